What follows belongs to an exercise in optimizing a design on an open flow for small area and a short achievable clock period; a production flow would make more cautious choices.
RTL that was checked went through simulation tests only; none was proved equivalent to the original.
Order is by start time. A run may have started before the one above it ended, and the first run may already hold edits.
The series may have gaps, and a smaller design here may also do less where the tests do not look.
Function not checked in runs 3 to 5, 8 to 15, 22, 24, 26 and 36: the RTL went through the layout flow alone.
Power is estimated from default activity; no workload was simulated.

File: flow/config.mk
export PLATFORM = sky130hd
export DESIGN_NAME = obstacle_field
export DESIGN_NICKNAME = obstacle_field
export VERILOG_FILES = /design/flow/design.v
export SDC_FILE = /design/flow/constraint.sdc
export NUM_CORES = 4
export LEC_CHECK = 0
export CAP_MARGIN = 20
export CORE_MARGIN = 2
export CORE_UTILIZATION = 40
export SLEW_MARGIN = 20
File: flow/constraint.sdc
create_clock -name core_clock -period 13.0 [get_ports {clk}]
set_input_delay 2.6000 -clock core_clock [delete_from_list [all_inputs] [get_ports {clk}]]
set_output_delay 2.6000 -clock core_clock [all_outputs]
set_load 0.01 [all_outputs]
File: flow/design.v
`default_nettype none
package playfield_pkg;
    localparam int screen_width = 640;
    localparam int upper_bound  = 20;
    localparam int lower_bound  = 460;
    localparam int x_bits = 10;
    localparam int y_bits = 9;
    localparam logic [x_bits-1:0] x_offscreen = x_bits'(700);
    localparam logic [y_bits-1:0] y_offscreen = y_bits'(500);
    localparam int score_bits = 14;
    localparam logic [score_bits-1:0] score_max = score_bits'(9999);
    localparam logic [1:0] mode_idle = 2'd0;
    localparam logic [1:0] mode_run  = 2'd1;
endpackage
`default_nettype wire
`default_nettype none
package spawn_pkg;
    typedef union packed {
        struct packed {
            logic [7:0] placement;
            logic [7:0] gap;
            logic [7:0] height;
            logic [7:0] width;
        } byte_view;
        struct packed {
            logic [1:0]  zone;
            logic [5:0]  offset;
            logic [23:0] size_bytes;
        } edge_view;
    } spawn_rand_u;
    localparam logic [1:0] zone_upper = 2'd0;
    localparam logic [1:0] zone_lower = 2'd1;
    localparam logic [31:0] lfsr_seed = 32'h1d87_2b41;
    localparam logic [31:0] lfsr_taps = 32'h8020_0003;
    localparam int min_width  = 20;
    localparam int max_width  = 80;
    localparam int min_height = 20;
    localparam int max_height = 150;
    localparam int min_gap    = 80;
    localparam int max_gap    = 180;
    localparam int gap_bits   = 8;
    localparam int edge_zone = 60;
endpackage
`default_nettype wire
`default_nettype none
module spawn_rng (
    input  logic                   clk,
    input  logic                   rst_n,
    output spawn_pkg::spawn_rand_u rand_word
);
    logic [31:0] lfsr;
    logic        feedback;
    assign feedback = ^(lfsr & spawn_pkg::lfsr_taps);
    always_ff @(posedge clk or negedge rst_n) begin
        if (!rst_n) begin
            lfsr <= spawn_pkg::lfsr_seed;
        end else begin
            lfsr <= {lfsr[30:0], feedback};
        end
    end
    assign rand_word = lfsr;
endmodule
`default_nettype wire
`default_nettype none
module spawn_shaper (
    input  spawn_pkg::spawn_rand_u                  rand_word,
    output logic [6:0]                              width,
    output logic [7:0]                              height,
    output logic [playfield_pkg::y_bits-1:0]        top,
    output logic [spawn_pkg::gap_bits-1:0]          gap
);
    localparam int y_w = playfield_pkg::y_bits;
    localparam int g_w = spawn_pkg::gap_bits;
    localparam int width_span  = spawn_pkg::max_width - spawn_pkg::min_width + 1;
    localparam int height_span = spawn_pkg::max_height - spawn_pkg::min_height + 1;
    localparam int gap_span    = spawn_pkg::max_gap - spawn_pkg::min_gap + 1;
    localparam logic [y_w-1:0] top_min = y_w'(playfield_pkg::upper_bound);
    localparam logic [y_w-1:0] floor_y = y_w'(playfield_pkg::lower_bound);
    logic [y_w-1:0] max_top;
    logic [y_w-1:0] span;
    logic [y_w-1:0] edge_off;
    logic [y_w-1:0] top_raw;
    assign width  = 7'(spawn_pkg::min_width)
                  + 7'(rand_word.byte_view.width % 8'(width_span));
    assign height = 8'(spawn_pkg::min_height)
                  + (rand_word.byte_view.height % 8'(height_span));
    assign gap    = g_w'(spawn_pkg::min_gap)
                  + g_w'(rand_word.byte_view.gap % 8'(gap_span));
    always_comb begin
        max_top  = floor_y - y_w'(height);
        span     = max_top - top_min;
        edge_off = y_w'(rand_word.edge_view.offset % 6'(spawn_pkg::edge_zone));
        case (rand_word.edge_view.zone)
            spawn_pkg::zone_upper: begin
                top_raw = top_min + edge_off;
            end
            spawn_pkg::zone_lower: begin
                top_raw = max_top - edge_off;
            end
            default: begin
                top_raw = top_min + (y_w'(rand_word.byte_view.placement) % span);
            end
        endcase
        if (top_raw < top_min) begin
            top = top_min;
        end else if (top_raw > max_top) begin
            top = max_top;
        end else begin
            top = top_raw;
        end
    end
endmodule
`default_nettype wire
`default_nettype none
module obstacle_slots #(
    parameter int NUM_OBSTACLES = 10,
    parameter int SCROLL_SPEED  = 4
) (
    input  logic                                                   clk,
    input  logic                                                   rst_n,
    input  logic                                                   clear,
    input  logic                                                   advance,
    input  logic                                                   spawn_en,
    input  logic [$clog2(NUM_OBSTACLES)-1:0]                       spawn_slot,
    input  logic [6:0]                                             width,
    input  logic [7:0]                                             height,
    input  logic [playfield_pkg::y_bits-1:0]                       top,
    output logic [NUM_OBSTACLES-1:0]                               free_mask,
    output logic [$clog2(NUM_OBSTACLES):0]                         retire_count,
    output logic [NUM_OBSTACLES-1:0][playfield_pkg::x_bits-1:0]    box_left,
    output logic [NUM_OBSTACLES-1:0][playfield_pkg::x_bits-1:0]    box_right,
    output logic [NUM_OBSTACLES-1:0][playfield_pkg::y_bits-1:0]    box_top,
    output logic [NUM_OBSTACLES-1:0][playfield_pkg::y_bits-1:0]    box_bottom
);
    localparam int x_w = playfield_pkg::x_bits;
    localparam int y_w = playfield_pkg::y_bits;
    localparam logic [x_w-1:0] right_edge = x_w'(playfield_pkg::screen_width);
    localparam logic [x_w-1:0] step       = x_w'(SCROLL_SPEED);
    logic [NUM_OBSTACLES-1:0] active;
    logic [NUM_OBSTACLES-1:0] retiring;
    logic [x_w-1:0]           pos_x   [NUM_OBSTACLES];
    logic [y_w-1:0]           pos_top [NUM_OBSTACLES];
    logic [6:0]               obs_w   [NUM_OBSTACLES];
    logic [7:0]               obs_h   [NUM_OBSTACLES];
    always_comb begin
        retire_count = '0;
        for (int i = 0; i < NUM_OBSTACLES; i++) begin
            retiring[i] = advance && active[i] && (pos_x[i] < step);
            if (retiring[i]) begin
                retire_count = retire_count + 1'b1;
            end
        end
    end
    assign free_mask = ~active;
    always_ff @(posedge clk or negedge rst_n) begin
        if (!rst_n) begin
            active <= '0;
        end else if (clear) begin
            active <= '0;
        end else if (advance) begin
            for (int i = 0; i < NUM_OBSTACLES; i++) begin
                if (spawn_en && (spawn_slot == i)) begin
                    active[i] <= 1'b1;
                end else if (retiring[i]) begin
                    active[i] <= 1'b0;
                end
            end
        end
    end
    always_ff @(posedge clk) begin
        if (advance && !clear) begin
            for (int i = 0; i < NUM_OBSTACLES; i++) begin
                if (spawn_en && (spawn_slot == i)) begin
                    pos_x[i]   <= right_edge;
                    pos_top[i] <= top;
                    obs_w[i]   <= width;
                    obs_h[i]   <= height;
                end else if (active[i] && !retiring[i]) begin
                    pos_x[i] <= pos_x[i] - step;
                end
            end
        end
    end
    always_comb begin
        for (int i = 0; i < NUM_OBSTACLES; i++) begin
            if (active[i] && (pos_x[i] < right_edge)) begin
                box_left[i]   = pos_x[i];
                box_right[i]  = pos_x[i] + x_w'(obs_w[i]);
                box_top[i]    = pos_top[i];
                box_bottom[i] = pos_top[i] + y_w'(obs_h[i]);
            end else begin
                box_left[i]   = playfield_pkg::x_offscreen;
                box_right[i]  = playfield_pkg::x_offscreen;
                box_top[i]    = playfield_pkg::y_offscreen;
                box_bottom[i] = playfield_pkg::y_offscreen;
            end
        end
    end
endmodule
`default_nettype wire
`default_nettype none
module obstacle_ctrl #(
    parameter int NUM_OBSTACLES = 10,
    parameter int SCROLL_SPEED  = 4
) (
    input  logic                                   clk,
    input  logic                                   rst_n,
    input  logic [1:0]                             gamemode,
    input  logic [NUM_OBSTACLES-1:0]               free_mask,
    input  logic [$clog2(NUM_OBSTACLES):0]         retire_count,
    input  logic [spawn_pkg::gap_bits-1:0]         gap,
    output logic                                   clear,
    output logic                                   advance,
    output logic                                   spawn_en,
    output logic [$clog2(NUM_OBSTACLES)-1:0]       spawn_slot,
    output logic [playfield_pkg::score_bits-1:0]   score
);
    localparam int idx_bits = $clog2(NUM_OBSTACLES);
    localparam int cnt_w    = 12;
    localparam int sum_w    = playfield_pkg::score_bits + 1;
    localparam logic signed [cnt_w-1:0] spawn_line = cnt_w'(playfield_pkg::screen_width);
    localparam logic signed [cnt_w-1:0] first_gap  =
        cnt_w'(playfield_pkg::screen_width + spawn_pkg::min_gap);
    localparam logic signed [cnt_w-1:0] step = cnt_w'(SCROLL_SPEED);
    logic signed [cnt_w-1:0] countdown;
    logic [sum_w-1:0]        score_sum;
    assign clear   = (gamemode == playfield_pkg::mode_idle);
    assign advance = rst_n && (gamemode == playfield_pkg::mode_run);
    always_comb begin
        spawn_slot = '0;
        for (int i = NUM_OBSTACLES - 1; i >= 0; i--) begin
            if (free_mask[i]) begin
                spawn_slot = idx_bits'(i);
            end
        end
    end
    assign spawn_en = advance && (countdown <= spawn_line) && (|free_mask);
    always_ff @(posedge clk or negedge rst_n) begin
        if (!rst_n) begin
            countdown <= first_gap;
        end else if (clear) begin
            countdown <= first_gap;
        end else if (advance) begin
            if (spawn_en) begin
                countdown <= $signed(spawn_line + cnt_w'(gap));
            end else if (countdown >= 0) begin
                countdown <= countdown - step;
            end
        end
    end
    assign score_sum = {1'b0, score} + sum_w'(retire_count);
    always_ff @(posedge clk or negedge rst_n) begin
        if (!rst_n) begin
            score <= '0;
        end else if (clear) begin
            score <= '0;
        end else if (advance) begin
            if (score_sum > sum_w'(playfield_pkg::score_max)) begin
                score <= playfield_pkg::score_max;
            end else begin
                score <= score_sum[playfield_pkg::score_bits-1:0];
            end
        end
    end
endmodule
`default_nettype wire
`default_nettype none
module obstacle_field #(
    parameter int NUM_OBSTACLES = 10,
    parameter int SCROLL_SPEED  = 4
) (
    input  logic                                                   clk,
    input  logic                                                   rst_n,
    input  logic [1:0]                                             gamemode,
    output logic [playfield_pkg::score_bits-1:0]                   score,
    output logic [NUM_OBSTACLES-1:0][playfield_pkg::x_bits-1:0]    box_left,
    output logic [NUM_OBSTACLES-1:0][playfield_pkg::x_bits-1:0]    box_right,
    output logic [NUM_OBSTACLES-1:0][playfield_pkg::y_bits-1:0]    box_top,
    output logic [NUM_OBSTACLES-1:0][playfield_pkg::y_bits-1:0]    box_bottom
);
    spawn_pkg::spawn_rand_u                rand_word;
    logic [6:0]                            width;
    logic [7:0]                            height;
    logic [playfield_pkg::y_bits-1:0]      top;
    logic [spawn_pkg::gap_bits-1:0]        gap;
    logic                                  clear;
    logic                                  advance;
    logic                                  spawn_en;
    logic [$clog2(NUM_OBSTACLES)-1:0]      spawn_slot;
    logic [NUM_OBSTACLES-1:0]              free_mask;
    logic [$clog2(NUM_OBSTACLES):0]        retire_count;
    spawn_rng spawn_rng_inst (
        .clk       (clk),
        .rst_n     (rst_n),
        .rand_word (rand_word)
    );
    spawn_shaper spawn_shaper_inst (
        .rand_word (rand_word),
        .width     (width),
        .height    (height),
        .top       (top),
        .gap       (gap)
    );
    obstacle_ctrl #(
        .NUM_OBSTACLES (NUM_OBSTACLES),
        .SCROLL_SPEED  (SCROLL_SPEED)
    ) obstacle_ctrl_inst (
        .clk          (clk),
        .rst_n        (rst_n),
        .gamemode     (gamemode),
        .free_mask    (free_mask),
        .retire_count (retire_count),
        .gap          (gap),
        .clear        (clear),
        .advance      (advance),
        .spawn_en     (spawn_en),
        .spawn_slot   (spawn_slot),
        .score        (score)
    );
    obstacle_slots #(
        .NUM_OBSTACLES (NUM_OBSTACLES),
        .SCROLL_SPEED  (SCROLL_SPEED)
    ) obstacle_slots_inst (
        .clk          (clk),
        .rst_n        (rst_n),
        .clear        (clear),
        .advance      (advance),
        .spawn_en     (spawn_en),
        .spawn_slot   (spawn_slot),
        .width        (width),
        .height       (height),
        .top          (top),
        .free_mask    (free_mask),
        .retire_count (retire_count),
        .box_left     (box_left),
        .box_right    (box_right),
        .box_top      (box_top),
        .box_bottom   (box_bottom)
    );
endmodule
`default_nettype wire
File: flow/run.sh
#!/bin/bash
# synth_recipe.tcl (not shown) runs the flow's synth.tcl, then flattens the netlist and writes it again
# the make line also repeats each setting of config.mk as NAME=value (left out here)
make -C /OpenROAD-flow-scripts/flow DESIGN_CONFIG=/design/flow/config.mk WORK_HOME=/design/flow/orfs CLKGATE_MAP_FILE= SYNTH_SCRIPT=/design/flow/synth_recipe.tcl finish
==> results of run 1 <==
## state kept, by name, summed over array words and instances (netlist names)
name	flops
obstacle_ctrl_inst.countdown	12
obstacle_slots_inst.pos_x	80
obstacle_slots_inst.obs_w	70
obstacle_slots_inst.pos_top	90
obstacle_slots_inst.active	10
obstacle_ctrl_inst.score	14
spawn_rng_inst.lfsr	32
obstacle_slots_inst.obs_h	80
## worst paths after layout
check / from / endpoint / slack (ps)
setup / recovery: spawn_rng_inst.lfsr[14]$_DFF_PN0_ / obstacle_slots_inst.pos_top[5][4]$_DFFE_PP_ / 800
hold / removal: spawn_rng_inst.lfsr[23]$_DFF_PN1_ / spawn_rng_inst.lfsr[24]$_DFF_PN1_ / 370
setup reg to reg: spawn_rng_inst.lfsr[14]$_DFF_PN0_ / obstacle_slots_inst.pos_top[5][4]$_DFFE_PP_ / 800
hold reg to reg: spawn_rng_inst.lfsr[23]$_DFF_PN1_ / spawn_rng_inst.lfsr[24]$_DFF_PN1_ / 370
max in group asynchronous: rst_n / spawn_rng_inst.lfsr[19]$_DFF_PN0_ / 10000
min in group asynchronous: rst_n / obstacle_slots_inst.active[0]$_DFFE_PN0P_ / 2370
## cells in the final DEF, fill, tap and decap left out, types with 23 or more instances in the layout
cell type / n
clkdlybuf4s50_1: 376
edfxtp_1: 320
nand2_1: 252
ha_1: 221
nor2_1: 215
xnor2_1: 164
nand2b_1: 152
inv_1: 152
a21oi_1: 146
o21ai_0: 91
and3_1: 75
nor2b_1: 66
nor3_1: 64
a21o_1: 51
xor2_1: 51
buf_4: 50
dfrtp_1: 50
o21bai_1: 47
clkbuf_16: 47
and2_1: 44
nand3_1: 29
fa_1: 23
## logic make-up (layout without fill, tap and decap cells)
kind of cell,Yosys count,in the layout
simple gates,1001,1001
xor+xnor,228,228
flops,388,388
other cells,1,22
mux,29,29
buf+inv,258,671
compound gates,480,481
fa+ha+maj,246,246
## cells in the mapped netlist, types with 29 or more instances
master      n  share of area (%)
and3_1     75                1.8
a21oi_1   150                2.9
clkbuf_1   73                1.0
nand2b_1  152                3.6
o21bai_1   47                1.3
a21o_1     51                1.5
xnor2_1   171                5.7
and2_1     45                1.1
nand3_1    29               0.55
edfxtp_1  320                 37
dfrtp_1    50                4.8
xor2_1     53                1.8
nand2_1   252                3.6
o21ai_0    95                1.8
nor2b_1    68                1.6
inv_1     156                2.2
ha_1      221                 11
nor2_1    217                3.1
nor3_1     64                1.2
## layout make-up
cell class / count / area, um2 / share of cell area, %
tap: 855 / 1070 / 3.26
antenna: 1 / 2.50 / 0.00762
inverter: 157 / 589 / 1.79
sequential: 388 / 11300 / 34.5
timing repair buffer: 430 / 4220 / 12.9
clock inverter: 25 / 238 / 0.724
clock buffer: 59 / 1230 / 3.74
multi-input combinational: 2006 / 14200 / 43.1
## worst max-delay path, delay by kind of cell (launching register included)
kind                     cells  cell delay (ps)
XOR/XNOR                     2              330
adder cells (fa/ha/maj)      7             2120
AND/OR/NAND/NOR             14             2470
buffers and inverters        9             1150
multiplexers                 2              600
AO/OA/AOI/OAI               26             4820
flip-flops                   1              430
## per-stage QoR
| step | setup slack [ps] | util [%] | TNS [ps] | hold slack (ps) |
|---|---|---|---|---|
| floorplan | 1330 | - | 0 | 349 |
| global placement | 762 | 48.4 | 0 | 367 |
| detailed placement | 539 | 48.4 | 0 | 362 |
| CTS | 464 | 50.6 | 0 | 374 |
| global route | -45.5 | 50.9 | -235 | 386 |
| finish | 798 | 50.9 | 0 | 372 |
## per-layer routing
layer / part of all wire [%] / track usage, %
met4: 2.7 / 7.23
met2: 47 / 40.9
met5: 0 / 0
met3: 6.3 / 3.05
met1: 44 / 34.2
## what timing repair did
item	CTS	global route
endpoints found under the hold margin	0	0
endpoints found under the setup margin	0	90
setup buffers	0	3
resized for setup	0	12
==> results.txt, run 1 <==
SYNTH
-------------------------------------------------------------------------------------
Number of flops mapped to enable cells by yosys ........................          320
Avg Inst Size Synth ....................................................     9.97 um2
Synthesized-area fraction occupied by adder cells ......................        12.4%
Number of cells produced by synthesis ..................................         2631
Share of the synthesized area in compound gates (AO/OA/AOI/OAI) ........        11.8%
Largest family of logic cells by synthesized area ...................... simple AND/OR/NAND/NOR gates
Simple-gate area share of the yosys netlist ............................        19.5%
Synth async-reset ratio ................................................        17.5%
Flip-flop and latch count after synthesis ..............................          388
Number of warnings printed during yosys synthesis ......................            8
Total standard cell area after synthesis ...............................    26200 um2
Share of the yosys chip area belonging to registers ....................        43.2%
Multiplexer share of the synthesized area ..............................        1.19%
Synth cell types .......................................................           95
Primary FF master, synth ...............................................     edfxtp_1
Xor and xnor fraction of the mapped netlist area .......................        7.77%

DIE
-------------------------------------------------------------------------------------
Effective utilization at floorplan .....................................        40.6%
Core box area ..........................................................    64600 um2
Die extent in x ........................................................       260 um
Die outline area .......................................................    67600 um2
Row cnt ................................................................           93
Boundary Pins ..........................................................          398
Die height .............................................................       260 um

GRT
-------------------------------------------------------------------------------------
Global-route congestion overflow total .................................            0
Largest net degree at the start of global routing ......................           70
Number of antenna violations at the first check in global routing ......           12
Wire length of the first global-routing pass ...........................    127000 um
Number of global-route vias before repair ..............................        20.7k
Global Route Usage Sum .................................................        24.8%

WORST SETUP PATH
-------------------------------------------------------------------------------------
Count of cells along the worst register-to-register path ...............           60
Critical path class .................................................... flop to flop
Maximum net fanout on the critical path ................................           20
Highest-delay cell along the critical path .............................        or4_4
Data arrival time of the critical path .................................     12470 ps
Crit path launch type ..................................................         flop
Critical Path Sink Type ................................................         flop
Required time of the worst setup path ..................................     13270 ps
Largest stage delay on the critical path ...............................       590 ps

PLACED DESIGN
-------------------------------------------------------------------------------------
Quantity of I/O buffers inserted on ports ..............................          377
Placement Cell Area ....................................................    31200 um2
DP HPWL ................................................................     64000 um
Post-placement cell count ..............................................         3831
Final GP Congestion ....................................................        0.924

WORST HOLD PATH
-------------------------------------------------------------------------------------
Hold path depth ........................................................            0
Path category of the worst min-delay check ............................. flop to flop

FINAL LAYOUT
-------------------------------------------------------------------------------------
Final nets .............................................................         3277
Final Cell Area ........................................................    32800 um2
Fill cell total of the finished layout .................................         5847
Layout Area Growth over Synthesis ......................................        25.3%
Post-layout instance count excluding filler cells ......................         3921
Fraction of final layout cells with drive strength greater than 1 ......        7.37%

STA
-------------------------------------------------------------------------------------
Final count of hold timing violations ..................................            0
Worst clock skew .......................................................      16.5 ps
Transition time at the pin with the least slew margin ..................      1110 ps
Share of the clock period used by the worst path .......................        93.9%
Min cycle time layout ..................................................     12200 ps
Worst relative slew slack ..............................................        25.7%
Setup Viol. Count Final ................................................            0
Final Slew Violations ..................................................            0
Maximum frequency from static timing analysis ..........................     82.0 MHz

CLOCKING
-------------------------------------------------------------------------------------
Clock-pin slew of the registers on the worst-case setup and hold paths .        60 ps
Number of hold buffers added after cts .................................            0
CTS H-tree depth .......................................................            2
Latest clock arrival within the worst-skew pair ........................       570 ps
Total CTS buffers ......................................................           46
Sink count of the clock tree ...........................................          388
CTS tree ...............................................................        built
Clock Path Buffers .....................................................            3
Master cell of the clock root buffer ...................................    clkbuf_16

RUN STATUS
-------------------------------------------------------------------------------------
Result of the run ......................................................  no timing/DRC/antenna violations

DRT
-------------------------------------------------------------------------------------
Final ANT Viol Nets ....................................................            0
Via density per instance ...............................................         5.43
Number of DRC violations after detailed routing ........................            0
Drt first pass iters ...................................................            5
Average wire per cell in the routed design .............................      22.1 um
Detailed Route Iter0 Violations ........................................         1782
Total via count after detailed routing .................................        21.3k
Detailed Route WL ......................................................     86500 um

FLOW RUN
-------------------------------------------------------------------------------------
Total of max-cap violations ............................................            0

Power of run 1 is not shown: the default activity estimate is doubtful for this run.
==> run 2, diff against run 1 <==
==> flow/design.v (replaced) <==
`default_nettype none
package playfield_pkg;
    localparam int screen_width = 640;
    localparam int upper_bound  = 20;
    localparam int lower_bound  = 460;
    localparam int x_bits = 10;
    localparam int y_bits = 9;
    localparam logic [x_bits-1:0] x_offscreen = x_bits'(700);
    localparam logic [y_bits-1:0] y_offscreen = y_bits'(500);
    localparam int score_bits = 14;
    localparam logic [score_bits-1:0] score_max = score_bits'(9999);
    localparam logic [1:0] mode_idle = 2'd0;
    localparam logic [1:0] mode_run  = 2'd1;
endpackage
`default_nettype wire
`default_nettype none
package spawn_pkg;
    typedef union packed {
        struct packed {
            logic [7:0] placement;
            logic [7:0] gap;
            logic [7:0] height;
            logic [7:0] width;
        } byte_view;
        struct packed {
            logic [1:0]  zone;
            logic [5:0]  offset;
            logic [23:0] size_bytes;
        } edge_view;
    } spawn_rand_u;
    localparam logic [1:0] zone_upper = 2'd0;
    localparam logic [1:0] zone_lower = 2'd1;
    localparam logic [31:0] lfsr_seed = 32'h1d87_2b41;
    localparam logic [31:0] lfsr_taps = 32'h8020_0003;
    localparam int min_width  = 20;
    localparam int max_width  = 80;
    localparam int min_height = 20;
    localparam int max_height = 150;
    localparam int min_gap    = 80;
    localparam int max_gap    = 180;
    localparam int gap_bits   = 8;
    localparam int edge_zone = 60;
endpackage
`default_nettype wire
`default_nettype none
module spawn_rng (
    input  logic                              clk,
    input  logic                              rst_n,
    output logic [1:0]                        right_lo,
    output logic [7:0]                        right_hi,
    output logic [playfield_pkg::y_bits-1:0]  top,
    output logic [playfield_pkg::y_bits-1:0]  bottom,
    output logic [5:0]                        wait_steps
);
    logic [31:0] lfsr;
    logic [31:0] lfsr_next;
    logic [1:0]  n_right_lo;
    logic [7:0]  n_right_hi;
    logic [8:0]  n_top;
    logic [8:0]  n_bottom;
    logic [5:0]  n_wait;
    assign lfsr_next = {lfsr[30:0], ^(lfsr & spawn_pkg::lfsr_taps)};
    spawn_shaper shaper_next (
        .rand_word  (lfsr_next),
        .right_lo   (n_right_lo),
        .right_hi   (n_right_hi),
        .top        (n_top),
        .bottom     (n_bottom),
        .wait_steps (n_wait)
    );
    always_ff @(posedge clk or negedge rst_n) begin
        if (!rst_n) begin
            lfsr       <= spawn_pkg::lfsr_seed;
            right_lo   <= 2'd0;
            right_hi   <= 8'd166;
            top        <= 9'd49;
            bottom     <= 9'd112;
            wait_steps <= 6'd29;
        end else begin
            lfsr       <= lfsr_next;
            right_lo   <= n_right_lo;
            right_hi   <= n_right_hi;
            top        <= n_top;
            bottom     <= n_bottom;
            wait_steps <= n_wait;
        end
    end
endmodule
`default_nettype wire
`default_nettype none
module spawn_shaper (
    input  spawn_pkg::spawn_rand_u                  rand_word,
    output logic [1:0]                              right_lo,    
    output logic [7:0]                              right_hi,    
    output logic [playfield_pkg::y_bits-1:0]        top,
    output logic [playfield_pkg::y_bits-1:0]        bottom,
    output logic [5:0]                              wait_steps   
);
    logic [7:0] b0, b1, b2, b3;
    logic [5:0] m0;      
    logic [7:0] m1;      
    logic [6:0] m2;      
    logic [5:0] eo;      
    logic [1:0] zone;
    assign b0 = rand_word.byte_view.width;
    assign b1 = rand_word.byte_view.height;
    assign b2 = rand_word.byte_view.gap;
    assign b3 = rand_word.byte_view.placement;
    assign zone = rand_word.edge_view.zone;
    always_comb begin
        if      (b0 >= 8'd244) m0 = 6'(b0 - 8'd244);
        else if (b0 >= 8'd183) m0 = 6'(b0 - 8'd183);
        else if (b0 >= 8'd122) m0 = 6'(b0 - 8'd122);
        else if (b0 >= 8'd61)  m0 = 6'(b0 - 8'd61);
        else                   m0 = 6'(b0);
        if (b1 >= 8'd131) m1 = b1 - 8'd131;
        else              m1 = b1;
        if      (b2 >= 8'd202) m2 = 7'(b2 - 8'd202);
        else if (b2 >= 8'd101) m2 = 7'(b2 - 8'd101);
        else                   m2 = 7'(b2);
        if (b3[5:0] >= 6'd60) eo = b3[5:0] - 6'd60;
        else                  eo = b3[5:0];
    end
    assign right_lo   = m0[1:0];
    assign right_hi   = 8'd165 + 8'(m0[5:2]);
    assign wait_steps = 6'd20 + 6'((m2 + 7'd3) >> 2);
    always_comb begin
        case (zone)
            spawn_pkg::zone_upper: begin
                top    = 9'd20 + 9'(eo);
                bottom = 9'd40 + 9'(m1) + 9'(eo);
            end
            spawn_pkg::zone_lower: begin
                top    = 9'd440 - 9'(m1) - 9'(eo);
                bottom = 9'd460 - 9'(eo);
            end
            default: begin
                top    = 9'd20 + 9'(b3);
                bottom = 9'd40 + 9'(b3) + 9'(m1);
            end
        endcase
    end
endmodule
`default_nettype wire
`default_nettype none
module obstacle_slots #(
    parameter int NUM_OBSTACLES = 10
) (
    input  logic                                                   clk,
    input  logic                                                   rst_n,
    input  logic                                                   clear,
    input  logic                                                   advance,
    input  logic [NUM_OBSTACLES-1:0]                               load,
    input  logic [1:0]                                             right_lo,
    input  logic [7:0]                                             right_hi,
    input  logic [playfield_pkg::y_bits-1:0]                       top,
    input  logic [playfield_pkg::y_bits-1:0]                       bottom,
    output logic [NUM_OBSTACLES-1:0]                               active,
    output logic                                                   retire,
    output logic [NUM_OBSTACLES-1:0][playfield_pkg::x_bits-1:0]    box_left,
    output logic [NUM_OBSTACLES-1:0][playfield_pkg::x_bits-1:0]    box_right,
    output logic [NUM_OBSTACLES-1:0][playfield_pkg::y_bits-1:0]    box_top,
    output logic [NUM_OBSTACLES-1:0][playfield_pkg::y_bits-1:0]    box_bottom
);
    localparam int y_w = playfield_pkg::y_bits;
    logic [NUM_OBSTACLES-1:0] visible;
    logic [NUM_OBSTACLES-1:0] at_zero;
    logic [7:0]               left_q  [NUM_OBSTACLES];
    logic [7:0]               right_q [NUM_OBSTACLES];
    logic [1:0]               rlo_q   [NUM_OBSTACLES];
    logic [y_w-1:0]           top_q   [NUM_OBSTACLES];
    logic [y_w-1:0]           bot_q   [NUM_OBSTACLES];
    always_comb begin
        for (int i = 0; i < NUM_OBSTACLES; i++) begin
            at_zero[i] = (left_q[i] == 8'd0);
        end
    end
    assign retire = |(active & at_zero);
    always_ff @(posedge clk or negedge rst_n) begin
        if (!rst_n) begin
            active  <= '0;
            visible <= '0;
        end else if (clear) begin
            active  <= '0;
            visible <= '0;
        end else if (advance) begin
            active  <= load | (active & ~at_zero);
            visible <= active & ~at_zero;
        end
    end
    always_ff @(posedge clk) begin
        for (int i = 0; i < NUM_OBSTACLES; i++) begin
            if (advance) begin
                left_q[i]  <= load[i] ? 8'd160   : left_q[i] - 8'd1;
                right_q[i] <= load[i] ? right_hi : right_q[i] - 8'd1;
            end
            if (load[i]) begin
                rlo_q[i] <= right_lo;
                top_q[i] <= top;
                bot_q[i] <= bottom;
            end
        end
    end
    always_comb begin
        for (int i = 0; i < NUM_OBSTACLES; i++) begin
            if (visible[i]) begin
                box_left[i]   = {left_q[i], 2'b00};
                box_right[i]  = {right_q[i], rlo_q[i]};
                box_top[i]    = top_q[i];
                box_bottom[i] = bot_q[i];
            end else begin
                box_left[i]   = playfield_pkg::x_offscreen;
                box_right[i]  = playfield_pkg::x_offscreen;
                box_top[i]    = playfield_pkg::y_offscreen;
                box_bottom[i] = playfield_pkg::y_offscreen;
            end
        end
    end
endmodule
`default_nettype wire
`default_nettype none
module obstacle_ctrl #(
    parameter int NUM_OBSTACLES = 10
) (
    input  logic                                   clk,
    input  logic                                   rst_n,
    input  logic [1:0]                             gamemode,
    input  logic [NUM_OBSTACLES-1:0]               active,
    input  logic                                   retire,
    input  logic [5:0]                             wait_steps,
    output logic                                   clear,
    output logic                                   advance,
    output logic [NUM_OBSTACLES-1:0]               load,
    output logic [playfield_pkg::score_bits-1:0]   score
);
    logic [5:0]               steps;
    logic                     ready;
    logic [NUM_OBSTACLES-1:0] pick;
    assign clear   = (gamemode == playfield_pkg::mode_idle);
    assign advance = (gamemode == playfield_pkg::mode_run);
    assign ready   = (steps == 6'd0);
    always_comb begin
        logic lower_busy;
        lower_busy = ready;
        for (int i = 0; i < NUM_OBSTACLES; i++) begin
            pick[i]    = lower_busy && !active[i];
            lower_busy = lower_busy && active[i];
        end
    end
    assign load = advance ? pick : '0;
    always_ff @(posedge clk or negedge rst_n) begin
        if (!rst_n) begin
            steps <= 6'd20;
        end else if (clear) begin
            steps <= 6'd20;
        end else if (advance) begin
            if (|pick) begin
                steps <= wait_steps;
            end else if (!ready) begin
                steps <= steps - 6'd1;
            end
        end
    end
    always_ff @(posedge clk or negedge rst_n) begin
        if (!rst_n) begin
            score <= '0;
        end else if (clear) begin
            score <= '0;
        end else if (advance && retire && (score != playfield_pkg::score_max)) begin
            score <= score + 1'b1;
        end
    end
endmodule
`default_nettype wire
`default_nettype none
module obstacle_field #(
    parameter int NUM_OBSTACLES = 10,
    parameter int SCROLL_SPEED  = 4
) (
    input  logic                                                   clk,
    input  logic                                                   rst_n,
    input  logic [1:0]                                             gamemode,
    output logic [playfield_pkg::score_bits-1:0]                   score,
    output logic [NUM_OBSTACLES-1:0][playfield_pkg::x_bits-1:0]    box_left,
    output logic [NUM_OBSTACLES-1:0][playfield_pkg::x_bits-1:0]    box_right,
    output logic [NUM_OBSTACLES-1:0][playfield_pkg::y_bits-1:0]    box_top,
    output logic [NUM_OBSTACLES-1:0][playfield_pkg::y_bits-1:0]    box_bottom
);
    logic [1:0]                       right_lo;
    logic [7:0]                       right_hi;
    logic [playfield_pkg::y_bits-1:0] top;
    logic [playfield_pkg::y_bits-1:0] bottom;
    logic [5:0]                       wait_steps;
    logic                             clear;
    logic                             advance;
    logic                             retire;
    logic [NUM_OBSTACLES-1:0]         active;
    logic [NUM_OBSTACLES-1:0]         load;
    spawn_rng spawn_rng_inst (
        .clk        (clk),
        .rst_n      (rst_n),
        .right_lo   (right_lo),
        .right_hi   (right_hi),
        .top        (top),
        .bottom     (bottom),
        .wait_steps (wait_steps)
    );
    obstacle_ctrl #(
        .NUM_OBSTACLES (NUM_OBSTACLES)
    ) obstacle_ctrl_inst (
        .clk        (clk),
        .rst_n      (rst_n),
        .gamemode   (gamemode),
        .active     (active),
        .retire     (retire),
        .wait_steps (wait_steps),
        .clear      (clear),
        .advance    (advance),
        .load       (load),
        .score      (score)
    );
    obstacle_slots #(
        .NUM_OBSTACLES (NUM_OBSTACLES)
    ) obstacle_slots_inst (
        .clk        (clk),
        .rst_n      (rst_n),
        .clear      (clear),
        .advance    (advance),
        .load       (load),
        .right_lo   (right_lo),
        .right_hi   (right_hi),
        .top        (top),
        .bottom     (bottom),
        .active     (active),
        .retire     (retire),
        .box_left   (box_left),
        .box_right  (box_right),
        .box_top    (box_top),
        .box_bottom (box_bottom)
    );
endmodule
`default_nettype wire
==> run 2 against run 1 <==
Against the previous run:
- area after synthesis down 12%
- sequential share of layout area up 11 points
- setup slack better by 6400 ps
- first-iteration DRC count down 20%
- cell count down 18%
- worst hold slack better by 21 ps
- critical path depth down 53
- die area down 11%
- via count down 22%
- critical path type is now input port to flop
- highest routed layer is now met5
==> results.txt, run 2 <==
RUN STATUS
-------------------------------------------------------------------------------------
Result of the run ......................................................  no timing/DRC/antenna violations

FINAL LAYOUT
-------------------------------------------------------------------------------------
Commonest cells after routing, fill and taps aside ..................... clkdlybuf4s50_1, edfxtp_1, nand2b_1
Largest registers in the final layout .................................. obstacle_slots_inst.bot_q: 90 flops, obstacle_slots_inst.top_q: 90 flops
Final nets .............................................................         2515
Leading cell type in the layout, fill and taps excluded ................ clkdlybuf4s50_1
Area of the multi-input gates ..........................................     9030 um2
Layout Area Growth over Synthesis ......................................        26.9%
Fraction of final layout cells with drive strength greater than 1 ......        6.74%
Combined flip-flop and latch cell area .................................    13400 um2
Fill cell total of the finished layout .................................         5092

GRT
-------------------------------------------------------------------------------------
Wire length of the first global-routing pass ...........................    101000 um
Number of antenna violations at the first check in global routing ......            8
Number of global-route vias before repair ..............................        16.1k
Largest net degree at the start of global routing ......................           94
Global Route Usage Sum .................................................        22.4%
Global-route congestion overflow total .................................            0

DRT
-------------------------------------------------------------------------------------
Number of DRC violations after detailed routing ........................            0
Average wire per cell in the routed design .............................      21.1 um
Via density per instance ...............................................         5.13
Detailed Route Iter0 Violations ........................................         1433
Detailed Route WL ......................................................     68100 um
Drt first pass iters ...................................................            5
Final ANT Viol Nets ....................................................            0
Total via count after detailed routing .................................        16.6k

CLOCKING
-------------------------------------------------------------------------------------
Number of hold buffers added after cts .................................            0
CTS H-tree depth .......................................................            2
Total CTS buffers ......................................................           49
Clock Path Buffers .....................................................            3
Post-cts repair resize count ...........................................            0
Post-CTS setup buffer count ............................................            0
Sink count of the clock tree ...........................................          463
Master cell of the clock root buffer ...................................    clkbuf_16
CTS tree ...............................................................        built
Clock-pin slew of the registers on the worst-case setup and hold paths .        70 ps
Latest clock arrival within the worst-skew pair ........................       600 ps

DIE
-------------------------------------------------------------------------------------
Die extent in x ........................................................       245 um
Row cnt ................................................................           88
Die outline area .......................................................    59900 um2
Core box area ..........................................................    57500 um2
Effective utilization at floorplan .....................................        40.3%
Die height .............................................................       245 um
Boundary Pins ..........................................................          398

PLACED DESIGN
-------------------------------------------------------------------------------------
DP HPWL ................................................................     46900 um
Quantity of I/O buffers inserted on ports ..............................          377
Pre-CTS setup slack ....................................................      6490 ps
Final GP Congestion ....................................................        0.857

PWR
-------------------------------------------------------------------------------------
P_leak .................................................................      11.2 nW
Worst IR drop on VDD ...................................................  0.0000817 V
Power density over the cells ...........................................   110 nW/um2

SYNTH
-------------------------------------------------------------------------------------
Synth async-reset ratio ................................................        22.2%
Synth cell types .......................................................           79
Avg Inst Size Synth ....................................................     11.3 um2
Top cells by instance count after synthesis ............................ edfxtp_1, nand2b_1, nand2_1, nor2_1, and2_1
Number of cells produced by synthesis ..................................         2046
Number of warnings printed during yosys synthesis ......................            9
Flip-flop and latch count after synthesis ..............................          463
Leading cell type by number of instances after synthesis ...............     edfxtp_1
Share of the yosys chip area belonging to registers ....................        57.9%
Total standard cell area after synthesis ...............................    23200 um2
Largest cells by area after synthesis .................................. edfxtp_1, dfrtp_1, nand2b_1
Primary FF master, synth ...............................................     edfxtp_1
Post-synth top area share ..............................................        46.6%
Cell taking the most area after synthesis ..............................     edfxtp_1
Number of flops mapped to enable cells by yosys ........................          360

FLOW RUN
-------------------------------------------------------------------------------------
Total of max-cap violations ............................................            0

WORST HOLD PATH
-------------------------------------------------------------------------------------
Hold_sp ................................................................ spawn_rng_inst.lfsr[8]$_DFF_PN1_
Path category of the worst min-delay check ............................. flop to flop

STA
-------------------------------------------------------------------------------------
Slack of the critical path .............................................      7180 ps
Transition time at the pin with the least slew margin ..................      1130 ps
Worst clock skew .......................................................      19.2 ps
Share of the clock period used by the worst path .......................        44.7%
Aggregate negative setup slack .........................................         0 ps
Final Slew Violations ..................................................            0
Final count of hold timing violations ..................................            0
Min cycle time layout ..................................................      5820 ps
Unrepaired setup endpoints after global routing ........................        false
Setup Viol. Count Final ................................................            0
Worst relative slew slack ..............................................        23.9%
Maximum frequency from static timing analysis ..........................      172 MHz

WORST SETUP PATH
-------------------------------------------------------------------------------------
Critical path class .................................................... input port to flop
Reg2Reg Launch Point ................................................... spawn_rng_inst.lfsr[26]$_DFF_PN1_
Critical Path Sink Type ................................................         flop
Data arrival time of the critical path .................................      6120 ps
Crit. Startpoint .......................................................  gamemode[0]
Crit path launch type ..................................................   input port
Maximum net fanout on the critical path ................................           93
Required time of the worst setup path ..................................     13300 ps

[run 2: cell types whose count changed after synthesis, sizes merged, moves of 40 or more]
cell,previous run,this run
nor2b,68,10
nand2b,152,211
and2,46,125
and3,75,4
edfxtp,320,360
inv,157,98
xnor2,174,103
a21o,51,4
a21oi,151,62
ha,221,87
nand2,252,200
[run 2: logic make-up (layout without fill, tap and decap cells)]
group / Yosys count / count (layout) / synth area share [%]
fa+ha+maj: 89 / 89 / 4.82
simple gates: 882 / 882 / 19.9
xor+xnor: 184 / 184 / 7.02
mux: 14 / 14 / 0.637
compound gates: 222 / 222 / 6.10
buf+inv: 191 / 588 / 3.58
flops: 463 / 463 / 57.9
other cells: 1 / 21 / 0.0162
[run 2: report_power, final]
| group | total, mW | switching (mW) | internal, mW | leakage (nW) |
|---|---|---|---|---|
| registers | 1.66 | 0.0300 | 1.62 | 4.99 |
| clock network | 1.47 | 0.598 | 0.870 | 0.815 |
| logic | 0.119 | 0.0707 | 0.0484 | 5.35 |
| total | 3.24 | 0.699 | 2.54 | 11.2 |
[run 2: worst paths after layout]
path                                                               end  slack, ps  cells after the start
max                        obstacle_slots_inst.right_q[8][2]$_DFFE_PP_       7180                      7
min                                   spawn_rng_inst.lfsr[9]$_DFF_PN1_        390                      0
max reg2reg                         spawn_rng_inst.bottom[7]$_DFF_PN0_       9060                     16
min reg2reg                           spawn_rng_inst.lfsr[9]$_DFF_PN1_        390                      0
max in group asynchronous   obstacle_slots_inst.visible[3]$_DFFE_PN0P_       9760                      2
min in group asynchronous     obstacle_ctrl_inst.score[11]$_DFFE_PN0P_       2080                      1
[run 2: worst max-delay path: stages]
cell	delay, ps
clkdlybuf4s50_1	700
nand2b_1	440
inv_8	610
nand2_1	250
or3_1	490
nor2_4	750
o21ai_0	230
[run 2: layout make-up]
| class | instances | area share (%) |
|---|---|---|
| Sequential cell | 463 | 45.6 |
| Inverter | 100 | 1.30 |
| Clock buffer | 63 | 4.56 |
| Antenna cell | 1 | 0.00850 |
| Tap cell | 765 | 3.25 |
| Multi-Input combinational cell | 1411 | 30.7 |
| Timing Repair Buffer | 398 | 13.4 |
| Clock inverter | 27 | 1.15 |
[run 2: per-stage QoR]
stage                     utilization, %  total power, mW  hold slack (ps)  instance area (um2)  cells
after global routing                51.2             3.35              400                29400   3227
after CTS                           51.1             3.27              392                29400   3225
after detailed placement            48.2             1.80              382                27700   3135
after global placement              48.2             1.80              381                27700   3135
final                               51.2             3.24              393                29400   3228
after floorplan                        -             1.76              352                23300   2065
[run 2: per-layer routing]
layer / vias to the layer above / routed length, um / part of all wire, % / GRT usage [%]
met4: 2 / 1740 / 2.6 / 6.13
met2: 595 / 32500 / 48 / 37.1
met1: 8141 / 29200 / 43 / 30.2
li1: 7738 / - / - / -
met5: - / 13 / 0.019 / 0
met3: 87 / 4570 / 6.7 / 4.15
==> run 3, diff against run 2 <==
--- a/flow/design.v
+++ b/flow/design.v
@@ -125,19 +125,16 @@
     assign right_hi   = 8'd165 + 8'(m0[5:2]);
     assign wait_steps = 6'd20 + 6'((m2 + 7'd3) >> 2);
+    logic [7:0] v;
+    logic [8:0] a;
+    assign v = zone[1] ? b3 : {2'b00, eo};
+    assign a = 9'(m1) + 9'(v);
     always_comb begin
-        case (zone)
-            spawn_pkg::zone_upper: begin
-                top    = 9'd20 + 9'(eo);
-                bottom = 9'd40 + 9'(m1) + 9'(eo);
-            end
-            spawn_pkg::zone_lower: begin
-                top    = 9'd440 - 9'(m1) - 9'(eo);
-                bottom = 9'd460 - 9'(eo);
-            end
-            default: begin
-                top    = 9'd20 + 9'(b3);
-                bottom = 9'd40 + 9'(b3) + 9'(m1);
-            end
-        endcase
+        if (zone == spawn_pkg::zone_lower) begin
+            top    = 9'd440 - a;
+            bottom = 9'd460 - 9'(v);
+        end else begin
+            top    = 9'd20 + 9'(v);
+            bottom = 9'd40 + a;
+        end
     end
 endmodule
@@ -151,5 +148,5 @@
     input  logic                                                   clear,
     input  logic                                                   advance,
-    input  logic [NUM_OBSTACLES-1:0]                               load,
+    input  logic [NUM_OBSTACLES-1:0]                               pick,
     input  logic [1:0]                                             right_lo,
     input  logic [7:0]                                             right_hi,
@@ -185,5 +182,5 @@
             visible <= '0;
         end else if (advance) begin
-            active  <= load | (active & ~at_zero);
+            active  <= pick | (active & ~at_zero);
             visible <= active & ~at_zero;
         end
@@ -192,8 +189,8 @@
         for (int i = 0; i < NUM_OBSTACLES; i++) begin
             if (advance) begin
-                left_q[i]  <= load[i] ? 8'd160   : left_q[i] - 8'd1;
-                right_q[i] <= load[i] ? right_hi : right_q[i] - 8'd1;
+                left_q[i]  <= pick[i] ? 8'd160   : left_q[i] - 8'd1;
+                right_q[i] <= pick[i] ? right_hi : right_q[i] - 8'd1;
             end
-            if (load[i]) begin
+            if (advance && pick[i]) begin
                 rlo_q[i] <= right_lo;
                 top_q[i] <= top;
@@ -231,10 +228,9 @@
     output logic                                   clear,
     output logic                                   advance,
-    output logic [NUM_OBSTACLES-1:0]               load,
+    output logic [NUM_OBSTACLES-1:0]               pick,
     output logic [playfield_pkg::score_bits-1:0]   score
 );
     logic [5:0]               steps;
     logic                     ready;
-    logic [NUM_OBSTACLES-1:0] pick;
     assign clear   = (gamemode == playfield_pkg::mode_idle);
     assign advance = (gamemode == playfield_pkg::mode_run);
@@ -248,5 +244,4 @@
         end
     end
-    assign load = advance ? pick : '0;
     always_ff @(posedge clk or negedge rst_n) begin
         if (!rst_n) begin
@@ -296,5 +291,5 @@
     logic                             retire;
     logic [NUM_OBSTACLES-1:0]         active;
-    logic [NUM_OBSTACLES-1:0]         load;
+    logic [NUM_OBSTACLES-1:0]         pick;
     spawn_rng spawn_rng_inst (
         .clk        (clk),
@@ -317,5 +312,5 @@
         .clear      (clear),
         .advance    (advance),
-        .load       (load),
+        .pick       (pick),
         .score      (score)
     );
@@ -327,5 +322,5 @@
         .clear      (clear),
         .advance    (advance),
-        .load       (load),
+        .pick       (pick),
         .right_lo   (right_lo),
         .right_hi   (right_hi),
--- a/flow/config.mk
+++ b/flow/config.mk
@@ -8,4 +8,5 @@
 export CAP_MARGIN = 20
 export CORE_MARGIN = 2
-export CORE_UTILIZATION = 40
+export CORE_UTILIZATION = 60
+export CTS_BUF_LIST = sky130_fd_sc_hd__clkbuf_8
 export SLEW_MARGIN = 20
==> run 3 against run 2 <==
Against the previous run:
- worst hold slack worse by 16 ps
- critical path depth decreased by 5
- combinational power fell by 11%
- largest power group unchanged
- count of clock-buffer cells in the layout is 13 higher
- critical endpoint is now box_top[54]
==> results.txt, run 3 <==
SYNTH
-------------------------------------------------------------------------------------
Total standard cell area after synthesis ...............................    22300 um2
Share of the yosys chip area belonging to registers ....................        60.1%
Synth async-reset ratio ................................................        22.2%
Top cells by instance count after synthesis ............................ edfxtp_1, nand2b_1, nor2_1, nand2_1, and2_1
Avg Inst Size Synth ....................................................     11.4 um2
Number of flops mapped to enable cells by yosys ........................          360
Post-synth top area share ..............................................        48.4%
Flip-flop and latch count after synthesis ..............................          463
Primary FF master, synth ...............................................     edfxtp_1
Leading cell type by number of instances after synthesis ...............     edfxtp_1
Number of warnings printed during yosys synthesis ......................            9
Cell taking the most area after synthesis ..............................     edfxtp_1
Largest cells by area after synthesis .................................. edfxtp_1, dfrtp_1, nand2b_1
Synth cell types .......................................................           71
Number of cells produced by synthesis ..................................         1954

CLOCKING
-------------------------------------------------------------------------------------
Post-CTS setup buffer count ............................................            0
Number of hold buffers added after cts .................................            0
CTS tree ...............................................................        built
CTS H-tree depth .......................................................            3
Latest clock arrival within the worst-skew pair ........................       640 ps
Clock Path Buffers .....................................................            3
Clock-pin slew of the registers on the worst-case setup and hold paths .        60 ps
Master cell of the clock root buffer ...................................     clkbuf_8
Total CTS buffers ......................................................           73
Post-cts repair resize count ...........................................            0
Sink count of the clock tree ...........................................          463

WORST SETUP PATH
-------------------------------------------------------------------------------------
Critical path class .................................................... flop to output port
Required time of the worst setup path ..................................     10400 ps
Critical Path Sink Type ................................................  output port
Largest stage delay on the critical path ...............................      1030 ps
Crit path launch type ..................................................         flop
Largest delay share family, worst path .................................   flip-flops
Buffers plus inverters on the worst setup path .........................            1
Highest-delay cell along the critical path .............................      dfrtp_1
Data arrival time of the critical path .................................      2540 ps
Maximum net fanout on the critical path ................................           37
Cells along the critical path .......................................... and2_1 > clkdlybuf4s50_1

DIE
-------------------------------------------------------------------------------------
Die extent in x ........................................................       197 um
Row cnt ................................................................           70
Die height .............................................................       197 um
Effective utilization at floorplan .....................................        61.0%
Die outline area .......................................................    38800 um2
Boundary Pins ..........................................................          398
Core box area ..........................................................    36600 um2

STA
-------------------------------------------------------------------------------------
Aggregate negative setup slack .........................................         0 ps
Transition time at the pin with the least slew margin ..................      1130 ps
Final count of hold timing violations ..................................            0
Min cycle time layout ..................................................      5140 ps
Setup Viol. Count Final ................................................            0
Maximum frequency from static timing analysis ..........................      194 MHz
Share of the clock period used by the worst path .......................        39.6%
Worst relative slew slack ..............................................        24.6%
Worst clock skew .......................................................      33.4 ps
Final Slew Violations ..................................................            0
Unrepaired setup endpoints after global routing ........................        false
Slack of the critical path .............................................      7860 ps

FINAL LAYOUT
-------------------------------------------------------------------------------------
Antenna diode count ....................................................            0
Leading cell type in the layout, fill and taps excluded ................ clkdlybuf4s50_1
Layout Utilization .....................................................        76.2%
Final nets .............................................................         2420
Fill cell total of the finished layout .................................         2527
Post-layout instance count excluding filler cells ......................         2878
Area of the multi-input gates ..........................................     8340 um2
Commonest cells after routing, fill and taps aside ..................... clkdlybuf4s50_1, edfxtp_1, nand2b_1
Combined flip-flop and latch cell area .................................    13400 um2
Largest registers in the final layout .................................. obstacle_slots_inst.bot_q: 90 flops, obstacle_slots_inst.top_q: 90 flops
Fraction of final layout cells with drive strength greater than 1 ......        7.43%
Layout Area Growth over Synthesis ......................................        24.8%

PLACED DESIGN
-------------------------------------------------------------------------------------
Post-placement cell count ..............................................         2743
Pre-CTS setup slack ....................................................      7370 ps
DP HPWL ................................................................     42300 um
Quantity of I/O buffers inserted on ports ..............................          377
Final GP Congestion ....................................................        0.918

RUN STATUS
-------------------------------------------------------------------------------------
Result of the run ......................................................  no timing/DRC/antenna violations

DRT
-------------------------------------------------------------------------------------
Drt first pass iters ...................................................            5
Number of DRC violations after detailed routing ........................            0
Detailed Route WL ......................................................     61600 um
Routed length on met1 ..................................................     24300 um
Routed met3 length .....................................................      5370 um
Detailed Route Iter0 Violations ........................................         1497
Final ANT Viol Nets ....................................................            0
Routed length on met2 ..................................................     29500 um
Total via count after detailed routing .................................        16.3k
Average wire per cell in the routed design .............................      21.4 um
Top routing layer used .................................................         met4
Via density per instance ...............................................         5.67

FLOW RUN
-------------------------------------------------------------------------------------
Total of max-cap violations ............................................            0

GRT
-------------------------------------------------------------------------------------
Number of global-route vias before repair ..............................        15.7k
Largest net degree at the start of global routing ......................           83
Wire length of the first global-routing pass ...........................     92100 um
Number of antenna violations at the first check in global routing ......            5
Global-route congestion overflow total .................................            0
Global Route Usage Sum .................................................        31.8%

PWR
-------------------------------------------------------------------------------------
Power density over the cells ...........................................   105 nW/um2
Design Power ...........................................................      2.92 mW
P_leak .................................................................      10.3 nW
Worst IR drop on VDD ...................................................  0.0000721 V

WORST HOLD PATH
-------------------------------------------------------------------------------------
Path category of the worst min-delay check ............................. flop to flop

[run 3: cell families (layout without fill, tap and decap cells)]
logic type,count (synthesis),after routing,synth area share (%)
buf+inv,165,602,3.16
xor+xnor,178,178,7.08
compound gates,198,198,5.42
other cells,1,20,0.0168
fa+ha+maj,65,65,3.67
mux,7,7,0.358
flops,463,463,60.1
simple gates,877,877,20.2
[run 3: worst reg2reg max path, stage by stage (launching register included)]
cell and delay, ps:
dfstp_2 670, inv_1 170, ha_1 350, xor3_1 660, inv_2 100, ha_1 190
o21a_1 200, o31ai_1 410, nor2_1 120, o31ai_1 260, xnor2_1 160, mux2i_1 120
ha_1 240, nor2_1 110, nor2_1 50
[run 3: path summary, 6_finish.rpt]
kind,slack [ps],endpoint,depth (start not counted),from
min,380,spawn_rng_inst.lfsr[28]$_DFF_PN1_,0,spawn_rng_inst.lfsr[27]$_DFF_PN1_
max,7860,box_top[54],2,obstacle_slots_inst.visible[6]$_DFFE_PN0P_
min in group asynchronous,1870,obstacle_ctrl_inst.score[1]$_DFFE_PN0P_,1,rst_n
max in group asynchronous,10070,obstacle_slots_inst.visible[2]$_DFFE_PN0P_,2,rst_n
max reg2reg,9080,spawn_rng_inst.right_hi[4]$_DFF_PN0_,14,spawn_rng_inst.lfsr[0]$_DFF_PN1_
min reg2reg,380,spawn_rng_inst.lfsr[28]$_DFF_PN1_,0,spawn_rng_inst.lfsr[27]$_DFF_PN1_
[run 3: metal layers]
layer / vias to the layer above / global-route usage, %
met2: 818 / 52.3
met1: 7898 / 42.4
li1: 7485 / -
met3: 119 / 5.08
met5: - / 0
met4: 0 / 13.6
[run 3: cell type report]
| cell class | instances | share of cell area [%] |
|---|---|---|
| sequential | 463 | 48.1 |
| clock inverter | 58 | 1.13 |
| timing repair buffer | 391 | 13.9 |
| tap | 468 | 2.10 |
| clock buffer | 76 | 3.75 |
| multi-input combinational | 1345 | 29.9 |
| inverter | 77 | 1.05 |
[run 3: where the power goes]
group / switching [mW] / internal, mW / leakage, nW
sequential: 0.0271 / 1.62 / 4.78
combinational: 0.0646 / 0.0415 / 4.78
clock: 0.577 / 0.588 / 0.771
[run 3: stage by stage]
| stage | area, um2 | hold slack, ps |
|---|---|---|
| finish | 27900 | 377 |
| CTS | 27900 | 379 |
| floorplan | 22400 | 349 |
| global placement | 26500 | 372 |
| global route | 27900 | 394 |
| detailed placement | 26500 | 378 |
==> run 4, diff against run 3 <==
==> flow/flow/run.sh (new file) <==
#!/bin/bash
# Standard layout, with the smallest buffer on every port and timing repair
# aiming at a shorter period than the constraint asks.
set -euo pipefail
export BUFFER_PORTS_ARGS="-buffer_cell sky130_fd_sc_hd__buf_1"
export SETUP_SLACK_MARGIN=9
bash standard.sh > standard.log 2>&1
==> flow/standard.sh (new file) <==
#!/bin/bash
# synth_recipe.tcl (not shown) runs the flow's synth.tcl, then flattens the netlist and writes it again
# the make line also repeats each setting of config.mk as NAME=value (left out here)
make -C /OpenROAD-flow-scripts/flow DESIGN_CONFIG=/design/flow/config.mk WORK_HOME=/design/flow/orfs CLKGATE_MAP_FILE= SYNTH_SCRIPT=/design/flow/synth_recipe.tcl "${@:-finish}"
removed: flow/run.sh
==> run 4 against run 3 <==
Against the previous run:
- cell count grew 1.6%
- sequential share of layout area grew 0.42 points
- count of clock-buffer cells in the layout grew 9
- global-route usage grew 0.37 points
- non-clock buffer count grew 42
- utilization shrank 0.51 points
- setup slack gained 930 ps
- clock power is essentially flat
- via count grew 1.8%
- register-to-register slack gained 130 ps
==> results.txt, run 4 <==
DRT
-------------------------------------------------------------------------------------
Total via count after detailed routing .................................        16.6k
Via density per instance ...............................................         5.68
Detailed Route Iter0 Violations ........................................         1615
Final ANT Viol Nets ....................................................            0
Detailed Route WL ......................................................     64200 um
Average wire per cell in the routed design .............................      22.0 um
Drt first pass iters ...................................................            5
Number of DRC violations after detailed routing ........................            0

FINAL LAYOUT
-------------------------------------------------------------------------------------
Final nets .............................................................         2466
Commonest cells after routing, fill and taps aside ..................... edfxtp_1, buf_2, nor2_1
Fraction of final layout cells with drive strength greater than 1 ......        25.3%
Layout Area Growth over Synthesis ......................................        24.0%
Post-layout instance count excluding filler cells ......................         2924
Final Cell Area ........................................................    27700 um2
Largest registers in the final layout .................................. obstacle_slots_inst.bot_q: 90 flops, obstacle_slots_inst.top_q: 90 flops
Leading cell type in the layout, fill and taps excluded ................     edfxtp_1

STA
-------------------------------------------------------------------------------------
Final count of hold timing violations ..................................            0
Hold slack .............................................................       382 ps
Min cycle time layout ..................................................      4220 ps
Final Slew Violations ..................................................            0
Aggregate negative setup slack .........................................         0 ps
Share of the clock period used by the worst path .......................        32.4%
Maximum frequency from static timing analysis ..........................      237 MHz
Worst relative slew slack ..............................................        27.6%
Setup Viol. Count Final ................................................            0
Worst clock skew .......................................................      31.0 ps
Unrepaired setup endpoints after global routing ........................         true
Transition time at the pin with the least slew margin ..................      1080 ps

SYNTH
-------------------------------------------------------------------------------------
Top cells by instance count after synthesis ............................ edfxtp_1, nand2b_1, nor2_1, nand2_1, and2_1
Avg Inst Size Synth ....................................................     11.4 um2
Post-synth top area share ..............................................        48.4%
Leading cell type by number of instances after synthesis ...............     edfxtp_1
Synth cell types .......................................................           71
Primary FF master, synth ...............................................     edfxtp_1
Total standard cell area after synthesis ...............................    22300 um2
Synth async-reset ratio ................................................        22.2%
Number of flops mapped to enable cells by yosys ........................          360
Largest cells by area after synthesis .................................. edfxtp_1, dfrtp_1, nand2b_1
Number of cells produced by synthesis ..................................         1954
Flip-flop and latch count after synthesis ..............................          463
Number of warnings printed during yosys synthesis ......................            9
Share of the yosys chip area belonging to registers ....................        60.1%
Cell taking the most area after synthesis ..............................     edfxtp_1

WORST SETUP PATH
-------------------------------------------------------------------------------------
Crit path launch type ..................................................         flop
Buffers plus inverters on the worst setup path .........................            2
Maximum net fanout on the critical path ................................           18
Critical path class .................................................... flop to output port
Largest delay share family, worst path .................................   flip-flops
Required time of the worst setup path ..................................     10400 ps
Critical Path Sink Type ................................................  output port
Cells along the critical path .......................................... clkbuf_16 > nand2b_1 > buf_4
Highest-delay cell along the critical path .............................      dfrtp_2
Largest stage delay on the critical path ...............................       510 ps
Data arrival time of the critical path .................................      1620 ps

CLOCKING
-------------------------------------------------------------------------------------
Clock Path Buffers .....................................................            3
CTS H-tree depth .......................................................            3
Latest clock arrival within the worst-skew pair ........................       630 ps
Sink count of the clock tree ...........................................          463
Clock-pin slew of the registers on the worst-case setup and hold paths .        60 ps
Total CTS buffers ......................................................           75
Master cell of the clock root buffer ...................................     clkbuf_8
CTS tree ...............................................................        built
Number of hold buffers added after cts .................................            0

DIE
-------------------------------------------------------------------------------------
Die outline area .......................................................    38800 um2
Die height .............................................................       197 um
Effective utilization at floorplan .....................................        61.0%
Row cnt ................................................................           70
Core box area ..........................................................    36600 um2
Die extent in x ........................................................       197 um
Boundary Pins ..........................................................          398

PLACED DESIGN
-------------------------------------------------------------------------------------
Final GP Congestion ....................................................        0.893
Placement Cell Area ....................................................    24100 um2
Quantity of I/O buffers inserted on ports ..............................          377
Post-placement cell count ..............................................         2744
DP HPWL ................................................................     40700 um

PWR
-------------------------------------------------------------------------------------
Design Power ...........................................................      2.96 mW
Power density over the cells ...........................................   107 nW/um2
Clock power share ......................................................        40.3%
Internal power of the cells ............................................      2.29 mW
P_leak .................................................................      10.7 nW
Worst IR drop on VDD ...................................................  0.0000912 V
Net switching power ....................................................     0.668 mW
Relative contribution of sequential cells to total power ...............        55.9%
Switching portion of total power .......................................        22.6%
Combinational Power Share ..............................................         3.8%

GRT
-------------------------------------------------------------------------------------
Global Route Usage Sum .................................................        32.2%
Number of global-route vias before repair ..............................        15.4k
Global-route congestion overflow total .................................            0
Largest net degree at the start of global routing ......................           77
Wire length of the first global-routing pass ...........................     92600 um
Number of antenna violations at the first check in global routing ......            3

WORST HOLD PATH
-------------------------------------------------------------------------------------
Path category of the worst min-delay check ............................. flop to flop

RUN STATUS
-------------------------------------------------------------------------------------
Result of the run ......................................................  no timing/DRC/antenna violations

FLOW RUN
-------------------------------------------------------------------------------------
Total of max-cap violations ............................................            0

==> run 4: cell types whose count changed in the layout (fill, tap and decap cells not counted), sizes merged <==
cell	previous run	this run
clkdlybuf4s50	376	0
buf	15	379
clkbuf	76	137
clkinv	31	12
inv	98	111
bufbuf	0	2
nand2b	215	217
bufinv	2	1
clkinvlp	4	3
diode	0	1
==> run 4: layout make-up <==
type	count	area, um2
inverter	77	297
tap	468	586
clock inverter	50	243
sequential	463	13500
multi-input combinational	1347	8760
antenna	1	2.50
timing repair buffer	433	3190
fill	2536	8910
clock buffer	85	1170
==> run 4: cells by family (layout without fill, tap and decap cells) <==
family / after synthesis / after routing / synth area share (%)
AND/OR/NAND/NOR: 877 / 879 / 20.2
flip-flops: 463 / 463 / 60.1
AO/OA/AOI/OAI: 198 / 198 / 5.42
XOR/XNOR: 178 / 178 / 7.08
buffers and inverters: 165 / 645 / 3.16
adder cells (fa/ha/maj): 65 / 65 / 3.67
multiplexers: 7 / 7 / 0.358
other: 1 / 21 / 0.0168
==> run 4: per-stage QoR <==
stage	util (%)	worst slack [ps]
floorplan	-	8690
global placement	66.0	6570
detailed placement	66.0	6550
CTS	73.9	8770
global route	75.7	8750
finish	75.7	8780
==> run 4: power groups by stage <==
stage          clock network [mW]  logic (mW)  registers (mW)
2_1_floorplan                   0      0.0816            1.67
3_3_place_gp                    0      0.0986            1.68
3_5_place_dp                    0       0.102            1.68
4_1_cts                      1.21       0.110            1.65
5_1_grt                      1.27       0.126            1.65
6_report                     1.19       0.113            1.65
==> run 4: path summary, 6_finish.rpt <==
kind                                                              end  slack [ps]                                  startpoint  cells past startpoint
min in group asynchronous           spawn_rng_inst.lfsr[31]$_DFF_PN0_        1910                                       rst_n                      1
max in group asynchronous  obstacle_slots_inst.visible[7]$_DFFE_PN0P_        9640                                       rst_n                      2
max                                                       box_top[56]        8780  obstacle_slots_inst.visible[6]$_DFFE_PN0P_                      3
min                                 spawn_rng_inst.lfsr[27]$_DFF_PN1_         380           spawn_rng_inst.lfsr[26]$_DFF_PN1_                      0
min reg2reg                         spawn_rng_inst.lfsr[27]$_DFF_PN1_         380           spawn_rng_inst.lfsr[26]$_DFF_PN1_                      0
max reg2reg                      spawn_rng_inst.right_hi[4]$_DFF_PN0_        9210            spawn_rng_inst.lfsr[0]$_DFF_PN1_                     14
==> run 4: metal layers <==
| layer | wire length, um | vias to the layer above | GRT usage (%) | part of all wire (%) |
|---|---|---|---|---|
| met5 | 0 | - | 0 | 0 |
| met4 | 2120 | 0 | 12.5 | 3.3 |
| met3 | 5300 | 111 | 4.55 | 8.3 |
| met2 | 31200 | 832 | 52.7 | 49 |
| met1 | 25600 | 8084 | 44.1 | 40 |
| li1 | - | 7588 | - | - |
==> run 4: worst register-to-register path, stage by stage (launching register included) <==
cell and delay (ps):
dfstp_2 680, inv_1 170, ha_1 350, xor3_2 540, inv_2 90, ha_1 190, o21a_1 200, o31ai_1 380
nor2_1 130, o31ai_1 270, xnor2_1 150, mux2i_1 110, ha_1 250, nor2_1 110, nor2_1 50
==> run 4: what timing repair did <==
| item | 4_1_cts | 5_1_grt |
|---|---|---|
| pin swaps | 7 | 3 |
| setup endpoints to repair | 749 | 379 |
| cloned | 4 | 8 |
| gates resized for setup | 436 | 135 |
| setup buffers | 26 | 6 |
==> run 5, diff against run 4 <==
--- a/flow/design.v
+++ b/flow/design.v
@@ -48,5 +48,5 @@
     input  logic                              rst_n,
     output logic [1:0]                        right_lo,
-    output logic [7:0]                        right_hi,
+    output logic [7:0]                        right_hi,    
     output logic [playfield_pkg::y_bits-1:0]  top,
     output logic [playfield_pkg::y_bits-1:0]  bottom,
@@ -55,6 +55,6 @@
     logic [31:0] lfsr;
     logic [31:0] lfsr_next;
-    logic [1:0]  n_right_lo;
-    logic [7:0]  n_right_hi;
+    logic [5:0]  width_rem;
+    logic [5:0]  n_width_rem;
     logic [8:0]  n_top;
     logic [8:0]  n_bottom;
@@ -63,27 +63,24 @@
     spawn_shaper shaper_next (
         .rand_word  (lfsr_next),
-        .right_lo   (n_right_lo),
-        .right_hi   (n_right_hi),
+        .width_rem  (n_width_rem),
         .top        (n_top),
         .bottom     (n_bottom),
         .wait_steps (n_wait)
     );
+    assign right_lo = width_rem[1:0];
+    assign right_hi = 8'd165 + 8'(width_rem[5:2]);
     always_ff @(posedge clk or negedge rst_n) begin
         if (!rst_n) begin
-            lfsr       <= spawn_pkg::lfsr_seed;
-            right_lo   <= 2'd0;
-            right_hi   <= 8'd166;
-            top        <= 9'd49;
-            bottom     <= 9'd112;
-            wait_steps <= 6'd29;
+            lfsr <= spawn_pkg::lfsr_seed;
         end else begin
-            lfsr       <= lfsr_next;
-            right_lo   <= n_right_lo;
-            right_hi   <= n_right_hi;
-            top        <= n_top;
-            bottom     <= n_bottom;
-            wait_steps <= n_wait;
+            lfsr <= lfsr_next;
         end
     end
+    always_ff @(posedge clk) begin
+        width_rem  <= n_width_rem;
+        top        <= n_top;
+        bottom     <= n_bottom;
+        wait_steps <= n_wait;
+    end
 endmodule
 `default_nettype wire
@@ -91,6 +88,5 @@
 module spawn_shaper (
     input  spawn_pkg::spawn_rand_u                  rand_word,
-    output logic [1:0]                              right_lo,    
-    output logic [7:0]                              right_hi,    
+    output logic [5:0]                              width_rem,   
     output logic [playfield_pkg::y_bits-1:0]        top,
     output logic [playfield_pkg::y_bits-1:0]        bottom,
@@ -98,4 +94,6 @@
 );
     logic [7:0] b0, b1, b2, b3;
+    logic [6:0] t0;      
+    logic [7:0] t2;      
     logic [5:0] m0;      
     logic [7:0] m1;      
@@ -108,20 +106,11 @@
     assign b3 = rand_word.byte_view.placement;
     assign zone = rand_word.edge_view.zone;
-    always_comb begin
-        if      (b0 >= 8'd244) m0 = 6'(b0 - 8'd244);
-        else if (b0 >= 8'd183) m0 = 6'(b0 - 8'd183);
-        else if (b0 >= 8'd122) m0 = 6'(b0 - 8'd122);
-        else if (b0 >= 8'd61)  m0 = 6'(b0 - 8'd61);
-        else                   m0 = 6'(b0);
-        if (b1 >= 8'd131) m1 = b1 - 8'd131;
-        else              m1 = b1;
-        if      (b2 >= 8'd202) m2 = 7'(b2 - 8'd202);
-        else if (b2 >= 8'd101) m2 = 7'(b2 - 8'd101);
-        else                   m2 = 7'(b2);
-        if (b3[5:0] >= 6'd60) eo = b3[5:0] - 6'd60;
-        else                  eo = b3[5:0];
-    end
-    assign right_lo   = m0[1:0];
-    assign right_hi   = 8'd165 + 8'(m0[5:2]);
+    assign t0 = 7'(b0[5:0]) + 7'(3 * b0[7:6]);
+    assign t2 = 8'(b2[6:0]) + (b2[7] ? 8'd27 : 8'd0);
+    assign m0 = (t0 >= 7'd61) ? 6'(t0 - 7'd61) : 6'(t0);
+    assign m1 = (b1 >= 8'd131) ? b1 - 8'd131 : b1;
+    assign m2 = (t2 >= 8'd101) ? 7'(t2 - 8'd101) : 7'(t2);
+    assign eo = (b3[5:0] >= 6'd60) ? b3[5:0] - 6'd60 : b3[5:0];
+    assign width_rem  = m0;
     assign wait_steps = 6'd20 + 6'((m2 + 7'd3) >> 2);
     logic [7:0] v;
@@ -163,12 +152,12 @@
     logic [NUM_OBSTACLES-1:0] visible;
     logic [NUM_OBSTACLES-1:0] at_zero;
-    logic [7:0]               left_q  [NUM_OBSTACLES];
-    logic [7:0]               right_q [NUM_OBSTACLES];
-    logic [1:0]               rlo_q   [NUM_OBSTACLES];
-    logic [y_w-1:0]           top_q   [NUM_OBSTACLES];
-    logic [y_w-1:0]           bot_q   [NUM_OBSTACLES];
+    logic [7:0]               left_n  [NUM_OBSTACLES];
+    logic [7:0]               right_n [NUM_OBSTACLES];
+    logic [1:0]               rlo_n   [NUM_OBSTACLES];
+    logic [y_w-1:0]           top_n   [NUM_OBSTACLES];
+    logic [y_w-1:0]           bot_n   [NUM_OBSTACLES];
     always_comb begin
         for (int i = 0; i < NUM_OBSTACLES; i++) begin
-            at_zero[i] = (left_q[i] == 8'd0);
+            at_zero[i] = (left_n[i] == 8'hff);
         end
     end
@@ -189,11 +178,11 @@
         for (int i = 0; i < NUM_OBSTACLES; i++) begin
             if (advance) begin
-                left_q[i]  <= pick[i] ? 8'd160   : left_q[i] - 8'd1;
-                right_q[i] <= pick[i] ? right_hi : right_q[i] - 8'd1;
+                left_n[i]  <= pick[i] ? ~8'd160   : left_n[i] + 8'd1;
+                right_n[i] <= pick[i] ? ~right_hi : right_n[i] + 8'd1;
             end
             if (advance && pick[i]) begin
-                rlo_q[i] <= right_lo;
-                top_q[i] <= top;
-                bot_q[i] <= bottom;
+                rlo_n[i] <= ~right_lo;
+                top_n[i] <= ~top;
+                bot_n[i] <= ~bottom;
             end
         end
@@ -202,8 +191,8 @@
         for (int i = 0; i < NUM_OBSTACLES; i++) begin
             if (visible[i]) begin
-                box_left[i]   = {left_q[i], 2'b00};
-                box_right[i]  = {right_q[i], rlo_q[i]};
-                box_top[i]    = top_q[i];
-                box_bottom[i] = bot_q[i];
+                box_left[i]   = {~left_n[i], 2'b00};
+                box_right[i]  = ~{right_n[i], rlo_n[i]};
+                box_top[i]    = ~top_n[i];
+                box_bottom[i] = ~bot_n[i];
             end else begin
                 box_left[i]   = playfield_pkg::x_offscreen;
==> run 5 against run 4 <==
Against the previous run:
- worst hold slack got worse by 11 ps
- clock skew is 14 ps lower
- routed wire length rose by 5.3%
- highest routed layer unchanged
- largest cell class unchanged
- synthesized cell count is 2.4% lower
- still clean
- cell count decreased by 1.1%
- sequential cell count down 1
- critical endpoint is now box_right[64]
==> results.txt, run 5 <==
CLOCKING
-------------------------------------------------------------------------------------
Clock-pin slew of the registers on the worst-case setup and hold paths .        60 ps
Master cell of the clock root buffer ...................................     clkbuf_8
Sink count of the clock tree ...........................................          462
Clock Path Buffers .....................................................            3
CTS tree ...............................................................        built
CTS H-tree depth .......................................................            3
Latest clock arrival within the worst-skew pair ........................       640 ps
Total CTS buffers ......................................................           77

DIE
-------------------------------------------------------------------------------------
Core box area ..........................................................    35500 um2
Die extent in x ........................................................       193 um
Boundary Pins ..........................................................          398
Row cnt ................................................................           69
Die height .............................................................       193 um
Effective utilization at floorplan .....................................        60.7%
Die outline area .......................................................    37400 um2

FINAL LAYOUT
-------------------------------------------------------------------------------------
Layout Area Growth over Synthesis ......................................        32.3%
Commonest cells after routing, fill and taps aside ..................... edfxtp_1, nand2_1, buf_2
Leading cell type in the layout, fill and taps excluded ................     edfxtp_1
Final Cell Area ........................................................    28500 um2
Final nets .............................................................         2430
Layout Utilization .....................................................        80.3%
Fraction of final layout cells with drive strength greater than 1 ......        31.6%
Largest registers in the final layout .................................. obstacle_slots_inst.bot_n: 90 flops, obstacle_slots_inst.top_n: 90 flops

STA
-------------------------------------------------------------------------------------
Worst clock skew .......................................................      17.1 ps
Min cycle time layout ..................................................      4280 ps
Final count of hold timing violations ..................................            0
Maximum frequency from static timing analysis ..........................      234 MHz
Slack of the critical path .............................................      8720 ps
Setup Viol. Count Final ................................................            0
Worst relative slew slack ..............................................        26.7%
Transition time at the pin with the least slew margin ..................      1100 ps
Share of the clock period used by the worst path .......................        32.9%
Unrepaired setup endpoints after global routing ........................         true
Final Slew Violations ..................................................            0
Aggregate negative setup slack .........................................         0 ps

DRT
-------------------------------------------------------------------------------------
Number of DRC violations after detailed routing ........................            0
Final ANT Viol Nets ....................................................            0
Drt first pass iters ...................................................            5
Detailed Route Iter0 Violations ........................................         1572
Via density per instance ...............................................         5.89
Average wire per cell in the routed design .............................      23.4 um
Total via count after detailed routing .................................        17.0k
Detailed Route WL ......................................................     67600 um

WORST SETUP PATH
-------------------------------------------------------------------------------------
Maximum net fanout on the critical path ................................            5
Required time of the worst setup path ..................................     10400 ps
Critical Path Sink Type ................................................  output port
Data arrival time of the critical path .................................      1680 ps
Critical path class .................................................... flop to output port
Crit path launch type ..................................................         flop

GRT
-------------------------------------------------------------------------------------
Wire length of the first global-routing pass ...........................     93200 um
Number of antenna violations at the first check in global routing ......            1
Number of global-route vias before repair ..............................        15.9k
Global-route congestion overflow total .................................            0
Global Route Usage Sum .................................................        32.5%
Largest net degree at the start of global routing ......................          105

SYNTH
-------------------------------------------------------------------------------------
Synth cell types .......................................................           75
Number of flops mapped to enable cells by yosys ........................          360
Largest cells by area after synthesis .................................. edfxtp_1, nand2_1, dfrtp_1
Synth async-reset ratio ................................................        15.6%
Number of warnings printed during yosys synthesis ......................            9
Cell taking the most area after synthesis ..............................     edfxtp_1
Top cells by instance count after synthesis ............................ nand2_1, edfxtp_1, nor2_1, nor2b_1, xnor2_1
Post-synth top area share ..............................................        50.2%
Primary FF master, synth ...............................................     edfxtp_1
Share of the yosys chip area belonging to registers ....................        61.4%
Avg Inst Size Synth ....................................................     11.3 um2
Flip-flop and latch count after synthesis ..............................          462
Total standard cell area after synthesis ...............................    21500 um2
Number of cells produced by synthesis ..................................         1907
Leading cell type by number of instances after synthesis ...............      nand2_1

PWR
-------------------------------------------------------------------------------------
P_leak .................................................................      12.0 nW
Power density over the cells ...........................................   105 nW/um2
Design Power ...........................................................      2.98 mW
Worst IR drop on VDD ...................................................   0.000101 V

WORST HOLD PATH
-------------------------------------------------------------------------------------
Path category of the worst min-delay check ............................. flop to flop

FLOW RUN
-------------------------------------------------------------------------------------
Total of max-cap violations ............................................            0

PLACED DESIGN
-------------------------------------------------------------------------------------
Quantity of I/O buffers inserted on ports ..............................          377
Pre-CTS setup slack ....................................................      7550 ps
Placement Cell Area ....................................................    23400 um2
Final GP Congestion ....................................................        0.871
DP HPWL ................................................................     40200 um

RUN STATUS
-------------------------------------------------------------------------------------
Result of the run ......................................................  no timing/DRC/antenna violations

run 5: cell count changes after synthesis, moves of 30 or more:
cell and change:
nand3_1 +52, nor3_1 -57, and3_1 +32, nor2b_1 +118, nand2b_1 -201, and2_1 -105, dfxtp_1 +30, nor2_1 -68
nand2_1 +223
run 5: worst paths after layout:
path                                                             from                                          to  slack (ps)  cells after the start
setup reg to reg                     spawn_rng_inst.lfsr[7]$_DFF_PN0_               spawn_rng_inst.top[8]$_DFF_P_        9270                     13
max in group asynchronous                                       rst_n  obstacle_slots_inst.visible[3]$_DFFE_PN0P_       10140                      1
hold reg to reg                      spawn_rng_inst.lfsr[2]$_DFF_PN0_            spawn_rng_inst.lfsr[3]$_DFF_PN0_         370                      0
hold / removal                       spawn_rng_inst.lfsr[2]$_DFF_PN0_            spawn_rng_inst.lfsr[3]$_DFF_PN0_         370                      0
setup / recovery           obstacle_slots_inst.visible[6]$_DFFE_PN0P_                               box_right[64]        8720                      4
min in group asynchronous                                       rst_n           spawn_rng_inst.lfsr[19]$_DFF_PN0_        2130                      1
run 5: area by class of cell:
type | count | area [um2]
flip-flops and latches | 462 | 13300
multi-input cells | 1323 | 8990
fillers | 2170 | 6990
repair buffers | 454 | 4060
clock buffers | 84 | 1160
well taps | 461 | 577
clock inverters | 56 | 241
inverters | 52 | 211
diodes | 1 | 2.50
run 5: repair_timing:
item	4_1_cts	5_1_grt
hold buffers	0	0
gates resized for setup	520	371
setup buffers	25	16
cloned	6	17
setup endpoints to repair	431	429
pin swaps	6	9
run 5: report_power, final:
group,switching (mW),internal [mW]
registers,0.0366,1.62
logic,0.0765,0.0502
clock network,0.600,0.595
total,0.713,2.27
run 5: routing by layer:
metal / routed length [um] / global-route usage [%]
met5: 0 / 0
met4: 2540 / 14.8
met3: 5870 / 6.14
met2: 33100 / 52.5
met1: 26100 / 43.1
run 5: worst max-delay path: stages, from the launching register on:
cell	delay, ps
dfrtp_2	490
buf_12	190
buf_16	160
nand2_4	60
buf_6	130
run 5: cell families (layout without fill, tap and decap cells):
kind of cell / after synthesis / in the layout / share of synthesized area [%]
mux: 9 / 9 / 0.436
flops: 462 / 462 / 61.4
buf+inv: 142 / 646 / 2.91
simple gates: 853 / 854 / 18.4
fa+ha+maj: 56 / 56 / 3.39
xor+xnor: 172 / 172 / 7.13
other cells: 1 / 21 / 0.0174
compound gates: 212 / 212 / 6.23
run 5: through the flow:
| stage | hold slack [ps] | cells |
|---|---|---|
| finish | 371 | 2893 |
| global route | 378 | 2892 |
| CTS | 371 | 2859 |
| detailed placement | 364 | 2688 |
| global placement | 365 | 2688 |
| floorplan | 349 | 1926 |
==> run 6, diff against run 5 <==
--- a/flow/design.v
+++ b/flow/design.v
@@ -271,4 +271,8 @@
     output logic [NUM_OBSTACLES-1:0][playfield_pkg::y_bits-1:0]    box_bottom
 );
+    localparam int life_frames  = playfield_pkg::screen_width / SCROLL_SPEED + 1;
+    localparam int min_interval = spawn_pkg::min_gap / SCROLL_SPEED + 1;
+    localparam int max_on       = (life_frames + min_interval - 1) / min_interval;
+    localparam int NUM_USED     = (max_on < NUM_OBSTACLES) ? max_on : NUM_OBSTACLES;
     logic [1:0]                       right_lo;
     logic [7:0]                       right_hi;
@@ -279,6 +283,6 @@
     logic                             advance;
     logic                             retire;
-    logic [NUM_OBSTACLES-1:0]         active;
-    logic [NUM_OBSTACLES-1:0]         pick;
+    logic [NUM_USED-1:0]              active;
+    logic [NUM_USED-1:0]              pick;
     spawn_rng spawn_rng_inst (
         .clk        (clk),
@@ -291,5 +295,5 @@
     );
     obstacle_ctrl #(
-        .NUM_OBSTACLES (NUM_OBSTACLES)
+        .NUM_OBSTACLES (NUM_USED)
     ) obstacle_ctrl_inst (
         .clk        (clk),
@@ -305,5 +309,5 @@
     );
     obstacle_slots #(
-        .NUM_OBSTACLES (NUM_OBSTACLES)
+        .NUM_OBSTACLES (NUM_USED)
     ) obstacle_slots_inst (
         .clk        (clk),
@@ -318,9 +322,15 @@
         .active     (active),
         .retire     (retire),
-        .box_left   (box_left),
-        .box_right  (box_right),
-        .box_top    (box_top),
-        .box_bottom (box_bottom)
+        .box_left   (box_left[NUM_USED-1:0]),
+        .box_right  (box_right[NUM_USED-1:0]),
+        .box_top    (box_top[NUM_USED-1:0]),
+        .box_bottom (box_bottom[NUM_USED-1:0])
     );
+    for (genvar i = NUM_USED; i < NUM_OBSTACLES; i++) begin : g_never_used
+        assign box_left[i]   = playfield_pkg::x_offscreen;
+        assign box_right[i]  = playfield_pkg::x_offscreen;
+        assign box_top[i]    = playfield_pkg::y_offscreen;
+        assign box_bottom[i] = playfield_pkg::y_offscreen;
+    end
 endmodule
 `default_nettype wire
--- a/flow/config.mk
+++ b/flow/config.mk
@@ -9,4 +9,5 @@
 export CORE_MARGIN = 2
 export CORE_UTILIZATION = 60
-export CTS_BUF_LIST = sky130_fd_sc_hd__clkbuf_8
+export CTS_BUF_LIST = sky130_fd_sc_hd__clkbuf_16
+export CTS_CLUSTER_SIZE = 20
 export SLEW_MARGIN = 20
==> run 6 against run 5 <==
Against the previous run:
- die area shrank 14%
- still clean
- utilization shrank 0.91 points
- count of clock-buffer cells in the layout shrank 41
- critical endpoint is now box_bottom[28]
- register-to-register slack is essentially flat
- final area shrank 15%
- largest cell class unchanged
- sequential cell count shrank 76
- non-clock buffer count shrank 84
- maximum frequency grew 2.0%
- clock power shrank 6%
- power shrank 12%
- cell count shrank 14%
- sequential share of layout area shrank 1.2 points
==> results.txt, run 6 <==
RUN STATUS
-------------------------------------------------------------------------------------
Result of the run ......................................................  no timing/DRC/antenna violations

FINAL LAYOUT
-------------------------------------------------------------------------------------
Area of the multi-input gates ..........................................     7930 um2
Leading cell type in the layout, fill and taps excluded ................     edfxtp_1
Post-layout instance count excluding filler cells ......................         2484
Largest registers in the final layout .................................. obstacle_slots_inst.bot_n: 72 flops, obstacle_slots_inst.top_n: 72 flops
Commonest cells after routing, fill and taps aside ..................... edfxtp_1, nand2_1, buf_2
Antenna diode count ....................................................            0
Fraction of final layout cells with drive strength greater than 1 ......        29.2%
Layout Area Growth over Synthesis ......................................        30.4%
Final nets .............................................................         2110
Combined flip-flop and latch cell area .................................    11000 um2
Fill cell total of the finished layout .................................         1821

SYNTH
-------------------------------------------------------------------------------------
Share of the yosys chip area belonging to registers ....................        59.1%
Primary FF master, synth ...............................................     edfxtp_1
Xor and xnor fraction of the mapped netlist area .......................        6.83%
Total standard cell area after synthesis ...............................    18600 um2
Number of flops mapped to enable cells by yosys ........................          288
Leading cell type by number of instances after synthesis ...............      nand2_1
Synthesized-area fraction occupied by adder cells ......................        3.60%
Synth async-reset ratio ................................................        17.6%
Share of the synthesized area in compound gates (AO/OA/AOI/OAI) ........        6.26%
Avg Inst Size Synth ....................................................     10.9 um2
Cell taking the most area after synthesis ..............................     edfxtp_1
Synth cell types .......................................................           59
Flip-flop and latch count after synthesis ..............................          386
Simple-gate area share of the yosys netlist ............................        17.7%
Number of warnings printed during yosys synthesis ......................            9
Largest family of logic cells by synthesized area ...................... simple AND/OR/NAND/NOR gates
Top cells by instance count after synthesis ............................ nand2_1, edfxtp_1, nor2_1, nor2b_1, buf_4
Number of cells produced by synthesis ..................................         1698
Multiplexer share of the synthesized area ..............................       0.512%
Largest cells by area after synthesis .................................. edfxtp_1, dfrtp_1, nand2_1
Post-synth top area share ..............................................        46.6%

PWR
-------------------------------------------------------------------------------------
Relative contribution of sequential cells to total power ...............        52.8%
Net switching power ....................................................     0.584 mW
Design Power ...........................................................      2.61 mW
Switching portion of total power .......................................        22.4%
Internal power of the cells ............................................      2.03 mW
Combinational Power Share ..............................................         4.1%
Worst IR drop on VDD ...................................................  0.0000923 V
P_leak .................................................................      10.2 nW
Clock power share ......................................................        43.1%
Power density over the cells ...........................................   108 nW/um2

CLOCKING
-------------------------------------------------------------------------------------
CTS tree ...............................................................        built
CTS H-tree depth .......................................................            2
Clock Path Buffers .....................................................            3
Number of hold buffers added after cts .................................            0
Clock-pin slew of the registers on the worst-case setup and hold paths .        60 ps
Sink count of the clock tree ...........................................          386
Total CTS buffers ......................................................           42
Latest clock arrival within the worst-skew pair ........................       550 ps
Master cell of the clock root buffer ...................................    clkbuf_16

GRT
-------------------------------------------------------------------------------------
Global Route Usage Sum .................................................        30.4%
Largest net degree at the start of global routing ......................           90
Global-route congestion overflow total .................................            0
Number of global-route vias before repair ..............................        13.3k
Wire length of the first global-routing pass ...........................     76300 um
Number of antenna violations at the first check in global routing ......            0

DRT
-------------------------------------------------------------------------------------
Detailed Route Iter0 Violations ........................................         1478
Number of DRC violations after detailed routing ........................            0
Detailed Route WL ......................................................     55300 um
Drt first pass iters ...................................................            5
Total via count after detailed routing .................................        14.5k
Via density per instance ...............................................         5.82
Final ANT Viol Nets ....................................................            0
Average wire per cell in the routed design .............................      22.3 um

DIE
-------------------------------------------------------------------------------------
Die outline area .......................................................    32400 um2
Effective utilization at floorplan .....................................        60.9%
Boundary Pins ..........................................................          398
Row cnt ................................................................           64
Die extent in x ........................................................       180 um
Core box area ..........................................................    30500 um2
Die height .............................................................       180 um

STA
-------------------------------------------------------------------------------------
Worst clock skew .......................................................      24.2 ps
Unrepaired setup endpoints after global routing ........................         true
Min cycle time layout ..................................................      4190 ps
Transition time at the pin with the least slew margin ..................      1040 ps
Final count of hold timing violations ..................................            0
Worst relative slew slack ..............................................        30.0%
Share of the clock period used by the worst path .......................        32.3%
Aggregate negative setup slack .........................................         0 ps
Maximum frequency from static timing analysis ..........................      238 MHz
Final Slew Violations ..................................................            0
Slack of the critical path .............................................      8810 ps
Setup Viol. Count Final ................................................            0

WORST SETUP PATH
-------------------------------------------------------------------------------------
Data arrival time of the critical path .................................      1590 ps
Critical path class .................................................... flop to output port
Required time of the worst setup path ..................................     10400 ps
Maximum net fanout on the critical path ................................            9
Critical Path Sink Type ................................................  output port
Crit path launch type ..................................................         flop

PLACED DESIGN
-------------------------------------------------------------------------------------
Post-placement cell count ..............................................         2354
Final GP Congestion ....................................................        0.829
Pre-CTS setup slack ....................................................      7940 ps
Quantity of I/O buffers inserted on ports ..............................          305
DP HPWL ................................................................     32600 um

FLOW RUN
-------------------------------------------------------------------------------------
Total of max-cap violations ............................................            0

WORST HOLD PATH
-------------------------------------------------------------------------------------
Path category of the worst min-delay check ............................. flop to flop

==> run 6: final timing paths <==
check	from	slack, ps	depth (start not counted)	endpoint
setup / recovery	obstacle_slots_inst.visible[3]$_DFFE_PN0P_	8810	3	box_bottom[28]
hold / removal	spawn_rng_inst.lfsr[27]$_DFF_PN1_	380	0	spawn_rng_inst.lfsr[28]$_DFF_PN1_
setup reg to reg	spawn_rng_inst.lfsr[10]$_DFF_PN0_	9270	12	spawn_rng_inst.top[6]$_DFF_P_
hold reg to reg	spawn_rng_inst.lfsr[27]$_DFF_PN1_	380	0	spawn_rng_inst.lfsr[28]$_DFF_PN1_
max in group asynchronous	rst_n	10040	2	obstacle_slots_inst.visible[6]$_DFFE_PN0P_
min in group asynchronous	rst_n	2240	2	obstacle_ctrl_inst.score[7]$_DFFE_PN0P_
==> run 6: repair_timing <==
action / 4_1_cts / 5_1_grt
endpoints found under the hold margin: 0 / 0
gates resized for setup: 352 / 397
gates cloned: 5 / 17
setup buffers: 21 / 10
pin swaps: 0 / 11
setup endpoints to repair: 440 / 408
==> run 6: power groups by stage <==
stage                     registers [mW]  logic [mW]  clock network [mW]
final                               1.38       0.106                1.13
after floorplan                     1.39      0.0943                   0
after CTS                           1.37       0.101                1.13
after detailed placement            1.40      0.0939                   0
after global routing                1.38       0.118                1.18
after global placement              1.40      0.0911                   0
==> run 6: kinds of logic after synthesis <==
kind of cell | after synthesis
compound gates | 186
xor+xnor | 143
fa+ha+maj | 51
buf+inv | 202
flops | 386
mux | 9
other cells | 2
simple gates | 719
==> run 6: critical path, stage by stage (launching register included) <==
cell and delay (ps):
dfrtp_4 520, buf_12 150, nor2b_1 210, clkbuf_2 170
==> run 6: metal layers <==
| layer | global-route usage, % | wire length (um) | up-vias | part of all wire, % |
|---|---|---|---|---|
| li1 | - | - | 6381 | - |
| met1 | 41.3 | 21000 | 7058 | 38 |
| met2 | 48.7 | 27000 | 885 | 49 |
| met3 | 5.81 | 5210 | 138 | 9.4 |
| met4 | 11.8 | 2090 | 0 | 3.8 |
| met5 | 0 | 0 | - | 0 |
==> run 6: per-stage QoR <==
stage	cell area [um2]	hold WS (ps)	util, %
after floorplan	19000	357	-
after global placement	19800	364	65.0
after detailed placement	19800	380	65.0
after CTS	22300	384	73.2
after global routing	24200	381	79.4
final	24200	383	79.4
==> run 6: final cells by class <==
class / count / share of cell area (%)
timing repair buffer: 370 / 13.6
tap: 396 / 2.05
inverter: 53 / 0.888
timing repair inverter: 1 / 0.0362
multi-input combinational: 1201 / 32.7
clock inverter: 34 / 0.894
clock buffer: 43 / 4.44
sequential: 386 / 45.4
==> run 7, diff against run 6 <==
--- a/flow/flow/run.sh
+++ b/flow/flow/run.sh
@@ -4,4 +4,4 @@
 set -euo pipefail
 export BUFFER_PORTS_ARGS="-buffer_cell sky130_fd_sc_hd__buf_1"
-export SETUP_SLACK_MARGIN=9
+export SETUP_SLACK_MARGIN=8
 bash standard.sh > standard.log 2>&1
--- a/flow/config.mk
+++ b/flow/config.mk
@@ -9,5 +9,4 @@
 export CORE_MARGIN = 2
 export CORE_UTILIZATION = 60
-export CTS_BUF_LIST = sky130_fd_sc_hd__clkbuf_16
-export CTS_CLUSTER_SIZE = 20
+export CTS_BUF_LIST = sky130_fd_sc_hd__clkbuf_8
 export SLEW_MARGIN = 20
==> run 7 against run 6 <==
Against the previous run:
- routed wire length decreased by 17%
- clock power decreased by 12%
- power decreased by 5.9%
- critical path depth unchanged
- area after synthesis unchanged
- final area decreased by 13%
- still clean
- utilization decreased by 10 points
==> results.txt, run 7 <==
SYNTH
-------------------------------------------------------------------------------------
Largest cells by area after synthesis .................................. edfxtp_1, dfrtp_1, nand2_1
Avg Inst Size Synth ....................................................     10.9 um2
Number of warnings printed during yosys synthesis ......................            9
Synth cell types .......................................................           59
Share of the yosys chip area belonging to registers ....................        59.1%
Synth async-reset ratio ................................................        17.6%
Primary FF master, synth ...............................................     edfxtp_1
Cell taking the most area after synthesis ..............................     edfxtp_1
Post-synth top area share ..............................................        46.6%
Leading cell type by number of instances after synthesis ...............      nand2_1
Total standard cell area after synthesis ...............................    18600 um2
Top cells by instance count after synthesis ............................ nand2_1, edfxtp_1, nor2_1, nor2b_1, buf_4
Number of flops mapped to enable cells by yosys ........................          288
Number of cells produced by synthesis ..................................         1698
Flip-flop and latch count after synthesis ..............................          386

STA
-------------------------------------------------------------------------------------
Slack of the critical path .............................................      8280 ps
Aggregate negative setup slack .........................................         0 ps
Setup Viol. Count Final ................................................            0
Worst relative slew slack ..............................................        29.4%
Final Slew Violations ..................................................            0
Min cycle time layout ..................................................      4720 ps
Final count of hold timing violations ..................................            0
Share of the clock period used by the worst path .......................        36.3%
Maximum frequency from static timing analysis ..........................      212 MHz
Worst clock skew .......................................................      35.4 ps
Unrepaired setup endpoints after global routing ........................        false
Hold slack .............................................................       378 ps
Transition time at the pin with the least slew margin ..................      1060 ps

DRT
-------------------------------------------------------------------------------------
Average wire per cell in the routed design .............................      18.6 um
Drt first pass iters ...................................................            7
Total via count after detailed routing .................................        13.6k
Via density per instance ...............................................         5.47
Detailed Route WL ......................................................     46100 um
Detailed Route Iter0 Violations ........................................          995
Final ANT Viol Nets ....................................................            0
Number of DRC violations after detailed routing ........................            0

DIE
-------------------------------------------------------------------------------------
Effective utilization at floorplan .....................................        60.9%
Boundary Pins ..........................................................          398
Die outline area .......................................................    32400 um2
Core box area ..........................................................    30500 um2
Die height .............................................................       180 um
Die extent in x ........................................................       180 um
Row cnt ................................................................           64

WORST SETUP PATH
-------------------------------------------------------------------------------------
Cells along the critical path .......................................... buf_4 > nor2b_1 > buf_1
Crit path launch type ..................................................         flop
Critical Path Sink Type ................................................  output port
Highest-delay cell along the critical path .............................      dfrtp_1
Required time of the worst setup path ..................................     10400 ps
Data arrival time of the critical path .................................      2120 ps
Buffers plus inverters on the worst setup path .........................            2
Maximum net fanout on the critical path ................................           23
Setup slack of the most critical reg-to-reg path .......................      8900 ps
Critical path class .................................................... flop to output port
Largest stage delay on the critical path ...............................       680 ps
Largest delay share family, worst path .................................   flip-flops

CLOCKING
-------------------------------------------------------------------------------------
Post-cts repair resize count ...........................................            0
Total CTS buffers ......................................................           66
Number of hold buffers added after cts .................................            0
Master cell of the clock root buffer ...................................     clkbuf_8
Post-CTS setup buffer count ............................................            0
CTS H-tree depth .......................................................            3
Clock Path Buffers .....................................................            3
Latest clock arrival within the worst-skew pair ........................       600 ps
Sink count of the clock tree ...........................................          386
Clock-pin slew of the registers on the worst-case setup and hold paths .        60 ps
CTS tree ...............................................................        built

PWR
-------------------------------------------------------------------------------------
P_leak .................................................................      7.97 nW
Power density over the cells ...........................................   117 nW/um2
Worst IR drop on VDD ...................................................  0.0000939 V
Design Power ...........................................................      2.46 mW

PLACED DESIGN
-------------------------------------------------------------------------------------
Post-placement cell count ..............................................         2359
Quantity of I/O buffers inserted on ports ..............................          305
Final GP Congestion ....................................................        0.849
Pre-CTS setup slack ....................................................      7740 ps
DP HPWL ................................................................     32000 um
Placement Cell Area ....................................................    19800 um2

FINAL LAYOUT
-------------------------------------------------------------------------------------
Area of the multi-input gates ..........................................     6880 um2
Layout Area Growth over Synthesis ......................................        13.2%
Final nets .............................................................         2086
Largest registers in the final layout .................................. obstacle_slots_inst.bot_n: 72 flops, obstacle_slots_inst.top_n: 72 flops
Leading cell type in the layout, fill and taps excluded ................      nand2_1
Fraction of final layout cells with drive strength greater than 1 ......        6.88%
Combined flip-flop and latch cell area .................................    11000 um2
Antenna diode count ....................................................            0
Final Cell Area ........................................................    21000 um2
Layout Utilization .....................................................        68.9%
Fill cell total of the finished layout .................................         2405
Commonest cells after routing, fill and taps aside ..................... nand2_1, buf_1, edfxtp_1
Post-layout instance count excluding filler cells ......................         2476

WORST HOLD PATH
-------------------------------------------------------------------------------------
Path category of the worst min-delay check ............................. flop to flop

GRT
-------------------------------------------------------------------------------------
Number of global-route vias before repair ..............................        13.1k
Number of antenna violations at the first check in global routing ......            0
Wire length of the first global-routing pass ...........................     71800 um
Largest net degree at the start of global routing ......................           72
Global Route Usage Sum .................................................        28.2%
Global-route congestion overflow total .................................            0

FLOW RUN
-------------------------------------------------------------------------------------
Total of max-cap violations ............................................            0

RUN STATUS
-------------------------------------------------------------------------------------
Result of the run ......................................................  no timing/DRC/antenna violations

-- run 7: per-layer routing --
| layer | GRT usage, % | part of all wire, % | vias to the layer above | wire length [um] |
|---|---|---|---|---|
| met4 | 10.6 | 3.6 | 0 | 1670 |
| li1 | - | - | 6325 | - |
| met2 | 45.3 | 47 | 602 | 21700 |
| met5 | 0 | 0 | - | 0 |
| met3 | 5.83 | 7.8 | 106 | 3580 |
| met1 | 38.0 | 42 | 6520 | 19200 |
-- run 7: power breakdown --
group | switching [mW] | internal, mW
logic | 0.0628 | 0.0318
clock network | 0.500 | 0.490
registers | 0.0245 | 1.35
-- run 7: path summary, 6_finish.rpt --
path	startpoint	end	cells past startpoint
setup reg to reg	spawn_rng_inst.lfsr[7]$_DFF_PN0_	spawn_rng_inst.top[7]$_DFF_P_	11
max in group asynchronous	rst_n	obstacle_slots_inst.visible[6]$_DFFE_PN0P_	2
hold reg to reg	spawn_rng_inst.lfsr[27]$_DFF_PN1_	spawn_rng_inst.lfsr[28]$_DFF_PN1_	0
setup / recovery	obstacle_slots_inst.visible[4]$_DFFE_PN0P_	box_top[36]	3
min in group asynchronous	rst_n	obstacle_ctrl_inst.score[9]$_DFFE_PN0P_	2
hold / removal	spawn_rng_inst.lfsr[27]$_DFF_PN1_	spawn_rng_inst.lfsr[28]$_DFF_PN1_	0
-- run 7: logic make-up (layout without fill, tap and decap cells) --
logic type,Yosys count,count (layout),share of synthesized area (%)
compound gates,186,186,6.26
xor+xnor,143,143,6.83
fa+ha+maj,51,51,3.60
buf+inv,202,494,5.95
flops,386,386,59.1
mux,9,9,0.512
other cells,2,92,0.0404
simple gates,719,719,17.7
-- run 7: final cells by class --
type                    instances  share of cell area [%]
clock buffers                  67                    4.39
multi-input cells            1200                    32.7
flip-flops and latches        386                    52.2
repair buffers                324                    6.13
inverters                      53                   0.958
clock inverters                50                    1.24
well taps                     396                    2.36
==> run 8, diff against run 7 <==
--- a/flow/design.v
+++ b/flow/design.v
@@ -151,4 +151,5 @@
     localparam int y_w = playfield_pkg::y_bits;
     logic [NUM_OBSTACLES-1:0] visible;
+    logic [NUM_OBSTACLES-1:0] hidden;    
     logic [NUM_OBSTACLES-1:0] at_zero;
     logic [7:0]               left_n  [NUM_OBSTACLES];
@@ -167,10 +168,13 @@
             active  <= '0;
             visible <= '0;
+            hidden  <= '1;
         end else if (clear) begin
             active  <= '0;
             visible <= '0;
+            hidden  <= '1;
         end else if (advance) begin
             active  <= pick | (active & ~at_zero);
             visible <= active & ~at_zero;
+            hidden  <= ~active | at_zero;
         end
     end
@@ -188,17 +192,20 @@
         end
     end
+    function automatic logic [9:0] show(input logic [9:0] edge_n, input logic [9:0] sentinel,
+                                        input logic vis, input logic hid);
+        for (int b = 0; b < 10; b++) begin
+            show[b] = sentinel[b] ? ~(vis & edge_n[b]) : ~(hid | edge_n[b]);
+        end
+    endfunction
     always_comb begin
         for (int i = 0; i < NUM_OBSTACLES; i++) begin
-            if (visible[i]) begin
-                box_left[i]   = {~left_n[i], 2'b00};
-                box_right[i]  = ~{right_n[i], rlo_n[i]};
-                box_top[i]    = ~top_n[i];
-                box_bottom[i] = ~bot_n[i];
-            end else begin
-                box_left[i]   = playfield_pkg::x_offscreen;
-                box_right[i]  = playfield_pkg::x_offscreen;
-                box_top[i]    = playfield_pkg::y_offscreen;
-                box_bottom[i] = playfield_pkg::y_offscreen;
-            end
+            box_left[i]   = show({left_n[i], 2'b11}, 10'(playfield_pkg::x_offscreen),
+                                 visible[i], hidden[i]);
+            box_right[i]  = show({right_n[i], rlo_n[i]}, 10'(playfield_pkg::x_offscreen),
+                                 visible[i], hidden[i]);
+            box_top[i]    = y_w'(show(10'(top_n[i]), 10'(playfield_pkg::y_offscreen),
+                                      visible[i], hidden[i]));
+            box_bottom[i] = y_w'(show(10'(bot_n[i]), 10'(playfield_pkg::y_offscreen),
+                                      visible[i], hidden[i]));
         end
     end
@@ -233,24 +240,26 @@
         end
     end
-    always_ff @(posedge clk or negedge rst_n) begin
-        if (!rst_n) begin
-            steps <= 6'd20;
-        end else if (clear) begin
-            steps <= 6'd20;
-        end else if (advance) begin
-            if (|pick) begin
-                steps <= wait_steps;
-            end else if (!ready) begin
-                steps <= steps - 6'd1;
-            end
+    logic [5:0]                              steps_run;
+    logic [playfield_pkg::score_bits-1:0]    score_run;
+    always_comb begin
+        if (!ready) begin
+            steps_run = steps - 6'd1;
+        end else if (|pick) begin
+            steps_run = wait_steps;
+        end else begin
+            steps_run = 6'd0;
         end
     end
+    assign score_run = (retire && (score != playfield_pkg::score_max)) ? score + 1'b1 : score;
     always_ff @(posedge clk or negedge rst_n) begin
         if (!rst_n) begin
+            steps <= 6'd20;
             score <= '0;
         end else if (clear) begin
+            steps <= 6'd20;
             score <= '0;
-        end else if (advance && retire && (score != playfield_pkg::score_max)) begin
-            score <= score + 1'b1;
+        end else if (advance) begin
+            steps <= steps_run;
+            score <= score_run;
         end
     end
==> run 8 against run 7 <==
Against the previous run:
- still clean on timing, DRC and antenna
- maximum frequency is 2.2% higher
- first-iteration DRC count is 10% higher
- sequential share of layout area is 0.99 points higher
- non-clock buffer count is 6 lower
- utilization is 0.19 points lower
- combinational power is 7% higher
- clock power is 0.4% lower
- register-to-register slack better by 200 ps
- final area hardly changed
- area after synthesis is 0.13% higher
- die area is 0.13% higher
- largest cell class unchanged
==> results.txt, run 8 <==
WORST SETUP PATH
-------------------------------------------------------------------------------------
Highest-delay cell along the critical path .............................        buf_4
Most frequent cell on the critical path ................................        buf_4
Largest delay share family, worst path ................................. buffers and inverters
Required time of the worst setup path ..................................     13500 ps
Buffers plus inverters on the worst setup path .........................            4
Maximum net fanout on the critical path ................................           87
Largest stage delay on the critical path ...............................       690 ps
Crit path launch type ..................................................   input port
Critical path class .................................................... input port to flop
Cells along the critical path .......................................... clkbuf_2 > buf_4 > nand2b_1 > inv_6 > buf_4 > nand2_1 > a21oi_1 > a211o_1
Critical Path Sink Type ................................................         flop
Data arrival time of the critical path .................................      5120 ps

GRT
-------------------------------------------------------------------------------------
Largest net degree at the start of global routing ......................           88
Number of antenna violations at the first check in global routing ......            0
Met1 track utilization from global routing .............................        37.4%
Number of global-route vias before repair ..............................        12.9k
Met2 global-route usage ................................................        46.4%
Global Route Usage Sum .................................................        28.4%
Grt met3 use ...........................................................        4.65%
Wire length of the first global-routing pass ...........................     71600 um
Global-route congestion overflow total .................................            0
Busiest layer in global routing ........................................         met2

DIE
-------------------------------------------------------------------------------------
Die extent in x ........................................................       180 um
Effective utilization at floorplan .....................................        60.8%
Die height .............................................................       180 um
Die outline area .......................................................    32400 um2
Boundary Pins ..........................................................          398
Core box area ..........................................................    30600 um2
Row cnt ................................................................           64

SYNTH
-------------------------------------------------------------------------------------
Number of warnings printed during yosys synthesis ......................            9
Avg Inst Size Synth ....................................................     10.8 um2
Top cells by instance count after synthesis ............................ nand2_1, edfxtp_1, nor2_1, buf_4, xor2_1
Flip-flop and latch count after synthesis ..............................          394
Synth async-reset ratio ................................................        19.3%
Total standard cell area after synthesis ...............................    18600 um2
Post-synth top area share ..............................................        46.5%
Number of flops mapped to enable cells by yosys ........................          288
Share of the yosys chip area belonging to registers ....................        60.1%
Number of cells produced by synthesis ..................................         1714
Synth cell types .......................................................           73
Leading cell type by number of instances after synthesis ...............      nand2_1
Primary FF master, synth ...............................................     edfxtp_1
Largest cells by area after synthesis .................................. edfxtp_1, dfrtp_1, nand2_1
Cell taking the most area after synthesis ..............................     edfxtp_1

STA
-------------------------------------------------------------------------------------
Aggregate negative setup slack .........................................         0 ps
Maximum frequency from static timing analysis ..........................      216 MHz
Slack of the critical path .............................................      8380 ps
Setup Viol. Count Final ................................................            0
Share of the clock period used by the worst path .......................        35.6%
Final count of hold timing violations ..................................            0
Unrepaired setup endpoints after global routing ........................        false
Transition time at the pin with the least slew margin ..................      1060 ps
Worst clock skew .......................................................      21.6 ps
Final Slew Violations ..................................................            0
Worst relative slew slack ..............................................        29.0%
Min cycle time layout ..................................................      4620 ps

FLOW RUN
-------------------------------------------------------------------------------------
Total of max-cap violations ............................................            0

FINAL LAYOUT
-------------------------------------------------------------------------------------
Commonest cells after routing, fill and taps aside ..................... nand2_1, buf_1, edfxtp_1
Fraction of final layout cells with drive strength greater than 1 ......        7.38%
Fill cell total of the finished layout .................................         2435
Area of the multi-input gates ..........................................     6680 um2
Leading cell type in the layout, fill and taps excluded ................      nand2_1
Layout Area Growth over Synthesis ......................................        13.0%
Combined flip-flop and latch cell area .................................    11200 um2
Largest registers in the final layout .................................. obstacle_slots_inst.bot_n: 72 flops, obstacle_slots_inst.top_n: 72 flops
Final nets .............................................................         2092
Layout Utilization .....................................................        68.7%

CLOCKING
-------------------------------------------------------------------------------------
Clock-pin slew of the registers on the worst-case setup and hold paths .        60 ps
Post-cts repair resize count ...........................................            0
Latest clock arrival within the worst-skew pair ........................       570 ps
Number of hold buffers added after cts .................................            0
Post-CTS setup buffer count ............................................            0
CTS H-tree depth .......................................................            3
Master cell of the clock root buffer ...................................     clkbuf_8
Clock Path Buffers .....................................................            3
Total CTS buffers ......................................................           66
Sink count of the clock tree ...........................................          394
CTS tree ...............................................................        built

DRT
-------------------------------------------------------------------------------------
Average wire per cell in the routed design .............................      18.9 um
Detailed Route WL ......................................................     46900 um
Detailed Route Iter0 Violations ........................................         1095
Number of DRC violations after detailed routing ........................            0
Drt first pass iters ...................................................            6
Via density per instance ...............................................         5.45
Final ANT Viol Nets ....................................................            0
Total via count after detailed routing .................................        13.5k

PLACED DESIGN
-------------------------------------------------------------------------------------
Pre-CTS setup slack ....................................................      7670 ps
DP HPWL ................................................................     33000 um
Final GP Congestion ....................................................        0.847
Quantity of I/O buffers inserted on ports ..............................          305

PWR
-------------------------------------------------------------------------------------
Worst IR drop on VDD ...................................................  0.0000744 V
Power density over the cells ...........................................   119 nW/um2
Design Power ...........................................................      2.49 mW
P_leak .................................................................      8.16 nW

WORST HOLD PATH
-------------------------------------------------------------------------------------
Path category of the worst min-delay check ............................. flop to flop

RUN STATUS
-------------------------------------------------------------------------------------
Result of the run ......................................................  no timing/DRC/antenna violations

-- run 8: worst register-to-register path: stages (launching register included) --
cell	delay, ps
dfstp_2	400
nor3_1	330
nand2b_1	100
o31ai_1	560
mux2_2	450
ha_1	270
a21o_1	150
a21o_1	200
a211oi_1	360
o21bai_1	120
a21oi_1	190
xnor2_1	320
and3_1	240
o21ai_0	70
-- run 8: area by class of cell --
cell class | instances | area share, %
sequential | 394 | 53.2
multi-input combinational | 1201 | 31.8
timing repair buffer | 318 | 6.00
clock buffer | 72 | 4.72
tap | 396 | 2.36
inverter | 56 | 1.02
clock inverter | 47 | 0.893
antenna | 1 | 0.0119
-- run 8: path summary, 6_finish.rpt --
check                                                 startpoint                                         to  slack, ps  depth (start not counted)
min in group asynchronous                                  rst_n          spawn_rng_inst.lfsr[15]$_DFF_PN0_       2100                          2
worst max register to register  spawn_rng_inst.lfsr[9]$_DFF_PN1_           spawn_rng_inst.bottom[8]$_DFF_P_       9100                         13
max in group asynchronous                                  rst_n  obstacle_slots_inst.hidden[0]$_DFFE_PN1P_      10230                          3
worst max-delay path                                 gamemode[1]  obstacle_slots_inst.active[7]$_DFFE_PN0P_       8380                          8
worst min register to register  spawn_rng_inst.lfsr[2]$_DFF_PN0_           spawn_rng_inst.lfsr[3]$_DFF_PN0_        380                          0
worst min-delay path            spawn_rng_inst.lfsr[2]$_DFF_PN0_           spawn_rng_inst.lfsr[3]$_DFF_PN0_        380                          0
-- run 8: where the power goes --
| part | total (mW) | switching, mW | leakage, nW | internal (mW) |
|---|---|---|---|---|
| sequential | 1.40 | 0.0279 | 4.03 | 1.38 |
| clock | 0.986 | 0.479 | 0.712 | 0.508 |
| combinational | 0.101 | 0.0671 | 3.41 | 0.0339 |
-- run 8: kinds of logic (layout without fill, tap and decap cells) --
group / Yosys count / after routing / synth area share (%)
compound gates: 192 / 192 / 6.63
fa+ha+maj: 51 / 51 / 3.59
buf+inv: 209 / 493 / 6.08
mux: 5 / 5 / 0.296
simple gates: 718 / 718 / 16.4
other cells: 2 / 93 / 0.0404
xor+xnor: 143 / 143 / 6.82
flops: 394 / 394 / 60.1
-- run 8: per-stage QoR --
stage               instances  hold WS (ps)  cell area (um2)
finish                   2485           379            21000
global route             2484           393            21000
CTS                      2483           382            21000
detailed placement       2364           371            19800
global placement         2364           371            19800
floorplan                1804           349            18900
-- run 8: layer usage --
metal,routed length (um),vias up
met1,19200,6522
met3,3020,135
met4,2140,0
met5,0,-
li1,-,6336
met2,22600,546
==> run 9, diff against run 8 <==
--- a/flow/flow/run.sh
+++ b/flow/flow/run.sh
@@ -4,4 +4,4 @@
 set -euo pipefail
 export BUFFER_PORTS_ARGS="-buffer_cell sky130_fd_sc_hd__buf_1"
-export SETUP_SLACK_MARGIN=8
+export SETUP_SLACK_MARGIN=8.6
 bash standard.sh > standard.log 2>&1
==> run 9 against run 8 <==
Against the previous run:
- critical path depth fell by 6
- non-clock buffer count is 1 lower
- sequential cell count did not move
- highest routed layer unchanged
- sequential power barely moved
- routed wire length fell by 1.5%
- utilization is essentially flat
==> results.txt, run 9 <==
FINAL LAYOUT
-------------------------------------------------------------------------------------
Layout Utilization .....................................................        68.7%
Final Cell Area ........................................................    21000 um2
Post-layout instance count excluding filler cells ......................         2480
Area of the multi-input gates ..........................................     6680 um2
Antenna diode count ....................................................            0
Combined flip-flop and latch cell area .................................    11200 um2
Fraction of final layout cells with drive strength greater than 1 ......        8.11%
Fill cell total of the finished layout .................................         2421
Layout Area Growth over Synthesis ......................................        13.1%
Commonest cells after routing, fill and taps aside ..................... nand2_1, buf_1, edfxtp_1
Largest registers in the final layout .................................. obstacle_slots_inst.bot_n: 72 flops, obstacle_slots_inst.top_n: 72 flops
Final nets .............................................................         2086
Leading cell type in the layout, fill and taps excluded ................      nand2_1

DRT
-------------------------------------------------------------------------------------
Drt first pass iters ...................................................            5
Average wire per cell in the routed design .............................      18.6 um
Final ANT Viol Nets ....................................................            0
Via density per instance ...............................................         5.39
Detailed Route WL ......................................................     46200 um
Total via count after detailed routing .................................        13.4k
Number of DRC violations after detailed routing ........................            0
Detailed Route Iter0 Violations ........................................         1033

WORST SETUP PATH
-------------------------------------------------------------------------------------
Required time of the worst setup path ..................................     10400 ps
Critical Path Sink Type ................................................  output port
Cells along the critical path .......................................... nor2_1 > buf_1
Largest stage delay on the critical path ...............................       750 ps
Crit. Startpoint ....................................................... obstacle_slots_inst.hidden[4]$_DFFE_PN1P_
Largest delay share family, worst path .................................   flip-flops
Data arrival time of the critical path .................................      1710 ps
Reg2Reg Launch Point ................................................... obstacle_ctrl_inst.steps[3]$_DFFE_PN0P_
Crit path launch type ..................................................         flop
Highest-delay cell along the critical path .............................      dfstp_2
Buffers plus inverters on the worst setup path .........................            1
Maximum net fanout on the critical path ................................           13
Critical path class .................................................... flop to output port

SYNTH
-------------------------------------------------------------------------------------
Synth cell types .......................................................           73
Share of the yosys chip area belonging to registers ....................        60.1%
Avg Inst Size Synth ....................................................     10.8 um2
Top cells by instance count after synthesis ............................ nand2_1, edfxtp_1, nor2_1, buf_4, xor2_1
Largest family of logic cells by synthesized area ...................... simple AND/OR/NAND/NOR gates
Largest cells by area after synthesis .................................. edfxtp_1, dfrtp_1, nand2_1
Total standard cell area after synthesis ...............................    18600 um2
Primary FF master, synth ...............................................     edfxtp_1
Multiplexer share of the synthesized area ..............................       0.296%
Flip-flop and latch count after synthesis ..............................          394
Number of cells produced by synthesis ..................................         1714
Synthesized-area fraction occupied by adder cells ......................        3.59%
Number of flops mapped to enable cells by yosys ........................          288
Cell taking the most area after synthesis ..............................     edfxtp_1
Leading cell type by number of instances after synthesis ...............      nand2_1
Number of warnings printed during yosys synthesis ......................            9
Share of the synthesized area in compound gates (AO/OA/AOI/OAI) ........        6.63%
Post-synth top area share ..............................................        46.5%
Synth async-reset ratio ................................................        19.3%
Xor and xnor fraction of the mapped netlist area .......................        6.82%
Simple-gate area share of the yosys netlist ............................        16.4%

GRT
-------------------------------------------------------------------------------------
Global-route congestion overflow total .................................            0
Global Route Usage Sum .................................................        27.9%
Wire length of the first global-routing pass ...........................     70800 um
Largest net degree at the start of global routing ......................          138
Number of antenna violations at the first check in global routing ......            0
Number of global-route vias before repair ..............................        12.6k

STA
-------------------------------------------------------------------------------------
Min cycle time layout ..................................................      4310 ps
Final Slew Violations ..................................................            0
Slack of the critical path .............................................      8690 ps
Worst relative slew slack ..............................................        28.7%
Hold slack .............................................................       382 ps
Worst clock skew .......................................................      38.9 ps
Setup Viol. Count Final ................................................            0
Maximum frequency from static timing analysis ..........................      232 MHz
Transition time at the pin with the least slew margin ..................      1070 ps
Share of the clock period used by the worst path .......................        33.1%
Aggregate negative setup slack .........................................         0 ps
Final count of hold timing violations ..................................            0
Unrepaired setup endpoints after global routing ........................        false

DIE
-------------------------------------------------------------------------------------
Core box area ..........................................................    30600 um2
Boundary Pins ..........................................................          398
Die outline area .......................................................    32400 um2
Die height .............................................................       180 um
Row cnt ................................................................           64
Effective utilization at floorplan .....................................        60.8%
Die extent in x ........................................................       180 um

PLACED DESIGN
-------------------------------------------------------------------------------------
Post-placement cell count ..............................................         2363
Final GP Congestion ....................................................        0.866
Placement Cell Area ....................................................    19800 um2
Pre-CTS setup slack ....................................................      8180 ps
DP HPWL ................................................................     32700 um
Quantity of I/O buffers inserted on ports ..............................          305

PWR
-------------------------------------------------------------------------------------
P_leak .................................................................      8.12 nW
Design Power ...........................................................      2.49 mW
Power density over the cells ...........................................   119 nW/um2
Worst IR drop on VDD ...................................................  0.0000943 V

CLOCKING
-------------------------------------------------------------------------------------
Total CTS buffers ......................................................           61
Post-cts repair resize count ...........................................            8
Latest clock arrival within the worst-skew pair ........................       620 ps
Sink count of the clock tree ...........................................          394
Number of hold buffers added after cts .................................            0
Clock Path Buffers .....................................................            3
Clock-pin slew of the registers on the worst-case setup and hold paths .        70 ps
CTS H-tree depth .......................................................            2
Post-CTS setup buffer count ............................................            0
CTS tree ...............................................................        built
Master cell of the clock root buffer ...................................     clkbuf_8

WORST HOLD PATH
-------------------------------------------------------------------------------------
Hold_sp ................................................................ spawn_rng_inst.lfsr[2]$_DFF_PN0_
Path category of the worst min-delay check ............................. flop to flop

RUN STATUS
-------------------------------------------------------------------------------------
Result of the run ......................................................  no timing/DRC/antenna violations

FLOW RUN
-------------------------------------------------------------------------------------
Total of max-cap violations ............................................            0

==> run 9: changes by cell type in the layout (fill, tap and decap cells not counted), sizes merged <==
cell,change
bufinv,+1
clkinvlp,-1
clkbuf,-4
diode,-1
clkinv,+7
inv,-7
==> run 9: layout make-up <==
type                    instances  share of cell area, %
inverters                      56                   1.06
repair buffers                317                   5.94
well taps                     396                   2.36
clock inverters                47                   1.12
clock buffers                  69                   4.52
flip-flops and latches        394                   53.2
multi-input cells            1201                   31.8
==> run 9: logic make-up after synthesis <==
kind of cell    count (synthesis)
compound gates                192
flops                         394
simple gates                  718
fa+ha+maj                      51
other cells                     2
buf+inv                       209
xor+xnor                      143
mux                             5
==> run 9: final timing paths <==
kind | slack [ps] | cells past startpoint | endpoint
min in group asynchronous | 2140 | 2 | spawn_rng_inst.lfsr[25]$_DFF_PN0_
worst min-delay path | 380 | 0 | spawn_rng_inst.lfsr[3]$_DFF_PN0_
worst max-delay path | 8690 | 2 | box_top[39]
worst min register to register | 380 | 0 | spawn_rng_inst.lfsr[3]$_DFF_PN0_
worst max register to register | 9010 | 6 | obstacle_slots_inst.bot_n[6][3]$_DFFE_PP_
max in group asynchronous | 10310 | 2 | obstacle_slots_inst.visible[0]$_DFFE_PN0P_
==> run 9: worst reg2reg max path, delay by kind of cell, from the launching register on <==
kind,cells,cell delay [ps]
flip-flops,1,420
AND/OR/NAND/NOR,6,3200
==> run 9: power by group <==
part | internal (mW) | switching (mW) | leakage (nW)
Clock | 0.508 | 0.482 | 0.700
Sequential | 1.38 | 0.0276 | 4.02
Combinational | 0.0334 | 0.0672 | 3.40
==> run 9: per-layer routing <==
layer	routed length, um	global-route usage (%)	vias up
li1	-	-	6332
met1	19100	37.0	6411
met2	22000	45.4	516
met3	3460	5.98	99
met4	1640	11.2	0
met5	0	0	-
==> run 10, diff against run 9 <==
--- a/flow/flow/run.sh
+++ b/flow/flow/run.sh
@@ -4,4 +4,4 @@
 set -euo pipefail
 export BUFFER_PORTS_ARGS="-buffer_cell sky130_fd_sc_hd__buf_1"
-export SETUP_SLACK_MARGIN=8.6
+export SETUP_SLACK_MARGIN=8.8
 bash standard.sh > standard.log 2>&1
==> run 10 against run 9 <==
Against the previous run:
- cell count increased by 0.20%
- synthesized cell count unchanged
- register-to-register slack better by 60 ps
- still clean on timing, DRC and antenna
- global-route usage up 0.38 points
- highest routed layer unchanged
==> results.txt, run 10 <==
CLOCKING
-------------------------------------------------------------------------------------
Sink count of the clock tree ...........................................          394
Total CTS buffers ......................................................           66
Latest clock arrival within the worst-skew pair ........................       600 ps
Master cell of the clock root buffer ...................................     clkbuf_8
Clock-pin slew of the registers on the worst-case setup and hold paths .        60 ps
Clock Path Buffers .....................................................            3
CTS H-tree depth .......................................................            3
CTS tree ...............................................................        built

PWR
-------------------------------------------------------------------------------------
Net switching power ....................................................     0.593 mW
Combinational Power Share ..............................................         3.9%
P_leak .................................................................      8.17 nW
Worst IR drop on VDD ...................................................  0.0000858 V
Relative contribution of sequential cells to total power ...............        54.9%
Power density over the cells ...........................................   121 nW/um2
Internal power of the cells ............................................      1.97 mW
Switching portion of total power .......................................        23.2%
Clock power share ......................................................        41.2%

DRT
-------------------------------------------------------------------------------------
Average wire per cell in the routed design .............................      18.9 um
Drt first pass iters ...................................................            5
Final ANT Viol Nets ....................................................            0
Detailed Route Iter0 Violations ........................................          978
Detailed Route WL ......................................................     47000 um
Via density per instance ...............................................         5.46
Total via count after detailed routing .................................        13.6k
Number of DRC violations after detailed routing ........................            0

GRT
-------------------------------------------------------------------------------------
Wire length of the first global-routing pass ...........................     71100 um
Number of antenna violations at the first check in global routing ......            1
Number of global-route vias before repair ..............................        12.6k
Global-route congestion overflow total .................................            0
Largest net degree at the start of global routing ......................          138
Global Route Usage Sum .................................................        28.3%

STA
-------------------------------------------------------------------------------------
Min cycle time layout ..................................................      4210 ps
Final Slew Violations ..................................................            0
Worst relative slew slack ..............................................        28.1%
Aggregate negative setup slack .........................................         0 ps
Worst clock skew .......................................................      35.1 ps
Maximum frequency from static timing analysis ..........................      238 MHz
Slack of the critical path .............................................      8790 ps
Unrepaired setup endpoints after global routing ........................         true
Setup Viol. Count Final ................................................            0
Hold slack .............................................................       386 ps
Transition time at the pin with the least slew margin ..................      1070 ps
Final count of hold timing violations ..................................            0
Share of the clock period used by the worst path .......................        32.4%

SYNTH
-------------------------------------------------------------------------------------
Number of cells produced by synthesis ..................................         1714
Total standard cell area after synthesis ...............................    18600 um2
Synth async-reset ratio ................................................        19.3%
Share of the yosys chip area belonging to registers ....................        60.1%
Number of flops mapped to enable cells by yosys ........................          288
Leading cell type by number of instances after synthesis ...............      nand2_1
Number of warnings printed during yosys synthesis ......................            9
Flip-flop and latch count after synthesis ..............................          394
Avg Inst Size Synth ....................................................     10.8 um2
Synth cell types .......................................................           73
Largest cells by area after synthesis .................................. edfxtp_1, dfrtp_1, nand2_1
Primary FF master, synth ...............................................     edfxtp_1
Cell taking the most area after synthesis ..............................     edfxtp_1
Post-synth top area share ..............................................        46.5%
Top cells by instance count after synthesis ............................ nand2_1, edfxtp_1, nor2_1, buf_4, xor2_1

PLACED DESIGN
-------------------------------------------------------------------------------------
Post-placement cell count ..............................................         2361
Quantity of I/O buffers inserted on ports ..............................          305
DP HPWL ................................................................     32900 um
Final GP Congestion ....................................................        0.903
Pre-CTS setup slack ....................................................      8210 ps

WORST SETUP PATH
-------------------------------------------------------------------------------------
Setup slack of the most critical reg-to-reg path .......................      9070 ps
Data arrival time of the critical path .................................      1610 ps
Critical path class .................................................... flop to output port
Cells along the critical path .......................................... nor2_1 > buf_1
Reg2Reg Launch Point ................................................... obstacle_ctrl_inst.steps[3]$_DFFE_PN0P_
Maximum net fanout on the critical path ................................           13
Highest-delay cell along the critical path .............................      dfstp_2
Crit path launch type ..................................................         flop
Required time of the worst setup path ..................................     10400 ps
Largest delay share family, worst path .................................   flip-flops
Capture point of the worst reg-to-reg path ............................. obstacle_slots_inst.bot_n[5][8]$_DFFE_PP_
Critical Path Sink Type ................................................  output port
Count of cells along the worst register-to-register path ...............            6
Largest stage delay on the critical path ...............................       710 ps
Buffers plus inverters on the worst setup path .........................            1

DIE
-------------------------------------------------------------------------------------
Die extent in x ........................................................       180 um
Row cnt ................................................................           64
Boundary Pins ..........................................................          398
Die outline area .......................................................    32400 um2
Core box area ..........................................................    30600 um2
Effective utilization at floorplan .....................................        60.8%
Die height .............................................................       180 um

FINAL LAYOUT
-------------------------------------------------------------------------------------
Final nets .............................................................         2092
Layout Area Growth over Synthesis ......................................        14.0%
Fill cell total of the finished layout .................................         2416
Antenna diode count ....................................................            0
Commonest cells after routing, fill and taps aside ..................... nand2_1, buf_1, edfxtp_1
Largest registers in the final layout .................................. obstacle_slots_inst.bot_n: 72 flops, obstacle_slots_inst.top_n: 72 flops
Fraction of final layout cells with drive strength greater than 1 ......        8.43%
Leading cell type in the layout, fill and taps excluded ................      nand2_1
Post-layout instance count excluding filler cells ......................         2485
Layout Utilization .....................................................        69.3%

WORST HOLD PATH
-------------------------------------------------------------------------------------
Hold_sp ................................................................ spawn_rng_inst.lfsr[19]$_DFF_PN0_
Hold path depth ........................................................            0
Path category of the worst min-delay check ............................. flop to flop
Sink of the worst hold path ............................................ spawn_rng_inst.lfsr[20]$_DFF_PN0_

FLOW RUN
-------------------------------------------------------------------------------------
Total of max-cap violations ............................................            0

RUN STATUS
-------------------------------------------------------------------------------------
Result of the run ......................................................  no timing/DRC/antenna violations

## run 10: cell counts after synthesis
No cell type changed its count.
## run 10: per-layer routing
layer	global-route usage, %	vias to the layer above	wire, um
li1	-	6337	-
met1	37.4	6562	19400
met2	44.7	545	22100
met3	5.60	124	3410
met4	15.1	0	2130
met5	0	-	0
## run 10: cell type report
type | instances | area (um2) | area share, %
clock inverter | 44 | 220 | 1.04
clock buffer | 76 | 1050 | 4.94
multi-input combinational | 1201 | 6710 | 31.6
tap | 396 | 495 | 2.34
timing repair buffer | 318 | 1270 | 6.00
inverter | 56 | 223 | 1.05
sequential | 394 | 11200 | 53.0
## run 10: worst max path at each step
stage,cells past startpoint,from,endpoint,slack (ps)
after floorplan,4,gamemode[1],obstacle_slots_inst.bot_n[5][0]$_DFFE_PP_,8670
after detailed placement,7,gamemode[1],obstacle_slots_inst.active[5]$_DFFE_PN0P_,8210
after global placement,7,gamemode[1],obstacle_slots_inst.active[5]$_DFFE_PN0P_,8260
final,2,obstacle_slots_inst.hidden[2]$_DFFE_PN1P_,box_bottom[18],8790
after CTS,2,obstacle_slots_inst.hidden[3]$_DFFE_PN1P_,box_bottom[27],8790
after global routing,2,obstacle_slots_inst.hidden[2]$_DFFE_PN1P_,box_bottom[18],8750
## run 10: cells by family after synthesis
family | count (synthesis) | synth area share (%)
buffers and inverters | 209 | 6.08
DFF | 394 | 60.1
adders and majority gates | 51 | 3.59
AOI/OAI and AO/OA | 192 | 6.63
other | 2 | 0.0404
xor gates and xnor gates | 143 | 6.82
and+or+nand+nor | 718 | 16.4
muxes | 5 | 0.296
## run 10: stage by stage
step	power (mW)	cell area [um2]
detailed placement	1.53	19800
finish	2.56	21200
floorplan	1.52	19000
global route	2.64	21200
global placement	1.52	19800
CTS	2.57	21100
## run 10: power groups by stage
stage	logic (mW)	registers, mW	clock network (mW)
global route	0.114	1.41	1.12
detailed placement	0.0992	1.43	0
global placement	0.0964	1.43	0
finish	0.101	1.40	1.05
floorplan	0.100	1.42	0
CTS	0.0997	1.40	1.07
## run 10: timing repair
action | 4_1_cts | 5_1_grt
resized for setup | 18 | 8
setup endpoints to repair | 224 | 69
hold buffers | 0 | 0
setup buffers | 2 | 1
==> run 11, diff against run 10 <==
--- a/flow/flow/run.sh
+++ b/flow/flow/run.sh
@@ -4,4 +4,4 @@
 set -euo pipefail
 export BUFFER_PORTS_ARGS="-buffer_cell sky130_fd_sc_hd__buf_1"
-export SETUP_SLACK_MARGIN=8.8
+export SETUP_SLACK_MARGIN=9.0
 bash standard.sh > standard.log 2>&1
==> run 11 against run 10 <==
Against the previous run:
- non-clock buffer count increased by 66
- routed wire length increased by 35%
- maximum frequency decreased by 0.36%
- worst hold slack got worse by 6.8 ps
- synthesized cell count unchanged
- area after synthesis unchanged
- utilization increased by 16 points
- critical path type unchanged
- critical endpoint is now box_bottom[21]
==> results.txt, run 11 <==
STA
-------------------------------------------------------------------------------------
Final count of hold timing violations ..................................            0
Aggregate negative setup slack .........................................         0 ps
Worst relative slew slack ..............................................        24.6%
Worst clock skew .......................................................      48.2 ps
Slack of the critical path .............................................      8780 ps
Min cycle time layout ..................................................      4220 ps
Share of the clock period used by the worst path .......................        32.5%
Transition time at the pin with the least slew margin ..................      1120 ps
Setup Viol. Count Final ................................................            0
Maximum frequency from static timing analysis ..........................      237 MHz
Unrepaired setup endpoints after global routing ........................         true
Final Slew Violations ..................................................            0
Hold slack .............................................................       379 ps

SYNTH
-------------------------------------------------------------------------------------
Number of flops mapped to enable cells by yosys ........................          288
Total standard cell area after synthesis ...............................    18600 um2
Simple-gate area share of the yosys netlist ............................        16.4%
Share of the synthesized area in compound gates (AO/OA/AOI/OAI) ........        6.63%
Largest cells by area after synthesis .................................. edfxtp_1, dfrtp_1, nand2_1
Leading cell type by number of instances after synthesis ...............      nand2_1
Xor and xnor fraction of the mapped netlist area .......................        6.82%
Multiplexer share of the synthesized area ..............................       0.296%
Number of cells produced by synthesis ..................................         1714
Synth cell types .......................................................           73
Avg Inst Size Synth ....................................................     10.8 um2
Share of the yosys chip area belonging to registers ....................        60.1%
Flip-flop and latch count after synthesis ..............................          394
Number of warnings printed during yosys synthesis ......................            9
Largest family of logic cells by synthesized area ...................... simple AND/OR/NAND/NOR gates
Synthesized-area fraction occupied by adder cells ......................        3.59%
Synth async-reset ratio ................................................        19.3%
Post-synth top area share ..............................................        46.5%
Primary FF master, synth ...............................................     edfxtp_1
Cell taking the most area after synthesis ..............................     edfxtp_1
Top cells by instance count after synthesis ............................ nand2_1, edfxtp_1, nor2_1, buf_4, xor2_1

DRT
-------------------------------------------------------------------------------------
Via density per instance ...............................................         6.11
Average wire per cell in the routed design .............................      24.8 um
Detailed Route WL ......................................................     63500 um
Total via count after detailed routing .................................        15.6k
Number of DRC violations after detailed routing ........................            0
Drt first pass iters ...................................................            7
Detailed Route Iter0 Violations ........................................         1912
Final ANT Viol Nets ....................................................            0

DIE
-------------------------------------------------------------------------------------
Die outline area .......................................................    32400 um2
Die extent in x ........................................................       180 um
Die height .............................................................       180 um
Core box area ..........................................................    30600 um2
Boundary Pins ..........................................................          398
Row cnt ................................................................           64
Effective utilization at floorplan .....................................        60.8%

GRT
-------------------------------------------------------------------------------------
Global Route Usage Sum .................................................        35.1%
Largest net degree at the start of global routing ......................           77
Number of global-route vias before repair ..............................        14.4k
Number of antenna violations at the first check in global routing ......            2
Wire length of the first global-routing pass ...........................     87000 um
Global-route congestion overflow total .................................            0

PLACED DESIGN
-------------------------------------------------------------------------------------
Final GP Congestion ....................................................        0.857
Pre-CTS setup slack ....................................................      7950 ps
Post-placement cell count ..............................................         2361
DP HPWL ................................................................     32900 um
Placement Cell Area ....................................................    19800 um2
Quantity of I/O buffers inserted on ports ..............................          305

WORST SETUP PATH
-------------------------------------------------------------------------------------
Largest stage delay on the critical path ...............................       730 ps
Crit path launch type ..................................................         flop
Data arrival time of the critical path .................................      1620 ps
Critical Path Sink Type ................................................  output port
Critical path class .................................................... flop to output port
Buffers plus inverters on the worst setup path .........................            1
Maximum net fanout on the critical path ................................           13
Highest-delay cell along the critical path .............................      dfstp_4
Largest delay share family, worst path .................................   flip-flops
Cells along the critical path .......................................... nor2_1 > buf_1
Required time of the worst setup path ..................................     10400 ps

FINAL LAYOUT
-------------------------------------------------------------------------------------
Fraction of final layout cells with drive strength greater than 1 ......        34.6%
Layout Utilization .....................................................        85.6%
Antenna diode count ....................................................            0
Final Cell Area ........................................................    26200 um2
Commonest cells after routing, fill and taps aside ..................... edfxtp_1, buf_6, nand2_4
Layout Area Growth over Synthesis ......................................        40.9%
Leading cell type in the layout, fill and taps excluded ................     edfxtp_1
Post-layout instance count excluding filler cells ......................         2556
Largest registers in the final layout .................................. obstacle_slots_inst.bot_n: 72 flops, obstacle_slots_inst.top_n: 72 flops
Final nets .............................................................         2161

PWR
-------------------------------------------------------------------------------------
Relative contribution of sequential cells to total power ...............        54.0%
Worst IR drop on VDD ...................................................  0.0000950 V
Power density over the cells ...........................................   100 nW/um2
P_leak .................................................................      12.0 nW
Combinational Power Share ..............................................         4.9%
Clock power share ......................................................        41.1%
Design Power ...........................................................      2.62 mW
Internal power of the cells ............................................      1.95 mW
Net switching power ....................................................     0.671 mW
Switching portion of total power .......................................        25.6%

CLOCKING
-------------------------------------------------------------------------------------
Clock Path Buffers .....................................................            3
CTS H-tree depth .......................................................            3
CTS tree ...............................................................        built
Master cell of the clock root buffer ...................................     clkbuf_8
Total CTS buffers ......................................................           68
Latest clock arrival within the worst-skew pair ........................       620 ps
Sink count of the clock tree ...........................................          394
Clock-pin slew of the registers on the worst-case setup and hold paths .        70 ps

WORST HOLD PATH
-------------------------------------------------------------------------------------
Path category of the worst min-delay check ............................. flop to flop

RUN STATUS
-------------------------------------------------------------------------------------
Result of the run ......................................................  no timing/DRC/antenna violations

FLOW RUN
-------------------------------------------------------------------------------------
Total of max-cap violations ............................................            0

-- run 11: cell count changes in the layout (fill, tap and decap cells not counted), sizes merged --
cell,delta
buf,+59
clkinv,+5
inv,+3
clkbuf,+2
clkinvlp,+2
-- run 11: cells by family after synthesis --
family / after synthesis
other: 2
AND/OR/NAND/NOR: 718
flip-flops: 394
multiplexers: 5
adder cells (fa/ha/maj): 51
buffers and inverters: 209
XOR/XNOR: 143
AO/OA/AOI/OAI: 192
-- run 11: path summary, 6_finish.rpt --
kind                       depth (start not counted)  slack (ps)                                       from                                          to
min                                                0         380          spawn_rng_inst.lfsr[19]$_DFF_PN0_           spawn_rng_inst.lfsr[20]$_DFF_PN0_
min in group asynchronous                          2        2260                                      rst_n           spawn_rng_inst.lfsr[30]$_DFF_PN0_
min reg2reg                                        0         380          spawn_rng_inst.lfsr[19]$_DFF_PN0_           spawn_rng_inst.lfsr[20]$_DFF_PN0_
max in group asynchronous                          2        9950                                      rst_n  obstacle_slots_inst.visible[3]$_DFFE_PN0P_
max reg2reg                                        6        9040    obstacle_ctrl_inst.steps[3]$_DFFE_PN0P_   obstacle_slots_inst.top_n[6][5]$_DFFE_PP_
max                                                2        8780  obstacle_slots_inst.hidden[2]$_DFFE_PN1P_                              box_bottom[21]
-- run 11: what timing repair did --
action,in CTS,in global routing
pin swaps,72,26
hold buffers,0,0
setup buffers,50,7
setup endpoints to repair,500,300
gates resized for setup,903,238
gates cloned,14,0
-- run 11: final cells by class --
class	instances	area, um2
clock inverter	53	255
multi-input combinational	1201	8620
sequential	394	11200
timing repair buffer	384	4360
inverter	56	236
fill	1371	4400
tap	396	495
clock buffer	71	977
timing repair inverter	1	16.3
-- run 11: layer usage --
metal / routed length, um / share of wire, % / GRT usage [%] / up-vias
li1: - / - / - / 6497
met1: 21800 / 34 / 43.8 / 7618
met2: 30900 / 49 / 57.7 / 1213
met3: 6710 / 11 / 8.00 / 282
met4: 4040 / 6.4 / 18.0 / 0
met5: 0 / 0 / 0 / -
-- run 11: power groups by stage --
stage / logic, mW / registers [mW] / clock network (mW)
global route: 0.140 / 1.42 / 1.13
detailed placement: 0.0996 / 1.43 / 0
floorplan: 0.101 / 1.42 / 0
global placement: 0.0966 / 1.43 / 0
CTS: 0.116 / 1.41 / 1.04
finish: 0.129 / 1.41 / 1.08
-- run 11: worst reg2reg max path, cell delays in order (launching register included) --
cell and delay (ps):
dfrtp_1 430, nor3_1 310, nand3_1 610, nor2_1 570, nand2_1 270, or3_1 720, nor2_4 670
==> run 12, diff against run 11 <==
--- a/flow/flow/run.sh
+++ b/flow/flow/run.sh
@@ -4,4 +4,4 @@
 set -euo pipefail
 export BUFFER_PORTS_ARGS="-buffer_cell sky130_fd_sc_hd__buf_1"
-export SETUP_SLACK_MARGIN=9.0
+export SETUP_SLACK_MARGIN=9.3
 bash standard.sh > standard.log 2>&1
==> run 12 against run 11 <==
Against the previous run:
- setup slack lost 19 ps
- critical path depth is the same
- worst hold slack lost 1.1 ps
- via count shrank 0.59%
- first-iteration DRC count grew 4.2%
- combinational power is essentially flat
- clock power grew 5%
- critical path type unchanged
- largest cell class unchanged
- largest power group unchanged
- highest routed layer unchanged
==> results.txt, run 12 <==
DRT
-------------------------------------------------------------------------------------
Total via count after detailed routing .................................        15.5k
Number of DRC violations after detailed routing ........................            0
Drt first pass iters ...................................................            5
Detailed Route Iter0 Violations ........................................         1992
Average wire per cell in the routed design .............................      25.0 um
Final ANT Viol Nets ....................................................            0
Via density per instance ...............................................         6.06
Detailed Route WL ......................................................     63900 um

STA
-------------------------------------------------------------------------------------
Maximum frequency from static timing analysis ..........................      236 MHz
Final count of hold timing violations ..................................            0
Share of the clock period used by the worst path .......................        32.6%
Transition time at the pin with the least slew margin ..................      1240 ps
Setup Viol. Count Final ................................................            0
Final Slew Violations ..................................................            0
Unrepaired setup endpoints after global routing ........................         true
Min cycle time layout ..................................................      4240 ps
Worst clock skew .......................................................      25.4 ps
Worst relative slew slack ..............................................        16.6%
Aggregate negative setup slack .........................................         0 ps

CLOCKING
-------------------------------------------------------------------------------------
Master cell of the clock root buffer ...................................     clkbuf_8
Clock Path Buffers .....................................................            3
Total CTS buffers ......................................................           66
Latest clock arrival within the worst-skew pair ........................       600 ps
Clock-pin slew of the registers on the worst-case setup and hold paths .        70 ps
CTS tree ...............................................................        built
CTS H-tree depth .......................................................            3
Sink count of the clock tree ...........................................          394

GRT
-------------------------------------------------------------------------------------
Largest net degree at the start of global routing ......................           77
Number of antenna violations at the first check in global routing ......            0
Number of global-route vias before repair ..............................        14.1k
Global Route Usage Sum .................................................        33.1%
Global-route congestion overflow total .................................            0
Wire length of the first global-routing pass ...........................     82400 um

PLACED DESIGN
-------------------------------------------------------------------------------------
Placement Cell Area ....................................................    19800 um2
Quantity of I/O buffers inserted on ports ..............................          305
Final GP Congestion ....................................................        0.860
Post-placement cell count ..............................................         2358
DP HPWL ................................................................     32800 um

DIE
-------------------------------------------------------------------------------------
Effective utilization at floorplan .....................................        60.8%
Core box area ..........................................................    30600 um2
Die height .............................................................       180 um
Row cnt ................................................................           64
Die outline area .......................................................    32400 um2
Die extent in x ........................................................       180 um
Boundary Pins ..........................................................          398

SYNTH
-------------------------------------------------------------------------------------
Share of the yosys chip area belonging to registers ....................        60.1%
Number of warnings printed during yosys synthesis ......................            9
Avg Inst Size Synth ....................................................     10.8 um2
Leading cell type by number of instances after synthesis ...............      nand2_1
Top cells by instance count after synthesis ............................ nand2_1, edfxtp_1, nor2_1, buf_4, xor2_1
Cell taking the most area after synthesis ..............................     edfxtp_1
Flip-flop and latch count after synthesis ..............................          394
Total standard cell area after synthesis ...............................    18600 um2
Primary FF master, synth ...............................................     edfxtp_1
Largest cells by area after synthesis .................................. edfxtp_1, dfrtp_1, nand2_1
Number of cells produced by synthesis ..................................         1714
Synth cell types .......................................................           73
Number of flops mapped to enable cells by yosys ........................          288
Post-synth top area share ..............................................        46.5%
Synth async-reset ratio ................................................        19.3%

FINAL LAYOUT
-------------------------------------------------------------------------------------
Largest registers in the final layout .................................. obstacle_slots_inst.bot_n: 72 flops, obstacle_slots_inst.top_n: 72 flops
Final nets .............................................................         2170
Antenna diode count ....................................................            0
Post-layout instance count excluding filler cells ......................         2560
Final Cell Area ........................................................    26500 um2
Commonest cells after routing, fill and taps aside ..................... edfxtp_1, buf_6, nand2_4
Layout Area Growth over Synthesis ......................................        42.6%
Leading cell type in the layout, fill and taps excluded ................     edfxtp_1
Fraction of final layout cells with drive strength greater than 1 ......        37.7%

WORST SETUP PATH
-------------------------------------------------------------------------------------
Required time of the worst setup path ..................................     10400 ps
Critical Path Sink Type ................................................  output port
Critical path class .................................................... flop to output port
Maximum net fanout on the critical path ................................           13
Reg2Reg Launch Point ................................................... obstacle_ctrl_inst.steps[3]$_DFFE_PN0P_
Data arrival time of the critical path .................................      1640 ps
Crit. Startpoint ....................................................... obstacle_slots_inst.hidden[6]$_DFFE_PN1P_
Setup slack of the most critical reg-to-reg path .......................      9260 ps
Cells along the critical path .......................................... nor2_1 > buf_1
Crit path launch type ..................................................         flop
Highest-delay cell along the critical path .............................      dfstp_4
Largest stage delay on the critical path ...............................       550 ps

RUN STATUS
-------------------------------------------------------------------------------------
Result of the run ......................................................  no timing/DRC/antenna violations

FLOW RUN
-------------------------------------------------------------------------------------
Total of max-cap violations ............................................            0

WORST HOLD PATH
-------------------------------------------------------------------------------------
Hold_sp ................................................................ spawn_rng_inst.lfsr[2]$_DFF_PN0_
Path category of the worst min-delay check ............................. flop to flop

PWR
-------------------------------------------------------------------------------------
Power density over the cells ...........................................   101 nW/um2
P_leak .................................................................      12.1 nW
Worst IR drop on VDD ...................................................  0.0000922 V

run 12: through the flow:
step	setup slack (ps)	power, mW	hold slack (ps)	utilization [%]
6_report	8760	2.67	378	86.7
5_1_grt	8720	2.74	390	86.7
4_1_cts	8830	2.62	380	80.5
3_5_place_dp	7930	1.53	367	64.8
3_3_place_gp	7980	1.52	365	64.8
2_1_floorplan	8750	1.52	349	-
run 12: final cells by class:
class	count	area [um2]
inverters	56	236
repair buffers	394	4460
fillers	1379	4080
flip-flops and latches	394	11200
repair inverters	1	16.3
well taps	396	495
multi-input cells	1202	8780
clock inverters	42	256
clock buffers	75	1030
run 12: timing repair:
item / CTS / global route
setup endpoints to repair: 626 / 461
resized for setup: 803 / 406
setup buffers: 59 / 9
pin swaps: 59 / 36
gates cloned: 10 / 7
hold buffers: 0 / 0
run 12: path summary, 6_finish.rpt:
path	endpoint	cells past startpoint
worst max register to register	obstacle_slots_inst.top_n[6][1]$_DFFE_PP_	6
min in group asynchronous	spawn_rng_inst.lfsr[30]$_DFF_PN0_	2
worst min register to register	spawn_rng_inst.lfsr[3]$_DFF_PN0_	0
worst min-delay path	spawn_rng_inst.lfsr[3]$_DFF_PN0_	0
worst max-delay path	box_right[60]	2
max in group asynchronous	obstacle_slots_inst.visible[4]$_DFFE_PN0P_	2
run 12: logic make-up (layout without fill, tap and decap cells):
group | after synthesis | count (layout) | share of synthesized area (%)
compound gates | 192 | 192 | 6.63
xor+xnor | 143 | 143 | 6.82
fa+ha+maj | 51 | 51 | 3.59
buf+inv | 209 | 568 | 6.08
flops | 394 | 394 | 60.1
mux | 5 | 5 | 0.296
other cells | 2 | 92 | 0.0404
simple gates | 718 | 719 | 16.4
run 12: where the power goes:
| group | internal, mW | total [mW] | switching, mW |
|---|---|---|---|
| combinational | 0.0449 | 0.130 | 0.0856 |
| clock | 0.588 | 1.13 | 0.540 |
| sequential | 1.38 | 1.41 | 0.0390 |
run 12: critical path: cells and delay by family (launching register included):
kind                   cells  cell delay (ps)
buffers and inverters      1              210
flip-flops                 1              550
AND/OR/NAND/NOR            1              290
run 12: per-layer routing:
layer	vias up	global-route usage (%)	part of all wire, %
met5	-	0	0
met4	0	15.9	7.2
met3	292	8.06	11
met2	1231	54.3	49
met1	7498	41.5	33
li1	6497	-	-
==> run 13, diff against run 12 <==
--- a/flow/flow/run.sh
+++ b/flow/flow/run.sh
@@ -4,4 +4,4 @@
 set -euo pipefail
 export BUFFER_PORTS_ARGS="-buffer_cell sky130_fd_sc_hd__buf_1"
-export SETUP_SLACK_MARGIN=9.3
+export SETUP_SLACK_MARGIN=8.8
 bash standard.sh > standard.log 2>&1
--- a/flow/config.mk
+++ b/flow/config.mk
@@ -9,4 +9,6 @@
 export CORE_MARGIN = 2
 export CORE_UTILIZATION = 60
-export CTS_BUF_LIST = sky130_fd_sc_hd__clkbuf_8
+export CTS_BUF_LIST = sky130_fd_sc_hd__clkbuf_16
+export CTS_CLUSTER_DIAMETER = 80
+export CTS_CLUSTER_SIZE = 30
 export SLEW_MARGIN = 20
==> run 13 against run 12 <==
Against the previous run:
- still clean on timing, DRC and antenna
- maximum frequency is 1.9% higher
- critical path depth stayed put
- combinational power is 22% lower
- worst hold slack better by 17 ps
- highest routed layer unchanged
==> results.txt, run 13 <==
DRT
-------------------------------------------------------------------------------------
Detailed Route WL ......................................................     45800 um
Detailed Route Iter0 Violations ........................................         1086
Total via count after detailed routing .................................        13.2k
Final ANT Viol Nets ....................................................            0
Drt first pass iters ...................................................            7
Via density per instance ...............................................         5.51
Number of DRC violations after detailed routing ........................            0
Average wire per cell in the routed design .............................      19.1 um

SYNTH
-------------------------------------------------------------------------------------
Top cells by instance count after synthesis ............................ nand2_1, edfxtp_1, nor2_1, buf_4, xor2_1
Leading cell type by number of instances after synthesis ...............      nand2_1
Cell taking the most area after synthesis ..............................     edfxtp_1
Primary FF master, synth ...............................................     edfxtp_1
Number of warnings printed during yosys synthesis ......................            9
Synth async-reset ratio ................................................        19.3%
Total standard cell area after synthesis ...............................    18600 um2
Number of cells produced by synthesis ..................................         1714
Share of the yosys chip area belonging to registers ....................        60.1%
Avg Inst Size Synth ....................................................     10.8 um2
Synth cell types .......................................................           73
Largest cells by area after synthesis .................................. edfxtp_1, dfrtp_1, nand2_1
Post-synth top area share ..............................................        46.5%
Number of flops mapped to enable cells by yosys ........................          288
Flip-flop and latch count after synthesis ..............................          394

GRT
-------------------------------------------------------------------------------------
Number of antenna violations at the first check in global routing ......            0
Wire length of the first global-routing pass ...........................     69400 um
Global Route Usage Sum .................................................        27.5%
Largest net degree at the start of global routing ......................          138
Number of global-route vias before repair ..............................        12.1k
Global-route congestion overflow total .................................            0

STA
-------------------------------------------------------------------------------------
Unrepaired setup endpoints after global routing ........................        false
Final Slew Violations ..................................................            0
Maximum frequency from static timing analysis ..........................      240 MHz
Aggregate negative setup slack .........................................         0 ps
Share of the clock period used by the worst path .......................        32.0%
Worst clock skew .......................................................      18.9 ps
Transition time at the pin with the least slew margin ..................      1060 ps
Setup Viol. Count Final ................................................            0
Worst relative slew slack ..............................................        29.0%
Final count of hold timing violations ..................................            0
Min cycle time layout ..................................................      4170 ps
Slack of the critical path .............................................      8830 ps

FINAL LAYOUT
-------------------------------------------------------------------------------------
Largest registers in the final layout .................................. obstacle_slots_inst.bot_n: 72 flops, obstacle_slots_inst.top_n: 72 flops
Antenna diode count ....................................................            0
Fraction of final layout cells with drive strength greater than 1 ......        5.65%
Layout Area Growth over Synthesis ......................................        10.1%
Commonest cells after routing, fill and taps aside ..................... nand2_1, buf_1, edfxtp_1
Final nets .............................................................         2042
Leading cell type in the layout, fill and taps excluded ................      nand2_1

DIE
-------------------------------------------------------------------------------------
Boundary Pins ..........................................................          398
Die extent in x ........................................................       180 um
Die outline area .......................................................    32400 um2
Effective utilization at floorplan .....................................        60.8%
Core box area ..........................................................    30600 um2
Row cnt ................................................................           64
Die height .............................................................       180 um

PWR
-------------------------------------------------------------------------------------
Worst IR drop on VDD ...................................................  0.0000750 V
P_leak .................................................................      7.71 nW
Power density over the cells ...........................................   106 nW/um2

PLACED DESIGN
-------------------------------------------------------------------------------------
DP HPWL ................................................................     32900 um
Pre-CTS setup slack ....................................................      8210 ps
Quantity of I/O buffers inserted on ports ..............................          305
Final GP Congestion ....................................................        0.903

CLOCKING
-------------------------------------------------------------------------------------
Sink count of the clock tree ...........................................          394
Clock-pin slew of the registers on the worst-case setup and hold paths .       110 ps
Total CTS buffers ......................................................           18
Latest clock arrival within the worst-skew pair ........................       540 ps
Clock Path Buffers .....................................................            3
CTS H-tree depth .......................................................            1
Master cell of the clock root buffer ...................................    clkbuf_16
CTS tree ...............................................................        built

WORST SETUP PATH
-------------------------------------------------------------------------------------
Crit path launch type ..................................................         flop
Critical path class .................................................... flop to output port
Critical Path Sink Type ................................................  output port
Required time of the worst setup path ..................................     10400 ps
Data arrival time of the critical path .................................      1570 ps
Maximum net fanout on the critical path ................................           13

RUN STATUS
-------------------------------------------------------------------------------------
Result of the run ......................................................  no timing/DRC/antenna violations

FLOW RUN
-------------------------------------------------------------------------------------
Total of max-cap violations ............................................            0

WORST HOLD PATH
-------------------------------------------------------------------------------------
Path category of the worst min-delay check ............................. flop to flop

-- run 13: changes by cell type in the layout (fill, tap and decap cells not counted), sizes merged, moves of 2 or more --
| cell | change |
|---|---|
| clkbuf | -74 |
| clkinv | -19 |
| bufinv | -3 |
| buf | -60 |
| clkinvlp | -2 |
| inv | -6 |
-- run 13: cell type report --
cell class | instances | area, um2
sequential | 394 | 11200
fill | 2477 | 10100
multi-input combinational | 1201 | 6710
timing repair buffer | 316 | 1250
tap | 396 | 495
clock buffer | 19 | 475
inverter | 56 | 236
clock inverter | 13 | 92.6
-- run 13: per-layer routing --
layer	GRT usage [%]	part of all wire, %	wire length [um]
met5	0	0	0
met4	11.5	4.4	2000
met1	37.4	41	18900
met2	44.5	47	21500
met3	4.37	7.4	3400
-- run 13: path summary, 6_finish.rpt --
path / from / end / slack (ps) / cells after the start
hold reg to reg: spawn_rng_inst.lfsr[19]$_DFF_PN0_ / spawn_rng_inst.lfsr[20]$_DFF_PN0_ / 390 / 0
setup reg to reg: obstacle_ctrl_inst.steps[3]$_DFFE_PN0P_ / obstacle_slots_inst.top_n[5][5]$_DFFE_PP_ / 9080 / 6
hold / removal: spawn_rng_inst.lfsr[19]$_DFF_PN0_ / spawn_rng_inst.lfsr[20]$_DFF_PN0_ / 390 / 0
max in group asynchronous: rst_n / obstacle_slots_inst.hidden[6]$_DFFE_PN1P_ / 10170 / 3
setup / recovery: obstacle_slots_inst.hidden[6]$_DFFE_PN1P_ / box_top[55] / 8830 / 2
min in group asynchronous: rst_n / spawn_rng_inst.lfsr[25]$_DFF_PN0_ / 2160 / 2
-- run 13: report_power, final --
part	total, mW	switching, mW	internal [mW]
Clock	0.677	0.398	0.279
Sequential	1.40	0.0278	1.37
Combinational	0.101	0.0673	0.0339
-- run 13: cell families (layout without fill, tap and decap cells) --
kind of cell,Yosys count,count (layout),share of synthesized area [%]
AOI/OAI and AO/OA,192,192,6.63
xor gates and xnor gates,143,143,6.82
adders and majority gates,51,51,3.59
buffers and inverters,209,404,6.08
DFF,394,394,60.1
muxes,5,5,0.296
other,2,92,0.0404
and+or+nand+nor,718,718,16.4
-- run 13: critical path, stage by stage (launching register included) --
cell and delay [ps]:
dfstp_2 730, nor2_1 150, buf_1 150
-- run 13: repair_timing --
item | in CTS | in global routing
setup endpoints to repair | 200 | 87
setup buffers | 0 | 0
endpoints found under the hold margin | 0 | 0
hold buffers | 0 | 0
gates cloned | 0 | 0
resized for setup | 10 | 14
-- run 13: stage by stage --
stage               area [um2]  cells  utilization (%)  total power, mW  hold WS (ps)
floorplan                19000   1804                -             1.52           349
finish                   20500   2395             67.0             2.18           395
CTS                      20400   2393             66.7             2.19           397
detailed placement       19800   2361             64.7             1.53           373
global route             20500   2395             67.0             2.25           402
global placement         19800   2360             64.7             1.52           367
==> run 14, diff against run 13 <==
--- a/flow/config.mk
+++ b/flow/config.mk
@@ -9,6 +9,6 @@
 export CORE_MARGIN = 2
 export CORE_UTILIZATION = 60
-export CTS_BUF_LIST = sky130_fd_sc_hd__clkbuf_16
-export CTS_CLUSTER_DIAMETER = 80
-export CTS_CLUSTER_SIZE = 30
+export CTS_BUF_LIST = sky130_fd_sc_hd__clkbuf_8
+export CTS_CLUSTER_DIAMETER = 60
+export CTS_CLUSTER_SIZE = 20
 export SLEW_MARGIN = 20
==> run 14 against run 13 <==
Against the previous run:
- maximum frequency fell by 1.3%
- register-to-register slack got worse by 30 ps
- first-iteration DRC count decreased by 7.9%
- setup slack got worse by 56 ps
- global-route usage up 0.17 points
- critical path type unchanged
- clock power rose by 13%
- power is 3.9% higher
- worst hold slack worse by 6.0 ps
- clock skew up 19 ps
- utilization up 0.85 points
- count of clock-buffer cells in the layout rose by 15
==> results.txt, run 14 <==
DRT
-------------------------------------------------------------------------------------
Via density per instance ...............................................         5.50
Average wire per cell in the routed design .............................      19.1 um
Number of DRC violations after detailed routing ........................            0
Detailed Route Iter0 Violations ........................................         1000
Detailed Route WL ......................................................     46200 um
Drt first pass iters ...................................................            5
Total via count after detailed routing .................................        13.3k
Final ANT Viol Nets ....................................................            0

STA
-------------------------------------------------------------------------------------
Setup Viol. Count Final ................................................            0
Share of the clock period used by the worst path .......................        32.5%
Transition time at the pin with the least slew margin ..................      1080 ps
Worst clock skew .......................................................      38.3 ps
Unrepaired setup endpoints after global routing ........................         true
Min cycle time layout ..................................................      4220 ps
Hold slack .............................................................       389 ps
Final Slew Violations ..................................................            0
Final count of hold timing violations ..................................            0
Worst relative slew slack ..............................................        27.3%
Maximum frequency from static timing analysis ..........................      237 MHz
Aggregate negative setup slack .........................................         0 ps

PLACED DESIGN
-------------------------------------------------------------------------------------
Final GP Congestion ....................................................        0.903
DP HPWL ................................................................     32900 um
Quantity of I/O buffers inserted on ports ..............................          305

SYNTH
-------------------------------------------------------------------------------------
Total standard cell area after synthesis ...............................    18600 um2
Leading cell type by number of instances after synthesis ...............      nand2_1
Largest cells by area after synthesis .................................. edfxtp_1, dfrtp_1, nand2_1
Number of warnings printed during yosys synthesis ......................            9
Number of flops mapped to enable cells by yosys ........................          288
Cell taking the most area after synthesis ..............................     edfxtp_1
Flip-flop and latch count after synthesis ..............................          394
Primary FF master, synth ...............................................     edfxtp_1
Avg Inst Size Synth ....................................................     10.8 um2
Post-synth top area share ..............................................        46.5%
Top cells by instance count after synthesis ............................ nand2_1, edfxtp_1, nor2_1, buf_4, xor2_1
Synth async-reset ratio ................................................        19.3%
Synth cell types .......................................................           73
Number of cells produced by synthesis ..................................         1714
Share of the yosys chip area belonging to registers ....................        60.1%

DIE
-------------------------------------------------------------------------------------
Boundary Pins ..........................................................          398
Row cnt ................................................................           64
Die extent in x ........................................................       180 um
Core box area ..........................................................    30600 um2
Die outline area .......................................................    32400 um2
Die height .............................................................       180 um
Effective utilization at floorplan .....................................        60.8%

PWR
-------------------------------------------------------------------------------------
P_leak .................................................................      7.86 nW
Worst IR drop on VDD ...................................................  0.0000718 V
Power density over the cells ...........................................   109 nW/um2

GRT
-------------------------------------------------------------------------------------
Wire length of the first global-routing pass ...........................     70000 um
Number of global-route vias before repair ..............................        12.3k
Global Route Usage Sum .................................................        27.6%
Largest net degree at the start of global routing ......................          138
Number of antenna violations at the first check in global routing ......            0
Global-route congestion overflow total .................................            0

CLOCKING
-------------------------------------------------------------------------------------
Total CTS buffers ......................................................           31
CTS H-tree depth .......................................................            1
Clock-pin slew of the registers on the worst-case setup and hold paths .       110 ps
CTS tree ...............................................................        built
Sink count of the clock tree ...........................................          394
Latest clock arrival within the worst-skew pair ........................       630 ps
Master cell of the clock root buffer ...................................     clkbuf_8
Clock Path Buffers .....................................................            3

RUN STATUS
-------------------------------------------------------------------------------------
Result of the run ......................................................  no timing/DRC/antenna violations

FINAL LAYOUT
-------------------------------------------------------------------------------------
Fill cell total of the finished layout .................................         2481
Final nets .............................................................         2062
Layout Area Growth over Synthesis ......................................        11.5%
Largest registers in the final layout .................................. obstacle_slots_inst.bot_n: 72 flops, obstacle_slots_inst.top_n: 72 flops
Fraction of final layout cells with drive strength greater than 1 ......        7.64%
Leading cell type in the layout, fill and taps excluded ................      nand2_1
Antenna diode count ....................................................            0
Commonest cells after routing, fill and taps aside ..................... nand2_1, buf_1, edfxtp_1

WORST SETUP PATH
-------------------------------------------------------------------------------------
Critical Path Sink Type ................................................  output port
Cells along the critical path .......................................... nor2_1 > buf_1
Maximum net fanout on the critical path ................................           13
Crit path launch type ..................................................         flop
Reg2Reg Launch Point ................................................... obstacle_ctrl_inst.steps[3]$_DFFE_PN0P_
Count of cells along the worst register-to-register path ...............            6
Highest-delay cell along the critical path .............................      dfstp_4
Capture point of the worst reg-to-reg path ............................. obstacle_slots_inst.rlo_n[5][1]$_DFFE_PP_
Data arrival time of the critical path .................................      1620 ps
Required time of the worst setup path ..................................     10400 ps
Setup slack of the most critical reg-to-reg path .......................      9050 ps
Largest stage delay on the critical path ...............................       730 ps
Critical path class .................................................... flop to output port

WORST HOLD PATH
-------------------------------------------------------------------------------------
Path category of the worst min-delay check ............................. flop to flop
Hold path depth ........................................................            0
Sink of the worst hold path ............................................ spawn_rng_inst.lfsr[17]$_DFF_PN1_
Hold_sp ................................................................ spawn_rng_inst.lfsr[16]$_DFF_PN1_

FLOW RUN
-------------------------------------------------------------------------------------
Total of max-cap violations ............................................            0

==> run 14: cell counts after synthesis <==
No cell type changed its count.
==> run 14: cell families after synthesis <==
| logic type | Yosys count | share of synthesized area (%) |
|---|---|---|
| adder cells (fa/ha/maj) | 51 | 3.59 |
| multiplexers | 5 | 0.296 |
| AO/OA/AOI/OAI | 192 | 6.63 |
| XOR/XNOR | 143 | 6.82 |
| buffers and inverters | 209 | 6.08 |
| other | 2 | 0.0404 |
| AND/OR/NAND/NOR | 718 | 16.4 |
| flip-flops | 394 | 60.1 |
==> run 14: power breakdown <==
| part | internal [mW] | switching (mW) |
|---|---|---|
| logic | 0.0338 | 0.0672 |
| clock network | 0.321 | 0.442 |
| registers | 1.37 | 0.0279 |
| total | 1.73 | 0.537 |
==> run 14: worst max path at each step <==
stage | startpoint | end | slack, ps
2_1_floorplan | gamemode[1] | obstacle_slots_inst.bot_n[5][0]$_DFFE_PP_ | 8670
3_3_place_gp | gamemode[1] | obstacle_slots_inst.active[5]$_DFFE_PN0P_ | 8260
3_5_place_dp | gamemode[1] | obstacle_slots_inst.active[5]$_DFFE_PN0P_ | 8210
4_1_cts | obstacle_slots_inst.hidden[7]$_DFFE_PN1P_ | box_right[71] | 8750
5_1_grt | obstacle_slots_inst.visible[7]$_DFFE_PN0P_ | box_bottom[71] | 8730
6_report | obstacle_slots_inst.hidden[7]$_DFFE_PN1P_ | box_bottom[64] | 8780
==> run 14: repair_timing <==
action / in CTS / in global routing
setup buffers: 6 / 2
hold buffers: 0 / 0
endpoints found under the setup margin: 270 / 136
hold endpoints to repair: 0 / 0
resized for setup: 22 / 16
==> run 14: routing by layer <==
metal / track usage [%] / up-vias / part of all wire, %
li1: - / 6260 / -
met3: 4.55 / 106 / 7.7
met2: 44.6 / 549 / 47
met4: 12.0 / 0 / 4.1
met1: 37.4 / 6418 / 41
met5: 0 / - / 0
==> run 14: stage by stage <==
step | area (um2) | utilization (%) | total power [mW] | setup slack, ps | instances
after global routing | 20700 | 67.8 | 2.34 | 8730 | 2426
after global placement | 19800 | 64.7 | 1.52 | 8260 | 2360
after detailed placement | 19800 | 64.7 | 1.53 | 8210 | 2361
final | 20700 | 67.8 | 2.27 | 8780 | 2426
after CTS | 20600 | 67.5 | 2.27 | 8750 | 2423
after floorplan | 19000 | - | 1.52 | 8670 | 1804
==> run 14: final cells by class <==
cell class                      instances  area (um2)  area share [%]
Sequential cell                       394       11200            54.1
Inverter                               56         223            1.07
Timing Repair Buffer                  323        1350            6.53
Clock buffer                           34         468            2.26
Multi-Input combinational cell       1201        6720            32.4
Clock inverter                         22         251            1.21
Tap cell                              396         495            2.39
==> run 14: critical path, delay by kind of cell (launching register included) <==
kind / cells / cell delay, ps
buffers and inverters: 1 / 190
flip-flops: 1 / 730
AND/OR/NAND/NOR: 1 / 80
==> run 15, diff against run 14 <==
--- a/flow/design.v
+++ b/flow/design.v
@@ -55,16 +55,18 @@
     logic [31:0] lfsr;
     logic [31:0] lfsr_next;
+    logic [7:0]  height_rem;      
+    logic [7:0]  n_height_byte;
+    logic [7:0]  n_height_rem;
     logic [5:0]  width_rem;
-    logic [5:0]  n_width_rem;
-    logic [8:0]  n_top;
-    logic [8:0]  n_bottom;
-    logic [5:0]  n_wait;
     assign lfsr_next = {lfsr[30:0], ^(lfsr & spawn_pkg::lfsr_taps)};
-    spawn_shaper shaper_next (
-        .rand_word  (lfsr_next),
-        .width_rem  (n_width_rem),
-        .top        (n_top),
-        .bottom     (n_bottom),
-        .wait_steps (n_wait)
+    assign n_height_byte = lfsr_next[15:8];
+    assign n_height_rem  = (n_height_byte >= 8'd131) ? n_height_byte - 8'd131 : n_height_byte;
+    spawn_shaper shaper (
+        .rand_word  (lfsr),
+        .height_rem (height_rem),
+        .width_rem  (width_rem),
+        .top        (top),
+        .bottom     (bottom),
+        .wait_steps (wait_steps)
     );
     assign right_lo = width_rem[1:0];
@@ -78,8 +80,5 @@
     end
     always_ff @(posedge clk) begin
-        width_rem  <= n_width_rem;
-        top        <= n_top;
-        bottom     <= n_bottom;
-        wait_steps <= n_wait;
+        height_rem <= n_height_rem;
     end
 endmodule
@@ -88,4 +87,5 @@
 module spawn_shaper (
     input  spawn_pkg::spawn_rand_u                  rand_word,
+    input  logic [7:0]                              height_rem,  
     output logic [5:0]                              width_rem,   
     output logic [playfield_pkg::y_bits-1:0]        top,
@@ -93,5 +93,5 @@
     output logic [5:0]                              wait_steps   
 );
-    logic [7:0] b0, b1, b2, b3;
+    logic [7:0] b0, b2, b3;
     logic [6:0] t0;      
     logic [7:0] t2;      
@@ -102,5 +102,4 @@
     logic [1:0] zone;
     assign b0 = rand_word.byte_view.width;
-    assign b1 = rand_word.byte_view.height;
     assign b2 = rand_word.byte_view.gap;
     assign b3 = rand_word.byte_view.placement;
@@ -109,5 +108,5 @@
     assign t2 = 8'(b2[6:0]) + (b2[7] ? 8'd27 : 8'd0);
     assign m0 = (t0 >= 7'd61) ? 6'(t0 - 7'd61) : 6'(t0);
-    assign m1 = (b1 >= 8'd131) ? b1 - 8'd131 : b1;
+    assign m1 = height_rem;
     assign m2 = (t2 >= 8'd101) ? 7'(t2 - 8'd101) : 7'(t2);
     assign eo = (b3[5:0] >= 6'd60) ? b3[5:0] - 6'd60 : b3[5:0];
--- a/flow/config.mk
+++ b/flow/config.mk
@@ -9,6 +9,6 @@
 export CORE_MARGIN = 2
 export CORE_UTILIZATION = 60
-export CTS_BUF_LIST = sky130_fd_sc_hd__clkbuf_8
-export CTS_CLUSTER_DIAMETER = 60
-export CTS_CLUSTER_SIZE = 20
+export CTS_BUF_LIST = sky130_fd_sc_hd__clkbuf_16
+export CTS_CLUSTER_DIAMETER = 80
+export CTS_CLUSTER_SIZE = 30
 export SLEW_MARGIN = 20
==> run 15 against run 14 <==
Against the previous run:
- synthesized cell count down 1.8%
- combinational power down 6%
- global-route usage up 0.067 points
- clock power down 9.3%
- sequential share of layout area down 1.4 points
- critical endpoint is now box_right[41]
- final area down 1.3%
- register-to-register slack worse by 90 ps
- first-iteration DRC count up 22%
- critical path type unchanged
- area after synthesis down 1.3%
- sequential power down 5%
- sequential cell count down 22
- largest cell class unchanged
- utilization down 0.32 points
- highest routed layer unchanged
==> results.txt, run 15 <==
FINAL LAYOUT
-------------------------------------------------------------------------------------
Antenna diode count ....................................................            0
Largest registers in the final layout .................................. obstacle_slots_inst.bot_n: 72 flops, obstacle_slots_inst.top_n: 72 flops
Leading cell type in the layout, fill and taps excluded ................      nand2_1
Fraction of final layout cells with drive strength greater than 1 ......        7.14%
Layout Utilization .....................................................        67.5%
Layout Area Growth over Synthesis ......................................        11.6%
Fill cell total of the finished layout .................................         2427
Combined flip-flop and latch cell area .................................    10800 um2
Final nets .............................................................         2018
Area of the multi-input gates ..........................................     7070 um2
Commonest cells after routing, fill and taps aside ..................... nand2_1, buf_1, edfxtp_1

CLOCKING
-------------------------------------------------------------------------------------
Sink count of the clock tree ...........................................          372
Latest clock arrival within the worst-skew pair ........................       540 ps
Total CTS buffers ......................................................           18
Master cell of the clock root buffer ...................................    clkbuf_16
Clock-pin slew of the registers on the worst-case setup and hold paths .       110 ps
Clock Path Buffers .....................................................            3
CTS tree ...............................................................        built
CTS H-tree depth .......................................................            1

SYNTH
-------------------------------------------------------------------------------------
Xor and xnor fraction of the mapped netlist area .......................        7.10%
Simple-gate area share of the yosys netlist ............................        17.2%
Number of flops mapped to enable cells by yosys ........................          288
Cell taking the most area after synthesis ..............................     edfxtp_1
Share of the synthesized area in compound gates (AO/OA/AOI/OAI) ........        6.90%
Top cells by instance count after synthesis ............................ nand2_1, edfxtp_1, nor2_1, buf_4, xnor2_1
Multiplexer share of the synthesized area ..............................       0.777%
Synth cell types .......................................................           81
Flip-flop and latch count after synthesis ..............................          372
Largest family of logic cells by synthesized area ...................... simple AND/OR/NAND/NOR gates
Synth async-reset ratio ................................................        20.4%
Post-synth top area share ..............................................        47.1%
Share of the yosys chip area belonging to registers ....................        58.5%
Number of cells produced by synthesis ..................................         1683
Largest cells by area after synthesis .................................. edfxtp_1, dfrtp_1, nand2_1
Avg Inst Size Synth ....................................................     10.9 um2
Synthesized-area fraction occupied by adder cells ......................        3.64%
Leading cell type by number of instances after synthesis ...............      nand2_1
Primary FF master, synth ...............................................     edfxtp_1
Number of warnings printed during yosys synthesis ......................            9
Total standard cell area after synthesis ...............................    18400 um2

WORST SETUP PATH
-------------------------------------------------------------------------------------
Crit path launch type ..................................................         flop
Required time of the worst setup path ..................................     10400 ps
Critical path class .................................................... flop to output port
Maximum net fanout on the critical path ................................           13
Data arrival time of the critical path .................................      1590 ps
Critical Path Sink Type ................................................  output port

GRT
-------------------------------------------------------------------------------------
Number of antenna violations at the first check in global routing ......            0
Global Route Usage Sum .................................................        27.7%
Number of global-route vias before repair ..............................        11.7k
Global-route congestion overflow total .................................            0
Wire length of the first global-routing pass ...........................     66900 um
Largest net degree at the start of global routing ......................          138

PLACED DESIGN
-------------------------------------------------------------------------------------
Final GP Congestion ....................................................        0.871
Quantity of I/O buffers inserted on ports ..............................          305
DP HPWL ................................................................     32500 um

PWR
-------------------------------------------------------------------------------------
Power density over the cells ...........................................   103 nW/um2
Internal power of the cells ............................................      1.63 mW
Net switching power ....................................................     0.486 mW
Relative contribution of sequential cells to total power ...............        62.8%
P_leak .................................................................      7.22 nW
Worst IR drop on VDD ...................................................   0.000107 V
Clock power share ......................................................        32.7%
Combinational Power Share ..............................................         4.5%
Switching portion of total power .......................................        22.9%

DRT
-------------------------------------------------------------------------------------
Final ANT Viol Nets ....................................................            0
Total via count after detailed routing .................................        13.3k
Detailed Route WL ......................................................     46000 um
Drt first pass iters ...................................................            5
Via density per instance ...............................................         5.60
Detailed Route Iter0 Violations ........................................         1218
Average wire per cell in the routed design .............................      19.4 um
Number of DRC violations after detailed routing ........................            0

DIE
-------------------------------------------------------------------------------------
Core box area ..........................................................    30300 um2
Row cnt ................................................................           64
Die extent in x ........................................................       179 um
Die height .............................................................       179 um
Die outline area .......................................................    32000 um2
Effective utilization at floorplan .....................................        60.5%
Boundary Pins ..........................................................          398

STA
-------------------------------------------------------------------------------------
Setup Viol. Count Final ................................................            0
Share of the clock period used by the worst path .......................        32.2%
Worst relative slew slack ..............................................        23.8%
Maximum frequency from static timing analysis ..........................      239 MHz
Final count of hold timing violations ..................................            0
Final Slew Violations ..................................................            0
Transition time at the pin with the least slew margin ..................      1140 ps
Hold slack .............................................................       371 ps
Min cycle time layout ..................................................      4190 ps
Unrepaired setup endpoints after global routing ........................         true
Aggregate negative setup slack .........................................         0 ps
Worst clock skew .......................................................      23.9 ps

FLOW RUN
-------------------------------------------------------------------------------------
Total of max-cap violations ............................................            0

RUN STATUS
-------------------------------------------------------------------------------------
Result of the run ......................................................  no timing/DRC/antenna violations

WORST HOLD PATH
-------------------------------------------------------------------------------------
Path category of the worst min-delay check ............................. flop to flop

## run 15: power groups by stage
stage | Sequential (mW) | Clock, mW | Combinational (mW)
after CTS | 1.33 | 0.700 | 0.0930
final | 1.33 | 0.692 | 0.0950
after detailed placement | 1.36 | 0 | 0.0921
after global routing | 1.33 | 0.740 | 0.108
after floorplan | 1.35 | 0 | 0.0933
after global placement | 1.36 | 0 | 0.0894
## run 15: cell families after synthesis
family / after synthesis
buf+inv: 193
other cells: 2
compound gates: 184
xor+xnor: 147
mux: 14
flops: 372
fa+ha+maj: 51
simple gates: 720
## run 15: worst max-delay path: stages (launching register included)
cell,delay [ps]
dfstp_4,560
nor2_1,290
buf_1,200
## run 15: stage by stage
stage,instance area (um2),total power [mW],cells,setup slack (ps)
2_1_floorplan,18700,1.44,1773,8390
3_3_place_gp,19500,1.45,2328,7620
3_5_place_dp,19500,1.45,2329,7580
4_1_cts,20300,2.12,2361,8810
5_1_grt,20500,2.18,2371,8760
6_report,20500,2.12,2371,8810
## run 15: cell type report
cell class                      instances  area share, %
Tap cell                              396           2.42
Sequential cell                       372           52.7
Multi-Input combinational cell       1208           34.5
Timing Repair Buffer                  324           6.52
Clock inverter                         12          0.519
Clock buffer                           20           2.44
Inverter                               39          0.843
## run 15: path summary, 6_finish.rpt
| check | depth (start not counted) | start | to | slack (ps) |
|---|---|---|---|---|
| worst max-delay path | 2 | obstacle_slots_inst.hidden[4]$_DFFE_PN1P_ | box_right[41] | 8810 |
| worst min register to register | 0 | spawn_rng_inst.lfsr[15]$_DFF_PN0_ | spawn_rng_inst.lfsr[16]$_DFF_PN1_ | 370 |
| worst min-delay path | 0 | spawn_rng_inst.lfsr[15]$_DFF_PN0_ | spawn_rng_inst.lfsr[16]$_DFF_PN1_ | 370 |
| max in group asynchronous | 3 | rst_n | obstacle_slots_inst.hidden[5]$_DFFE_PN1P_ | 10320 |
| min in group asynchronous | 2 | rst_n | obstacle_ctrl_inst.score[9]$_DFFE_PN0P_ | 2050 |
| worst max register to register | 11 | spawn_rng_inst.lfsr[26]$_DFF_PN1_ | obstacle_slots_inst.top_n[3][8]$_DFFE_PP_ | 8960 |
## run 15: metal layers
| layer | GRT usage (%) | part of all wire, % | vias up |
|---|---|---|---|
| met4 | 9.72 | 3.3 | 0 |
| li1 | - | - | 6165 |
| met5 | 0 | 0 | - |
| met1 | 39.6 | 43 | 6481 |
| met3 | 3.80 | 7.3 | 88 |
| met2 | 43.8 | 47 | 553 |
## run 15: what timing repair did
item,in CTS,in global routing
setup buffers,0,9
gates resized for setup,30,16
pin swaps,2,3
hold buffers,0,0
setup endpoints to repair,564,103
==> run 16, diff against run 15 <==
--- a/flow/design.v
+++ b/flow/design.v
@@ -184,5 +184,5 @@
                 right_n[i] <= pick[i] ? ~right_hi : right_n[i] + 8'd1;
             end
-            if (advance && pick[i]) begin
+            if (pick[i]) begin
                 rlo_n[i] <= ~right_lo;
                 top_n[i] <= ~top;
==> run 16 against run 15 <==
Against the previous run:
- sequential share of layout area is essentially flat
- clock skew grew 6.9 ps
- maximum frequency grew 0.82%
- register-to-register slack gained 20 ps
- utilization shrank 0.12 points
- non-clock buffer count grew 12
- area after synthesis is essentially flat
- largest power group unchanged
- highest routed layer unchanged
==> results.txt, run 16 <==
FINAL LAYOUT
-------------------------------------------------------------------------------------
Post-layout instance count excluding filler cells ......................         2393
Commonest cells after routing, fill and taps aside ..................... nand2_1, buf_1, edfxtp_1
Largest registers in the final layout .................................. obstacle_slots_inst.bot_n: 72 flops, obstacle_slots_inst.top_n: 72 flops
Final Cell Area ........................................................    20400 um2
Antenna diode count ....................................................            0
Leading cell type in the layout, fill and taps excluded ................      nand2_1
Fraction of final layout cells with drive strength greater than 1 ......        6.61%
Layout Area Growth over Synthesis ......................................        11.4%
Final nets .............................................................         2041

DIE
-------------------------------------------------------------------------------------
Die outline area .......................................................    32000 um2
Effective utilization at floorplan .....................................        60.5%
Boundary Pins ..........................................................          398
Die extent in x ........................................................       179 um
Core box area ..........................................................    30300 um2
Row cnt ................................................................           64
Die height .............................................................       179 um

SYNTH
-------------------------------------------------------------------------------------
Number of flops mapped to enable cells by yosys ........................          288
Post-synth top area share ..............................................        47.1%
Number of cells produced by synthesis ..................................         1695
Synth cell types .......................................................           74
Flip-flop and latch count after synthesis ..............................          372
Share of the yosys chip area belonging to registers ....................        58.5%
Synth async-reset ratio ................................................        20.4%
Top cells by instance count after synthesis ............................ nand2_1, edfxtp_1, nor2_1, buf_4, xnor2_1
Leading cell type by number of instances after synthesis ...............      nand2_1
Largest cells by area after synthesis .................................. edfxtp_1, dfrtp_1, nand2_1
Primary FF master, synth ...............................................     edfxtp_1
Total standard cell area after synthesis ...............................    18300 um2
Cell taking the most area after synthesis ..............................     edfxtp_1
Number of warnings printed during yosys synthesis ......................            9
Avg Inst Size Synth ....................................................     10.8 um2

GRT
-------------------------------------------------------------------------------------
Grt met3 use ...........................................................        2.69%
Met2 global-route usage ................................................        43.8%
Met1 track utilization from global routing .............................        39.7%
Number of global-route vias before repair ..............................        11.7k
Number of antenna violations at the first check in global routing ......            1
Global Route Usage Sum .................................................        27.2%
Busiest layer in global routing ........................................         met2
Wire length of the first global-routing pass ...........................     66300 um
Global-route congestion overflow total .................................            0
Largest net degree at the start of global routing ......................           91

STA
-------------------------------------------------------------------------------------
Aggregate negative setup slack .........................................         0 ps
Final count of hold timing violations ..................................            0
Worst relative slew slack ..............................................        35.0%
Unrepaired setup endpoints after global routing ........................        false
Worst clock skew .......................................................      30.7 ps
Setup Viol. Count Final ................................................            0
Share of the clock period used by the worst path .......................        31.9%
Final Slew Violations ..................................................            0
Hold slack .............................................................       365 ps
Maximum frequency from static timing analysis ..........................      241 MHz
Transition time at the pin with the least slew margin ..................       976 ps
Min cycle time layout ..................................................      4150 ps

WORST SETUP PATH
-------------------------------------------------------------------------------------
Critical Path Sink Type ................................................  output port
Critical path class .................................................... flop to output port
Crit path launch type ..................................................         flop
Data arrival time of the critical path .................................      1550 ps
Required time of the worst setup path ..................................     10400 ps
Count of cells along the worst register-to-register path ...............           13
Maximum net fanout on the critical path ................................           13

DRT
-------------------------------------------------------------------------------------
Total via count after detailed routing .................................        13.4k
Final ANT Viol Nets ....................................................            0
Via density per instance ...............................................         5.58
Average wire per cell in the routed design .............................      18.8 um
Number of DRC violations after detailed routing ........................            0
Drt first pass iters ...................................................            5
Detailed Route WL ......................................................     45000 um
Detailed Route Iter0 Violations ........................................         1200

PLACED DESIGN
-------------------------------------------------------------------------------------
Post-placement cell count ..............................................         2348
Placement Cell Area ....................................................    19500 um2
Quantity of I/O buffers inserted on ports ..............................          305
Final GP Congestion ....................................................        0.869
DP HPWL ................................................................     31500 um

CLOCKING
-------------------------------------------------------------------------------------
CTS H-tree depth .......................................................            1
CTS tree ...............................................................        built
Number of hold buffers added after cts .................................            0
Sink count of the clock tree ...........................................          372
Clock-pin slew of the registers on the worst-case setup and hold paths .       120 ps
Clock Path Buffers .....................................................            3
Master cell of the clock root buffer ...................................    clkbuf_16
Latest clock arrival within the worst-skew pair ........................       540 ps
Total CTS buffers ......................................................           17

PWR
-------------------------------------------------------------------------------------
Clock power share ......................................................        30.6%
P_leak .................................................................      7.81 nW
Net switching power ....................................................     0.472 mW
Power density over the cells ...........................................   101 nW/um2
Combinational Power Share ..............................................         4.7%
Worst IR drop on VDD ...................................................   0.000108 V
Relative contribution of sequential cells to total power ...............        64.7%
Internal power of the cells ............................................      1.59 mW
Switching portion of total power .......................................        22.9%

FLOW RUN
-------------------------------------------------------------------------------------
Total of max-cap violations ............................................            0

WORST HOLD PATH
-------------------------------------------------------------------------------------
Path category of the worst min-delay check ............................. flop to flop
Hold path depth ........................................................            0

RUN STATUS
-------------------------------------------------------------------------------------
Result of the run ......................................................  no timing/DRC/antenna violations

run 16: cell families (layout without fill, tap and decap cells):
logic type	count (synthesis)	after routing	synth area share (%)
compound gates	185	185	6.75
xor+xnor	143	143	6.95
fa+ha+maj	51	51	3.64
buf+inv	210	422	6.21
flops	372	372	58.5
mux	22	22	1.21
other cells	2	92	0.0409
simple gates	710	710	16.7
run 16: cell type report:
type                            instances  area, um2
Clock buffer                           17        425
Clock inverter                         13       90.1
Fill cell                            2440       9900
Inverter                               56        218
Multi-Input combinational cell       1203       6980
Sequential cell                       372      10800
Tap cell                              396        495
Timing Repair Buffer                  336       1450
run 16: critical path, stage by stage, from the launching register on:
cell and delay, ps:
dfstp_2 760, nor2_1 110, buf_1 160
run 16: worst paths after layout:
path                                                            from  slack (ps)                                          end
setup / recovery           obstacle_slots_inst.hidden[2]$_DFFE_PN1P_        8850                                  box_top[21]
hold / removal                     spawn_rng_inst.lfsr[17]$_DFF_PN1_         360            spawn_rng_inst.lfsr[18]$_DFF_PN1_
setup reg to reg                    spawn_rng_inst.lfsr[7]$_DFF_PN0_        8980  obstacle_slots_inst.right_n[2][1]$_DFFE_PP_
hold reg to reg                    spawn_rng_inst.lfsr[17]$_DFF_PN1_         360            spawn_rng_inst.lfsr[18]$_DFF_PN1_
max in group asynchronous                                      rst_n       10190   obstacle_slots_inst.visible[7]$_DFFE_PN0P_
min in group asynchronous                                      rst_n        2140            spawn_rng_inst.lfsr[31]$_DFF_PN0_
run 16: routing by layer:
| metal | vias up | part of all wire (%) |
|---|---|---|
| met5 | - | 0 |
| met2 | 483 | 48 |
| met3 | 72 | 6.4 |
| li1 | 6248 | - |
| met1 | 6551 | 43 |
| met4 | 0 | 2.9 |
run 16: timing repair:
item                                    4_1_cts  5_1_grt
resized for setup                            38       15
setup buffers                                 4        9
pin swaps                                     2        8
hold endpoints to repair                      0        0
endpoints found under the setup margin      329      189
run 16: power by group through the flow:
stage | Sequential (mW) | Combinational [mW] | Clock, mW
CTS | 1.33 | 0.0957 | 0.643
global route | 1.34 | 0.112 | 0.680
detailed placement | 1.36 | 0.0944 | 0
global placement | 1.36 | 0.0918 | 0
finish | 1.34 | 0.0972 | 0.632
floorplan | 1.35 | 0.0947 | 0
run 16: metrics by stage:
step | util [%] | setup WS, ps | total power [mW]
finish | 67.4 | 8850 | 2.06
floorplan | - | 8810 | 1.45
detailed placement | 64.3 | 7350 | 1.46
global route | 67.4 | 8790 | 2.13
CTS | 66.7 | 8800 | 2.07
global placement | 64.3 | 7370 | 1.45
==> run 17, diff against run 16 <==
--- a/flow/config.mk
+++ b/flow/config.mk
@@ -8,5 +8,5 @@
 export CAP_MARGIN = 20
 export CORE_MARGIN = 2
-export CORE_UTILIZATION = 60
+export CORE_UTILIZATION = 75
 export CTS_BUF_LIST = sky130_fd_sc_hd__clkbuf_16
 export CTS_CLUSTER_DIAMETER = 80
==> run 17 against run 16 <==
Against the previous run:
- non-clock buffer count fell by 1
- highest routed layer unchanged
- clock skew up 13 ps
- combinational power up 1%
- routed wire length rose by 4.0%
- clock power about the same
- synthesized cell count unchanged
- sequential share of layout area increased by 0.24 points
- largest power group unchanged
- critical endpoint is now obstacle_slots_inst.right_n[5][3]$_DFFE_PP_
- critical path depth grew 12
==> results.txt, run 17 <==
RUN STATUS
-------------------------------------------------------------------------------------
Result of the run ......................................................  no timing/DRC/antenna violations

SYNTH
-------------------------------------------------------------------------------------
Number of flops mapped to enable cells by yosys ........................          288
Synth async-reset ratio ................................................        20.4%
Top cells by instance count after synthesis ............................ nand2_1, edfxtp_1, nor2_1, buf_4, xnor2_1
Number of warnings printed during yosys synthesis ......................            9
Primary FF master, synth ...............................................     edfxtp_1
Total standard cell area after synthesis ...............................    18300 um2
Cell taking the most area after synthesis ..............................     edfxtp_1
Leading cell type by number of instances after synthesis ...............      nand2_1
Number of cells produced by synthesis ..................................         1695
Synth cell types .......................................................           74
Flip-flop and latch count after synthesis ..............................          372
Largest cells by area after synthesis .................................. edfxtp_1, dfrtp_1, nand2_1
Post-synth top area share ..............................................        47.1%
Share of the yosys chip area belonging to registers ....................        58.5%
Avg Inst Size Synth ....................................................     10.8 um2

PWR
-------------------------------------------------------------------------------------
Power density over the cells ...........................................   101 nW/um2
Worst IR drop on VDD ...................................................   0.000128 V
Design Power ...........................................................      2.07 mW
P_leak .................................................................      7.81 nW

DRT
-------------------------------------------------------------------------------------
Final ANT Viol Nets ....................................................            0
Drt first pass iters ...................................................            6
Total via count after detailed routing .................................        13.9k
Via density per instance ...............................................         6.01
Number of DRC violations after detailed routing ........................            0
Detailed Route WL ......................................................     46800 um
Average wire per cell in the routed design .............................      20.2 um
Detailed Route Iter0 Violations ........................................         1682

PLACED DESIGN
-------------------------------------------------------------------------------------
Final GP Congestion ....................................................        0.888
Post-placement cell count ..............................................         2271
DP HPWL ................................................................     31500 um
Quantity of I/O buffers inserted on ports ..............................          305

FINAL LAYOUT
-------------------------------------------------------------------------------------
Fill cell total of the finished layout .................................         1368
Post-layout instance count excluding filler cells ......................         2319
Leading cell type in the layout, fill and taps excluded ................      nand2_1
Largest registers in the final layout .................................. obstacle_slots_inst.bot_n: 72 flops, obstacle_slots_inst.top_n: 72 flops
Final nets .............................................................         2040
Fraction of final layout cells with drive strength greater than 1 ......        6.57%
Layout Area Growth over Synthesis ......................................        11.0%
Antenna diode count ....................................................            0
Commonest cells after routing, fill and taps aside ..................... nand2_1, buf_1, edfxtp_1

CLOCKING
-------------------------------------------------------------------------------------
Master cell of the clock root buffer ...................................    clkbuf_16
Clock Path Buffers .....................................................            3
Total CTS buffers ......................................................           17
Clock-pin slew of the registers on the worst-case setup and hold paths .       120 ps
CTS H-tree depth .......................................................            1
Number of hold buffers added after cts .................................            0
CTS tree ...............................................................        built
Latest clock arrival within the worst-skew pair ........................       530 ps
Sink count of the clock tree ...........................................          372

STA
-------------------------------------------------------------------------------------
Share of the clock period used by the worst path .......................        32.6%
Final count of hold timing violations ..................................            0
Maximum frequency from static timing analysis ..........................      236 MHz
Setup Viol. Count Final ................................................            0
Worst relative slew slack ..............................................        26.5%
Worst clock skew .......................................................      43.9 ps
Min cycle time layout ..................................................      4230 ps
Transition time at the pin with the least slew margin ..................      1100 ps
Unrepaired setup endpoints after global routing ........................        false
Aggregate negative setup slack .........................................         0 ps
Final Slew Violations ..................................................            0

WORST SETUP PATH
-------------------------------------------------------------------------------------
Maximum net fanout on the critical path ................................            6
Data arrival time of the critical path .................................      4620 ps
Highest-delay cell along the critical path .............................         fa_1
Most frequent cell on the critical path ................................        buf_4
Critical Path Sink Type ................................................         flop
Largest delay share family, worst path .................................  adder cells
Buffers plus inverters on the worst setup path .........................            3
Largest stage delay on the critical path ...............................       570 ps
Cells along the critical path .......................................... fa_1 > ha_2 > inv_1 > fa_2 > and2b_1 > o21ai_2 > xnor2_2 > a31oi_4 > buf_4 > o41ai_4 > buf_4 > nand2_1 > or3_1 > a31oi_1
Required time of the worst setup path ..................................     13390 ps
Crit path launch type ..................................................         flop
Critical path class .................................................... flop to flop

DIE
-------------------------------------------------------------------------------------
Boundary Pins ..........................................................          398
Effective utilization at floorplan .....................................        75.9%
Die height .............................................................       160 um
Die extent in x ........................................................       160 um
Die outline area .......................................................    25700 um2
Row cnt ................................................................           57
Core box area ..........................................................    24200 um2

GRT
-------------------------------------------------------------------------------------
Global-route congestion overflow total .................................            0
Number of global-route vias before repair ..............................        12.7k
Number of antenna violations at the first check in global routing ......            0
Global Route Usage Sum .................................................        34.7%
Largest net degree at the start of global routing ......................           89
Wire length of the first global-routing pass ...........................     69400 um

FLOW RUN
-------------------------------------------------------------------------------------
Total of max-cap violations ............................................            0

WORST HOLD PATH
-------------------------------------------------------------------------------------
Path category of the worst min-delay check ............................. flop to flop

run 17: cell types whose count changed in the layout (fill, tap and decap cells not counted), sizes merged:
cell,delta
clkinv,-4
inv,+2
run 17: through the flow:
stage	setup slack [ps]	hold WS (ps)	util, %	area [um2]
after floorplan	8810	333	-	18700
after global placement	7540	343	80.2	19400
after detailed placement	7510	363	80.2	19400
after CTS	8760	389	83.1	20100
after global routing	8680	395	84.2	20400
final	8770	384	84.2	20400
run 17: final cells by class:
cell class	instances	area, um2	area share [%]
Clock inverter	11	82.6	0.405
Inverter	56	218	1.07
Timing Repair Buffer	335	1450	7.13
Sequential cell	372	10800	53.0
Multi-Input combinational cell	1203	6970	34.2
Tap cell	324	405	1.99
Clock buffer	18	450	2.21
run 17: final timing paths:
path | startpoint | to | slack, ps | cells after the start
setup / recovery | spawn_rng_inst.lfsr[7]$_DFF_PN0_ | obstacle_slots_inst.right_n[5][3]$_DFFE_PP_ | 8770 | 14
hold / removal | spawn_rng_inst.lfsr[15]$_DFF_PN0_ | spawn_rng_inst.lfsr[16]$_DFF_PN1_ | 380 | 0
setup reg to reg | spawn_rng_inst.lfsr[7]$_DFF_PN0_ | obstacle_slots_inst.right_n[5][3]$_DFFE_PP_ | 8770 | 14
hold reg to reg | spawn_rng_inst.lfsr[15]$_DFF_PN0_ | spawn_rng_inst.lfsr[16]$_DFF_PN1_ | 380 | 0
max in group asynchronous | rst_n | obstacle_slots_inst.hidden[6]$_DFFE_PN1P_ | 10440 | 2
min in group asynchronous | rst_n | spawn_rng_inst.lfsr[31]$_DFF_PN0_ | 1930 | 1
run 17: cell families after synthesis:
kind of cell	after synthesis	synth area share [%]
flops	372	58.5
fa+ha+maj	51	3.64
simple gates	710	16.7
mux	22	1.21
compound gates	185	6.75
buf+inv	210	6.21
other cells	2	0.0409
xor+xnor	143	6.95
run 17: what timing repair did:
action / 4_1_cts / 5_1_grt
pin swaps: 2 / 15
setup endpoints to repair: 323 / 193
setup buffers: 4 / 13
gates resized for setup: 31 / 26
run 17: power breakdown:
part	switching, mW	internal, mW
registers	0.0286	1.31
logic	0.0655	0.0331
clock network	0.368	0.263
run 17: worst register-to-register path, cell delays in order, from the launching register on:
cell,delay [ps]
dfrtp_2,450
fa_1,580
ha_2,200
inv_1,60
fa_2,390
and2b_1,230
o21ai_2,70
xnor2_2,350
a31oi_4,180
buf_4,190
o41ai_4,510
buf_4,230
nand2_1,80
or3_1,410
a31oi_1,170
run 17: per-layer routing:
metal	part of all wire (%)	global-route usage, %	wire (um)
met1	38	48.6	17600
met2	50	57.6	23200
met3	9.2	4.13	4330
met4	3.5	11.6	1630
met5	0	0	0
==> run 18, diff against run 17 <==
--- a/flow/flow/run.sh
+++ b/flow/flow/run.sh
@@ -4,4 +4,4 @@
 set -euo pipefail
 export BUFFER_PORTS_ARGS="-buffer_cell sky130_fd_sc_hd__buf_1"
-export SETUP_SLACK_MARGIN=8.8
+export SETUP_SLACK_MARGIN=8.9
 bash standard.sh > standard.log 2>&1
--- a/flow/config.mk
+++ b/flow/config.mk
@@ -8,5 +8,5 @@
 export CAP_MARGIN = 20
 export CORE_MARGIN = 2
-export CORE_UTILIZATION = 75
+export CORE_UTILIZATION = 60
 export CTS_BUF_LIST = sky130_fd_sc_hd__clkbuf_16
 export CTS_CLUSTER_DIAMETER = 80
==> run 18 against run 17 <==
Against the previous run:
- worst hold slack better by 3.8 ps
- synthesized cell count unchanged
- sequential share of layout area down 2.6 points
- combinational power up 4%
- largest power group unchanged
- highest routed layer unchanged
- clock power about the same
- power up 0.29%
- global-route usage down 6.6 points
==> results.txt, run 18 <==
PLACED DESIGN
-------------------------------------------------------------------------------------
Final GP Congestion ....................................................        0.886
Quantity of I/O buffers inserted on ports ..............................          305
Placement Cell Area ....................................................    19500 um2
DP HPWL ................................................................     31500 um

STA
-------------------------------------------------------------------------------------
Unrepaired setup endpoints after global routing ........................         true
Final Slew Violations ..................................................            0
Final count of hold timing violations ..................................            0
Worst clock skew .......................................................      30.0 ps
Aggregate negative setup slack .........................................         0 ps
Worst relative slew slack ..............................................        34.4%
Setup Viol. Count Final ................................................            0
Hold slack .............................................................       388 ps
Transition time at the pin with the least slew margin ..................       983 ps
Maximum frequency from static timing analysis ..........................      241 MHz
Share of the clock period used by the worst path .......................        31.9%
Min cycle time layout ..................................................      4150 ps

SYNTH
-------------------------------------------------------------------------------------
Top cells by instance count after synthesis ............................ nand2_1, edfxtp_1, nor2_1, buf_4, xnor2_1
Cell taking the most area after synthesis ..............................     edfxtp_1
Leading cell type by number of instances after synthesis ...............      nand2_1
Post-synth top area share ..............................................        47.1%
Flip-flop and latch count after synthesis ..............................          372
Synth cell types .......................................................           74
Primary FF master, synth ...............................................     edfxtp_1
Share of the yosys chip area belonging to registers ....................        58.5%
Largest cells by area after synthesis .................................. edfxtp_1, dfrtp_1, nand2_1
Avg Inst Size Synth ....................................................     10.8 um2
Number of flops mapped to enable cells by yosys ........................          288
Number of warnings printed during yosys synthesis ......................            9
Synth async-reset ratio ................................................        20.4%
Number of cells produced by synthesis ..................................         1695
Total standard cell area after synthesis ...............................    18300 um2

DIE
-------------------------------------------------------------------------------------
Die height .............................................................       179 um
Die extent in x ........................................................       179 um
Boundary Pins ..........................................................          398
Core box area ..........................................................    30300 um2
Effective utilization at floorplan .....................................        60.5%
Row cnt ................................................................           64
Die outline area .......................................................    32000 um2

GRT
-------------------------------------------------------------------------------------
Largest net degree at the start of global routing ......................           84
Wire length of the first global-routing pass ...........................     68600 um
Number of antenna violations at the first check in global routing ......            2
Global-route congestion overflow total .................................            0
Global Route Usage Sum .................................................        28.1%
Number of global-route vias before repair ..............................        12.0k

CLOCKING
-------------------------------------------------------------------------------------
Master cell of the clock root buffer ...................................    clkbuf_16
Clock-pin slew of the registers on the worst-case setup and hold paths .       120 ps
CTS tree ...............................................................        built
CTS H-tree depth .......................................................            1
Number of hold buffers added after cts .................................            0
Sink count of the clock tree ...........................................          372
Total CTS buffers ......................................................           17
Clock Path Buffers .....................................................            3
Latest clock arrival within the worst-skew pair ........................       540 ps

PWR
-------------------------------------------------------------------------------------
Internal power of the cells ............................................      1.60 mW
Net switching power ....................................................     0.476 mW
Worst IR drop on VDD ...................................................   0.000127 V
Switching portion of total power .......................................        23.0%
Relative contribution of sequential cells to total power ...............        64.4%
Power density over the cells ...........................................  96.6 nW/um2
P_leak .................................................................      8.31 nW
Clock power share ......................................................        30.6%
Combinational Power Share ..............................................         5.0%

FINAL LAYOUT
-------------------------------------------------------------------------------------
Fraction of final layout cells with drive strength greater than 1 ......        12.9%
Largest registers in the final layout .................................. obstacle_slots_inst.bot_n: 72 flops, obstacle_slots_inst.top_n: 72 flops
Final Cell Area ........................................................    21400 um2
Layout Area Growth over Synthesis ......................................        16.9%
Commonest cells after routing, fill and taps aside ..................... nand2_1, edfxtp_1, buf_1
Final nets .............................................................         2067
Leading cell type in the layout, fill and taps excluded ................      nand2_1

WORST SETUP PATH
-------------------------------------------------------------------------------------
Largest stage delay on the critical path ...............................       670 ps
Crit path launch type ..................................................         flop
Reg2Reg Launch Point ................................................... spawn_rng_inst.lfsr[7]$_DFF_PN0_
Buffers plus inverters on the worst setup path .........................            2
Capture point of the worst reg-to-reg path ............................. obstacle_slots_inst.right_n[6][4]$_DFFE_PP_
Critical path class .................................................... flop to output port
Critical Path Sink Type ................................................  output port
Setup slack of the most critical reg-to-reg path .......................      8990 ps
Required time of the worst setup path ..................................     10400 ps
Cells along the critical path .......................................... buf_12 > nor2_4 > buf_6
Count of cells along the worst register-to-register path ...............           16
Data arrival time of the critical path .................................      1550 ps
Largest delay share family, worst path .................................   flip-flops
Maximum net fanout on the critical path ................................            6
Highest-delay cell along the critical path .............................      dfstp_4

WORST HOLD PATH
-------------------------------------------------------------------------------------
Hold path depth ........................................................            0
Hold_sp ................................................................ spawn_rng_inst.lfsr[27]$_DFF_PN1_
Sink of the worst hold path ............................................ spawn_rng_inst.lfsr[28]$_DFF_PN1_
Path category of the worst min-delay check ............................. flop to flop

DRT
-------------------------------------------------------------------------------------
Detailed Route WL ......................................................     47700 um
Via density per instance ...............................................         5.59
Final ANT Viol Nets ....................................................            0
Drt first pass iters ...................................................            6
Average wire per cell in the routed design .............................      19.7 um
Total via count after detailed routing .................................        13.5k
Number of DRC violations after detailed routing ........................            0
Detailed Route Iter0 Violations ........................................         1320

FLOW RUN
-------------------------------------------------------------------------------------
Total of max-cap violations ............................................            0

RUN STATUS
-------------------------------------------------------------------------------------
Result of the run ......................................................  no timing/DRC/antenna violations

## run 18: cell counts after synthesis
Identical to the previous run, type by type.
## run 18: layer usage
layer / vias to the layer above / share of wire, % / track usage, %
li1: 6312 / - / -
met1: 6545 / 43 / 41.2
met5: - / 0 / 0
met4: 0 / 2.7 / 7.96
met3: 66 / 7.1 / 3.12
met2: 604 / 47 / 44.7
## run 18: final cells by class
| cell class | count | area (um2) |
|---|---|---|
| sequential | 372 | 10800 |
| clock buffer | 17 | 425 |
| fill | 2283 | 8910 |
| inverter | 56 | 239 |
| antenna | 1 | 2.50 |
| multi-input combinational | 1203 | 7230 |
| tap | 396 | 495 |
| timing repair inverter | 1 | 8.76 |
| clock inverter | 13 | 96.3 |
| timing repair buffer | 361 | 2140 |
## run 18: worst max-delay path by stage
stage                                              startpoint                                         end  slack (ps)  cells after the start
global route        obstacle_slots_inst.hidden[5]$_DFFE_PN1P_                                box_left[58]        8830                      3
floorplan                                         gamemode[1]  obstacle_slots_inst.visible[4]$_DFFE_PN0P_        8950                      5
CTS                 obstacle_slots_inst.hidden[5]$_DFFE_PN1P_                               box_right[56]        8820                      3
finish              obstacle_slots_inst.hidden[5]$_DFFE_PN1P_                                box_left[58]        8850                      3
detailed placement                                gamemode[0]   obstacle_slots_inst.active[5]$_DFFE_PN0P_        7170                      6
global placement                                  gamemode[0]     obstacle_ctrl_inst.steps[5]$_DFFE_PN0P_        7330                      8
## run 18: per-stage QoR
stage               instances  power, mW  worst slack [ps]  utilization, %
finish                   2420       2.07              8850            70.6
global route             2419       2.13              8830            70.6
CTS                      2396       2.07              8820            67.8
detailed placement       2348       1.45              7170            64.3
global placement         2348       1.45              7330            64.3
floorplan                1785       1.45              8950               -
## run 18: power groups by stage
| stage | logic [mW] | clock network (mW) | registers [mW] |
|---|---|---|---|
| after floorplan | 0.0951 | 0 | 1.35 |
| after global placement | 0.0916 | 0 | 1.36 |
| after detailed placement | 0.0940 | 0 | 1.36 |
| after CTS | 0.0991 | 0.641 | 1.33 |
| after global routing | 0.117 | 0.679 | 1.34 |
| final | 0.103 | 0.634 | 1.34 |
## run 18: what timing repair did
item | CTS | global route
gates cloned | 1 | 2
pin swaps | 6 | 21
resized for setup | 85 | 192
endpoints found under the setup margin | 410 | 262
setup buffers | 17 | 18
## run 18: logic make-up after synthesis
kind of cell | Yosys count | synth area share (%)
AOI/OAI and AO/OA | 185 | 6.75
and+or+nand+nor | 710 | 16.7
adders and majority gates | 51 | 3.64
other | 2 | 0.0409
buffers and inverters | 210 | 6.21
muxes | 22 | 1.21
xor gates and xnor gates | 143 | 6.95
DFF | 372 | 58.5
## run 18: worst reg2reg max path, stage by stage (launching register included)
cell and delay, ps:
dfrtp_2 450, fa_1 550, ha_2 180, inv_1 60
fa_2 380, and2b_1 220, o21ai_2 60, xnor2_2 330
a31oi_4 200, o31a_1 350, or2_4 260, inv_1 110
ha_4 150, inv_4 50, a21oi_4 170, buf_12 150
o21ai_0 80
==> run 19, diff against run 18 <==
--- a/flow/flow/run.sh
+++ b/flow/flow/run.sh
@@ -4,4 +4,4 @@
 set -euo pipefail
 export BUFFER_PORTS_ARGS="-buffer_cell sky130_fd_sc_hd__buf_1"
-export SETUP_SLACK_MARGIN=8.9
+export SETUP_SLACK_MARGIN=8.8
 bash standard.sh > standard.log 2>&1
--- a/flow/config.mk
+++ b/flow/config.mk
@@ -8,5 +8,5 @@
 export CAP_MARGIN = 20
 export CORE_MARGIN = 2
-export CORE_UTILIZATION = 60
+export CORE_UTILIZATION = 50
 export CTS_BUF_LIST = sky130_fd_sc_hd__clkbuf_16
 export CTS_CLUSTER_DIAMETER = 80
==> run 19 against run 18 <==
Against the previous run:
- global-route usage down 4.1 points
- largest cell class unchanged
- utilization down 13 points
- still clean on timing, DRC and antenna
- setup slack worse by 30 ps
- largest power group unchanged
==> results.txt, run 19 <==
WORST SETUP PATH
-------------------------------------------------------------------------------------
Crit path launch type ..................................................         flop
Critical path class .................................................... flop to output port
Highest-delay cell along the critical path .............................      dfrtp_4
Buffers plus inverters on the worst setup path .........................            1
Reg2Reg Launch Point ................................................... spawn_rng_inst.lfsr[1]$_DFF_PN0_
Count of cells along the worst register-to-register path ...............           15
Required time of the worst setup path ..................................     10400 ps
Capture point of the worst reg-to-reg path ............................. obstacle_slots_inst.right_n[0][4]$_DFFE_PP_
Data arrival time of the critical path .................................      1570 ps
Critical Path Sink Type ................................................  output port
Largest stage delay on the critical path ...............................       640 ps
Largest delay share family, worst path .................................   flip-flops
Setup slack of the most critical reg-to-reg path .......................      8950 ps
Cells along the critical path .......................................... nand2_1 > buf_1
Maximum net fanout on the critical path ................................           25
Crit. Startpoint ....................................................... obstacle_slots_inst.visible[5]$_DFFE_PN0P_

CLOCKING
-------------------------------------------------------------------------------------
Latest clock arrival within the worst-skew pair ........................       540 ps
Sink count of the clock tree ...........................................          372
Total CTS buffers ......................................................           20
Clock-pin slew of the registers on the worst-case setup and hold paths .       110 ps
CTS H-tree depth .......................................................            1
CTS tree ...............................................................        built
Clock Path Buffers .....................................................            3
Number of hold buffers added after cts .................................            0
Master cell of the clock root buffer ...................................    clkbuf_16

FINAL LAYOUT
-------------------------------------------------------------------------------------
Leading cell type in the layout, fill and taps excluded ................      nand2_1
Final Cell Area ........................................................    20800 um2
Largest registers in the final layout .................................. obstacle_slots_inst.bot_n: 72 flops, obstacle_slots_inst.top_n: 72 flops
Layout Utilization .....................................................        57.3%
Post-layout instance count excluding filler cells ......................         2473
Layout Area Growth over Synthesis ......................................        13.5%
Fraction of final layout cells with drive strength greater than 1 ......        7.28%
Fill cell total of the finished layout .................................         3213
Commonest cells after routing, fill and taps aside ..................... nand2_1, buf_1, edfxtp_1
Final nets .............................................................         2046
Antenna diode count ....................................................            0

DIE
-------------------------------------------------------------------------------------
Row cnt ................................................................           70
Effective utilization at floorplan .....................................        50.5%
Die extent in x ........................................................       196 um
Core box area ..........................................................    36300 um2
Die height .............................................................       196 um
Die outline area .......................................................    38200 um2
Boundary Pins ..........................................................          398

STA
-------------------------------------------------------------------------------------
Min cycle time layout ..................................................      4170 ps
Final count of hold timing violations ..................................            0
Maximum frequency from static timing analysis ..........................      240 MHz
Slack of the critical path .............................................      8830 ps
Hold slack .............................................................       349 ps
Final Slew Violations ..................................................            0
Worst clock skew .......................................................      22.6 ps
Unrepaired setup endpoints after global routing ........................         true
Setup Viol. Count Final ................................................            0
Aggregate negative setup slack .........................................         0 ps
Share of the clock period used by the worst path .......................        32.1%
Worst relative slew slack ..............................................        24.9%
Transition time at the pin with the least slew margin ..................      1120 ps

SYNTH
-------------------------------------------------------------------------------------
Flip-flop and latch count after synthesis ..............................          372
Synth async-reset ratio ................................................        20.4%
Total standard cell area after synthesis ...............................    18300 um2
Post-synth top area share ..............................................        47.1%
Number of warnings printed during yosys synthesis ......................            9
Cell taking the most area after synthesis ..............................     edfxtp_1
Number of flops mapped to enable cells by yosys ........................          288
Number of cells produced by synthesis ..................................         1695
Top cells by instance count after synthesis ............................ nand2_1, edfxtp_1, nor2_1, buf_4, xnor2_1
Leading cell type by number of instances after synthesis ...............      nand2_1
Share of the yosys chip area belonging to registers ....................        58.5%
Primary FF master, synth ...............................................     edfxtp_1
Avg Inst Size Synth ....................................................     10.8 um2
Largest cells by area after synthesis .................................. edfxtp_1, dfrtp_1, nand2_1
Synth cell types .......................................................           74

DRT
-------------------------------------------------------------------------------------
Detailed Route WL ......................................................     47100 um
Via density per instance ...............................................         5.38
Average wire per cell in the routed design .............................      19.0 um
Final ANT Viol Nets ....................................................            0
Number of DRC violations after detailed routing ........................            0
Total via count after detailed routing .................................        13.3k
Top routing layer used .................................................         met4
Routed length on met2 ..................................................     22000 um
Drt first pass iters ...................................................            9
Detailed Route Iter0 Violations ........................................         1042
Routed met3 length .....................................................      2640 um
Routed length on met1 ..................................................     21300 um

PLACED DESIGN
-------------------------------------------------------------------------------------
Final GP Congestion ....................................................        0.825
Placement Cell Area ....................................................    19600 um2
Quantity of I/O buffers inserted on ports ..............................          305
DP HPWL ................................................................     33100 um
Pre-CTS setup slack ....................................................      7680 ps
Post-placement cell count ..............................................         2420

GRT
-------------------------------------------------------------------------------------
Largest net degree at the start of global routing ......................           86
Global-route congestion overflow total .................................            0
Number of global-route vias before repair ..............................        12.3k
Wire length of the first global-routing pass ...........................     70900 um
Global Route Usage Sum .................................................        24.0%
Number of antenna violations at the first check in global routing ......            1

PWR
-------------------------------------------------------------------------------------
Worst IR drop on VDD ...................................................  0.0000879 V
Net switching power ....................................................     0.510 mW
Switching portion of total power .......................................        23.3%
Clock power share ......................................................        34.5%
Design Power ...........................................................      2.19 mW
Internal power of the cells ............................................      1.68 mW
Combinational Power Share ..............................................         4.4%
P_leak .................................................................      7.93 nW
Relative contribution of sequential cells to total power ...............        61.1%
Power density over the cells ...........................................   105 nW/um2

RUN STATUS
-------------------------------------------------------------------------------------
Result of the run ......................................................  no timing/DRC/antenna violations

WORST HOLD PATH
-------------------------------------------------------------------------------------
Hold_sp ................................................................ spawn_rng_inst.lfsr[15]$_DFF_PN0_
Path category of the worst min-delay check ............................. flop to flop
Sink of the worst hold path ............................................ spawn_rng_inst.lfsr[16]$_DFF_PN1_
Hold path depth ........................................................            0

FLOW RUN
-------------------------------------------------------------------------------------
Total of max-cap violations ............................................            0

[run 19: worst reg2reg max path: stages (launching register included)]
cell and delay (ps):
dfrtp_1 440, fa_1 550, ha_1 170, inv_1 60
fa_2 390, and2b_1 220, o21ai_1 90, xnor2_2 330
a31oi_4 200, or4b_4 570, nand2_1 90, ha_1 140
inv_1 110, a21oi_4 190, buf_4 160, o21ai_0 70
[run 19: power groups by stage]
stage               Combinational (mW)  Clock (mW)  Sequential [mW]
floorplan                       0.0947           0             1.35
global placement                0.0926           0             1.36
detailed placement              0.0950           0             1.36
CTS                             0.0961       0.770             1.33
global route                     0.111       0.808             1.34
finish                          0.0973       0.754             1.33
[run 19: worst max path at each step]
| stage | end | cells past startpoint |
|---|---|---|
| 2_1_floorplan | obstacle_slots_inst.visible[4]$_DFFE_PN0P_ | 5 |
| 3_3_place_gp | obstacle_slots_inst.left_n[1][2]$_SDFFCE_PP1P_ | 5 |
| 3_5_place_dp | obstacle_slots_inst.left_n[1][2]$_SDFFCE_PP1P_ | 5 |
| 4_1_cts | box_right[33] | 2 |
| 5_1_grt | box_right[57] | 2 |
| 6_report | box_right[55] | 2 |
[run 19: repair_timing]
item / 4_1_cts / 5_1_grt
pin swaps: 4 / 9
resized for setup: 41 / 22
setup buffers: 7 / 8
setup endpoints to repair: 350 / 234
[run 19: logic make-up (layout without fill, tap and decap cells)]
logic type / Yosys count / count (layout) / share of synthesized area (%)
buffers and inverters: 210 / 430 / 6.21
adder cells (fa/ha/maj): 51 / 51 / 3.64
multiplexers: 22 / 22 / 1.21
flip-flops: 372 / 372 / 58.5
XOR/XNOR: 143 / 143 / 6.95
AO/OA/AOI/OAI: 185 / 185 / 6.75
other: 2 / 92 / 0.0409
AND/OR/NAND/NOR: 710 / 710 / 16.7
[run 19: metal layers]
metal  vias up  GRT usage [%]
met2       466           38.5
li1       6285              -
met1      6482           34.8
met4         0           6.62
met5         -              0
met3        65           2.63
[run 19: cell type report]
class | count | area (um2) | share of cell area (%)
Clock buffer | 21 | 526 | 2.52
Clock inverter | 15 | 174 | 0.835
Inverter | 56 | 223 | 1.07
Multi-Input combinational cell | 1203 | 7020 | 33.7
Sequential cell | 372 | 10800 | 51.8
Tap cell | 468 | 586 | 2.81
Timing Repair Buffer | 338 | 1500 | 7.19
==> run 20, diff against run 19 <==
==> flow/flow/run.sh (replaced) <==
#!/bin/bash
# Standard layout, with the smallest buffer on every port, timing repair
# aiming at a shorter period than the constraint asks, and the tie cells of
# the constant outputs paired (one conb_1 drives a HI and a LO port).
set -euo pipefail
export BUFFER_PORTS_ARGS="-buffer_cell sky130_fd_sc_hd__buf_1"
export SETUP_SLACK_MARGIN=8.8
results="$PWD/orfs/results/sky130hd/obstacle_field/base"
bash standard.sh "$results/3_3_place_gp.odb" > standard_place.log 2>&1
TIE_ODB="$results/3_3_place_gp.odb" openroad -no_init -no_splash -exit flow/merge_ties.tcl > merge_ties.log 2>&1
bash standard.sh > standard.log 2>&1
==> flow/flow/merge_ties.tcl (new file) <==
# Pair the tie cells that each drive one constant output port: one conb_1 has
# both a HI and a LO pin, so each LO tie cell's port moves to the LO pin of the
# nearest HI tie cell, and the emptied cell is removed.
set odb_file $::env(TIE_ODB)
read_db $odb_file
set block [ord::get_db_block]

proc port_xy {net} {
  set bt [lindex [$net getBTerms] 0]
  set bb [$bt getBBox]
  return [list [expr {([$bb xMin] + [$bb xMax]) / 2}] [expr {([$bb yMin] + [$bb yMax]) / 2}]]
}

set his {}
set los {}
foreach inst [$block getInsts] {
  if {[[$inst getMaster] getName] ne "sky130_fd_sc_hd__conb_1"} { continue }
  set hnet [[$inst findITerm HI] getNet]
  set lnet [[$inst findITerm LO] getNet]
  if {$hnet ne "NULL" && $lnet eq "NULL" && [llength [$hnet getBTerms]] == 1 && [llength [$hnet getITerms]] == 1} {
    lappend his [list $inst [port_xy $hnet]]
  } elseif {$lnet ne "NULL" && $hnet eq "NULL" && [llength [$lnet getBTerms]] == 1 && [llength [$lnet getITerms]] == 1} {
    lappend los [list $inst [port_xy $lnet]]
  }
}
puts "tie cells: [llength $his] HI, [llength $los] LO"

set merged 0
foreach lo $los {
  lassign $lo linst lxy
  set best -1
  set bestd 0
  set i 0
  foreach hi $his {
    lassign $hi hinst hxy
    set d [expr {abs([lindex $hxy 0] - [lindex $lxy 0]) + abs([lindex $hxy 1] - [lindex $lxy 1])}]
    if {$best < 0 || $d < $bestd} { set best $i; set bestd $d }
    incr i
  }
  if {$best < 0} { break }
  set hinst [lindex [lindex $his $best] 0]
  set his [lreplace $his $best $best]
  set it [$linst findITerm LO]
  set net [$it getNet]
  $it disconnect
  [$hinst findITerm LO] connect $net
  odb::dbInst_destroy $linst
  incr merged
  puts "merged [$net getName] at distance [expr {$bestd / 1000.0}] um"
}
puts "merged $merged tie cells"
write_db $odb_file
--- a/flow/config.mk
+++ b/flow/config.mk
@@ -8,5 +8,5 @@
 export CAP_MARGIN = 20
 export CORE_MARGIN = 2
-export CORE_UTILIZATION = 50
+export CORE_UTILIZATION = 60
 export CTS_BUF_LIST = sky130_fd_sc_hd__clkbuf_16
 export CTS_CLUSTER_DIAMETER = 80
==> run 20 against run 19 <==
Against the previous run:
- highest routed layer unchanged
- power fell by 4.8%
- count of clock-buffer cells in the layout decreased by 4
- utilization grew 9.5 points
- register-to-register slack better by 40 ps
- via count rose by 0.20%
- routed wire length is 4.3% lower
- critical path depth unchanged
- still clean on timing, DRC and antenna
- area after synthesis stayed put
==> results.txt, run 20 <==
DIE
-------------------------------------------------------------------------------------
Effective utilization at floorplan .....................................        60.5%
Boundary Pins ..........................................................          398
Row cnt ................................................................           64
Die outline area .......................................................    32000 um2
Die height .............................................................       179 um
Die extent in x ........................................................       179 um
Core box area ..........................................................    30300 um2

GRT
-------------------------------------------------------------------------------------
Global-route congestion overflow total .................................            0
Largest net degree at the start of global routing ......................           91
Wire length of the first global-routing pass ...........................     66100 um
Number of antenna violations at the first check in global routing ......            1
Global Route Usage Sum .................................................        27.1%
Number of global-route vias before repair ..............................        11.8k

SYNTH
-------------------------------------------------------------------------------------
Total standard cell area after synthesis ...............................    18300 um2
Largest cells by area after synthesis .................................. edfxtp_1, dfrtp_1, nand2_1
Share of the yosys chip area belonging to registers ....................        58.5%
Number of warnings printed during yosys synthesis ......................            9
Cell taking the most area after synthesis ..............................     edfxtp_1
Leading cell type by number of instances after synthesis ...............      nand2_1
Avg Inst Size Synth ....................................................     10.8 um2
Primary FF master, synth ...............................................     edfxtp_1
Number of cells produced by synthesis ..................................         1695
Top cells by instance count after synthesis ............................ nand2_1, edfxtp_1, nor2_1, buf_4, xnor2_1
Synth async-reset ratio ................................................        20.4%
Synth cell types .......................................................           74
Number of flops mapped to enable cells by yosys ........................          288
Flip-flop and latch count after synthesis ..............................          372
Post-synth top area share ..............................................        47.1%

DRT
-------------------------------------------------------------------------------------
Top routing layer used .................................................         met4
Drt first pass iters ...................................................            5
Final ANT Viol Nets ....................................................            0
Detailed Route Iter0 Violations ........................................         1208
Average wire per cell in the routed design .............................      19.2 um
Via density per instance ...............................................         5.68
Total via count after detailed routing .................................        13.3k
Routed met3 length .....................................................      2810 um
Number of DRC violations after detailed routing ........................            0
Detailed Route WL ......................................................     45100 um
Routed length on met1 ..................................................     19400 um
Routed length on met2 ..................................................     21800 um

STA
-------------------------------------------------------------------------------------
Aggregate negative setup slack .........................................         0 ps
Hold slack .............................................................       373 ps
Min cycle time layout ..................................................      4150 ps
Setup Viol. Count Final ................................................            0
Final count of hold timing violations ..................................            0
Worst clock skew .......................................................      32.2 ps
Share of the clock period used by the worst path .......................        31.9%
Unrepaired setup endpoints after global routing ........................        false
Worst relative slew slack ..............................................        34.9%
Maximum frequency from static timing analysis ..........................      241 MHz
Slack of the critical path .............................................      8850 ps
Final Slew Violations ..................................................            0
Transition time at the pin with the least slew margin ..................       976 ps

FINAL LAYOUT
-------------------------------------------------------------------------------------
Commonest cells after routing, fill and taps aside ..................... nand2_1, buf_1, edfxtp_1
Fraction of final layout cells with drive strength greater than 1 ......        6.67%
Combined flip-flop and latch cell area .................................    10800 um2
Antenna diode count ....................................................            0
Area of the multi-input gates ..........................................     6810 um2
Leading cell type in the layout, fill and taps excluded ................      nand2_1
Layout Area Growth over Synthesis ......................................        10.4%
Largest registers in the final layout .................................. obstacle_slots_inst.bot_n: 72 flops, obstacle_slots_inst.top_n: 72 flops
Final nets .............................................................         2039
Final Cell Area ........................................................    20300 um2
Fill cell total of the finished layout .................................         2478

WORST SETUP PATH
-------------------------------------------------------------------------------------
Crit path launch type ..................................................         flop
Required time of the worst setup path ..................................     10400 ps
Critical Path Sink Type ................................................  output port
Data arrival time of the critical path .................................      1550 ps
Maximum net fanout on the critical path ................................           13
Crit. Startpoint ....................................................... obstacle_slots_inst.hidden[0]$_DFFE_PN1P_
Critical path class .................................................... flop to output port
Largest stage delay on the critical path ...............................       750 ps
Cells along the critical path .......................................... nor2_1 > buf_1
Highest-delay cell along the critical path .............................      dfstp_2
Reg2Reg Launch Point ................................................... spawn_rng_inst.lfsr[7]$_DFF_PN0_

PWR
-------------------------------------------------------------------------------------
P_leak .................................................................      7.67 nW
Worst IR drop on VDD ...................................................  0.0000897 V
Power density over the cells ...........................................   103 nW/um2
Design Power ...........................................................      2.08 mW

CLOCKING
-------------------------------------------------------------------------------------
CTS H-tree depth .......................................................            1
Clock Path Buffers .....................................................            3
Latest clock arrival within the worst-skew pair ........................       530 ps
CTS tree ...............................................................        built
Clock-pin slew of the registers on the worst-case setup and hold paths .       110 ps
Total CTS buffers ......................................................           17
Number of hold buffers added after cts .................................            0
Sink count of the clock tree ...........................................          372
Master cell of the clock root buffer ...................................    clkbuf_16

PLACED DESIGN
-------------------------------------------------------------------------------------
Placement Cell Area ....................................................    19400 um2
Final GP Congestion ....................................................        0.869
Pre-CTS setup slack ....................................................      7310 ps
Quantity of I/O buffers inserted on ports ..............................          305
DP HPWL ................................................................     31700 um

WORST HOLD PATH
-------------------------------------------------------------------------------------
Path category of the worst min-delay check ............................. flop to flop
Hold_sp ................................................................ spawn_rng_inst.lfsr[16]$_DFF_PN1_

RUN STATUS
-------------------------------------------------------------------------------------
Result of the run ......................................................  no timing/DRC/antenna violations

FLOW RUN
-------------------------------------------------------------------------------------
Total of max-cap violations ............................................            0

## run 20: cell types whose count changed in the layout (fill, tap and decap cells not counted), sizes merged
cell      change
conb         -44
buf           -4
clkbuf        -4
clkinvlp      +1
clkinv        -4
## run 20: final timing paths
kind,slack (ps),to,cells past startpoint
max,8850,box_bottom[1],2
min,370,spawn_rng_inst.lfsr[17]$_DFF_PN1_,0
max reg2reg,8990,obstacle_slots_inst.right_n[5][1]$_DFFE_PP_,13
min reg2reg,370,spawn_rng_inst.lfsr[17]$_DFF_PN1_,0
max in group asynchronous,10210,obstacle_slots_inst.visible[5]$_DFFE_PN0P_,2
min in group asynchronous,2200,spawn_rng_inst.lfsr[31]$_DFF_PN0_,2
## run 20: cell type report
type / instances / share of cell area [%]
Clock buffer: 17 / 2.10
Clock inverter: 12 / 0.543
Inverter: 56 / 1.10
Multi-Input combinational cell: 1159 / 33.6
Sequential cell: 372 / 53.2
Tap cell: 396 / 2.45
Timing Repair Buffer: 334 / 7.03
## run 20: what timing repair did
action,4_1_cts,5_1_grt
pin swaps,2,10
resized for setup,35,17
setup buffers,4,7
endpoints found under the setup margin,325,177
## run 20: critical path: cells and delay by family, from the launching register on
family                 cells  cell delay [ps]
AND/OR/NAND/NOR            1              130
buffers and inverters      1              150
flip-flops                 1              750
## run 20: layer usage
layer	vias to the layer above	GRT usage [%]
met5	-	0
met4	0	6.84
met3	65	2.29
met2	516	44.5
met1	6502	39.4
li1	6241	-
## run 20: cell families after synthesis
group                      after synthesis  synth area share [%]
muxes                                   22                  1.21
adders and majority gates               51                  3.64
buffers and inverters                  210                  6.21
AOI/OAI and AO/OA                      185                  6.75
and+or+nand+nor                        710                  16.7
xor gates and xnor gates               143                  6.95
other                                    2                0.0409
DFF                                    372                  58.5
## run 20: power breakdown
group / total [mW] / switching (mW) / internal (mW)
clock: 0.647 / 0.376 / 0.270
sequential: 1.34 / 0.0283 / 1.31
combinational: 0.0982 / 0.0649 / 0.0332
## run 20: metrics by stage
step           cells  util [%]
3_3_place_gp    2348      64.3
6_report        2346      66.8
2_1_floorplan   1785         -
5_1_grt         2346      66.8
4_1_cts         2337      66.1
3_5_place_dp    2304      63.8
==> run 21, diff against run 20 <==
--- a/flow/config.mk
+++ b/flow/config.mk
@@ -12,3 +12,4 @@
 export CTS_CLUSTER_DIAMETER = 80
 export CTS_CLUSTER_SIZE = 30
+export GPL_TIMING_DRIVEN = 1
 export SLEW_MARGIN = 20
==> run 21 against run 20 <==
Against the previous run:
- synthesized cell count unchanged
- combinational power about the same
- area after synthesis unchanged
- clock skew unchanged
- global-route usage unchanged
- still clean on timing, DRC and antenna
- critical path type unchanged
- die area unchanged
- utilization unchanged
==> results.txt, run 21 <==
CLOCKING
-------------------------------------------------------------------------------------
Total CTS buffers ......................................................           17
Clock-pin slew of the registers on the worst-case setup and hold paths .       110 ps
Sink count of the clock tree ...........................................          372
Number of hold buffers added after cts .................................            0
Master cell of the clock root buffer ...................................    clkbuf_16
Clock Path Buffers .....................................................            3
CTS H-tree depth .......................................................            1
CTS tree ...............................................................        built
Latest clock arrival within the worst-skew pair ........................       530 ps

STA
-------------------------------------------------------------------------------------
Min cycle time layout ..................................................      4150 ps
Maximum frequency from static timing analysis ..........................      241 MHz
Setup Viol. Count Final ................................................            0
Aggregate negative setup slack .........................................         0 ps
Transition time at the pin with the least slew margin ..................       976 ps
Worst clock skew .......................................................      32.2 ps
Share of the clock period used by the worst path .......................        31.9%
Final Slew Violations ..................................................            0
Worst relative slew slack ..............................................        34.9%
Final count of hold timing violations ..................................            0
Unrepaired setup endpoints after global routing ........................        false

WORST SETUP PATH
-------------------------------------------------------------------------------------
Critical path class .................................................... flop to output port
Reg2Reg Launch Point ................................................... spawn_rng_inst.lfsr[7]$_DFF_PN0_
Crit path launch type ..................................................         flop
Crit. Startpoint ....................................................... obstacle_slots_inst.hidden[0]$_DFFE_PN1P_
Critical Path Sink Type ................................................  output port
Maximum net fanout on the critical path ................................           13
Data arrival time of the critical path .................................      1550 ps
Required time of the worst setup path ..................................     10400 ps

RUN STATUS
-------------------------------------------------------------------------------------
Result of the run ......................................................  no timing/DRC/antenna violations

DIE
-------------------------------------------------------------------------------------
Die outline area .......................................................    32000 um2
Core box area ..........................................................    30300 um2
Die extent in x ........................................................       179 um
Boundary Pins ..........................................................          398
Effective utilization at floorplan .....................................        60.5%
Die height .............................................................       179 um
Row cnt ................................................................           64

DRT
-------------------------------------------------------------------------------------
Drt first pass iters ...................................................            5
Routed length on met2 ..................................................     21800 um
Detailed Route Iter0 Violations ........................................         1208
Average wire per cell in the routed design .............................      19.2 um
Total via count after detailed routing .................................        13.3k
Routed met3 length .....................................................      2810 um
Via density per instance ...............................................         5.68
Routed length on met1 ..................................................     19400 um
Top routing layer used .................................................         met4
Detailed Route WL ......................................................     45100 um
Number of DRC violations after detailed routing ........................            0
Final ANT Viol Nets ....................................................            0

PLACED DESIGN
-------------------------------------------------------------------------------------
Placement Cell Area ....................................................    19400 um2
DP HPWL ................................................................     31700 um
Final GP Congestion ....................................................        0.869
Quantity of I/O buffers inserted on ports ..............................          305

SYNTH
-------------------------------------------------------------------------------------
Total standard cell area after synthesis ...............................    18300 um2
Primary FF master, synth ...............................................     edfxtp_1
Cell taking the most area after synthesis ..............................     edfxtp_1
Leading cell type by number of instances after synthesis ...............      nand2_1
Share of the yosys chip area belonging to registers ....................        58.5%
Number of cells produced by synthesis ..................................         1695
Post-synth top area share ..............................................        47.1%
Largest cells by area after synthesis .................................. edfxtp_1, dfrtp_1, nand2_1
Synth async-reset ratio ................................................        20.4%
Number of flops mapped to enable cells by yosys ........................          288
Avg Inst Size Synth ....................................................     10.8 um2
Flip-flop and latch count after synthesis ..............................          372
Number of warnings printed during yosys synthesis ......................            9
Top cells by instance count after synthesis ............................ nand2_1, edfxtp_1, nor2_1, buf_4, xnor2_1
Synth cell types .......................................................           74

WORST HOLD PATH
-------------------------------------------------------------------------------------
Hold_sp ................................................................ spawn_rng_inst.lfsr[16]$_DFF_PN1_
Path category of the worst min-delay check ............................. flop to flop

FINAL LAYOUT
-------------------------------------------------------------------------------------
Area of the multi-input gates ..........................................     6810 um2
Fill cell total of the finished layout .................................         2478
Final Cell Area ........................................................    20300 um2
Layout Area Growth over Synthesis ......................................        10.4%
Combined flip-flop and latch cell area .................................    10800 um2
Largest registers in the final layout .................................. obstacle_slots_inst.bot_n: 72 flops, obstacle_slots_inst.top_n: 72 flops
Final nets .............................................................         2039
Fraction of final layout cells with drive strength greater than 1 ......        6.67%
Leading cell type in the layout, fill and taps excluded ................      nand2_1
Antenna diode count ....................................................            0
Commonest cells after routing, fill and taps aside ..................... nand2_1, buf_1, edfxtp_1

GRT
-------------------------------------------------------------------------------------
Number of global-route vias before repair ..............................        11.8k
Global-route congestion overflow total .................................            0
Number of antenna violations at the first check in global routing ......            1
Wire length of the first global-routing pass ...........................     66100 um
Global Route Usage Sum .................................................        27.1%
Largest net degree at the start of global routing ......................           91

PWR
-------------------------------------------------------------------------------------
Power density over the cells ...........................................   103 nW/um2
P_leak .................................................................      7.67 nW
Worst IR drop on VDD ...................................................  0.0000897 V

FLOW RUN
-------------------------------------------------------------------------------------
Total of max-cap violations ............................................            0

## run 21: area by class of cell
cell class	count	share of cell area (%)
Sequential cell	372	53.2
Tap cell	396	2.45
Clock buffer	17	2.10
Timing Repair Buffer	334	7.03
Inverter	56	1.10
Clock inverter	12	0.543
Multi-Input combinational cell	1159	33.6
## run 21: logic make-up (layout without fill, tap and decap cells)
family	Yosys count	after routing	synth area share (%)
other cells	2	48	0.0409
flops	372	372	58.5
compound gates	185	185	6.75
buf+inv	210	419	6.21
fa+ha+maj	51	51	3.64
mux	22	22	1.21
xor+xnor	143	143	6.95
simple gates	710	710	16.7
## run 21: repair_timing
item,4_1_cts,5_1_grt
cloned,0,0
pin swaps,2,10
gates resized for setup,35,17
setup buffers,4,7
endpoints found under the setup margin,325,177
## run 21: stage by stage
| step | std cells | util (%) | worst slack, ps | hold WS (ps) | total power [mW] |
|---|---|---|---|---|---|
| after floorplan | 1785 | - | 8810 | 333 | 1.45 |
| after global placement | 2348 | 64.3 | 7370 | 363 | 1.45 |
| after detailed placement | 2304 | 63.8 | 7310 | 364 | 1.46 |
| after CTS | 2337 | 66.1 | 8800 | 376 | 2.09 |
| after global routing | 2346 | 66.8 | 8750 | 377 | 2.15 |
| final | 2346 | 66.8 | 8850 | 373 | 2.08 |
## run 21: layer usage
| layer | up-vias | GRT usage (%) |
|---|---|---|
| met5 | - | 0 |
| met4 | 0 | 6.84 |
| met3 | 65 | 2.29 |
| met2 | 516 | 44.5 |
| met1 | 6502 | 39.4 |
| li1 | 6241 | - |
## run 21: path summary, 6_finish.rpt
check / to / slack (ps) / cells after the start
worst max-delay path: box_bottom[1] / 8850 / 2
worst min-delay path: spawn_rng_inst.lfsr[17]$_DFF_PN1_ / 370 / 0
worst max register to register: obstacle_slots_inst.right_n[5][1]$_DFFE_PP_ / 8990 / 13
worst min register to register: spawn_rng_inst.lfsr[17]$_DFF_PN1_ / 370 / 0
max in group asynchronous: obstacle_slots_inst.visible[5]$_DFFE_PN0P_ / 10210 / 2
min in group asynchronous: spawn_rng_inst.lfsr[31]$_DFF_PN0_ / 2200 / 2
## run 21: power by group
part / switching, mW / total (mW) / internal (mW)
clock: 0.376 / 0.647 / 0.270
combinational: 0.0649 / 0.0982 / 0.0332
sequential: 0.0283 / 1.34 / 1.31
## run 21: worst max-delay path, stage by stage (launching register included)
cell and delay, ps:
dfstp_2 750, nor2_1 130, buf_1 150
==> run 22, diff against run 21 <==
--- a/flow/design.v
+++ b/flow/design.v
@@ -150,5 +150,5 @@
     localparam int y_w = playfield_pkg::y_bits;
     logic [NUM_OBSTACLES-1:0] visible;
-    logic [NUM_OBSTACLES-1:0] hidden;    
+    logic [NUM_OBSTACLES-1:0] shown;     
     logic [NUM_OBSTACLES-1:0] at_zero;
     logic [7:0]               left_n  [NUM_OBSTACLES];
@@ -167,13 +167,13 @@
             active  <= '0;
             visible <= '0;
-            hidden  <= '1;
+            shown   <= '0;
         end else if (clear) begin
             active  <= '0;
             visible <= '0;
-            hidden  <= '1;
+            shown   <= '0;
         end else if (advance) begin
             active  <= pick | (active & ~at_zero);
             visible <= active & ~at_zero;
-            hidden  <= ~active | at_zero;
+            shown   <= ~(~active | at_zero);
         end
     end
@@ -192,7 +192,7 @@
     end
     function automatic logic [9:0] show(input logic [9:0] edge_n, input logic [9:0] sentinel,
-                                        input logic vis, input logic hid);
+                                        input logic vis, input logic shn);
         for (int b = 0; b < 10; b++) begin
-            show[b] = sentinel[b] ? ~(vis & edge_n[b]) : ~(hid | edge_n[b]);
+            show[b] = sentinel[b] ? ~(vis & edge_n[b]) : (shn & ~edge_n[b]);
         end
     endfunction
@@ -200,11 +200,11 @@
         for (int i = 0; i < NUM_OBSTACLES; i++) begin
             box_left[i]   = show({left_n[i], 2'b11}, 10'(playfield_pkg::x_offscreen),
-                                 visible[i], hidden[i]);
+                                 visible[i], shown[i]);
             box_right[i]  = show({right_n[i], rlo_n[i]}, 10'(playfield_pkg::x_offscreen),
-                                 visible[i], hidden[i]);
+                                 visible[i], shown[i]);
             box_top[i]    = y_w'(show(10'(top_n[i]), 10'(playfield_pkg::y_offscreen),
-                                      visible[i], hidden[i]));
+                                      visible[i], shown[i]));
             box_bottom[i] = y_w'(show(10'(bot_n[i]), 10'(playfield_pkg::y_offscreen),
-                                      visible[i], hidden[i]));
+                                      visible[i], shown[i]));
         end
     end
--- a/flow/config.mk
+++ b/flow/config.mk
@@ -12,4 +12,3 @@
 export CTS_CLUSTER_DIAMETER = 80
 export CTS_CLUSTER_SIZE = 30
-export GPL_TIMING_DRIVEN = 1
 export SLEW_MARGIN = 20
==> run 22 against run 21 <==
Against the previous run:
- count of clock-buffer cells in the layout did not move
- sequential cell count fell by 8
- critical path depth rose by 1
- still clean on timing, DRC and antenna
- cell count fell by 1.2%
- maximum frequency fell by 0.27%
- utilization rose by 0.84 points
- routed wire length rose by 2.5%
- final area fell by 0.85%
- register-to-register slack improved by 20 ps
- combinational power rose by 13%
- die area fell by 0.99%
- worst hold slack got worse by 11 ps
==> results.txt, run 22 <==
RUN STATUS
-------------------------------------------------------------------------------------
Result of the run ......................................................  no timing/DRC/antenna violations

SYNTH
-------------------------------------------------------------------------------------
Total standard cell area after synthesis ...............................    18200 um2
Synth async-reset ratio ................................................        18.7%
Number of flops mapped to enable cells by yosys ........................          288
Share of the yosys chip area belonging to registers ....................        58.0%
Flip-flop and latch count after synthesis ..............................          364
Leading cell type by number of instances after synthesis ...............      nand2_1
Number of warnings printed during yosys synthesis ......................            9
Synth cell types .......................................................           72
Avg Inst Size Synth ....................................................     10.9 um2
Largest cells by area after synthesis .................................. edfxtp_1, dfrtp_1, nand2_1
Cell taking the most area after synthesis ..............................     edfxtp_1
Top cells by instance count after synthesis ............................ nand2_1, edfxtp_1, nor2_1, nor2b_1, buf_4
Post-synth top area share ..............................................        47.6%
Primary FF master, synth ...............................................     edfxtp_1
Number of cells produced by synthesis ..................................         1665

STA
-------------------------------------------------------------------------------------
Unrepaired setup endpoints after global routing ........................         true
Transition time at the pin with the least slew margin ..................      1120 ps
Setup Viol. Count Final ................................................            0
Aggregate negative setup slack .........................................         0 ps
Worst clock skew .......................................................      42.7 ps
Share of the clock period used by the worst path .......................        32.0%
Worst relative slew slack ..............................................        25.2%
Hold slack .............................................................       362 ps
Final count of hold timing violations ..................................            0
Final Slew Violations ..................................................            0
Min cycle time layout ..................................................      4160 ps
Maximum frequency from static timing analysis ..........................      240 MHz

PWR
-------------------------------------------------------------------------------------
Power density over the cells ...........................................   102 nW/um2
Internal power of the cells ............................................      1.58 mW
P_leak .................................................................      7.49 nW
Clock power share ......................................................        30.4%
Worst IR drop on VDD ...................................................   0.000111 V
Combinational Power Share ..............................................         5.4%
Net switching power ....................................................     0.476 mW
Relative contribution of sequential cells to total power ...............        64.2%
Switching portion of total power .......................................        23.2%

DRT
-------------------------------------------------------------------------------------
Detailed Route Iter0 Violations ........................................         1148
Via density per instance ...............................................         5.65
Final ANT Viol Nets ....................................................            0
Number of DRC violations after detailed routing ........................            0
Average wire per cell in the routed design .............................      19.9 um
Drt first pass iters ...................................................            6
Total via count after detailed routing .................................        13.1k
Detailed Route WL ......................................................     46200 um

GRT
-------------------------------------------------------------------------------------
Global-route congestion overflow total .................................            0
Largest net degree at the start of global routing ......................          137
Wire length of the first global-routing pass ...........................     67100 um
Number of global-route vias before repair ..............................        11.5k
Global Route Usage Sum .................................................        28.1%
Number of antenna violations at the first check in global routing ......            1

CLOCKING
-------------------------------------------------------------------------------------
Total CTS buffers ......................................................           17
CTS tree ...............................................................        built
Master cell of the clock root buffer ...................................    clkbuf_16
Latest clock arrival within the worst-skew pair ........................       540 ps
Sink count of the clock tree ...........................................          364
Clock-pin slew of the registers on the worst-case setup and hold paths .       110 ps
Number of hold buffers added after cts .................................            0
CTS H-tree depth .......................................................            1
Clock Path Buffers .....................................................            3

WORST SETUP PATH
-------------------------------------------------------------------------------------
Count of cells along the worst register-to-register path ...............           13
Capture point of the worst reg-to-reg path ............................. obstacle_slots_inst.top_n[6][7]$_DFFE_PP_
Setup slack of the most critical reg-to-reg path .......................      9010 ps
Crit path launch type ..................................................         flop
Required time of the worst setup path ..................................     10400 ps
Reg2Reg Launch Point ................................................... spawn_rng_inst.lfsr[26]$_DFF_PN1_
Critical Path Sink Type ................................................  output port
Critical path class .................................................... flop to output port
Maximum net fanout on the critical path ................................           20
Data arrival time of the critical path .................................      1560 ps

FINAL LAYOUT
-------------------------------------------------------------------------------------
Post-layout instance count excluding filler cells ......................         2318
Final Cell Area ........................................................    20100 um2
Commonest cells after routing, fill and taps aside ..................... nand2_1, buf_1, edfxtp_1
Final nets .............................................................         2016
Fill cell total of the finished layout .................................         2385
Leading cell type in the layout, fill and taps excluded ................      nand2_1
Layout Area Growth over Synthesis ......................................        10.6%
Largest registers in the final layout .................................. obstacle_slots_inst.bot_n: 72 flops, obstacle_slots_inst.top_n: 72 flops
Fraction of final layout cells with drive strength greater than 1 ......        6.38%
Area of the multi-input gates ..........................................     6820 um2
Antenna diode count ....................................................            0
Combined flip-flop and latch cell area .................................    10500 um2

DIE
-------------------------------------------------------------------------------------
Die outline area .......................................................    31700 um2
Row cnt ................................................................           63
Die extent in x ........................................................       178 um
Effective utilization at floorplan .....................................        61.1%
Die height .............................................................       178 um
Boundary Pins ..........................................................          398
Core box area ..........................................................    29700 um2

WORST HOLD PATH
-------------------------------------------------------------------------------------
Hold path depth ........................................................            0
Hold_sp ................................................................ spawn_rng_inst.lfsr[15]$_DFF_PN0_
Sink of the worst hold path ............................................ spawn_rng_inst.lfsr[16]$_DFF_PN1_
Path category of the worst min-delay check ............................. flop to flop

PLACED DESIGN
-------------------------------------------------------------------------------------
Post-placement cell count ..............................................         2265
Final GP Congestion ....................................................        0.836
Placement Cell Area ....................................................    19200 um2
DP HPWL ................................................................     32000 um
Quantity of I/O buffers inserted on ports ..............................          305

FLOW RUN
-------------------------------------------------------------------------------------
Total of max-cap violations ............................................            0

[run 22: logic make-up (layout without fill, tap and decap cells)]
family	count (synthesis)	in the layout	share of synthesized area, %
muxes	9	9	0.510
AOI/OAI and AO/OA	188	188	6.55
xor gates and xnor gates	146	146	7.12
adders and majority gates	51	51	3.68
and+or+nand+nor	707	707	18.1
DFF	364	364	58.0
buffers and inverters	198	415	6.02
other	2	48	0.0414
[run 22: metrics by stage]
step | worst slack (ps) | util, % | total power, mW
floorplan | 8880 | - | 1.44
global placement | 8100 | 65.0 | 1.45
detailed placement | 8070 | 64.5 | 1.45
CTS | 8720 | 67.0 | 2.06
global route | 8770 | 67.6 | 2.12
finish | 8840 | 67.6 | 2.05
[run 22: power by group through the flow]
| stage | combinational (mW) | sequential, mW | clock, mW |
|---|---|---|---|
| 2_1_floorplan | 0.104 | 1.33 | 0 |
| 3_3_place_gp | 0.104 | 1.34 | 0 |
| 3_5_place_dp | 0.106 | 1.34 | 0 |
| 4_1_cts | 0.108 | 1.32 | 0.638 |
| 5_1_grt | 0.126 | 1.32 | 0.674 |
| 6_report | 0.111 | 1.32 | 0.625 |
[run 22: how the worst max path moves through the flow]
stage	end	cells past startpoint	start	slack, ps
6_report	box_right[14]	3	obstacle_slots_inst.shown[1]$_DFFE_PN0P_	8840
5_1_grt	box_top[15]	3	obstacle_slots_inst.shown[1]$_DFFE_PN0P_	8770
4_1_cts	box_top[45]	3	obstacle_slots_inst.shown[5]$_DFFE_PN0P_	8720
3_5_place_dp	obstacle_slots_inst.shown[0]$_DFFE_PN0P_	5	gamemode[1]	8070
3_3_place_gp	obstacle_slots_inst.shown[5]$_DFFE_PN0P_	5	gamemode[1]	8100
2_1_floorplan	obstacle_slots_inst.shown[0]$_DFFE_PN0P_	4	gamemode[1]	8880
[run 22: repair_timing]
action	4_1_cts	5_1_grt
setup buffers	10	13
endpoints found under the hold margin	0	0
endpoints found under the setup margin	400	179
pin swaps	1	3
gates resized for setup	29	13
[run 22: cell type report]
| type | instances | area share, % |
|---|---|---|
| Clock inverter | 13 | 0.461 |
| Tap cell | 390 | 2.43 |
| Clock buffer | 17 | 2.12 |
| Sequential cell | 364 | 52.5 |
| Multi-Input combinational cell | 1149 | 34.0 |
| Inverter | 44 | 0.953 |
| Timing Repair Buffer | 341 | 7.57 |
[run 22: critical path: stages, from the launching register on]
cell	delay, ps
dfrtp_4	610
buf_8	210
nand2_1	80
buf_1	150
[run 22: per-layer routing]
metal  share of wire (%)  vias up  GRT usage, %  routed length [um]
met4                 2.8        2          8.27                1270
met5               0.017        -             0                   8
met1                  43     6381          40.3               19700
met3                 6.6       62          3.73                3060
met2                  48      513          45.4               22200
li1                    -     6129             -                   -
==> run 23, diff against run 22 <==
--- a/flow/design.v
+++ b/flow/design.v
@@ -150,5 +150,4 @@
     localparam int y_w = playfield_pkg::y_bits;
     logic [NUM_OBSTACLES-1:0] visible;
-    logic [NUM_OBSTACLES-1:0] shown;     
     logic [NUM_OBSTACLES-1:0] at_zero;
     logic [7:0]               left_n  [NUM_OBSTACLES];
@@ -167,13 +166,10 @@
             active  <= '0;
             visible <= '0;
-            shown   <= '0;
         end else if (clear) begin
             active  <= '0;
             visible <= '0;
-            shown   <= '0;
         end else if (advance) begin
             active  <= pick | (active & ~at_zero);
             visible <= active & ~at_zero;
-            shown   <= ~(~active | at_zero);
         end
     end
@@ -192,7 +188,7 @@
     end
     function automatic logic [9:0] show(input logic [9:0] edge_n, input logic [9:0] sentinel,
-                                        input logic vis, input logic shn);
+                                        input logic vis);
         for (int b = 0; b < 10; b++) begin
-            show[b] = sentinel[b] ? ~(vis & edge_n[b]) : (shn & ~edge_n[b]);
+            show[b] = sentinel[b] ? ~(vis & edge_n[b]) : (vis & ~edge_n[b]);
         end
     endfunction
@@ -200,11 +196,11 @@
         for (int i = 0; i < NUM_OBSTACLES; i++) begin
             box_left[i]   = show({left_n[i], 2'b11}, 10'(playfield_pkg::x_offscreen),
-                                 visible[i], shown[i]);
+                                 visible[i]);
             box_right[i]  = show({right_n[i], rlo_n[i]}, 10'(playfield_pkg::x_offscreen),
-                                 visible[i], shown[i]);
+                                 visible[i]);
             box_top[i]    = y_w'(show(10'(top_n[i]), 10'(playfield_pkg::y_offscreen),
-                                      visible[i], shown[i]));
+                                      visible[i]));
             box_bottom[i] = y_w'(show(10'(bot_n[i]), 10'(playfield_pkg::y_offscreen),
-                                      visible[i], shown[i]));
+                                      visible[i]));
         end
     end
==> run 23 against run 22 <==
Against the previous run:
- still clean on timing, DRC and antenna
- final area grew 2.5%
- critical path type unchanged
- cell count grew 2.3%
- first-iteration DRC count shrank 4.7%
- critical path depth is the same
- critical endpoint is now box_left[56]
==> results.txt, run 23 <==
WORST SETUP PATH
-------------------------------------------------------------------------------------
Critical Path Sink Type ................................................  output port
Count of cell instances traversed by the critical path .................            3
Destination of the critical timing path ................................ box_left[56]
Reg2Reg Launch Point ................................................... spawn_rng_inst.lfsr[23]$_DFF_PN1_
Cells along the critical path .......................................... buf_4 > nor2b_1 > buf_1
Highest-delay cell along the critical path .............................      dfrtp_4
Maximum net fanout on the critical path ................................           11
Data arrival time of the critical path .................................      1600 ps
Capture point of the worst reg-to-reg path ............................. obstacle_ctrl_inst.steps[4]$_DFFE_PN1P_
Required time of the worst setup path ..................................     10400 ps
Critical path class .................................................... flop to output port
Largest delay share family, worst path .................................   flip-flops
Largest stage delay on the critical path ...............................       530 ps
Crit. Startpoint ....................................................... obstacle_slots_inst.visible[5]$_DFFE_PN0P_
Buffers plus inverters on the worst setup path .........................            2
Setup slack of the most critical reg-to-reg path .......................      8850 ps
Count of cells along the worst register-to-register path ...............           17
Crit path launch type ..................................................         flop

SYNTH
-------------------------------------------------------------------------------------
Number of cells produced by synthesis ..................................         1705
Flip-flop and latch count after synthesis ..............................          364
Synth cell types .......................................................           78
Leading cell type by number of instances after synthesis ...............      nand2_1
Cell taking the most area after synthesis ..............................     edfxtp_1
Post-synth top area share ..............................................        47.0%
Number of flops mapped to enable cells by yosys ........................          288
Total standard cell area after synthesis ...............................    18400 um2
Share of the yosys chip area belonging to registers ....................        57.2%
Primary FF master, synth ...............................................     edfxtp_1
Number of warnings printed during yosys synthesis ......................            9
Synth async-reset ratio ................................................        18.7%
Largest cells by area after synthesis .................................. edfxtp_1, dfrtp_1, nand2_1
Top cells by instance count after synthesis ............................ nand2_1, edfxtp_1, nor2_1, nor2b_1, buf_4
Avg Inst Size Synth ....................................................     10.8 um2

CLOCKING
-------------------------------------------------------------------------------------
Clock-pin slew of the registers on the worst-case setup and hold paths .       120 ps
CTS H-tree depth .......................................................            1
Master cell of the clock root buffer ...................................    clkbuf_16
Latest clock arrival within the worst-skew pair ........................       530 ps
Sink count of the clock tree ...........................................          364
Clock Path Buffers .....................................................            3
Total CTS buffers ......................................................           17
CTS tree ...............................................................        built

STA
-------------------------------------------------------------------------------------
Min cycle time layout ..................................................      4200 ps
Final Slew Violations ..................................................            0
Share of the clock period used by the worst path .......................        32.3%
Final count of hold timing violations ..................................            0
Worst relative slew slack ..............................................        20.2%
Transition time at the pin with the least slew margin ..................      1190 ps
Aggregate negative setup slack .........................................         0 ps
Hold slack .............................................................       364 ps
Slack of the critical path .............................................      8800 ps
Setup Viol. Count Final ................................................            0
Worst clock skew .......................................................      24.5 ps
Unrepaired setup endpoints after global routing ........................         true
Maximum frequency from static timing analysis ..........................      238 MHz

PWR
-------------------------------------------------------------------------------------
Design Power ...........................................................      2.13 mW
Power density over the cells ...........................................   103 nW/um2
P_leak .................................................................      7.66 nW
Worst IR drop on VDD ...................................................   0.000109 V

DIE
-------------------------------------------------------------------------------------
Die extent in x ........................................................       179 um
Effective utilization at floorplan .....................................        60.5%
Die outline area .......................................................    32100 um2
Die height .............................................................       179 um
Row cnt ................................................................           64
Boundary Pins ..........................................................          398
Core box area ..........................................................    30400 um2

GRT
-------------------------------------------------------------------------------------
Number of antenna violations at the first check in global routing ......            0
Global Route Usage Sum .................................................        27.9%
Largest net degree at the start of global routing ......................          138
Global-route congestion overflow total .................................            0
Number of global-route vias before repair ..............................        12.0k
Wire length of the first global-routing pass ...........................     68500 um

FINAL LAYOUT
-------------------------------------------------------------------------------------
Leading cell type in the layout, fill and taps excluded ................      nand2_1
Final nets .............................................................         2064
Final Cell Area ........................................................    20600 um2
Post-layout instance count excluding filler cells ......................         2371
Layout Utilization .....................................................        67.7%
Fraction of final layout cells with drive strength greater than 1 ......        8.05%
Largest registers in the final layout .................................. obstacle_slots_inst.bot_n: 72 flops, obstacle_slots_inst.top_n: 72 flops
Fill cell total of the finished layout .................................         2422
Antenna diode count ....................................................            0
Commonest cells after routing, fill and taps aside ..................... nand2_1, buf_1, edfxtp_1
Layout Area Growth over Synthesis ......................................        11.9%

DRT
-------------------------------------------------------------------------------------
Detailed Route Iter0 Violations ........................................         1094
Number of DRC violations after detailed routing ........................            0
Via density per instance ...............................................         5.69
Final ANT Viol Nets ....................................................            0
Total via count after detailed routing .................................        13.5k
Detailed Route WL ......................................................     47200 um
Drt first pass iters ...................................................            6
Average wire per cell in the routed design .............................      19.9 um

PLACED DESIGN
-------------------------------------------------------------------------------------
Final GP Congestion ....................................................        0.862
Quantity of I/O buffers inserted on ports ..............................          305
Post-placement cell count ..............................................         2307
Placement Cell Area ....................................................    19400 um2
DP HPWL ................................................................     31700 um
Pre-CTS setup slack ....................................................      8140 ps

WORST HOLD PATH
-------------------------------------------------------------------------------------
Path category of the worst min-delay check ............................. flop to flop

FLOW RUN
-------------------------------------------------------------------------------------
Total of max-cap violations ............................................            0

RUN STATUS
-------------------------------------------------------------------------------------
Result of the run ......................................................  no timing/DRC/antenna violations

[run 23: per-layer routing]
metal | track usage, % | routed length (um) | vias to the layer above
li1 | - | - | 6336
met1 | 40.6 | 20400 | 6553
met2 | 46.2 | 22500 | 534
met3 | 2.29 | 2950 | 72
met4 | 6.55 | 1260 | 0
met5 | 0 | 0 | -
[run 23: what timing repair did]
item,4_1_cts,5_1_grt
setup buffers,20,14
hold buffers,0,0
gates cloned,0,1
gates resized for setup,37,31
pin swaps,9,11
hold endpoints to repair,0,0
endpoints found under the setup margin,277,153
[run 23: cells by family after synthesis]
family	share of synthesized area (%)
and+or+nand+nor	18.6
DFF	57.2
buffers and inverters	6.03
adders and majority gates	3.63
xor gates and xnor gates	6.69
muxes	0.333
AOI/OAI and AO/OA	7.53
other	0.0408
[run 23: cell type report]
class                           instances  area [um2]  share of cell area (%)
Tap cell                              396         495                    2.41
Inverter                               43         194                   0.942
Timing Repair inverter                  1        11.3                  0.0547
Sequential cell                       364       10600                    51.2
Clock buffer                           17         425                    2.07
Clock inverter                         12         164                   0.796
Timing Repair Buffer                  352        1570                    7.63
Multi-Input combinational cell       1186        7180                    34.9
[run 23: worst min path at each step]
stage	startpoint	end	slack, ps	cells after the start
floorplan	spawn_rng_inst.lfsr[15]$_DFF_PN0_	spawn_rng_inst.lfsr[16]$_DFF_PN1_	330	0
global placement	spawn_rng_inst.lfsr[15]$_DFF_PN0_	spawn_rng_inst.lfsr[16]$_DFF_PN1_	340	0
detailed placement	spawn_rng_inst.lfsr[15]$_DFF_PN0_	spawn_rng_inst.lfsr[16]$_DFF_PN1_	340	0
CTS	spawn_rng_inst.lfsr[15]$_DFF_PN0_	spawn_rng_inst.lfsr[16]$_DFF_PN1_	360	0
global route	spawn_rng_inst.lfsr[15]$_DFF_PN0_	spawn_rng_inst.lfsr[16]$_DFF_PN1_	380	0
finish	spawn_rng_inst.lfsr[15]$_DFF_PN0_	spawn_rng_inst.lfsr[16]$_DFF_PN1_	360	0
[run 23: report_power, final]
part | total [mW] | internal (mW) | leakage (nW) | switching (mW)
combinational | 0.125 | 0.0432 | 3.47 | 0.0817
sequential | 1.32 | 1.29 | 3.89 | 0.0332
clock | 0.679 | 0.310 | 0.300 | 0.369
==> run 24, diff against run 23 <==
--- a/flow/design.v
+++ b/flow/design.v
@@ -95,8 +95,6 @@
     logic [7:0] b0, b2, b3;
     logic [6:0] t0;      
-    logic [7:0] t2;      
     logic [5:0] m0;      
     logic [7:0] m1;      
-    logic [6:0] m2;      
     logic [5:0] eo;      
     logic [1:0] zone;
@@ -106,11 +104,30 @@
     assign zone = rand_word.edge_view.zone;
     assign t0 = 7'(b0[5:0]) + 7'(3 * b0[7:6]);
-    assign t2 = 8'(b2[6:0]) + (b2[7] ? 8'd27 : 8'd0);
     assign m0 = (t0 >= 7'd61) ? 6'(t0 - 7'd61) : 6'(t0);
     assign m1 = height_rem;
-    assign m2 = (t2 >= 8'd101) ? 7'(t2 - 8'd101) : 7'(t2);
     assign eo = (b3[5:0] >= 6'd60) ? b3[5:0] - 6'd60 : b3[5:0];
     assign width_rem  = m0;
-    assign wait_steps = 6'd20 + 6'((m2 + 7'd3) >> 2);
+    logic [5:0] gh;
+    logic [1:0] gl;
+    logic       q1, q2;
+    logic [5:0] gk;
+    logic       gc;
+    assign gh = b2[7:2];
+    assign gl = b2[1:0];
+    assign q1 = (gh > 6'd25) || (gh == 6'd25 && gl != 2'd0);    
+    assign q2 = (gh > 6'd50) || (gh == 6'd50 && gl[1]);        
+    always_comb begin
+        if (q2) begin
+            gk = 6'd34;      
+            gc = (gl == 2'd3);
+        end else if (q1) begin
+            gk = 6'd59;      
+            gc = gl[1];
+        end else begin
+            gk = 6'd20;
+            gc = (gl != 2'd0);
+        end
+    end
+    assign wait_steps = gh + gk + 6'(gc);
     logic [7:0] v;
     logic [8:0] a;
@@ -176,5 +193,5 @@
     always_ff @(posedge clk) begin
         for (int i = 0; i < NUM_OBSTACLES; i++) begin
-            if (advance) begin
+            if (advance && (active[i] || pick[i])) begin
                 left_n[i]  <= pick[i] ? ~8'd160   : left_n[i] + 8'd1;
                 right_n[i] <= pick[i] ? ~right_hi : right_n[i] + 8'd1;
==> run 24 against run 23 <==
Against the previous run:
- setup slack better by 43 ps
- power shrank 7.8%
- synthesized cell count shrank 2.8%
- worst hold slack improved by 3.6 ps
- utilization increased by 0.20 points
- final area shrank 2.3%
- critical endpoint is now box_bottom[37]
==> results.txt, run 24 <==
SYNTH
-------------------------------------------------------------------------------------
Cell taking the most area after synthesis ..............................     edfxtp_1
Largest cells by area after synthesis .................................. edfxtp_1, dfrtp_1, nand2_1
Number of cells produced by synthesis ..................................         1658
Post-synth top area share ..............................................        47.8%
Top cells by instance count after synthesis ............................ nand2_1, edfxtp_1, nor2_1, nor2b_1, buf_4
Number of flops mapped to enable cells by yosys ........................          288
Leading cell type by number of instances after synthesis ...............      nand2_1
Number of warnings printed during yosys synthesis ......................            9
Total standard cell area after synthesis ...............................    18100 um2
Primary FF master, synth ...............................................     edfxtp_1
Synth async-reset ratio ................................................        18.7%
Flip-flop and latch count after synthesis ..............................          364
Synth cell types .......................................................           71
Avg Inst Size Synth ....................................................     10.9 um2
Share of the yosys chip area belonging to registers ....................        58.2%

WORST SETUP PATH
-------------------------------------------------------------------------------------
Destination of the critical timing path ................................ box_bottom[37]
Crit path launch type ..................................................         flop
Count of cell instances traversed by the critical path .................            3
Setup slack of the most critical reg-to-reg path .......................      8910 ps
Largest delay share family, worst path .................................   flip-flops
Cells along the critical path .......................................... buf_12 > nor2b_1 > buf_1
Buffers plus inverters on the worst setup path .........................            2
Critical Path Sink Type ................................................  output port
Crit. Startpoint ....................................................... obstacle_slots_inst.visible[4]$_DFFE_PN0P_
Required time of the worst setup path ..................................     10400 ps
Critical path class .................................................... flop to output port
Data arrival time of the critical path .................................      1560 ps
Maximum net fanout on the critical path ................................           36
Count of cells along the worst register-to-register path ...............           12
Highest-delay cell along the critical path .............................      dfrtp_1
Largest stage delay on the critical path ...............................       430 ps
Reg2Reg Launch Point ................................................... spawn_rng_inst.lfsr[6]$_DFF_PN1_
Capture point of the worst reg-to-reg path ............................. obstacle_slots_inst.rlo_n[6][1]$_DFFE_PP_

FINAL LAYOUT
-------------------------------------------------------------------------------------
Layout Area Growth over Synthesis ......................................        11.2%
Fraction of final layout cells with drive strength greater than 1 ......        6.37%
Commonest cells after routing, fill and taps aside ..................... nand2_1, buf_1, edfxtp_1
Leading cell type in the layout, fill and taps excluded ................      nand2_1
Final nets .............................................................         2017
Final Cell Area ........................................................    20100 um2
Largest registers in the final layout .................................. obstacle_slots_inst.bot_n: 72 flops, obstacle_slots_inst.top_n: 72 flops

DRT
-------------------------------------------------------------------------------------
Via density per instance ...............................................         5.61
Number of DRC violations after detailed routing ........................            0
Total via count after detailed routing .................................        13.0k
Detailed Route Iter0 Violations ........................................         1277
Drt first pass iters ...................................................            5
Final ANT Viol Nets ....................................................            0
Detailed Route WL ......................................................     45600 um
Average wire per cell in the routed design .............................      19.7 um

STA
-------------------------------------------------------------------------------------
Maximum frequency from static timing analysis ..........................      240 MHz
Final count of hold timing violations ..................................            0
Setup Viol. Count Final ................................................            0
Worst clock skew .......................................................      30.4 ps
Unrepaired setup endpoints after global routing ........................         true
Worst relative slew slack ..............................................        30.5%
Share of the clock period used by the worst path .......................        32.0%
Transition time at the pin with the least slew margin ..................      1030 ps
Aggregate negative setup slack .........................................         0 ps
Final Slew Violations ..................................................            0
Min cycle time layout ..................................................      4160 ps

WORST HOLD PATH
-------------------------------------------------------------------------------------
Hold path depth ........................................................            0
Path category of the worst min-delay check ............................. flop to flop

PLACED DESIGN
-------------------------------------------------------------------------------------
Final GP Congestion ....................................................        0.850
Quantity of I/O buffers inserted on ports ..............................          305
Placement Cell Area ....................................................    19200 um2
DP HPWL ................................................................     31900 um

PWR
-------------------------------------------------------------------------------------
Power density over the cells ...........................................  97.5 nW/um2
Worst IR drop on VDD ...................................................   0.000107 V
P_leak .................................................................      7.65 nW

CLOCKING
-------------------------------------------------------------------------------------
CTS tree ...............................................................        built
Total CTS buffers ......................................................           17
Clock-pin slew of the registers on the worst-case setup and hold paths .       110 ps
Master cell of the clock root buffer ...................................    clkbuf_16
Latest clock arrival within the worst-skew pair ........................       540 ps
Clock Path Buffers .....................................................            3
CTS H-tree depth .......................................................            1
Sink count of the clock tree ...........................................          364

DIE
-------------------------------------------------------------------------------------
Die extent in x ........................................................       178 um
Effective utilization at floorplan .....................................        61.1%
Die height .............................................................       178 um
Die outline area .......................................................    31600 um2
Core box area ..........................................................    29600 um2
Boundary Pins ..........................................................          398
Row cnt ................................................................           63

GRT
-------------------------------------------------------------------------------------
Largest net degree at the start of global routing ......................           69
Number of antenna violations at the first check in global routing ......            2
Global Route Usage Sum .................................................        27.9%
Global-route congestion overflow total .................................            0
Wire length of the first global-routing pass ...........................     67200 um
Number of global-route vias before repair ..............................        11.7k

FLOW RUN
-------------------------------------------------------------------------------------
Total of max-cap violations ............................................            0

RUN STATUS
-------------------------------------------------------------------------------------
Result of the run ......................................................  no timing/DRC/antenna violations

## run 24: changes by cell type in the layout (fill, tap and decap cells not counted), sizes merged, moves of 5 or more
cell / change
a211oi: +5
xnor2: -12
o22ai: -10
nand4: -12
nor2: -6
xor2: +12
a31oi: -8
o21ai: -5
nand2b: +6
nor2b: +8
buf: -5
o31a: -5
mux2i: +6
nor3: -5
## run 24: timing repair
| item | 4_1_cts | 5_1_grt |
|---|---|---|
| setup endpoints to repair | 250 | 113 |
| setup buffers | 10 | 7 |
| gates resized for setup | 26 | 13 |
| endpoints found under the hold margin | 0 | 0 |
| hold buffers | 0 | 0 |
| gates cloned | 0 | 0 |
| pin swaps | 2 | 1 |
## run 24: cell families (layout without fill, tap and decap cells)
logic type | Yosys count | count (layout) | share of synthesized area (%)
AOI/OAI and AO/OA | 172 | 172 | 6.06
other | 2 | 49 | 0.0415
muxes | 15 | 15 | 0.878
xor gates and xnor gates | 139 | 139 | 6.73
adders and majority gates | 50 | 50 | 3.66
and+or+nand+nor | 723 | 723 | 18.5
buffers and inverters | 193 | 419 | 5.96
DFF | 364 | 364 | 58.2
## run 24: worst reg2reg max path: cells and delay by family (launching register included)
kind,cells,cell delay (ps)
and+or+nand+nor,2,620
DFF,1,570
muxes,1,730
AOI/OAI and AO/OA,2,510
buffers and inverters,4,500
adders and majority gates,3,1000
## run 24: final cells by class
cell class / instances / area (um2)
inverters: 44 / 165
well taps: 390 / 488
diodes: 1 / 2.50
fillers: 2341 / 9520
clock buffers: 18 / 450
multi-input cells: 1147 / 6780
repair buffers: 345 / 1610
clock inverters: 12 / 81.3
flip-flops and latches: 364 / 10500
## run 24: metal layers
metal	vias to the layer above	track usage [%]	wire length (um)
met5	-	0	0
met4	0	7.21	1020
met3	60	2.87	3200
met2	522	45.4	22000
met1	6313	40.5	19300
li1	6119	-	-
## run 24: how the worst min path moves through the flow
stage	startpoint	end	slack, ps
floorplan	spawn_rng_inst.lfsr[15]$_DFF_PN0_	spawn_rng_inst.lfsr[16]$_DFF_PN1_	330
finish	spawn_rng_inst.lfsr[15]$_DFF_PN0_	spawn_rng_inst.lfsr[16]$_DFF_PN1_	370
detailed placement	spawn_rng_inst.lfsr[15]$_DFF_PN0_	spawn_rng_inst.lfsr[16]$_DFF_PN1_	340
CTS	spawn_rng_inst.lfsr[15]$_DFF_PN0_	spawn_rng_inst.lfsr[16]$_DFF_PN1_	370
global route	spawn_rng_inst.lfsr[15]$_DFF_PN0_	spawn_rng_inst.lfsr[16]$_DFF_PN1_	370
global placement	spawn_rng_inst.lfsr[15]$_DFF_PN0_	spawn_rng_inst.lfsr[16]$_DFF_PN1_	340
## run 24: through the flow
stage / hold WS, ps / utilization, % / setup WS, ps / total power [mW] / cells
2_1_floorplan: 333 / - / 8720 / 1.35 / 1748
3_3_place_gp: 338 / 65.1 / 8110 / 1.34 / 2313
3_5_place_dp: 345 / 64.6 / 8010 / 1.34 / 2270
4_1_cts: 369 / 67.1 / 8810 / 1.97 / 2310
5_1_grt: 372 / 67.9 / 8780 / 2.02 / 2320
6_report: 368 / 67.9 / 8840 / 1.96 / 2321
## run 24: power by group
| group | internal [mW] | switching [mW] | leakage [nW] |
|---|---|---|---|
| Clock | 0.264 | 0.377 | 0.277 |
| Sequential | 1.25 | 0.00801 | 3.86 |
| Combinational | 0.0144 | 0.0440 | 3.50 |
| Total | 1.53 | 0.429 | 7.65 |
==> run 25, diff against run 24 <==
--- a/flow/design.v
+++ b/flow/design.v
@@ -193,5 +193,5 @@
     always_ff @(posedge clk) begin
         for (int i = 0; i < NUM_OBSTACLES; i++) begin
-            if (advance && (active[i] || pick[i])) begin
+            if (advance) begin
                 left_n[i]  <= pick[i] ? ~8'd160   : left_n[i] + 8'd1;
                 right_n[i] <= pick[i] ? ~right_hi : right_n[i] + 8'd1;
==> run 25 against run 24 <==
Against the previous run:
- synthesized cell count fell by 2.4%
- setup slack got worse by 26 ps
- via count fell by 1.9%
- area after synthesis down 1.0%
- sequential cell count unchanged
- clock skew decreased by 3.1 ps
- global-route usage shrank 0.069 points
- utilization down 0.13 points
- sequential share of layout area grew 0.41 points
- routed wire length shrank 0.85%
- critical path type unchanged
- critical endpoint is now box_right[32]
- largest cell class unchanged
- largest power group unchanged
- highest routed layer unchanged
==> results.txt, run 25 <==
RUN STATUS
-------------------------------------------------------------------------------------
Result of the run ......................................................  no timing/DRC/antenna violations

GRT
-------------------------------------------------------------------------------------
Largest net degree at the start of global routing ......................           84
Global-route congestion overflow total .................................            0
Number of global-route vias before repair ..............................        11.5k
Number of antenna violations at the first check in global routing ......            0
Global Route Usage Sum .................................................        27.8%
Wire length of the first global-routing pass ...........................     66000 um

DRT
-------------------------------------------------------------------------------------
Top routing layer used .................................................         met4
Detailed Route WL ......................................................     45200 um
Final ANT Viol Nets ....................................................            0
Routed met3 length .....................................................      2410 um
Routed length on met1 ..................................................     19700 um
Drt first pass iters ...................................................            5
Detailed Route Iter0 Violations ........................................         1040
Via density per instance ...............................................         5.61
Total via count after detailed routing .................................        12.8k
Number of DRC violations after detailed routing ........................            0
Average wire per cell in the routed design .............................      19.9 um
Routed length on met2 ..................................................     22100 um

FINAL LAYOUT
-------------------------------------------------------------------------------------
Final Cell Area ........................................................    20000 um2
Fraction of final layout cells with drive strength greater than 1 ......        7.48%
Antenna diode count ....................................................            0
Largest registers in the final layout .................................. obstacle_slots_inst.bot_n: 72 flops, obstacle_slots_inst.top_n: 72 flops
Leading cell type in the layout, fill and taps excluded ................      nand2_1
Combined flip-flop and latch cell area .................................    10600 um2
Commonest cells after routing, fill and taps aside ..................... nand2_1, buf_1, edfxtp_1
Area of the multi-input gates ..........................................     6610 um2
Fill cell total of the finished layout .................................         2362
Layout Utilization .....................................................        67.8%
Final nets .............................................................         1974
Layout Area Growth over Synthesis ......................................        11.5%

SYNTH
-------------------------------------------------------------------------------------
Synth async-reset ratio ................................................        18.7%
Number of warnings printed during yosys synthesis ......................            9
Total standard cell area after synthesis ...............................    17900 um2
Flip-flop and latch count after synthesis ..............................          364
Avg Inst Size Synth ....................................................     11.1 um2
Leading cell type by number of instances after synthesis ...............      nand2_1
Synth cell types .......................................................           74
Post-synth top area share ..............................................        48.3%
Largest cells by area after synthesis .................................. edfxtp_1, dfrtp_1, nand2_1
Number of flops mapped to enable cells by yosys ........................          288
Number of cells produced by synthesis ..................................         1618
Cell taking the most area after synthesis ..............................     edfxtp_1
Primary FF master, synth ...............................................     edfxtp_1
Share of the yosys chip area belonging to registers ....................        58.8%
Top cells by instance count after synthesis ............................ nand2_1, edfxtp_1, nor2b_1, nor2_1, buf_4

CLOCKING
-------------------------------------------------------------------------------------
Clock Path Buffers .....................................................            3
Latest clock arrival within the worst-skew pair ........................       530 ps
Sink count of the clock tree ...........................................          364
Total CTS buffers ......................................................           17
CTS H-tree depth .......................................................            1
CTS tree ...............................................................        built
Master cell of the clock root buffer ...................................    clkbuf_16
Clock-pin slew of the registers on the worst-case setup and hold paths .       120 ps

DIE
-------------------------------------------------------------------------------------
Die outline area .......................................................    31300 um2
Die extent in x ........................................................       177 um
Core box area ..........................................................    29500 um2
Row cnt ................................................................           63
Effective utilization at floorplan .....................................        60.8%
Boundary Pins ..........................................................          398
Die height .............................................................       177 um

PLACED DESIGN
-------------------------------------------------------------------------------------
DP HPWL ................................................................     31000 um
Quantity of I/O buffers inserted on ports ..............................          305
Placement Cell Area ....................................................    18900 um2
Pre-CTS setup slack ....................................................      7530 ps
Final GP Congestion ....................................................        0.911

STA
-------------------------------------------------------------------------------------
Min cycle time layout ..................................................      4190 ps
Setup Viol. Count Final ................................................            0
Maximum frequency from static timing analysis ..........................      239 MHz
Unrepaired setup endpoints after global routing ........................         true
Share of the clock period used by the worst path .......................        32.2%
Transition time at the pin with the least slew margin ..................      1050 ps
Final count of hold timing violations ..................................            0
Slack of the critical path .............................................      8810 ps
Worst clock skew .......................................................      27.3 ps
Aggregate negative setup slack .........................................         0 ps
Final Slew Violations ..................................................            0
Worst relative slew slack ..............................................        29.7%

WORST HOLD PATH
-------------------------------------------------------------------------------------
Hold path depth ........................................................            0
Path category of the worst min-delay check ............................. flop to flop

WORST SETUP PATH
-------------------------------------------------------------------------------------
Setup slack of the most critical reg-to-reg path .......................      9000 ps
Required time of the worst setup path ..................................     10400 ps
Cells along the critical path .......................................... buf_4 > nand2_1 > clkbuf_2
Maximum net fanout on the critical path ................................           10
Highest-delay cell along the critical path .............................      dfrtp_4
Data arrival time of the critical path .................................      1590 ps
Count of cells along the worst register-to-register path ...............           12
Critical path class .................................................... flop to output port
Largest stage delay on the critical path ...............................       530 ps
Critical Path Sink Type ................................................  output port
Crit path launch type ..................................................         flop

PWR
-------------------------------------------------------------------------------------
Switching portion of total power .......................................        23.0%
Worst IR drop on VDD ...................................................  0.0000899 V
Net switching power ....................................................     0.471 mW
P_leak .................................................................      7.52 nW
Internal power of the cells ............................................      1.58 mW
Combinational Power Share ..............................................         5.4%
Relative contribution of sequential cells to total power ...............        64.1%
Power density over the cells ...........................................   103 nW/um2
Clock power share ......................................................        30.4%

FLOW RUN
-------------------------------------------------------------------------------------
Total of max-cap violations ............................................            0

[run 25: cell types whose count changed after synthesis, moves of 9 or more]
cell | before | now
and3_1 | 31 | 21
nand3_1 | 75 | 54
nand4_1 | 8 | 17
nor2_1 | 107 | 98
nor3_1 | 6 | 15
o21ai_0 | 56 | 43
xnor2_1 | 60 | 69
xor2_1 | 79 | 67
[run 25: cell type report]
cell class,instances,area share [%]
clock inverters,12,0.463
clock buffers,17,2.13
repair buffers,342,8.10
well taps,390,2.44
flip-flops and latches,364,52.8
multi-input cells,1107,33.1
inverters,44,0.964
[run 25: final timing paths]
path / start / end
setup / recovery: obstacle_slots_inst.visible[3]$_DFFE_PN0P_ / box_right[32]
min in group asynchronous: rst_n / spawn_rng_inst.lfsr[29]$_DFF_PN0_
hold / removal: spawn_rng_inst.lfsr[15]$_DFF_PN0_ / spawn_rng_inst.lfsr[16]$_DFF_PN1_
setup reg to reg: spawn_rng_inst.lfsr[6]$_DFF_PN1_ / obstacle_slots_inst.right_n[1][3]$_DFFE_PP_
hold reg to reg: spawn_rng_inst.lfsr[15]$_DFF_PN0_ / spawn_rng_inst.lfsr[16]$_DFF_PN1_
max in group asynchronous: rst_n / obstacle_slots_inst.visible[7]$_DFFE_PN0P_
[run 25: critical path, delay by kind of cell (launching register included)]
| family | cells | cell delay, ps |
|---|---|---|
| and+or+nand+nor | 1 | 150 |
| buffers and inverters | 2 | 370 |
| DFF | 1 | 530 |
[run 25: metrics by stage]
stage	instances	hold slack (ps)	power (mW)
floorplan	1708	333	1.43
global placement	2270	341	1.44
detailed placement	2226	342	1.44
CTS	2265	355	2.05
global route	2276	384	2.11
finish	2276	353	2.05
[run 25: logic make-up (layout without fill, tap and decap cells)]
logic type / after synthesis / in the layout / share of synthesized area [%]
and+or+nand+nor: 691 / 691 / 18.0
DFF: 364 / 364 / 58.8
buffers and inverters: 193 / 415 / 6.08
AOI/OAI and AO/OA: 170 / 170 / 6.04
xor gates and xnor gates: 137 / 137 / 6.74
adders and majority gates: 50 / 50 / 3.70
muxes: 11 / 11 / 0.636
other: 2 / 48 / 0.0419
[run 25: power groups by stage]
stage               clock network [mW]  logic [mW]  registers, mW
CTS                              0.634       0.106           1.31
finish                           0.624       0.111           1.31
floorplan                            0       0.104           1.33
global route                     0.670       0.125           1.32
detailed placement                   0       0.103           1.34
global placement                     0      0.0994           1.34
[run 25: metal layers]
layer,global-route usage [%],up-vias
met2,46.0,447
met5,0,-
met1,40.1,6280
li1,-,5979
met4,7.16,0
met3,2.56,56
[run 25: what timing repair did]
action | 4_1_cts | 5_1_grt
pin swaps | 0 | 2
cloned | 0 | 2
setup buffers | 10 | 8
gates resized for setup | 36 | 26
hold buffers | 0 | 0
setup endpoints to repair | 305 | 223
hold endpoints to repair | 0 | 0
==> run 26, diff against run 25 <==
--- a/flow/design.v
+++ b/flow/design.v
@@ -153,4 +153,5 @@
     input  logic                                                   clear,
     input  logic                                                   advance,
+    input  logic                                                   pause,
     input  logic [NUM_OBSTACLES-1:0]                               pick,
     input  logic [1:0]                                             right_lo,
@@ -193,5 +194,5 @@
     always_ff @(posedge clk) begin
         for (int i = 0; i < NUM_OBSTACLES; i++) begin
-            if (advance) begin
+            if (!pause) begin
                 left_n[i]  <= pick[i] ? ~8'd160   : left_n[i] + 8'd1;
                 right_n[i] <= pick[i] ? ~right_hi : right_n[i] + 8'd1;
@@ -236,4 +237,5 @@
     output logic                                   clear,
     output logic                                   advance,
+    output logic                                   pause,
     output logic [NUM_OBSTACLES-1:0]               pick,
     output logic [playfield_pkg::score_bits-1:0]   score
@@ -243,4 +245,5 @@
     assign clear   = (gamemode == playfield_pkg::mode_idle);
     assign advance = (gamemode == playfield_pkg::mode_run);
+    assign pause   = gamemode[1];
     assign ready   = (steps == 6'd0);
     always_comb begin
@@ -303,4 +306,5 @@
     logic                             clear;
     logic                             advance;
+    logic                             pause;
     logic                             retire;
     logic [NUM_USED-1:0]              active;
@@ -326,4 +330,5 @@
         .clear      (clear),
         .advance    (advance),
+        .pause      (pause),
         .pick       (pick),
         .score      (score)
@@ -336,4 +341,5 @@
         .clear      (clear),
         .advance    (advance),
+        .pause      (pause),
         .pick       (pick),
         .right_lo   (right_lo),
==> run 26 against run 25 <==
Against the previous run:
- maximum frequency rose by 0.26%
- sequential share of layout area rose by 0.19 points
- synthesized cell count rose by 0.25%
- die area fell by 0.29%
- setup slack improved by 11 ps
- first-iteration DRC count rose by 9.0%
- final area fell by 0.42%
- cell count rose by 0.40%
- clock power rose by 0.8%
- critical endpoint is now box_left[48]
- largest cell class unchanged
==> results.txt, run 26 <==
CLOCKING
-------------------------------------------------------------------------------------
Sink count of the clock tree ...........................................          364
Clock-pin slew of the registers on the worst-case setup and hold paths .       120 ps
Latest clock arrival within the worst-skew pair ........................       540 ps
Master cell of the clock root buffer ...................................    clkbuf_16
CTS tree ...............................................................        built
Total CTS buffers ......................................................           17
CTS H-tree depth .......................................................            1
Clock Path Buffers .....................................................            3

SYNTH
-------------------------------------------------------------------------------------
Synth async-reset ratio ................................................        18.7%
Share of the yosys chip area belonging to registers ....................        59.0%
Post-synth top area share ..............................................        48.4%
Leading cell type by number of instances after synthesis ...............      nand2_1
Cell taking the most area after synthesis ..............................     edfxtp_1
Synth cell types .......................................................           66
Number of warnings printed during yosys synthesis ......................            9
Avg Inst Size Synth ....................................................     11.0 um2
Flip-flop and latch count after synthesis ..............................          364
Number of flops mapped to enable cells by yosys ........................          288
Total standard cell area after synthesis ...............................    17900 um2
Largest cells by area after synthesis .................................. edfxtp_1, dfrtp_1, nand2_1
Top cells by instance count after synthesis ............................ nand2_1, edfxtp_1, nor2_1, nor2b_1, buf_4
Number of cells produced by synthesis ..................................         1622
Primary FF master, synth ...............................................     edfxtp_1

WORST SETUP PATH
-------------------------------------------------------------------------------------
Reg2Reg Launch Point ................................................... spawn_rng_inst.lfsr[7]$_DFF_PN0_
Crit. Startpoint ....................................................... obstacle_slots_inst.visible[4]$_DFFE_PN0P_
Count of cells along the worst register-to-register path ...............           11
Largest stage delay on the critical path ...............................       480 ps
Data arrival time of the critical path .................................      1580 ps
Critical path class .................................................... flop to output port
Capture point of the worst reg-to-reg path ............................. obstacle_slots_inst.rlo_n[0][0]$_DFFE_PP_
Critical Path Sink Type ................................................  output port
Setup slack of the most critical reg-to-reg path .......................      8960 ps
Maximum net fanout on the critical path ................................           19
Cells along the critical path .......................................... buf_12 > nor2b_2 > clkbuf_2
Destination of the critical timing path ................................ box_left[48]
Crit path launch type ..................................................         flop
Required time of the worst setup path ..................................     10400 ps
Highest-delay cell along the critical path .............................      dfrtp_2

WORST HOLD PATH
-------------------------------------------------------------------------------------
Hold path depth ........................................................            0
Path category of the worst min-delay check ............................. flop to flop

STA
-------------------------------------------------------------------------------------
Transition time at the pin with the least slew margin ..................      1080 ps
Final Slew Violations ..................................................            0
Share of the clock period used by the worst path .......................        32.1%
Setup Viol. Count Final ................................................            0
Aggregate negative setup slack .........................................         0 ps
Final count of hold timing violations ..................................            0
Hold slack .............................................................       352 ps
Worst clock skew .......................................................      35.6 ps
Unrepaired setup endpoints after global routing ........................         true
Maximum frequency from static timing analysis ..........................      239 MHz
Worst relative slew slack ..............................................        28.0%
Min cycle time layout ..................................................      4180 ps

FINAL LAYOUT
-------------------------------------------------------------------------------------
Final nets .............................................................         1982
Layout Area Growth over Synthesis ......................................        11.4%
Commonest cells after routing, fill and taps aside ..................... nand2_1, buf_1, edfxtp_1
Final Cell Area ........................................................    19900 um2
Leading cell type in the layout, fill and taps excluded ................      nand2_1
Fraction of final layout cells with drive strength greater than 1 ......        7.18%
Post-layout instance count excluding filler cells ......................         2285
Largest registers in the final layout .................................. obstacle_slots_inst.bot_n: 72 flops, obstacle_slots_inst.top_n: 72 flops
Antenna diode count ....................................................            0

GRT
-------------------------------------------------------------------------------------
Largest net degree at the start of global routing ......................           85
Number of global-route vias before repair ..............................        11.3k
Number of antenna violations at the first check in global routing ......            0
Global-route congestion overflow total .................................            0
Wire length of the first global-routing pass ...........................     65200 um
Global Route Usage Sum .................................................        27.4%

DIE
-------------------------------------------------------------------------------------
Row cnt ................................................................           63
Die height .............................................................       177 um
Die outline area .......................................................    31200 um2
Effective utilization at floorplan .....................................        60.6%
Boundary Pins ..........................................................          398
Core box area ..........................................................    29500 um2
Die extent in x ........................................................       177 um

PLACED DESIGN
-------------------------------------------------------------------------------------
DP HPWL ................................................................     30300 um
Final GP Congestion ....................................................        0.853
Quantity of I/O buffers inserted on ports ..............................          305
Post-placement cell count ..............................................         2238
Placement Cell Area ....................................................    18900 um2

DRT
-------------------------------------------------------------------------------------
Average wire per cell in the routed design .............................      19.7 um
Number of DRC violations after detailed routing ........................            0
Final ANT Viol Nets ....................................................            0
Via density per instance ...............................................         5.61
Total via count after detailed routing .................................        12.8k
Detailed Route WL ......................................................     45000 um
Detailed Route Iter0 Violations ........................................         1134
Drt first pass iters ...................................................            6

RUN STATUS
-------------------------------------------------------------------------------------
Result of the run ......................................................  no timing/DRC/antenna violations

PWR
-------------------------------------------------------------------------------------
Worst IR drop on VDD ...................................................   0.000118 V
Power density over the cells ...........................................   109 nW/um2
P_leak .................................................................      7.51 nW

FLOW RUN
-------------------------------------------------------------------------------------
Total of max-cap violations ............................................            0

[run 26: logic make-up (layout without fill, tap and decap cells)]
group                      Yosys count  in the layout  synth area share, %
AOI/OAI and AO/OA                  168            168                 5.74
xor gates and xnor gates           139            139                 6.94
adders and majority gates           50             50                 3.71
buffers and inverters              185            412                 5.86
DFF                                364            364                 59.0
muxes                                9              9                0.539
other                                2             48               0.0421
and+or+nand+nor                    705            705                 18.2
[run 26: critical path, delay by kind of cell (launching register included)]
family	cells	cell delay [ps]
simple gates	1	210
buf+inv	2	340
flops	1	480
[run 26: layer usage]
metal	vias to the layer above	share of wire, %	wire, um	global-route usage [%]
met2	492	49	22100	45.1
li1	6006	-	-	-
met3	56	6.3	2820	2.93
met1	6260	42	19000	38.8
met4	0	2.5	1120	7.75
met5	-	0	0	0
[run 26: area by class of cell]
class	count	area [um2]
Sequential cell	364	10500
Tap cell	390	488
Inverter	41	158
Timing Repair Buffer	341	1620
Clock buffer	17	425
Fill cell	2380	9590
Multi-Input combinational cell	1119	6560
Clock inverter	13	96.3
[run 26: timing repair]
item,4_1_cts,5_1_grt
gates resized for setup,26,31
gates cloned,0,3
pin swaps,0,2
hold buffers,0,0
setup endpoints to repair,274,202
setup buffers,7,7
[run 26: worst min path at each step]
stage                     slack, ps                                 to                         startpoint
after global placement          340  spawn_rng_inst.lfsr[16]$_DFF_PN1_  spawn_rng_inst.lfsr[15]$_DFF_PN0_
final                           350  spawn_rng_inst.lfsr[16]$_DFF_PN1_  spawn_rng_inst.lfsr[15]$_DFF_PN0_
after detailed placement        340  spawn_rng_inst.lfsr[16]$_DFF_PN1_  spawn_rng_inst.lfsr[15]$_DFF_PN0_
after floorplan                 330  spawn_rng_inst.lfsr[16]$_DFF_PN1_  spawn_rng_inst.lfsr[15]$_DFF_PN0_
after global routing            360  spawn_rng_inst.lfsr[16]$_DFF_PN1_  spawn_rng_inst.lfsr[15]$_DFF_PN0_
after CTS                       360  spawn_rng_inst.lfsr[16]$_DFF_PN1_  spawn_rng_inst.lfsr[15]$_DFF_PN0_
[run 26: through the flow]
| step | setup slack, ps | util (%) | power (mW) |
|---|---|---|---|
| finish | 8820 | 67.5 | 2.17 |
| global route | 8760 | 67.5 | 2.25 |
| CTS | 8730 | 66.6 | 2.18 |
| detailed placement | 8040 | 64.2 | 1.56 |
| global placement | 8070 | 64.8 | 1.55 |
| floorplan | 7710 | - | 1.53 |
[run 26: where the power goes]
part / leakage [nW] / switching, mW / internal, mW
sequential: 3.93 / 0.0620 / 1.32
combinational: 3.31 / 0.0946 / 0.0640
clock: 0.272 / 0.376 / 0.253
==> run 27, diff against run 26 <==
--- a/flow/design.v
+++ b/flow/design.v
@@ -58,12 +58,15 @@
     logic [7:0]  n_height_byte;
     logic [7:0]  n_height_rem;
-    logic [5:0]  width_rem;
+    logic [5:0]  width_rem;       
+    logic [6:0]  n_t0;
+    logic [5:0]  n_width_rem;
     assign lfsr_next = {lfsr[30:0], ^(lfsr & spawn_pkg::lfsr_taps)};
     assign n_height_byte = lfsr_next[15:8];
     assign n_height_rem  = (n_height_byte >= 8'd131) ? n_height_byte - 8'd131 : n_height_byte;
+    assign n_t0        = 7'(lfsr_next[5:0]) + 7'(3 * lfsr_next[7:6]);
+    assign n_width_rem = (n_t0 >= 7'd61) ? 6'(n_t0 - 7'd61) : 6'(n_t0);
     spawn_shaper shaper (
         .rand_word  (lfsr),
         .height_rem (height_rem),
-        .width_rem  (width_rem),
         .top        (top),
         .bottom     (bottom),
@@ -81,4 +84,5 @@
     always_ff @(posedge clk) begin
         height_rem <= n_height_rem;
+        width_rem  <= n_width_rem;
     end
 endmodule
@@ -88,24 +92,17 @@
     input  spawn_pkg::spawn_rand_u                  rand_word,
     input  logic [7:0]                              height_rem,  
-    output logic [5:0]                              width_rem,   
     output logic [playfield_pkg::y_bits-1:0]        top,
     output logic [playfield_pkg::y_bits-1:0]        bottom,
     output logic [5:0]                              wait_steps   
 );
-    logic [7:0] b0, b2, b3;
-    logic [6:0] t0;      
-    logic [5:0] m0;      
+    logic [7:0] b2, b3;
     logic [7:0] m1;      
     logic [5:0] eo;      
     logic [1:0] zone;
-    assign b0 = rand_word.byte_view.width;
     assign b2 = rand_word.byte_view.gap;
     assign b3 = rand_word.byte_view.placement;
     assign zone = rand_word.edge_view.zone;
-    assign t0 = 7'(b0[5:0]) + 7'(3 * b0[7:6]);
-    assign m0 = (t0 >= 7'd61) ? 6'(t0 - 7'd61) : 6'(t0);
     assign m1 = height_rem;
     assign eo = (b3[5:0] >= 6'd60) ? b3[5:0] - 6'd60 : b3[5:0];
-    assign width_rem  = m0;
     logic [5:0] gh;
     logic [1:0] gl;
--- a/flow/flow/run.sh
+++ b/flow/flow/run.sh
@@ -5,5 +5,5 @@
 set -euo pipefail
 export BUFFER_PORTS_ARGS="-buffer_cell sky130_fd_sc_hd__buf_1"
-export SETUP_SLACK_MARGIN=8.8
+export SETUP_SLACK_MARGIN=9.0
 results="$PWD/orfs/results/sky130hd/obstacle_field/base"
 bash standard.sh "$results/3_3_place_gp.odb" > standard_place.log 2>&1
==> run 27 against run 26 <==
Against the previous run:
- critical path depth did not move
- sequential power rose by 4%
- via count rose by 8.2%
- sequential cell count rose by 6
- highest routed layer is now met5
==> results.txt, run 27 <==
STA
-------------------------------------------------------------------------------------
Worst relative slew slack ..............................................        21.2%
Min cycle time layout ..................................................      4300 ps
Setup Viol. Count Final ................................................            0
Transition time at the pin with the least slew margin ..................      1180 ps
Share of the clock period used by the worst path .......................        33.1%
Unrepaired setup endpoints after global routing ........................         true
Maximum frequency from static timing analysis ..........................      233 MHz
Aggregate negative setup slack .........................................         0 ps
Hold slack .............................................................       368 ps
Final count of hold timing violations ..................................            0
Worst clock skew .......................................................      32.9 ps
Final Slew Violations ..................................................            0

DRT
-------------------------------------------------------------------------------------
Detailed Route Iter0 Violations ........................................         1530
Number of DRC violations after detailed routing ........................            0
Final ANT Viol Nets ....................................................            0
Detailed Route WL ......................................................     57200 um
Total via count after detailed routing .................................        13.9k
Via density per instance ...............................................         5.92
Average wire per cell in the routed design .............................      24.4 um
Drt first pass iters ...................................................            6

PWR
-------------------------------------------------------------------------------------
Power density over the cells ...........................................  95.4 nW/um2
Design Power ...........................................................      2.27 mW
P_leak .................................................................      10.5 nW
Worst IR drop on VDD ...................................................   0.000119 V

WORST SETUP PATH
-------------------------------------------------------------------------------------
Critical path class .................................................... flop to output port
Setup slack of the most critical reg-to-reg path .......................      9220 ps
Maximum net fanout on the critical path ................................            9
Data arrival time of the critical path .................................      1700 ps
Required time of the worst setup path ..................................     10400 ps
Capture point of the worst reg-to-reg path ............................. obstacle_slots_inst.left_n[6][6]$_SDFFCE_PP1N_
Largest stage delay on the critical path ...............................       580 ps
Highest-delay cell along the critical path .............................      dfrtp_4
Cells along the critical path .......................................... buf_12 > nor2b_1 > clkbuf_2
Critical Path Sink Type ................................................  output port
Reg2Reg Launch Point ................................................... obstacle_ctrl_inst.steps[0]$_DFFE_PN0P_
Count of cells along the worst register-to-register path ...............            8
Crit path launch type ..................................................         flop

GRT
-------------------------------------------------------------------------------------
Global-route congestion overflow total .................................            0
Number of antenna violations at the first check in global routing ......            2
Met2 global-route usage ................................................        51.0%
Wire length of the first global-routing pass ...........................     71800 um
Met1 track utilization from global routing .............................        41.0%
Largest net degree at the start of global routing ......................          137
Grt met3 use ...........................................................        3.46%
Global Route Usage Sum .................................................        30.5%
Number of global-route vias before repair ..............................        12.2k
Busiest layer in global routing ........................................         met2

SYNTH
-------------------------------------------------------------------------------------
Number of warnings printed during yosys synthesis ......................            9
Largest cells by area after synthesis .................................. edfxtp_1, dfrtp_1, nand2_1
Flip-flop and latch count after synthesis ..............................          370
Post-synth top area share ..............................................        48.2%
Number of flops mapped to enable cells by yosys ........................          288
Total standard cell area after synthesis ...............................    18000 um2
Primary FF master, synth ...............................................     edfxtp_1
Synth cell types .......................................................           68
Synth async-reset ratio ................................................        18.4%
Cell taking the most area after synthesis ..............................     edfxtp_1
Number of cells produced by synthesis ..................................         1632
Avg Inst Size Synth ....................................................     11.0 um2
Leading cell type by number of instances after synthesis ...............      nand2_1
Top cells by instance count after synthesis ............................ nand2_1, edfxtp_1, nor2_1, nor2b_1, buf_4
Share of the yosys chip area belonging to registers ....................        59.3%

CLOCKING
-------------------------------------------------------------------------------------
Number of hold buffers added after cts .................................            0
Total CTS buffers ......................................................           17
Clock Path Buffers .....................................................            3
Sink count of the clock tree ...........................................          370
CTS H-tree depth .......................................................            1
CTS tree ...............................................................        built
Clock-pin slew of the registers on the worst-case setup and hold paths .       110 ps
Master cell of the clock root buffer ...................................    clkbuf_16
Latest clock arrival within the worst-skew pair ........................       540 ps

PLACED DESIGN
-------------------------------------------------------------------------------------
Final GP Congestion ....................................................        0.844
DP HPWL ................................................................     30300 um
Placement Cell Area ....................................................    18900 um2
Quantity of I/O buffers inserted on ports ..............................          305

RUN STATUS
-------------------------------------------------------------------------------------
Result of the run ......................................................  no timing/DRC/antenna violations

FINAL LAYOUT
-------------------------------------------------------------------------------------
Leading cell type in the layout, fill and taps excluded ................     edfxtp_1
Fill cell total of the finished layout .................................         1684
Largest registers in the final layout .................................. obstacle_slots_inst.bot_n: 72 flops, obstacle_slots_inst.top_n: 72 flops
Final nets .............................................................         2039
Commonest cells after routing, fill and taps aside ..................... edfxtp_1, nand2_1, buf_6
Combined flip-flop and latch cell area .................................    10700 um2
Area of the multi-input gates ..........................................     7790 um2
Final Cell Area ........................................................    23800 um2
Fraction of final layout cells with drive strength greater than 1 ......        33.4%
Layout Area Growth over Synthesis ......................................        32.8%

DIE
-------------------------------------------------------------------------------------
Boundary Pins ..........................................................          398
Core box area ..........................................................    29600 um2
Row cnt ................................................................           63
Die height .............................................................       177 um
Die outline area .......................................................    31300 um2
Die extent in x ........................................................       177 um
Effective utilization at floorplan .....................................        60.7%

FLOW RUN
-------------------------------------------------------------------------------------
Total of max-cap violations ............................................            0

WORST HOLD PATH
-------------------------------------------------------------------------------------
Hold path depth ........................................................            0
Path category of the worst min-delay check ............................. flop to flop
Hold_sp ................................................................ spawn_rng_inst.lfsr[15]$_DFF_PN0_
Sink of the worst hold path ............................................ spawn_rng_inst.lfsr[16]$_DFF_PN1_

## run 27: cell count changes in the layout (fill, tap and decap cells not counted), moves of 20 or more
cell      change
buf_1       -275
buf_2        +76
buf_6       +192
clkbuf_2     +20
nand2_1     -129
nand2_4     +130
nand3_1      -21
nor2b_1      -45
nor2b_4      +39
## run 27: stage by stage
| stage | setup WS [ps] | instances | util (%) |
|---|---|---|---|
| detailed placement | 8310 | 2238 | 64.1 |
| CTS | 8810 | 2308 | 72.3 |
| global placement | 8340 | 2282 | 64.7 |
| finish | 8700 | 2342 | 80.6 |
| floorplan | 9010 | 1722 | - |
| global route | 8710 | 2341 | 80.6 |
## run 27: how the worst max path moves through the flow
stage / start / endpoint / slack (ps) / cells past startpoint
after detailed placement: gamemode[1] / obstacle_ctrl_inst.steps[5]$_DFFE_PN0P_ / 8310 / 7
after global routing: obstacle_slots_inst.visible[6]$_DFFE_PN0P_ / box_bottom[55] / 8710 / 3
after floorplan: gamemode[1] / obstacle_ctrl_inst.steps[1]$_DFFE_PN0P_ / 9010 / 5
after CTS: obstacle_slots_inst.visible[2]$_DFFE_PN0P_ / box_right[24] / 8810 / 4
final: obstacle_slots_inst.visible[6]$_DFFE_PN0P_ / box_bottom[55] / 8700 / 3
after global placement: gamemode[1] / obstacle_ctrl_inst.steps[5]$_DFFE_PN0P_ / 8340 / 7
## run 27: cell families (layout without fill, tap and decap cells)
kind of cell	count (synthesis)	count (layout)	synth area share [%]
and+or+nand+nor	711	711	18.4
other	2	49	0.0418
DFF	370	370	59.3
xor gates and xnor gates	136	136	6.72
buffers and inverters	191	464	6.11
adders and majority gates	50	50	3.69
muxes	5	5	0.300
AOI/OAI and AO/OA	167	167	5.44
## run 27: layout make-up
cell class	count	area share, %
Clock inverter	12	0.441
Timing Repair Buffer	393	17.5
Antenna cell	1	0.0105
Inverter	42	0.730
Sequential cell	370	44.8
Multi-Input combinational cell	1117	32.7
Tap cell	390	2.05
Clock buffer	17	1.78
## run 27: timing repair
item,in CTS,in global routing
gates cloned,16,18
setup buffers,25,14
pin swaps,2,17
gates resized for setup,451,485
endpoints found under the setup margin,323,363
## run 27: where the power goes
part           switching [mW]  internal [mW]
Combinational           0.114         0.0802
Clock                   0.384          0.270
Sequential             0.0833           1.34
Total                   0.581           1.69
## run 27: worst max-delay path, delay by kind of cell, from the launching register on
kind	cells	cell delay (ps)
buf+inv	2	360
simple gates	1	240
flops	1	580
## run 27: per-layer routing
metal  vias to the layer above  part of all wire, %
li1                       6094                    -
met1                      6788                   36
met2                       783                   49
met3                       192                  8.3
met4                         2                  7.0
met5                         -                0.031
==> run 28, diff against run 27 <==
--- a/flow/flow/run.sh
+++ b/flow/flow/run.sh
@@ -5,5 +5,5 @@
 set -euo pipefail
 export BUFFER_PORTS_ARGS="-buffer_cell sky130_fd_sc_hd__buf_1"
-export SETUP_SLACK_MARGIN=9.0
+export SETUP_SLACK_MARGIN=8.8
 results="$PWD/orfs/results/sky130hd/obstacle_field/base"
 bash standard.sh "$results/3_3_place_gp.odb" > standard_place.log 2>&1
==> run 28 against run 27 <==
Against the previous run:
- area after synthesis unchanged
- count of clock-buffer cells in the layout did not move
- via count fell by 8.3%
- cell count down 2.5%
- final area shrank 17%
- setup slack improved by 110 ps
- critical endpoint is now box_right[65]
- largest cell class unchanged
- highest routed layer is now met4
==> results.txt, run 28 <==
SYNTH
-------------------------------------------------------------------------------------
Leading cell type by number of instances after synthesis ...............      nand2_1
Share of the yosys chip area belonging to registers ....................        59.3%
Avg Inst Size Synth ....................................................     11.0 um2
Primary FF master, synth ...............................................     edfxtp_1
Number of flops mapped to enable cells by yosys ........................          288
Flip-flop and latch count after synthesis ..............................          370
Synth async-reset ratio ................................................        18.4%
Number of cells produced by synthesis ..................................         1632
Total standard cell area after synthesis ...............................    18000 um2
Top cells by instance count after synthesis ............................ nand2_1, edfxtp_1, nor2_1, nor2b_1, buf_4
Synth cell types .......................................................           68
Largest cells by area after synthesis .................................. edfxtp_1, dfrtp_1, nand2_1
Post-synth top area share ..............................................        48.2%
Number of warnings printed during yosys synthesis ......................            9
Cell taking the most area after synthesis ..............................     edfxtp_1

WORST SETUP PATH
-------------------------------------------------------------------------------------
Crit path launch type ..................................................         flop
Critical path class .................................................... flop to output port
Highest-delay cell along the critical path .............................      dfrtp_4
Count of cells along the worst register-to-register path ...............           12
Data arrival time of the critical path .................................      1590 ps
Critical Path Sink Type ................................................  output port
Setup slack of the most critical reg-to-reg path .......................      9080 ps
Capture point of the worst reg-to-reg path ............................. obstacle_slots_inst.bot_n[4][7]$_DFFE_PP_
Required time of the worst setup path ..................................     10400 ps
Buffers plus inverters on the worst setup path .........................            2
Reg2Reg Launch Point ................................................... spawn_rng_inst.lfsr[26]$_DFF_PN1_
Largest delay share family, worst path .................................   flip-flops
Largest stage delay on the critical path ...............................       620 ps
Maximum net fanout on the critical path ................................           20
Cells along the critical path .......................................... buf_8 > nand2_1 > buf_1

DRT
-------------------------------------------------------------------------------------
Average wire per cell in the routed design .............................      19.7 um
Via density per instance ...............................................         5.57
Routed length on met1 ..................................................     19300 um
Number of DRC violations after detailed routing ........................            0
Routed length on met2 ..................................................     21700 um
Detailed Route WL ......................................................     45100 um
Routed met3 length .....................................................      2870 um
Final ANT Viol Nets ....................................................            0
Total via count after detailed routing .................................        12.7k
Detailed Route Iter0 Violations ........................................         1206
Top routing layer used .................................................         met4
Drt first pass iters ...................................................            5

CLOCKING
-------------------------------------------------------------------------------------
Latest clock arrival within the worst-skew pair ........................       530 ps
Clock-pin slew of the registers on the worst-case setup and hold paths .       110 ps
CTS H-tree depth .......................................................            1
Number of hold buffers added after cts .................................            0
Sink count of the clock tree ...........................................          370
CTS tree ...............................................................        built
Clock Path Buffers .....................................................            3
Total CTS buffers ......................................................           17
Master cell of the clock root buffer ...................................    clkbuf_16

FINAL LAYOUT
-------------------------------------------------------------------------------------
Final Cell Area ........................................................    19800 um2
Fraction of final layout cells with drive strength greater than 1 ......        6.86%
Layout Area Growth over Synthesis ......................................        10.4%
Area of the multi-input gates ..........................................     6460 um2
Combined flip-flop and latch cell area .................................    10700 um2
Largest registers in the final layout .................................. obstacle_slots_inst.bot_n: 72 flops, obstacle_slots_inst.top_n: 72 flops
Final nets .............................................................         1982
Fill cell total of the finished layout .................................         2403
Commonest cells after routing, fill and taps aside ..................... nand2_1, buf_1, edfxtp_1
Antenna diode count ....................................................            0
Layout Utilization .....................................................        67.1%
Leading cell type in the layout, fill and taps excluded ................      nand2_1

PLACED DESIGN
-------------------------------------------------------------------------------------
Final GP Congestion ....................................................        0.844
DP HPWL ................................................................     30300 um
Placement Cell Area ....................................................    18900 um2
Pre-CTS setup slack ....................................................      8310 ps
Quantity of I/O buffers inserted on ports ..............................          305

STA
-------------------------------------------------------------------------------------
Setup Viol. Count Final ................................................            0
Worst clock skew .......................................................      27.6 ps
Slack of the critical path .............................................      8810 ps
Min cycle time layout ..................................................      4190 ps
Final count of hold timing violations ..................................            0
Maximum frequency from static timing analysis ..........................      239 MHz
Transition time at the pin with the least slew margin ..................      1080 ps
Worst relative slew slack ..............................................        28.0%
Final Slew Violations ..................................................            0
Aggregate negative setup slack .........................................         0 ps
Unrepaired setup endpoints after global routing ........................         true
Share of the clock period used by the worst path .......................        32.2%

PWR
-------------------------------------------------------------------------------------
Power density over the cells ...........................................   112 nW/um2
Worst IR drop on VDD ...................................................   0.000119 V
P_leak .................................................................      7.36 nW

DIE
-------------------------------------------------------------------------------------
Die height .............................................................       177 um
Boundary Pins ..........................................................          398
Row cnt ................................................................           63
Die extent in x ........................................................       177 um
Core box area ..........................................................    29600 um2
Die outline area .......................................................    31300 um2
Effective utilization at floorplan .....................................        60.7%

GRT
-------------------------------------------------------------------------------------
Global-route congestion overflow total .................................            0
Wire length of the first global-routing pass ...........................     65900 um
Number of antenna violations at the first check in global routing ......            1
Number of global-route vias before repair ..............................        11.5k
Global Route Usage Sum .................................................        27.7%
Largest net degree at the start of global routing ......................          137

FLOW RUN
-------------------------------------------------------------------------------------
Total of max-cap violations ............................................            0

RUN STATUS
-------------------------------------------------------------------------------------
Result of the run ......................................................  no timing/DRC/antenna violations

WORST HOLD PATH
-------------------------------------------------------------------------------------
Path category of the worst min-delay check ............................. flop to flop
Sink of the worst hold path ............................................ spawn_rng_inst.lfsr[16]$_DFF_PN1_
Hold path depth ........................................................            0
Hold_sp ................................................................ spawn_rng_inst.lfsr[15]$_DFF_PN0_

[run 28: cell types whose count changed in the layout (fill, tap and decap cells not counted), sizes merged]
cell	change
diode	-1
clkbuf	-37
buf	-20
[run 28: layout make-up]
type,count,share of cell area (%)
clock inverter,12,0.530
inverter,42,0.858
tap,390,2.46
multi-input combinational,1117,32.6
clock buffer,17,2.15
sequential,370,53.8
timing repair buffer,336,7.62
[run 28: cell families (layout without fill, tap and decap cells)]
family / Yosys count / after routing / share of synthesized area [%]
fa+ha+maj: 50 / 50 / 3.69
buf+inv: 191 / 407 / 6.11
mux: 5 / 5 / 0.300
other cells: 2 / 48 / 0.0418
flops: 370 / 370 / 59.3
xor+xnor: 136 / 136 / 6.72
simple gates: 711 / 711 / 18.4
compound gates: 167 / 167 / 5.44
[run 28: stage by stage]
step	hold slack (ps)	power, mW	std cells
detailed placement	344	1.59	2238
global placement	338	1.59	2282
CTS	371	2.22	2274
global route	376	2.29	2284
finish	367	2.21	2284
floorplan	333	1.56	1722
[run 28: metal layers]
metal  vias up  global-route usage [%]
met5         -                       0
met4         0                    7.51
met3        62                    3.87
met2       451                    45.4
met1      6220                    39.0
li1       5980                       -
[run 28: what timing repair did]
action	in CTS	in global routing
cloned	0	2
setup buffers	7	7
setup endpoints to repair	214	108
pin swaps	0	1
resized for setup	23	21
[run 28: worst max-delay path by stage]
stage,startpoint,to,slack [ps],cells after the start
after detailed placement,gamemode[1],obstacle_ctrl_inst.steps[5]$_DFFE_PN0P_,8310,7
final,obstacle_slots_inst.visible[6]$_DFFE_PN0P_,box_right[65],8810,3
after global routing,obstacle_slots_inst.visible[2]$_DFFE_PN0P_,box_right[23],8780,3
after floorplan,gamemode[1],obstacle_ctrl_inst.steps[1]$_DFFE_PN0P_,9010,5
after global placement,gamemode[1],obstacle_ctrl_inst.steps[5]$_DFFE_PN0P_,8340,7
after CTS,obstacle_slots_inst.visible[1]$_DFFE_PN0P_,box_bottom[12],8730,3
[run 28: power breakdown]
part,switching [mW],leakage (nW),internal (mW)
registers,0.0637,3.89,1.34
logic,0.0990,3.20,0.0665
clock network,0.373,0.275,0.269
total,0.536,7.36,1.68
==> run 29, diff against run 28 <==
--- a/flow/config.mk
+++ b/flow/config.mk
@@ -6,5 +6,5 @@
 export NUM_CORES = 4
 export LEC_CHECK = 0
-export CAP_MARGIN = 20
+export CAP_MARGIN = 0
 export CORE_MARGIN = 2
 export CORE_UTILIZATION = 60
@@ -12,3 +12,3 @@
 export CTS_CLUSTER_DIAMETER = 80
 export CTS_CLUSTER_SIZE = 30
-export SLEW_MARGIN = 20
+export SLEW_MARGIN = 0
==> run 29 against run 28 <==
Against the previous run:
- still clean on timing, DRC and antenna
- synthesized cell count unchanged
- routed wire length decreased by 0.24%
- setup slack better by 8.5 ps
- clock skew shrank 1.2 ps
- final area hardly changed
- sequential cell count unchanged
- cell count about the same
- register-to-register slack barely moved
- utilization decreased by 0.051 points
- worst hold slack got worse by 0.67 ps
- critical path depth unchanged
- critical endpoint unchanged
==> results.txt, run 29 <==
STA
-------------------------------------------------------------------------------------
Final Slew Violations ..................................................            0
Setup Viol. Count Final ................................................            0
Min cycle time layout ..................................................      4180 ps
Aggregate negative setup slack .........................................         0 ps
Final count of hold timing violations ..................................            0
Worst clock skew .......................................................      26.4 ps
Unrepaired setup endpoints after global routing ........................         true
Worst relative slew slack ..............................................        18.9%
Maximum frequency from static timing analysis ..........................      239 MHz
Transition time at the pin with the least slew margin ..................      1200 ps
Share of the clock period used by the worst path .......................        32.2%

SYNTH
-------------------------------------------------------------------------------------
Post-synth top area share ..............................................        48.2%
Share of the yosys chip area belonging to registers ....................        59.3%
Largest cells by area after synthesis .................................. edfxtp_1, dfrtp_1, nand2_1
Number of flops mapped to enable cells by yosys ........................          288
Synth cell types .......................................................           68
Total standard cell area after synthesis ...............................    18000 um2
Leading cell type by number of instances after synthesis ...............      nand2_1
Synth async-reset ratio ................................................        18.4%
Flip-flop and latch count after synthesis ..............................          370
Number of warnings printed during yosys synthesis ......................            9
Cell taking the most area after synthesis ..............................     edfxtp_1
Top cells by instance count after synthesis ............................ nand2_1, edfxtp_1, nor2_1, nor2b_1, buf_4
Primary FF master, synth ...............................................     edfxtp_1
Avg Inst Size Synth ....................................................     11.0 um2
Number of cells produced by synthesis ..................................         1632

FINAL LAYOUT
-------------------------------------------------------------------------------------
Antenna diode count ....................................................            0
Largest registers in the final layout .................................. obstacle_slots_inst.bot_n: 72 flops, obstacle_slots_inst.top_n: 72 flops
Fraction of final layout cells with drive strength greater than 1 ......        6.81%
Commonest cells after routing, fill and taps aside ..................... nand2_1, buf_1, edfxtp_1
Final nets .............................................................         1981
Final Cell Area ........................................................    19800 um2
Layout Area Growth over Synthesis ......................................        10.4%
Leading cell type in the layout, fill and taps excluded ................      nand2_1

DIE
-------------------------------------------------------------------------------------
Core box area ..........................................................    29600 um2
Die outline area .......................................................    31300 um2
Boundary Pins ..........................................................          398
Effective utilization at floorplan .....................................        60.7%
Die height .............................................................       177 um
Die extent in x ........................................................       177 um
Row cnt ................................................................           63

PWR
-------------------------------------------------------------------------------------
Net switching power ....................................................     0.534 mW
Relative contribution of sequential cells to total power ...............        63.5%
P_leak .................................................................      7.36 nW
Internal power of the cells ............................................      1.68 mW
Worst IR drop on VDD ...................................................   0.000119 V
Clock power share ......................................................        29.0%
Combinational Power Share ..............................................         7.5%
Power density over the cells ...........................................   112 nW/um2
Switching portion of total power .......................................        24.2%

WORST SETUP PATH
-------------------------------------------------------------------------------------
Maximum net fanout on the critical path ................................           20
Capture point of the worst reg-to-reg path ............................. obstacle_slots_inst.bot_n[4][7]$_DFFE_PP_
Data arrival time of the critical path .................................      1580 ps
Critical path class .................................................... flop to output port
Required time of the worst setup path ..................................     10400 ps
Crit path launch type ..................................................         flop
Reg2Reg Launch Point ................................................... spawn_rng_inst.lfsr[26]$_DFF_PN1_
Count of cells along the worst register-to-register path ...............           12
Setup slack of the most critical reg-to-reg path .......................      9090 ps
Critical Path Sink Type ................................................  output port

PLACED DESIGN
-------------------------------------------------------------------------------------
Placement Cell Area ....................................................    18900 um2
Quantity of I/O buffers inserted on ports ..............................          305
DP HPWL ................................................................     30300 um
Final GP Congestion ....................................................        0.844

DRT
-------------------------------------------------------------------------------------
Total via count after detailed routing .................................        12.7k
Detailed Route WL ......................................................     45000 um
Average wire per cell in the routed design .............................      19.7 um
Via density per instance ...............................................         5.57
Final ANT Viol Nets ....................................................            0
Drt first pass iters ...................................................            5
Number of DRC violations after detailed routing ........................            0
Detailed Route Iter0 Violations ........................................         1091

WORST HOLD PATH
-------------------------------------------------------------------------------------
Sink of the worst hold path ............................................ spawn_rng_inst.lfsr[16]$_DFF_PN1_
Path category of the worst min-delay check ............................. flop to flop
Hold path depth ........................................................            0
Hold_sp ................................................................ spawn_rng_inst.lfsr[15]$_DFF_PN0_

GRT
-------------------------------------------------------------------------------------
Number of global-route vias before repair ..............................        11.5k
Wire length of the first global-routing pass ...........................     65900 um
Global Route Usage Sum .................................................        27.7%
Number of antenna violations at the first check in global routing ......            1
Largest net degree at the start of global routing ......................          137
Global-route congestion overflow total .................................            0

CLOCKING
-------------------------------------------------------------------------------------
Latest clock arrival within the worst-skew pair ........................       530 ps
Total CTS buffers ......................................................           17
Master cell of the clock root buffer ...................................    clkbuf_16
CTS H-tree depth .......................................................            1
Sink count of the clock tree ...........................................          370
Clock-pin slew of the registers on the worst-case setup and hold paths .       110 ps
CTS tree ...............................................................        built
Clock Path Buffers .....................................................            3

RUN STATUS
-------------------------------------------------------------------------------------
Result of the run ......................................................  no timing/DRC/antenna violations

FLOW RUN
-------------------------------------------------------------------------------------
Total of max-cap violations ............................................            0

## run 29: layer usage
layer / vias up / track usage [%] / routed length [um]
li1: 5977 / - / -
met1: 6212 / 39.0 / 19200
met2: 458 / 45.4 / 21600
met3: 62 / 3.87 / 2990
met4: 0 / 7.51 / 1220
met5: - / 0 / 0
## run 29: layout make-up
class                   instances  area (um2)
clock buffers                  17         425
clock inverters                12         105
flip-flops and latches        370       10700
multi-input cells            1117        6460
repair buffers                335        1500
well taps                     390         488
fillers                      2404        9740
inverters                      42         170
## run 29: logic make-up (layout without fill, tap and decap cells)
family,count (synthesis),count (layout),synth area share (%)
compound gates,167,167,5.44
xor+xnor,136,136,6.72
fa+ha+maj,50,50,3.69
buf+inv,191,406,6.11
flops,370,370,59.3
mux,5,5,0.300
other cells,2,48,0.0418
simple gates,711,711,18.4
## run 29: how the worst max path moves through the flow
stage	from	slack [ps]	end
final	obstacle_slots_inst.visible[6]$_DFFE_PN0P_	8820	box_right[65]
after global routing	obstacle_slots_inst.visible[2]$_DFFE_PN0P_	8780	box_right[23]
after CTS	obstacle_slots_inst.visible[1]$_DFFE_PN0P_	8730	box_bottom[12]
after detailed placement	gamemode[1]	8310	obstacle_ctrl_inst.steps[5]$_DFFE_PN0P_
after global placement	gamemode[1]	8340	obstacle_ctrl_inst.steps[5]$_DFFE_PN0P_
after floorplan	gamemode[1]	9010	obstacle_ctrl_inst.steps[1]$_DFFE_PN0P_
## run 29: power by group through the flow
stage	clock network [mW]	registers (mW)	logic [mW]
after floorplan	0	1.41	0.153
after global placement	0	1.43	0.157
after detailed placement	0	1.43	0.162
after CTS	0.651	1.40	0.163
after global routing	0.683	1.41	0.191
final	0.641	1.41	0.166
## run 29: critical path: stages (launching register included)
cell	delay, ps
dfrtp_4	610
buf_8	210
nand2_1	70
buf_1	170
## run 29: repair_timing
action,4_1_cts,5_1_grt
pin swaps,0,1
resized for setup,23,21
cloned,0,2
hold buffers,0,0
setup buffers,7,7
setup endpoints to repair,214,108
## run 29: stage by stage
| step | cells | hold slack [ps] | util, % | total power [mW] | setup slack [ps] |
|---|---|---|---|---|---|
| 6_report | 2283 | 367 | 67.0 | 2.21 | 8820 |
| 3_3_place_gp | 2282 | 338 | 64.7 | 1.59 | 8340 |
| 5_1_grt | 2283 | 376 | 67.0 | 2.29 | 8780 |
| 2_1_floorplan | 1722 | 333 | - | 1.56 | 9010 |
| 4_1_cts | 2274 | 371 | 66.4 | 2.22 | 8730 |
| 3_5_place_dp | 2238 | 344 | 64.1 | 1.59 | 8310 |
==> run 30, diff against run 29 <==
--- a/flow/config.mk
+++ b/flow/config.mk
@@ -12,3 +12,4 @@
 export CTS_CLUSTER_DIAMETER = 80
 export CTS_CLUSTER_SIZE = 30
+export PLACE_DENSITY = 0.7
 export SLEW_MARGIN = 0
==> run 30 against run 29 <==
Against the previous run:
- largest cell class unchanged
- die area unchanged
- synthesized cell count unchanged
- largest power group unchanged
- area after synthesis unchanged
- register-to-register slack about the same
- critical endpoint is now box_right[36]
- non-clock buffer count increased by 5
- setup slack got worse by 13 ps
==> results.txt, run 30 <==
RUN STATUS
-------------------------------------------------------------------------------------
Result of the run ......................................................  no timing/DRC/antenna violations

GRT
-------------------------------------------------------------------------------------
Largest net degree at the start of global routing ......................          137
Global Route Usage Sum .................................................        27.7%
Wire length of the first global-routing pass ...........................     65700 um
Number of global-route vias before repair ..............................        11.4k
Number of antenna violations at the first check in global routing ......            1
Global-route congestion overflow total .................................            0

DIE
-------------------------------------------------------------------------------------
Core box area ..........................................................    29600 um2
Die outline area .......................................................    31300 um2
Row cnt ................................................................           63
Die height .............................................................       177 um
Effective utilization at floorplan .....................................        60.7%
Boundary Pins ..........................................................          398
Die extent in x ........................................................       177 um

WORST SETUP PATH
-------------------------------------------------------------------------------------
Critical Path Sink Type ................................................  output port
Crit path launch type ..................................................         flop
Largest delay share family, worst path .................................   flip-flops
Buffers plus inverters on the worst setup path .........................            2
Required time of the worst setup path ..................................     10400 ps
Cells along the critical path .......................................... buf_12 > nor2b_1 > buf_1
Largest stage delay on the critical path ...............................       420 ps
Data arrival time of the critical path .................................      1590 ps
Maximum net fanout on the critical path ................................           36
Critical path class .................................................... flop to output port
Setup slack of the most critical reg-to-reg path .......................      9080 ps
Highest-delay cell along the critical path .............................      dfrtp_1

CLOCKING
-------------------------------------------------------------------------------------
Clock Path Buffers .....................................................            3
Total CTS buffers ......................................................           17
CTS tree ...............................................................        built
Latest clock arrival within the worst-skew pair ........................       540 ps
CTS H-tree depth .......................................................            1
Sink count of the clock tree ...........................................          370
Master cell of the clock root buffer ...................................    clkbuf_16
Clock-pin slew of the registers on the worst-case setup and hold paths .       120 ps

FINAL LAYOUT
-------------------------------------------------------------------------------------
Area of the multi-input gates ..........................................     6430 um2
Fraction of final layout cells with drive strength greater than 1 ......        6.69%
Combined flip-flop and latch cell area .................................    10700 um2
Final nets .............................................................         1986
Fill cell total of the finished layout .................................         2362
Leading cell type in the layout, fill and taps excluded ................      nand2_1
Largest registers in the final layout .................................. obstacle_slots_inst.bot_n: 72 flops, obstacle_slots_inst.top_n: 72 flops
Layout Area Growth over Synthesis ......................................        10.4%
Commonest cells after routing, fill and taps aside ..................... nand2_1, buf_1, edfxtp_1
Antenna diode count ....................................................            0

SYNTH
-------------------------------------------------------------------------------------
Synth async-reset ratio ................................................        18.4%
Simple-gate area share of the yosys netlist ............................        18.4%
Top cells by instance count after synthesis ............................ nand2_1, edfxtp_1, nor2_1, nor2b_1, buf_4
Post-synth top area share ..............................................        48.2%
Leading cell type by number of instances after synthesis ...............      nand2_1
Primary FF master, synth ...............................................     edfxtp_1
Synth cell types .......................................................           68
Share of the yosys chip area belonging to registers ....................        59.3%
Largest cells by area after synthesis .................................. edfxtp_1, dfrtp_1, nand2_1
Synthesized-area fraction occupied by adder cells ......................        3.69%
Share of the synthesized area in compound gates (AO/OA/AOI/OAI) ........        5.44%
Flip-flop and latch count after synthesis ..............................          370
Multiplexer share of the synthesized area ..............................       0.300%
Avg Inst Size Synth ....................................................     11.0 um2
Total standard cell area after synthesis ...............................    18000 um2
Xor and xnor fraction of the mapped netlist area .......................        6.72%
Number of flops mapped to enable cells by yosys ........................          288
Largest family of logic cells by synthesized area ...................... simple AND/OR/NAND/NOR gates
Number of cells produced by synthesis ..................................         1632
Number of warnings printed during yosys synthesis ......................            9
Cell taking the most area after synthesis ..............................     edfxtp_1

WORST HOLD PATH
-------------------------------------------------------------------------------------
Path category of the worst min-delay check ............................. flop to flop

DRT
-------------------------------------------------------------------------------------
Detailed Route Iter0 Violations ........................................         1282
Via density per instance ...............................................         5.58
Final ANT Viol Nets ....................................................            0
Total via count after detailed routing .................................        12.8k
Average wire per cell in the routed design .............................      19.6 um
Number of DRC violations after detailed routing ........................            0
Detailed Route WL ......................................................     45000 um
Drt first pass iters ...................................................            5

STA
-------------------------------------------------------------------------------------
Share of the clock period used by the worst path .......................        32.3%
Slack of the critical path .............................................      8810 ps
Worst relative slew slack ..............................................        20.2%
Setup Viol. Count Final ................................................            0
Maximum frequency from static timing analysis ..........................      238 MHz
Hold slack .............................................................       381 ps
Unrepaired setup endpoints after global routing ........................         true
Final count of hold timing violations ..................................            0
Aggregate negative setup slack .........................................         0 ps
Final Slew Violations ..................................................            0
Transition time at the pin with the least slew margin ..................      1190 ps
Min cycle time layout ..................................................      4190 ps
Worst clock skew .......................................................      29.0 ps

PWR
-------------------------------------------------------------------------------------
Switching portion of total power .......................................        24.4%
Clock power share ......................................................        29.2%
Combinational Power Share ..............................................         7.5%
Power density over the cells ...........................................   112 nW/um2
Net switching power ....................................................     0.543 mW
Internal power of the cells ............................................      1.68 mW
Worst IR drop on VDD ...................................................   0.000120 V
P_leak .................................................................      7.38 nW
Relative contribution of sequential cells to total power ...............        63.2%

PLACED DESIGN
-------------------------------------------------------------------------------------
Pre-CTS setup slack ....................................................      8310 ps
DP HPWL ................................................................     29900 um
Final GP Congestion ....................................................        0.842
Quantity of I/O buffers inserted on ports ..............................          305

FLOW RUN
-------------------------------------------------------------------------------------
Total of max-cap violations ............................................            0

==> run 30: cell counts after synthesis <==
Identical to the previous run, type by type.
==> run 30: power by group through the flow <==
stage	clock, mW	combinational, mW	sequential [mW]
5_1_grt	0.690	0.191	1.41
2_1_floorplan	0	0.153	1.41
6_report	0.650	0.167	1.41
3_5_place_dp	0	0.160	1.43
3_3_place_gp	0	0.154	1.43
4_1_cts	0.657	0.164	1.41
==> run 30: cells by family (layout without fill, tap and decap cells) <==
kind of cell    after synthesis  in the layout
compound gates              167            167
xor+xnor                    136            136
fa+ha+maj                    50             50
buf+inv                     191            412
flops                       370            370
mux                           5              5
other cells                   2             48
simple gates                711            711
==> run 30: layout make-up <==
type                            count  share of cell area [%]
Clock buffer                       17                    2.15
Sequential cell                   370                    53.9
Tap cell                          390                    2.46
Timing Repair Buffer              340                    7.62
Clock inverter                     13                   0.606
Inverter                           42                   0.859
Multi-Input combinational cell   1117                    32.5
==> run 30: per-layer routing <==
metal / global-route usage (%) / wire length, um / up-vias
met5: 0 / 10 / -
met4: 7.71 / 1210 / 2
met3: 3.89 / 3530 / 68
met2: 45.1 / 21500 / 526
met1: 39.4 / 18700 / 6195
li1: - / - / 5990
==> run 30: what timing repair did <==
item	CTS	global route
hold buffers	0	0
endpoints found under the setup margin	276	91
setup buffers	16	6
resized for setup	24	10
pin swaps	0	1
==> run 30: final timing paths <==
check                                                        endpoint                                       start  cells after the start
setup / recovery                                        box_right[36]  obstacle_slots_inst.visible[3]$_DFFE_PN0P_                      3
hold / removal                      spawn_rng_inst.lfsr[24]$_DFF_PN1_           spawn_rng_inst.lfsr[23]$_DFF_PN1_                      0
setup reg to reg            obstacle_slots_inst.top_n[4][8]$_DFFE_PP_           spawn_rng_inst.lfsr[26]$_DFF_PN1_                     12
hold reg to reg                     spawn_rng_inst.lfsr[24]$_DFF_PN1_           spawn_rng_inst.lfsr[23]$_DFF_PN1_                      0
max in group asynchronous  obstacle_slots_inst.visible[1]$_DFFE_PN0P_                                       rst_n                      1
min in group asynchronous           spawn_rng_inst.lfsr[10]$_DFF_PN0_                                       rst_n                      1
==> run 30: per-stage QoR <==
stage          std cells  total power, mW  utilization [%]  area [um2]
2_1_floorplan       1722             1.56                -       18300
3_3_place_gp        2281             1.58             64.6       19100
3_5_place_dp        2237             1.59             64.1       18900
4_1_cts             2283             2.23             66.7       19700
5_1_grt             2289             2.30             67.1       19800
6_report            2289             2.22             67.1       19800
==> run 31, diff against run 30 <==
--- a/flow/config.mk
+++ b/flow/config.mk
@@ -8,8 +8,7 @@
 export CAP_MARGIN = 0
 export CORE_MARGIN = 2
-export CORE_UTILIZATION = 60
+export CORE_UTILIZATION = 65
 export CTS_BUF_LIST = sky130_fd_sc_hd__clkbuf_16
 export CTS_CLUSTER_DIAMETER = 80
 export CTS_CLUSTER_SIZE = 30
-export PLACE_DENSITY = 0.7
 export SLEW_MARGIN = 0
==> run 31 against run 30 <==
Against the previous run:
- still clean on timing, DRC and antenna
- power down 0.35%
- clock skew grew 1.5 ps
- synthesized cell count stayed put
- register-to-register slack better by 40 ps
- cell count is 2.0% lower
- non-clock buffer count rose by 3
- clock power is 2% lower
- routed wire length increased by 2.0%
- worst hold slack worse by 6.5 ps
- sequential power hardly changed
- critical path depth is the same
- count of clock-buffer cells in the layout rose by 1
==> results.txt, run 31 <==
RUN STATUS
-------------------------------------------------------------------------------------
Result of the run ......................................................  no timing/DRC/antenna violations

CLOCKING
-------------------------------------------------------------------------------------
Clock-pin slew of the registers on the worst-case setup and hold paths .       100 ps
Sink count of the clock tree ...........................................          370
CTS H-tree depth .......................................................            1
Clock Path Buffers .....................................................            3
Master cell of the clock root buffer ...................................    clkbuf_16
Total CTS buffers ......................................................           17
CTS tree ...............................................................        built
Latest clock arrival within the worst-skew pair ........................       540 ps
Number of hold buffers added after cts .................................            0

PLACED DESIGN
-------------------------------------------------------------------------------------
DP HPWL ................................................................     31000 um
Pre-CTS setup slack ....................................................      8330 ps
Post-placement cell count ..............................................         2191
Quantity of I/O buffers inserted on ports ..............................          305
Final GP Congestion ....................................................        0.877

SYNTH
-------------------------------------------------------------------------------------
Post-synth top area share ..............................................        48.2%
Cell taking the most area after synthesis ..............................     edfxtp_1
Synth async-reset ratio ................................................        18.4%
Number of warnings printed during yosys synthesis ......................            9
Primary FF master, synth ...............................................     edfxtp_1
Avg Inst Size Synth ....................................................     11.0 um2
Synth cell types .......................................................           68
Largest cells by area after synthesis .................................. edfxtp_1, dfrtp_1, nand2_1
Top cells by instance count after synthesis ............................ nand2_1, edfxtp_1, nor2_1, nor2b_1, buf_4
Number of cells produced by synthesis ..................................         1632
Flip-flop and latch count after synthesis ..............................          370
Total standard cell area after synthesis ...............................    18000 um2
Number of flops mapped to enable cells by yosys ........................          288
Leading cell type by number of instances after synthesis ...............      nand2_1
Share of the yosys chip area belonging to registers ....................        59.3%

STA
-------------------------------------------------------------------------------------
Setup Viol. Count Final ................................................            0
Maximum frequency from static timing analysis ..........................      240 MHz
Worst clock skew .......................................................      30.5 ps
Transition time at the pin with the least slew margin ..................      1090 ps
Slack of the critical path .............................................      8830 ps
Worst relative slew slack ..............................................        26.8%
Share of the clock period used by the worst path .......................        32.1%
Unrepaired setup endpoints after global routing ........................         true
Final Slew Violations ..................................................            0
Aggregate negative setup slack .........................................         0 ps
Final count of hold timing violations ..................................            0
Min cycle time layout ..................................................      4170 ps

WORST SETUP PATH
-------------------------------------------------------------------------------------
Maximum net fanout on the critical path ................................           20
Required time of the worst setup path ..................................     10400 ps
Critical path class .................................................... flop to output port
Setup slack of the most critical reg-to-reg path .......................      9120 ps
Capture point of the worst reg-to-reg path ............................. obstacle_slots_inst.top_n[1][7]$_DFFE_PP_
Crit. Startpoint ....................................................... obstacle_slots_inst.visible[1]$_DFFE_PN0P_
Crit path launch type ..................................................         flop
Critical Path Sink Type ................................................  output port
Count of cells along the worst register-to-register path ...............           12
Data arrival time of the critical path .................................      1570 ps
Reg2Reg Launch Point ................................................... spawn_rng_inst.lfsr[26]$_DFF_PN1_

FINAL LAYOUT
-------------------------------------------------------------------------------------
Layout Area Growth over Synthesis ......................................        10.1%
Post-layout instance count excluding filler cells ......................         2244
Leading cell type in the layout, fill and taps excluded ................      nand2_1
Fraction of final layout cells with drive strength greater than 1 ......        6.83%
Commonest cells after routing, fill and taps aside ..................... nand2_1, buf_1, edfxtp_1
Largest registers in the final layout .................................. obstacle_slots_inst.bot_n: 72 flops, obstacle_slots_inst.top_n: 72 flops
Layout Utilization .....................................................        73.1%
Final nets .............................................................         1989

GRT
-------------------------------------------------------------------------------------
Wire length of the first global-routing pass ...........................     66800 um
Global Route Usage Sum .................................................        30.5%
Number of antenna violations at the first check in global routing ......            0
Largest net degree at the start of global routing ......................          137
Global-route congestion overflow total .................................            0
Number of global-route vias before repair ..............................        11.7k

DIE
-------------------------------------------------------------------------------------
Row cnt ................................................................           60
Die height .............................................................       170 um
Die extent in x ........................................................       170 um
Die outline area .......................................................    29000 um2
Core box area ..........................................................    27000 um2
Boundary Pins ..........................................................          398
Effective utilization at floorplan .....................................        66.4%

WORST HOLD PATH
-------------------------------------------------------------------------------------
Path category of the worst min-delay check ............................. flop to flop
Hold_sp ................................................................ spawn_rng_inst.lfsr[15]$_DFF_PN0_
Sink of the worst hold path ............................................ spawn_rng_inst.lfsr[16]$_DFF_PN1_
Hold path depth ........................................................            0

DRT
-------------------------------------------------------------------------------------
Detailed Route WL ......................................................     45900 um
Number of DRC violations after detailed routing ........................            0
Via density per instance ...............................................         5.81
Final ANT Viol Nets ....................................................            0
Drt first pass iters ...................................................            5
Total via count after detailed routing .................................        13.0k
Detailed Route Iter0 Violations ........................................         1520
Average wire per cell in the routed design .............................      20.4 um

PWR
-------------------------------------------------------------------------------------
Power density over the cells ...........................................   112 nW/um2
Net switching power ....................................................     0.543 mW
Relative contribution of sequential cells to total power ...............        63.5%
Worst IR drop on VDD ...................................................   0.000113 V
P_leak .................................................................      7.37 nW
Internal power of the cells ............................................      1.67 mW
Combinational Power Share ..............................................         7.6%
Clock power share ......................................................        28.9%
Switching portion of total power .......................................        24.5%

FLOW RUN
-------------------------------------------------------------------------------------
Total of max-cap violations ............................................            0

[run 31: cell counts after synthesis]
Identical to the previous run, type by type.
[run 31: cell type report]
class                      instances  area (um2)
clock inverter                    12        85.1
inverter                          42         170
tap                              341         427
antenna                            1        2.50
timing repair buffer             343        1510
multi-input combinational       1117        6440
fill                            1976        7260
sequential                       370       10700
clock buffer                      18         450
[run 31: per-layer routing]
metal,routed length (um),vias up,global-route usage [%]
li1,-,5993,-
met1,19100,6401,43.3
met2,22100,583,50.1
met3,3330,70,3.67
met4,1290,0,9.25
met5,0,-,0
[run 31: how the worst max path moves through the flow]
stage / end / slack (ps) / cells past startpoint
3_3_place_gp: obstacle_ctrl_inst.steps[5]$_DFFE_PN0P_ / 8370 / 7
3_5_place_dp: obstacle_ctrl_inst.steps[5]$_DFFE_PN0P_ / 8330 / 7
2_1_floorplan: obstacle_ctrl_inst.steps[1]$_DFFE_PN0P_ / 9010 / 5
5_1_grt: box_right[15] / 8770 / 3
4_1_cts: box_right[0] / 8730 / 3
6_report: box_bottom[11] / 8830 / 3
[run 31: through the flow]
stage,hold slack [ps],power (mW),area (um2)
after floorplan,333,1.56,18300
after global placement,336,1.59,19100
after detailed placement,345,1.59,18900
after CTS,370,2.22,19600
after global routing,377,2.29,19800
final,375,2.22,19800
[run 31: critical path: stages (launching register included)]
cell     delay, ps
dfrtp_4        610
buf_8          210
nand2_1         70
buf_1          150
[run 31: timing repair]
action | 4_1_cts | 5_1_grt
endpoints found under the setup margin | 269 | 154
setup buffers | 13 | 8
pin swaps | 0 | 1
cloned | 0 | 1
resized for setup | 22 | 12
[run 31: power groups by stage]
stage          Clock (mW)  Sequential, mW  Combinational [mW]
6_report            0.640            1.41               0.168
4_1_cts             0.646            1.41               0.164
5_1_grt             0.681            1.41               0.191
3_3_place_gp            0            1.43               0.154
3_5_place_dp            0            1.43               0.160
2_1_floorplan           0            1.41               0.153
[run 31: logic make-up after synthesis]
group	Yosys count	share of synthesized area, %
simple gates	711	18.4
xor+xnor	136	6.72
fa+ha+maj	50	3.69
other cells	2	0.0418
buf+inv	191	6.11
compound gates	167	5.44
flops	370	59.3
mux	5	0.300
==> run 32, diff against run 31 <==
--- a/flow/flow/run.sh
+++ b/flow/flow/run.sh
@@ -5,5 +5,5 @@
 set -euo pipefail
 export BUFFER_PORTS_ARGS="-buffer_cell sky130_fd_sc_hd__buf_1"
-export SETUP_SLACK_MARGIN=8.8
+export SETUP_SLACK_MARGIN=8.85
 results="$PWD/orfs/results/sky130hd/obstacle_field/base"
 bash standard.sh "$results/3_3_place_gp.odb" > standard_place.log 2>&1
==> run 32 against run 31 <==
Against the previous run:
- still clean
- first-iteration DRC count fell by 5.1%
- via count fell by 0.14%
- register-to-register slack got worse by 20 ps
- combinational power barely moved
- setup slack improved by 2.3 ps
- clock skew rose by 2.3 ps
- die area did not move
- critical path type unchanged
- critical endpoint is now box_right[36]
==> results.txt, run 32 <==
DRT
-------------------------------------------------------------------------------------
Number of DRC violations after detailed routing ........................            0
Detailed Route Iter0 Violations ........................................         1442
Average wire per cell in the routed design .............................      20.5 um
Detailed Route WL ......................................................     46100 um
Final ANT Viol Nets ....................................................            0
Total via count after detailed routing .................................        13.0k
Drt first pass iters ...................................................            5
Via density per instance ...............................................         5.80

STA
-------------------------------------------------------------------------------------
Transition time at the pin with the least slew margin ..................      1150 ps
Aggregate negative setup slack .........................................         0 ps
Worst relative slew slack ..............................................        22.3%
Setup Viol. Count Final ................................................            0
Share of the clock period used by the worst path .......................        32.1%
Min cycle time layout ..................................................      4170 ps
Maximum frequency from static timing analysis ..........................      240 MHz
Final Slew Violations ..................................................            0
Unrepaired setup endpoints after global routing ........................         true
Final count of hold timing violations ..................................            0
Worst clock skew .......................................................      32.7 ps

CLOCKING
-------------------------------------------------------------------------------------
Latest clock arrival within the worst-skew pair ........................       540 ps
CTS tree ...............................................................        built
Master cell of the clock root buffer ...................................    clkbuf_16
Clock-pin slew of the registers on the worst-case setup and hold paths .       120 ps
Sink count of the clock tree ...........................................          370
Clock Path Buffers .....................................................            3
Total CTS buffers ......................................................           17
CTS H-tree depth .......................................................            1

SYNTH
-------------------------------------------------------------------------------------
Leading cell type by number of instances after synthesis ...............      nand2_1
Top cells by instance count after synthesis ............................ nand2_1, edfxtp_1, nor2_1, nor2b_1, buf_4
Share of the yosys chip area belonging to registers ....................        59.3%
Avg Inst Size Synth ....................................................     11.0 um2
Flip-flop and latch count after synthesis ..............................          370
Cell taking the most area after synthesis ..............................     edfxtp_1
Number of flops mapped to enable cells by yosys ........................          288
Number of warnings printed during yosys synthesis ......................            9
Primary FF master, synth ...............................................     edfxtp_1
Synth async-reset ratio ................................................        18.4%
Number of cells produced by synthesis ..................................         1632
Largest cells by area after synthesis .................................. edfxtp_1, dfrtp_1, nand2_1
Total standard cell area after synthesis ...............................    18000 um2
Post-synth top area share ..............................................        48.2%
Synth cell types .......................................................           68

WORST SETUP PATH
-------------------------------------------------------------------------------------
Data arrival time of the critical path .................................      1570 ps
Maximum net fanout on the critical path ................................           18
Highest-delay cell along the critical path .............................      dfrtp_2
Cells along the critical path .......................................... buf_12 > nor2b_4 > clkbuf_2
Crit path launch type ..................................................         flop
Largest stage delay on the critical path ...............................       500 ps
Critical Path Sink Type ................................................  output port
Critical path class .................................................... flop to output port
Required time of the worst setup path ..................................     10400 ps

FINAL LAYOUT
-------------------------------------------------------------------------------------
Layout Area Growth over Synthesis ......................................        10.8%
Antenna diode count ....................................................            0
Layout Utilization .....................................................        73.6%
Fraction of final layout cells with drive strength greater than 1 ......        8.45%
Leading cell type in the layout, fill and taps excluded ................      nand2_1
Final nets .............................................................         1993
Commonest cells after routing, fill and taps aside ..................... nand2_1, edfxtp_1, buf_1
Largest registers in the final layout .................................. obstacle_slots_inst.bot_n: 72 flops, obstacle_slots_inst.top_n: 72 flops

DIE
-------------------------------------------------------------------------------------
Core box area ..........................................................    27000 um2
Boundary Pins ..........................................................          398
Row cnt ................................................................           60
Effective utilization at floorplan .....................................        66.4%
Die extent in x ........................................................       170 um
Die outline area .......................................................    29000 um2
Die height .............................................................       170 um

GRT
-------------------------------------------------------------------------------------
Number of antenna violations at the first check in global routing ......            0
Wire length of the first global-routing pass ...........................     67800 um
Global Route Usage Sum .................................................        31.1%
Global-route congestion overflow total .................................            0
Largest net degree at the start of global routing ......................          137
Number of global-route vias before repair ..............................        11.8k

PWR
-------------------------------------------------------------------------------------
Power density over the cells ...........................................   111 nW/um2
Design Power ...........................................................      2.22 mW
Worst IR drop on VDD ...................................................   0.000113 V
P_leak .................................................................      7.48 nW

PLACED DESIGN
-------------------------------------------------------------------------------------
Quantity of I/O buffers inserted on ports ..............................          305
Final GP Congestion ....................................................        0.877
DP HPWL ................................................................     31000 um

WORST HOLD PATH
-------------------------------------------------------------------------------------
Path category of the worst min-delay check ............................. flop to flop

RUN STATUS
-------------------------------------------------------------------------------------
Result of the run ......................................................  no timing/DRC/antenna violations

FLOW RUN
-------------------------------------------------------------------------------------
Total of max-cap violations ............................................            0

## run 32: kinds of logic (layout without fill, tap and decap cells)
group | after synthesis | after routing | share of synthesized area (%)
other | 2 | 48 | 0.0418
buffers and inverters | 191 | 419 | 6.11
DFF | 370 | 370 | 59.3
and+or+nand+nor | 711 | 711 | 18.4
xor gates and xnor gates | 136 | 136 | 6.72
adders and majority gates | 50 | 50 | 3.69
muxes | 5 | 5 | 0.300
AOI/OAI and AO/OA | 167 | 167 | 5.44
## run 32: layer usage
metal | up-vias | part of all wire [%] | GRT usage, %
met5 | - | 0 | 0
met4 | 0 | 3.0 | 10.5
met3 | 74 | 8.1 | 3.56
met2 | 606 | 48 | 51.1
met1 | 6346 | 41 | 43.7
li1 | 6003 | - | -
## run 32: worst max-delay path, delay by kind of cell (launching register included)
family	cells	cell delay, ps
AND/OR/NAND/NOR	1	190
buffers and inverters	2	330
flip-flops	1	500
## run 32: final cells by class
class	instances	area [um2]
multi-input combinational	1117	6450
sequential	370	10700
clock buffer	18	450
clock inverter	12	85.1
inverter	42	170
timing repair buffer	347	1630
tap	341	427
fill	1952	7140
## run 32: report_power, final
group	internal, mW	switching [mW]
clock	0.264	0.375
combinational	0.0676	0.102
sequential	1.34	0.0660
## run 32: repair_timing
item / in CTS / in global routing
hold buffers: 0 / 0
setup buffers: 21 / 4
pin swaps: 0 / 2
cloned: 1 / 0
endpoints found under the setup margin: 286 / 174
gates resized for setup: 29 / 43
## run 32: final timing paths
kind                            slack (ps)                                         end  cells past startpoint                                        from
worst min-delay path                   370           spawn_rng_inst.lfsr[16]$_DFF_PN1_                      0           spawn_rng_inst.lfsr[15]$_DFF_PN0_
worst min register to register         370           spawn_rng_inst.lfsr[16]$_DFF_PN1_                      0           spawn_rng_inst.lfsr[15]$_DFF_PN0_
worst max-delay path                  8830                               box_right[36]                      3  obstacle_slots_inst.visible[3]$_DFFE_PN0P_
min in group asynchronous             2230           spawn_rng_inst.lfsr[10]$_DFF_PN0_                      1                                       rst_n
worst max register to register        9100   obstacle_slots_inst.top_n[1][8]$_DFFE_PP_                     13           spawn_rng_inst.lfsr[26]$_DFF_PN1_
max in group asynchronous            10010  obstacle_slots_inst.visible[1]$_DFFE_PN0P_                      1                                       rst_n
## run 32: through the flow
step                      cells  area, um2  worst slack [ps]  hold WS, ps
after global routing       2247      19900              8800          377
after detailed placement   2191      18900              8330          345
after CTS                  2243      19800              8770          370
after global placement     2235      19100              8370          336
after floorplan            1722      18300              9010          333
final                      2247      19900              8830          369
==> run 33, diff against run 32 <==
--- a/flow/flow/run.sh
+++ b/flow/flow/run.sh
@@ -5,5 +5,5 @@
 set -euo pipefail
 export BUFFER_PORTS_ARGS="-buffer_cell sky130_fd_sc_hd__buf_1"
-export SETUP_SLACK_MARGIN=8.85
+export SETUP_SLACK_MARGIN=8.8
 results="$PWD/orfs/results/sky130hd/obstacle_field/base"
 bash standard.sh "$results/3_3_place_gp.odb" > standard_place.log 2>&1
--- a/flow/config.mk
+++ b/flow/config.mk
@@ -10,5 +10,5 @@
 export CORE_UTILIZATION = 65
 export CTS_BUF_LIST = sky130_fd_sc_hd__clkbuf_16
-export CTS_CLUSTER_DIAMETER = 80
-export CTS_CLUSTER_SIZE = 30
+export CTS_CLUSTER_DIAMETER = 70
+export CTS_CLUSTER_SIZE = 26
 export SLEW_MARGIN = 0
==> run 33 against run 32 <==
Against the previous run:
- area after synthesis stayed put
- combinational power barely moved
- global-route usage decreased by 0.70 points
- synthesized cell count did not move
- highest routed layer unchanged
==> results.txt, run 33 <==
STA
-------------------------------------------------------------------------------------
Aggregate negative setup slack .........................................         0 ps
Unrepaired setup endpoints after global routing ........................         true
Min cycle time layout ..................................................      4190 ps
Worst relative slew slack ..............................................        23.1%
Worst clock skew .......................................................      18.7 ps
Share of the clock period used by the worst path .......................        32.3%
Slack of the critical path .............................................      8810 ps
Transition time at the pin with the least slew margin ..................      1140 ps
Maximum frequency from static timing analysis ..........................      238 MHz
Final Slew Violations ..................................................            0
Final count of hold timing violations ..................................            0
Hold slack .............................................................       366 ps
Setup Viol. Count Final ................................................            0

CLOCKING
-------------------------------------------------------------------------------------
CTS tree ...............................................................        built
Latest clock arrival within the worst-skew pair ........................       550 ps
Total CTS buffers ......................................................           20
Number of hold buffers added after cts .................................            0
Clock-pin slew of the registers on the worst-case setup and hold paths .       100 ps
Master cell of the clock root buffer ...................................    clkbuf_16
Clock Path Buffers .....................................................            3
Sink count of the clock tree ...........................................          370
CTS H-tree depth .......................................................            1

SYNTH
-------------------------------------------------------------------------------------
Synth async-reset ratio ................................................        18.4%
Share of the yosys chip area belonging to registers ....................        59.3%
Post-synth top area share ..............................................        48.2%
Multiplexer share of the synthesized area ..............................       0.300%
Avg Inst Size Synth ....................................................     11.0 um2
Largest cells by area after synthesis .................................. edfxtp_1, dfrtp_1, nand2_1
Flip-flop and latch count after synthesis ..............................          370
Number of flops mapped to enable cells by yosys ........................          288
Simple-gate area share of the yosys netlist ............................        18.4%
Xor and xnor fraction of the mapped netlist area .......................        6.72%
Number of cells produced by synthesis ..................................         1632
Synthesized-area fraction occupied by adder cells ......................        3.69%
Synth cell types .......................................................           68
Share of the synthesized area in compound gates (AO/OA/AOI/OAI) ........        5.44%
Leading cell type by number of instances after synthesis ...............      nand2_1
Cell taking the most area after synthesis ..............................     edfxtp_1
Total standard cell area after synthesis ...............................    18000 um2
Primary FF master, synth ...............................................     edfxtp_1
Top cells by instance count after synthesis ............................ nand2_1, edfxtp_1, nor2_1, nor2b_1, buf_4
Number of warnings printed during yosys synthesis ......................            9
Largest family of logic cells by synthesized area ...................... simple AND/OR/NAND/NOR gates

WORST HOLD PATH
-------------------------------------------------------------------------------------
Path category of the worst min-delay check ............................. flop to flop
Hold path depth ........................................................            0
Sink of the worst hold path ............................................ spawn_rng_inst.lfsr[16]$_DFF_PN1_
Hold_sp ................................................................ spawn_rng_inst.lfsr[15]$_DFF_PN0_

GRT
-------------------------------------------------------------------------------------
Global-route congestion overflow total .................................            0
Largest net degree at the start of global routing ......................          137
Wire length of the first global-routing pass ...........................     66600 um
Global Route Usage Sum .................................................        30.4%
Number of antenna violations at the first check in global routing ......            0
Number of global-route vias before repair ..............................        11.7k

DRT
-------------------------------------------------------------------------------------
Via density per instance ...............................................         5.75
Detailed Route Iter0 Violations ........................................         1438
Detailed Route WL ......................................................     45700 um
Drt first pass iters ...................................................            5
Number of DRC violations after detailed routing ........................            0
Average wire per cell in the routed design .............................      20.3 um
Final ANT Viol Nets ....................................................            0
Total via count after detailed routing .................................        12.9k

PLACED DESIGN
-------------------------------------------------------------------------------------
DP HPWL ................................................................     31000 um
Quantity of I/O buffers inserted on ports ..............................          305
Final GP Congestion ....................................................        0.877
Pre-CTS setup slack ....................................................      8330 ps

FLOW RUN
-------------------------------------------------------------------------------------
Total of max-cap violations ............................................            0

WORST SETUP PATH
-------------------------------------------------------------------------------------
Capture point of the worst reg-to-reg path ............................. obstacle_slots_inst.top_n[6][8]$_DFFE_PP_
Reg2Reg Launch Point ................................................... spawn_rng_inst.lfsr[26]$_DFF_PN1_
Largest stage delay on the critical path ...............................       610 ps
Buffers plus inverters on the worst setup path .........................            2
Data arrival time of the critical path .................................      1590 ps
Cells along the critical path .......................................... buf_8 > nand2_1 > buf_1
Maximum net fanout on the critical path ................................           20
Count of cells along the worst register-to-register path ...............           12
Highest-delay cell along the critical path .............................      dfrtp_4
Setup slack of the most critical reg-to-reg path .......................      9140 ps
Largest delay share family, worst path .................................   flip-flops
Required time of the worst setup path ..................................     10400 ps
Crit path launch type ..................................................         flop
Critical Path Sink Type ................................................  output port
Critical path class .................................................... flop to output port

RUN STATUS
-------------------------------------------------------------------------------------
Result of the run ......................................................  no timing/DRC/antenna violations

PWR
-------------------------------------------------------------------------------------
P_leak .................................................................      7.41 nW
Power density over the cells ...........................................   115 nW/um2
Worst IR drop on VDD ...................................................   0.000107 V

FINAL LAYOUT
-------------------------------------------------------------------------------------
Commonest cells after routing, fill and taps aside ..................... nand2_1, buf_1, edfxtp_1
Antenna diode count ....................................................            0
Largest registers in the final layout .................................. obstacle_slots_inst.bot_n: 72 flops, obstacle_slots_inst.top_n: 72 flops
Final nets .............................................................         1991
Fraction of final layout cells with drive strength greater than 1 ......        6.82%
Layout Area Growth over Synthesis ......................................        10.4%
Leading cell type in the layout, fill and taps excluded ................      nand2_1

DIE
-------------------------------------------------------------------------------------
Core box area ..........................................................    27000 um2
Die extent in x ........................................................       170 um
Die outline area .......................................................    29000 um2
Die height .............................................................       170 um
Effective utilization at floorplan .....................................        66.4%
Row cnt ................................................................           60
Boundary Pins ..........................................................          398

## run 33: final cells by class
class                           count  area [um2]
Sequential cell                   370       10700
Fill cell                        1980        7200
Multi-Input combinational cell   1117        6430
Timing Repair Buffer              342        1490
Clock buffer                       21         526
Tap cell                          341         427
Inverter                           42         170
Clock inverter                     15         108
## run 33: cells by family (layout without fill, tap and decap cells)
group,count (synthesis),after routing
AND/OR/NAND/NOR,711,711
flip-flops,370,370
buffers and inverters,191,420
AO/OA/AOI/OAI,167,167
XOR/XNOR,136,136
adder cells (fa/ha/maj),50,50
multiplexers,5,5
other,2,48
## run 33: metal layers
layer  track usage (%)  up-vias  wire length (um)
met5                 0        -                 0
met1              43.3     6317             19300
met2              49.4      548             21700
met3              4.19       73              3380
met4              8.99        0              1340
li1                  -     5994                 -
## run 33: worst max-delay path by stage
stage,startpoint,end,slack [ps],depth (start not counted)
CTS,obstacle_slots_inst.visible[0]$_DFFE_PN0P_,box_right[0],8730,3
global placement,gamemode[1],obstacle_ctrl_inst.steps[5]$_DFFE_PN0P_,8370,7
finish,obstacle_slots_inst.visible[7]$_DFFE_PN0P_,box_left[72],8810,3
global route,obstacle_slots_inst.visible[7]$_DFFE_PN0P_,box_left[74],8750,3
detailed placement,gamemode[1],obstacle_ctrl_inst.steps[5]$_DFFE_PN0P_,8330,7
floorplan,gamemode[1],obstacle_ctrl_inst.steps[1]$_DFFE_PN0P_,9010,5
## run 33: power by group
part           internal (mW)  total, mW  leakage (nW)  switching [mW]
Clock                  0.308      0.702         0.329           0.395
Sequential              1.34       1.41          3.89          0.0658
Combinational         0.0673      0.169          3.19           0.101
Total                   1.72       2.28          7.41           0.562
## run 33: worst register-to-register path, stage by stage, from the launching register on
cell and delay [ps]:
dfstp_2 590, ha_1 160, nand4b_1 230, mux2i_1 370
inv_1 130, ha_1 350, and3_1 180, o31ai_1 400
a21oi_1 180, xnor2_2 330, a21oi_1 140, xnor2_1 180
a22oi_2 370
## run 33: what timing repair did
item	CTS	global route
gates resized for setup	22	7
pin swaps	0	1
setup buffers	10	11
endpoints found under the setup margin	267	148
## run 33: through the flow
step,instances,power (mW),instance area [um2],utilization (%)
3_5_place_dp,2191,1.59,18900,69.9
4_1_cts,2237,2.28,19700,72.9
5_1_grt,2248,2.35,19800,73.3
6_report,2248,2.28,19800,73.3
3_3_place_gp,2235,1.59,19100,70.6
2_1_floorplan,1722,1.56,18300,-
==> run 34, diff against run 33 <==
--- a/flow/config.mk
+++ b/flow/config.mk
@@ -10,5 +10,6 @@
 export CORE_UTILIZATION = 65
 export CTS_BUF_LIST = sky130_fd_sc_hd__clkbuf_16
-export CTS_CLUSTER_DIAMETER = 70
-export CTS_CLUSTER_SIZE = 26
+export CTS_CLUSTER_DIAMETER = 80
+export CTS_CLUSTER_SIZE = 30
 export SLEW_MARGIN = 0
+export TNS_END_PERCENT = 0
==> run 34 against run 33 <==
Against the previous run:
- still clean on timing, DRC and antenna
- clock skew is 4.5 ps higher
- synthesized cell count unchanged
- final area fell by 1.6%
- largest power group unchanged
==> results.txt, run 34 <==
RUN STATUS
-------------------------------------------------------------------------------------
Result of the run ......................................................  no timing/DRC/antenna violations

WORST SETUP PATH
-------------------------------------------------------------------------------------
Destination of the critical timing path ................................  box_top[19]
Setup slack of the most critical reg-to-reg path .......................      9100 ps
Critical Path Sink Type ................................................  output port
Required time of the worst setup path ..................................     10400 ps
Critical path class .................................................... flop to output port
Count of cells along the worst register-to-register path ...............           12
Data arrival time of the critical path .................................      1690 ps
Reg2Reg Launch Point ................................................... spawn_rng_inst.lfsr[26]$_DFF_PN1_
Capture point of the worst reg-to-reg path ............................. obstacle_slots_inst.top_n[4][7]$_DFFE_PP_
Maximum net fanout on the critical path ................................           29
Crit path launch type ..................................................         flop
Crit. Startpoint ....................................................... obstacle_slots_inst.visible[2]$_DFFE_PN0P_

STA
-------------------------------------------------------------------------------------
Worst relative slew slack ..............................................        26.5%
Maximum frequency from static timing analysis ..........................      233 MHz
Final Slew Violations ..................................................            0
Worst clock skew .......................................................      23.2 ps
Final count of hold timing violations ..................................            0
Share of the clock period used by the worst path .......................        33.0%
Min cycle time layout ..................................................      4290 ps
Aggregate negative setup slack .........................................         0 ps
Transition time at the pin with the least slew margin ..................      1090 ps
Unrepaired setup endpoints after global routing ........................         true
Slack of the critical path .............................................      8710 ps
Setup Viol. Count Final ................................................            0

GRT
-------------------------------------------------------------------------------------
Global Route Usage Sum .................................................        29.1%
Global-route congestion overflow total .................................            0
Wire length of the first global-routing pass ...........................     64400 um
Largest net degree at the start of global routing ......................          137
Number of antenna violations at the first check in global routing ......            0
Number of global-route vias before repair ..............................        11.4k

SYNTH
-------------------------------------------------------------------------------------
Largest family of logic cells by synthesized area ...................... simple AND/OR/NAND/NOR gates
Share of the synthesized area in compound gates (AO/OA/AOI/OAI) ........        5.44%
Number of flops mapped to enable cells by yosys ........................          288
Synth cell types .......................................................           68
Post-synth top area share ..............................................        48.2%
Synth async-reset ratio ................................................        18.4%
Xor and xnor fraction of the mapped netlist area .......................        6.72%
Primary FF master, synth ...............................................     edfxtp_1
Cell taking the most area after synthesis ..............................     edfxtp_1
Share of the yosys chip area belonging to registers ....................        59.3%
Flip-flop and latch count after synthesis ..............................          370
Avg Inst Size Synth ....................................................     11.0 um2
Number of warnings printed during yosys synthesis ......................            9
Multiplexer share of the synthesized area ..............................       0.300%
Number of cells produced by synthesis ..................................         1632
Synthesized-area fraction occupied by adder cells ......................        3.69%
Top cells by instance count after synthesis ............................ nand2_1, edfxtp_1, nor2_1, nor2b_1, buf_4
Leading cell type by number of instances after synthesis ...............      nand2_1
Largest cells by area after synthesis .................................. edfxtp_1, dfrtp_1, nand2_1
Total standard cell area after synthesis ...............................    18000 um2
Simple-gate area share of the yosys netlist ............................        18.4%

DRT
-------------------------------------------------------------------------------------
Average wire per cell in the routed design .............................      19.5 um
Detailed Route Iter0 Violations ........................................         1538
Total via count after detailed routing .................................        12.7k
Detailed Route WL ......................................................     43200 um
Drt first pass iters ...................................................            6
Via density per instance ...............................................         5.74
Number of DRC violations after detailed routing ........................            0
Final ANT Viol Nets ....................................................            0

DIE
-------------------------------------------------------------------------------------
Boundary Pins ..........................................................          398
Die height .............................................................       170 um
Core box area ..........................................................    27000 um2
Die outline area .......................................................    29000 um2
Row cnt ................................................................           60
Effective utilization at floorplan .....................................        66.4%
Die extent in x ........................................................       170 um

CLOCKING
-------------------------------------------------------------------------------------
Post-CTS setup buffer count ............................................            0
Number of hold buffers added after cts .................................            0
CTS tree ...............................................................        built
Sink count of the clock tree ...........................................          370
Master cell of the clock root buffer ...................................    clkbuf_16
Clock Path Buffers .....................................................            3
Latest clock arrival within the worst-skew pair ........................       530 ps
Clock-pin slew of the registers on the worst-case setup and hold paths .       120 ps
Total CTS buffers ......................................................           17
CTS H-tree depth .......................................................            1

FINAL LAYOUT
-------------------------------------------------------------------------------------
Final nets .............................................................         1967
Fill cell total of the finished layout .................................         2023
Area of the multi-input gates ..........................................     6410 um2
Commonest cells after routing, fill and taps aside ..................... nand2_1, buf_1, edfxtp_1
Fraction of final layout cells with drive strength greater than 1 ......        5.37%
Layout Area Growth over Synthesis ......................................        8.60%
Antenna diode count ....................................................            0
Largest registers in the final layout .................................. obstacle_slots_inst.bot_n: 72 flops, obstacle_slots_inst.top_n: 72 flops
Post-layout instance count excluding filler cells ......................         2221
Combined flip-flop and latch cell area .................................    10700 um2
Leading cell type in the layout, fill and taps excluded ................      nand2_1

PLACED DESIGN
-------------------------------------------------------------------------------------
Pre-CTS setup slack ....................................................      8330 ps
DP HPWL ................................................................     31000 um
Final GP Congestion ....................................................        0.877
Post-placement cell count ..............................................         2191
Quantity of I/O buffers inserted on ports ..............................          305

PWR
-------------------------------------------------------------------------------------
Power density over the cells ...........................................   113 nW/um2
Worst IR drop on VDD ...................................................   0.000113 V
P_leak .................................................................      7.23 nW
Design Power ...........................................................      2.21 mW

WORST HOLD PATH
-------------------------------------------------------------------------------------
Path category of the worst min-delay check ............................. flop to flop

FLOW RUN
-------------------------------------------------------------------------------------
Total of max-cap violations ............................................            0

run 34: cell type report:
type / instances / area share, %
multi-input combinational: 1117 / 32.9
timing repair buffer: 321 / 6.56
sequential: 370 / 54.7
clock buffer: 18 / 2.31
clock inverter: 12 / 0.436
inverter: 42 / 0.873
tap: 341 / 2.19
run 34: metal layers:
layer / track usage, % / vias up / share of wire [%] / wire, um
met5: 0 / - / 0 / 0
met1: 42.9 / 6199 / 43 / 18700
met2: 46.9 / 527 / 47 / 20300
met4: 7.51 / 0 / 2.5 / 1090
met3: 3.00 / 66 / 7.1 / 3070
li1: - / 5952 / - / -
run 34: critical path: stages (launching register included):
cell and delay (ps):
dfrtp_2 510, buf_8 250, nor2b_1 220, buf_1 180
run 34: report_power, final:
group          leakage (nW)  switching [mW]  internal, mW
logic                  3.07          0.0979        0.0661
registers              3.89          0.0668          1.34
clock network         0.279           0.371         0.264
total                  7.23           0.536          1.67
run 34: timing repair:
| item | in CTS | in global routing |
|---|---|---|
| endpoints found under the setup margin | 269 | 164 |
| cloned | 0 | 0 |
| resized for setup | 15 | 7 |
run 34: cells by family after synthesis:
group | count (synthesis)
buffers and inverters | 191
multiplexers | 5
AND/OR/NAND/NOR | 711
other | 2
flip-flops | 370
XOR/XNOR | 136
AO/OA/AOI/OAI | 167
adder cells (fa/ha/maj) | 50
run 34: worst min-delay path by stage:
stage / start / end / slack [ps] / cells after the start
2_1_floorplan: spawn_rng_inst.lfsr[15]$_DFF_PN0_ / spawn_rng_inst.lfsr[16]$_DFF_PN1_ / 330 / 0
3_3_place_gp: spawn_rng_inst.lfsr[15]$_DFF_PN0_ / spawn_rng_inst.lfsr[16]$_DFF_PN1_ / 340 / 0
3_5_place_dp: spawn_rng_inst.lfsr[15]$_DFF_PN0_ / spawn_rng_inst.lfsr[16]$_DFF_PN1_ / 350 / 0
4_1_cts: spawn_rng_inst.lfsr[15]$_DFF_PN0_ / spawn_rng_inst.lfsr[16]$_DFF_PN1_ / 370 / 0
5_1_grt: spawn_rng_inst.lfsr[15]$_DFF_PN0_ / spawn_rng_inst.lfsr[16]$_DFF_PN1_ / 380 / 0
6_report: spawn_rng_inst.lfsr[15]$_DFF_PN0_ / spawn_rng_inst.lfsr[16]$_DFF_PN1_ / 370 / 0
run 34: stage by stage:
stage | hold WS [ps] | util (%) | instance area (um2)
final | 369 | 72.2 | 19500
after CTS | 370 | 72.0 | 19500
after floorplan | 333 | - | 18300
after global placement | 336 | 70.6 | 19100
after detailed placement | 345 | 69.9 | 18900
after global routing | 377 | 72.2 | 19500
==> run 35, diff against run 34 <==
--- a/flow/config.mk
+++ b/flow/config.mk
@@ -13,3 +13,3 @@
 export CTS_CLUSTER_SIZE = 30
 export SLEW_MARGIN = 0
-export TNS_END_PERCENT = 0
+export TNS_END_PERCENT = 30
==> run 35 against run 34 <==
Against the previous run:
- cell count rose by 0.63%
- final area is 1.1% higher
- utilization increased by 0.79 points
- clock power up 0.8%
- sequential power about the same
- critical path type unchanged
- critical endpoint is now box_top[51]
- largest cell class unchanged
- largest power group unchanged
- highest routed layer unchanged
==> results.txt, run 35 <==
CLOCKING
-------------------------------------------------------------------------------------
Number of hold buffers added after cts .................................            0
Clock-pin slew of the registers on the worst-case setup and hold paths .       120 ps
Sink count of the clock tree ...........................................          370
Clock Path Buffers .....................................................            3
Latest clock arrival within the worst-skew pair ........................       540 ps
CTS H-tree depth .......................................................            1
CTS tree ...............................................................        built
Total CTS buffers ......................................................           17
Master cell of the clock root buffer ...................................    clkbuf_16

WORST HOLD PATH
-------------------------------------------------------------------------------------
Path category of the worst min-delay check ............................. flop to flop
Hold path depth ........................................................            0
Sink of the worst hold path ............................................ spawn_rng_inst.lfsr[16]$_DFF_PN1_
Hold_sp ................................................................ spawn_rng_inst.lfsr[15]$_DFF_PN0_

PWR
-------------------------------------------------------------------------------------
Power density over the cells ...........................................   112 nW/um2
P_leak .................................................................      7.33 nW
Worst IR drop on VDD ...................................................   0.000113 V

WORST SETUP PATH
-------------------------------------------------------------------------------------
Capture point of the worst reg-to-reg path ............................. obstacle_slots_inst.top_n[1][7]$_DFFE_PP_
Data arrival time of the critical path .................................      1640 ps
Crit. Startpoint ....................................................... obstacle_slots_inst.visible[5]$_DFFE_PN0P_
Required time of the worst setup path ..................................     10400 ps
Setup slack of the most critical reg-to-reg path .......................      9110 ps
Crit path launch type ..................................................         flop
Critical Path Sink Type ................................................  output port
Critical path class .................................................... flop to output port
Reg2Reg Launch Point ................................................... spawn_rng_inst.lfsr[26]$_DFF_PN1_
Maximum net fanout on the critical path ................................           20
Count of cells along the worst register-to-register path ...............           12

DIE
-------------------------------------------------------------------------------------
Die extent in x ........................................................       170 um
Boundary Pins ..........................................................          398
Die outline area .......................................................    29000 um2
Effective utilization at floorplan .....................................        66.4%
Die height .............................................................       170 um
Core box area ..........................................................    27000 um2
Row cnt ................................................................           60

SYNTH
-------------------------------------------------------------------------------------
Multiplexer share of the synthesized area ..............................       0.300%
Flip-flop and latch count after synthesis ..............................          370
Cell taking the most area after synthesis ..............................     edfxtp_1
Number of cells produced by synthesis ..................................         1632
Primary FF master, synth ...............................................     edfxtp_1
Simple-gate area share of the yosys netlist ............................        18.4%
Number of warnings printed during yosys synthesis ......................            9
Avg Inst Size Synth ....................................................     11.0 um2
Post-synth top area share ..............................................        48.2%
Top cells by instance count after synthesis ............................ nand2_1, edfxtp_1, nor2_1, nor2b_1, buf_4
Largest cells by area after synthesis .................................. edfxtp_1, dfrtp_1, nand2_1
Total standard cell area after synthesis ...............................    18000 um2
Share of the yosys chip area belonging to registers ....................        59.3%
Synthesized-area fraction occupied by adder cells ......................        3.69%
Leading cell type by number of instances after synthesis ...............      nand2_1
Largest family of logic cells by synthesized area ...................... simple AND/OR/NAND/NOR gates
Synth cell types .......................................................           68
Number of flops mapped to enable cells by yosys ........................          288
Share of the synthesized area in compound gates (AO/OA/AOI/OAI) ........        5.44%
Xor and xnor fraction of the mapped netlist area .......................        6.72%
Synth async-reset ratio ................................................        18.4%

FINAL LAYOUT
-------------------------------------------------------------------------------------
Fraction of final layout cells with drive strength greater than 1 ......        6.49%
Fill cell total of the finished layout .................................         1995
Layout Utilization .....................................................        72.9%
Largest registers in the final layout .................................. obstacle_slots_inst.bot_n: 72 flops, obstacle_slots_inst.top_n: 72 flops
Combined flip-flop and latch cell area .................................    10700 um2
Antenna diode count ....................................................            0
Area of the multi-input gates ..........................................     6440 um2
Commonest cells after routing, fill and taps aside ..................... nand2_1, buf_1, edfxtp_1
Layout Area Growth over Synthesis ......................................        9.79%
Post-layout instance count excluding filler cells ......................         2235
Final nets .............................................................         1981
Leading cell type in the layout, fill and taps excluded ................      nand2_1

STA
-------------------------------------------------------------------------------------
Setup Viol. Count Final ................................................            0
Maximum frequency from static timing analysis ..........................      236 MHz
Min cycle time layout ..................................................      4240 ps
Final Slew Violations ..................................................            0
Worst clock skew .......................................................      34.0 ps
Transition time at the pin with the least slew margin ..................      1130 ps
Final count of hold timing violations ..................................            0
Aggregate negative setup slack .........................................         0 ps
Share of the clock period used by the worst path .......................        32.6%
Unrepaired setup endpoints after global routing ........................         true
Worst relative slew slack ..............................................        24.7%

DRT
-------------------------------------------------------------------------------------
Final ANT Viol Nets ....................................................            0
Total via count after detailed routing .................................        12.9k
Drt first pass iters ...................................................            6
Detailed Route Iter0 Violations ........................................         1585
Average wire per cell in the routed design .............................      20.2 um
Via density per instance ...............................................         5.79
Detailed Route WL ......................................................     45200 um
Number of DRC violations after detailed routing ........................            0

GRT
-------------------------------------------------------------------------------------
Wire length of the first global-routing pass ...........................     65600 um
Global Route Usage Sum .................................................        29.8%
Number of global-route vias before repair ..............................        11.6k
Global-route congestion overflow total .................................            0
Number of antenna violations at the first check in global routing ......            0
Largest net degree at the start of global routing ......................          137

PLACED DESIGN
-------------------------------------------------------------------------------------
Quantity of I/O buffers inserted on ports ..............................          305
Post-placement cell count ..............................................         2191
Final GP Congestion ....................................................        0.877
DP HPWL ................................................................     31000 um

RUN STATUS
-------------------------------------------------------------------------------------
Result of the run ......................................................  no timing/DRC/antenna violations

FLOW RUN
-------------------------------------------------------------------------------------
Total of max-cap violations ............................................            0

-- run 35: cell counts after synthesis --
No cell type changed its count.
-- run 35: final cells by class --
type,instances,area share (%)
Timing Repair Buffer,335,7.45
Clock buffer,18,2.28
Clock inverter,12,0.432
Inverter,42,0.863
Sequential cell,370,54.2
Tap cell,341,2.16
Multi-Input combinational cell,1117,32.7
-- run 35: how the worst max path moves through the flow --
| stage | to | slack (ps) |
|---|---|---|
| after floorplan | obstacle_ctrl_inst.steps[1]$_DFFE_PN0P_ | 9010 |
| final | box_top[51] | 8760 |
| after global placement | obstacle_ctrl_inst.steps[5]$_DFFE_PN0P_ | 8370 |
| after global routing | box_top[51] | 8710 |
| after detailed placement | obstacle_ctrl_inst.steps[5]$_DFFE_PN0P_ | 8330 |
| after CTS | box_right[36] | 8690 |
-- run 35: cells by family after synthesis --
| family | count (synthesis) |
|---|---|
| AND/OR/NAND/NOR | 711 |
| adder cells (fa/ha/maj) | 50 |
| multiplexers | 5 |
| XOR/XNOR | 136 |
| buffers and inverters | 191 |
| AO/OA/AOI/OAI | 167 |
| other | 2 |
| flip-flops | 370 |
-- run 35: report_power, final --
part	leakage (nW)	internal (mW)	switching, mW
Combinational	3.17	0.0666	0.0999
Clock	0.279	0.264	0.376
Sequential	3.88	1.34	0.0667
-- run 35: what timing repair did --
| item | CTS | global route |
|---|---|---|
| resized for setup | 15 | 20 |
| pin swaps | 0 | 1 |
| cloned | 0 | 1 |
| setup buffers | 5 | 8 |
| setup endpoints to repair | 269 | 186 |
-- run 35: worst max-delay path: stages, from the launching register on --
cell     delay (ps)
dfrtp_4         620
buf_8           210
nand2_1          60
buf_1           200
-- run 35: stage by stage --
step                area (um2)  setup slack, ps  total power, mW  hold slack, ps
floorplan                18300             9010             1.56             333
global placement         19100             8370             1.59             336
detailed placement       18900             8330             1.59             345
CTS                      19500             8690             2.21             370
global route             19700             8710             2.28             377
finish                   19700             8760             2.21             369
-- run 35: metal layers --
metal / vias to the layer above / routed length [um] / global-route usage [%]
met5: - / 0 / 0
met4: 0 / 1360 / 8.84
met3: 75 / 3190 / 3.40
met2: 569 / 21500 / 48.6
met1: 6319 / 19200 / 42.9
li1: 5977 / - / -
==> run 36, diff against run 35 <==
--- a/flow/design.v
+++ b/flow/design.v
@@ -192,5 +192,11 @@
         for (int i = 0; i < NUM_OBSTACLES; i++) begin
             if (!pause) begin
-                left_n[i]  <= pick[i] ? ~8'd160   : left_n[i] + 8'd1;
+                if (pick[i]) begin
+                    left_n[i] <= ~8'd175;
+                end else if (active[i] && !visible[i]) begin
+                    left_n[i] <= ~8'd159;
+                end else begin
+                    left_n[i] <= left_n[i] + 8'd1;
+                end
                 right_n[i] <= pick[i] ? ~right_hi : right_n[i] + 8'd1;
             end
@@ -211,5 +217,5 @@
         for (int i = 0; i < NUM_OBSTACLES; i++) begin
             box_left[i]   = show({left_n[i], 2'b11}, 10'(playfield_pkg::x_offscreen),
-                                 visible[i]);
+                                 active[i]);
             box_right[i]  = show({right_n[i], rlo_n[i]}, 10'(playfield_pkg::x_offscreen),
                                  visible[i]);
--- a/flow/config.mk
+++ b/flow/config.mk
@@ -13,3 +13,2 @@
 export CTS_CLUSTER_SIZE = 30
 export SLEW_MARGIN = 0
-export TNS_END_PERCENT = 30
==> run 36 against run 35 <==
Against the previous run:
- die area rose by 1.6%
- synthesized cell count increased by 2.9%
- utilization fell by 0.50 points
- register-to-register slack better by 60 ps
- sequential power about the same
- clock power up 1%
- worst hold slack gained 0.81 ps
- via count rose by 5.8%
- combinational power up 5%
- setup slack gained 43 ps
- count of clock-buffer cells in the layout decreased by 1
- routed wire length rose by 3.9%
- largest power group unchanged
==> results.txt, run 36 <==
SYNTH
-------------------------------------------------------------------------------------
Share of the yosys chip area belonging to registers ....................        58.4%
Total standard cell area after synthesis ...............................    18200 um2
Synth cell types .......................................................           73
Flip-flop and latch count after synthesis ..............................          370
Number of cells produced by synthesis ..................................         1680
Top cells by instance count after synthesis ............................ nand2_1, edfxtp_1, nor2_1, buf_4, nor2b_1
Number of warnings printed during yosys synthesis ......................            9
Post-synth top area share ..............................................        47.4%
Synth async-reset ratio ................................................        18.4%
Largest cells by area after synthesis .................................. edfxtp_1, dfrtp_1, nand2_1
Number of flops mapped to enable cells by yosys ........................          288
Cell taking the most area after synthesis ..............................     edfxtp_1
Primary FF master, synth ...............................................     edfxtp_1
Leading cell type by number of instances after synthesis ...............      nand2_1
Avg Inst Size Synth ....................................................     10.9 um2

DIE
-------------------------------------------------------------------------------------
Die outline area .......................................................    29400 um2
Boundary Pins ..........................................................          398
Row cnt ................................................................           61
Die height .............................................................       172 um
Die extent in x ........................................................       172 um
Core box area ..........................................................    27700 um2
Effective utilization at floorplan .....................................        65.8%

DRT
-------------------------------------------------------------------------------------
Detailed Route Iter0 Violations ........................................         1538
Final ANT Viol Nets ....................................................            0
Number of DRC violations after detailed routing ........................            0
Drt first pass iters ...................................................            6
Average wire per cell in the routed design .............................      20.2 um
Via density per instance ...............................................         5.89
Detailed Route WL ......................................................     46900 um
Total via count after detailed routing .................................        13.7k

CLOCKING
-------------------------------------------------------------------------------------
Number of hold buffers added after cts .................................            0
CTS H-tree depth .......................................................            1
Master cell of the clock root buffer ...................................    clkbuf_16
Clock Path Buffers .....................................................            3
Latest clock arrival within the worst-skew pair ........................       540 ps
Total CTS buffers ......................................................           17
Sink count of the clock tree ...........................................          370
CTS tree ...............................................................        built
Clock-pin slew of the registers on the worst-case setup and hold paths .       110 ps

GRT
-------------------------------------------------------------------------------------
Global Route Usage Sum .................................................        30.3%
Number of global-route vias before repair ..............................        12.1k
Wire length of the first global-routing pass ...........................     68100 um
Global-route congestion overflow total .................................            0
Largest net degree at the start of global routing ......................          137
Number of antenna violations at the first check in global routing ......            0

WORST SETUP PATH
-------------------------------------------------------------------------------------
Largest delay share family, worst path .................................   flip-flops
Maximum net fanout on the critical path ................................           16
Count of cells along the worst register-to-register path ...............           12
Largest stage delay on the critical path ...............................       600 ps
Buffers plus inverters on the worst setup path .........................            2
Critical Path Sink Type ................................................  output port
Data arrival time of the critical path .................................      1590 ps
Cells along the critical path .......................................... buf_6 > nand2_1 > buf_1
Highest-delay cell along the critical path .............................      dfrtp_4
Required time of the worst setup path ..................................     10400 ps
Crit. Startpoint ....................................................... obstacle_slots_inst.visible[6]$_DFFE_PN0P_
Reg2Reg Launch Point ................................................... spawn_rng_inst.lfsr[26]$_DFF_PN1_
Count of cell instances traversed by the critical path .................            3
Crit path launch type ..................................................         flop
Critical path class .................................................... flop to output port

WORST HOLD PATH
-------------------------------------------------------------------------------------
Path category of the worst min-delay check ............................. flop to flop
Hold_sp ................................................................ spawn_rng_inst.lfsr[23]$_DFF_PN1_
Hold path depth ........................................................            0

STA
-------------------------------------------------------------------------------------
Setup Viol. Count Final ................................................            0
Unrepaired setup endpoints after global routing ........................         true
Share of the clock period used by the worst path .......................        32.3%
Worst relative slew slack ..............................................        15.3%
Aggregate negative setup slack .........................................         0 ps
Transition time at the pin with the least slew margin ..................      1270 ps
Worst clock skew .......................................................      30.8 ps
Maximum frequency from static timing analysis ..........................      238 MHz
Final Slew Violations ..................................................            0
Hold slack .............................................................       369 ps
Min cycle time layout ..................................................      4190 ps
Final count of hold timing violations ..................................            0

FLOW RUN
-------------------------------------------------------------------------------------
Total of max-cap violations ............................................            0

FINAL LAYOUT
-------------------------------------------------------------------------------------
Area of the multi-input gates ..........................................     6700 um2
Largest registers in the final layout .................................. obstacle_slots_inst.bot_n: 72 flops, obstacle_slots_inst.top_n: 72 flops
Fraction of final layout cells with drive strength greater than 1 ......        6.74%
Fill cell total of the finished layout .................................         2088
Commonest cells after routing, fill and taps aside ..................... nand2_1, buf_1, edfxtp_1
Leading cell type in the layout, fill and taps excluded ................      nand2_1
Layout Area Growth over Synthesis ......................................        10.0%
Final nets .............................................................         2031
Final Cell Area ........................................................    20100 um2
Combined flip-flop and latch cell area .................................    10700 um2

PLACED DESIGN
-------------------------------------------------------------------------------------
Quantity of I/O buffers inserted on ports ..............................          305
Placement Cell Area ....................................................    19200 um2
Final GP Congestion ....................................................        0.919
DP HPWL ................................................................     32100 um

PWR
-------------------------------------------------------------------------------------
Power density over the cells ...........................................   111 nW/um2
P_leak .................................................................      7.49 nW
Worst IR drop on VDD ...................................................   0.000132 V

RUN STATUS
-------------------------------------------------------------------------------------
Result of the run ......................................................  no timing/DRC/antenna violations

==> run 36: changes by cell type in the layout (fill, tap and decap cells not counted), sizes merged, moves of 14 or more <==
cell   change
nand3     +19
a21oi     +16
nand2     -22
nor2      +32
nor3      -14
o21ai     -24
==> run 36: metal layers <==
layer / track usage [%] / part of all wire (%) / vias up
li1: - / - / 6239
met1: 43.6 / 41 / 6667
met2: 48.6 / 48 / 688
met3: 3.20 / 7.6 / 91
met4: 10.5 / 3.6 / 0
met5: 0 / 0 / -
==> run 36: stage by stage <==
step	setup WS (ps)	total power, mW	util [%]	instances
after floorplan	8890	1.57	-	1770
after global placement	8540	1.59	69.9	2312
after detailed placement	8510	1.60	69.3	2268
after CTS	8800	2.23	72.0	2311
after global routing	8750	2.31	72.4	2323
final	8810	2.23	72.4	2324
==> run 36: layout make-up <==
cell class	count	area share, %
Antenna cell	1	0.0125
Clock buffer	17	2.12
Clock inverter	13	0.567
Inverter	43	0.866
Multi-Input combinational cell	1162	33.4
Sequential cell	370	53.3
Tap cell	378	2.36
Timing Repair Buffer	340	7.44
==> run 36: power by group <==
group | internal [mW] | switching [mW] | total, mW | leakage (nW)
clock | 0.272 | 0.376 | 0.649 | 0.281
sequential | 1.35 | 0.0652 | 1.41 | 3.89
combinational | 0.0691 | 0.106 | 0.175 | 3.32
total | 1.69 | 0.547 | 2.23 | 7.49
==> run 36: path summary, 6_finish.rpt <==
check                                                             end  slack, ps
setup reg to reg            obstacle_slots_inst.top_n[3][7]$_DFFE_PP_       9170
setup / recovery                                        box_right[67]       8810
hold / removal                      spawn_rng_inst.lfsr[24]$_DFF_PN1_        370
hold reg to reg                     spawn_rng_inst.lfsr[24]$_DFF_PN1_        370
min in group asynchronous     obstacle_ctrl_inst.score[9]$_DFFE_PN0P_       2260
max in group asynchronous  obstacle_slots_inst.visible[1]$_DFFE_PN0P_      10060
==> run 36: cells by family (layout without fill, tap and decap cells) <==
kind of cell / count (synthesis) / after routing / synth area share (%)
xor+xnor: 130 / 130 / 6.24
flops: 370 / 370 / 58.4
mux: 9 / 9 / 0.514
simple gates: 731 / 731 / 18.6
compound gates: 195 / 195 / 6.71
other cells: 2 / 49 / 0.0412
buf+inv: 194 / 413 / 5.95
fa+ha+maj: 49 / 49 / 3.57
==> run 36: what timing repair did <==
item	4_1_cts	5_1_grt
setup buffers	13	12
endpoints found under the setup margin	234	91
gates resized for setup	27	12
pin swaps	0	0
==> run 37, diff against run 36 <==
--- a/flow/design.v
+++ b/flow/design.v
@@ -165,4 +165,5 @@
     localparam int y_w = playfield_pkg::y_bits;
     logic [NUM_OBSTACLES-1:0] visible;
+    logic [NUM_OBSTACLES-1:0] hidden;    
     logic [NUM_OBSTACLES-1:0] at_zero;
     logic [7:0]               left_n  [NUM_OBSTACLES];
@@ -181,10 +182,13 @@
             active  <= '0;
             visible <= '0;
+            hidden  <= '1;
         end else if (clear) begin
             active  <= '0;
             visible <= '0;
+            hidden  <= '1;
         end else if (advance) begin
             active  <= pick | (active & ~at_zero);
             visible <= active & ~at_zero;
+            hidden  <= ~active | at_zero;
         end
     end
@@ -192,11 +196,5 @@
         for (int i = 0; i < NUM_OBSTACLES; i++) begin
             if (!pause) begin
-                if (pick[i]) begin
-                    left_n[i] <= ~8'd175;
-                end else if (active[i] && !visible[i]) begin
-                    left_n[i] <= ~8'd159;
-                end else begin
-                    left_n[i] <= left_n[i] + 8'd1;
-                end
+                left_n[i]  <= pick[i] ? ~8'd160   : left_n[i] + 8'd1;
                 right_n[i] <= pick[i] ? ~right_hi : right_n[i] + 8'd1;
             end
@@ -209,7 +207,7 @@
     end
     function automatic logic [9:0] show(input logic [9:0] edge_n, input logic [9:0] sentinel,
-                                        input logic vis);
+                                        input logic vis, input logic hid);
         for (int b = 0; b < 10; b++) begin
-            show[b] = sentinel[b] ? ~(vis & edge_n[b]) : (vis & ~edge_n[b]);
+            show[b] = sentinel[b] ? ~(vis & edge_n[b]) : ~(hid | edge_n[b]);
         end
     endfunction
@@ -217,11 +215,11 @@
         for (int i = 0; i < NUM_OBSTACLES; i++) begin
             box_left[i]   = show({left_n[i], 2'b11}, 10'(playfield_pkg::x_offscreen),
-                                 active[i]);
+                                 visible[i], hidden[i]);
             box_right[i]  = show({right_n[i], rlo_n[i]}, 10'(playfield_pkg::x_offscreen),
-                                 visible[i]);
+                                 visible[i], hidden[i]);
             box_top[i]    = y_w'(show(10'(top_n[i]), 10'(playfield_pkg::y_offscreen),
-                                      visible[i]));
+                                      visible[i], hidden[i]));
             box_bottom[i] = y_w'(show(10'(bot_n[i]), 10'(playfield_pkg::y_offscreen),
-                                      visible[i]));
+                                      visible[i], hidden[i]));
         end
     end
==> run 37 against run 36 <==
Against the previous run:
- maximum frequency up 0.86%
- first-iteration DRC count down 13%
- routed wire length down 1.1%
- still clean
- highest routed layer unchanged
- largest cell class unchanged
- cell count down 4.2%
==> results.txt, run 37 <==
RUN STATUS
-------------------------------------------------------------------------------------
Result of the run ......................................................  no timing/DRC/antenna violations

DIE
-------------------------------------------------------------------------------------
Die height .............................................................       170 um
Effective utilization at floorplan .....................................        66.5%
Boundary Pins ..........................................................          398
Row cnt ................................................................           60
Die extent in x ........................................................       170 um
Core box area ..........................................................    27000 um2
Die outline area .......................................................    29000 um2

DRT
-------------------------------------------------------------------------------------
Number of DRC violations after detailed routing ........................            0
Average wire per cell in the routed design .............................      20.9 um
Total via count after detailed routing .................................        13.2k
Final ANT Viol Nets ....................................................            0
Detailed Route WL ......................................................     46400 um
Drt first pass iters ...................................................            5
Via density per instance ...............................................         5.91
Detailed Route Iter0 Violations ........................................         1335

STA
-------------------------------------------------------------------------------------
Maximum frequency from static timing analysis ..........................      240 MHz
Aggregate negative setup slack .........................................         0 ps
Hold slack .............................................................       388 ps
Final Slew Violations ..................................................            0
Share of the clock period used by the worst path .......................        32.0%
Worst clock skew .......................................................      15.5 ps
Transition time at the pin with the least slew margin ..................      1270 ps
Final count of hold timing violations ..................................            0
Unrepaired setup endpoints after global routing ........................        false
Setup Viol. Count Final ................................................            0
Min cycle time layout ..................................................      4160 ps
Worst relative slew slack ..............................................        15.6%

SYNTH
-------------------------------------------------------------------------------------
Share of the yosys chip area belonging to registers ....................        60.5%
Number of cells produced by synthesis ..................................         1644
Primary FF master, synth ...............................................     edfxtp_1
Total standard cell area after synthesis ...............................    18000 um2
Number of flops mapped to enable cells by yosys ........................          288
Post-synth top area share ..............................................        48.2%
Cell taking the most area after synthesis ..............................     edfxtp_1
Avg Inst Size Synth ....................................................     10.9 um2
Leading cell type by number of instances after synthesis ...............      nand2_1
Number of warnings printed during yosys synthesis ......................            9
Synth cell types .......................................................           66
Largest cells by area after synthesis .................................. edfxtp_1, dfrtp_1, nand2_1
Synth async-reset ratio ................................................        20.1%
Top cells by instance count after synthesis ............................ nand2_1, edfxtp_1, nor2_1, buf_4, xnor2_1
Flip-flop and latch count after synthesis ..............................          378

WORST SETUP PATH
-------------------------------------------------------------------------------------
Required time of the worst setup path ..................................     10400 ps
Buffers plus inverters on the worst setup path .........................            1
Largest delay share family, worst path .................................   flip-flops
Cells along the critical path .......................................... nor2_1 > buf_1
Maximum net fanout on the critical path ................................           13
Data arrival time of the critical path .................................      1560 ps
Highest-delay cell along the critical path .............................      dfstp_2
Critical path class .................................................... flop to output port
Largest stage delay on the critical path ...............................       760 ps
Critical Path Sink Type ................................................  output port
Crit path launch type ..................................................         flop

GRT
-------------------------------------------------------------------------------------
Global-route congestion overflow total .................................            0
Global Route Usage Sum .................................................        31.5%
Largest net degree at the start of global routing ......................           70
Number of global-route vias before repair ..............................        12.3k
Wire length of the first global-routing pass ...........................     69300 um
Number of antenna violations at the first check in global routing ......            3

FINAL LAYOUT
-------------------------------------------------------------------------------------
Commonest cells after routing, fill and taps aside ..................... nand2_1, buf_1, edfxtp_1
Fraction of final layout cells with drive strength greater than 1 ......        5.57%
Antenna diode count ....................................................            0
Final nets .............................................................         1973
Leading cell type in the layout, fill and taps excluded ................      nand2_1
Final Cell Area ........................................................    19500 um2
Layout Area Growth over Synthesis ......................................        8.64%
Largest registers in the final layout .................................. obstacle_slots_inst.bot_n: 72 flops, obstacle_slots_inst.top_n: 72 flops

WORST HOLD PATH
-------------------------------------------------------------------------------------
Path category of the worst min-delay check ............................. flop to flop

CLOCKING
-------------------------------------------------------------------------------------
CTS H-tree depth .......................................................            1
CTS tree ...............................................................        built
Total CTS buffers ......................................................           16
Sink count of the clock tree ...........................................          378
Latest clock arrival within the worst-skew pair ........................       520 ps
Number of hold buffers added after cts .................................            0
Clock Path Buffers .....................................................            3
Clock-pin slew of the registers on the worst-case setup and hold paths .       110 ps
Master cell of the clock root buffer ...................................    clkbuf_16

PWR
-------------------------------------------------------------------------------------
Worst IR drop on VDD ...................................................   0.000116 V
Design Power ...........................................................      2.18 mW
Power density over the cells ...........................................   112 nW/um2
P_leak .................................................................      7.38 nW

FLOW RUN
-------------------------------------------------------------------------------------
Total of max-cap violations ............................................            0

PLACED DESIGN
-------------------------------------------------------------------------------------
DP HPWL ................................................................     33100 um
Final GP Congestion ....................................................        0.855
Placement Cell Area ....................................................    18900 um2
Quantity of I/O buffers inserted on ports ..............................          305

run 37: worst paths after layout:
kind / startpoint / to / slack, ps / cells after the start
max: obstacle_slots_inst.hidden[3]$_DFFE_PN1P_ / box_bottom[27] / 8840 / 2
min: spawn_rng_inst.lfsr[23]$_DFF_PN1_ / spawn_rng_inst.lfsr[24]$_DFF_PN1_ / 390 / 0
max reg2reg: spawn_rng_inst.lfsr[26]$_DFF_PN1_ / obstacle_slots_inst.bot_n[5][7]$_DFFE_PP_ / 9130 / 13
min reg2reg: spawn_rng_inst.lfsr[23]$_DFF_PN1_ / spawn_rng_inst.lfsr[24]$_DFF_PN1_ / 390 / 0
max in group asynchronous: rst_n / obstacle_slots_inst.visible[0]$_DFFE_PN0P_ / 9940 / 2
min in group asynchronous: rst_n / spawn_rng_inst.lfsr[14]$_DFF_PN0_ / 1900 / 1
run 37: kinds of logic after synthesis:
family	Yosys count	synth area share [%]
AOI/OAI and AO/OA	183	6.21
xor gates and xnor gates	134	6.58
adders and majority gates	50	3.69
buffers and inverters	203	6.32
DFF	378	60.5
muxes	4	0.237
other	2	0.0418
and+or+nand+nor	690	16.4
run 37: area by class of cell:
class	count	area, um2
Fill cell	2050	7510
Clock buffer	17	425
Clock inverter	11	46.3
Timing Repair Buffer	320	1290
Inverter	50	193
Multi-Input combinational cell	1109	6230
Sequential cell	378	10900
Tap cell	341	427
run 37: where the power goes:
group	leakage (nW)	switching [mW]	internal, mW
Sequential	4.03	0.0584	1.36
Combinational	3.09	0.0973	0.0625
Clock	0.263	0.360	0.243
Total	7.38	0.516	1.67
run 37: routing by layer:
| metal | track usage [%] | wire length, um | up-vias |
|---|---|---|---|
| met5 | 0 | 0 | - |
| met4 | 12.3 | 2070 | 0 |
| met3 | 3.93 | 3270 | 103 |
| met2 | 51.5 | 22300 | 603 |
| met1 | 43.6 | 18700 | 6432 |
| li1 | - | - | 6018 |
run 37: stage by stage:
| stage | cells | worst slack (ps) | util [%] |
|---|---|---|---|
| finish | 2226 | 8840 | 72.2 |
| global route | 2226 | 8800 | 72.2 |
| CTS | 2225 | 8790 | 71.8 |
| detailed placement | 2196 | 7540 | 70.0 |
| global placement | 2240 | 7630 | 70.6 |
| floorplan | 1734 | 7600 | - |
run 37: what timing repair did:
| action | in CTS | in global routing |
|---|---|---|
| setup endpoints to repair | 293 | 172 |
| gates resized for setup | 11 | 22 |
| setup buffers | 1 | 0 |
| cloned | 0 | 1 |
run 37: worst register-to-register path: stages (launching register included):
cell and delay, ps:
dfstp_2 570, ha_1 150, nand4b_1 190, xor2_1 450
inv_1 130, ha_1 360, inv_1 60, o21bai_1 160
xor2_1 440, ha_1 320, nor2_1 70, or3_1 320
a21oi_1 150, buf_4 310

## re-timing with driven ports
Ports are ideal in the flow. The routed layouts listed here were re-timed in OpenROAD. Step 1 (the two cells are an assumption about what drives the block):
set clk [get_ports {clk}]
set_driving_cell -lib_cell sky130_fd_sc_hd__clkbuf_16 $clk
set_driving_cell -lib_cell sky130_fd_sc_hd__buf_2 [delete_from_list [all_inputs] $clk]
Step 2, shift: input delay + t, output delay - t, t = (earliest + latest rising clock arrival at the registers) / 2. This alone moves slack from input paths to output paths. a / b / c = ideal ports / drivers / drivers and shift; a / b = the first two.
run | t (ns) | setup slack, ns | worst setup path at the end | slew at the worst register clock pin (ns)
run 1 | 0.619 | 0.798 / 0.798 / 0.454 | input to register | 0.06 / 0.06
run 2 | 0.652 | 7.184 / 7.136 / 6.484 | input to register | 0.07 / 0.07
run 3 | 0.679 | 7.858 / 7.806 / 7.276 | input to register | 0.07 / 0.07
run 4 | 0.672 | 8.783 / 8.730 / 8.372 | input to register | 0.07 / 0.07
run 5 | 0.683 | 8.724 / 8.671 / 8.537 | input to register | 0.07 / 0.07
run 6 | 0.574 | 8.806 / 8.765 / 8.529 | input to register | 0.07 / 0.07
run 7 | 0.612 | 8.278 / 8.245 / 7.735 | input to register | 0.07 / 0.07
run 8 | 0.607 | 8.377 / 8.375 / 7.789 | input to register | 0.06 / 0.06
run 9 | 0.653 | 8.691 / 8.642 / 8.312 | input to register | 0.07 / 0.07
run 10 | 0.633 | 8.791 / 8.742 / 8.389 | input to register | 0.07 / 0.07
run 11 | 0.635 | 8.776 / 8.730 / 8.510 | input to register | 0.08 / 0.08
run 12 | 0.636 | 8.757 / 8.709 / 8.639 | input to register | 0.08 / 0.08
run 13 | 0.579 | 8.835 / 8.782 / 8.401 | input to register | 0.12 / 0.12
run 14 | 0.656 | 8.779 / 8.732 / 8.405 | input to register | 0.12 / 0.12
run 15 | 0.578 | 8.814 / 8.764 / 8.330 | input to register | 0.12 / 0.12
run 16 | 0.573 | 8.848 / 8.797 / 8.434 | input to register | 0.12 / 0.12
run 17 | 0.554 | 8.766 / 8.766 / 8.437 | input to register | 0.12 / 0.12
run 18 | 0.577 | 8.855 / 8.804 / 8.455 | input to register | 0.12 / 0.12
run 19 | 0.585 | 8.825 / 8.773 / 8.452 | input to register | 0.12 / 0.12
run 20 | 0.562 | 8.850 / 8.798 / 8.407 | input to register | 0.12 / 0.12
run 21 | 0.562 | 8.850 / 8.798 / 8.407 | input to register | 0.12 / 0.12
run 22 | 0.577 | 8.839 / 8.786 / 8.464 | input to register | 0.11 / 0.11
run 23 | 0.567 | 8.796 / 8.744 / 8.512 | input to register | 0.12 / 0.12
run 24 | 0.575 | 8.839 / 8.789 / 8.281 | input to register | 0.12 / 0.12
run 25 | 0.568 | 8.813 / 8.762 / 8.414 | input to register | 0.12 / 0.12
run 26 | 0.574 | 8.824 / 8.774 / 8.407 | input to register | 0.12 / 0.12
run 27 | 0.574 | 8.702 / 8.649 / 8.623 | input to register | 0.12 / 0.12
run 28 | 0.572 | 8.811 / 8.758 / 8.569 | input to register | 0.11 / 0.11
run 29 | 0.570 | 8.820 / 8.767 / 8.576 | input to register | 0.11 / 0.11
run 30 | 0.577 | 8.806 / 8.757 / 8.483 | input to register | 0.12 / 0.12
run 31 | 0.575 | 8.830 / 8.780 / 8.466 | input to register | 0.12 / 0.12
run 32 | 0.575 | 8.832 / 8.783 / 8.635 | input to register | 0.12 / 0.12
run 33 | 0.587 | 8.806 / 8.756 / 8.497 | input to register | 0.10 / 0.10
run 34 | 0.571 | 8.709 / 8.660 / 8.433 | input to register | 0.12 / 0.12
run 35 | 0.574 | 8.762 / 8.713 / 8.433 | input to register | 0.12 / 0.12
run 36 | 0.572 | 8.806 / 8.755 / 8.492 | input to register | 0.12 / 0.12
run 37 | 0.561 | 8.841 / 8.793 / 8.441 | input to register | 0.12 / 0.12
After both steps setup and hold are still met in every run listed. The setup slack of run 2, which loses most, moves by -0.048 ns with the drivers and by -0.700 ns with both steps.
